What follows belongs to an exercise in optimizing a design on an open flow for small area; a production flow would make more cautious choices. At most, simulation tests tie the RTL to the original design; equivalence was not proved. Runs are listed by start time; runs that overlapped did not see each other's results, and the first one shown may already differ from the original design. Some runs may be left out. An edit can pass the tests and still lose a function that they never use. For runs 2, 4, 12, 13 and 15, only the layout was checked, not whether the RTL still works. Power is estimated from default activity; no workload was simulated.

==> design.v <==
`timescale 1ns / 1ps
package cbcp_pkg;
    localparam int SAMPLE_BITS_DEF = 16;
    localparam int ACC_GROWTH      = 7;
    localparam int NUM_BANKS = 4;
    localparam int BANK_BITS = 2;
    localparam int POS_BITS  = 4;
    localparam int COEF_BITS = 4;
    localparam int POWER_BITS = 44;
    localparam logic [BANK_BITS-1:0] LAST_BANK = BANK_BITS'(NUM_BANKS - 1);
    typedef logic signed [COEF_BITS-1:0] t_coef;
    function automatic t_coef coef(input logic [BANK_BITS-1:0] bank,
                                   input logic [POS_BITS-1:0] pos);
        t_coef c;
        c = '0;
        case (bank)
            2'd0: begin
                case (pos[0])
                    1'd0: c = 4'sd2;
                    default: c = -4'sd2;
                endcase
            end
            2'd1: begin
                case (pos[1:0])
                    2'd0: c = 4'sd1;
                    2'd1: c = 4'sd2;
                    2'd2: c = -4'sd1;
                    default: c = -4'sd2;
                endcase
            end
            2'd2: begin
                case (pos[2:0])
                    3'd0: c = 4'sd2;
                    3'd1: c = 4'sd4;
                    3'd2: c = 4'sd2;
                    3'd3: c = 4'sd0;
                    3'd4: c = -4'sd2;
                    3'd5: c = -4'sd4;
                    3'd6: c = -4'sd2;
                    default: c = 4'sd0;
                endcase
            end
            default: begin
                case (pos)
                    4'd0:  c = 4'sd1;
                    4'd1:  c = 4'sd2;
                    4'd2:  c = 4'sd3;
                    4'd3:  c = 4'sd4;
                    4'd4:  c = 4'sd3;
                    4'd5:  c = 4'sd2;
                    4'd6:  c = 4'sd1;
                    4'd7:  c = 4'sd0;
                    4'd8:  c = -4'sd1;
                    4'd9:  c = -4'sd2;
                    4'd10: c = -4'sd3;
                    4'd11: c = -4'sd4;
                    4'd12: c = -4'sd3;
                    4'd13: c = -4'sd2;
                    4'd14: c = -4'sd1;
                    default: c = 4'sd0;
                endcase
            end
        endcase
        coef = c;
    endfunction
endpackage
`timescale 1ns / 1ps
module cbcp_accum #(
    parameter int SAMPLE_BITS = cbcp_pkg::SAMPLE_BITS_DEF,
    parameter int ACC_BITS    = SAMPLE_BITS + cbcp_pkg::ACC_GROWTH
) (
    input  logic                       i_clk,
    input  logic                       i_rst_n,
    input  logic                       i_valid,
    input  logic signed [SAMPLE_BITS-1:0] i_sample_real,
    input  logic signed [SAMPLE_BITS-1:0] i_sample_imag,
    input  logic                       i_end_of_stream,
    output logic                       o_load,
    output logic [cbcp_pkg::NUM_BANKS-1:0][ACC_BITS-1:0] o_acc_real,
    output logic [cbcp_pkg::NUM_BANKS-1:0][ACC_BITS-1:0] o_acc_imag
);
    localparam int TERM_BITS = SAMPLE_BITS + 1 + cbcp_pkg::COEF_BITS;
    logic [cbcp_pkg::NUM_BANKS-1:0][ACC_BITS-1:0] r_acc_real;
    logic [cbcp_pkg::NUM_BANKS-1:0][ACC_BITS-1:0] r_acc_imag;
    logic [cbcp_pkg::NUM_BANKS-1:0][ACC_BITS-1:0] n_acc_real;
    logic [cbcp_pkg::NUM_BANKS-1:0][ACC_BITS-1:0] n_acc_imag;
    logic [cbcp_pkg::POS_BITS-1:0] r_pos;
    logic [cbcp_pkg::POS_BITS-1:0] n_pos;
    logic signed [SAMPLE_BITS:0] w_sum;
    logic signed [SAMPLE_BITS:0] w_dif;
    assign w_sum = (SAMPLE_BITS + 1)'(i_sample_real) + (SAMPLE_BITS + 1)'(i_sample_imag);
    assign w_dif = (SAMPLE_BITS + 1)'(i_sample_imag) - (SAMPLE_BITS + 1)'(i_sample_real);
    always_comb begin
        logic signed [TERM_BITS-1:0] term_re;
        logic signed [TERM_BITS-1:0] term_im;
        logic [cbcp_pkg::POS_BITS-1:0] mask;
        logic first;
        cbcp_pkg::t_coef c;
        for (int b = 0; b < cbcp_pkg::NUM_BANKS; b++) begin
            mask    = cbcp_pkg::POS_BITS'((2 << b) - 1);
            first   = (r_pos & mask) == '0;
            c       = cbcp_pkg::coef(cbcp_pkg::BANK_BITS'(b), r_pos);
            term_re = c * w_sum;
            term_im = c * w_dif;
            n_acc_real[b] = (first ? '0 : r_acc_real[b]) + ACC_BITS'(term_re);
            n_acc_imag[b] = (first ? '0 : r_acc_imag[b]) + ACC_BITS'(term_im);
        end
    end
    assign n_pos = i_end_of_stream ? '0 : r_pos + 1'b1;
    always_ff @(posedge i_clk) begin
        if (!i_rst_n) begin
            r_pos <= '0;
            r_acc_real <= '0;
            r_acc_imag <= '0;
        end else if (i_valid) begin
            r_pos <= n_pos;
            r_acc_real <= n_acc_real;
            r_acc_imag <= n_acc_imag;
        end
    end
    assign o_load     = i_valid && i_end_of_stream;
    assign o_acc_real = n_acc_real;
    assign o_acc_imag = n_acc_imag;
endmodule
`timescale 1ns / 1ps
module cbcp_power #(
    parameter int ACC_BITS = cbcp_pkg::SAMPLE_BITS_DEF + cbcp_pkg::ACC_GROWTH
) (
    input  logic                                i_clk,
    input  logic                                i_rst_n,
    input  logic                                i_load,
    input  logic [cbcp_pkg::NUM_BANKS-1:0][ACC_BITS-1:0] i_acc_real,
    input  logic [cbcp_pkg::NUM_BANKS-1:0][ACC_BITS-1:0] i_acc_imag,
    output logic                                o_busy,
    output logic                                o_valid,
    input  logic                                i_stall,
    output logic [cbcp_pkg::BANK_BITS-1:0]      o_filter_index,
    output logic [cbcp_pkg::POWER_BITS-1:0]     o_block_power,
    output logic                                o_last_result
);
    localparam int PROD_BITS = 2 * ACC_BITS;
    localparam int EXT_BITS  = (PROD_BITS > cbcp_pkg::POWER_BITS) ? PROD_BITS
                                                                  : cbcp_pkg::POWER_BITS;
    logic [cbcp_pkg::NUM_BANKS-1:0][ACC_BITS-1:0] r_snap_re;
    logic [cbcp_pkg::NUM_BANKS-1:0][ACC_BITS-1:0] r_snap_im;
    logic                              r_busy;
    logic [cbcp_pkg::BANK_BITS-1:0]    r_idx;
    logic                              r_a_valid;
    logic [cbcp_pkg::BANK_BITS-1:0]    r_a_idx;
    logic [cbcp_pkg::POWER_BITS-1:0]   r_sq_re;
    logic [cbcp_pkg::POWER_BITS-1:0]   r_sq_im;
    logic                              r_out_valid;
    logic [cbcp_pkg::BANK_BITS-1:0]    r_out_idx;
    logic [cbcp_pkg::POWER_BITS-1:0]   r_out_power;
    logic                              w_b_adv;
    logic                              w_a_free;
    logic                              w_issue;
    logic signed [PROD_BITS-1:0]       w_prod_re;
    logic signed [PROD_BITS-1:0]       w_prod_im;
    logic [EXT_BITS-1:0]               w_ext_re;
    logic [EXT_BITS-1:0]               w_ext_im;
    assign w_b_adv  = !r_out_valid || !i_stall;
    assign w_a_free = !r_a_valid || w_b_adv;
    assign w_issue  = r_busy && w_a_free;
    assign w_prod_re = $signed(r_snap_re[r_idx]) * $signed(r_snap_re[r_idx]);
    assign w_prod_im = $signed(r_snap_im[r_idx]) * $signed(r_snap_im[r_idx]);
    assign w_ext_re  = EXT_BITS'(w_prod_re);
    assign w_ext_im  = EXT_BITS'(w_prod_im);
    always_ff @(posedge i_clk) begin
        if (i_load) begin
            r_snap_re <= i_acc_real;
            r_snap_im <= i_acc_imag;
        end
    end
    always_ff @(posedge i_clk) begin
        if (!i_rst_n) begin
            r_busy <= 1'b0;
            r_idx  <= '0;
        end else if (i_load) begin
            r_busy <= 1'b1;
            r_idx  <= '0;
        end else if (w_issue) begin
            r_idx <= r_idx + 1'b1;
            if (r_idx == cbcp_pkg::LAST_BANK) begin
                r_busy <= 1'b0;
            end
        end
    end
    always_ff @(posedge i_clk) begin
        if (!i_rst_n) begin
            r_a_valid <= 1'b0;
        end else if (w_a_free) begin
            r_a_valid <= w_issue;
        end
    end
    always_ff @(posedge i_clk) begin
        if (w_issue) begin
            r_a_idx <= r_idx;
            r_sq_re <= w_ext_re[cbcp_pkg::POWER_BITS-1:0];
            r_sq_im <= w_ext_im[cbcp_pkg::POWER_BITS-1:0];
        end
    end
    always_ff @(posedge i_clk) begin
        if (!i_rst_n) begin
            r_out_valid <= 1'b0;
        end else if (w_b_adv) begin
            r_out_valid <= r_a_valid;
        end
    end
    always_ff @(posedge i_clk) begin
        if (w_b_adv && r_a_valid) begin
            r_out_idx   <= r_a_idx;
            r_out_power <= r_sq_re + r_sq_im;
        end
    end
    assign o_busy         = r_busy;
    assign o_valid        = r_out_valid;
    assign o_filter_index = r_out_idx;
    assign o_block_power  = r_out_power;
    assign o_last_result  = r_out_idx == cbcp_pkg::LAST_BANK;
endmodule
`timescale 1ns / 1ps
module complex_block_correlator_power_top #(
    parameter int SAMPLE_BITS = cbcp_pkg::SAMPLE_BITS_DEF
) (
    input  logic                                i_clk,
    input  logic                                i_rst_n,
    input  logic                                i_in_valid,
    output logic                                o_in_stall,
    input  logic signed [SAMPLE_BITS-1:0]       i_sample_real,
    input  logic signed [SAMPLE_BITS-1:0]       i_sample_imag,
    input  logic                                i_end_of_stream,
    output logic                                o_out_valid,
    input  logic                                i_out_stall,
    output logic [cbcp_pkg::BANK_BITS-1:0]      o_filter_index,
    output logic [cbcp_pkg::POWER_BITS-1:0]     o_block_power,
    output logic                                o_last_result
);
    localparam int ACC_BITS = SAMPLE_BITS + cbcp_pkg::ACC_GROWTH;
    logic                          r_in_valid;
    logic signed [SAMPLE_BITS-1:0] r_in_real;
    logic signed [SAMPLE_BITS-1:0] r_in_imag;
    logic                          r_in_eos;
    logic                          w_hold;
    logic                          w_accept;
    logic                          w_consume;
    logic                          w_busy;
    logic                          w_load;
    logic [cbcp_pkg::NUM_BANKS-1:0][ACC_BITS-1:0] w_acc_real;
    logic [cbcp_pkg::NUM_BANKS-1:0][ACC_BITS-1:0] w_acc_imag;
    assign w_hold     = r_in_valid && r_in_eos && w_busy;
    assign o_in_stall = w_hold;
    assign w_accept   = i_in_valid && !w_hold;
    assign w_consume  = r_in_valid && !w_hold;
    always_ff @(posedge i_clk) begin
        if (!i_rst_n) begin
            r_in_valid <= 1'b0;
        end else if (!w_hold) begin
            r_in_valid <= i_in_valid;
        end
    end
    always_ff @(posedge i_clk) begin
        if (w_accept) begin
            r_in_real <= i_sample_real;
            r_in_imag <= i_sample_imag;
            r_in_eos  <= i_end_of_stream;
        end
    end
    cbcp_accum #(
        .SAMPLE_BITS (SAMPLE_BITS),
        .ACC_BITS    (ACC_BITS)
    ) u_accum (
        .i_clk           (i_clk),
        .i_rst_n         (i_rst_n),
        .i_valid         (w_consume),
        .i_sample_real   (r_in_real),
        .i_sample_imag   (r_in_imag),
        .i_end_of_stream (r_in_eos),
        .o_load          (w_load),
        .o_acc_real      (w_acc_real),
        .o_acc_imag      (w_acc_imag)
    );
    cbcp_power #(
        .ACC_BITS (ACC_BITS)
    ) u_power (
        .i_clk          (i_clk),
        .i_rst_n        (i_rst_n),
        .i_load         (w_load),
        .i_acc_real     (w_acc_real),
        .i_acc_imag     (w_acc_imag),
        .o_busy         (w_busy),
        .o_valid        (o_out_valid),
        .i_stall        (i_out_stall),
        .o_filter_index (o_filter_index),
        .o_block_power  (o_block_power),
        .o_last_result  (o_last_result)
    );
endmodule
==> run.sh <==
#!/bin/bash
# synth_recipe.tcl (not shown) runs the flow's synth.tcl, then flattens the netlist and writes it again
# the make line also repeats each setting of config.mk as NAME=value (left out here)
make -C /OpenROAD-flow-scripts/flow DESIGN_CONFIG=/design/flow/config.mk WORK_HOME=/design/flow/orfs CLKGATE_MAP_FILE= SYNTH_SCRIPT=/design/flow/synth_recipe.tcl finish
==> config.mk <==
export PLATFORM = sky130hd
export DESIGN_NAME = complex_block_correlator_power_top
export DESIGN_NICKNAME = complex_block_correlator_power_top
export VERILOG_FILES = /design/flow/design.v
export SDC_FILE = /design/flow/constraint.sdc
export NUM_CORES = 4
export LEC_CHECK = 0
export CAP_MARGIN = 20
export CORE_MARGIN = 2
export CORE_UTILIZATION = 40
export SLEW_MARGIN = 20
==> constraint.sdc <==
create_clock -name core_clock -period 10.0 [get_ports {i_clk}]
set_input_delay 2.0000 -clock core_clock [delete_from_list [all_inputs] [get_ports {i_clk}]]
set_output_delay 2.0000 -clock core_clock [all_outputs]
set_load 0.01 [all_outputs]
==> metrics.md, run 1 <==
| Metric | Value |
|---|---|
| CP Max Fanout | `55` |
| Hold_ws | `0.423 ns` |
| Fmax | `110 MHz` |
| Hold Path Stages | `0` |
| H-Tree Level Count | `3` |
| Wire per inst | `19.3 um` |
| Number of global-route vias before repair | `61,500` |
| Startpoint types | `flip-flop` |
| Multiplexer share of the synthesized area | `1.44%` |
| Post-synth top area cell | `fa_1` |
| Worst hold path class | `reg -> reg` |
| CTS Buffer Depth | `3` |
| Ys async rst share | `0%` |
| Post-synth top cells | `1,509 x inv_1, 1,204 x fa_1, 906 x nand2_1, 866 x ha_1, 804 x nor2_1` |
| Routability congestion estimate | `0.949` |
| Layout area overhead | `8.67%` |
| Core ar. | `197,000 um^2` |
| Hold_sp | `u_power.r_a_idx[0]` |
| Crit path time final | `9.06 ns` |
| # setup viols final | `0` |
| Xor/xnor share of the synthesized area | `5.65%` |
| Register area share after synthesis | `18.2%` |
| Final hold vios | `0` |
| Critical path class | `reg -> reg` |
| # port buffers | `85` |
| Simple-gate share of the synthesized area | `13.0%` |
| Rel. slew slack | `28.1%` |
| Clock Latency Late Sink | `0.71 ns` |
| Fin crit share | `90.6%` |
| Io pins | `86` |
| Max-slew violations | `0` |
| Mean area per synthesized cell | `9.32 um^2` |
| Area contributors post-synth | `fa_1 30%, ha_1 14%, edfxtp_1 13%` |
| Synthesized instance count | `8,528` |
| Critical Path End Type | `flip-flop` |
| Clock Pin Slew Worst Setup and Hold Paths | `0.06 ns` |
| Placed Area | `84,000 um^2` |
| Vias per cell | `5.18` |
| Netlist cell types | `96` |
| Antenna-violating nets left | `0` |
| Finished Cell Area | `86,400 um^2` |
| Layout cell share with drive strength beyond 1 | `4.75%` |
| Largest net degree at the start of global routing | `116` |
| Top cell type's share of synthesized area | `30.3%` |
| Post-Route Skew | `0.0581 ns` |
| GRT Residual Overflow | `0` |
| Clock net sink count | `549` |
| Cell repeated most along the worst path | `fa_1` |
| DRC viols | `0` |
| Number of synthesized flops with an enable pin | `351` |
| First-pass GRT wire length | `344,000 um` |
| Hold Buf Count CTS | `0` |
| Ys Warns | `3` |
| Adder-Cell Fraction of Synth Area | `44.0%` |
| Least-Margin Pin Slew | `1.08 ns` |
| Reg2Reg Setup Slack | `0.94 ns` |
| Final nets | `10,700` |
| RSZ-0062 raised after global routing | `false` |
| Antenna Cells | `0` |
| Starting DRC count in detailed routing | `3,847` |
| CTS tree | `done` |
| CP max stage delay | `0.88 ns` |
| Hold Path End | `u_power.r_out_idx[0]` |
| Total CTS buffers | `71` |
| Reg-to-reg critical path endpoint | `u_power.r_sq_im[40]` |
| Post-synthesis compound-gate area fraction | `9.24%` |
| Number of max-cap violations | `0` |
| TNS Setup | `0 ns` |
| Top_reg_cell synth | `edfxtp_1` |
| R2R Path Start | `u_power.r_idx[0]` |
| R2r worst-path depth | `26` |
| Number of buffers added for setup after CTS | `0` |
| Vias | `58,500` |
| Chip width | `450 um` |
| Starting Density | `40.3%` |
| Cts repair resizes | `0` |
| Chip height | `450 um` |
| Detailed Route WL | `218,000 um` |
| GR Util All Layers | `21.6%` |
| Synthesis-stage register bit count | `549` |
| Largest family of logic cells by synthesized area | `adder cells` |
| Mapped Area | `79,500 um^2` |
| Antenna violations before repair | `1` |
| Slowest library cell on the worst path | `fa_1` |
| TritonRoute pass-1 iters | `6` |
| Most common cell in the synthesized netlist | `inv_1` |
| Status | `timing/DRC/antenna clean` |
| Hpwl dp | `175,000 um` |
| Arr. time, crit path | `9.49 ns` |
| CP Data Required Time | `10.43 ns` |
| DIE AREA | `202,000 um^2` |
| Clock root cell | `clkbuf_16` |
| Row count | `163` |
-- per-stage QoR --
step                util (%)  std cells  setup slack (ns)
finish                  43.8      11300             0.940
global route            43.8      11300             0.412
detailed placement      42.5      11200             0.855
global placement        42.5      11200              1.05
CTS                     43.8      11300             0.856
floorplan                  -       8528              1.44
-- cell usage in the layout, fill, tap and decap left out, types with 70 or more instances in the layout --
cell	n
buf_4	152
clkbuf_16	72
edfxtp_1	351
and2_1	167
o21a_1	78
nor2b_1	88
ha_1	865
xor2_1	99
o21ai_0	149
nor2_1	802
nand3_1	70
clkdlybuf4s50_1	85
dfxtp_1	195
o21bai_1	70
fa_1	1204
nand2_1	905
a21o_1	118
nor3_1	97
xnor2_1	403
inv_1	1506
a21oi_1	448
-- state kept, by name, summed over array words and instances, names as in the netlist, named ones only --
register	cells
u_power.r_snap_im	92
u_power.r_sq_re	43
u_power.r_busy	1
u_power.r_sq_im	43
r_in_eos	1
u_accum.r_pos	4
u_power.r_out_power	44
u_power.r_out_idx	2
u_power.r_idx	2
u_power.r_snap_re	92
u_accum.r_acc_imag	92
u_power.r_a_valid	1
u_accum.r_acc_real	92
r_in_valid	1
u_power.r_a_idx	2
r_in_real	16
r_in_imag	16
u_power.r_out_valid	1
-- cells by family (layout without fill, tap and decap cells) --
group / Yosys count / count (layout)
mux: 107 / 107
xor+xnor: 507 / 507
flops: 549 / 549
compound gates: 1157 / 1157
simple gates: 2348 / 2348
buf+inv: 1790 / 1907
fa+ha+maj: 2070 / 2070
-- layer usage --
metal / up-vias / global-route usage [%] / share of wire [%]
met2: 1602 / 36.3 / 47
met3: 286 / 2.48 / 5.6
met4: 0 / 6.13 / 2.9
met1: 29200 / 29.4 / 44
li1: 27300 / - / -
met5: - / 0 / 0
-- how the worst max path moves through the flow --
stage	slack (ns)	to	startpoint	depth (start not counted)
finish	0.94	u_power.r_sq_im[40]	u_power.r_idx[0]	26
global route	0.41	u_power.r_sq_im[40]	u_power.r_idx[0]	23
CTS	0.86	u_power.r_sq_im[40]	u_power.r_idx[0]	26
detailed placement	0.85	u_power.r_sq_im[40]	u_power.r_idx[0]	26
global placement	1.05	u_power.r_sq_im[40]	u_power.r_idx[0]	23
floorplan	1.44	u_power.r_sq_re[42]	u_power.r_idx[0]	29
-- worst max-delay path, delay by kind of cell (launching register included) --
| family | cells | cell delay, ns |
|---|---|---|
| buf+inv | 7 | 1.23 |
| mux | 1 | 0.38 |
| flops | 1 | 0.47 |
| compound gates | 6 | 1.53 |
| xor+xnor | 1 | 0.14 |
| simple gates | 3 | 0.72 |
| fa+ha+maj | 8 | 4.31 |
-- layout make-up --
type / count / area, um^2
fillers: 19200 / 111000
multi-input cells: 6189 / 58300
flip-flops and latches: 549 / 14500
inverters: 1536 / 5780
well taps: 2640 / 3300
repair buffers: 240 / 2050
clock buffers: 91 / 1930
clock inverters: 40 / 458
Power of run 1 is left out: the tool's default activity adds up to more than one toggle a clock period on the data nets, which glitch-free logic cannot reach.
==> run 2: changes to the inputs <==
==> design.v (replaced) <==
`timescale 1ns / 1ps
package cbcp_pkg;
    localparam int SAMPLE_BITS_DEF = 16;
    localparam int NUM_BANKS  = 4;
    localparam int BANK_BITS  = 2;
    localparam int POS_BITS   = 4;
    localparam int POWER_BITS = 44;
    localparam int W0 = 17;
    localparam int W1 = 19;
    localparam int W2 = 19;
    localparam int W3 = 21;
    localparam int OP_BITS = 21;
    localparam logic [BANK_BITS-1:0] LAST_BANK = BANK_BITS'(NUM_BANKS - 1);
endpackage
`timescale 1ns / 1ps
module cbcp_accum (
    input  logic                            i_clk,
    input  logic                            i_rst_n,
    input  logic                            i_valid,
    input  logic [cbcp_pkg::POS_BITS-1:0]   i_pos,
    input  logic signed [15:0]              i_x,
    output logic signed [cbcp_pkg::W0-1:0]  o_acc0,
    output logic signed [cbcp_pkg::W1-1:0]  o_acc1,
    output logic signed [cbcp_pkg::W2-1:0]  o_acc2,
    output logic signed [cbcp_pkg::W3-1:0]  o_acc3
);
    logic signed [cbcp_pkg::W0-1:0] r_acc0;
    logic signed [cbcp_pkg::W1-1:0] r_acc1;
    logic signed [cbcp_pkg::W2-1:0] r_acc2;
    logic signed [cbcp_pkg::W3-1:0] r_acc3;
    logic signed [cbcp_pkg::W0-1:0] n_acc0;
    logic signed [cbcp_pkg::W1-1:0] n_acc1;
    logic signed [cbcp_pkg::W2-1:0] n_acc2;
    logic signed [cbcp_pkg::W3-1:0] n_acc3;
    logic signed [cbcp_pkg::W3-1:0] x1, x2, x3, x4;
    assign x1 = cbcp_pkg::W3'(i_x);
    assign x2 = x1 <<< 1;
    assign x3 = x1 + x2;
    assign x4 = x1 <<< 2;
    always_comb begin
        case (i_pos[0])
            1'b0:    n_acc0 = cbcp_pkg::W0'(x1);
            default: n_acc0 = r_acc0 - cbcp_pkg::W0'(x1);
        endcase
    end
    always_comb begin
        case (i_pos[1:0])
            2'd0:    n_acc1 = cbcp_pkg::W1'(x1);
            2'd1:    n_acc1 = r_acc1 + cbcp_pkg::W1'(x2);
            2'd2:    n_acc1 = r_acc1 - cbcp_pkg::W1'(x1);
            default: n_acc1 = r_acc1 - cbcp_pkg::W1'(x2);
        endcase
    end
    always_comb begin
        case (i_pos[2:0])
            3'd0:    n_acc2 = cbcp_pkg::W2'(x1);
            3'd1:    n_acc2 = r_acc2 + cbcp_pkg::W2'(x2);
            3'd2:    n_acc2 = r_acc2 + cbcp_pkg::W2'(x1);
            3'd4:    n_acc2 = r_acc2 - cbcp_pkg::W2'(x1);
            3'd5:    n_acc2 = r_acc2 - cbcp_pkg::W2'(x2);
            3'd6:    n_acc2 = r_acc2 - cbcp_pkg::W2'(x1);
            default: n_acc2 = r_acc2;
        endcase
    end
    always_comb begin
        logic signed [cbcp_pkg::W3-1:0] t;
        case (i_pos[2:0])
            3'd0, 3'd6: t = x1;
            3'd1, 3'd5: t = x2;
            3'd2, 3'd4: t = x3;
            3'd3:       t = x4;
            default:    t = '0;
        endcase
        if (i_pos == 4'd0)
            n_acc3 = t;
        else if (i_pos[3])
            n_acc3 = r_acc3 - t;
        else
            n_acc3 = r_acc3 + t;
    end
    always_ff @(posedge i_clk) begin
        if (!i_rst_n) begin
            r_acc0 <= '0;
            r_acc1 <= '0;
            r_acc2 <= '0;
            r_acc3 <= '0;
        end else if (i_valid) begin
            r_acc0 <= n_acc0;
            r_acc1 <= n_acc1;
            r_acc2 <= n_acc2;
            r_acc3 <= n_acc3;
        end
    end
    assign o_acc0 = r_acc0;
    assign o_acc1 = r_acc1;
    assign o_acc2 = r_acc2;
    assign o_acc3 = r_acc3;
endmodule
`timescale 1ns / 1ps
module cbcp_power (
    input  logic                                i_clk,
    input  logic                                i_rst_n,
    input  logic                                i_load,
    input  logic [cbcp_pkg::W0-1:0]             i_re0,
    input  logic [cbcp_pkg::W1-1:0]             i_re1,
    input  logic [cbcp_pkg::W2-1:0]             i_re2,
    input  logic [cbcp_pkg::W3-1:0]             i_re3,
    input  logic [cbcp_pkg::W0-1:0]             i_im0,
    input  logic [cbcp_pkg::W1-1:0]             i_im1,
    input  logic [cbcp_pkg::W2-1:0]             i_im2,
    input  logic [cbcp_pkg::W3-1:0]             i_im3,
    output logic                                o_busy,
    output logic                                o_valid,
    input  logic                                i_stall,
    output logic [cbcp_pkg::BANK_BITS-1:0]      o_filter_index,
    output logic [cbcp_pkg::POWER_BITS-1:0]     o_block_power,
    output logic                                o_last_result
);
    localparam int OB = cbcp_pkg::OP_BITS;
    logic [cbcp_pkg::W0-1:0] r_snap_re0, r_snap_im0;
    logic [cbcp_pkg::W1-1:0] r_snap_re1, r_snap_im1;
    logic [cbcp_pkg::W2-1:0] r_snap_re2, r_snap_im2;
    logic [cbcp_pkg::W3-1:0] r_snap_re3, r_snap_im3;
    logic                              r_busy;
    logic [cbcp_pkg::BANK_BITS-1:0]    r_idx;
    logic                              r_a_valid;
    logic [cbcp_pkg::BANK_BITS-1:0]    r_a_idx;
    logic [OB-2:0]                     r_a_re;
    logic [OB-2:0]                     r_a_im;
    logic                              r_out_valid;
    logic [cbcp_pkg::BANK_BITS-1:0]    r_out_idx;
    logic [40:0]                       r_out_half;
    logic                              w_b_adv;
    logic                              w_a_free;
    logic                              w_issue;
    logic signed [OB-1:0]              w_sel_re;
    logic signed [OB-1:0]              w_sel_im;
    logic [OB-2:0]                     w_mag_re;
    logic [OB-2:0]                     w_mag_im;
    logic [40:0]                       w_sum;
    assign w_b_adv  = !r_out_valid || !i_stall;
    assign w_a_free = !r_a_valid || w_b_adv;
    assign w_issue  = r_busy && w_a_free;
    always_comb begin
        case (r_idx)
            2'd0: begin
                w_sel_re = {{(OB-cbcp_pkg::W0-1){r_snap_re0[cbcp_pkg::W0-1]}}, r_snap_re0, 1'b0};
                w_sel_im = {{(OB-cbcp_pkg::W0-1){r_snap_im0[cbcp_pkg::W0-1]}}, r_snap_im0, 1'b0};
            end
            2'd1: begin
                w_sel_re = {{(OB-cbcp_pkg::W1){r_snap_re1[cbcp_pkg::W1-1]}}, r_snap_re1};
                w_sel_im = {{(OB-cbcp_pkg::W1){r_snap_im1[cbcp_pkg::W1-1]}}, r_snap_im1};
            end
            2'd2: begin
                w_sel_re = {{(OB-cbcp_pkg::W2-1){r_snap_re2[cbcp_pkg::W2-1]}}, r_snap_re2, 1'b0};
                w_sel_im = {{(OB-cbcp_pkg::W2-1){r_snap_im2[cbcp_pkg::W2-1]}}, r_snap_im2, 1'b0};
            end
            default: begin
                w_sel_re = r_snap_re3;
                w_sel_im = r_snap_im3;
            end
        endcase
    end
    assign w_mag_re = (w_sel_re[OB-2:0] ^ {(OB-1){w_sel_re[OB-1]}}) + (OB-1)'(w_sel_re[OB-1]);
    assign w_mag_im = (w_sel_im[OB-2:0] ^ {(OB-1){w_sel_im[OB-1]}}) + (OB-1)'(w_sel_im[OB-1]);
    cbcp_sumsq u_sumsq (
        .a (r_a_re),
        .b (r_a_im),
        .s (w_sum)
    );
    always_ff @(posedge i_clk) begin
        if (i_load) begin
            r_snap_re0 <= i_re0;  r_snap_im0 <= i_im0;
            r_snap_re1 <= i_re1;  r_snap_im1 <= i_im1;
            r_snap_re2 <= i_re2;  r_snap_im2 <= i_im2;
            r_snap_re3 <= i_re3;  r_snap_im3 <= i_im3;
        end
    end
    always_ff @(posedge i_clk) begin
        if (!i_rst_n) begin
            r_busy <= 1'b0;
            r_idx  <= '0;
        end else if (i_load) begin
            r_busy <= 1'b1;
            r_idx  <= '0;
        end else if (w_issue) begin
            r_idx <= r_idx + 1'b1;
            if (r_idx == cbcp_pkg::LAST_BANK) begin
                r_busy <= 1'b0;
            end
        end
    end
    always_ff @(posedge i_clk) begin
        if (!i_rst_n) begin
            r_a_valid <= 1'b0;
        end else if (w_a_free) begin
            r_a_valid <= w_issue;
        end
    end
    always_ff @(posedge i_clk) begin
        if (w_issue) begin
            r_a_idx <= r_idx;
            r_a_re  <= w_mag_re;
            r_a_im  <= w_mag_im;
        end
    end
    always_ff @(posedge i_clk) begin
        if (!i_rst_n) begin
            r_out_valid <= 1'b0;
        end else if (w_b_adv) begin
            r_out_valid <= r_a_valid;
        end
    end
    always_ff @(posedge i_clk) begin
        if (w_b_adv && r_a_valid) begin
            r_out_idx  <= r_a_idx;
            r_out_half <= w_sum[40:0];
        end
    end
    assign o_busy         = r_busy;
    assign o_valid        = r_out_valid;
    assign o_filter_index = r_out_idx;
    assign o_block_power  = {2'b00, r_out_half, 1'b0};
    assign o_last_result  = r_out_idx == cbcp_pkg::LAST_BANK;
endmodule
module cbcp_sumsq (
    input  logic [19:0] a,
    input  logic [19:0] b,
    output logic [40:0] s
);
    logic p1;
    logic p2;
    logic p3;
    logic p4;
    logic p5;
    logic p6;
    logic p7;
    logic p8;
    logic p9;
    logic p10;
    logic p11;
    logic p12;
    logic p13;
    logic p14;
    logic p15;
    logic p16;
    logic p17;
    logic p18;
    logic p19;
    logic p20;
    logic p21;
    logic p22;
    logic p23;
    logic p24;
    logic p25;
    logic p26;
    logic p27;
    logic p28;
    logic p29;
    logic p30;
    logic p31;
    logic p32;
    logic p33;
    logic p34;
    logic p35;
    logic p36;
    logic p37;
    logic p38;
    logic p39;
    logic p40;
    logic p41;
    logic p42;
    logic p43;
    logic p44;
    logic p45;
    logic p46;
    logic p47;
    logic p48;
    logic p49;
    logic p50;
    logic p51;
    logic p52;
    logic p53;
    logic p54;
    logic p55;
    logic p56;
    logic p57;
    logic p58;
    logic p59;
    logic p60;
    logic p61;
    logic p62;
    logic p63;
    logic p64;
    logic p65;
    logic p66;
    logic p67;
    logic p68;
    logic p69;
    logic p70;
    logic p71;
    logic p72;
    logic p73;
    logic p74;
    logic p75;
    logic p76;
    logic p77;
    logic p78;
    logic p79;
    logic p80;
    logic p81;
    logic p82;
    logic p83;
    logic p84;
    logic p85;
    logic p86;
    logic p87;
    logic p88;
    logic p89;
    logic p90;
    logic p91;
    logic p92;
    logic p93;
    logic p94;
    logic p95;
    logic p96;
    logic p97;
    logic p98;
    logic p99;
    logic p100;
    logic p101;
    logic p102;
    logic p103;
    logic p104;
    logic p105;
    logic p106;
    logic p107;
    logic p108;
    logic p109;
    logic p110;
    logic p111;
    logic p112;
    logic p113;
    logic p114;
    logic p115;
    logic p116;
    logic p117;
    logic p118;
    logic p119;
    logic p120;
    logic p121;
    logic p122;
    logic p123;
    logic p124;
    logic p125;
    logic p126;
    logic p127;
    logic p128;
    logic p129;
    logic p130;
    logic p131;
    logic p132;
    logic p133;
    logic p134;
    logic p135;
    logic p136;
    logic p137;
    logic p138;
    logic p139;
    logic p140;
    logic p141;
    logic p142;
    logic p143;
    logic p144;
    logic p145;
    logic p146;
    logic p147;
    logic p148;
    logic p149;
    logic p150;
    logic p151;
    logic p152;
    logic p153;
    logic p154;
    logic p155;
    logic p156;
    logic p157;
    logic p158;
    logic p159;
    logic p160;
    logic p161;
    logic p162;
    logic p163;
    logic p164;
    logic p165;
    logic p166;
    logic p167;
    logic p168;
    logic p169;
    logic p170;
    logic p171;
    logic p172;
    logic p173;
    logic p174;
    logic p175;
    logic p176;
    logic p177;
    logic p178;
    logic p179;
    logic p180;
    logic p181;
    logic p182;
    logic p183;
    logic p184;
    logic p185;
    logic p186;
    logic p187;
    logic p188;
    logic p189;
    logic p190;
    logic p191;
    logic p192;
    logic p193;
    logic p194;
    logic p195;
    logic p196;
    logic p197;
    logic p198;
    logic p199;
    logic p200;
    logic p201;
    logic p202;
    logic p203;
    logic p204;
    logic p205;
    logic p206;
    logic p207;
    logic p208;
    logic p209;
    logic p210;
    logic p211;
    logic p212;
    logic p213;
    logic p214;
    logic p215;
    logic p216;
    logic p217;
    logic p218;
    logic p219;
    logic p220;
    logic p221;
    logic p222;
    logic p223;
    logic p224;
    logic p225;
    logic p226;
    logic p227;
    logic p228;
    logic p229;
    logic p230;
    logic p231;
    logic p232;
    logic p233;
    logic p234;
    logic p235;
    logic p236;
    logic p237;
    logic p238;
    logic p239;
    logic p240;
    logic p241;
    logic p242;
    logic p243;
    logic p244;
    logic p245;
    logic p246;
    logic p247;
    logic p248;
    logic p249;
    logic p250;
    logic p251;
    logic p252;
    logic p253;
    logic p254;
    logic p255;
    logic p256;
    logic p257;
    logic p258;
    logic p259;
    logic p260;
    logic p261;
    logic p262;
    logic p263;
    logic p264;
    logic p265;
    logic p266;
    logic p267;
    logic p268;
    logic p269;
    logic p270;
    logic p271;
    logic p272;
    logic p273;
    logic p274;
    logic p275;
    logic p276;
    logic p277;
    logic p278;
    logic p279;
    logic p280;
    logic p281;
    logic p282;
    logic p283;
    logic p284;
    logic p285;
    logic p286;
    logic p287;
    logic p288;
    logic p289;
    logic p290;
    logic p291;
    logic p292;
    logic p293;
    logic p294;
    logic p295;
    logic p296;
    logic p297;
    logic p298;
    logic p299;
    logic p300;
    logic p301;
    logic p302;
    logic p303;
    logic p304;
    logic p305;
    logic p306;
    logic p307;
    logic p308;
    logic p309;
    logic p310;
    logic p311;
    logic p312;
    logic p313;
    logic p314;
    logic p315;
    logic p316;
    logic p317;
    logic p318;
    logic p319;
    logic p320;
    logic p321;
    logic p322;
    logic p323;
    logic p324;
    logic p325;
    logic p326;
    logic p327;
    logic p328;
    logic p329;
    logic p330;
    logic p331;
    logic p332;
    logic p333;
    logic p334;
    logic p335;
    logic p336;
    logic p337;
    logic p338;
    logic p339;
    logic p340;
    logic p341;
    logic p342;
    logic p343;
    logic p344;
    logic p345;
    logic p346;
    logic p347;
    logic p348;
    logic p349;
    logic p350;
    logic p351;
    logic p352;
    logic p353;
    logic p354;
    logic p355;
    logic p356;
    logic p357;
    logic p358;
    logic p359;
    logic p360;
    logic p361;
    logic p362;
    logic p363;
    logic p364;
    logic p365;
    logic p366;
    logic p367;
    logic p368;
    logic p369;
    logic p370;
    logic p371;
    logic p372;
    logic p373;
    logic p374;
    logic p375;
    logic p376;
    logic p377;
    logic p378;
    logic p379;
    logic p380;
    logic s381;
    logic c382;
    logic s383;
    logic c384;
    logic s385;
    logic c386;
    logic s387;
    logic c388;
    logic s389;
    logic c390;
    logic s391;
    logic c392;
    logic s393;
    logic c394;
    logic s395;
    logic c396;
    logic s397;
    logic c398;
    logic s399;
    logic c400;
    logic s401;
    logic c402;
    logic s403;
    logic c404;
    logic s405;
    logic c406;
    logic s407;
    logic c408;
    logic s409;
    logic c410;
    logic s411;
    logic c412;
    logic s413;
    logic c414;
    logic s415;
    logic c416;
    logic s417;
    logic c418;
    logic s419;
    logic c420;
    logic s421;
    logic c422;
    logic s423;
    logic c424;
    logic s425;
    logic c426;
    logic s427;
    logic c428;
    logic s429;
    logic c430;
    logic s431;
    logic c432;
    logic s433;
    logic c434;
    logic s435;
    logic c436;
    logic s437;
    logic c438;
    logic s439;
    logic c440;
    logic s441;
    logic c442;
    logic s443;
    logic c444;
    logic s445;
    logic c446;
    logic s447;
    logic c448;
    logic s449;
    logic c450;
    logic s451;
    logic c452;
    logic s453;
    logic c454;
    logic s455;
    logic c456;
    logic s457;
    logic c458;
    logic s459;
    logic c460;
    logic s461;
    logic c462;
    logic s463;
    logic c464;
    logic s465;
    logic c466;
    logic s467;
    logic c468;
    logic s469;
    logic c470;
    logic s471;
    logic c472;
    logic s473;
    logic c474;
    logic s475;
    logic c476;
    logic s477;
    logic c478;
    logic s479;
    logic c480;
    logic s481;
    logic c482;
    logic s483;
    logic c484;
    logic s485;
    logic c486;
    logic s487;
    logic c488;
    logic s489;
    logic c490;
    logic s491;
    logic c492;
    logic s493;
    logic c494;
    logic s495;
    logic c496;
    logic s497;
    logic c498;
    logic s499;
    logic c500;
    logic s501;
    logic c502;
    logic s503;
    logic c504;
    logic s505;
    logic c506;
    logic s507;
    logic c508;
    logic s509;
    logic c510;
    logic s511;
    logic c512;
    logic s513;
    logic c514;
    logic s515;
    logic c516;
    logic s517;
    logic c518;
    logic s519;
    logic c520;
    logic s521;
    logic c522;
    logic s523;
    logic c524;
    logic s525;
    logic c526;
    logic s527;
    logic c528;
    logic s529;
    logic c530;
    logic s531;
    logic c532;
    logic s533;
    logic c534;
    logic s535;
    logic c536;
    logic s537;
    logic c538;
    logic s539;
    logic c540;
    logic s541;
    logic c542;
    logic s543;
    logic c544;
    logic s545;
    logic c546;
    logic s547;
    logic c548;
    logic s549;
    logic c550;
    logic s551;
    logic c552;
    logic s553;
    logic c554;
    logic s555;
    logic c556;
    logic s557;
    logic c558;
    logic s559;
    logic c560;
    logic s561;
    logic c562;
    logic s563;
    logic c564;
    logic s565;
    logic c566;
    logic s567;
    logic c568;
    logic s569;
    logic c570;
    logic s571;
    logic c572;
    logic s573;
    logic c574;
    logic s575;
    logic c576;
    logic s577;
    logic c578;
    logic s579;
    logic c580;
    logic s581;
    logic c582;
    logic s583;
    logic c584;
    logic s585;
    logic c586;
    logic s587;
    logic c588;
    logic s589;
    logic c590;
    logic s591;
    logic c592;
    logic s593;
    logic c594;
    logic s595;
    logic c596;
    logic s597;
    logic c598;
    logic s599;
    logic c600;
    logic s601;
    logic c602;
    logic s603;
    logic c604;
    logic s605;
    logic c606;
    logic s607;
    logic c608;
    logic s609;
    logic c610;
    logic s611;
    logic c612;
    logic s613;
    logic c614;
    logic s615;
    logic c616;
    logic s617;
    logic c618;
    logic s619;
    logic c620;
    logic s621;
    logic c622;
    logic s623;
    logic c624;
    logic s625;
    logic c626;
    logic s627;
    logic c628;
    logic s629;
    logic c630;
    logic s631;
    logic c632;
    logic s633;
    logic c634;
    logic s635;
    logic c636;
    logic s637;
    logic c638;
    logic s639;
    logic c640;
    logic s641;
    logic c642;
    logic s643;
    logic c644;
    logic s645;
    logic c646;
    logic s647;
    logic c648;
    logic s649;
    logic c650;
    logic s651;
    logic c652;
    logic s653;
    logic c654;
    logic s655;
    logic c656;
    logic s657;
    logic c658;
    logic s659;
    logic c660;
    logic s661;
    logic c662;
    logic s663;
    logic c664;
    logic s665;
    logic c666;
    logic s667;
    logic c668;
    logic s669;
    logic c670;
    logic s671;
    logic c672;
    logic s673;
    logic c674;
    logic s675;
    logic c676;
    logic s677;
    logic c678;
    logic s679;
    logic c680;
    logic s681;
    logic c682;
    logic s683;
    logic c684;
    logic s685;
    logic c686;
    logic s687;
    logic c688;
    logic s689;
    logic c690;
    logic s691;
    logic c692;
    logic s693;
    logic c694;
    logic s695;
    logic c696;
    logic s697;
    logic c698;
    logic s699;
    logic c700;
    logic s701;
    logic c702;
    logic s703;
    logic c704;
    logic s705;
    logic c706;
    logic s707;
    logic c708;
    logic s709;
    logic c710;
    logic s711;
    logic c712;
    logic s713;
    logic c714;
    logic s715;
    logic c716;
    logic s717;
    logic c718;
    logic s719;
    logic c720;
    logic s721;
    logic c722;
    logic s723;
    logic c724;
    logic s725;
    logic c726;
    logic s727;
    logic c728;
    logic s729;
    logic c730;
    logic s731;
    logic c732;
    logic s733;
    logic c734;
    logic s735;
    logic c736;
    logic s737;
    logic c738;
    logic s739;
    logic c740;
    logic s741;
    logic c742;
    logic s743;
    logic c744;
    logic s745;
    logic c746;
    logic s747;
    logic c748;
    logic s749;
    logic c750;
    logic s751;
    logic c752;
    logic s753;
    logic c754;
    logic s755;
    logic c756;
    logic s757;
    logic c758;
    logic s759;
    logic c760;
    logic s761;
    logic c762;
    logic s763;
    logic c764;
    logic s765;
    logic c766;
    logic s767;
    logic c768;
    logic s769;
    logic c770;
    logic s771;
    logic c772;
    logic s773;
    logic c774;
    logic s775;
    logic c776;
    logic s777;
    logic c778;
    logic s779;
    logic c780;
    logic s781;
    logic c782;
    logic s783;
    logic c784;
    logic s785;
    logic c786;
    logic s787;
    logic c788;
    logic s789;
    logic c790;
    logic s791;
    logic c792;
    logic s793;
    logic c794;
    logic s795;
    logic c796;
    logic s797;
    logic c798;
    logic s799;
    logic c800;
    logic s801;
    logic c802;
    logic s803;
    logic c804;
    logic s805;
    logic c806;
    logic s807;
    logic c808;
    logic s809;
    logic c810;
    logic s811;
    logic c812;
    logic s813;
    logic c814;
    logic s815;
    logic c816;
    logic s817;
    logic c818;
    logic s819;
    logic c820;
    logic s821;
    logic c822;
    logic s823;
    logic c824;
    logic s825;
    logic c826;
    logic s827;
    logic c828;
    logic s829;
    logic c830;
    logic s831;
    logic c832;
    logic s833;
    logic c834;
    logic s835;
    logic c836;
    logic s837;
    logic c838;
    logic s839;
    logic c840;
    logic s841;
    logic c842;
    logic s843;
    logic c844;
    logic s845;
    logic c846;
    logic s847;
    logic c848;
    logic s849;
    logic c850;
    logic s851;
    logic c852;
    logic s853;
    logic c854;
    logic s855;
    logic c856;
    logic s857;
    logic c858;
    logic s859;
    logic c860;
    logic s861;
    logic c862;
    logic s863;
    logic c864;
    logic s865;
    logic c866;
    logic s867;
    logic c868;
    logic s869;
    logic c870;
    logic s871;
    logic c872;
    logic s873;
    logic c874;
    logic s875;
    logic c876;
    logic s877;
    logic c878;
    logic s879;
    logic c880;
    logic s881;
    logic c882;
    logic s883;
    logic c884;
    logic s885;
    logic c886;
    logic s887;
    logic c888;
    logic s889;
    logic c890;
    logic s891;
    logic c892;
    logic s893;
    logic c894;
    logic s895;
    logic c896;
    logic s897;
    logic c898;
    logic s899;
    logic c900;
    logic s901;
    logic c902;
    logic s903;
    logic c904;
    logic s905;
    logic c906;
    logic s907;
    logic c908;
    logic s909;
    logic c910;
    logic s911;
    logic c912;
    logic s913;
    logic c914;
    logic s915;
    logic c916;
    logic s917;
    logic c918;
    logic s919;
    logic c920;
    logic s921;
    logic c922;
    logic s923;
    logic c924;
    logic s925;
    logic c926;
    logic s927;
    logic c928;
    logic s929;
    logic c930;
    logic s931;
    logic c932;
    logic s933;
    logic c934;
    logic s935;
    logic c936;
    logic s937;
    logic c938;
    logic s939;
    logic c940;
    logic s941;
    logic c942;
    logic s943;
    logic c944;
    logic s945;
    logic c946;
    logic s947;
    logic c948;
    logic s949;
    logic c950;
    logic s951;
    logic c952;
    logic s953;
    logic c954;
    logic s955;
    logic c956;
    logic s957;
    logic c958;
    logic s959;
    logic c960;
    logic s961;
    logic c962;
    logic s963;
    logic c964;
    logic s965;
    logic c966;
    logic s967;
    logic c968;
    logic s969;
    logic c970;
    logic s971;
    logic c972;
    logic s973;
    logic c974;
    logic s975;
    logic c976;
    logic s977;
    logic c978;
    logic s979;
    logic c980;
    logic s981;
    logic c982;
    logic s983;
    logic c984;
    logic s985;
    logic c986;
    logic s987;
    logic c988;
    logic s989;
    logic c990;
    logic s991;
    logic c992;
    logic s993;
    logic c994;
    logic s995;
    logic c996;
    logic s997;
    logic c998;
    logic s999;
    logic c1000;
    logic s1001;
    logic c1002;
    logic s1003;
    logic c1004;
    logic s1005;
    logic c1006;
    logic s1007;
    logic c1008;
    logic s1009;
    logic c1010;
    logic s1011;
    logic c1012;
    logic s1013;
    logic c1014;
    logic s1015;
    logic c1016;
    logic s1017;
    logic c1018;
    logic s1019;
    logic c1020;
    logic s1021;
    logic c1022;
    logic s1023;
    logic c1024;
    logic s1025;
    logic c1026;
    logic s1027;
    logic c1028;
    logic s1029;
    logic c1030;
    logic s1031;
    logic c1032;
    logic s1033;
    logic c1034;
    logic s1035;
    logic c1036;
    logic s1037;
    logic c1038;
    logic s1039;
    logic c1040;
    logic s1041;
    logic c1042;
    logic s1043;
    logic c1044;
    logic s1045;
    logic c1046;
    logic s1047;
    logic c1048;
    logic s1049;
    logic c1050;
    logic s1051;
    logic c1052;
    logic s1053;
    logic c1054;
    logic s1055;
    logic c1056;
    logic s1057;
    logic c1058;
    logic s1059;
    logic c1060;
    logic s1061;
    logic c1062;
    logic s1063;
    logic c1064;
    logic s1065;
    logic c1066;
    logic s1067;
    logic c1068;
    logic s1069;
    logic c1070;
    logic s1071;
    logic c1072;
    logic s1073;
    logic c1074;
    logic s1075;
    logic c1076;
    logic s1077;
    logic c1078;
    logic s1079;
    logic c1080;
    logic s1081;
    logic c1082;
    logic s1083;
    logic c1084;
    logic s1085;
    logic c1086;
    logic s1087;
    logic c1088;
    logic s1089;
    logic c1090;
    logic s1091;
    logic c1092;
    logic s1093;
    logic c1094;
    logic s1095;
    logic c1096;
    logic s1097;
    logic c1098;
    logic s1099;
    logic c1100;
    logic s1101;
    logic c1102;
    logic s1103;
    logic c1104;
    logic [40:0] r0, r1;
    assign p1 = a[0] & a[1];
    assign p2 = a[0] & a[2];
    assign p3 = a[0] & a[3];
    assign p4 = a[0] & a[4];
    assign p5 = a[0] & a[5];
    assign p6 = a[0] & a[6];
    assign p7 = a[0] & a[7];
    assign p8 = a[0] & a[8];
    assign p9 = a[0] & a[9];
    assign p10 = a[0] & a[10];
    assign p11 = a[0] & a[11];
    assign p12 = a[0] & a[12];
    assign p13 = a[0] & a[13];
    assign p14 = a[0] & a[14];
    assign p15 = a[0] & a[15];
    assign p16 = a[0] & a[16];
    assign p17 = a[0] & a[17];
    assign p18 = a[0] & a[18];
    assign p19 = a[0] & a[19];
    assign p20 = a[1] & a[2];
    assign p21 = a[1] & a[3];
    assign p22 = a[1] & a[4];
    assign p23 = a[1] & a[5];
    assign p24 = a[1] & a[6];
    assign p25 = a[1] & a[7];
    assign p26 = a[1] & a[8];
    assign p27 = a[1] & a[9];
    assign p28 = a[1] & a[10];
    assign p29 = a[1] & a[11];
    assign p30 = a[1] & a[12];
    assign p31 = a[1] & a[13];
    assign p32 = a[1] & a[14];
    assign p33 = a[1] & a[15];
    assign p34 = a[1] & a[16];
    assign p35 = a[1] & a[17];
    assign p36 = a[1] & a[18];
    assign p37 = a[1] & a[19];
    assign p38 = a[2] & a[3];
    assign p39 = a[2] & a[4];
    assign p40 = a[2] & a[5];
    assign p41 = a[2] & a[6];
    assign p42 = a[2] & a[7];
    assign p43 = a[2] & a[8];
    assign p44 = a[2] & a[9];
    assign p45 = a[2] & a[10];
    assign p46 = a[2] & a[11];
    assign p47 = a[2] & a[12];
    assign p48 = a[2] & a[13];
    assign p49 = a[2] & a[14];
    assign p50 = a[2] & a[15];
    assign p51 = a[2] & a[16];
    assign p52 = a[2] & a[17];
    assign p53 = a[2] & a[18];
    assign p54 = a[2] & a[19];
    assign p55 = a[3] & a[4];
    assign p56 = a[3] & a[5];
    assign p57 = a[3] & a[6];
    assign p58 = a[3] & a[7];
    assign p59 = a[3] & a[8];
    assign p60 = a[3] & a[9];
    assign p61 = a[3] & a[10];
    assign p62 = a[3] & a[11];
    assign p63 = a[3] & a[12];
    assign p64 = a[3] & a[13];
    assign p65 = a[3] & a[14];
    assign p66 = a[3] & a[15];
    assign p67 = a[3] & a[16];
    assign p68 = a[3] & a[17];
    assign p69 = a[3] & a[18];
    assign p70 = a[3] & a[19];
    assign p71 = a[4] & a[5];
    assign p72 = a[4] & a[6];
    assign p73 = a[4] & a[7];
    assign p74 = a[4] & a[8];
    assign p75 = a[4] & a[9];
    assign p76 = a[4] & a[10];
    assign p77 = a[4] & a[11];
    assign p78 = a[4] & a[12];
    assign p79 = a[4] & a[13];
    assign p80 = a[4] & a[14];
    assign p81 = a[4] & a[15];
    assign p82 = a[4] & a[16];
    assign p83 = a[4] & a[17];
    assign p84 = a[4] & a[18];
    assign p85 = a[4] & a[19];
    assign p86 = a[5] & a[6];
    assign p87 = a[5] & a[7];
    assign p88 = a[5] & a[8];
    assign p89 = a[5] & a[9];
    assign p90 = a[5] & a[10];
    assign p91 = a[5] & a[11];
    assign p92 = a[5] & a[12];
    assign p93 = a[5] & a[13];
    assign p94 = a[5] & a[14];
    assign p95 = a[5] & a[15];
    assign p96 = a[5] & a[16];
    assign p97 = a[5] & a[17];
    assign p98 = a[5] & a[18];
    assign p99 = a[5] & a[19];
    assign p100 = a[6] & a[7];
    assign p101 = a[6] & a[8];
    assign p102 = a[6] & a[9];
    assign p103 = a[6] & a[10];
    assign p104 = a[6] & a[11];
    assign p105 = a[6] & a[12];
    assign p106 = a[6] & a[13];
    assign p107 = a[6] & a[14];
    assign p108 = a[6] & a[15];
    assign p109 = a[6] & a[16];
    assign p110 = a[6] & a[17];
    assign p111 = a[6] & a[18];
    assign p112 = a[6] & a[19];
    assign p113 = a[7] & a[8];
    assign p114 = a[7] & a[9];
    assign p115 = a[7] & a[10];
    assign p116 = a[7] & a[11];
    assign p117 = a[7] & a[12];
    assign p118 = a[7] & a[13];
    assign p119 = a[7] & a[14];
    assign p120 = a[7] & a[15];
    assign p121 = a[7] & a[16];
    assign p122 = a[7] & a[17];
    assign p123 = a[7] & a[18];
    assign p124 = a[7] & a[19];
    assign p125 = a[8] & a[9];
    assign p126 = a[8] & a[10];
    assign p127 = a[8] & a[11];
    assign p128 = a[8] & a[12];
    assign p129 = a[8] & a[13];
    assign p130 = a[8] & a[14];
    assign p131 = a[8] & a[15];
    assign p132 = a[8] & a[16];
    assign p133 = a[8] & a[17];
    assign p134 = a[8] & a[18];
    assign p135 = a[8] & a[19];
    assign p136 = a[9] & a[10];
    assign p137 = a[9] & a[11];
    assign p138 = a[9] & a[12];
    assign p139 = a[9] & a[13];
    assign p140 = a[9] & a[14];
    assign p141 = a[9] & a[15];
    assign p142 = a[9] & a[16];
    assign p143 = a[9] & a[17];
    assign p144 = a[9] & a[18];
    assign p145 = a[9] & a[19];
    assign p146 = a[10] & a[11];
    assign p147 = a[10] & a[12];
    assign p148 = a[10] & a[13];
    assign p149 = a[10] & a[14];
    assign p150 = a[10] & a[15];
    assign p151 = a[10] & a[16];
    assign p152 = a[10] & a[17];
    assign p153 = a[10] & a[18];
    assign p154 = a[10] & a[19];
    assign p155 = a[11] & a[12];
    assign p156 = a[11] & a[13];
    assign p157 = a[11] & a[14];
    assign p158 = a[11] & a[15];
    assign p159 = a[11] & a[16];
    assign p160 = a[11] & a[17];
    assign p161 = a[11] & a[18];
    assign p162 = a[11] & a[19];
    assign p163 = a[12] & a[13];
    assign p164 = a[12] & a[14];
    assign p165 = a[12] & a[15];
    assign p166 = a[12] & a[16];
    assign p167 = a[12] & a[17];
    assign p168 = a[12] & a[18];
    assign p169 = a[12] & a[19];
    assign p170 = a[13] & a[14];
    assign p171 = a[13] & a[15];
    assign p172 = a[13] & a[16];
    assign p173 = a[13] & a[17];
    assign p174 = a[13] & a[18];
    assign p175 = a[13] & a[19];
    assign p176 = a[14] & a[15];
    assign p177 = a[14] & a[16];
    assign p178 = a[14] & a[17];
    assign p179 = a[14] & a[18];
    assign p180 = a[14] & a[19];
    assign p181 = a[15] & a[16];
    assign p182 = a[15] & a[17];
    assign p183 = a[15] & a[18];
    assign p184 = a[15] & a[19];
    assign p185 = a[16] & a[17];
    assign p186 = a[16] & a[18];
    assign p187 = a[16] & a[19];
    assign p188 = a[17] & a[18];
    assign p189 = a[17] & a[19];
    assign p190 = a[18] & a[19];
    assign p191 = b[0] & b[1];
    assign p192 = b[0] & b[2];
    assign p193 = b[0] & b[3];
    assign p194 = b[0] & b[4];
    assign p195 = b[0] & b[5];
    assign p196 = b[0] & b[6];
    assign p197 = b[0] & b[7];
    assign p198 = b[0] & b[8];
    assign p199 = b[0] & b[9];
    assign p200 = b[0] & b[10];
    assign p201 = b[0] & b[11];
    assign p202 = b[0] & b[12];
    assign p203 = b[0] & b[13];
    assign p204 = b[0] & b[14];
    assign p205 = b[0] & b[15];
    assign p206 = b[0] & b[16];
    assign p207 = b[0] & b[17];
    assign p208 = b[0] & b[18];
    assign p209 = b[0] & b[19];
    assign p210 = b[1] & b[2];
    assign p211 = b[1] & b[3];
    assign p212 = b[1] & b[4];
    assign p213 = b[1] & b[5];
    assign p214 = b[1] & b[6];
    assign p215 = b[1] & b[7];
    assign p216 = b[1] & b[8];
    assign p217 = b[1] & b[9];
    assign p218 = b[1] & b[10];
    assign p219 = b[1] & b[11];
    assign p220 = b[1] & b[12];
    assign p221 = b[1] & b[13];
    assign p222 = b[1] & b[14];
    assign p223 = b[1] & b[15];
    assign p224 = b[1] & b[16];
    assign p225 = b[1] & b[17];
    assign p226 = b[1] & b[18];
    assign p227 = b[1] & b[19];
    assign p228 = b[2] & b[3];
    assign p229 = b[2] & b[4];
    assign p230 = b[2] & b[5];
    assign p231 = b[2] & b[6];
    assign p232 = b[2] & b[7];
    assign p233 = b[2] & b[8];
    assign p234 = b[2] & b[9];
    assign p235 = b[2] & b[10];
    assign p236 = b[2] & b[11];
    assign p237 = b[2] & b[12];
    assign p238 = b[2] & b[13];
    assign p239 = b[2] & b[14];
    assign p240 = b[2] & b[15];
    assign p241 = b[2] & b[16];
    assign p242 = b[2] & b[17];
    assign p243 = b[2] & b[18];
    assign p244 = b[2] & b[19];
    assign p245 = b[3] & b[4];
    assign p246 = b[3] & b[5];
    assign p247 = b[3] & b[6];
    assign p248 = b[3] & b[7];
    assign p249 = b[3] & b[8];
    assign p250 = b[3] & b[9];
    assign p251 = b[3] & b[10];
    assign p252 = b[3] & b[11];
    assign p253 = b[3] & b[12];
    assign p254 = b[3] & b[13];
    assign p255 = b[3] & b[14];
    assign p256 = b[3] & b[15];
    assign p257 = b[3] & b[16];
    assign p258 = b[3] & b[17];
    assign p259 = b[3] & b[18];
    assign p260 = b[3] & b[19];
    assign p261 = b[4] & b[5];
    assign p262 = b[4] & b[6];
    assign p263 = b[4] & b[7];
    assign p264 = b[4] & b[8];
    assign p265 = b[4] & b[9];
    assign p266 = b[4] & b[10];
    assign p267 = b[4] & b[11];
    assign p268 = b[4] & b[12];
    assign p269 = b[4] & b[13];
    assign p270 = b[4] & b[14];
    assign p271 = b[4] & b[15];
    assign p272 = b[4] & b[16];
    assign p273 = b[4] & b[17];
    assign p274 = b[4] & b[18];
    assign p275 = b[4] & b[19];
    assign p276 = b[5] & b[6];
    assign p277 = b[5] & b[7];
    assign p278 = b[5] & b[8];
    assign p279 = b[5] & b[9];
    assign p280 = b[5] & b[10];
    assign p281 = b[5] & b[11];
    assign p282 = b[5] & b[12];
    assign p283 = b[5] & b[13];
    assign p284 = b[5] & b[14];
    assign p285 = b[5] & b[15];
    assign p286 = b[5] & b[16];
    assign p287 = b[5] & b[17];
    assign p288 = b[5] & b[18];
    assign p289 = b[5] & b[19];
    assign p290 = b[6] & b[7];
    assign p291 = b[6] & b[8];
    assign p292 = b[6] & b[9];
    assign p293 = b[6] & b[10];
    assign p294 = b[6] & b[11];
    assign p295 = b[6] & b[12];
    assign p296 = b[6] & b[13];
    assign p297 = b[6] & b[14];
    assign p298 = b[6] & b[15];
    assign p299 = b[6] & b[16];
    assign p300 = b[6] & b[17];
    assign p301 = b[6] & b[18];
    assign p302 = b[6] & b[19];
    assign p303 = b[7] & b[8];
    assign p304 = b[7] & b[9];
    assign p305 = b[7] & b[10];
    assign p306 = b[7] & b[11];
    assign p307 = b[7] & b[12];
    assign p308 = b[7] & b[13];
    assign p309 = b[7] & b[14];
    assign p310 = b[7] & b[15];
    assign p311 = b[7] & b[16];
    assign p312 = b[7] & b[17];
    assign p313 = b[7] & b[18];
    assign p314 = b[7] & b[19];
    assign p315 = b[8] & b[9];
    assign p316 = b[8] & b[10];
    assign p317 = b[8] & b[11];
    assign p318 = b[8] & b[12];
    assign p319 = b[8] & b[13];
    assign p320 = b[8] & b[14];
    assign p321 = b[8] & b[15];
    assign p322 = b[8] & b[16];
    assign p323 = b[8] & b[17];
    assign p324 = b[8] & b[18];
    assign p325 = b[8] & b[19];
    assign p326 = b[9] & b[10];
    assign p327 = b[9] & b[11];
    assign p328 = b[9] & b[12];
    assign p329 = b[9] & b[13];
    assign p330 = b[9] & b[14];
    assign p331 = b[9] & b[15];
    assign p332 = b[9] & b[16];
    assign p333 = b[9] & b[17];
    assign p334 = b[9] & b[18];
    assign p335 = b[9] & b[19];
    assign p336 = b[10] & b[11];
    assign p337 = b[10] & b[12];
    assign p338 = b[10] & b[13];
    assign p339 = b[10] & b[14];
    assign p340 = b[10] & b[15];
    assign p341 = b[10] & b[16];
    assign p342 = b[10] & b[17];
    assign p343 = b[10] & b[18];
    assign p344 = b[10] & b[19];
    assign p345 = b[11] & b[12];
    assign p346 = b[11] & b[13];
    assign p347 = b[11] & b[14];
    assign p348 = b[11] & b[15];
    assign p349 = b[11] & b[16];
    assign p350 = b[11] & b[17];
    assign p351 = b[11] & b[18];
    assign p352 = b[11] & b[19];
    assign p353 = b[12] & b[13];
    assign p354 = b[12] & b[14];
    assign p355 = b[12] & b[15];
    assign p356 = b[12] & b[16];
    assign p357 = b[12] & b[17];
    assign p358 = b[12] & b[18];
    assign p359 = b[12] & b[19];
    assign p360 = b[13] & b[14];
    assign p361 = b[13] & b[15];
    assign p362 = b[13] & b[16];
    assign p363 = b[13] & b[17];
    assign p364 = b[13] & b[18];
    assign p365 = b[13] & b[19];
    assign p366 = b[14] & b[15];
    assign p367 = b[14] & b[16];
    assign p368 = b[14] & b[17];
    assign p369 = b[14] & b[18];
    assign p370 = b[14] & b[19];
    assign p371 = b[15] & b[16];
    assign p372 = b[15] & b[17];
    assign p373 = b[15] & b[18];
    assign p374 = b[15] & b[19];
    assign p375 = b[16] & b[17];
    assign p376 = b[16] & b[18];
    assign p377 = b[16] & b[19];
    assign p378 = b[17] & b[18];
    assign p379 = b[17] & b[19];
    assign p380 = b[18] & b[19];
    assign s381 = p17 ^ p34;
    assign c382 = p17 & p34;
    assign s383 = p19 ^ p36 ^ p52;
    assign c384 = (p19 & p36) | (p19 & p52) | (p36 & p52);
    assign s385 = p67 ^ p81;
    assign c386 = p67 & p81;
    assign s387 = p37 ^ p53;
    assign c388 = p37 & p53;
    assign s389 = p54 ^ p69 ^ p83;
    assign c390 = (p54 & p69) | (p54 & p83) | (p69 & p83);
    assign s391 = p11 ^ p28;
    assign c392 = p11 & p28;
    assign s393 = p13 ^ p30 ^ p46;
    assign c394 = (p13 & p30) | (p13 & p46) | (p30 & p46);
    assign s395 = p61 ^ p75;
    assign c396 = p61 & p75;
    assign s397 = p14 ^ p31 ^ p47;
    assign c398 = (p14 & p31) | (p14 & p47) | (p31 & p47);
    assign s399 = p62 ^ p76;
    assign c400 = p62 & p76;
    assign s401 = p15 ^ p32 ^ p48;
    assign c402 = (p15 & p32) | (p15 & p48) | (p32 & p48);
    assign s403 = p63 ^ p77 ^ p90;
    assign c404 = (p63 & p77) | (p63 & p90) | (p77 & p90);
    assign s405 = p102 ^ p113 ^ a[8];
    assign c406 = (p102 & p113) | (p102 & a[8]) | (p113 & a[8]);
    assign s407 = p205 ^ p222;
    assign c408 = p205 & p222;
    assign s409 = p16 ^ p33 ^ p49;
    assign c410 = (p16 & p33) | (p16 & p49) | (p33 & p49);
    assign s411 = p64 ^ p78 ^ p91;
    assign c412 = (p64 & p78) | (p64 & p91) | (p78 & p91);
    assign s413 = p103 ^ p114 ^ p206;
    assign c414 = (p103 & p114) | (p103 & p206) | (p114 & p206);
    assign s415 = p223 ^ p239;
    assign c416 = p223 & p239;
    assign s417 = s381 ^ p50 ^ p65;
    assign c418 = (s381 & p50) | (s381 & p65) | (p50 & p65);
    assign s419 = p79 ^ p92 ^ p104;
    assign c420 = (p79 & p92) | (p79 & p104) | (p92 & p104);
    assign s421 = p115 ^ p125 ^ a[9];
    assign c422 = (p115 & p125) | (p115 & a[9]) | (p125 & a[9]);
    assign s423 = p207 ^ p224 ^ p240;
    assign c424 = (p207 & p224) | (p207 & p240) | (p224 & p240);
    assign s425 = p255 ^ p269 ^ p282;
    assign c426 = (p255 & p269) | (p255 & p282) | (p269 & p282);
    assign s427 = c382 ^ p18 ^ p35;
    assign c428 = (c382 & p18) | (c382 & p35) | (p18 & p35);
    assign s429 = p51 ^ p66 ^ p80;
    assign c430 = (p51 & p66) | (p51 & p80) | (p66 & p80);
    assign s431 = p93 ^ p105 ^ p116;
    assign c432 = (p93 & p105) | (p93 & p116) | (p105 & p116);
    assign s433 = p126 ^ p208 ^ p225;
    assign c434 = (p126 & p208) | (p126 & p225) | (p208 & p225);
    assign s435 = p241 ^ p256 ^ p270;
    assign c436 = (p241 & p256) | (p241 & p270) | (p256 & p270);
    assign s437 = p283 ^ p295;
    assign c438 = p283 & p295;
    assign s439 = s383 ^ s385 ^ p94;
    assign c440 = (s383 & s385) | (s383 & p94) | (s385 & p94);
    assign s441 = p106 ^ p117 ^ p127;
    assign c442 = (p106 & p117) | (p106 & p127) | (p117 & p127);
    assign s443 = p136 ^ a[10] ^ p209;
    assign c444 = (p136 & a[10]) | (p136 & p209) | (a[10] & p209);
    assign s445 = p226 ^ p242 ^ p257;
    assign c446 = (p226 & p242) | (p226 & p257) | (p242 & p257);
    assign s447 = p271 ^ p284 ^ p296;
    assign c448 = (p271 & p284) | (p271 & p296) | (p284 & p296);
    assign s449 = p307 ^ p317 ^ p326;
    assign c450 = (p307 & p317) | (p307 & p326) | (p317 & p326);
    assign s451 = c384 ^ c386 ^ s387;
    assign c452 = (c384 & c386) | (c384 & s387) | (c386 & s387);
    assign s453 = p68 ^ p82 ^ p95;
    assign c454 = (p68 & p82) | (p68 & p95) | (p82 & p95);
    assign s455 = p107 ^ p118 ^ p128;
    assign c456 = (p107 & p118) | (p107 & p128) | (p118 & p128);
    assign s457 = p137 ^ p227 ^ p243;
    assign c458 = (p137 & p227) | (p137 & p243) | (p227 & p243);
    assign s459 = p258 ^ p272 ^ p285;
    assign c460 = (p258 & p272) | (p258 & p285) | (p272 & p285);
    assign s461 = p297 ^ p308 ^ p318;
    assign c462 = (p297 & p308) | (p297 & p318) | (p308 & p318);
    assign s463 = c388 ^ s389 ^ p96;
    assign c464 = (c388 & s389) | (c388 & p96) | (s389 & p96);
    assign s465 = p108 ^ p119 ^ p129;
    assign c466 = (p108 & p119) | (p108 & p129) | (p119 & p129);
    assign s467 = p138 ^ p146 ^ a[11];
    assign c468 = (p138 & p146) | (p138 & a[11]) | (p146 & a[11]);
    assign s469 = p244 ^ p259 ^ p273;
    assign c470 = (p244 & p259) | (p244 & p273) | (p259 & p273);
    assign s471 = p286 ^ p298 ^ p309;
    assign c472 = (p286 & p298) | (p286 & p309) | (p298 & p309);
    assign s473 = p319 ^ p328 ^ p336;
    assign c474 = (p319 & p328) | (p319 & p336) | (p328 & p336);
    assign s475 = c390 ^ p70 ^ p84;
    assign c476 = (c390 & p70) | (c390 & p84) | (p70 & p84);
    assign s477 = p97 ^ p109 ^ p120;
    assign c478 = (p97 & p109) | (p97 & p120) | (p109 & p120);
    assign s479 = p130 ^ p139 ^ p147;
    assign c480 = (p130 & p139) | (p130 & p147) | (p139 & p147);
    assign s481 = p260 ^ p274 ^ p287;
    assign c482 = (p260 & p274) | (p260 & p287) | (p274 & p287);
    assign s483 = p299 ^ p310 ^ p320;
    assign c484 = (p299 & p310) | (p299 & p320) | (p310 & p320);
    assign s485 = p85 ^ p98 ^ p110;
    assign c486 = (p85 & p98) | (p85 & p110) | (p98 & p110);
    assign s487 = p121 ^ p131 ^ p140;
    assign c488 = (p121 & p131) | (p121 & p140) | (p131 & p140);
    assign s489 = p148 ^ p155 ^ a[12];
    assign c490 = (p148 & p155) | (p148 & a[12]) | (p155 & a[12]);
    assign s491 = p275 ^ p288 ^ p300;
    assign c492 = (p275 & p288) | (p275 & p300) | (p288 & p300);
    assign s493 = p311 ^ p321 ^ p330;
    assign c494 = (p311 & p321) | (p311 & p330) | (p321 & p330);
    assign s495 = p99 ^ p111 ^ p122;
    assign c496 = (p99 & p111) | (p99 & p122) | (p111 & p122);
    assign s497 = p132 ^ p141 ^ p149;
    assign c498 = (p132 & p141) | (p132 & p149) | (p141 & p149);
    assign s499 = p156 ^ p289 ^ p301;
    assign c500 = (p156 & p289) | (p156 & p301) | (p289 & p301);
    assign s501 = p112 ^ p123 ^ p133;
    assign c502 = (p112 & p123) | (p112 & p133) | (p123 & p133);
    assign s503 = p142 ^ p150 ^ p157;
    assign c504 = (p142 & p150) | (p142 & p157) | (p150 & p157);
    assign s505 = p163 ^ a[13] ^ p302;
    assign c506 = (p163 & a[13]) | (p163 & p302) | (a[13] & p302);
    assign s507 = p124 ^ p134 ^ p143;
    assign c508 = (p124 & p134) | (p124 & p143) | (p134 & p143);
    assign s509 = p135 ^ p144 ^ p152;
    assign c510 = (p135 & p144) | (p135 & p152) | (p144 & p152);
    assign s511 = p7 ^ p24;
    assign c512 = p7 & p24;
    assign s513 = p9 ^ p26 ^ p42;
    assign c514 = (p9 & p26) | (p9 & p42) | (p26 & p42);
    assign s515 = p57 ^ p71;
    assign c516 = p57 & p71;
    assign s517 = p10 ^ p27 ^ p43;
    assign c518 = (p10 & p27) | (p10 & p43) | (p27 & p43);
    assign s519 = p58 ^ p72;
    assign c520 = p58 & p72;
    assign s521 = s391 ^ p44 ^ p59;
    assign c522 = (s391 & p44) | (s391 & p59) | (p44 & p59);
    assign s523 = p73 ^ p86 ^ a[6];
    assign c524 = (p73 & p86) | (p73 & a[6]) | (p86 & a[6]);
    assign s525 = p201 ^ p218 ^ p234;
    assign c526 = (p201 & p218) | (p201 & p234) | (p218 & p234);
    assign s527 = c392 ^ p12 ^ p29;
    assign c528 = (c392 & p12) | (c392 & p29) | (p12 & p29);
    assign s529 = p45 ^ p60 ^ p74;
    assign c530 = (p45 & p60) | (p45 & p74) | (p60 & p74);
    assign s531 = p87 ^ p202 ^ p219;
    assign c532 = (p87 & p202) | (p87 & p219) | (p202 & p219);
    assign s533 = p235 ^ p250;
    assign c534 = p235 & p250;
    assign s535 = s393 ^ s395 ^ p88;
    assign c536 = (s393 & s395) | (s393 & p88) | (s395 & p88);
    assign s537 = p100 ^ a[7] ^ p203;
    assign c538 = (p100 & a[7]) | (p100 & p203) | (a[7] & p203);
    assign s539 = p220 ^ p236 ^ p251;
    assign c540 = (p220 & p236) | (p220 & p251) | (p236 & p251);
    assign s541 = p265 ^ p278 ^ p290;
    assign c542 = (p265 & p278) | (p265 & p290) | (p278 & p290);
    assign s543 = c394 ^ c396 ^ s397;
    assign c544 = (c394 & c396) | (c394 & s397) | (c396 & s397);
    assign s545 = s399 ^ p89 ^ p101;
    assign c546 = (s399 & p89) | (s399 & p101) | (p89 & p101);
    assign s547 = p204 ^ p221 ^ p237;
    assign c548 = (p204 & p221) | (p204 & p237) | (p221 & p237);
    assign s549 = p252 ^ p266 ^ p279;
    assign c550 = (p252 & p266) | (p252 & p279) | (p266 & p279);
    assign s551 = c398 ^ c400 ^ s401;
    assign c552 = (c398 & c400) | (c398 & s401) | (c400 & s401);
    assign s553 = s403 ^ s405 ^ s407;
    assign c554 = (s403 & s405) | (s403 & s407) | (s405 & s407);
    assign s555 = p238 ^ p253 ^ p267;
    assign c556 = (p238 & p253) | (p238 & p267) | (p253 & p267);
    assign s557 = p280 ^ p292 ^ p303;
    assign c558 = (p280 & p292) | (p280 & p303) | (p292 & p303);
    assign s559 = c402 ^ c404 ^ c406;
    assign c560 = (c402 & c404) | (c402 & c406) | (c404 & c406);
    assign s561 = c408 ^ s409 ^ s411;
    assign c562 = (c408 & s409) | (c408 & s411) | (s409 & s411);
    assign s563 = s413 ^ s415 ^ p254;
    assign c564 = (s413 & s415) | (s413 & p254) | (s415 & p254);
    assign s565 = p268 ^ p281 ^ p293;
    assign c566 = (p268 & p281) | (p268 & p293) | (p281 & p293);
    assign s567 = c410 ^ c412 ^ c414;
    assign c568 = (c410 & c412) | (c410 & c414) | (c412 & c414);
    assign s569 = c416 ^ s417 ^ s419;
    assign c570 = (c416 & s417) | (c416 & s419) | (s417 & s419);
    assign s571 = s421 ^ s423 ^ s425;
    assign c572 = (s421 & s423) | (s421 & s425) | (s423 & s425);
    assign s573 = p294 ^ p305 ^ p315;
    assign c574 = (p294 & p305) | (p294 & p315) | (p305 & p315);
    assign s575 = c418 ^ c420 ^ c422;
    assign c576 = (c418 & c420) | (c418 & c422) | (c420 & c422);
    assign s577 = c424 ^ c426 ^ s427;
    assign c578 = (c424 & c426) | (c424 & s427) | (c426 & s427);
    assign s579 = s429 ^ s431 ^ s433;
    assign c580 = (s429 & s431) | (s429 & s433) | (s431 & s433);
    assign s581 = s435 ^ s437 ^ p306;
    assign c582 = (s435 & s437) | (s435 & p306) | (s437 & p306);
    assign s583 = c428 ^ c430 ^ c432;
    assign c584 = (c428 & c430) | (c428 & c432) | (c430 & c432);
    assign s585 = c434 ^ c436 ^ c438;
    assign c586 = (c434 & c436) | (c434 & c438) | (c436 & c438);
    assign s587 = s439 ^ s441 ^ s443;
    assign c588 = (s439 & s441) | (s439 & s443) | (s441 & s443);
    assign s589 = s445 ^ s447 ^ s449;
    assign c590 = (s445 & s447) | (s445 & s449) | (s447 & s449);
    assign s591 = c440 ^ c442 ^ c444;
    assign c592 = (c440 & c442) | (c440 & c444) | (c442 & c444);
    assign s593 = c446 ^ c448 ^ c450;
    assign c594 = (c446 & c448) | (c446 & c450) | (c448 & c450);
    assign s595 = s451 ^ s453 ^ s455;
    assign c596 = (s451 & s453) | (s451 & s455) | (s453 & s455);
    assign s597 = s457 ^ s459 ^ s461;
    assign c598 = (s457 & s459) | (s457 & s461) | (s459 & s461);
    assign s599 = c452 ^ c454 ^ c456;
    assign c600 = (c452 & c454) | (c452 & c456) | (c454 & c456);
    assign s601 = c458 ^ c460 ^ c462;
    assign c602 = (c458 & c460) | (c458 & c462) | (c460 & c462);
    assign s603 = s463 ^ s465 ^ s467;
    assign c604 = (s463 & s465) | (s463 & s467) | (s465 & s467);
    assign s605 = s469 ^ s471 ^ s473;
    assign c606 = (s469 & s471) | (s469 & s473) | (s471 & s473);
    assign s607 = c464 ^ c466 ^ c468;
    assign c608 = (c464 & c466) | (c464 & c468) | (c466 & c468);
    assign s609 = c470 ^ c472 ^ c474;
    assign c610 = (c470 & c472) | (c470 & c474) | (c472 & c474);
    assign s611 = s475 ^ s477 ^ s479;
    assign c612 = (s475 & s477) | (s475 & s479) | (s477 & s479);
    assign s613 = s481 ^ s483 ^ p329;
    assign c614 = (s481 & s483) | (s481 & p329) | (s483 & p329);
    assign s615 = c476 ^ c478 ^ c480;
    assign c616 = (c476 & c478) | (c476 & c480) | (c478 & c480);
    assign s617 = c482 ^ c484 ^ s485;
    assign c618 = (c482 & c484) | (c482 & s485) | (c484 & s485);
    assign s619 = s487 ^ s489 ^ s491;
    assign c620 = (s487 & s489) | (s487 & s491) | (s489 & s491);
    assign s621 = s493 ^ p338 ^ p345;
    assign c622 = (s493 & p338) | (s493 & p345) | (p338 & p345);
    assign s623 = c486 ^ c488 ^ c490;
    assign c624 = (c486 & c488) | (c486 & c490) | (c488 & c490);
    assign s625 = c492 ^ c494 ^ s495;
    assign c626 = (c492 & c494) | (c492 & s495) | (c494 & s495);
    assign s627 = s497 ^ s499 ^ p312;
    assign c628 = (s497 & s499) | (s497 & p312) | (s499 & p312);
    assign s629 = p322 ^ p331 ^ p339;
    assign c630 = (p322 & p331) | (p322 & p339) | (p331 & p339);
    assign s631 = c496 ^ c498 ^ c500;
    assign c632 = (c496 & c498) | (c496 & c500) | (c498 & c500);
    assign s633 = s501 ^ s503 ^ s505;
    assign c634 = (s501 & s503) | (s501 & s505) | (s503 & s505);
    assign s635 = p313 ^ p323 ^ p332;
    assign c636 = (p313 & p323) | (p313 & p332) | (p323 & p332);
    assign s637 = p340 ^ p347 ^ p353;
    assign c638 = (p340 & p347) | (p340 & p353) | (p347 & p353);
    assign s639 = c502 ^ c504 ^ c506;
    assign c640 = (c502 & c504) | (c502 & c506) | (c504 & c506);
    assign s641 = s507 ^ p151 ^ p158;
    assign c642 = (s507 & p151) | (s507 & p158) | (p151 & p158);
    assign s643 = p164 ^ p314 ^ p324;
    assign c644 = (p164 & p314) | (p164 & p324) | (p314 & p324);
    assign s645 = p333 ^ p341 ^ p348;
    assign c646 = (p333 & p341) | (p333 & p348) | (p341 & p348);
    assign s647 = c508 ^ s509 ^ p159;
    assign c648 = (c508 & s509) | (c508 & p159) | (s509 & p159);
    assign s649 = p165 ^ p170 ^ a[14];
    assign c650 = (p165 & p170) | (p165 & a[14]) | (p170 & a[14]);
    assign s651 = p325 ^ p334 ^ p342;
    assign c652 = (p325 & p334) | (p325 & p342) | (p334 & p342);
    assign s653 = p349 ^ p355 ^ p360;
    assign c654 = (p349 & p355) | (p349 & p360) | (p355 & p360);
    assign s655 = c510 ^ p145 ^ p153;
    assign c656 = (c510 & p145) | (c510 & p153) | (p145 & p153);
    assign s657 = p160 ^ p166 ^ p171;
    assign c658 = (p160 & p166) | (p160 & p171) | (p166 & p171);
    assign s659 = p335 ^ p343 ^ p350;
    assign c660 = (p335 & p343) | (p335 & p350) | (p343 & p350);
    assign s661 = p154 ^ p161 ^ p167;
    assign c662 = (p154 & p161) | (p154 & p167) | (p161 & p167);
    assign s663 = p172 ^ p176 ^ a[15];
    assign c664 = (p172 & p176) | (p172 & a[15]) | (p176 & a[15]);
    assign s665 = p344 ^ p351 ^ p357;
    assign c666 = (p344 & p351) | (p344 & p357) | (p351 & p357);
    assign s667 = p162 ^ p168 ^ p173;
    assign c668 = (p162 & p168) | (p162 & p173) | (p168 & p173);
    assign s669 = p169 ^ p174 ^ p178;
    assign c670 = (p169 & p174) | (p169 & p178) | (p174 & p178);
    assign s671 = p5 ^ p22 ^ p38;
    assign c672 = (p5 & p22) | (p5 & p38) | (p22 & p38);
    assign s673 = p6 ^ p23;
    assign c674 = p6 & p23;
    assign s675 = s511 ^ p40 ^ p55;
    assign c676 = (s511 & p40) | (s511 & p55) | (p40 & p55);
    assign s677 = a[4] ^ p197 ^ p214;
    assign c678 = (a[4] & p197) | (a[4] & p214) | (p197 & p214);
    assign s679 = c512 ^ p8 ^ p25;
    assign c680 = (c512 & p8) | (c512 & p25) | (p8 & p25);
    assign s681 = p41 ^ p56 ^ p198;
    assign c682 = (p41 & p56) | (p41 & p198) | (p56 & p198);
    assign s683 = p215 ^ p231;
    assign c684 = p215 & p231;
    assign s685 = s513 ^ s515 ^ a[5];
    assign c686 = (s513 & s515) | (s513 & a[5]) | (s515 & a[5]);
    assign s687 = p199 ^ p216 ^ p232;
    assign c688 = (p199 & p216) | (p199 & p232) | (p216 & p232);
    assign s689 = p247 ^ p261 ^ b[5];
    assign c690 = (p247 & p261) | (p247 & b[5]) | (p261 & b[5]);
    assign s691 = c514 ^ c516 ^ s517;
    assign c692 = (c514 & c516) | (c514 & s517) | (c516 & s517);
    assign s693 = s519 ^ p200 ^ p217;
    assign c694 = (s519 & p200) | (s519 & p217) | (p200 & p217);
    assign s695 = p233 ^ p248 ^ p262;
    assign c696 = (p233 & p248) | (p233 & p262) | (p248 & p262);
    assign s697 = c518 ^ c520 ^ s521;
    assign c698 = (c518 & c520) | (c518 & s521) | (c520 & s521);
    assign s699 = s523 ^ s525 ^ p249;
    assign c700 = (s523 & s525) | (s523 & p249) | (s525 & p249);
    assign s701 = p263 ^ p276 ^ b[6];
    assign c702 = (p263 & p276) | (p263 & b[6]) | (p276 & b[6]);
    assign s703 = c522 ^ c524 ^ c526;
    assign c704 = (c522 & c524) | (c522 & c526) | (c524 & c526);
    assign s705 = s527 ^ s529 ^ s531;
    assign c706 = (s527 & s529) | (s527 & s531) | (s529 & s531);
    assign s707 = s533 ^ p264 ^ p277;
    assign c708 = (s533 & p264) | (s533 & p277) | (p264 & p277);
    assign s709 = c528 ^ c530 ^ c532;
    assign c710 = (c528 & c530) | (c528 & c532) | (c530 & c532);
    assign s711 = c534 ^ s535 ^ s537;
    assign c712 = (c534 & s535) | (c534 & s537) | (s535 & s537);
    assign s713 = s539 ^ s541 ^ b[7];
    assign c714 = (s539 & s541) | (s539 & b[7]) | (s541 & b[7]);
    assign s715 = c536 ^ c538 ^ c540;
    assign c716 = (c536 & c538) | (c536 & c540) | (c538 & c540);
    assign s717 = c542 ^ s543 ^ s545;
    assign c718 = (c542 & s543) | (c542 & s545) | (s543 & s545);
    assign s719 = s547 ^ s549 ^ p291;
    assign c720 = (s547 & s549) | (s547 & p291) | (s549 & p291);
    assign s721 = c544 ^ c546 ^ c548;
    assign c722 = (c544 & c546) | (c544 & c548) | (c546 & c548);
    assign s723 = c550 ^ s551 ^ s553;
    assign c724 = (c550 & s551) | (c550 & s553) | (s551 & s553);
    assign s725 = s555 ^ s557 ^ b[8];
    assign c726 = (s555 & s557) | (s555 & b[8]) | (s557 & b[8]);
    assign s727 = c552 ^ c554 ^ c556;
    assign c728 = (c552 & c554) | (c552 & c556) | (c554 & c556);
    assign s729 = c558 ^ s559 ^ s561;
    assign c730 = (c558 & s559) | (c558 & s561) | (s559 & s561);
    assign s731 = s563 ^ s565 ^ p304;
    assign c732 = (s563 & s565) | (s563 & p304) | (s565 & p304);
    assign s733 = c560 ^ c562 ^ c564;
    assign c734 = (c560 & c562) | (c560 & c564) | (c562 & c564);
    assign s735 = c566 ^ s567 ^ s569;
    assign c736 = (c566 & s567) | (c566 & s569) | (s567 & s569);
    assign s737 = s571 ^ s573 ^ b[9];
    assign c738 = (s571 & s573) | (s571 & b[9]) | (s573 & b[9]);
    assign s739 = c568 ^ c570 ^ c572;
    assign c740 = (c568 & c570) | (c568 & c572) | (c570 & c572);
    assign s741 = c574 ^ s575 ^ s577;
    assign c742 = (c574 & s575) | (c574 & s577) | (s575 & s577);
    assign s743 = s579 ^ s581 ^ p316;
    assign c744 = (s579 & s581) | (s579 & p316) | (s581 & p316);
    assign s745 = c576 ^ c578 ^ c580;
    assign c746 = (c576 & c578) | (c576 & c580) | (c578 & c580);
    assign s747 = c582 ^ s583 ^ s585;
    assign c748 = (c582 & s583) | (c582 & s585) | (s583 & s585);
    assign s749 = s587 ^ s589 ^ b[10];
    assign c750 = (s587 & s589) | (s587 & b[10]) | (s589 & b[10]);
    assign s751 = c584 ^ c586 ^ c588;
    assign c752 = (c584 & c586) | (c584 & c588) | (c586 & c588);
    assign s753 = c590 ^ s591 ^ s593;
    assign c754 = (c590 & s591) | (c590 & s593) | (s591 & s593);
    assign s755 = s595 ^ s597 ^ p327;
    assign c756 = (s595 & s597) | (s595 & p327) | (s597 & p327);
    assign s757 = c592 ^ c594 ^ c596;
    assign c758 = (c592 & c594) | (c592 & c596) | (c594 & c596);
    assign s759 = c598 ^ s599 ^ s601;
    assign c760 = (c598 & s599) | (c598 & s601) | (s599 & s601);
    assign s761 = s603 ^ s605 ^ b[11];
    assign c762 = (s603 & s605) | (s603 & b[11]) | (s605 & b[11]);
    assign s763 = c600 ^ c602 ^ c604;
    assign c764 = (c600 & c602) | (c600 & c604) | (c602 & c604);
    assign s765 = c606 ^ s607 ^ s609;
    assign c766 = (c606 & s607) | (c606 & s609) | (s607 & s609);
    assign s767 = s611 ^ s613 ^ p337;
    assign c768 = (s611 & s613) | (s611 & p337) | (s613 & p337);
    assign s769 = c608 ^ c610 ^ c612;
    assign c770 = (c608 & c610) | (c608 & c612) | (c610 & c612);
    assign s771 = c614 ^ s615 ^ s617;
    assign c772 = (c614 & s615) | (c614 & s617) | (s615 & s617);
    assign s773 = s619 ^ s621 ^ b[12];
    assign c774 = (s619 & s621) | (s619 & b[12]) | (s621 & b[12]);
    assign s775 = c616 ^ c618 ^ c620;
    assign c776 = (c616 & c618) | (c616 & c620) | (c618 & c620);
    assign s777 = c622 ^ s623 ^ s625;
    assign c778 = (c622 & s623) | (c622 & s625) | (s623 & s625);
    assign s779 = s627 ^ s629 ^ p346;
    assign c780 = (s627 & s629) | (s627 & p346) | (s629 & p346);
    assign s781 = c624 ^ c626 ^ c628;
    assign c782 = (c624 & c626) | (c624 & c628) | (c626 & c628);
    assign s783 = c630 ^ s631 ^ s633;
    assign c784 = (c630 & s631) | (c630 & s633) | (s631 & s633);
    assign s785 = s635 ^ s637 ^ b[13];
    assign c786 = (s635 & s637) | (s635 & b[13]) | (s637 & b[13]);
    assign s787 = c632 ^ c634 ^ c636;
    assign c788 = (c632 & c634) | (c632 & c636) | (c634 & c636);
    assign s789 = c638 ^ s639 ^ s641;
    assign c790 = (c638 & s639) | (c638 & s641) | (s639 & s641);
    assign s791 = s643 ^ s645 ^ p354;
    assign c792 = (s643 & s645) | (s643 & p354) | (s645 & p354);
    assign s793 = c640 ^ c642 ^ c644;
    assign c794 = (c640 & c642) | (c640 & c644) | (c642 & c644);
    assign s795 = c646 ^ s647 ^ s649;
    assign c796 = (c646 & s647) | (c646 & s649) | (s647 & s649);
    assign s797 = s651 ^ s653 ^ b[14];
    assign c798 = (s651 & s653) | (s651 & b[14]) | (s653 & b[14]);
    assign s799 = c648 ^ c650 ^ c652;
    assign c800 = (c648 & c650) | (c648 & c652) | (c650 & c652);
    assign s801 = c654 ^ s655 ^ s657;
    assign c802 = (c654 & s655) | (c654 & s657) | (s655 & s657);
    assign s803 = s659 ^ p356 ^ p361;
    assign c804 = (s659 & p356) | (s659 & p361) | (p356 & p361);
    assign s805 = c656 ^ c658 ^ c660;
    assign c806 = (c656 & c658) | (c656 & c660) | (c658 & c660);
    assign s807 = s661 ^ s663 ^ s665;
    assign c808 = (s661 & s663) | (s661 & s665) | (s663 & s665);
    assign s809 = p362 ^ p366 ^ b[15];
    assign c810 = (p362 & p366) | (p362 & b[15]) | (p366 & b[15]);
    assign s811 = c662 ^ c664 ^ c666;
    assign c812 = (c662 & c664) | (c662 & c666) | (c664 & c666);
    assign s813 = s667 ^ p177 ^ p352;
    assign c814 = (s667 & p177) | (s667 & p352) | (p177 & p352);
    assign s815 = p358 ^ p363 ^ p367;
    assign c816 = (p358 & p363) | (p358 & p367) | (p363 & p367);
    assign s817 = c668 ^ s669 ^ p181;
    assign c818 = (c668 & s669) | (c668 & p181) | (s669 & p181);
    assign s819 = a[16] ^ p359 ^ p364;
    assign c820 = (a[16] & p359) | (a[16] & p364) | (p359 & p364);
    assign s821 = p368 ^ p371 ^ b[16];
    assign c822 = (p368 & p371) | (p368 & b[16]) | (p371 & b[16]);
    assign s823 = c670 ^ p175 ^ p179;
    assign c824 = (c670 & p175) | (c670 & p179) | (p175 & p179);
    assign s825 = p182 ^ p365 ^ p369;
    assign c826 = (p182 & p365) | (p182 & p369) | (p365 & p369);
    assign s827 = p180 ^ p183 ^ p185;
    assign c828 = (p180 & p183) | (p180 & p185) | (p183 & p185);
    assign s829 = a[17] ^ p370 ^ p373;
    assign c830 = (a[17] & p370) | (a[17] & p373) | (p370 & p373);
    assign s831 = p3 ^ p20 ^ a[2];
    assign c832 = (p3 & p20) | (p3 & a[2]) | (p20 & a[2]);
    assign s833 = p4 ^ p21;
    assign c834 = p4 & p21;
    assign s835 = s671 ^ a[3] ^ p195;
    assign c836 = (s671 & a[3]) | (s671 & p195) | (a[3] & p195);
    assign s837 = p212 ^ p228;
    assign c838 = p212 & p228;
    assign s839 = c672 ^ s673 ^ p39;
    assign c840 = (c672 & s673) | (c672 & p39) | (s673 & p39);
    assign s841 = p196 ^ p213 ^ p229;
    assign c842 = (p196 & p213) | (p196 & p229) | (p213 & p229);
    assign s843 = c674 ^ s675 ^ s677;
    assign c844 = (c674 & s675) | (c674 & s677) | (s675 & s677);
    assign s845 = p230 ^ p245 ^ b[4];
    assign c846 = (p230 & p245) | (p230 & b[4]) | (p245 & b[4]);
    assign s847 = c676 ^ c678 ^ s679;
    assign c848 = (c676 & c678) | (c676 & s679) | (c678 & s679);
    assign s849 = s681 ^ s683 ^ p246;
    assign c850 = (s681 & s683) | (s681 & p246) | (s683 & p246);
    assign s851 = c680 ^ c682 ^ c684;
    assign c852 = (c680 & c682) | (c680 & c684) | (c682 & c684);
    assign s853 = s685 ^ s687 ^ s689;
    assign c854 = (s685 & s687) | (s685 & s689) | (s687 & s689);
    assign s855 = c686 ^ c688 ^ c690;
    assign c856 = (c686 & c688) | (c686 & c690) | (c688 & c690);
    assign s857 = s691 ^ s693 ^ s695;
    assign c858 = (s691 & s693) | (s691 & s695) | (s693 & s695);
    assign s859 = c692 ^ c694 ^ c696;
    assign c860 = (c692 & c694) | (c692 & c696) | (c694 & c696);
    assign s861 = s697 ^ s699 ^ s701;
    assign c862 = (s697 & s699) | (s697 & s701) | (s699 & s701);
    assign s863 = c698 ^ c700 ^ c702;
    assign c864 = (c698 & c700) | (c698 & c702) | (c700 & c702);
    assign s865 = s703 ^ s705 ^ s707;
    assign c866 = (s703 & s705) | (s703 & s707) | (s705 & s707);
    assign s867 = c704 ^ c706 ^ c708;
    assign c868 = (c704 & c706) | (c704 & c708) | (c706 & c708);
    assign s869 = s709 ^ s711 ^ s713;
    assign c870 = (s709 & s711) | (s709 & s713) | (s711 & s713);
    assign s871 = c710 ^ c712 ^ c714;
    assign c872 = (c710 & c712) | (c710 & c714) | (c712 & c714);
    assign s873 = s715 ^ s717 ^ s719;
    assign c874 = (s715 & s717) | (s715 & s719) | (s717 & s719);
    assign s875 = c716 ^ c718 ^ c720;
    assign c876 = (c716 & c718) | (c716 & c720) | (c718 & c720);
    assign s877 = s721 ^ s723 ^ s725;
    assign c878 = (s721 & s723) | (s721 & s725) | (s723 & s725);
    assign s879 = c722 ^ c724 ^ c726;
    assign c880 = (c722 & c724) | (c722 & c726) | (c724 & c726);
    assign s881 = s727 ^ s729 ^ s731;
    assign c882 = (s727 & s729) | (s727 & s731) | (s729 & s731);
    assign s883 = c728 ^ c730 ^ c732;
    assign c884 = (c728 & c730) | (c728 & c732) | (c730 & c732);
    assign s885 = s733 ^ s735 ^ s737;
    assign c886 = (s733 & s735) | (s733 & s737) | (s735 & s737);
    assign s887 = c734 ^ c736 ^ c738;
    assign c888 = (c734 & c736) | (c734 & c738) | (c736 & c738);
    assign s889 = s739 ^ s741 ^ s743;
    assign c890 = (s739 & s741) | (s739 & s743) | (s741 & s743);
    assign s891 = c740 ^ c742 ^ c744;
    assign c892 = (c740 & c742) | (c740 & c744) | (c742 & c744);
    assign s893 = s745 ^ s747 ^ s749;
    assign c894 = (s745 & s747) | (s745 & s749) | (s747 & s749);
    assign s895 = c746 ^ c748 ^ c750;
    assign c896 = (c746 & c748) | (c746 & c750) | (c748 & c750);
    assign s897 = s751 ^ s753 ^ s755;
    assign c898 = (s751 & s753) | (s751 & s755) | (s753 & s755);
    assign s899 = c752 ^ c754 ^ c756;
    assign c900 = (c752 & c754) | (c752 & c756) | (c754 & c756);
    assign s901 = s757 ^ s759 ^ s761;
    assign c902 = (s757 & s759) | (s757 & s761) | (s759 & s761);
    assign s903 = c758 ^ c760 ^ c762;
    assign c904 = (c758 & c760) | (c758 & c762) | (c760 & c762);
    assign s905 = s763 ^ s765 ^ s767;
    assign c906 = (s763 & s765) | (s763 & s767) | (s765 & s767);
    assign s907 = c764 ^ c766 ^ c768;
    assign c908 = (c764 & c766) | (c764 & c768) | (c766 & c768);
    assign s909 = s769 ^ s771 ^ s773;
    assign c910 = (s769 & s771) | (s769 & s773) | (s771 & s773);
    assign s911 = c770 ^ c772 ^ c774;
    assign c912 = (c770 & c772) | (c770 & c774) | (c772 & c774);
    assign s913 = s775 ^ s777 ^ s779;
    assign c914 = (s775 & s777) | (s775 & s779) | (s777 & s779);
    assign s915 = c776 ^ c778 ^ c780;
    assign c916 = (c776 & c778) | (c776 & c780) | (c778 & c780);
    assign s917 = s781 ^ s783 ^ s785;
    assign c918 = (s781 & s783) | (s781 & s785) | (s783 & s785);
    assign s919 = c782 ^ c784 ^ c786;
    assign c920 = (c782 & c784) | (c782 & c786) | (c784 & c786);
    assign s921 = s787 ^ s789 ^ s791;
    assign c922 = (s787 & s789) | (s787 & s791) | (s789 & s791);
    assign s923 = c788 ^ c790 ^ c792;
    assign c924 = (c788 & c790) | (c788 & c792) | (c790 & c792);
    assign s925 = s793 ^ s795 ^ s797;
    assign c926 = (s793 & s795) | (s793 & s797) | (s795 & s797);
    assign s927 = c794 ^ c796 ^ c798;
    assign c928 = (c794 & c796) | (c794 & c798) | (c796 & c798);
    assign s929 = s799 ^ s801 ^ s803;
    assign c930 = (s799 & s801) | (s799 & s803) | (s801 & s803);
    assign s931 = c800 ^ c802 ^ c804;
    assign c932 = (c800 & c802) | (c800 & c804) | (c802 & c804);
    assign s933 = s805 ^ s807 ^ s809;
    assign c934 = (s805 & s807) | (s805 & s809) | (s807 & s809);
    assign s935 = c806 ^ c808 ^ c810;
    assign c936 = (c806 & c808) | (c806 & c810) | (c808 & c810);
    assign s937 = s811 ^ s813 ^ s815;
    assign c938 = (s811 & s813) | (s811 & s815) | (s813 & s815);
    assign s939 = c812 ^ c814 ^ c816;
    assign c940 = (c812 & c814) | (c812 & c816) | (c814 & c816);
    assign s941 = s817 ^ s819 ^ s821;
    assign c942 = (s817 & s819) | (s817 & s821) | (s819 & s821);
    assign s943 = c818 ^ c820 ^ c822;
    assign c944 = (c818 & c820) | (c818 & c822) | (c820 & c822);
    assign s945 = s823 ^ s825 ^ p372;
    assign c946 = (s823 & s825) | (s823 & p372) | (s825 & p372);
    assign s947 = c824 ^ c826 ^ s827;
    assign c948 = (c824 & c826) | (c824 & s827) | (c826 & s827);
    assign s949 = s829 ^ p375 ^ b[17];
    assign c950 = (s829 & p375) | (s829 & b[17]) | (p375 & b[17]);
    assign s951 = c828 ^ c830 ^ p184;
    assign c952 = (c828 & c830) | (c828 & p184) | (c830 & p184);
    assign s953 = p186 ^ p374 ^ p376;
    assign c954 = (p186 & p374) | (p186 & p376) | (p374 & p376);
    assign s955 = p187 ^ p188 ^ a[18];
    assign c956 = (p187 & p188) | (p187 & a[18]) | (p188 & a[18]);
    assign s957 = p377 ^ p378 ^ b[18];
    assign c958 = (p377 & p378) | (p377 & b[18]) | (p378 & b[18]);
    assign s959 = p1 ^ a[1];
    assign c960 = p1 & a[1];
    assign s961 = s831 ^ p193;
    assign c962 = s831 & p193;
    assign s963 = c832 ^ s833 ^ p194;
    assign c964 = (c832 & s833) | (c832 & p194) | (s833 & p194);
    assign s965 = c834 ^ s835 ^ s837;
    assign c966 = (c834 & s835) | (c834 & s837) | (s835 & s837);
    assign s967 = c836 ^ c838 ^ s839;
    assign c968 = (c836 & c838) | (c836 & s839) | (c838 & s839);
    assign s969 = c840 ^ c842 ^ s843;
    assign c970 = (c840 & c842) | (c840 & s843) | (c842 & s843);
    assign s971 = c844 ^ c846 ^ s847;
    assign c972 = (c844 & c846) | (c844 & s847) | (c846 & s847);
    assign s973 = c848 ^ c850 ^ s851;
    assign c974 = (c848 & c850) | (c848 & s851) | (c850 & s851);
    assign s975 = c852 ^ c854 ^ s855;
    assign c976 = (c852 & c854) | (c852 & s855) | (c854 & s855);
    assign s977 = c856 ^ c858 ^ s859;
    assign c978 = (c856 & c858) | (c856 & s859) | (c858 & s859);
    assign s979 = c860 ^ c862 ^ s863;
    assign c980 = (c860 & c862) | (c860 & s863) | (c862 & s863);
    assign s981 = c864 ^ c866 ^ s867;
    assign c982 = (c864 & c866) | (c864 & s867) | (c866 & s867);
    assign s983 = c868 ^ c870 ^ s871;
    assign c984 = (c868 & c870) | (c868 & s871) | (c870 & s871);
    assign s985 = c872 ^ c874 ^ s875;
    assign c986 = (c872 & c874) | (c872 & s875) | (c874 & s875);
    assign s987 = c876 ^ c878 ^ s879;
    assign c988 = (c876 & c878) | (c876 & s879) | (c878 & s879);
    assign s989 = c880 ^ c882 ^ s883;
    assign c990 = (c880 & c882) | (c880 & s883) | (c882 & s883);
    assign s991 = c884 ^ c886 ^ s887;
    assign c992 = (c884 & c886) | (c884 & s887) | (c886 & s887);
    assign s993 = c888 ^ c890 ^ s891;
    assign c994 = (c888 & c890) | (c888 & s891) | (c890 & s891);
    assign s995 = c892 ^ c894 ^ s895;
    assign c996 = (c892 & c894) | (c892 & s895) | (c894 & s895);
    assign s997 = c896 ^ c898 ^ s899;
    assign c998 = (c896 & c898) | (c896 & s899) | (c898 & s899);
    assign s999 = c900 ^ c902 ^ s903;
    assign c1000 = (c900 & c902) | (c900 & s903) | (c902 & s903);
    assign s1001 = c904 ^ c906 ^ s907;
    assign c1002 = (c904 & c906) | (c904 & s907) | (c906 & s907);
    assign s1003 = c908 ^ c910 ^ s911;
    assign c1004 = (c908 & c910) | (c908 & s911) | (c910 & s911);
    assign s1005 = c912 ^ c914 ^ s915;
    assign c1006 = (c912 & c914) | (c912 & s915) | (c914 & s915);
    assign s1007 = c916 ^ c918 ^ s919;
    assign c1008 = (c916 & c918) | (c916 & s919) | (c918 & s919);
    assign s1009 = c920 ^ c922 ^ s923;
    assign c1010 = (c920 & c922) | (c920 & s923) | (c922 & s923);
    assign s1011 = c924 ^ c926 ^ s927;
    assign c1012 = (c924 & c926) | (c924 & s927) | (c926 & s927);
    assign s1013 = c928 ^ c930 ^ s931;
    assign c1014 = (c928 & c930) | (c928 & s931) | (c930 & s931);
    assign s1015 = c932 ^ c934 ^ s935;
    assign c1016 = (c932 & c934) | (c932 & s935) | (c934 & s935);
    assign s1017 = c936 ^ c938 ^ s939;
    assign c1018 = (c936 & c938) | (c936 & s939) | (c938 & s939);
    assign s1019 = c940 ^ c942 ^ s943;
    assign c1020 = (c940 & c942) | (c940 & s943) | (c942 & s943);
    assign s1021 = c944 ^ c946 ^ s947;
    assign c1022 = (c944 & c946) | (c944 & s947) | (c946 & s947);
    assign s1023 = c948 ^ c950 ^ s951;
    assign c1024 = (c948 & c950) | (c948 & s951) | (c950 & s951);
    assign s1025 = c952 ^ c954 ^ s955;
    assign c1026 = (c952 & c954) | (c952 & s955) | (c954 & s955);
    assign s1027 = c956 ^ c958 ^ p189;
    assign c1028 = (c956 & c958) | (c956 & p189) | (c958 & p189);
    assign s1029 = p190 ^ a[19] ^ p380;
    assign c1030 = (p190 & a[19]) | (p190 & p380) | (a[19] & p380);
    assign s1031 = s959 ^ p191;
    assign c1032 = s959 & p191;
    assign s1033 = c960 ^ p2 ^ p192;
    assign c1034 = (c960 & p2) | (c960 & p192) | (p2 & p192);
    assign s1035 = s961 ^ p210 ^ b[2];
    assign c1036 = (s961 & p210) | (s961 & b[2]) | (p210 & b[2]);
    assign s1037 = c962 ^ s963 ^ p211;
    assign c1038 = (c962 & s963) | (c962 & p211) | (s963 & p211);
    assign s1039 = c964 ^ s965 ^ b[3];
    assign c1040 = (c964 & s965) | (c964 & b[3]) | (s965 & b[3]);
    assign s1041 = c966 ^ s967 ^ s841;
    assign c1042 = (c966 & s967) | (c966 & s841) | (s967 & s841);
    assign s1043 = c968 ^ s969 ^ s845;
    assign c1044 = (c968 & s969) | (c968 & s845) | (s969 & s845);
    assign s1045 = c970 ^ s971 ^ s849;
    assign c1046 = (c970 & s971) | (c970 & s849) | (s971 & s849);
    assign s1047 = c972 ^ s973 ^ s853;
    assign c1048 = (c972 & s973) | (c972 & s853) | (s973 & s853);
    assign s1049 = c974 ^ s975 ^ s857;
    assign c1050 = (c974 & s975) | (c974 & s857) | (s975 & s857);
    assign s1051 = c976 ^ s977 ^ s861;
    assign c1052 = (c976 & s977) | (c976 & s861) | (s977 & s861);
    assign s1053 = c978 ^ s979 ^ s865;
    assign c1054 = (c978 & s979) | (c978 & s865) | (s979 & s865);
    assign s1055 = c980 ^ s981 ^ s869;
    assign c1056 = (c980 & s981) | (c980 & s869) | (s981 & s869);
    assign s1057 = c982 ^ s983 ^ s873;
    assign c1058 = (c982 & s983) | (c982 & s873) | (s983 & s873);
    assign s1059 = c984 ^ s985 ^ s877;
    assign c1060 = (c984 & s985) | (c984 & s877) | (s985 & s877);
    assign s1061 = c986 ^ s987 ^ s881;
    assign c1062 = (c986 & s987) | (c986 & s881) | (s987 & s881);
    assign s1063 = c988 ^ s989 ^ s885;
    assign c1064 = (c988 & s989) | (c988 & s885) | (s989 & s885);
    assign s1065 = c990 ^ s991 ^ s889;
    assign c1066 = (c990 & s991) | (c990 & s889) | (s991 & s889);
    assign s1067 = c992 ^ s993 ^ s893;
    assign c1068 = (c992 & s993) | (c992 & s893) | (s993 & s893);
    assign s1069 = c994 ^ s995 ^ s897;
    assign c1070 = (c994 & s995) | (c994 & s897) | (s995 & s897);
    assign s1071 = c996 ^ s997 ^ s901;
    assign c1072 = (c996 & s997) | (c996 & s901) | (s997 & s901);
    assign s1073 = c998 ^ s999 ^ s905;
    assign c1074 = (c998 & s999) | (c998 & s905) | (s999 & s905);
    assign s1075 = c1000 ^ s1001 ^ s909;
    assign c1076 = (c1000 & s1001) | (c1000 & s909) | (s1001 & s909);
    assign s1077 = c1002 ^ s1003 ^ s913;
    assign c1078 = (c1002 & s1003) | (c1002 & s913) | (s1003 & s913);
    assign s1079 = c1004 ^ s1005 ^ s917;
    assign c1080 = (c1004 & s1005) | (c1004 & s917) | (s1005 & s917);
    assign s1081 = c1006 ^ s1007 ^ s921;
    assign c1082 = (c1006 & s1007) | (c1006 & s921) | (s1007 & s921);
    assign s1083 = c1008 ^ s1009 ^ s925;
    assign c1084 = (c1008 & s1009) | (c1008 & s925) | (s1009 & s925);
    assign s1085 = c1010 ^ s1011 ^ s929;
    assign c1086 = (c1010 & s1011) | (c1010 & s929) | (s1011 & s929);
    assign s1087 = c1012 ^ s1013 ^ s933;
    assign c1088 = (c1012 & s1013) | (c1012 & s933) | (s1013 & s933);
    assign s1089 = c1014 ^ s1015 ^ s937;
    assign c1090 = (c1014 & s1015) | (c1014 & s937) | (s1015 & s937);
    assign s1091 = c1016 ^ s1017 ^ s941;
    assign c1092 = (c1016 & s1017) | (c1016 & s941) | (s1017 & s941);
    assign s1093 = c1018 ^ s1019 ^ s945;
    assign c1094 = (c1018 & s1019) | (c1018 & s945) | (s1019 & s945);
    assign s1095 = c1020 ^ s1021 ^ s949;
    assign c1096 = (c1020 & s1021) | (c1020 & s949) | (s1021 & s949);
    assign s1097 = c1022 ^ s1023 ^ s953;
    assign c1098 = (c1022 & s1023) | (c1022 & s953) | (s1023 & s953);
    assign s1099 = c1024 ^ s1025 ^ s957;
    assign c1100 = (c1024 & s1025) | (c1024 & s957) | (s1025 & s957);
    assign s1101 = c1026 ^ s1027 ^ p379;
    assign c1102 = (c1026 & s1027) | (c1026 & p379) | (s1027 & p379);
    assign s1103 = c1028 ^ s1029 ^ b[19];
    assign c1104 = (c1028 & s1029) | (c1028 & b[19]) | (s1029 & b[19]);
    assign r0 = {1'b0, c1104, c1102, c1100, c1098, c1096, c1094, c1092, c1090, c1088, c1086, c1084, c1082, c1080, c1078, c1076, c1074, c1072, c1070, c1068, c1066, c1064, c1062, c1060, c1058, c1056, c1054, c1052, c1050, c1048, c1046, c1044, c1042, c1040, c1038, c1036, c1034, c1032, s1031, 1'b0, a[0]};
    assign r1 = {1'b0, c1030, s1103, s1101, s1099, s1097, s1095, s1093, s1091, s1089, s1087, s1085, s1083, s1081, s1079, s1077, s1075, s1073, s1071, s1069, s1067, s1065, s1063, s1061, s1059, s1057, s1055, s1053, s1051, s1049, s1047, s1045, s1043, s1041, s1039, s1037, s1035, s1033, b[1], 1'b0, b[0]};
    assign s = r0 + r1;
endmodule
`timescale 1ns / 1ps
module complex_block_correlator_power_top #(
    parameter int SAMPLE_BITS = cbcp_pkg::SAMPLE_BITS_DEF
) (
    input  logic                                i_clk,
    input  logic                                i_rst_n,
    input  logic                                i_in_valid,
    output logic                                o_in_stall,
    input  logic signed [SAMPLE_BITS-1:0]       i_sample_real,
    input  logic signed [SAMPLE_BITS-1:0]       i_sample_imag,
    input  logic                                i_end_of_stream,
    output logic                                o_out_valid,
    input  logic                                i_out_stall,
    output logic [cbcp_pkg::BANK_BITS-1:0]      o_filter_index,
    output logic [cbcp_pkg::POWER_BITS-1:0]     o_block_power,
    output logic                                o_last_result
);
    logic                          r_in_eos;
    logic [cbcp_pkg::POS_BITS-1:0] r_pos;
    logic                          w_hold;
    logic                          w_accept;
    logic                          w_busy;
    logic                          w_load;
    logic signed [cbcp_pkg::W0-1:0] re0, im0;
    logic signed [cbcp_pkg::W1-1:0] re1, im1;
    logic signed [cbcp_pkg::W2-1:0] re2, im2;
    logic signed [cbcp_pkg::W3-1:0] re3, im3;
    assign w_hold     = r_in_eos && w_busy;
    assign o_in_stall = w_hold;
    assign w_accept   = i_in_valid && !w_hold;
    assign w_load     = r_in_eos && !w_busy;
    always_ff @(posedge i_clk) begin
        if (!i_rst_n) begin
            r_in_eos <= 1'b0;
        end else if (!w_hold) begin
            r_in_eos <= i_in_valid && i_end_of_stream;
        end
    end
    always_ff @(posedge i_clk) begin
        if (!i_rst_n) begin
            r_pos <= '0;
        end else if (w_accept) begin
            r_pos <= i_end_of_stream ? '0 : r_pos + 1'b1;
        end
    end
    cbcp_accum u_acc_re (
        .i_clk   (i_clk),
        .i_rst_n (i_rst_n),
        .i_valid (w_accept),
        .i_pos   (r_pos),
        .i_x     (i_sample_real),
        .o_acc0  (re0),
        .o_acc1  (re1),
        .o_acc2  (re2),
        .o_acc3  (re3)
    );
    cbcp_accum u_acc_im (
        .i_clk   (i_clk),
        .i_rst_n (i_rst_n),
        .i_valid (w_accept),
        .i_pos   (r_pos),
        .i_x     (i_sample_imag),
        .o_acc0  (im0),
        .o_acc1  (im1),
        .o_acc2  (im2),
        .o_acc3  (im3)
    );
    cbcp_power u_power (
        .i_clk          (i_clk),
        .i_rst_n        (i_rst_n),
        .i_load         (w_load),
        .i_re0          (re0),
        .i_re1          (re1),
        .i_re2          (re2),
        .i_re3          (re3),
        .i_im0          (im0),
        .i_im1          (im1),
        .i_im2          (im2),
        .i_im3          (im3),
        .o_busy         (w_busy),
        .o_valid        (o_out_valid),
        .i_stall        (i_out_stall),
        .o_filter_index (o_filter_index),
        .o_block_power  (o_block_power),
        .o_last_result  (o_last_result)
    );
endmodule
==> run 2 against run 1 <==
Effect of this change:
- sequential share of layout area grew 5.2 points
- largest cell class unchanged
- clock skew grew 0.0061 ns
- area after synthesis shrank 46%
- final area shrank 46%
- worst hold slack lost 0.0051 ns
- critical path depth shrank 4
==> metrics.md, run 2 <==
| Metric | Value |
|---|---|
| Total CTS buffers | `51 (-28%)` |
| Clock Latency Late Sink | `0.69 ns (-0.02 ns)` |
| Reg-to-reg critical path endpoint | `u_power.r_out_half[38]` |
| Number of global-route vias before repair | `34,800 (-43%)` |
| CP Max Fanout | `11 (-80%)` |
| First-pass GRT wire length | `202,000 um (-41%)` |
| Core ar. | `107,000 um^2 (-46%)` |
| Clock Pin Slew Worst Setup and Hold Paths | `0.06 ns (about the same)` |
| RSZ-0062 raised after global routing | `false` |
| Netlist cell types | `91 (-5.2%)` |
| Dpl cells | `6,169 (-45%)` |
| Antenna-violating nets left | `0 (unchanged)` |
| Top_reg_cell synth | `edfxtp_1` |
| H-Tree Level Count | `2 (-1)` |
| Pwr Density | `244 nW/um^2` |
| Vias per cell | `5.62 (+8.5%)` |
| Most common cell after layout, fill and taps aside | `inv_1` |
| Top cell type's share of synthesized area | `16.4% (-14 points)` |
| Number of max-cap violations | `0 (unchanged)` |
| Status | `timing/DRC/antenna clean` |
| Non-filler cells, final | `6,268 (-44%)` |
| Final nets | `5,556 (-48%)` |
| Post-synth top area cell | `edfxtp_1` |
| Crit path time final | `7.61 ns (-1.45 ns)` |
| Worst hold path class | `reg -> reg` |
| TritonRoute pass-1 iters | `9 (+3)` |
| Clock net sink count | `399 (-27%)` |
| Ys Warns | `3 (unchanged)` |
| Reg2Reg Setup Slack | `2.54 ns (+1.60 ns)` |
| Place WS | `1.83 ns (+0.978 ns)` |
| Number of buffers added for setup after CTS | `0 (unchanged)` |
| Rel. slew slack | `8.71% (-19 points)` |
| Fmax | `131 MHz (+19%)` |
| Hpwl dp | `96,000 um (-45%)` |
| Vias | `35,300 (-40%)` |
| R2r worst-path depth | `21 (-19%)` |
| GRT Residual Overflow | `0 (unchanged)` |
| CP Data Required Time | `10.56 ns (+0.13 ns)` |
| Ys async rst share | `0% (unchanged)` |
| DIE AREA | `111,000 um^2 (-45%)` |
| Most common cell in the synthesized netlist | `inv_1` |
| Crit path from | `i_sample_real[1]` |
| Wire per inst | `20.6 um (+6.4%)` |
| Biggest register | `u_power.r_out_half` |
| Chip width | `333 um (-26%)` |
| # port buffers | `82 (-3.5%)` |
| Mean area per synthesized cell | `8.88 um^2 (-4.7%)` |
| Commonest cells after routing, fill and taps aside | `436 x inv_1, 366 x a21oi_1, 360 x nand2_1, 360 x ha_1, 336 x fa_1` |
| M1 WL | `56,600 um (-42%)` |
| Chip height | `333 um (-26%)` |
| Post-Route Skew | `0.0643 ns (+0.00611 ns)` |
| Row count | `120 (-26%)` |
| Clock root cell | `clkbuf_16` |
| GR Util All Layers | `23.0% (+1.4 points)` |
| Number of synthesized flops with an enable pin | `237 (-32%)` |
| Startpoint types | `input pin` |
| Fin crit share | `76.1% (-15 points)` |
| Max FFs per register | `41` |
| Final hold vios | `0 (unchanged)` |
| Area contributors post-synth | `edfxtp_1 16%, fa_1 16%, ha_1 10%` |
| CTS tree | `done` |
| Static Leak | `0.0195 uW` |
| DRC viols | `0 (unchanged)` |
| Setup crit end | `u_acc_re.r_acc3[19]` |
| Mapped Area | `43,300 um^2 (-46%)` |
| Post-synth top cells | `437 x inv_1, 368 x a21oi_1, 363 x ha_1, 361 x nand2_1, 336 x fa_1` |
| Antenna violations before repair | `9 (+8)` |
| Synthesis-stage register bit count | `399 (-27%)` |
| Critical path class | `in -> reg` |
| Cts repair resizes | `0 (unchanged)` |
| Hold Buf Count CTS | `0 (unchanged)` |
| Starting DRC count in detailed routing | `2,821 (-27%)` |
| Max rail drop VDD | `0.000490 V` |
| CTS Buffer Depth | `3 (unchanged)` |
| Largest net degree at the start of global routing | `153 (+32%)` |
| Io pins | `86 (unchanged)` |
| Least-Margin Pin Slew | `1.37 ns (+0.294 ns)` |
| TNS Setup | `0 ns (unchanged)` |
| Met2 WL post-DR | `58,800 um (-43%)` |
| R2R Path Start | `u_power.r_a_re[10]` |
| Final setup margin | `2.39 ns (+1.45 ns)` |
| Layout area overhead | `8.65% (about the same)` |
| # setup viols final | `0 (unchanged)` |
| Register area share after synthesis | `23.9% (+5.7 points)` |
| Routability congestion estimate | `0.895 (-5.7%)` |
| Synthesized instance count | `4,876 (-43%)` |
| Arr. time, crit path | `8.17 ns (-1.32 ns)` |
| Max-slew violations | `0 (unchanged)` |
| Critical Path End Type | `flip-flop` |
| Detailed Route WL | `129,000 um (-41%)` |
| Max Used Layer | `met5` |
| Layout cell share with drive strength beyond 1 | `4.36% (-0.39 points)` |
| Core Util, Final | `43.9% (+0.14 points)` |
| Starting Density | `40.4% (+0.13 points)` |
| Routed met3 length | `8290 um (-32%)` |
[run 2: cell count changes after synthesis, moves of 79 or more]
cell	previous run	this run
a21oi_1	448	368
and2_1	168	300
edfxtp_1	351	237
fa_1	1204	336
ha_1	866	363
inv_1	1509	437
nand2_1	906	361
nor2_1	804	312
o21ai_0	167	266
xnor2_1	403	324
[run 2: metrics by stage]
stage	total power (uW)	cell area, um^2	hold slack (ns)
floorplan	7840	43300	0.400
global placement	9530	45400	0.406
detailed placement	9630	45400	0.405
CTS	11500	47000	0.419
global route	12500	47000	0.428
finish	11500	47100	0.418
[run 2: final cells by class]
cell class              count  area [um^2]
fillers                 10500        60100
clock buffers              67         1370
diodes                      2         5.00
repair buffers            146         1320
inverters                 442         1660
well taps                1403         1760
flip-flops and latches    399        10400
multi-input cells        3780        30300
clock inverters            29          298
[run 2: worst max-delay path, cell delays in order]
cell and delay, ns:
clkdlybuf4s50_1 0.74, ha_1 0.39, fa_1 0.42, a21o_1 0.18
a21oi_1 0.32, o21ai_0 0.19, a311oi_1 0.37, o31ai_1 0.14
a2111oi_0 0.75, o2111a_1 0.33, and2_1 0.19, nor2_1 0.07
xnor2_1 0.14, ha_1 0.34, a21o_1 0.19, or3_1 0.30
a211o_1 0.26, a311o_1 0.31, nor2_1 0.10, o21bai_1 0.08
xnor2_1 0.13, o41ai_1 0.21
[run 2: where the power goes]
group,internal [uW],switching (uW),total [uW],leakage (uW)
sequential,2240,143,2380,0.00354
clock,1030,828,1860,0.000801
combinational,3060,4200,7270,0.0151
total,6330,5170,11500,0.0195
[run 2: layer usage]
layer  GRT usage, %  vias to the layer above
met3           3.38                      212
met4           8.95                       14
met2           37.6                     1052
met1           30.8                    17200
li1               -                    16800
met5              0                        -
[run 2: cell families (layout without fill, tap and decap cells)]
logic type | count (synthesis) | in the layout | synth area share [%]
buffers and inverters | 699 | 684 | 6.35
XOR/XNOR | 432 | 432 | 8.74
other | 1 | 5 | 0.00866
multiplexers | 29 | 29 | 0.702
AO/OA/AOI/OAI | 1215 | 1215 | 18.2
adder cells (fa/ha/maj) | 699 | 699 | 26.0
flip-flops | 399 | 399 | 23.9
AND/OR/NAND/NOR | 1402 | 1402 | 16.1
[run 2: worst min path at each step]
stage | cells after the start | to | slack (ns) | start
final | 0 | u_power.r_out_idx[0] | 0.42 | u_power.r_a_idx[0]
after global routing | 0 | u_power.r_out_idx[1] | 0.43 | u_power.r_a_idx[1]
after CTS | 0 | u_power.r_out_idx[0] | 0.42 | u_power.r_a_idx[0]
after detailed placement | 0 | u_power.r_out_idx[0] | 0.40 | u_power.r_a_idx[0]
after global placement | 0 | u_power.r_out_idx[0] | 0.41 | u_power.r_a_idx[0]
after floorplan | 0 | u_power.r_out_idx[0] | 0.40 | u_power.r_a_idx[0]
==> run 3: changes to the inputs <==
--- a/design.v
+++ b/design.v
@@ -12,2 +12,27 @@
     localparam int OP_BITS = 21;
+    localparam int CTL_BITS = 10;
+    localparam int C_P0   = 0;
+    localparam int C_P1   = 1;
+    localparam int C_P2   = 2;
+    localparam int C_P3   = 3;
+    localparam int C_K1   = 4;
+    localparam int C_K2   = 5;
+    localparam int C_K3   = 6;
+    localparam int C_B2X2 = 7;
+    localparam int C_B3X2 = 8;
+    localparam int C_B3X4 = 9;
+    function automatic logic [CTL_BITS-1:0] ctl_of(input logic [POS_BITS-1:0] p);
+        logic [CTL_BITS-1:0] c;
+        c[C_P0]   = p[0];
+        c[C_P1]   = p[1];
+        c[C_P2]   = p[2];
+        c[C_P3]   = p[3];
+        c[C_K1]   = p[1:0] != 2'd0;
+        c[C_K2]   = p[2:0] != 3'd0;
+        c[C_K3]   = p != 4'd0;
+        c[C_B2X2] = p[1:0] == 2'd1;
+        c[C_B3X2] = p[2:0] == 3'd1 || p[2:0] == 3'd2 || p[2:0] == 3'd4 || p[2:0] == 3'd5;
+        c[C_B3X4] = p[2:0] == 3'd3;
+        ctl_of = c;
+    endfunction
     localparam logic [BANK_BITS-1:0] LAST_BANK = BANK_BITS'(NUM_BANKS - 1);
@@ -15,2 +40,31 @@
 `timescale 1ns / 1ps
+module cbcp_add #(
+    parameter int W = 8,
+    parameter int K = 8
+) (
+    input  logic [W-1:0] a,
+    input  logic [W-1:0] b,
+    input  logic         ci,
+    output logic [W-1:0] s
+);
+    logic [W:0] c;
+    assign c[0] = ci;
+    for (genvar i = 0; i < K; i++) begin : g_lo
+        assign s[i]   = a[i] ^ b[i] ^ c[i];
+        assign c[i+1] = (a[i] & b[i]) | (a[i] & c[i]) | (b[i] & c[i]);
+    end
+    if (K < W) begin : g_sel
+        logic [W:K] c0, c1;
+        logic [W-1:K] s0, s1;
+        assign c0[K] = 1'b0;
+        assign c1[K] = 1'b1;
+        for (genvar i = K; i < W; i++) begin : g_hi
+            assign s0[i]   = a[i] ^ b[i] ^ c0[i];
+            assign c0[i+1] = (a[i] & b[i]) | (a[i] & c0[i]) | (b[i] & c0[i]);
+            assign s1[i]   = a[i] ^ b[i] ^ c1[i];
+            assign c1[i+1] = (a[i] & b[i]) | (a[i] & c1[i]) | (b[i] & c1[i]);
+        end
+        assign s[W-1:K] = c[K] ? s1 : s0;
+    end
+endmodule
 module cbcp_accum (
@@ -19,3 +73,3 @@
     input  logic                            i_valid,
-    input  logic [cbcp_pkg::POS_BITS-1:0]   i_pos,
+    input  logic [cbcp_pkg::CTL_BITS-1:0]   i_ctl,
     input  logic signed [15:0]              i_x,
@@ -26,56 +80,35 @@
 );
-    logic signed [cbcp_pkg::W0-1:0] r_acc0;
-    logic signed [cbcp_pkg::W1-1:0] r_acc1;
-    logic signed [cbcp_pkg::W2-1:0] r_acc2;
-    logic signed [cbcp_pkg::W3-1:0] r_acc3;
-    logic signed [cbcp_pkg::W0-1:0] n_acc0;
-    logic signed [cbcp_pkg::W1-1:0] n_acc1;
-    logic signed [cbcp_pkg::W2-1:0] n_acc2;
-    logic signed [cbcp_pkg::W3-1:0] n_acc3;
-    logic signed [cbcp_pkg::W3-1:0] x1, x2, x3, x4;
-    assign x1 = cbcp_pkg::W3'(i_x);
-    assign x2 = x1 <<< 1;
-    assign x3 = x1 + x2;
-    assign x4 = x1 <<< 2;
-    always_comb begin
-        case (i_pos[0])
-            1'b0:    n_acc0 = cbcp_pkg::W0'(x1);
-            default: n_acc0 = r_acc0 - cbcp_pkg::W0'(x1);
-        endcase
-    end
-    always_comb begin
-        case (i_pos[1:0])
-            2'd0:    n_acc1 = cbcp_pkg::W1'(x1);
-            2'd1:    n_acc1 = r_acc1 + cbcp_pkg::W1'(x2);
-            2'd2:    n_acc1 = r_acc1 - cbcp_pkg::W1'(x1);
-            default: n_acc1 = r_acc1 - cbcp_pkg::W1'(x2);
-        endcase
-    end
-    always_comb begin
-        case (i_pos[2:0])
-            3'd0:    n_acc2 = cbcp_pkg::W2'(x1);
-            3'd1:    n_acc2 = r_acc2 + cbcp_pkg::W2'(x2);
-            3'd2:    n_acc2 = r_acc2 + cbcp_pkg::W2'(x1);
-            3'd4:    n_acc2 = r_acc2 - cbcp_pkg::W2'(x1);
-            3'd5:    n_acc2 = r_acc2 - cbcp_pkg::W2'(x2);
-            3'd6:    n_acc2 = r_acc2 - cbcp_pkg::W2'(x1);
-            default: n_acc2 = r_acc2;
-        endcase
-    end
-    always_comb begin
-        logic signed [cbcp_pkg::W3-1:0] t;
-        case (i_pos[2:0])
-            3'd0, 3'd6: t = x1;
-            3'd1, 3'd5: t = x2;
-            3'd2, 3'd4: t = x3;
-            3'd3:       t = x4;
-            default:    t = '0;
-        endcase
-        if (i_pos == 4'd0)
-            n_acc3 = t;
-        else if (i_pos[3])
-            n_acc3 = r_acc3 - t;
-        else
-            n_acc3 = r_acc3 + t;
+    localparam int W0 = cbcp_pkg::W0;
+    localparam int W1 = cbcp_pkg::W1;
+    localparam int W2 = cbcp_pkg::W2;
+    localparam int W3 = cbcp_pkg::W3;
+    logic [W0-1:0] r_acc0, n_acc0, a0, b0;
+    logic [W1-1:0] r_acc1, n_acc1, a1, b1;
+    logic [W2-1:0] r_acc2, n_acc2, a2, b2;
+    logic [W3-1:0] r_acc3, n_acc3, a3, t31, t32, b31, b32, cs_s, cs_c;
+    logic [W3-1:0] x1, x2, x4;
+    assign x1 = W3'(i_x);
+    assign x2 = x1 << 1;
+    assign x4 = x1 << 2;
+    assign a0 = i_ctl[cbcp_pkg::C_P0] ? r_acc0 : '0;
+    assign b0 = W0'(x1) ^ {W0{i_ctl[cbcp_pkg::C_P0]}};
+    cbcp_add #(.W(W0), .K(15)) u_add0 (.a(a0), .b(b0), .ci(i_ctl[cbcp_pkg::C_P0]), .s(n_acc0));
+    assign a1 = i_ctl[cbcp_pkg::C_K1] ? r_acc1 : '0;
+    assign b1 = (i_ctl[cbcp_pkg::C_P0] ? W1'(x2) : W1'(x1)) ^ {W1{i_ctl[cbcp_pkg::C_P1]}};
+    cbcp_add #(.W(W1), .K(15)) u_add1 (.a(a1), .b(b1), .ci(i_ctl[cbcp_pkg::C_P1]), .s(n_acc1));
+    assign a2 = i_ctl[cbcp_pkg::C_K2] ? r_acc2 : '0;
+    assign b2 = (!i_ctl[cbcp_pkg::C_P0] ? W2'(x1) : i_ctl[cbcp_pkg::C_B2X2] ? W2'(x2) : '0)
+                ^ {W2{i_ctl[cbcp_pkg::C_P2]}};
+    cbcp_add #(.W(W2), .K(15)) u_add2 (.a(a2), .b(b2), .ci(i_ctl[cbcp_pkg::C_P2]), .s(n_acc2));
+    assign a3  = i_ctl[cbcp_pkg::C_K3] ? r_acc3 : '0;
+    assign t31 = !i_ctl[cbcp_pkg::C_P0] ? x1 : '0;
+    assign t32 = i_ctl[cbcp_pkg::C_B3X4] ? x4 : i_ctl[cbcp_pkg::C_B3X2] ? x2 : '0;
+    assign b31 = t31 ^ {W3{i_ctl[cbcp_pkg::C_P3]}};
+    assign b32 = t32 ^ {W3{i_ctl[cbcp_pkg::C_P3]}};
+    for (genvar i = 0; i < W3; i++) begin : g_csa
+        assign cs_s[i] = a3[i] ^ b31[i] ^ b32[i];
+        assign cs_c[i] = (a3[i] & b31[i]) | (a3[i] & b32[i]) | (b31[i] & b32[i]);
     end
+    cbcp_add #(.W(W3), .K(14)) u_add3 (.a(cs_s), .b({cs_c[W3-2:0], i_ctl[cbcp_pkg::C_P3]}),
+                                       .ci(i_ctl[cbcp_pkg::C_P3]), .s(n_acc3));
     always_ff @(posedge i_clk) begin
@@ -163,4 +196,4 @@
     end
-    assign w_mag_re = (w_sel_re[OB-2:0] ^ {(OB-1){w_sel_re[OB-1]}}) + (OB-1)'(w_sel_re[OB-1]);
-    assign w_mag_im = (w_sel_im[OB-2:0] ^ {(OB-1){w_sel_im[OB-1]}}) + (OB-1)'(w_sel_im[OB-1]);
+    cbcp_abs #(.W(OB)) u_abs_re (.x(w_sel_re), .m(w_mag_re));
+    cbcp_abs #(.W(OB)) u_abs_im (.x(w_sel_im), .m(w_mag_im));
     cbcp_sumsq u_sumsq (
@@ -225,2 +258,17 @@
 endmodule
+module cbcp_abs #(
+    parameter int W = 8
+) (
+    input  logic [W-1:0] x,
+    output logic [W-2:0] m
+);
+    logic [W-1:0] c;
+    logic [W-2:0] y;
+    assign y    = x[W-2:0] ^ {(W-1){x[W-1]}};
+    assign c[0] = x[W-1];
+    for (genvar i = 0; i < W-1; i++) begin : g_bit
+        assign m[i]   = y[i] ^ c[i];
+        assign c[i+1] = y[i] & c[i];
+    end
+endmodule
 module cbcp_sumsq (
@@ -2462,2 +2510,4 @@
     logic [cbcp_pkg::POS_BITS-1:0] r_pos;
+    logic [cbcp_pkg::CTL_BITS-1:0] r_ctl;
+    logic [cbcp_pkg::POS_BITS-1:0] w_pos_next;
     logic                          w_hold;
@@ -2481,2 +2531,3 @@
     end
+    assign w_pos_next = i_end_of_stream ? '0 : r_pos + 1'b1;
     always_ff @(posedge i_clk) begin
@@ -2484,4 +2535,6 @@
             r_pos <= '0;
+            r_ctl <= cbcp_pkg::ctl_of('0);
         end else if (w_accept) begin
-            r_pos <= i_end_of_stream ? '0 : r_pos + 1'b1;
+            r_pos <= w_pos_next;
+            r_ctl <= cbcp_pkg::ctl_of(w_pos_next);
         end
@@ -2492,3 +2545,3 @@
         .i_valid (w_accept),
-        .i_pos   (r_pos),
+        .i_ctl   (r_ctl),
         .i_x     (i_sample_real),
@@ -2503,3 +2556,3 @@
         .i_valid (w_accept),
-        .i_pos   (r_pos),
+        .i_ctl   (r_ctl),
         .i_x     (i_sample_imag),
==> run 3 against run 2 <==
Effect of this change:
- sequential share of layout area is 5.0 points higher
- highest routed layer is now met4
- register-to-register slack worse by 1.3 ns
- first-iteration DRC count is 48% lower
- sequential cell count is 6 higher
- critical endpoint is now u_acc_re.r_acc3[20]
- critical path depth is 5 higher
- synthesized cell count is 29% lower
==> metrics.md, run 3 <==
| Metric | Value |
|---|---|
| Clock Latency Late Sink | `0.61 ns (-0.08 ns)` |
| DRC viols | `0 (unchanged)` |
| Most common cell in the synthesized netlist | `fa_1` |
| GRT Residual Overflow | `0 (unchanged)` |
| Hpwl dp | `61,600 um (-36%)` |
| Crit path time final | `9.56 ns (+1.95 ns)` |
| Critical path class | `in -> reg` |
| Number of buffers added for setup after CTS | `0 (unchanged)` |
| Core ar. | `87,000 um^2 (-19%)` |
| Clock root cell | `clkbuf_16` |
| Clock Pin Slew Worst Setup and Hold Paths | `0.06 ns (about the same)` |
| Final nets | `4,129 (-26%)` |
| Detailed Route WL | `86,600 um (-33%)` |
| First-pass GRT wire length | `140,000 um (-31%)` |
| Dpl cells | `4,542 (-26%)` |
| Simple-gate share of the synthesized area | `14.0% (-2.1 points)` |
| Row count | `108 (-10%)` |
| GR Util All Layers | `19.7% (-3.4 points)` |
| Number of max-cap violations | `0 (unchanged)` |
| Most common cell after layout, fill and taps aside | `fa_1` |
| Antenna violations before repair | `0 (-9)` |
| Core Util, Final | `44.6% (+0.74 points)` |
| Post-synthesis compound-gate area fraction | `9.73% (-8.5 points)` |
| Biggest register | `u_power.r_out_half` |
| Starting DRC count in detailed routing | `1,478 (-48%)` |
| Vias | `23,600 (-33%)` |
| Ys async rst share | `0% (unchanged)` |
| Clock net sink count | `405 (+1.5%)` |
| Hold Buf Count CTS | `0 (unchanged)` |
| Post-Route Skew | `0.0314 ns (-0.0329 ns)` |
| Mapped Area | `35,200 um^2 (-19%)` |
| M1 WL | `40,100 um (-29%)` |
| Least-Margin Pin Slew | `1.04 ns (-0.326 ns)` |
| Chip height | `301 um (-9.7%)` |
| CP Max Fanout | `3 (-8)` |
| Final hold vios | `0 (unchanged)` |
| Multiplexer share of the synthesized area | `0.256% (-0.45 points)` |
| Cts repair resizes | `0 (unchanged)` |
| Xor/xnor share of the synthesized area | `6.67% (-2.1 points)` |
| Largest net degree at the start of global routing | `85 (-44%)` |
| Rel. slew slack | `30.4% (+22 points)` |
| Largest family of logic cells by synthesized area | `adder cells` |
| Status | `timing/DRC/antenna clean` |
| TritonRoute pass-1 iters | `7 (-2)` |
| Synthesis-stage register bit count | `405 (+1.5%)` |
| Final Total Pwr | `11,400 uW (-1.3%)` |
| Netlist cell types | `68 (-25%)` |
| Layout cell share with drive strength beyond 1 | `4.72% (+0.36 points)` |
| # setup viols final | `0 (unchanged)` |
| Non-filler cells, final | `4,628 (-26%)` |
| Critical Path End Type | `flip-flop` |
| Fmax | `105 MHz (-20%)` |
| Layout area overhead | `10.4%` |
| Static Leak | `0.0158 uW (-19%)` |
| Synthesized instance count | `3,447 (-29%)` |
| Antenna-violating nets left | `0 (unchanged)` |
| Area contributors post-synth | `fa_1 27%, edfxtp_1 20%, dfxtp_1 9.6%` |
| Max FFs per register | `41 (unchanged)` |
| H-Tree Level Count | `2 (unchanged)` |
| Ys Warns | `3 (unchanged)` |
| RSZ-0062 raised after global routing | `false` |
| Post-synth top area cell | `fa_1` |
| Arr. time, crit path | `10.08 ns (+1.91 ns)` |
| Fin crit share | `95.6% (+20 points)` |
| Adder-Cell Fraction of Synth Area | `33.3% (+7.3 points)` |
| Top_reg_cell synth | `edfxtp_1` |
| Mean area per synthesized cell | `10.2 um^2 (+15%)` |
| CTS tree | `done` |
| Register area share after synthesis | `29.8% (+5.9 points)` |
| Max Used Layer | `met4` |
| Max-slew violations | `0 (unchanged)` |
| Starting Density | `40.4% (+0.041 points)` |
| Routability congestion estimate | `0.817 (-8.7%)` |
| Pwr Density | `292 nW/um^2 (+20%)` |
| Top cell type's share of synthesized area | `26.6% (+10 points)` |
| Routed met3 length | `4770 um (-42%)` |
| Antenna Cells | `0 (-2)` |
| Post-synth top cells | `468 x fa_1, 365 x inv_1, 357 x and2_1, 320 x nand2_1, 237 x edfxtp_1` |
| Worst hold path class | `reg -> reg` |
| CTS Buffer Depth | `3 (unchanged)` |
| Io pins | `86 (unchanged)` |
| Wire per inst | `18.7 um (-9.0%)` |
| Total CTS buffers | `46 (-9.8%)` |
| # port buffers | `82 (unchanged)` |
| Vias per cell | `5.09 (-9.5%)` |
| Number of global-route vias before repair | `24,200 (-30%)` |
| Number of synthesized flops with an enable pin | `237 (unchanged)` |
| Startpoint types | `input pin` |
| CP Data Required Time | `10.52 ns (-0.04 ns)` |
| DIE AREA | `90,400 um^2 (-19%)` |
| Met2 WL post-DR | `40,200 um (-32%)` |
| Commonest cells after routing, fill and taps aside | `468 x fa_1, 364 x inv_1, 356 x and2_1` |
| Max rail drop VDD | `0.000327 V (-33%)` |
| Chip width | `301 um (-9.7%)` |
==> run 3: cell types whose count changed after synthesis, moves of 44 or more <==
cell     change
a21o_1      -44
a31oi_1     -46
nand3_1     -61
nor2_1     -122
o21ai_0    -209
xnor2_1    -153
nor3_1      -78
a21oi_1    -147
inv_1       -72
and2_1      +57
fa_1       +132
ha_1       -174
==> run 3: where the power goes <==
part	switching, uW	internal [uW]
combinational	4110	2990
clock	755	1070
sequential	129	2300
==> run 3: logic make-up after synthesis <==
logic type / Yosys count
and+or+nand+nor: 992
DFF: 405
AOI/OAI and AO/OA: 534
buffers and inverters: 582
xor gates and xnor gates: 267
adders and majority gates: 657
other: 1
muxes: 9
==> run 3: worst max-delay path: stages <==
cell	delay, ns
clkdlybuf4s50_1	0.48
ha_1	0.16
xor2_1	0.19
fa_1	0.46
nand3b_1	0.18
a21o_1	0.20
fa_1	0.40
fa_1	0.41
fa_1	0.41
fa_1	0.43
fa_1	0.42
fa_1	0.41
fa_1	0.41
fa_1	0.40
fa_1	0.40
fa_1	0.42
fa_1	0.40
fa_1	0.43
nor2_1	0.16
o31ai_1	0.11
buf_4	0.15
a21oi_1	0.20
nor2_1	0.09
or3_1	0.31
a21oi_1	0.16
xnor2_1	0.09
a211oi_1	0.21
==> run 3: per-layer routing <==
metal,GRT usage [%],up-vias
met5,0,-
met4,3.99,0
met3,2.71,104
met2,32.5,555
met1,27.7,11700
li1,-,11200
==> run 3: path summary, 6_finish.rpt <==
| kind | start | endpoint | slack (ns) | cells after the start |
|---|---|---|---|---|
| worst min-delay path | u_acc_re.r_acc1[13] | u_power.r_snap_re1[13] | 0.45 | 0 |
| worst max-delay path | i_sample_real[1] | u_acc_re.r_acc3[20] | 0.44 | 27 |
| worst max register to register | r_pos[0] | u_acc_im.r_acc3[20] | 1.25 | 27 |
| worst min register to register | u_acc_re.r_acc1[13] | u_power.r_snap_re1[13] | 0.45 | 0 |
==> run 3: through the flow <==
step           hold slack (ns)  cell area, um^2  setup slack (ns)  TNS [ns]
3_3_place_gp             0.432            37200           -0.0917    -0.196
4_1_cts                  0.443            38800             0.504         0
3_5_place_dp             0.434            37200            -0.177    -0.501
2_1_floorplan            0.400            35200             0.916         0
5_1_grt                  0.461            38800            0.0847         0
6_report                 0.446            38800             0.443         0
==> run 3: area by class of cell <==
class | count | area [um^2]
fill | 8350 | 48200
multi-input combinational | 2462 | 22600
sequential | 405 | 10500
tap | 1155 | 1450
inverter | 368 | 1380
timing repair buffer | 152 | 1350
clock buffer | 62 | 1280
clock inverter | 24 | 335
==> run 4: changes to the inputs <==
==> design.v (replaced) <==
`timescale 1ns / 1ps
package cbcp_pkg;
    localparam int SAMPLE_BITS_DEF = 16;
    localparam int NUM_BANKS  = 4;
    localparam int BANK_BITS  = 2;
    localparam int POS_BITS   = 4;
    localparam int POWER_BITS = 44;
    localparam int W0 = 17;
    localparam int W1 = 19;
    localparam int W2 = 19;
    localparam int W3 = 21;
    localparam int OP_BITS = 21;
    localparam int CTL_BITS = 10;
    localparam int C_P0   = 0;    
    localparam int C_P1   = 1;
    localparam int C_P2   = 2;
    localparam int C_P3   = 3;
    localparam int C_K1   = 4;    
    localparam int C_K2   = 5;
    localparam int C_K3   = 6;
    localparam int C_B2X2 = 7;    
    localparam int C_B3X2 = 8;    
    localparam int C_B3X4 = 9;    
    function automatic logic [CTL_BITS-1:0] ctl_of(input logic [POS_BITS-1:0] p);
        logic [CTL_BITS-1:0] c;
        c[C_P0]   = p[0];
        c[C_P1]   = p[1];
        c[C_P2]   = p[2];
        c[C_P3]   = p[3];
        c[C_K1]   = p[1:0] != 2'd0;
        c[C_K2]   = p[2:0] != 3'd0;
        c[C_K3]   = p != 4'd0;
        c[C_B2X2] = p[1:0] == 2'd1;
        c[C_B3X2] = p[2:0] == 3'd1 || p[2:0] == 3'd2 || p[2:0] == 3'd4 || p[2:0] == 3'd5;
        c[C_B3X4] = p[2:0] == 3'd3;
        ctl_of = c;
    endfunction
    localparam int EC_BITS = 14;
    localparam int E_K0   = 0;    
    localparam int E_S0   = 4;    
    localparam int E_X0   = 8;    
    localparam int E_X1   = 9;    
    localparam int E_1X2  = 10;   
    localparam int E_2X2  = 11;   
    localparam int E_3X2  = 12;   
    localparam int E_3X4  = 13;   
    localparam logic [BANK_BITS-1:0] LAST_BANK = BANK_BITS'(NUM_BANKS - 1);
endpackage
`timescale 1ns / 1ps
module cbcp_fa (
    input  logic a,
    input  logic b,
    input  logic c,
    output logic s,
    output logic co
);
    assign s  = a ^ b ^ c;
    assign co = (a & b) | (a & c) | (b & c);
endmodule
module cbcp_hai (
    input  logic a,
    input  logic b,
    output logic s,
    output logic co
);
    assign s  = ~(a ^ b);
    assign co = a | b;
endmodule
module cbcp_ha (
    input  logic a,
    input  logic b,
    output logic s,
    output logic co
);
    assign s  = a ^ b;
    assign co = a & b;
endmodule
module cbcp_add #(
    parameter int W = 8,
    parameter int K = 8,
    parameter bit FA_CELLS = 1'b1
) (
    input  logic [W-1:0] a,
    input  logic [W-1:0] b,
    input  logic         ci,
    output logic [W-1:0] s
);
    logic [W:0] c;
    assign c[0] = ci;
    for (genvar i = 0; i < K; i++) begin : g_lo
        if (FA_CELLS) begin : g_cell
            cbcp_fa u_fa (.a(a[i]), .b(b[i]), .c(c[i]), .s(s[i]), .co(c[i+1]));
        end else begin : g_expr
            assign s[i]   = a[i] ^ b[i] ^ c[i];
            assign c[i+1] = (a[i] & b[i]) | (a[i] & c[i]) | (b[i] & c[i]);
        end
    end
    if (K < W) begin : g_sel
        logic [W:K] c0, c1;
        logic [W-1:K] s0, s1;
        assign c0[K] = 1'b0;
        assign c1[K] = 1'b1;
        for (genvar i = K; i < W; i++) begin : g_hi
            assign s0[i]   = a[i] ^ b[i] ^ c0[i];
            assign c0[i+1] = (a[i] & b[i]) | (a[i] & c0[i]) | (b[i] & c0[i]);
            assign s1[i]   = a[i] ^ b[i] ^ c1[i];
            assign c1[i+1] = (a[i] & b[i]) | (a[i] & c1[i]) | (b[i] & c1[i]);
        end
        assign s[W-1:K] = c[K] ? s1 : s0;
    end
endmodule
`timescale 1ns / 1ps
module cbcp_sumsq (
    input  logic [19:0] a,
    input  logic [19:0] b,
    output logic [40:0] s
);
    logic d1;
    logic p2;
    logic p3;
    logic p4;
    logic p5;
    logic p6;
    logic p7;
    logic p8;
    logic p9;
    logic p10;
    logic p11;
    logic p12;
    logic p13;
    logic p14;
    logic p15;
    logic p16;
    logic p17;
    logic p18;
    logic p19;
    logic p20;
    logic d21;
    logic p22;
    logic p23;
    logic p24;
    logic p25;
    logic p26;
    logic p27;
    logic p28;
    logic p29;
    logic p30;
    logic p31;
    logic p32;
    logic p33;
    logic p34;
    logic p35;
    logic p36;
    logic p37;
    logic p38;
    logic p39;
    logic d40;
    logic p41;
    logic p42;
    logic p43;
    logic p44;
    logic p45;
    logic p46;
    logic p47;
    logic p48;
    logic p49;
    logic p50;
    logic p51;
    logic p52;
    logic p53;
    logic p54;
    logic p55;
    logic p56;
    logic p57;
    logic d58;
    logic p59;
    logic p60;
    logic p61;
    logic p62;
    logic p63;
    logic p64;
    logic p65;
    logic p66;
    logic p67;
    logic p68;
    logic p69;
    logic p70;
    logic p71;
    logic p72;
    logic p73;
    logic p74;
    logic d75;
    logic p76;
    logic p77;
    logic p78;
    logic p79;
    logic p80;
    logic p81;
    logic p82;
    logic p83;
    logic p84;
    logic p85;
    logic p86;
    logic p87;
    logic p88;
    logic p89;
    logic p90;
    logic d91;
    logic p92;
    logic p93;
    logic p94;
    logic p95;
    logic p96;
    logic p97;
    logic p98;
    logic p99;
    logic p100;
    logic p101;
    logic p102;
    logic p103;
    logic p104;
    logic p105;
    logic d106;
    logic p107;
    logic p108;
    logic p109;
    logic p110;
    logic p111;
    logic p112;
    logic p113;
    logic p114;
    logic p115;
    logic p116;
    logic p117;
    logic p118;
    logic p119;
    logic d120;
    logic p121;
    logic p122;
    logic p123;
    logic p124;
    logic p125;
    logic p126;
    logic p127;
    logic p128;
    logic p129;
    logic p130;
    logic p131;
    logic p132;
    logic d133;
    logic p134;
    logic p135;
    logic p136;
    logic p137;
    logic p138;
    logic p139;
    logic p140;
    logic p141;
    logic p142;
    logic p143;
    logic p144;
    logic d145;
    logic p146;
    logic p147;
    logic p148;
    logic p149;
    logic p150;
    logic p151;
    logic p152;
    logic p153;
    logic p154;
    logic p155;
    logic d156;
    logic p157;
    logic p158;
    logic p159;
    logic p160;
    logic p161;
    logic p162;
    logic p163;
    logic p164;
    logic p165;
    logic d166;
    logic p167;
    logic p168;
    logic p169;
    logic p170;
    logic p171;
    logic p172;
    logic p173;
    logic p174;
    logic d175;
    logic p176;
    logic p177;
    logic p178;
    logic p179;
    logic p180;
    logic p181;
    logic p182;
    logic d183;
    logic p184;
    logic p185;
    logic p186;
    logic p187;
    logic p188;
    logic p189;
    logic d190;
    logic p191;
    logic p192;
    logic p193;
    logic p194;
    logic p195;
    logic d196;
    logic p197;
    logic p198;
    logic p199;
    logic p200;
    logic d201;
    logic p202;
    logic p203;
    logic p204;
    logic d205;
    logic p206;
    logic p207;
    logic d208;
    logic p209;
    logic d210;
    logic d211;
    logic p212;
    logic p213;
    logic p214;
    logic p215;
    logic p216;
    logic p217;
    logic p218;
    logic p219;
    logic p220;
    logic p221;
    logic p222;
    logic p223;
    logic p224;
    logic p225;
    logic p226;
    logic p227;
    logic p228;
    logic p229;
    logic p230;
    logic d231;
    logic p232;
    logic p233;
    logic p234;
    logic p235;
    logic p236;
    logic p237;
    logic p238;
    logic p239;
    logic p240;
    logic p241;
    logic p242;
    logic p243;
    logic p244;
    logic p245;
    logic p246;
    logic p247;
    logic p248;
    logic p249;
    logic d250;
    logic p251;
    logic p252;
    logic p253;
    logic p254;
    logic p255;
    logic p256;
    logic p257;
    logic p258;
    logic p259;
    logic p260;
    logic p261;
    logic p262;
    logic p263;
    logic p264;
    logic p265;
    logic p266;
    logic p267;
    logic d268;
    logic p269;
    logic p270;
    logic p271;
    logic p272;
    logic p273;
    logic p274;
    logic p275;
    logic p276;
    logic p277;
    logic p278;
    logic p279;
    logic p280;
    logic p281;
    logic p282;
    logic p283;
    logic p284;
    logic d285;
    logic p286;
    logic p287;
    logic p288;
    logic p289;
    logic p290;
    logic p291;
    logic p292;
    logic p293;
    logic p294;
    logic p295;
    logic p296;
    logic p297;
    logic p298;
    logic p299;
    logic p300;
    logic d301;
    logic p302;
    logic p303;
    logic p304;
    logic p305;
    logic p306;
    logic p307;
    logic p308;
    logic p309;
    logic p310;
    logic p311;
    logic p312;
    logic p313;
    logic p314;
    logic p315;
    logic d316;
    logic p317;
    logic p318;
    logic p319;
    logic p320;
    logic p321;
    logic p322;
    logic p323;
    logic p324;
    logic p325;
    logic p326;
    logic p327;
    logic p328;
    logic p329;
    logic d330;
    logic p331;
    logic p332;
    logic p333;
    logic p334;
    logic p335;
    logic p336;
    logic p337;
    logic p338;
    logic p339;
    logic p340;
    logic p341;
    logic p342;
    logic d343;
    logic p344;
    logic p345;
    logic p346;
    logic p347;
    logic p348;
    logic p349;
    logic p350;
    logic p351;
    logic p352;
    logic p353;
    logic p354;
    logic d355;
    logic p356;
    logic p357;
    logic p358;
    logic p359;
    logic p360;
    logic p361;
    logic p362;
    logic p363;
    logic p364;
    logic p365;
    logic d366;
    logic p367;
    logic p368;
    logic p369;
    logic p370;
    logic p371;
    logic p372;
    logic p373;
    logic p374;
    logic p375;
    logic d376;
    logic p377;
    logic p378;
    logic p379;
    logic p380;
    logic p381;
    logic p382;
    logic p383;
    logic p384;
    logic d385;
    logic p386;
    logic p387;
    logic p388;
    logic p389;
    logic p390;
    logic p391;
    logic p392;
    logic d393;
    logic p394;
    logic p395;
    logic p396;
    logic p397;
    logic p398;
    logic p399;
    logic d400;
    logic p401;
    logic p402;
    logic p403;
    logic p404;
    logic p405;
    logic d406;
    logic p407;
    logic p408;
    logic p409;
    logic p410;
    logic d411;
    logic p412;
    logic p413;
    logic p414;
    logic d415;
    logic p416;
    logic p417;
    logic d418;
    logic p419;
    logic d420;
    logic s421;
    logic c422;
    logic s423;
    logic c424;
    logic s425;
    logic c426;
    logic s427;
    logic c428;
    logic s429;
    logic c430;
    logic s431;
    logic c432;
    logic s433;
    logic c434;
    logic s435;
    logic c436;
    logic s437;
    logic c438;
    logic s439;
    logic c440;
    logic s441;
    logic c442;
    logic s443;
    logic c444;
    logic s445;
    logic c446;
    logic s447;
    logic c448;
    logic s449;
    logic c450;
    logic s451;
    logic c452;
    logic s453;
    logic c454;
    logic s455;
    logic c456;
    logic s457;
    logic c458;
    logic s459;
    logic c460;
    logic s461;
    logic c462;
    logic s463;
    logic c464;
    logic s465;
    logic c466;
    logic s467;
    logic c468;
    logic s469;
    logic c470;
    logic s471;
    logic c472;
    logic s473;
    logic c474;
    logic s475;
    logic c476;
    logic s477;
    logic c478;
    logic s479;
    logic c480;
    logic s481;
    logic c482;
    logic s483;
    logic c484;
    logic s485;
    logic c486;
    logic s487;
    logic c488;
    logic s489;
    logic c490;
    logic s491;
    logic c492;
    logic s493;
    logic c494;
    logic s495;
    logic c496;
    logic s497;
    logic c498;
    logic s499;
    logic c500;
    logic s501;
    logic c502;
    logic s503;
    logic c504;
    logic s505;
    logic c506;
    logic s507;
    logic c508;
    logic s509;
    logic c510;
    logic s511;
    logic c512;
    logic s513;
    logic c514;
    logic s515;
    logic c516;
    logic s517;
    logic c518;
    logic s519;
    logic c520;
    logic s521;
    logic c522;
    logic s523;
    logic c524;
    logic s525;
    logic c526;
    logic s527;
    logic c528;
    logic s529;
    logic c530;
    logic s531;
    logic c532;
    logic s533;
    logic c534;
    logic s535;
    logic c536;
    logic s537;
    logic c538;
    logic s539;
    logic c540;
    logic s541;
    logic c542;
    logic s543;
    logic c544;
    logic s545;
    logic c546;
    logic s547;
    logic c548;
    logic s549;
    logic c550;
    logic s551;
    logic c552;
    logic s553;
    logic c554;
    logic s555;
    logic c556;
    logic s557;
    logic c558;
    logic s559;
    logic c560;
    logic s561;
    logic c562;
    logic s563;
    logic c564;
    logic s565;
    logic c566;
    logic s567;
    logic c568;
    logic s569;
    logic c570;
    logic s571;
    logic c572;
    logic s573;
    logic c574;
    logic s575;
    logic c576;
    logic s577;
    logic c578;
    logic s579;
    logic c580;
    logic s581;
    logic c582;
    logic s583;
    logic c584;
    logic s585;
    logic c586;
    logic s587;
    logic c588;
    logic s589;
    logic c590;
    logic s591;
    logic c592;
    logic s593;
    logic c594;
    logic s595;
    logic c596;
    logic s597;
    logic c598;
    logic s599;
    logic c600;
    logic s601;
    logic c602;
    logic s603;
    logic c604;
    logic s605;
    logic c606;
    logic s607;
    logic c608;
    logic s609;
    logic c610;
    logic s611;
    logic c612;
    logic s613;
    logic c614;
    logic s615;
    logic c616;
    logic s617;
    logic c618;
    logic s619;
    logic c620;
    logic s621;
    logic c622;
    logic s623;
    logic c624;
    logic s625;
    logic c626;
    logic s627;
    logic c628;
    logic s629;
    logic c630;
    logic s631;
    logic c632;
    logic s633;
    logic c634;
    logic s635;
    logic c636;
    logic s637;
    logic c638;
    logic s639;
    logic c640;
    logic s641;
    logic c642;
    logic s643;
    logic c644;
    logic s645;
    logic c646;
    logic s647;
    logic c648;
    logic s649;
    logic c650;
    logic s651;
    logic c652;
    logic s653;
    logic c654;
    logic s655;
    logic c656;
    logic s657;
    logic c658;
    logic s659;
    logic c660;
    logic s661;
    logic c662;
    logic s663;
    logic c664;
    logic s665;
    logic c666;
    logic s667;
    logic c668;
    logic s669;
    logic c670;
    logic s671;
    logic c672;
    logic s673;
    logic c674;
    logic s675;
    logic c676;
    logic s677;
    logic c678;
    logic s679;
    logic c680;
    logic s681;
    logic c682;
    logic s683;
    logic c684;
    logic s685;
    logic c686;
    logic s687;
    logic c688;
    logic s689;
    logic c690;
    logic s691;
    logic c692;
    logic s693;
    logic c694;
    logic s695;
    logic c696;
    logic s697;
    logic c698;
    logic s699;
    logic c700;
    logic s701;
    logic c702;
    logic s703;
    logic c704;
    logic s705;
    logic c706;
    logic s707;
    logic c708;
    logic s709;
    logic c710;
    logic s711;
    logic c712;
    logic s713;
    logic c714;
    logic s715;
    logic c716;
    logic s717;
    logic c718;
    logic s719;
    logic c720;
    logic s721;
    logic c722;
    logic s723;
    logic c724;
    logic s725;
    logic c726;
    logic s727;
    logic c728;
    logic s729;
    logic c730;
    logic s731;
    logic c732;
    logic s733;
    logic c734;
    logic s735;
    logic c736;
    logic s737;
    logic c738;
    logic s739;
    logic c740;
    logic s741;
    logic c742;
    logic s743;
    logic c744;
    logic s745;
    logic c746;
    logic s747;
    logic c748;
    logic s749;
    logic c750;
    logic s751;
    logic c752;
    logic s753;
    logic c754;
    logic s755;
    logic c756;
    logic s757;
    logic c758;
    logic s759;
    logic c760;
    logic s761;
    logic c762;
    logic s763;
    logic c764;
    logic s765;
    logic c766;
    logic s767;
    logic c768;
    logic s769;
    logic c770;
    logic s771;
    logic c772;
    logic s773;
    logic c774;
    logic s775;
    logic c776;
    logic s777;
    logic c778;
    logic s779;
    logic c780;
    logic s781;
    logic c782;
    logic s783;
    logic c784;
    logic s785;
    logic c786;
    logic s787;
    logic c788;
    logic s789;
    logic c790;
    logic s791;
    logic c792;
    logic s793;
    logic c794;
    logic s795;
    logic c796;
    logic s797;
    logic c798;
    logic s799;
    logic c800;
    logic s801;
    logic c802;
    logic s803;
    logic c804;
    logic s805;
    logic c806;
    logic s807;
    logic c808;
    logic s809;
    logic c810;
    logic s811;
    logic c812;
    logic s813;
    logic c814;
    logic s815;
    logic c816;
    logic s817;
    logic c818;
    logic s819;
    logic c820;
    logic s821;
    logic c822;
    logic s823;
    logic c824;
    logic s825;
    logic c826;
    logic s827;
    logic c828;
    logic s829;
    logic c830;
    logic s831;
    logic c832;
    logic s833;
    logic c834;
    logic s835;
    logic c836;
    logic s837;
    logic c838;
    logic s839;
    logic c840;
    logic s841;
    logic c842;
    logic s843;
    logic c844;
    logic s845;
    logic c846;
    logic s847;
    logic c848;
    logic s849;
    logic c850;
    logic s851;
    logic c852;
    logic s853;
    logic c854;
    logic s855;
    logic c856;
    logic s857;
    logic c858;
    logic s859;
    logic c860;
    logic s861;
    logic c862;
    logic s863;
    logic c864;
    logic s865;
    logic c866;
    logic s867;
    logic c868;
    logic s869;
    logic c870;
    logic s871;
    logic c872;
    logic s873;
    logic c874;
    logic s875;
    logic c876;
    logic s877;
    logic c878;
    logic s879;
    logic c880;
    logic s881;
    logic c882;
    logic s883;
    logic c884;
    logic s885;
    logic c886;
    logic s887;
    logic c888;
    logic s889;
    logic c890;
    logic s891;
    logic c892;
    logic s893;
    logic c894;
    logic s895;
    logic c896;
    logic s897;
    logic c898;
    logic s899;
    logic c900;
    logic s901;
    logic c902;
    logic s903;
    logic c904;
    logic s905;
    logic c906;
    logic s907;
    logic c908;
    logic s909;
    logic c910;
    logic s911;
    logic c912;
    logic s913;
    logic c914;
    logic s915;
    logic c916;
    logic s917;
    logic c918;
    logic s919;
    logic c920;
    logic s921;
    logic c922;
    logic s923;
    logic c924;
    logic s925;
    logic c926;
    logic s927;
    logic c928;
    logic s929;
    logic c930;
    logic s931;
    logic c932;
    logic s933;
    logic c934;
    logic s935;
    logic c936;
    logic s937;
    logic c938;
    logic s939;
    logic c940;
    logic s941;
    logic c942;
    logic s943;
    logic c944;
    logic s945;
    logic c946;
    logic s947;
    logic c948;
    logic s949;
    logic c950;
    logic s951;
    logic c952;
    logic s953;
    logic c954;
    logic s955;
    logic c956;
    logic s957;
    logic c958;
    logic s959;
    logic c960;
    logic s961;
    logic c962;
    logic s963;
    logic c964;
    logic s965;
    logic c966;
    logic s967;
    logic c968;
    logic s969;
    logic c970;
    logic s971;
    logic c972;
    logic s973;
    logic c974;
    logic s975;
    logic c976;
    logic s977;
    logic c978;
    logic s979;
    logic c980;
    logic s981;
    logic c982;
    logic s983;
    logic c984;
    logic s985;
    logic c986;
    logic s987;
    logic c988;
    logic s989;
    logic c990;
    logic s991;
    logic c992;
    logic s993;
    logic c994;
    logic s995;
    logic c996;
    logic s997;
    logic c998;
    logic s999;
    logic c1000;
    logic s1001;
    logic c1002;
    logic s1003;
    logic c1004;
    logic s1005;
    logic c1006;
    logic s1007;
    logic c1008;
    logic s1009;
    logic c1010;
    logic s1011;
    logic c1012;
    logic s1013;
    logic c1014;
    logic s1015;
    logic c1016;
    logic s1017;
    logic c1018;
    logic s1019;
    logic c1020;
    logic s1021;
    logic c1022;
    logic s1023;
    logic c1024;
    logic s1025;
    logic c1026;
    logic s1027;
    logic c1028;
    logic s1029;
    logic c1030;
    logic s1031;
    logic c1032;
    logic s1033;
    logic c1034;
    logic s1035;
    logic c1036;
    logic s1037;
    logic c1038;
    logic s1039;
    logic c1040;
    logic s1041;
    logic c1042;
    logic s1043;
    logic c1044;
    logic s1045;
    logic c1046;
    logic s1047;
    logic c1048;
    logic s1049;
    logic c1050;
    logic s1051;
    logic c1052;
    logic s1053;
    logic c1054;
    logic s1055;
    logic c1056;
    logic s1057;
    logic c1058;
    logic s1059;
    logic c1060;
    logic s1061;
    logic c1062;
    logic s1063;
    logic c1064;
    logic s1065;
    logic c1066;
    logic s1067;
    logic c1068;
    logic s1069;
    logic c1070;
    logic s1071;
    logic c1072;
    logic s1073;
    logic c1074;
    logic s1075;
    logic c1076;
    logic s1077;
    logic c1078;
    logic s1079;
    logic c1080;
    logic s1081;
    logic c1082;
    logic s1083;
    logic c1084;
    logic s1085;
    logic c1086;
    logic s1087;
    logic c1088;
    logic s1089;
    logic c1090;
    logic s1091;
    logic c1092;
    logic s1093;
    logic c1094;
    logic s1095;
    logic c1096;
    logic s1097;
    logic c1098;
    logic s1099;
    logic c1100;
    logic s1101;
    logic c1102;
    logic s1103;
    logic c1104;
    logic s1105;
    logic c1106;
    logic s1107;
    logic c1108;
    logic s1109;
    logic c1110;
    logic s1111;
    logic c1112;
    logic s1113;
    logic c1114;
    logic s1115;
    logic c1116;
    logic s1117;
    logic c1118;
    logic s1119;
    logic c1120;
    logic s1121;
    logic c1122;
    logic s1123;
    logic c1124;
    logic s1125;
    logic c1126;
    logic s1127;
    logic c1128;
    logic s1129;
    logic c1130;
    logic s1131;
    logic c1132;
    logic s1133;
    logic c1134;
    logic s1135;
    logic c1136;
    logic s1137;
    logic c1138;
    logic s1139;
    logic c1140;
    logic s1141;
    logic c1142;
    logic s1143;
    logic c1144;
    logic [40:0] r0, r1;
    assign d1 = ~a[0];
    assign p2 = ~(a[0] & a[1]);
    assign p3 = ~(a[0] & a[2]);
    assign p4 = ~(a[0] & a[3]);
    assign p5 = ~(a[0] & a[4]);
    assign p6 = ~(a[0] & a[5]);
    assign p7 = ~(a[0] & a[6]);
    assign p8 = ~(a[0] & a[7]);
    assign p9 = ~(a[0] & a[8]);
    assign p10 = ~(a[0] & a[9]);
    assign p11 = ~(a[0] & a[10]);
    assign p12 = ~(a[0] & a[11]);
    assign p13 = ~(a[0] & a[12]);
    assign p14 = ~(a[0] & a[13]);
    assign p15 = ~(a[0] & a[14]);
    assign p16 = ~(a[0] & a[15]);
    assign p17 = ~(a[0] & a[16]);
    assign p18 = ~(a[0] & a[17]);
    assign p19 = ~(a[0] & a[18]);
    assign p20 = ~(a[0] & a[19]);
    assign d21 = ~a[1];
    assign p22 = ~(a[1] & a[2]);
    assign p23 = ~(a[1] & a[3]);
    assign p24 = ~(a[1] & a[4]);
    assign p25 = ~(a[1] & a[5]);
    assign p26 = ~(a[1] & a[6]);
    assign p27 = ~(a[1] & a[7]);
    assign p28 = ~(a[1] & a[8]);
    assign p29 = ~(a[1] & a[9]);
    assign p30 = ~(a[1] & a[10]);
    assign p31 = ~(a[1] & a[11]);
    assign p32 = ~(a[1] & a[12]);
    assign p33 = ~(a[1] & a[13]);
    assign p34 = ~(a[1] & a[14]);
    assign p35 = ~(a[1] & a[15]);
    assign p36 = ~(a[1] & a[16]);
    assign p37 = ~(a[1] & a[17]);
    assign p38 = ~(a[1] & a[18]);
    assign p39 = ~(a[1] & a[19]);
    assign d40 = ~a[2];
    assign p41 = ~(a[2] & a[3]);
    assign p42 = ~(a[2] & a[4]);
    assign p43 = ~(a[2] & a[5]);
    assign p44 = ~(a[2] & a[6]);
    assign p45 = ~(a[2] & a[7]);
    assign p46 = ~(a[2] & a[8]);
    assign p47 = ~(a[2] & a[9]);
    assign p48 = ~(a[2] & a[10]);
    assign p49 = ~(a[2] & a[11]);
    assign p50 = ~(a[2] & a[12]);
    assign p51 = ~(a[2] & a[13]);
    assign p52 = ~(a[2] & a[14]);
    assign p53 = ~(a[2] & a[15]);
    assign p54 = ~(a[2] & a[16]);
    assign p55 = ~(a[2] & a[17]);
    assign p56 = ~(a[2] & a[18]);
    assign p57 = ~(a[2] & a[19]);
    assign d58 = ~a[3];
    assign p59 = ~(a[3] & a[4]);
    assign p60 = ~(a[3] & a[5]);
    assign p61 = ~(a[3] & a[6]);
    assign p62 = ~(a[3] & a[7]);
    assign p63 = ~(a[3] & a[8]);
    assign p64 = ~(a[3] & a[9]);
    assign p65 = ~(a[3] & a[10]);
    assign p66 = ~(a[3] & a[11]);
    assign p67 = ~(a[3] & a[12]);
    assign p68 = ~(a[3] & a[13]);
    assign p69 = ~(a[3] & a[14]);
    assign p70 = ~(a[3] & a[15]);
    assign p71 = ~(a[3] & a[16]);
    assign p72 = ~(a[3] & a[17]);
    assign p73 = ~(a[3] & a[18]);
    assign p74 = ~(a[3] & a[19]);
    assign d75 = ~a[4];
    assign p76 = ~(a[4] & a[5]);
    assign p77 = ~(a[4] & a[6]);
    assign p78 = ~(a[4] & a[7]);
    assign p79 = ~(a[4] & a[8]);
    assign p80 = ~(a[4] & a[9]);
    assign p81 = ~(a[4] & a[10]);
    assign p82 = ~(a[4] & a[11]);
    assign p83 = ~(a[4] & a[12]);
    assign p84 = ~(a[4] & a[13]);
    assign p85 = ~(a[4] & a[14]);
    assign p86 = ~(a[4] & a[15]);
    assign p87 = ~(a[4] & a[16]);
    assign p88 = ~(a[4] & a[17]);
    assign p89 = ~(a[4] & a[18]);
    assign p90 = ~(a[4] & a[19]);
    assign d91 = ~a[5];
    assign p92 = ~(a[5] & a[6]);
    assign p93 = ~(a[5] & a[7]);
    assign p94 = ~(a[5] & a[8]);
    assign p95 = ~(a[5] & a[9]);
    assign p96 = ~(a[5] & a[10]);
    assign p97 = ~(a[5] & a[11]);
    assign p98 = ~(a[5] & a[12]);
    assign p99 = ~(a[5] & a[13]);
    assign p100 = ~(a[5] & a[14]);
    assign p101 = ~(a[5] & a[15]);
    assign p102 = ~(a[5] & a[16]);
    assign p103 = ~(a[5] & a[17]);
    assign p104 = ~(a[5] & a[18]);
    assign p105 = ~(a[5] & a[19]);
    assign d106 = ~a[6];
    assign p107 = ~(a[6] & a[7]);
    assign p108 = ~(a[6] & a[8]);
    assign p109 = ~(a[6] & a[9]);
    assign p110 = ~(a[6] & a[10]);
    assign p111 = ~(a[6] & a[11]);
    assign p112 = ~(a[6] & a[12]);
    assign p113 = ~(a[6] & a[13]);
    assign p114 = ~(a[6] & a[14]);
    assign p115 = ~(a[6] & a[15]);
    assign p116 = ~(a[6] & a[16]);
    assign p117 = ~(a[6] & a[17]);
    assign p118 = ~(a[6] & a[18]);
    assign p119 = ~(a[6] & a[19]);
    assign d120 = ~a[7];
    assign p121 = ~(a[7] & a[8]);
    assign p122 = ~(a[7] & a[9]);
    assign p123 = ~(a[7] & a[10]);
    assign p124 = ~(a[7] & a[11]);
    assign p125 = ~(a[7] & a[12]);
    assign p126 = ~(a[7] & a[13]);
    assign p127 = ~(a[7] & a[14]);
    assign p128 = ~(a[7] & a[15]);
    assign p129 = ~(a[7] & a[16]);
    assign p130 = ~(a[7] & a[17]);
    assign p131 = ~(a[7] & a[18]);
    assign p132 = ~(a[7] & a[19]);
    assign d133 = ~a[8];
    assign p134 = ~(a[8] & a[9]);
    assign p135 = ~(a[8] & a[10]);
    assign p136 = ~(a[8] & a[11]);
    assign p137 = ~(a[8] & a[12]);
    assign p138 = ~(a[8] & a[13]);
    assign p139 = ~(a[8] & a[14]);
    assign p140 = ~(a[8] & a[15]);
    assign p141 = ~(a[8] & a[16]);
    assign p142 = ~(a[8] & a[17]);
    assign p143 = ~(a[8] & a[18]);
    assign p144 = ~(a[8] & a[19]);
    assign d145 = ~a[9];
    assign p146 = ~(a[9] & a[10]);
    assign p147 = ~(a[9] & a[11]);
    assign p148 = ~(a[9] & a[12]);
    assign p149 = ~(a[9] & a[13]);
    assign p150 = ~(a[9] & a[14]);
    assign p151 = ~(a[9] & a[15]);
    assign p152 = ~(a[9] & a[16]);
    assign p153 = ~(a[9] & a[17]);
    assign p154 = ~(a[9] & a[18]);
    assign p155 = ~(a[9] & a[19]);
    assign d156 = ~a[10];
    assign p157 = ~(a[10] & a[11]);
    assign p158 = ~(a[10] & a[12]);
    assign p159 = ~(a[10] & a[13]);
    assign p160 = ~(a[10] & a[14]);
    assign p161 = ~(a[10] & a[15]);
    assign p162 = ~(a[10] & a[16]);
    assign p163 = ~(a[10] & a[17]);
    assign p164 = ~(a[10] & a[18]);
    assign p165 = ~(a[10] & a[19]);
    assign d166 = ~a[11];
    assign p167 = ~(a[11] & a[12]);
    assign p168 = ~(a[11] & a[13]);
    assign p169 = ~(a[11] & a[14]);
    assign p170 = ~(a[11] & a[15]);
    assign p171 = ~(a[11] & a[16]);
    assign p172 = ~(a[11] & a[17]);
    assign p173 = ~(a[11] & a[18]);
    assign p174 = ~(a[11] & a[19]);
    assign d175 = ~a[12];
    assign p176 = ~(a[12] & a[13]);
    assign p177 = ~(a[12] & a[14]);
    assign p178 = ~(a[12] & a[15]);
    assign p179 = ~(a[12] & a[16]);
    assign p180 = ~(a[12] & a[17]);
    assign p181 = ~(a[12] & a[18]);
    assign p182 = ~(a[12] & a[19]);
    assign d183 = ~a[13];
    assign p184 = ~(a[13] & a[14]);
    assign p185 = ~(a[13] & a[15]);
    assign p186 = ~(a[13] & a[16]);
    assign p187 = ~(a[13] & a[17]);
    assign p188 = ~(a[13] & a[18]);
    assign p189 = ~(a[13] & a[19]);
    assign d190 = ~a[14];
    assign p191 = ~(a[14] & a[15]);
    assign p192 = ~(a[14] & a[16]);
    assign p193 = ~(a[14] & a[17]);
    assign p194 = ~(a[14] & a[18]);
    assign p195 = ~(a[14] & a[19]);
    assign d196 = ~a[15];
    assign p197 = ~(a[15] & a[16]);
    assign p198 = ~(a[15] & a[17]);
    assign p199 = ~(a[15] & a[18]);
    assign p200 = ~(a[15] & a[19]);
    assign d201 = ~a[16];
    assign p202 = ~(a[16] & a[17]);
    assign p203 = ~(a[16] & a[18]);
    assign p204 = ~(a[16] & a[19]);
    assign d205 = ~a[17];
    assign p206 = ~(a[17] & a[18]);
    assign p207 = ~(a[17] & a[19]);
    assign d208 = ~a[18];
    assign p209 = ~(a[18] & a[19]);
    assign d210 = ~a[19];
    assign d211 = ~b[0];
    assign p212 = ~(b[0] & b[1]);
    assign p213 = ~(b[0] & b[2]);
    assign p214 = ~(b[0] & b[3]);
    assign p215 = ~(b[0] & b[4]);
    assign p216 = ~(b[0] & b[5]);
    assign p217 = ~(b[0] & b[6]);
    assign p218 = ~(b[0] & b[7]);
    assign p219 = ~(b[0] & b[8]);
    assign p220 = ~(b[0] & b[9]);
    assign p221 = ~(b[0] & b[10]);
    assign p222 = ~(b[0] & b[11]);
    assign p223 = ~(b[0] & b[12]);
    assign p224 = ~(b[0] & b[13]);
    assign p225 = ~(b[0] & b[14]);
    assign p226 = ~(b[0] & b[15]);
    assign p227 = ~(b[0] & b[16]);
    assign p228 = ~(b[0] & b[17]);
    assign p229 = ~(b[0] & b[18]);
    assign p230 = ~(b[0] & b[19]);
    assign d231 = ~b[1];
    assign p232 = ~(b[1] & b[2]);
    assign p233 = ~(b[1] & b[3]);
    assign p234 = ~(b[1] & b[4]);
    assign p235 = ~(b[1] & b[5]);
    assign p236 = ~(b[1] & b[6]);
    assign p237 = ~(b[1] & b[7]);
    assign p238 = ~(b[1] & b[8]);
    assign p239 = ~(b[1] & b[9]);
    assign p240 = ~(b[1] & b[10]);
    assign p241 = ~(b[1] & b[11]);
    assign p242 = ~(b[1] & b[12]);
    assign p243 = ~(b[1] & b[13]);
    assign p244 = ~(b[1] & b[14]);
    assign p245 = ~(b[1] & b[15]);
    assign p246 = ~(b[1] & b[16]);
    assign p247 = ~(b[1] & b[17]);
    assign p248 = ~(b[1] & b[18]);
    assign p249 = ~(b[1] & b[19]);
    assign d250 = ~b[2];
    assign p251 = ~(b[2] & b[3]);
    assign p252 = ~(b[2] & b[4]);
    assign p253 = ~(b[2] & b[5]);
    assign p254 = ~(b[2] & b[6]);
    assign p255 = ~(b[2] & b[7]);
    assign p256 = ~(b[2] & b[8]);
    assign p257 = ~(b[2] & b[9]);
    assign p258 = ~(b[2] & b[10]);
    assign p259 = ~(b[2] & b[11]);
    assign p260 = ~(b[2] & b[12]);
    assign p261 = ~(b[2] & b[13]);
    assign p262 = ~(b[2] & b[14]);
    assign p263 = ~(b[2] & b[15]);
    assign p264 = ~(b[2] & b[16]);
    assign p265 = ~(b[2] & b[17]);
    assign p266 = ~(b[2] & b[18]);
    assign p267 = ~(b[2] & b[19]);
    assign d268 = ~b[3];
    assign p269 = ~(b[3] & b[4]);
    assign p270 = ~(b[3] & b[5]);
    assign p271 = ~(b[3] & b[6]);
    assign p272 = ~(b[3] & b[7]);
    assign p273 = ~(b[3] & b[8]);
    assign p274 = ~(b[3] & b[9]);
    assign p275 = ~(b[3] & b[10]);
    assign p276 = ~(b[3] & b[11]);
    assign p277 = ~(b[3] & b[12]);
    assign p278 = ~(b[3] & b[13]);
    assign p279 = ~(b[3] & b[14]);
    assign p280 = ~(b[3] & b[15]);
    assign p281 = ~(b[3] & b[16]);
    assign p282 = ~(b[3] & b[17]);
    assign p283 = ~(b[3] & b[18]);
    assign p284 = ~(b[3] & b[19]);
    assign d285 = ~b[4];
    assign p286 = ~(b[4] & b[5]);
    assign p287 = ~(b[4] & b[6]);
    assign p288 = ~(b[4] & b[7]);
    assign p289 = ~(b[4] & b[8]);
    assign p290 = ~(b[4] & b[9]);
    assign p291 = ~(b[4] & b[10]);
    assign p292 = ~(b[4] & b[11]);
    assign p293 = ~(b[4] & b[12]);
    assign p294 = ~(b[4] & b[13]);
    assign p295 = ~(b[4] & b[14]);
    assign p296 = ~(b[4] & b[15]);
    assign p297 = ~(b[4] & b[16]);
    assign p298 = ~(b[4] & b[17]);
    assign p299 = ~(b[4] & b[18]);
    assign p300 = ~(b[4] & b[19]);
    assign d301 = ~b[5];
    assign p302 = ~(b[5] & b[6]);
    assign p303 = ~(b[5] & b[7]);
    assign p304 = ~(b[5] & b[8]);
    assign p305 = ~(b[5] & b[9]);
    assign p306 = ~(b[5] & b[10]);
    assign p307 = ~(b[5] & b[11]);
    assign p308 = ~(b[5] & b[12]);
    assign p309 = ~(b[5] & b[13]);
    assign p310 = ~(b[5] & b[14]);
    assign p311 = ~(b[5] & b[15]);
    assign p312 = ~(b[5] & b[16]);
    assign p313 = ~(b[5] & b[17]);
    assign p314 = ~(b[5] & b[18]);
    assign p315 = ~(b[5] & b[19]);
    assign d316 = ~b[6];
    assign p317 = ~(b[6] & b[7]);
    assign p318 = ~(b[6] & b[8]);
    assign p319 = ~(b[6] & b[9]);
    assign p320 = ~(b[6] & b[10]);
    assign p321 = ~(b[6] & b[11]);
    assign p322 = ~(b[6] & b[12]);
    assign p323 = ~(b[6] & b[13]);
    assign p324 = ~(b[6] & b[14]);
    assign p325 = ~(b[6] & b[15]);
    assign p326 = ~(b[6] & b[16]);
    assign p327 = ~(b[6] & b[17]);
    assign p328 = ~(b[6] & b[18]);
    assign p329 = ~(b[6] & b[19]);
    assign d330 = ~b[7];
    assign p331 = ~(b[7] & b[8]);
    assign p332 = ~(b[7] & b[9]);
    assign p333 = ~(b[7] & b[10]);
    assign p334 = ~(b[7] & b[11]);
    assign p335 = ~(b[7] & b[12]);
    assign p336 = ~(b[7] & b[13]);
    assign p337 = ~(b[7] & b[14]);
    assign p338 = ~(b[7] & b[15]);
    assign p339 = ~(b[7] & b[16]);
    assign p340 = ~(b[7] & b[17]);
    assign p341 = ~(b[7] & b[18]);
    assign p342 = ~(b[7] & b[19]);
    assign d343 = ~b[8];
    assign p344 = ~(b[8] & b[9]);
    assign p345 = ~(b[8] & b[10]);
    assign p346 = ~(b[8] & b[11]);
    assign p347 = ~(b[8] & b[12]);
    assign p348 = ~(b[8] & b[13]);
    assign p349 = ~(b[8] & b[14]);
    assign p350 = ~(b[8] & b[15]);
    assign p351 = ~(b[8] & b[16]);
    assign p352 = ~(b[8] & b[17]);
    assign p353 = ~(b[8] & b[18]);
    assign p354 = ~(b[8] & b[19]);
    assign d355 = ~b[9];
    assign p356 = ~(b[9] & b[10]);
    assign p357 = ~(b[9] & b[11]);
    assign p358 = ~(b[9] & b[12]);
    assign p359 = ~(b[9] & b[13]);
    assign p360 = ~(b[9] & b[14]);
    assign p361 = ~(b[9] & b[15]);
    assign p362 = ~(b[9] & b[16]);
    assign p363 = ~(b[9] & b[17]);
    assign p364 = ~(b[9] & b[18]);
    assign p365 = ~(b[9] & b[19]);
    assign d366 = ~b[10];
    assign p367 = ~(b[10] & b[11]);
    assign p368 = ~(b[10] & b[12]);
    assign p369 = ~(b[10] & b[13]);
    assign p370 = ~(b[10] & b[14]);
    assign p371 = ~(b[10] & b[15]);
    assign p372 = ~(b[10] & b[16]);
    assign p373 = ~(b[10] & b[17]);
    assign p374 = ~(b[10] & b[18]);
    assign p375 = ~(b[10] & b[19]);
    assign d376 = ~b[11];
    assign p377 = ~(b[11] & b[12]);
    assign p378 = ~(b[11] & b[13]);
    assign p379 = ~(b[11] & b[14]);
    assign p380 = ~(b[11] & b[15]);
    assign p381 = ~(b[11] & b[16]);
    assign p382 = ~(b[11] & b[17]);
    assign p383 = ~(b[11] & b[18]);
    assign p384 = ~(b[11] & b[19]);
    assign d385 = ~b[12];
    assign p386 = ~(b[12] & b[13]);
    assign p387 = ~(b[12] & b[14]);
    assign p388 = ~(b[12] & b[15]);
    assign p389 = ~(b[12] & b[16]);
    assign p390 = ~(b[12] & b[17]);
    assign p391 = ~(b[12] & b[18]);
    assign p392 = ~(b[12] & b[19]);
    assign d393 = ~b[13];
    assign p394 = ~(b[13] & b[14]);
    assign p395 = ~(b[13] & b[15]);
    assign p396 = ~(b[13] & b[16]);
    assign p397 = ~(b[13] & b[17]);
    assign p398 = ~(b[13] & b[18]);
    assign p399 = ~(b[13] & b[19]);
    assign d400 = ~b[14];
    assign p401 = ~(b[14] & b[15]);
    assign p402 = ~(b[14] & b[16]);
    assign p403 = ~(b[14] & b[17]);
    assign p404 = ~(b[14] & b[18]);
    assign p405 = ~(b[14] & b[19]);
    assign d406 = ~b[15];
    assign p407 = ~(b[15] & b[16]);
    assign p408 = ~(b[15] & b[17]);
    assign p409 = ~(b[15] & b[18]);
    assign p410 = ~(b[15] & b[19]);
    assign d411 = ~b[16];
    assign p412 = ~(b[16] & b[17]);
    assign p413 = ~(b[16] & b[18]);
    assign p414 = ~(b[16] & b[19]);
    assign d415 = ~b[17];
    assign p416 = ~(b[17] & b[18]);
    assign p417 = ~(b[17] & b[19]);
    assign d418 = ~b[18];
    assign p419 = ~(b[18] & b[19]);
    assign d420 = ~b[19];
    cbcp_hai u_s421 (.a(p18), .b(p36), .s(s421), .co(c422));
    cbcp_fa u_s423 (.a(p20), .b(p38), .c(p55), .s(s423), .co(c424));
    cbcp_hai u_s425 (.a(p71), .b(p86), .s(s425), .co(c426));
    cbcp_hai u_s427 (.a(p39), .b(p56), .s(s427), .co(c428));
    cbcp_fa u_s429 (.a(p57), .b(p73), .c(p88), .s(s429), .co(c430));
    cbcp_hai u_s431 (.a(p12), .b(p30), .s(s431), .co(c432));
    cbcp_fa u_s433 (.a(p14), .b(p32), .c(p49), .s(s433), .co(c434));
    cbcp_hai u_s435 (.a(p65), .b(p80), .s(s435), .co(c436));
    cbcp_fa u_s437 (.a(p15), .b(p33), .c(p50), .s(s437), .co(c438));
    cbcp_hai u_s439 (.a(p66), .b(p81), .s(s439), .co(c440));
    cbcp_fa u_s441 (.a(p16), .b(p34), .c(p51), .s(s441), .co(c442));
    cbcp_fa u_s443 (.a(p67), .b(p82), .c(p96), .s(s443), .co(c444));
    cbcp_fa u_s445 (.a(p109), .b(p121), .c(d133), .s(s445), .co(c446));
    cbcp_hai u_s447 (.a(p226), .b(p244), .s(s447), .co(c448));
    cbcp_fa u_s449 (.a(p17), .b(p35), .c(p52), .s(s449), .co(c450));
    cbcp_fa u_s451 (.a(p68), .b(p83), .c(p97), .s(s451), .co(c452));
    cbcp_fa u_s453 (.a(p110), .b(p122), .c(p227), .s(s453), .co(c454));
    cbcp_hai u_s455 (.a(p245), .b(p262), .s(s455), .co(c456));
    cbcp_fa u_s457 (.a(s421), .b(p53), .c(p69), .s(s457), .co(c458));
    cbcp_fa u_s459 (.a(p84), .b(p98), .c(p111), .s(s459), .co(c460));
    cbcp_fa u_s461 (.a(p123), .b(p134), .c(d145), .s(s461), .co(c462));
    cbcp_fa u_s463 (.a(p228), .b(p246), .c(p263), .s(s463), .co(c464));
    cbcp_fa u_s465 (.a(p279), .b(p294), .c(p308), .s(s465), .co(c466));
    cbcp_fa u_s467 (.a(c422), .b(p19), .c(p37), .s(s467), .co(c468));
    cbcp_fa u_s469 (.a(p54), .b(p70), .c(p85), .s(s469), .co(c470));
    cbcp_fa u_s471 (.a(p99), .b(p112), .c(p124), .s(s471), .co(c472));
    cbcp_fa u_s473 (.a(p135), .b(p229), .c(p247), .s(s473), .co(c474));
    cbcp_fa u_s475 (.a(p264), .b(p280), .c(p295), .s(s475), .co(c476));
    cbcp_hai u_s477 (.a(p309), .b(p322), .s(s477), .co(c478));
    cbcp_fa u_s479 (.a(s423), .b(s425), .c(p100), .s(s479), .co(c480));
    cbcp_fa u_s481 (.a(p113), .b(p125), .c(p136), .s(s481), .co(c482));
    cbcp_fa u_s483 (.a(p146), .b(d156), .c(p230), .s(s483), .co(c484));
    cbcp_fa u_s485 (.a(p248), .b(p265), .c(p281), .s(s485), .co(c486));
    cbcp_fa u_s487 (.a(p296), .b(p310), .c(p323), .s(s487), .co(c488));
    cbcp_fa u_s489 (.a(p335), .b(p346), .c(p356), .s(s489), .co(c490));
    cbcp_fa u_s491 (.a(c424), .b(c426), .c(s427), .s(s491), .co(c492));
    cbcp_fa u_s493 (.a(p72), .b(p87), .c(p101), .s(s493), .co(c494));
    cbcp_fa u_s495 (.a(p114), .b(p126), .c(p137), .s(s495), .co(c496));
    cbcp_fa u_s497 (.a(p147), .b(p249), .c(p266), .s(s497), .co(c498));
    cbcp_fa u_s499 (.a(p282), .b(p297), .c(p311), .s(s499), .co(c500));
    cbcp_fa u_s501 (.a(p324), .b(p336), .c(p347), .s(s501), .co(c502));
    cbcp_fa u_s503 (.a(c428), .b(s429), .c(p102), .s(s503), .co(c504));
    cbcp_fa u_s505 (.a(p115), .b(p127), .c(p138), .s(s505), .co(c506));
    cbcp_fa u_s507 (.a(p148), .b(p157), .c(d166), .s(s507), .co(c508));
    cbcp_fa u_s509 (.a(p267), .b(p283), .c(p298), .s(s509), .co(c510));
    cbcp_fa u_s511 (.a(p312), .b(p325), .c(p337), .s(s511), .co(c512));
    cbcp_fa u_s513 (.a(p348), .b(p358), .c(p367), .s(s513), .co(c514));
    cbcp_fa u_s515 (.a(c430), .b(p74), .c(p89), .s(s515), .co(c516));
    cbcp_fa u_s517 (.a(p103), .b(p116), .c(p128), .s(s517), .co(c518));
    cbcp_fa u_s519 (.a(p139), .b(p149), .c(p158), .s(s519), .co(c520));
    cbcp_fa u_s521 (.a(p284), .b(p299), .c(p313), .s(s521), .co(c522));
    cbcp_fa u_s523 (.a(p326), .b(p338), .c(p349), .s(s523), .co(c524));
    cbcp_fa u_s525 (.a(p90), .b(p104), .c(p117), .s(s525), .co(c526));
    cbcp_fa u_s527 (.a(p129), .b(p140), .c(p150), .s(s527), .co(c528));
    cbcp_fa u_s529 (.a(p159), .b(p167), .c(d175), .s(s529), .co(c530));
    cbcp_fa u_s531 (.a(p300), .b(p314), .c(p327), .s(s531), .co(c532));
    cbcp_fa u_s533 (.a(p339), .b(p350), .c(p360), .s(s533), .co(c534));
    cbcp_fa u_s535 (.a(p105), .b(p118), .c(p130), .s(s535), .co(c536));
    cbcp_fa u_s537 (.a(p141), .b(p151), .c(p160), .s(s537), .co(c538));
    cbcp_fa u_s539 (.a(p168), .b(p315), .c(p328), .s(s539), .co(c540));
    cbcp_fa u_s541 (.a(p119), .b(p131), .c(p142), .s(s541), .co(c542));
    cbcp_fa u_s543 (.a(p152), .b(p161), .c(p169), .s(s543), .co(c544));
    cbcp_fa u_s545 (.a(p176), .b(d183), .c(p329), .s(s545), .co(c546));
    cbcp_fa u_s547 (.a(p132), .b(p143), .c(p153), .s(s547), .co(c548));
    cbcp_fa u_s549 (.a(p144), .b(p154), .c(p163), .s(s549), .co(c550));
    cbcp_hai u_s551 (.a(p8), .b(p26), .s(s551), .co(c552));
    cbcp_fa u_s553 (.a(p10), .b(p28), .c(p45), .s(s553), .co(c554));
    cbcp_hai u_s555 (.a(p61), .b(p76), .s(s555), .co(c556));
    cbcp_fa u_s557 (.a(p11), .b(p29), .c(p46), .s(s557), .co(c558));
    cbcp_hai u_s559 (.a(p62), .b(p77), .s(s559), .co(c560));
    cbcp_fa u_s561 (.a(s431), .b(p47), .c(p63), .s(s561), .co(c562));
    cbcp_fa u_s563 (.a(p78), .b(p92), .c(d106), .s(s563), .co(c564));
    cbcp_fa u_s565 (.a(p222), .b(p240), .c(p257), .s(s565), .co(c566));
    cbcp_fa u_s567 (.a(c432), .b(p13), .c(p31), .s(s567), .co(c568));
    cbcp_fa u_s569 (.a(p48), .b(p64), .c(p79), .s(s569), .co(c570));
    cbcp_fa u_s571 (.a(p93), .b(p223), .c(p241), .s(s571), .co(c572));
    cbcp_hai u_s573 (.a(p258), .b(p274), .s(s573), .co(c574));
    cbcp_fa u_s575 (.a(s433), .b(s435), .c(p94), .s(s575), .co(c576));
    cbcp_fa u_s577 (.a(p107), .b(d120), .c(p224), .s(s577), .co(c578));
    cbcp_fa u_s579 (.a(p242), .b(p259), .c(p275), .s(s579), .co(c580));
    cbcp_fa u_s581 (.a(p290), .b(p304), .c(p317), .s(s581), .co(c582));
    cbcp_fa u_s583 (.a(c434), .b(c436), .c(s437), .s(s583), .co(c584));
    cbcp_fa u_s585 (.a(s439), .b(p95), .c(p108), .s(s585), .co(c586));
    cbcp_fa u_s587 (.a(p225), .b(p243), .c(p260), .s(s587), .co(c588));
    cbcp_fa u_s589 (.a(p276), .b(p291), .c(p305), .s(s589), .co(c590));
    cbcp_fa u_s591 (.a(c438), .b(c440), .c(s441), .s(s591), .co(c592));
    cbcp_fa u_s593 (.a(s443), .b(s445), .c(s447), .s(s593), .co(c594));
    cbcp_fa u_s595 (.a(p261), .b(p277), .c(p292), .s(s595), .co(c596));
    cbcp_fa u_s597 (.a(p306), .b(p319), .c(p331), .s(s597), .co(c598));
    cbcp_fa u_s599 (.a(c442), .b(c444), .c(c446), .s(s599), .co(c600));
    cbcp_fa u_s601 (.a(c448), .b(s449), .c(s451), .s(s601), .co(c602));
    cbcp_fa u_s603 (.a(s453), .b(s455), .c(p278), .s(s603), .co(c604));
    cbcp_fa u_s605 (.a(p293), .b(p307), .c(p320), .s(s605), .co(c606));
    cbcp_fa u_s607 (.a(c450), .b(c452), .c(c454), .s(s607), .co(c608));
    cbcp_fa u_s609 (.a(c456), .b(s457), .c(s459), .s(s609), .co(c610));
    cbcp_fa u_s611 (.a(s461), .b(s463), .c(s465), .s(s611), .co(c612));
    cbcp_fa u_s613 (.a(p321), .b(p333), .c(p344), .s(s613), .co(c614));
    cbcp_fa u_s615 (.a(c458), .b(c460), .c(c462), .s(s615), .co(c616));
    cbcp_fa u_s617 (.a(c464), .b(c466), .c(s467), .s(s617), .co(c618));
    cbcp_fa u_s619 (.a(s469), .b(s471), .c(s473), .s(s619), .co(c620));
    cbcp_fa u_s621 (.a(s475), .b(s477), .c(p334), .s(s621), .co(c622));
    cbcp_fa u_s623 (.a(c468), .b(c470), .c(c472), .s(s623), .co(c624));
    cbcp_fa u_s625 (.a(c474), .b(c476), .c(c478), .s(s625), .co(c626));
    cbcp_fa u_s627 (.a(s479), .b(s481), .c(s483), .s(s627), .co(c628));
    cbcp_fa u_s629 (.a(s485), .b(s487), .c(s489), .s(s629), .co(c630));
    cbcp_fa u_s631 (.a(c480), .b(c482), .c(c484), .s(s631), .co(c632));
    cbcp_fa u_s633 (.a(c486), .b(c488), .c(c490), .s(s633), .co(c634));
    cbcp_fa u_s635 (.a(s491), .b(s493), .c(s495), .s(s635), .co(c636));
    cbcp_fa u_s637 (.a(s497), .b(s499), .c(s501), .s(s637), .co(c638));
    cbcp_fa u_s639 (.a(c492), .b(c494), .c(c496), .s(s639), .co(c640));
    cbcp_fa u_s641 (.a(c498), .b(c500), .c(c502), .s(s641), .co(c642));
    cbcp_fa u_s643 (.a(s503), .b(s505), .c(s507), .s(s643), .co(c644));
    cbcp_fa u_s645 (.a(s509), .b(s511), .c(s513), .s(s645), .co(c646));
    cbcp_fa u_s647 (.a(c504), .b(c506), .c(c508), .s(s647), .co(c648));
    cbcp_fa u_s649 (.a(c510), .b(c512), .c(c514), .s(s649), .co(c650));
    cbcp_fa u_s651 (.a(s515), .b(s517), .c(s519), .s(s651), .co(c652));
    cbcp_fa u_s653 (.a(s521), .b(s523), .c(p359), .s(s653), .co(c654));
    cbcp_fa u_s655 (.a(c516), .b(c518), .c(c520), .s(s655), .co(c656));
    cbcp_fa u_s657 (.a(c522), .b(c524), .c(s525), .s(s657), .co(c658));
    cbcp_fa u_s659 (.a(s527), .b(s529), .c(s531), .s(s659), .co(c660));
    cbcp_fa u_s661 (.a(s533), .b(p369), .c(p377), .s(s661), .co(c662));
    cbcp_fa u_s663 (.a(c526), .b(c528), .c(c530), .s(s663), .co(c664));
    cbcp_fa u_s665 (.a(c532), .b(c534), .c(s535), .s(s665), .co(c666));
    cbcp_fa u_s667 (.a(s537), .b(s539), .c(p340), .s(s667), .co(c668));
    cbcp_fa u_s669 (.a(p351), .b(p361), .c(p370), .s(s669), .co(c670));
    cbcp_fa u_s671 (.a(c536), .b(c538), .c(c540), .s(s671), .co(c672));
    cbcp_fa u_s673 (.a(s541), .b(s543), .c(s545), .s(s673), .co(c674));
    cbcp_fa u_s675 (.a(p341), .b(p352), .c(p362), .s(s675), .co(c676));
    cbcp_fa u_s677 (.a(p371), .b(p379), .c(p386), .s(s677), .co(c678));
    cbcp_fa u_s679 (.a(c542), .b(c544), .c(c546), .s(s679), .co(c680));
    cbcp_fa u_s681 (.a(s547), .b(p162), .c(p170), .s(s681), .co(c682));
    cbcp_fa u_s683 (.a(p177), .b(p342), .c(p353), .s(s683), .co(c684));
    cbcp_fa u_s685 (.a(p363), .b(p372), .c(p380), .s(s685), .co(c686));
    cbcp_fa u_s687 (.a(c548), .b(s549), .c(p171), .s(s687), .co(c688));
    cbcp_fa u_s689 (.a(p178), .b(p184), .c(d190), .s(s689), .co(c690));
    cbcp_fa u_s691 (.a(p354), .b(p364), .c(p373), .s(s691), .co(c692));
    cbcp_fa u_s693 (.a(p381), .b(p388), .c(p394), .s(s693), .co(c694));
    cbcp_fa u_s695 (.a(c550), .b(p155), .c(p164), .s(s695), .co(c696));
    cbcp_fa u_s697 (.a(p172), .b(p179), .c(p185), .s(s697), .co(c698));
    cbcp_fa u_s699 (.a(p365), .b(p374), .c(p382), .s(s699), .co(c700));
    cbcp_fa u_s701 (.a(p165), .b(p173), .c(p180), .s(s701), .co(c702));
    cbcp_fa u_s703 (.a(p186), .b(p191), .c(d196), .s(s703), .co(c704));
    cbcp_fa u_s705 (.a(p375), .b(p383), .c(p390), .s(s705), .co(c706));
    cbcp_fa u_s707 (.a(p174), .b(p181), .c(p187), .s(s707), .co(c708));
    cbcp_fa u_s709 (.a(p182), .b(p188), .c(p193), .s(s709), .co(c710));
    cbcp_fa u_s711 (.a(p6), .b(p24), .c(p41), .s(s711), .co(c712));
    cbcp_hai u_s713 (.a(p7), .b(p25), .s(s713), .co(c714));
    cbcp_fa u_s715 (.a(s551), .b(p43), .c(p59), .s(s715), .co(c716));
    cbcp_fa u_s717 (.a(d75), .b(p218), .c(p236), .s(s717), .co(c718));
    cbcp_fa u_s719 (.a(c552), .b(p9), .c(p27), .s(s719), .co(c720));
    cbcp_fa u_s721 (.a(p44), .b(p60), .c(p219), .s(s721), .co(c722));
    cbcp_hai u_s723 (.a(p237), .b(p254), .s(s723), .co(c724));
    cbcp_fa u_s725 (.a(s553), .b(s555), .c(d91), .s(s725), .co(c726));
    cbcp_fa u_s727 (.a(p220), .b(p238), .c(p255), .s(s727), .co(c728));
    cbcp_fa u_s729 (.a(p271), .b(p286), .c(d301), .s(s729), .co(c730));
    cbcp_fa u_s731 (.a(c554), .b(c556), .c(s557), .s(s731), .co(c732));
    cbcp_fa u_s733 (.a(s559), .b(p221), .c(p239), .s(s733), .co(c734));
    cbcp_fa u_s735 (.a(p256), .b(p272), .c(p287), .s(s735), .co(c736));
    cbcp_fa u_s737 (.a(c558), .b(c560), .c(s561), .s(s737), .co(c738));
    cbcp_fa u_s739 (.a(s563), .b(s565), .c(p273), .s(s739), .co(c740));
    cbcp_fa u_s741 (.a(p288), .b(p302), .c(d316), .s(s741), .co(c742));
    cbcp_fa u_s743 (.a(c562), .b(c564), .c(c566), .s(s743), .co(c744));
    cbcp_fa u_s745 (.a(s567), .b(s569), .c(s571), .s(s745), .co(c746));
    cbcp_fa u_s747 (.a(s573), .b(p289), .c(p303), .s(s747), .co(c748));
    cbcp_fa u_s749 (.a(c568), .b(c570), .c(c572), .s(s749), .co(c750));
    cbcp_fa u_s751 (.a(c574), .b(s575), .c(s577), .s(s751), .co(c752));
    cbcp_fa u_s753 (.a(s579), .b(s581), .c(d330), .s(s753), .co(c754));
    cbcp_fa u_s755 (.a(c576), .b(c578), .c(c580), .s(s755), .co(c756));
    cbcp_fa u_s757 (.a(c582), .b(s583), .c(s585), .s(s757), .co(c758));
    cbcp_fa u_s759 (.a(s587), .b(s589), .c(p318), .s(s759), .co(c760));
    cbcp_fa u_s761 (.a(c584), .b(c586), .c(c588), .s(s761), .co(c762));
    cbcp_fa u_s763 (.a(c590), .b(s591), .c(s593), .s(s763), .co(c764));
    cbcp_fa u_s765 (.a(s595), .b(s597), .c(d343), .s(s765), .co(c766));
    cbcp_fa u_s767 (.a(c592), .b(c594), .c(c596), .s(s767), .co(c768));
    cbcp_fa u_s769 (.a(c598), .b(s599), .c(s601), .s(s769), .co(c770));
    cbcp_fa u_s771 (.a(s603), .b(s605), .c(p332), .s(s771), .co(c772));
    cbcp_fa u_s773 (.a(c600), .b(c602), .c(c604), .s(s773), .co(c774));
    cbcp_fa u_s775 (.a(c606), .b(s607), .c(s609), .s(s775), .co(c776));
    cbcp_fa u_s777 (.a(s611), .b(s613), .c(d355), .s(s777), .co(c778));
    cbcp_fa u_s779 (.a(c608), .b(c610), .c(c612), .s(s779), .co(c780));
    cbcp_fa u_s781 (.a(c614), .b(s615), .c(s617), .s(s781), .co(c782));
    cbcp_fa u_s783 (.a(s619), .b(s621), .c(p345), .s(s783), .co(c784));
    cbcp_fa u_s785 (.a(c616), .b(c618), .c(c620), .s(s785), .co(c786));
    cbcp_fa u_s787 (.a(c622), .b(s623), .c(s625), .s(s787), .co(c788));
    cbcp_fa u_s789 (.a(s627), .b(s629), .c(d366), .s(s789), .co(c790));
    cbcp_fa u_s791 (.a(c624), .b(c626), .c(c628), .s(s791), .co(c792));
    cbcp_fa u_s793 (.a(c630), .b(s631), .c(s633), .s(s793), .co(c794));
    cbcp_fa u_s795 (.a(s635), .b(s637), .c(p357), .s(s795), .co(c796));
    cbcp_fa u_s797 (.a(c632), .b(c634), .c(c636), .s(s797), .co(c798));
    cbcp_fa u_s799 (.a(c638), .b(s639), .c(s641), .s(s799), .co(c800));
    cbcp_fa u_s801 (.a(s643), .b(s645), .c(d376), .s(s801), .co(c802));
    cbcp_fa u_s803 (.a(c640), .b(c642), .c(c644), .s(s803), .co(c804));
    cbcp_fa u_s805 (.a(c646), .b(s647), .c(s649), .s(s805), .co(c806));
    cbcp_fa u_s807 (.a(s651), .b(s653), .c(p368), .s(s807), .co(c808));
    cbcp_fa u_s809 (.a(c648), .b(c650), .c(c652), .s(s809), .co(c810));
    cbcp_fa u_s811 (.a(c654), .b(s655), .c(s657), .s(s811), .co(c812));
    cbcp_fa u_s813 (.a(s659), .b(s661), .c(d385), .s(s813), .co(c814));
    cbcp_fa u_s815 (.a(c656), .b(c658), .c(c660), .s(s815), .co(c816));
    cbcp_fa u_s817 (.a(c662), .b(s663), .c(s665), .s(s817), .co(c818));
    cbcp_fa u_s819 (.a(s667), .b(s669), .c(p378), .s(s819), .co(c820));
    cbcp_fa u_s821 (.a(c664), .b(c666), .c(c668), .s(s821), .co(c822));
    cbcp_fa u_s823 (.a(c670), .b(s671), .c(s673), .s(s823), .co(c824));
    cbcp_fa u_s825 (.a(s675), .b(s677), .c(d393), .s(s825), .co(c826));
    cbcp_fa u_s827 (.a(c672), .b(c674), .c(c676), .s(s827), .co(c828));
    cbcp_fa u_s829 (.a(c678), .b(s679), .c(s681), .s(s829), .co(c830));
    cbcp_fa u_s831 (.a(s683), .b(s685), .c(p387), .s(s831), .co(c832));
    cbcp_fa u_s833 (.a(c680), .b(c682), .c(c684), .s(s833), .co(c834));
    cbcp_fa u_s835 (.a(c686), .b(s687), .c(s689), .s(s835), .co(c836));
    cbcp_fa u_s837 (.a(s691), .b(s693), .c(d400), .s(s837), .co(c838));
    cbcp_fa u_s839 (.a(c688), .b(c690), .c(c692), .s(s839), .co(c840));
    cbcp_fa u_s841 (.a(c694), .b(s695), .c(s697), .s(s841), .co(c842));
    cbcp_fa u_s843 (.a(s699), .b(p389), .c(p395), .s(s843), .co(c844));
    cbcp_fa u_s845 (.a(c696), .b(c698), .c(c700), .s(s845), .co(c846));
    cbcp_fa u_s847 (.a(s701), .b(s703), .c(s705), .s(s847), .co(c848));
    cbcp_fa u_s849 (.a(p396), .b(p401), .c(d406), .s(s849), .co(c850));
    cbcp_fa u_s851 (.a(c702), .b(c704), .c(c706), .s(s851), .co(c852));
    cbcp_fa u_s853 (.a(s707), .b(p192), .c(p384), .s(s853), .co(c854));
    cbcp_fa u_s855 (.a(p391), .b(p397), .c(p402), .s(s855), .co(c856));
    cbcp_fa u_s857 (.a(c708), .b(s709), .c(p197), .s(s857), .co(c858));
    cbcp_fa u_s859 (.a(d201), .b(p392), .c(p398), .s(s859), .co(c860));
    cbcp_fa u_s861 (.a(p403), .b(p407), .c(d411), .s(s861), .co(c862));
    cbcp_fa u_s863 (.a(c710), .b(p189), .c(p194), .s(s863), .co(c864));
    cbcp_fa u_s865 (.a(p198), .b(p399), .c(p404), .s(s865), .co(c866));
    cbcp_fa u_s867 (.a(p195), .b(p199), .c(p202), .s(s867), .co(c868));
    cbcp_fa u_s869 (.a(d205), .b(p405), .c(p409), .s(s869), .co(c870));
    cbcp_fa u_s871 (.a(p4), .b(p22), .c(d40), .s(s871), .co(c872));
    cbcp_hai u_s873 (.a(p5), .b(p23), .s(s873), .co(c874));
    cbcp_fa u_s875 (.a(s711), .b(d58), .c(p216), .s(s875), .co(c876));
    cbcp_hai u_s877 (.a(p234), .b(p251), .s(s877), .co(c878));
    cbcp_fa u_s879 (.a(c712), .b(s713), .c(p42), .s(s879), .co(c880));
    cbcp_fa u_s881 (.a(p217), .b(p235), .c(p252), .s(s881), .co(c882));
    cbcp_fa u_s883 (.a(c714), .b(s715), .c(s717), .s(s883), .co(c884));
    cbcp_fa u_s885 (.a(p253), .b(p269), .c(d285), .s(s885), .co(c886));
    cbcp_fa u_s887 (.a(c716), .b(c718), .c(s719), .s(s887), .co(c888));
    cbcp_fa u_s889 (.a(s721), .b(s723), .c(p270), .s(s889), .co(c890));
    cbcp_fa u_s891 (.a(c720), .b(c722), .c(c724), .s(s891), .co(c892));
    cbcp_fa u_s893 (.a(s725), .b(s727), .c(s729), .s(s893), .co(c894));
    cbcp_fa u_s895 (.a(c726), .b(c728), .c(c730), .s(s895), .co(c896));
    cbcp_fa u_s897 (.a(s731), .b(s733), .c(s735), .s(s897), .co(c898));
    cbcp_fa u_s899 (.a(c732), .b(c734), .c(c736), .s(s899), .co(c900));
    cbcp_fa u_s901 (.a(s737), .b(s739), .c(s741), .s(s901), .co(c902));
    cbcp_fa u_s903 (.a(c738), .b(c740), .c(c742), .s(s903), .co(c904));
    cbcp_fa u_s905 (.a(s743), .b(s745), .c(s747), .s(s905), .co(c906));
    cbcp_fa u_s907 (.a(c744), .b(c746), .c(c748), .s(s907), .co(c908));
    cbcp_fa u_s909 (.a(s749), .b(s751), .c(s753), .s(s909), .co(c910));
    cbcp_fa u_s911 (.a(c750), .b(c752), .c(c754), .s(s911), .co(c912));
    cbcp_fa u_s913 (.a(s755), .b(s757), .c(s759), .s(s913), .co(c914));
    cbcp_fa u_s915 (.a(c756), .b(c758), .c(c760), .s(s915), .co(c916));
    cbcp_fa u_s917 (.a(s761), .b(s763), .c(s765), .s(s917), .co(c918));
    cbcp_fa u_s919 (.a(c762), .b(c764), .c(c766), .s(s919), .co(c920));
    cbcp_fa u_s921 (.a(s767), .b(s769), .c(s771), .s(s921), .co(c922));
    cbcp_fa u_s923 (.a(c768), .b(c770), .c(c772), .s(s923), .co(c924));
    cbcp_fa u_s925 (.a(s773), .b(s775), .c(s777), .s(s925), .co(c926));
    cbcp_fa u_s927 (.a(c774), .b(c776), .c(c778), .s(s927), .co(c928));
    cbcp_fa u_s929 (.a(s779), .b(s781), .c(s783), .s(s929), .co(c930));
    cbcp_fa u_s931 (.a(c780), .b(c782), .c(c784), .s(s931), .co(c932));
    cbcp_fa u_s933 (.a(s785), .b(s787), .c(s789), .s(s933), .co(c934));
    cbcp_fa u_s935 (.a(c786), .b(c788), .c(c790), .s(s935), .co(c936));
    cbcp_fa u_s937 (.a(s791), .b(s793), .c(s795), .s(s937), .co(c938));
    cbcp_fa u_s939 (.a(c792), .b(c794), .c(c796), .s(s939), .co(c940));
    cbcp_fa u_s941 (.a(s797), .b(s799), .c(s801), .s(s941), .co(c942));
    cbcp_fa u_s943 (.a(c798), .b(c800), .c(c802), .s(s943), .co(c944));
    cbcp_fa u_s945 (.a(s803), .b(s805), .c(s807), .s(s945), .co(c946));
    cbcp_fa u_s947 (.a(c804), .b(c806), .c(c808), .s(s947), .co(c948));
    cbcp_fa u_s949 (.a(s809), .b(s811), .c(s813), .s(s949), .co(c950));
    cbcp_fa u_s951 (.a(c810), .b(c812), .c(c814), .s(s951), .co(c952));
    cbcp_fa u_s953 (.a(s815), .b(s817), .c(s819), .s(s953), .co(c954));
    cbcp_fa u_s955 (.a(c816), .b(c818), .c(c820), .s(s955), .co(c956));
    cbcp_fa u_s957 (.a(s821), .b(s823), .c(s825), .s(s957), .co(c958));
    cbcp_fa u_s959 (.a(c822), .b(c824), .c(c826), .s(s959), .co(c960));
    cbcp_fa u_s961 (.a(s827), .b(s829), .c(s831), .s(s961), .co(c962));
    cbcp_fa u_s963 (.a(c828), .b(c830), .c(c832), .s(s963), .co(c964));
    cbcp_fa u_s965 (.a(s833), .b(s835), .c(s837), .s(s965), .co(c966));
    cbcp_fa u_s967 (.a(c834), .b(c836), .c(c838), .s(s967), .co(c968));
    cbcp_fa u_s969 (.a(s839), .b(s841), .c(s843), .s(s969), .co(c970));
    cbcp_fa u_s971 (.a(c840), .b(c842), .c(c844), .s(s971), .co(c972));
    cbcp_fa u_s973 (.a(s845), .b(s847), .c(s849), .s(s973), .co(c974));
    cbcp_fa u_s975 (.a(c846), .b(c848), .c(c850), .s(s975), .co(c976));
    cbcp_fa u_s977 (.a(s851), .b(s853), .c(s855), .s(s977), .co(c978));
    cbcp_fa u_s979 (.a(c852), .b(c854), .c(c856), .s(s979), .co(c980));
    cbcp_fa u_s981 (.a(s857), .b(s859), .c(s861), .s(s981), .co(c982));
    cbcp_fa u_s983 (.a(c858), .b(c860), .c(c862), .s(s983), .co(c984));
    cbcp_fa u_s985 (.a(s863), .b(s865), .c(p408), .s(s985), .co(c986));
    cbcp_fa u_s987 (.a(c864), .b(c866), .c(s867), .s(s987), .co(c988));
    cbcp_fa u_s989 (.a(s869), .b(p412), .c(d415), .s(s989), .co(c990));
    cbcp_fa u_s991 (.a(c868), .b(c870), .c(p200), .s(s991), .co(c992));
    cbcp_fa u_s993 (.a(p203), .b(p410), .c(p413), .s(s993), .co(c994));
    cbcp_fa u_s995 (.a(p204), .b(p206), .c(d208), .s(s995), .co(c996));
    cbcp_fa u_s997 (.a(p414), .b(p416), .c(d418), .s(s997), .co(c998));
    cbcp_hai u_s999 (.a(p2), .b(d21), .s(s999), .co(c1000));
    cbcp_hai u_s1001 (.a(s871), .b(p214), .s(s1001), .co(c1002));
    cbcp_fa u_s1003 (.a(c872), .b(s873), .c(p215), .s(s1003), .co(c1004));
    cbcp_fa u_s1005 (.a(c874), .b(s875), .c(s877), .s(s1005), .co(c1006));
    cbcp_fa u_s1007 (.a(c876), .b(c878), .c(s879), .s(s1007), .co(c1008));
    cbcp_fa u_s1009 (.a(c880), .b(c882), .c(s883), .s(s1009), .co(c1010));
    cbcp_fa u_s1011 (.a(c884), .b(c886), .c(s887), .s(s1011), .co(c1012));
    cbcp_fa u_s1013 (.a(c888), .b(c890), .c(s891), .s(s1013), .co(c1014));
    cbcp_fa u_s1015 (.a(c892), .b(c894), .c(s895), .s(s1015), .co(c1016));
    cbcp_fa u_s1017 (.a(c896), .b(c898), .c(s899), .s(s1017), .co(c1018));
    cbcp_fa u_s1019 (.a(c900), .b(c902), .c(s903), .s(s1019), .co(c1020));
    cbcp_fa u_s1021 (.a(c904), .b(c906), .c(s907), .s(s1021), .co(c1022));
    cbcp_fa u_s1023 (.a(c908), .b(c910), .c(s911), .s(s1023), .co(c1024));
    cbcp_fa u_s1025 (.a(c912), .b(c914), .c(s915), .s(s1025), .co(c1026));
    cbcp_fa u_s1027 (.a(c916), .b(c918), .c(s919), .s(s1027), .co(c1028));
    cbcp_fa u_s1029 (.a(c920), .b(c922), .c(s923), .s(s1029), .co(c1030));
    cbcp_fa u_s1031 (.a(c924), .b(c926), .c(s927), .s(s1031), .co(c1032));
    cbcp_fa u_s1033 (.a(c928), .b(c930), .c(s931), .s(s1033), .co(c1034));
    cbcp_fa u_s1035 (.a(c932), .b(c934), .c(s935), .s(s1035), .co(c1036));
    cbcp_fa u_s1037 (.a(c936), .b(c938), .c(s939), .s(s1037), .co(c1038));
    cbcp_fa u_s1039 (.a(c940), .b(c942), .c(s943), .s(s1039), .co(c1040));
    cbcp_fa u_s1041 (.a(c944), .b(c946), .c(s947), .s(s1041), .co(c1042));
    cbcp_fa u_s1043 (.a(c948), .b(c950), .c(s951), .s(s1043), .co(c1044));
    cbcp_fa u_s1045 (.a(c952), .b(c954), .c(s955), .s(s1045), .co(c1046));
    cbcp_fa u_s1047 (.a(c956), .b(c958), .c(s959), .s(s1047), .co(c1048));
    cbcp_fa u_s1049 (.a(c960), .b(c962), .c(s963), .s(s1049), .co(c1050));
    cbcp_fa u_s1051 (.a(c964), .b(c966), .c(s967), .s(s1051), .co(c1052));
    cbcp_fa u_s1053 (.a(c968), .b(c970), .c(s971), .s(s1053), .co(c1054));
    cbcp_fa u_s1055 (.a(c972), .b(c974), .c(s975), .s(s1055), .co(c1056));
    cbcp_fa u_s1057 (.a(c976), .b(c978), .c(s979), .s(s1057), .co(c1058));
    cbcp_fa u_s1059 (.a(c980), .b(c982), .c(s983), .s(s1059), .co(c1060));
    cbcp_fa u_s1061 (.a(c984), .b(c986), .c(s987), .s(s1061), .co(c1062));
    cbcp_fa u_s1063 (.a(c988), .b(c990), .c(s991), .s(s1063), .co(c1064));
    cbcp_fa u_s1065 (.a(c992), .b(c994), .c(s995), .s(s1065), .co(c1066));
    cbcp_fa u_s1067 (.a(c996), .b(c998), .c(p207), .s(s1067), .co(c1068));
    cbcp_fa u_s1069 (.a(p209), .b(d210), .c(p419), .s(s1069), .co(c1070));
    cbcp_hai u_s1071 (.a(s999), .b(p212), .s(s1071), .co(c1072));
    cbcp_fa u_s1073 (.a(c1000), .b(p3), .c(p213), .s(s1073), .co(c1074));
    cbcp_fa u_s1075 (.a(s1001), .b(p232), .c(d250), .s(s1075), .co(c1076));
    cbcp_fa u_s1077 (.a(c1002), .b(s1003), .c(p233), .s(s1077), .co(c1078));
    cbcp_fa u_s1079 (.a(c1004), .b(s1005), .c(d268), .s(s1079), .co(c1080));
    cbcp_fa u_s1081 (.a(c1006), .b(s1007), .c(s881), .s(s1081), .co(c1082));
    cbcp_fa u_s1083 (.a(c1008), .b(s1009), .c(s885), .s(s1083), .co(c1084));
    cbcp_fa u_s1085 (.a(c1010), .b(s1011), .c(s889), .s(s1085), .co(c1086));
    cbcp_fa u_s1087 (.a(c1012), .b(s1013), .c(s893), .s(s1087), .co(c1088));
    cbcp_fa u_s1089 (.a(c1014), .b(s1015), .c(s897), .s(s1089), .co(c1090));
    cbcp_fa u_s1091 (.a(c1016), .b(s1017), .c(s901), .s(s1091), .co(c1092));
    cbcp_fa u_s1093 (.a(c1018), .b(s1019), .c(s905), .s(s1093), .co(c1094));
    cbcp_fa u_s1095 (.a(c1020), .b(s1021), .c(s909), .s(s1095), .co(c1096));
    cbcp_fa u_s1097 (.a(c1022), .b(s1023), .c(s913), .s(s1097), .co(c1098));
    cbcp_fa u_s1099 (.a(c1024), .b(s1025), .c(s917), .s(s1099), .co(c1100));
    cbcp_fa u_s1101 (.a(c1026), .b(s1027), .c(s921), .s(s1101), .co(c1102));
    cbcp_fa u_s1103 (.a(c1028), .b(s1029), .c(s925), .s(s1103), .co(c1104));
    cbcp_fa u_s1105 (.a(c1030), .b(s1031), .c(s929), .s(s1105), .co(c1106));
    cbcp_fa u_s1107 (.a(c1032), .b(s1033), .c(s933), .s(s1107), .co(c1108));
    cbcp_fa u_s1109 (.a(c1034), .b(s1035), .c(s937), .s(s1109), .co(c1110));
    cbcp_fa u_s1111 (.a(c1036), .b(s1037), .c(s941), .s(s1111), .co(c1112));
    cbcp_fa u_s1113 (.a(c1038), .b(s1039), .c(s945), .s(s1113), .co(c1114));
    cbcp_fa u_s1115 (.a(c1040), .b(s1041), .c(s949), .s(s1115), .co(c1116));
    cbcp_fa u_s1117 (.a(c1042), .b(s1043), .c(s953), .s(s1117), .co(c1118));
    cbcp_fa u_s1119 (.a(c1044), .b(s1045), .c(s957), .s(s1119), .co(c1120));
    cbcp_fa u_s1121 (.a(c1046), .b(s1047), .c(s961), .s(s1121), .co(c1122));
    cbcp_fa u_s1123 (.a(c1048), .b(s1049), .c(s965), .s(s1123), .co(c1124));
    cbcp_fa u_s1125 (.a(c1050), .b(s1051), .c(s969), .s(s1125), .co(c1126));
    cbcp_fa u_s1127 (.a(c1052), .b(s1053), .c(s973), .s(s1127), .co(c1128));
    cbcp_fa u_s1129 (.a(c1054), .b(s1055), .c(s977), .s(s1129), .co(c1130));
    cbcp_fa u_s1131 (.a(c1056), .b(s1057), .c(s981), .s(s1131), .co(c1132));
    cbcp_fa u_s1133 (.a(c1058), .b(s1059), .c(s985), .s(s1133), .co(c1134));
    cbcp_fa u_s1135 (.a(c1060), .b(s1061), .c(s989), .s(s1135), .co(c1136));
    cbcp_fa u_s1137 (.a(c1062), .b(s1063), .c(s993), .s(s1137), .co(c1138));
    cbcp_fa u_s1139 (.a(c1064), .b(s1065), .c(s997), .s(s1139), .co(c1140));
    cbcp_fa u_s1141 (.a(c1066), .b(s1067), .c(p417), .s(s1141), .co(c1142));
    cbcp_fa u_s1143 (.a(c1068), .b(s1069), .c(d420), .s(s1143), .co(c1144));
    assign r0 = {1'b1, c1144, c1142, c1140, c1138, c1136, c1134, c1132, c1130, c1128, c1126, c1124, c1122, c1120, c1118, c1116, c1114, c1112, c1110, c1108, c1106, c1104, c1102, c1100, c1098, c1096, c1094, c1092, c1090, c1088, c1086, c1084, c1082, c1080, c1078, c1076, c1074, c1072, s1071, 1'b1, d1};
    assign r1 = {1'b1, c1070, s1143, s1141, s1139, s1137, s1135, s1133, s1131, s1129, s1127, s1125, s1123, s1121, s1119, s1117, s1115, s1113, s1111, s1109, s1107, s1105, s1103, s1101, s1099, s1097, s1095, s1093, s1091, s1089, s1087, s1085, s1083, s1081, s1079, s1077, s1075, s1073, d231, 1'b1, d211};
    assign s = ~(r0 + r1 + 1'b1);
endmodule
`timescale 1ns / 1ps
module complex_block_correlator_power_top #(
    parameter int SAMPLE_BITS = cbcp_pkg::SAMPLE_BITS_DEF
) (
    input  logic                                i_clk,
    input  logic                                i_rst_n,
    input  logic                                i_in_valid,
    output logic                                o_in_stall,
    input  logic signed [SAMPLE_BITS-1:0]       i_sample_real,
    input  logic signed [SAMPLE_BITS-1:0]       i_sample_imag,
    input  logic                                i_end_of_stream,
    output logic                                o_out_valid,
    input  logic                                i_out_stall,
    output logic [cbcp_pkg::BANK_BITS-1:0]      o_filter_index,
    output logic [cbcp_pkg::POWER_BITS-1:0]     o_block_power,
    output logic                                o_last_result
);
    localparam int W0 = cbcp_pkg::W0;
    localparam int W1 = cbcp_pkg::W1;
    localparam int W2 = cbcp_pkg::W2;
    localparam int W3 = cbcp_pkg::W3;
    localparam int OB = cbcp_pkg::OP_BITS;
    localparam int MB = OB - 1;                
    localparam bit FA_CELLS = 1'b1;            
    logic                          r_in_eos;
    logic                          r_in_new;
    logic [SAMPLE_BITS-1:0]        r_in_re;
    logic [SAMPLE_BITS-1:0]        r_in_im;
    logic [cbcp_pkg::POS_BITS-1:0] r_pos;
    logic [cbcp_pkg::CTL_BITS-1:0] r_ctl;
    logic [cbcp_pkg::POS_BITS-1:0] w_pos_next;
    logic [cbcp_pkg::EC_BITS-1:0]  w_ec;
    logic                          w_hold;
    logic                          w_accept;
    logic                          w_load;
    logic                          r_busy;
    assign w_hold     = r_in_eos && r_busy;
    assign o_in_stall = w_hold;
    assign w_accept   = i_in_valid && !w_hold;
    assign w_load     = r_in_eos && !r_busy;
    always_ff @(posedge i_clk) begin
        if (!i_rst_n) begin
            r_in_eos <= 1'b0;
        end else if (!w_hold) begin
            r_in_eos <= i_in_valid && i_end_of_stream;
        end
    end
    always_ff @(posedge i_clk) begin
        if (!i_rst_n) begin
            r_in_new <= 1'b0;
        end else begin
            r_in_new <= w_accept;
        end
    end
    always_ff @(posedge i_clk) begin
        r_in_re <= i_sample_real;
        r_in_im <= i_sample_imag;
    end
    assign w_pos_next = i_end_of_stream ? '0 : r_pos + 1'b1;
    always_ff @(posedge i_clk) begin
        if (!i_rst_n) begin
            r_pos <= '0;
        end else if (w_accept) begin
            r_pos <= w_pos_next;
        end
    end
    always_ff @(posedge i_clk) begin
        if (w_accept) begin
            r_ctl <= cbcp_pkg::ctl_of(r_pos);
        end
    end
    always_comb begin
        w_ec = '0;
        w_ec[cbcp_pkg::E_K0]     = !r_in_new || r_ctl[cbcp_pkg::C_P0];
        w_ec[cbcp_pkg::E_K0 + 1] = !r_in_new || r_ctl[cbcp_pkg::C_K1];
        w_ec[cbcp_pkg::E_K0 + 2] = !r_in_new || r_ctl[cbcp_pkg::C_K2];
        w_ec[cbcp_pkg::E_K0 + 3] = !r_in_new || r_ctl[cbcp_pkg::C_K3];
        w_ec[cbcp_pkg::E_S0]     = r_in_new && r_ctl[cbcp_pkg::C_P0];
        w_ec[cbcp_pkg::E_S0 + 1] = r_in_new && r_ctl[cbcp_pkg::C_P1];
        w_ec[cbcp_pkg::E_S0 + 2] = r_in_new && r_ctl[cbcp_pkg::C_P2];
        w_ec[cbcp_pkg::E_S0 + 3] = r_in_new && r_ctl[cbcp_pkg::C_P3];
        w_ec[cbcp_pkg::E_X0]     = r_in_new;
        w_ec[cbcp_pkg::E_X1]     = r_in_new && !r_ctl[cbcp_pkg::C_P0];
        w_ec[cbcp_pkg::E_1X2]    = r_in_new && r_ctl[cbcp_pkg::C_P0];
        w_ec[cbcp_pkg::E_2X2]    = r_in_new && r_ctl[cbcp_pkg::C_B2X2];
        w_ec[cbcp_pkg::E_3X2]    = r_in_new && r_ctl[cbcp_pkg::C_B3X2];
        w_ec[cbcp_pkg::E_3X4]    = r_in_new && r_ctl[cbcp_pkg::C_B3X4];
    end
    logic [1:0][W0-1:0] r_acc0, n_acc0;
    logic [1:0][W1-1:0] r_acc1, n_acc1;
    logic [1:0][W2-1:0] r_acc2, n_acc2;
    logic [1:0][W3-1:0] r_acc3, n_acc3;
    for (genvar k = 0; k < 2; k++) begin : g_comp
        logic [W3-1:0] x1, x2, x4;
        logic [W0-1:0] a0, b0;
        logic [W1-1:0] a1, b1;
        logic [W2-1:0] a2, b2;
        logic [W3-1:0] a3, t31, t32, b31, b32, cs_s, cs_c;
        assign x1 = W3'($signed(k == 0 ? r_in_re : r_in_im));
        assign x2 = x1 << 1;
        assign x4 = x1 << 2;
        assign a0 = w_ec[cbcp_pkg::E_K0] ? r_acc0[k] : '0;
        assign b0 = (w_ec[cbcp_pkg::E_X0] ? W0'(x1) : '0) ^ {W0{w_ec[cbcp_pkg::E_S0]}};
        cbcp_add #(.W(W0), .K(W0), .FA_CELLS(FA_CELLS)) u_add0 (
            .a(a0), .b(b0), .ci(w_ec[cbcp_pkg::E_S0]), .s(n_acc0[k]));
        assign a1 = w_ec[cbcp_pkg::E_K0 + 1] ? r_acc1[k] : '0;
        assign b1 = (w_ec[cbcp_pkg::E_1X2] ? W1'(x2) : w_ec[cbcp_pkg::E_X1] ? W1'(x1) : '0)
                    ^ {W1{w_ec[cbcp_pkg::E_S0 + 1]}};
        cbcp_add #(.W(W1), .K(W1), .FA_CELLS(FA_CELLS)) u_add1 (
            .a(a1), .b(b1), .ci(w_ec[cbcp_pkg::E_S0 + 1]), .s(n_acc1[k]));
        assign a2 = w_ec[cbcp_pkg::E_K0 + 2] ? r_acc2[k] : '0;
        assign b2 = (w_ec[cbcp_pkg::E_2X2] ? W2'(x2) : w_ec[cbcp_pkg::E_X1] ? W2'(x1) : '0)
                    ^ {W2{w_ec[cbcp_pkg::E_S0 + 2]}};
        cbcp_add #(.W(W2), .K(W2), .FA_CELLS(FA_CELLS)) u_add2 (
            .a(a2), .b(b2), .ci(w_ec[cbcp_pkg::E_S0 + 2]), .s(n_acc2[k]));
        assign a3  = w_ec[cbcp_pkg::E_K0 + 3] ? r_acc3[k] : '0;
        assign t31 = w_ec[cbcp_pkg::E_X1] ? x1 : '0;
        assign t32 = w_ec[cbcp_pkg::E_3X4] ? x4 : w_ec[cbcp_pkg::E_3X2] ? x2 : '0;
        assign b31 = t31 ^ {W3{w_ec[cbcp_pkg::E_S0 + 3]}};
        assign b32 = t32 ^ {W3{w_ec[cbcp_pkg::E_S0 + 3]}};
        for (genvar i = 0; i < W3; i++) begin : g_csa
            if (FA_CELLS) begin : g_cell
                cbcp_fa u_fa (.a(a3[i]), .b(b31[i]), .c(b32[i]), .s(cs_s[i]), .co(cs_c[i]));
            end else begin : g_expr
                assign cs_s[i] = a3[i] ^ b31[i] ^ b32[i];
                assign cs_c[i] = (a3[i] & b31[i]) | (a3[i] & b32[i]) | (b31[i] & b32[i]);
            end
        end
        cbcp_add #(.W(W3), .K(17), .FA_CELLS(FA_CELLS)) u_add3 (
            .a(cs_s), .b({cs_c[W3-2:0], w_ec[cbcp_pkg::E_S0 + 3]}), .ci(w_ec[cbcp_pkg::E_S0 + 3]),
            .s(n_acc3[k]));
    end
    always_ff @(posedge i_clk) begin
        r_acc0 <= n_acc0;
        r_acc1 <= n_acc1;
        r_acc2 <= n_acc2;
        r_acc3 <= n_acc3;
    end
    logic [1:0][W0-1:0]             r_snap0;
    logic [1:0][W1-1:0]             r_snap1;
    logic [1:0][W2-1:0]             r_snap2;
    logic [1:0][W3-1:0]             r_snap3;
    logic [cbcp_pkg::BANK_BITS-1:0] r_idx;
    logic                           r_a_valid;
    logic [cbcp_pkg::BANK_BITS-1:0] r_a_idx;
    logic [1:0][MB-1:0]             r_a_mag;
    logic                           r_out_valid;
    logic [cbcp_pkg::BANK_BITS-1:0] r_out_idx;
    logic [40:0]                    r_out_half;
    logic                           w_b_adv;
    logic                           w_a_free;
    logic                           w_issue;
    logic [1:0][OB-1:0]             w_sel;
    logic [1:0][MB-1:0]             w_mag;
    logic [40:0]                    w_sum;
    assign w_b_adv  = !r_out_valid || !i_out_stall;
    assign w_a_free = !r_a_valid || w_b_adv;
    assign w_issue  = r_busy && w_a_free;
    always_ff @(posedge i_clk) begin
        if (w_load) begin
            r_snap0 <= n_acc0;
            r_snap1 <= n_acc1;
            r_snap2 <= n_acc2;
            r_snap3 <= n_acc3;
        end
    end
    for (genvar k = 0; k < 2; k++) begin : g_sel
        logic [MB:0] c;
        logic [MB-1:0] y;
        always_comb begin
            case (r_idx)
                2'd0:    w_sel[k] = {{(OB-W0-1){r_snap0[k][W0-1]}}, r_snap0[k], 1'b0};
                2'd1:    w_sel[k] = {{(OB-W1){r_snap1[k][W1-1]}}, r_snap1[k]};
                2'd2:    w_sel[k] = {{(OB-W2-1){r_snap2[k][W2-1]}}, r_snap2[k], 1'b0};
                default: w_sel[k] = r_snap3[k];
            endcase
        end
        assign y    = w_sel[k][MB-1:0] ^ {MB{w_sel[k][OB-1]}};
        assign c[0] = w_sel[k][OB-1];
        for (genvar i = 0; i < MB; i++) begin : g_inc
            assign w_mag[k][i] = y[i] ^ c[i];
            assign c[i+1]      = y[i] & c[i];
        end
    end
    cbcp_sumsq u_sumsq (
        .a (r_a_mag[0]),
        .b (r_a_mag[1]),
        .s (w_sum)
    );
    always_ff @(posedge i_clk) begin
        if (!i_rst_n) begin
            r_busy <= 1'b0;
            r_idx  <= '0;
        end else if (w_load) begin
            r_busy <= 1'b1;
            r_idx  <= '0;
        end else if (w_issue) begin
            r_idx <= r_idx + 1'b1;
            if (r_idx == cbcp_pkg::LAST_BANK) begin
                r_busy <= 1'b0;
            end
        end
    end
    always_ff @(posedge i_clk) begin
        if (!i_rst_n) begin
            r_a_valid <= 1'b0;
        end else if (w_a_free) begin
            r_a_valid <= w_issue;
        end
    end
    always_ff @(posedge i_clk) begin
        if (w_issue) begin
            r_a_idx <= r_idx;
            r_a_mag <= w_mag;
        end
    end
    always_ff @(posedge i_clk) begin
        if (!i_rst_n) begin
            r_out_valid <= 1'b0;
        end else if (w_b_adv) begin
            r_out_valid <= r_a_valid;
        end
    end
    always_ff @(posedge i_clk) begin
        if (w_b_adv && r_a_valid) begin
            r_out_idx  <= r_a_idx;
            r_out_half <= w_sum;
        end
    end
    assign o_out_valid    = r_out_valid;
    assign o_filter_index = r_out_idx;
    assign o_block_power  = {2'b00, r_out_half, 1'b0};
    assign o_last_result  = r_out_idx == cbcp_pkg::LAST_BANK;
endmodule
--- a/config.mk
+++ b/config.mk
@@ -11 +11,3 @@
 export SLEW_MARGIN = 20
+export SYNTH_HIERARCHICAL = 1
+export SYNTH_MINIMUM_KEEP_SIZE = 0
==> run 4 against run 3 <==
Effect of this change:
- register-to-register slack got worse by 0.70 ns
- fmax grew 1.2%
- sequential cell count is 37 higher
- first-iteration DRC count up 3.5%
- wire length shrank 3.6%
- cell count fell by 12%
- non-clock buffer count decreased by 30
- worst setup slack better by 0.11 ns
- clock skew increased by 0.012 ns
- via count fell by 11%
- die area shrank 3.9%
- critical endpoint is now r_snap3[20]
==> metrics.md, run 4 <==
| Metric | Value |
|---|---|
| TNS Setup | `0 ns (unchanged)` |
| Chip height | `295 um (-1.9%)` |
| Clock Pin Slew Worst Setup and Hold Paths | `0.07 ns (about the same)` |
| Slowest library cell on the worst path | `edfxtp_1` |
| Final nets | `3,577 (-13%)` |
| Max-slew violations | `0 (unchanged)` |
| Post-synth top area cell | `fa_1` |
| CTS Buffer Depth | `3 (unchanged)` |
| Dpl cells | `3,978 (-12%)` |
| Clock Latency Late Sink | `0.63 ns (+0.02 ns)` |
| Buf+Inv Stages, Crit Path | `0 (-2)` |
| Worst hold path class | `reg -> reg` |
| Critical path class | `reg -> reg` |
| Wire per inst | `20.5 um (+9.5%)` |
| Number of fill cells in the layout | `7,684 (-8.0%)` |
| # port buffers | `82 (unchanged)` |
| Cell family with most CP delay | `adder cells` |
| Rel. slew slack | `21.5% (-9.0 points)` |
| Top cell type's share of synthesized area | `31.3% (+4.7 points)` |
| TritonRoute pass-1 iters | `8 (+1)` |
| Mean area per synthesized cell | `11.6 um^2 (+14%)` |
| DIE AREA | `86,900 um^2 (-3.9%)` |
| # setup viols final | `0 (unchanged)` |
| Least-Margin Pin Slew | `1.18 ns (+0.134 ns)` |
| Mapped Area | `33,800 um^2 (-3.9%)` |
| CP Data Required Time | `10.37 ns (-0.15 ns)` |
| Place WS | `0.596 ns (+0.773 ns)` |
| Largest net degree at the start of global routing | `74 (-13%)` |
| Netlist cell types | `65 (-4.4%)` |
| Post-synth top cells | `529 x fa_1, 455 x nand2_1, 260 x and2_1, 247 x edfxtp_1, 195 x dfxtp_1` |
| Number of synthesized flops with an enable pin | `247 (+4.2%)` |
| Vias | `21,000 (-11%)` |
| Critical Path End Type | `flip-flop` |
| Arr. time, crit path | `9.81 ns (-0.27 ns)` |
| Status | `timing/DRC/antenna clean` |
| Post-Route Skew | `0.0429 ns (+0.0115 ns)` |
| Most common cell after layout, fill and taps aside | `fa_1` |
| Final hold vios | `0 (unchanged)` |
| Crit path time final | `9.45 ns (-0.111 ns)` |
| Layout cell share with drive strength beyond 1 | `5.00% (+0.28 points)` |
| RSZ-0062 raised after global routing | `false` |
| Total CTS buffers | `51 (+11%)` |
| Clock net sink count | `442 (+9.1%)` |
| Hpwl dp | `60,500 um (-1.8%)` |
| Synthesis-stage register bit count | `442 (+9.1%)` |
| CP Max Fanout | `6 (+3)` |
| Antenna-violating nets left | `0 (unchanged)` |
| DRC viols | `0 (unchanged)` |
| Fin crit share | `94.5% (-1.1 points)` |
| Register area share after synthesis | `33.5% (+3.7 points)` |
| Cts repair resizes | `0 (unchanged)` |
| Most common cell in the synthesized netlist | `fa_1` |
| CP max stage delay | `0.49 ns (about the same)` |
| Synthesized instance count | `2,908 (-16%)` |
| Antenna violations before repair | `1 (+1)` |
| CTS tree | `done` |
| Detailed Route WL | `83,500 um (-3.6%)` |
| Hold Buf Count CTS | `0 (unchanged)` |
| Cell repeated most along the worst path | `fa_1` |
| Number of buffers added for setup after CTS | `0 (unchanged)` |
| Row count | `106 (-1.9%)` |
| Ys Warns | `7 (+4)` |
| Ys async rst share | `0% (unchanged)` |
| Area contributors post-synth | `fa_1 31%, edfxtp_1 22%, dfxtp_1 12%` |
| Starting DRC count in detailed routing | `1,530 (+3.5%)` |
| Number of max-cap violations | `0 (unchanged)` |
| Layout area overhead | `10.1%` |
| First-pass GRT wire length | `133,000 um (-4.6%)` |
| Number of global-route vias before repair | `23,200 (-4.3%)` |
| Leading registers by flop count | `r_acc3 (42), r_snap3 (42), r_out_half (41)` |
| Top_reg_cell synth | `edfxtp_1` |
| Clock root cell | `clkbuf_16` |
| Core Util, Final | `44.5% (-0.15 points)` |
| Cell chain of the critical path | `nor2b_1 -> xor2_1 -> and2_1 -> fa_1 -> fa_1 -> fa_1 -> fa_1 -> fa_1 -> fa_1 -> fa_1 -> fa_1 -> fa_1 -> fa_1 -> fa_1 -> fa_1 -> fa_1 -> fa_1 -> fa_1 -> fa_1 -> fa_1 -> fa_1 -> mux2i_1 -> o311ai_2 -> xnor2_1` |
| Startpoint types | `flip-flop` |
| Final setup margin | `0.554 ns (+0.111 ns)` |
| H-Tree Level Count | `2 (unchanged)` |
| Core ar. | `83,700 um^2 (-3.8%)` |
| Io pins | `86 (unchanged)` |
| Starting Density | `40.4% (about the same)` |
| Vias per cell | `5.15 (+1.3%)` |
| GR Util All Layers | `19.8% (+0.15 points)` |
| Chip width | `295 um (-1.9%)` |
| Routability congestion estimate | `0.866 (+5.9%)` |
| Fmax | `106 MHz (+1.2%)` |
| GRT Residual Overflow | `0 (unchanged)` |
| Non-filler cells, final | `4,075 (-12%)` |
| Commonest cells after routing, fill and taps aside | `529 x fa_1, 455 x nand2_1, 260 x and2_1` |
==> run 4: changes by cell type after synthesis, moves of 75 or more <==
cell      change
nor2_1      -162
a21oi_1     -139
nand2_1     +135
a211oi_1     -90
ha_1         -75
inv_1       -219
and2_1       -97
==> run 4: final cells by class <==
type	count	area [um^2]	area share, %
sequential	442	11300	30.4
clock buffer	69	1400	3.77
inverter	147	552	1.48
multi-input combinational	2133	21200	56.8
clock inverter	27	255	0.686
antenna	1	2.50	0.00672
tap	1134	1420	3.81
timing repair buffer	122	1120	3.01
==> run 4: path summary, 6_finish.rpt <==
check	from	to	slack [ns]	depth (start not counted)
worst max-delay path	r_ctl[0]	r_snap3[20]	0.55	24
worst min-delay path	r_idx[0]	r_a_idx[0]	0.52	0
worst max register to register	r_ctl[0]	r_snap3[20]	0.55	24
worst min register to register	r_idx[0]	r_a_idx[0]	0.52	0
==> run 4: worst reg2reg max path: cells and delay by family, from the launching register on <==
| kind | cells | cell delay, ns |
|---|---|---|
| AO/OA/AOI/OAI | 1 | 0.17 |
| XOR/XNOR | 2 | 0.34 |
| adder cells (fa/ha/maj) | 18 | 7.38 |
| flip-flops | 1 | 0.49 |
| multiplexers | 1 | 0.35 |
| AND/OR/NAND/NOR | 2 | 0.47 |
==> run 4: Yosys stat by module (local to each module, per instance), excerpt <==
| module | cell area, um^2 | copies in the design | cells inside | flops+latches |
|---|---|---|---|---|
| cbcp_sumsq | 3980 | 1 | 797 | 0 |
| cbcp_hai | 27.5 | 20 | 5 | 0 |
| complex_block_correlator_power_top | 18400 | 1 | 1445 | 442 |
| cbcp_fa | 20.0 | 528 | 1 | 0 |
==> run 4: routing by layer <==
metal | GRT usage (%) | wire length [um]
met4 | 6.61 | 2500
met2 | 31.4 | 38000
met3 | 3.98 | 5890
met1 | 27.3 | 37100
met5 | 0 | 0
==> run 4: stage by stage <==
step                hold WS (ns)  instance area [um^2]
global route               0.544                 37200
finish                     0.524                 37200
CTS                        0.523                 37200
floorplan                  0.400                 33800
global placement           0.494                 35600
detailed placement         0.525                 35600
==> run 4: cell families (layout without fill, tap and decap cells) <==
logic type | count (synthesis) | after routing | share of synthesized area, %
flip-flops | 442 | 442 | 33.5
other | 1 | 4 | 0.0111
AND/OR/NAND/NOR | 872 | 872 | 12.6
adder cells (fa/ha/maj) | 643 | 643 | 35.5
buffers and inverters | 335 | 365 | 4.07
AO/OA/AOI/OAI | 321 | 321 | 6.49
multiplexers | 40 | 40 | 1.20
XOR/XNOR | 254 | 254 | 6.58
Power of run 4 is not shown: the default activity estimate is doubtful for this run.
==> run 5: changes to the inputs <==
--- a/design.v
+++ b/design.v
@@ -2046,3 +2046,266 @@
     assign r1 = {1'b1, c1070, s1143, s1141, s1139, s1137, s1135, s1133, s1131, s1129, s1127, s1125, s1123, s1121, s1119, s1117, s1115, s1113, s1111, s1109, s1107, s1105, s1103, s1101, s1099, s1097, s1095, s1093, s1091, s1089, s1087, s1085, s1083, s1081, s1079, s1077, s1075, s1073, d231, 1'b1, d211};
-    assign s = ~(r0 + r1 + 1'b1);
+    logic [40:0] g, p, gg, pp, c;
+    assign g = r0 & r1;
+    assign p = r0 ^ r1;
+    logic bg1, bp1;
+    assign bg1 = g[1] | (p[1] & (g[0] | p[0]));
+    assign bp1 = 1'b0;
+    logic bg2, bp2;
+    assign bg2 = g[3] | (p[3] & g[2]);
+    assign bp2 = p[3] & p[2];
+    logic bg3, bp3;
+    assign bg3 = g[5] | (p[5] & g[4]);
+    assign bp3 = p[5] & p[4];
+    logic bg4, bp4;
+    assign bg4 = g[7] | (p[7] & g[6]);
+    assign bp4 = p[7] & p[6];
+    logic bg5, bp5;
+    assign bg5 = g[9] | (p[9] & g[8]);
+    assign bp5 = p[9] & p[8];
+    logic bg6, bp6;
+    assign bg6 = g[11] | (p[11] & g[10]);
+    assign bp6 = p[11] & p[10];
+    logic bg7, bp7;
+    assign bg7 = g[13] | (p[13] & g[12]);
+    assign bp7 = p[13] & p[12];
+    logic bg8, bp8;
+    assign bg8 = g[15] | (p[15] & g[14]);
+    assign bp8 = p[15] & p[14];
+    logic bg9, bp9;
+    assign bg9 = g[17] | (p[17] & g[16]);
+    assign bp9 = p[17] & p[16];
+    logic bg10, bp10;
+    assign bg10 = g[19] | (p[19] & g[18]);
+    assign bp10 = p[19] & p[18];
+    logic bg11, bp11;
+    assign bg11 = g[21] | (p[21] & g[20]);
+    assign bp11 = p[21] & p[20];
+    logic bg12, bp12;
+    assign bg12 = g[23] | (p[23] & g[22]);
+    assign bp12 = p[23] & p[22];
+    logic bg13, bp13;
+    assign bg13 = g[25] | (p[25] & g[24]);
+    assign bp13 = p[25] & p[24];
+    logic bg14, bp14;
+    assign bg14 = g[27] | (p[27] & g[26]);
+    assign bp14 = p[27] & p[26];
+    logic bg15, bp15;
+    assign bg15 = g[29] | (p[29] & g[28]);
+    assign bp15 = p[29] & p[28];
+    logic bg16, bp16;
+    assign bg16 = g[31] | (p[31] & g[30]);
+    assign bp16 = p[31] & p[30];
+    logic bg17, bp17;
+    assign bg17 = g[33] | (p[33] & g[32]);
+    assign bp17 = p[33] & p[32];
+    logic bg18, bp18;
+    assign bg18 = g[35] | (p[35] & g[34]);
+    assign bp18 = p[35] & p[34];
+    logic bg19, bp19;
+    assign bg19 = g[37] | (p[37] & g[36]);
+    assign bp19 = p[37] & p[36];
+    logic bg20, bp20;
+    assign bg20 = g[39] | (p[39] & g[38]);
+    assign bp20 = p[39] & p[38];
+    logic bg21, bp21;
+    assign bg21 = bg2 | (bp2 & bg1);
+    assign bp21 = 1'b0;
+    logic bg22, bp22;
+    assign bg22 = bg4 | (bp4 & bg3);
+    assign bp22 = bp4 & bp3;
+    logic bg23, bp23;
+    assign bg23 = bg6 | (bp6 & bg5);
+    assign bp23 = bp6 & bp5;
+    logic bg24, bp24;
+    assign bg24 = bg8 | (bp8 & bg7);
+    assign bp24 = bp8 & bp7;
+    logic bg25, bp25;
+    assign bg25 = bg10 | (bp10 & bg9);
+    assign bp25 = bp10 & bp9;
+    logic bg26, bp26;
+    assign bg26 = bg12 | (bp12 & bg11);
+    assign bp26 = bp12 & bp11;
+    logic bg27, bp27;
+    assign bg27 = bg14 | (bp14 & bg13);
+    assign bp27 = bp14 & bp13;
+    logic bg28, bp28;
+    assign bg28 = bg16 | (bp16 & bg15);
+    assign bp28 = bp16 & bp15;
+    logic bg29, bp29;
+    assign bg29 = bg18 | (bp18 & bg17);
+    assign bp29 = bp18 & bp17;
+    logic bg30, bp30;
+    assign bg30 = bg20 | (bp20 & bg19);
+    assign bp30 = bp20 & bp19;
+    logic bg31, bp31;
+    assign bg31 = bg22 | (bp22 & bg21);
+    assign bp31 = 1'b0;
+    logic bg32, bp32;
+    assign bg32 = bg24 | (bp24 & bg23);
+    assign bp32 = bp24 & bp23;
+    logic bg33, bp33;
+    assign bg33 = bg26 | (bp26 & bg25);
+    assign bp33 = bp26 & bp25;
+    logic bg34, bp34;
+    assign bg34 = bg28 | (bp28 & bg27);
+    assign bp34 = bp28 & bp27;
+    logic bg35, bp35;
+    assign bg35 = bg30 | (bp30 & bg29);
+    assign bp35 = bp30 & bp29;
+    logic bg36, bp36;
+    assign bg36 = bg32 | (bp32 & bg31);
+    assign bp36 = 1'b0;
+    logic bg37, bp37;
+    assign bg37 = bg34 | (bp34 & bg33);
+    assign bp37 = bp34 & bp33;
+    logic bg38, bp38;
+    assign bg38 = bg37 | (bp37 & bg36);
+    assign bp38 = 1'b0;
+    logic bg39, bp39;
+    assign bg39 = bg33 | (bp33 & bg36);
+    assign bp39 = 1'b0;
+    logic bg40, bp40;
+    assign bg40 = bg35 | (bp35 & bg38);
+    assign bp40 = 1'b0;
+    logic bg41, bp41;
+    assign bg41 = bg23 | (bp23 & bg31);
+    assign bp41 = 1'b0;
+    logic bg42, bp42;
+    assign bg42 = bg25 | (bp25 & bg36);
+    assign bp42 = 1'b0;
+    logic bg43, bp43;
+    assign bg43 = bg27 | (bp27 & bg39);
+    assign bp43 = 1'b0;
+    logic bg44, bp44;
+    assign bg44 = bg29 | (bp29 & bg38);
+    assign bp44 = 1'b0;
+    logic bg45, bp45;
+    assign bg45 = bg3 | (bp3 & bg21);
+    assign bp45 = 1'b0;
+    logic bg46, bp46;
+    assign bg46 = bg5 | (bp5 & bg31);
+    assign bp46 = 1'b0;
+    logic bg47, bp47;
+    assign bg47 = bg7 | (bp7 & bg41);
+    assign bp47 = 1'b0;
+    logic bg48, bp48;
+    assign bg48 = bg9 | (bp9 & bg36);
+    assign bp48 = 1'b0;
+    logic bg49, bp49;
+    assign bg49 = bg11 | (bp11 & bg42);
+    assign bp49 = 1'b0;
+    logic bg50, bp50;
+    assign bg50 = bg13 | (bp13 & bg39);
+    assign bp50 = 1'b0;
+    logic bg51, bp51;
+    assign bg51 = bg15 | (bp15 & bg43);
+    assign bp51 = 1'b0;
+    logic bg52, bp52;
+    assign bg52 = bg17 | (bp17 & bg38);
+    assign bp52 = 1'b0;
+    logic bg53, bp53;
+    assign bg53 = bg19 | (bp19 & bg44);
+    assign bp53 = 1'b0;
+    logic bg54, bp54;
+    assign bg54 = g[2] | (p[2] & bg1);
+    assign bp54 = 1'b0;
+    logic bg55, bp55;
+    assign bg55 = g[4] | (p[4] & bg21);
+    assign bp55 = 1'b0;
+    logic bg56, bp56;
+    assign bg56 = g[6] | (p[6] & bg45);
+    assign bp56 = 1'b0;
+    logic bg57, bp57;
+    assign bg57 = g[8] | (p[8] & bg31);
+    assign bp57 = 1'b0;
+    logic bg58, bp58;
+    assign bg58 = g[10] | (p[10] & bg46);
+    assign bp58 = 1'b0;
+    logic bg59, bp59;
+    assign bg59 = g[12] | (p[12] & bg41);
+    assign bp59 = 1'b0;
+    logic bg60, bp60;
+    assign bg60 = g[14] | (p[14] & bg47);
+    assign bp60 = 1'b0;
+    logic bg61, bp61;
+    assign bg61 = g[16] | (p[16] & bg36);
+    assign bp61 = 1'b0;
+    logic bg62, bp62;
+    assign bg62 = g[18] | (p[18] & bg48);
+    assign bp62 = 1'b0;
+    logic bg63, bp63;
+    assign bg63 = g[20] | (p[20] & bg42);
+    assign bp63 = 1'b0;
+    logic bg64, bp64;
+    assign bg64 = g[22] | (p[22] & bg49);
+    assign bp64 = 1'b0;
+    logic bg65, bp65;
+    assign bg65 = g[24] | (p[24] & bg39);
+    assign bp65 = 1'b0;
+    logic bg66, bp66;
+    assign bg66 = g[26] | (p[26] & bg50);
+    assign bp66 = 1'b0;
+    logic bg67, bp67;
+    assign bg67 = g[28] | (p[28] & bg43);
+    assign bp67 = 1'b0;
+    logic bg68, bp68;
+    assign bg68 = g[30] | (p[30] & bg51);
+    assign bp68 = 1'b0;
+    logic bg69, bp69;
+    assign bg69 = g[32] | (p[32] & bg38);
+    assign bp69 = 1'b0;
+    logic bg70, bp70;
+    assign bg70 = g[34] | (p[34] & bg52);
+    assign bp70 = 1'b0;
+    logic bg71, bp71;
+    assign bg71 = g[36] | (p[36] & bg44);
+    assign bp71 = 1'b0;
+    logic bg72, bp72;
+    assign bg72 = g[38] | (p[38] & bg53);
+    assign bp72 = 1'b0;
+    logic bg73, bp73;
+    assign bg73 = g[40] | (p[40] & bg40);
+    assign bp73 = 1'b0;
+    assign c[0] = 1'b1;
+    assign c[1] = (g[0] | p[0]);
+    assign c[2] = bg1;
+    assign c[3] = bg54;
+    assign c[4] = bg21;
+    assign c[5] = bg55;
+    assign c[6] = bg45;
+    assign c[7] = bg56;
+    assign c[8] = bg31;
+    assign c[9] = bg57;
+    assign c[10] = bg46;
+    assign c[11] = bg58;
+    assign c[12] = bg41;
+    assign c[13] = bg59;
+    assign c[14] = bg47;
+    assign c[15] = bg60;
+    assign c[16] = bg36;
+    assign c[17] = bg61;
+    assign c[18] = bg48;
+    assign c[19] = bg62;
+    assign c[20] = bg42;
+    assign c[21] = bg63;
+    assign c[22] = bg49;
+    assign c[23] = bg64;
+    assign c[24] = bg39;
+    assign c[25] = bg65;
+    assign c[26] = bg50;
+    assign c[27] = bg66;
+    assign c[28] = bg43;
+    assign c[29] = bg67;
+    assign c[30] = bg51;
+    assign c[31] = bg68;
+    assign c[32] = bg38;
+    assign c[33] = bg69;
+    assign c[34] = bg52;
+    assign c[35] = bg70;
+    assign c[36] = bg44;
+    assign c[37] = bg71;
+    assign c[38] = bg53;
+    assign c[39] = bg72;
+    assign c[40] = bg40;
+    assign s = ~(p ^ c);
 endmodule
--- a/config.mk
+++ b/config.mk
@@ -9,3 +9,4 @@
 export CORE_MARGIN = 2
-export CORE_UTILIZATION = 40
+export CORE_UTILIZATION = 60
+export CTS_BUF_LIST = sky130_fd_sc_hd__clkbuf_4 sky130_fd_sc_hd__clkbuf_8
 export SLEW_MARGIN = 20
==> run 5 against run 4 <==
Effect of this change:
- still clean on timing, DRC and antenna
- cell count down 11%
- worst hold slack got worse by 0.10 ns
- die area decreased by 34%
- worst setup slack worse by 0.050 ns
- final area decreased by 2.2%
- global-route usage grew 8.0 points
- first-iteration DRC count fell by 11%
- clock skew grew 0.00071 ns
- register-to-register slack got worse by 0.05 ns
- sequential share of layout area grew 0.68 points
- critical path type unchanged
- largest cell class unchanged
==> metrics.md, run 5 <==
| Metric | Value |
|---|---|
| Final nets | `3,530 (-1.3%)` |
| CTS tree | `done` |
| Mean area per synthesized cell | `11.9 um^2 (+2.4%)` |
| Detailed Route WL | `75,500 um (-9.5%)` |
| Critical Path End Type | `flip-flop` |
| Fin crit share | `95.0% (+0.50 points)` |
| Starting DRC count in detailed routing | `1,359 (-11%)` |
| Status | `timing/DRC/antenna clean` |
| Layout area overhead | `9.18%` |
| DIE AREA | `57,500 um^2 (-34%)` |
| Cts repair resizes | `0 (unchanged)` |
| Vias | `20,300 (-3.6%)` |
| Chip height | `240 um (-19%)` |
| Least-Margin Pin Slew | `1.09 ns (-0.0884 ns)` |
| Critical path class | `reg -> reg` |
| Clock Latency Late Sink | `0.67 ns (+0.04 ns)` |
| Clock root cell | `clkbuf_8` |
| Clock net sink count | `442 (unchanged)` |
| Wire per inst | `20.7 um (+1.1%)` |
| Synthesized instance count | `2,802 (-3.6%)` |
| H-Tree Level Count | `3 (+1)` |
| Leading registers by flop count | `r_acc3 (42), r_snap3 (42), r_out_half (41)` |
| Largest net degree at the start of global routing | `81 (+9.5%)` |
| Rel. slew slack | `27.4% (+5.9 points)` |
| Post-Route Skew | `0.0436 ns (+0.000710 ns)` |
| Number of global-route vias before repair | `21,800 (-6.1%)` |
| Number of synthesized flops with an enable pin | `247 (unchanged)` |
| CP Max Fanout | `39 (+33)` |
| Antenna violations before repair | `2 (+1)` |
| Max-slew violations | `0 (unchanged)` |
| Starting Density | `60.7% (+20 points)` |
| Clock Pin Slew Worst Setup and Hold Paths | `0.06 ns (about the same)` |
| Vias per cell | `5.55 (+7.7%)` |
| Synthesis-stage register bit count | `442 (unchanged)` |
| CTS Buffer Depth | `3 (unchanged)` |
| Post-synth top area cell | `fa_1` |
| Area contributors post-synth | `fa_1 33%, edfxtp_1 22%, dfxtp_1 12%` |
| Hpwl dp | `56,200 um (-7.2%)` |
| Non-filler cells, final | `3,647 (-11%)` |
| GR Util All Layers | `27.8% (+8.0 points)` |
| Crit path time final | `9.50 ns (+0.0495 ns)` |
| # port buffers | `82 (unchanged)` |
| Top cell type's share of synthesized area | `32.8% (+1.5 points)` |
| Total CTS buffers | `78 (+53%)` |
| Hold Buf Count CTS | `0 (unchanged)` |
| TritonRoute pass-1 iters | `6 (-2)` |
| Dpl cells | `3,500 (-12%)` |
| Row count | `86 (-19%)` |
| Commonest cells after routing, fill and taps aside | `546 x fa_1, 442 x nand2_1, 261 x and2_1` |
| Number of max-cap violations | `0 (unchanged)` |
| Routability congestion estimate | `0.872 (+0.69%)` |
| Worst hold path class | `reg -> reg` |
| # setup viols final | `0 (unchanged)` |
| TNS Setup | `0 ns (unchanged)` |
| Startpoint types | `flip-flop` |
| CP Data Required Time | `10.39 ns (+0.02 ns)` |
| Antenna-violating nets left | `0 (unchanged)` |
| DRC viols | `0 (unchanged)` |
| Register area share after synthesis | `33.9% (+0.46 points)` |
| Post-synth top cells | `546 x fa_1, 442 x nand2_1, 261 x and2_1, 247 x edfxtp_1, 195 x dfxtp_1` |
| Io pins | `86 (unchanged)` |
| Chip width | `240 um (-19%)` |
| Netlist cell types | `53 (-18%)` |
| RSZ-0062 raised after global routing | `false` |
| Fmax | `105 MHz (-0.52%)` |
| Most common cell in the synthesized netlist | `fa_1` |
| Top_reg_cell synth | `edfxtp_1` |
| Core ar. | `55,000 um^2 (-34%)` |
| Static Leak | `0.0145 uW` |
| Number of fill cells in the layout | `4,242 (-45%)` |
| Ys async rst share | `0% (unchanged)` |
| Layout cell share with drive strength beyond 1 | `6.94% (+1.9 points)` |
| First-pass GRT wire length | `121,000 um (-8.9%)` |
| Most common cell after layout, fill and taps aside | `fa_1` |
| Mapped Area | `33,400 um^2 (-1.4%)` |
| Pwr Density | `337 nW/um^2` |
| Ys Warns | `7 (unchanged)` |
| GRT Residual Overflow | `0 (unchanged)` |
| Number of buffers added for setup after CTS | `0 (unchanged)` |
| Arr. time, crit path | `9.89 ns (+0.08 ns)` |
| Max rail drop VDD | `0.000534 V` |
| Final hold vios | `0 (unchanged)` |
## run 5: cell types whose count changed after synthesis, moves of 7 or more
cell	delta
inv_1	+30
a21oi_1	-27
fa_1	+17
xnor2_1	-17
nand2_1	-13
o21ai_0	-13
nor2_1	-12
a21o_1	-10
nand4_1	-10
nand3_1	-7
## run 5: kinds of logic after synthesis
group                    after synthesis  share of synthesized area, %
buffers and inverters                355                          4.33
XOR/XNOR                             239                          6.28
adder cells (fa/ha/maj)              661                          37.1
AO/OA/AOI/OAI                        248                          5.24
multiplexers                          40                          1.21
flip-flops                           442                          33.9
AND/OR/NAND/NOR                      816                          11.9
other                                  1                        0.0112
## run 5: layer usage
layer  up-vias  wire [um]  GRT usage (%)  share of wire [%]
li1       9029          -              -                  -
met1     10300      34400           41.3                 46
met5         -          0              0                  0
met2       736      34300           42.2                 45
met3       150       4990           4.28                6.6
met4         0       1850           9.11                2.4
## run 5: power by group
part	switching, uW	internal (uW)
combinational	4000	3250
clock	782	1050
sequential	212	2970
total	4990	7270
## run 5: worst max-delay path, stage by stage (launching register included)
cell and delay [ns]:
dfxtp_4 0.45, buf_4 0.32, nand2b_1 0.40, and2_1 0.33
fa_1 0.44, fa_1 0.41, fa_1 0.40, fa_1 0.39
fa_1 0.39, fa_1 0.39, fa_1 0.39, fa_1 0.39
fa_1 0.42, fa_1 0.41, fa_1 0.39, fa_1 0.41
fa_1 0.43, fa_1 0.40, fa_1 0.39, fa_1 0.40
fa_1 0.41, fa_1 0.39, fa_1 0.46
## run 5: area by class of cell
class,count,area [um^2],share of cell area [%]
Multi-Input combinational cell,2007,20600,56.6
Sequential cell,442,11300,31.1
Timing Repair Buffer,126,1150,3.16
Tap cell,748,936,2.57
Antenna cell,1,2.50,0.00687
Clock buffer,110,1360,3.74
Inverter,177,664,1.82
Clock inverter,36,353,0.969
## run 5: final timing paths
check	startpoint	to	slack, ns	cells past startpoint
setup / recovery	r_in_new	r_snap2[37]	0.50	22
hold / removal	r_a_idx[1]	r_out_idx[1]	0.42	0
setup reg to reg	r_in_new	r_snap2[37]	0.50	22
hold reg to reg	r_a_idx[1]	r_out_idx[1]	0.42	0
## run 5: modules after synthesis, one instance, submodules excluded, a selection
| module | cell area (um^2) | copies in the design |
|---|---|---|
| complex_block_correlator_power_top | 18400 | 1 |
| cbcp_sumsq | 3510 | 1 |
| cbcp_hai | 27.5 | 20 |
| cbcp_fa | 20.0 | 528 |
## run 5: stage by stage
stage / util (%) / hold WS [ns] / worst slack (ns) / area (um^2) / power (uW)
after floorplan: - / 0.400 / 1.02 / 33400 / 8400
after global placement: 63.1 / 0.419 / 0.712 / 34700 / 10100
after detailed placement: 63.1 / 0.412 / 0.564 / 34700 / 10500
after CTS: 66.2 / 0.427 / 0.560 / 36400 / 12300
after global routing: 66.2 / 0.428 / 0.103 / 36400 / 13400
final: 66.2 / 0.424 / 0.505 / 36400 / 12300
==> run 6: changes to the inputs <==
--- a/config.mk
+++ b/config.mk
@@ -10,3 +10,5 @@
 export CORE_UTILIZATION = 60
-export CTS_BUF_LIST = sky130_fd_sc_hd__clkbuf_4 sky130_fd_sc_hd__clkbuf_8
+export CTS_BUF_LIST = sky130_fd_sc_hd__clkbuf_8 sky130_fd_sc_hd__clkbuf_16
+export CTS_CLUSTER_DIAMETER = 120
+export CTS_CLUSTER_SIZE = 25
 export SLEW_MARGIN = 20
==> run 6 against run 5 <==
Effect of this change:
- worst hold slack better by 0.012 ns
- global-route usage decreased by 0.64 points
- utilization decreased by 1.8 points
- first-iteration DRC count decreased by 0.22%
- combinational power about the same
- critical path depth stayed put
- non-clock buffer count is the same
- fmax is 0.19% higher
- sequential share of layout area up 0.87 points
- sequential power is essentially flat
- cell count is 2.9% lower
- count of clock-buffer cells in the layout decreased by 86
==> metrics.md, run 6 <==
| Metric | Value |
|---|---|
| Cell repeated most along the worst path | `fa_1` |
| Vias per cell | `5.59 (+0.70%)` |
| Max rail drop VDD | `0.000545 V (+2.0%)` |
| Non-filler cells, final | `3,543 (-2.9%)` |
| Max-slew violations | `0 (unchanged)` |
| Largest net degree at the start of global routing | `81 (unchanged)` |
| Chip height | `240 um (unchanged)` |
| CTS tree | `done` |
| Commonest cells after routing, fill and taps aside | `546 x fa_1, 442 x nand2_1, 261 x and2_1` |
| Ys async rst share | `0% (unchanged)` |
| CP max stage delay | `0.48 ns (+0.02 ns)` |
| Mean area per synthesized cell | `11.9 um^2 (unchanged)` |
| RSZ-0062 raised after global routing | `false` |
| Status | `timing/DRC/antenna clean` |
| Clock Pin Slew Worst Setup and Hold Paths | `0.11 ns (+0.05 ns)` |
| Crit path time final | `9.48 ns (-0.0185 ns)` |
| Number of max-cap violations | `0 (unchanged)` |
| Starting DRC count in detailed routing | `1,356 (-0.22%)` |
| Top_reg_cell synth | `edfxtp_1` |
| # port buffers | `82 (unchanged)` |
| Core ar. | `55,000 um^2 (unchanged)` |
| Rel. slew slack | `24.9% (-2.5 points)` |
| Row count | `86 (unchanged)` |
| Least-Margin Pin Slew | `1.13 ns (+0.0370 ns)` |
| Synthesized instance count | `2,802 (unchanged)` |
| TritonRoute pass-1 iters | `6 (unchanged)` |
| Pwr Density | `325 nW/um^2 (-3.6%)` |
| Dpl cells | `3,500 (unchanged)` |
| Antenna violations before repair | `1 (-1)` |
| GRT Residual Overflow | `0 (unchanged)` |
| Layout cell share with drive strength beyond 1 | `3.33% (-3.6 points)` |
| Detailed Route WL | `74,400 um (-1.5%)` |
| Final hold vios | `0 (unchanged)` |
| TNS Setup | `0 ns (unchanged)` |
| Sw frac | `42.0% (+1.3 points)` |
| Area contributors post-synth | `fa_1 33%, edfxtp_1 22%, dfxtp_1 12%` |
| Mapped Area | `33,400 um^2 (unchanged)` |
| Fmax | `106 MHz (+0.19%)` |
| Arr. time, crit path | `9.82 ns (-0.07 ns)` |
| Top cell type's share of synthesized area | `32.8% (unchanged)` |
| Clock Latency Late Sink | `0.60 ns (-0.07 ns)` |
| Ys Warns | `7 (unchanged)` |
| First-pass GRT wire length | `119,000 um (-1.7%)` |
| Clock Power Share | `9.4% (-5.5 points)` |
| Final nets | `3,475 (-1.6%)` |
| DIE AREA | `57,500 um^2 (unchanged)` |
| Fin crit share | `94.8% (-0.18 points)` |
| NetSw | `4830 uW (-3.3%)` |
| Wire per inst | `21.0 um (+1.4%)` |
| # setup viols final | `0 (unchanged)` |
| Layout area overhead | `6.23%` |
| Cell chain of the critical path | `buf_4 -> nand2b_1 -> and2_1 -> fa_1 -> fa_1 -> fa_1 -> fa_1 -> fa_1 -> fa_1 -> fa_1 -> fa_1 -> fa_1 -> fa_1 -> fa_1 -> fa_1 -> fa_1 -> fa_1 -> fa_1 -> fa_1 -> fa_1 -> fa_1 -> fa_1` |
| Leading registers by flop count | `r_acc3 (42), r_snap3 (42), r_out_half (41)` |
| Hold Buf Count CTS | `0 (unchanged)` |
| Sequential share of power | `27.6% (+1.6 points)` |
| Static Leak | `0.0140 uW (-3.3%)` |
| Slowest library cell on the worst path | `fa_1` |
| Chip width | `240 um (unchanged)` |
| Comb pwr share | `63.0% (+3.9 points)` |
| Post-synth top cells | `546 x fa_1, 442 x nand2_1, 261 x and2_1, 247 x edfxtp_1, 195 x dfxtp_1` |
| Cell-internal power | `6670 uW (-8.2%)` |
| Io pins | `86 (unchanged)` |
| Register area share after synthesis | `33.9% (unchanged)` |
| Critical Path End Type | `flip-flop` |
| GR Util All Layers | `27.1% (-0.64 points)` |
| Starting Density | `60.7% (unchanged)` |
| H-Tree Level Count | `1 (-2)` |
| Synthesis-stage register bit count | `442 (unchanged)` |
| DRC viols | `0 (unchanged)` |
| Routability congestion estimate | `0.872 (unchanged)` |
| CP Max Fanout | `39 (unchanged)` |
| Netlist cell types | `53 (unchanged)` |
| Critical path class | `reg -> reg` |
| Vias | `19,800 (-2.2%)` |
| Clock net sink count | `442 (unchanged)` |
| CTS Buffer Depth | `3 (unchanged)` |
| Number of global-route vias before repair | `21,200 (-2.8%)` |
| Clock root cell | `clkbuf_16` |
| Number of synthesized flops with an enable pin | `247 (unchanged)` |
| Post-synth top area cell | `fa_1` |
| Total CTS buffers | `23 (-71%)` |
| Hpwl dp | `56,200 um (unchanged)` |
| Startpoint types | `flip-flop` |
| Worst hold path class | `reg -> reg` |
| Cts repair resizes | `0 (unchanged)` |
| Most common cell after layout, fill and taps aside | `fa_1` |
| Post-Route Skew | `0.0270 ns (-0.0166 ns)` |
| CP Data Required Time | `10.34 ns (-0.05 ns)` |
| Antenna-violating nets left | `0 (unchanged)` |
| Most common cell in the synthesized netlist | `fa_1` |
| Number of buffers added for setup after CTS | `0 (unchanged)` |
==> run 6: final timing paths <==
path         startpoint      endpoint  slack (ns)  depth (start not counted)
max            r_in_new   r_snap2[18]        0.52                         22
min          r_a_idx[0]  r_out_idx[0]        0.44                          0
max reg2reg    r_in_new   r_snap2[18]        0.52                         22
min reg2reg  r_a_idx[0]  r_out_idx[0]        0.44                          0
==> run 6: power by group through the flow <==
| stage | clock network, uW | registers (uW) | logic, uW |
|---|---|---|---|
| final | 1080 | 3180 | 7240 |
| after global routing | 1170 | 3220 | 8250 |
| after detailed placement | 0 | 3210 | 7250 |
| after CTS | 1120 | 3180 | 7280 |
| after global placement | 0 | 3210 | 6860 |
| after floorplan | 0 | 3120 | 5280 |
==> run 6: metrics by stage <==
step | setup slack, ns | area [um^2] | hold slack [ns] | power, uW | util (%)
final | 0.523 | 35400 | 0.435 | 11500 | 64.4
after global routing | 0.0920 | 35400 | 0.439 | 12600 | 64.4
after CTS | 0.551 | 35400 | 0.437 | 11600 | 64.4
after detailed placement | 0.564 | 34700 | 0.412 | 10500 | 63.1
after global placement | 0.712 | 34700 | 0.419 | 10100 | 63.1
after floorplan | 1.02 | 33400 | 0.400 | 8400 | -
==> run 6: critical path: cells and delay by family (launching register included) <==
kind,cells,cell delay [ns]
DFF,1,0.47
and+or+nand+nor,2,0.73
adders and majority gates,19,7.67
buffers and inverters,1,0.32
==> run 6: layout make-up <==
class | count | area, um^2
clock inverters | 18 | 130
multi-input cells | 2007 | 20600
well taps | 748 | 936
clock buffers | 24 | 601
diodes | 1 | 2.50
flip-flops and latches | 442 | 11300
inverters | 177 | 664
repair buffers | 126 | 1150
fillers | 4311 | 19600
==> run 6: kinds of logic after synthesis <==
family / Yosys count / synth area share [%]
multiplexers: 40 / 1.21
buffers and inverters: 355 / 4.33
XOR/XNOR: 239 / 6.28
flip-flops: 442 / 33.9
AO/OA/AOI/OAI: 248 / 5.24
adder cells (fa/ha/maj): 661 / 37.1
other: 1 / 0.0112
AND/OR/NAND/NOR: 816 / 11.9
==> run 6: layer usage <==
metal  wire length, um  GRT usage [%]
met1             34100           41.1
met2             34100           42.1
met3              4650           3.72
met4              1620           6.16
met5                 0              0
==> run 6: modules after synthesis, one instance, submodules excluded, a selection <==
module / cell area (um^2) / cells inside / flops+latches
cbcp_sumsq: 3510 / 691 / 0
complex_block_correlator_power_top: 18400 / 1445 / 442
cbcp_hai: 27.5 / 5 / 0
cbcp_fa: 20.0 / 1 / 0
==> run 7: changes to the inputs <==
--- a/config.mk
+++ b/config.mk
@@ -10,5 +10,5 @@
 export CORE_UTILIZATION = 60
-export CTS_BUF_LIST = sky130_fd_sc_hd__clkbuf_8 sky130_fd_sc_hd__clkbuf_16
-export CTS_CLUSTER_DIAMETER = 120
-export CTS_CLUSTER_SIZE = 25
+export CTS_BUF_LIST = sky130_fd_sc_hd__clkbuf_16
+export CTS_CLUSTER_DIAMETER = 150
+export CTS_CLUSTER_SIZE = 30
 export SLEW_MARGIN = 20
==> run 7 against run 6 <==
Effect of this change:
- first-iteration DRC count rose by 16%
- power fell by 1.0%
- utilization fell by 0.29 points
- clock skew fell by 0.0046 ns
- die area did not move
- wire length barely moved
- final area fell by 0.45%
- register-to-register slack barely moved
- critical endpoint is now r_snap2[37]
==> metrics.md, run 7 <==
| Metric | Value |
|---|---|
| Register area share after synthesis | `33.9% (unchanged)` |
| Clock Pin Slew Worst Setup and Hold Paths | `0.12 ns (about the same)` |
| Routability congestion estimate | `0.872 (unchanged)` |
| Crit path time final | `9.47 ns (-0.0111 ns)` |
| Starting DRC count in detailed routing | `1,575 (+16%)` |
| DIE AREA | `57,500 um^2 (unchanged)` |
| Max-slew violations | `0 (unchanged)` |
| R2R Path Start | `r_in_new` |
| Starting Density | `60.7% (unchanged)` |
| CP max stage delay | `0.47 ns (about the same)` |
| TNS Setup | `0 ns (unchanged)` |
| Total CTS buffers | `19 (-17%)` |
| Ys Warns | `7 (unchanged)` |
| First-pass GRT wire length | `119,000 um (-0.15%)` |
| GR Util All Layers | `27.1% (-0.077 points)` |
| Post-synth top area cell | `fa_1` |
| Top_reg_cell synth | `edfxtp_1` |
| Ys async rst share | `0% (unchanged)` |
| Layout area overhead | `5.75%` |
| # port buffers | `82 (unchanged)` |
| Number of buffers added for setup after CTS | `0 (unchanged)` |
| Vias per cell | `5.60 (about the same)` |
| Pwr Density | `323 nW/um^2 (-0.56%)` |
| Synthesized instance count | `2,802 (unchanged)` |
| Final hold vios | `0 (unchanged)` |
| Clock net sink count | `442 (unchanged)` |
| Final nets | `3,471 (-0.12%)` |
| Antenna violations before repair | `1 (unchanged)` |
| DRC viols | `0 (unchanged)` |
| Reg2Reg Setup Slack | `0.53 ns (about the same)` |
| Hpwl dp | `56,200 um (unchanged)` |
| Largest net degree at the start of global routing | `81 (unchanged)` |
| Fin crit share | `94.7% (-0.11 points)` |
| Number of global-route vias before repair | `21,100 (-0.30%)` |
| Critical path class | `reg -> reg` |
| TritonRoute pass-1 iters | `5 (-1)` |
| Number of synthesized flops with an enable pin | `247 (unchanged)` |
| Vias | `19,800 (-0.11%)` |
| Fmax | `106 MHz (+0.12%)` |
| Arr. time, crit path | `9.79 ns (-0.03 ns)` |
| Chip height | `240 um (unchanged)` |
| Register Area | `11,300 um^2 (unchanged)` |
| Slowest library cell on the worst path | `dfxtp_4` |
| Chip width | `240 um (unchanged)` |
| Area contributors post-synth | `fa_1 33%, edfxtp_1 22%, dfxtp_1 12%` |
| Multi-input gate area | `20,600 um^2 (unchanged)` |
| Top cell type's share of synthesized area | `32.8% (unchanged)` |
| Reg-to-reg critical path endpoint | `r_snap2[37]` |
| Clock Latency Late Sink | `0.58 ns (-0.02 ns)` |
| Layout cell share with drive strength beyond 1 | `3.12% (-0.21 points)` |
| Detailed Route WL | `74,400 um (about the same)` |
| Commonest cells after routing, fill and taps aside | `546 x fa_1, 442 x nand2_1, 261 x and2_1` |
| Static Leak | `0.0139 uW (-0.63%)` |
| Post-synth top cells | `546 x fa_1, 442 x nand2_1, 261 x and2_1, 247 x edfxtp_1, 195 x dfxtp_1` |
| H-Tree Level Count | `1 (unchanged)` |
| Mean area per synthesized cell | `11.9 um^2 (unchanged)` |
| Final setup margin | `0.534 ns (+0.0111 ns)` |
| CTS Buffer Depth | `3 (unchanged)` |
| Worst hold path class | `reg -> reg` |
| Wire per inst | `21.0 um (+0.14%)` |
| Critical Path End Type | `flip-flop` |
| Core Util, Final | `64.2% (-0.29 points)` |
| Io pins | `86 (unchanged)` |
| CP Data Required Time | `10.33 ns (about the same)` |
| Post-Route Skew | `0.0224 ns (-0.00458 ns)` |
| Number of max-cap violations | `0 (unchanged)` |
| Netlist cell types | `53 (unchanged)` |
| Hold Path End | `r_out_idx[0]` |
| Hold Path Stages | `0 (unchanged)` |
| Max rail drop VDD | `0.000557 V (+2.3%)` |
| # setup viols final | `0 (unchanged)` |
| Startpoint types | `flip-flop` |
| Cell repeated most along the worst path | `fa_1` |
| Leading registers by flop count | `r_acc3 (42), r_snap3 (42), r_out_half (41)` |
| Buf+Inv Stages, Crit Path | `1 (unchanged)` |
| Least-Margin Pin Slew | `1.12 ns (-0.00643 ns)` |
| Synthesis-stage register bit count | `442 (unchanged)` |
| RSZ-0062 raised after global routing | `false` |
| Most common cell in the synthesized netlist | `fa_1` |
| R2r worst-path depth | `22 (unchanged)` |
| Antenna-violating nets left | `0 (unchanged)` |
| Status | `timing/DRC/antenna clean` |
| Core ar. | `55,000 um^2 (unchanged)` |
| Hold_sp | `r_a_idx[0]` |
| Row count | `86 (unchanged)` |
| Most common cell after layout, fill and taps aside | `fa_1` |
| GRT Residual Overflow | `0 (unchanged)` |
| Cell family with most CP delay | `adder cells` |
| CP Max Fanout | `39 (unchanged)` |
| Rel. slew slack | `25.3% (+0.43 points)` |
| Cell chain of the critical path | `buf_4 -> nand2b_1 -> and2_1 -> fa_1 -> fa_1 -> fa_1 -> fa_1 -> fa_1 -> fa_1 -> fa_1 -> fa_1 -> fa_1 -> fa_1 -> fa_1 -> fa_1 -> fa_1 -> fa_1 -> fa_1 -> fa_1 -> fa_1 -> fa_1 -> fa_1` |
| Hold Buf Count CTS | `0 (unchanged)` |
| Mapped Area | `33,400 um^2 (unchanged)` |
| Hold_ws | `0.437 ns (+0.00187 ns)` |
| Place WS | `0.564 ns (unchanged)` |
| Cts repair resizes | `0 (unchanged)` |
| Number of fill cells in the layout | `4,340 (+0.67%)` |
| CTS tree | `done` |
| Clock root cell | `clkbuf_16` |
## run 7: cell counts after synthesis
No cell type changed its count.
## run 7: worst max-delay path by stage
stage | start | slack (ns) | cells past startpoint | end
after floorplan | r_ctl[3] | 1.02 | 25 | r_snap3[20]
after global placement | r_in_new | 0.71 | 22 | r_snap2[37]
after detailed placement | r_in_new | 0.56 | 22 | r_snap2[37]
after CTS | r_in_new | 0.55 | 22 | r_snap2[37]
after global routing | r_in_new | 0.09 | 22 | r_snap2[18]
final | r_in_new | 0.53 | 22 | r_snap2[37]
## run 7: worst reg2reg max path: stages (launching register included)
cell and delay (ns):
dfxtp_4 0.47, buf_4 0.32, nand2b_1 0.40, and2_1 0.33
fa_1 0.44, fa_1 0.40, fa_1 0.40, fa_1 0.40
fa_1 0.39, fa_1 0.39, fa_1 0.39, fa_1 0.39
fa_1 0.42, fa_1 0.40, fa_1 0.39, fa_1 0.40
fa_1 0.43, fa_1 0.40, fa_1 0.39, fa_1 0.40
fa_1 0.41, fa_1 0.39, fa_1 0.45
## run 7: cells by family (layout without fill, tap and decap cells)
logic type,Yosys count,after routing,share of synthesized area [%]
AOI/OAI and AO/OA,248,248,5.24
muxes,40,40,1.21
and+or+nand+nor,816,816,11.9
buffers and inverters,355,337,4.33
xor gates and xnor gates,239,239,6.28
adders and majority gates,661,661,37.1
DFF,442,442,33.9
other,1,5,0.0112
## run 7: per-layer routing
| metal | global-route usage, % | part of all wire [%] |
|---|---|---|
| met5 | 0 | 0 |
| met4 | 6.04 | 2.2 |
| met2 | 41.9 | 45 |
| met3 | 3.05 | 5.9 |
| met1 | 41.5 | 46 |
## run 7: final cells by class
class / count / share of cell area [%]
Clock buffer: 19 / 1.35
Tap cell: 748 / 2.65
Sequential cell: 442 / 32.1
Multi-Input combinational cell: 2007 / 58.5
Antenna cell: 2 / 0.0142
Inverter: 177 / 1.88
Clock inverter: 15 / 0.270
Timing Repair Buffer: 126 / 3.26
## run 7: through the flow
| stage | cell area, um^2 | total power, uW | instances |
|---|---|---|---|
| floorplan | 33400 | 8400 | 2804 |
| global placement | 34700 | 10100 | 3500 |
| detailed placement | 34700 | 10500 | 3500 |
| CTS | 35300 | 11400 | 3534 |
| global route | 35300 | 12500 | 3534 |
| finish | 35300 | 11400 | 3536 |
## run 7: per-module statistics from Yosys, one instance, submodules excluded, excerpt
module | copies in the design | flops+latches | cell area (um^2)
cbcp_sumsq | 1 | 0 | 3510
complex_block_correlator_power_top | 1 | 442 | 18400
cbcp_hai | 20 | 0 | 27.5
cbcp_fa | 528 | 0 | 20.0
## run 7: report_power, final
part	leakage, uW	switching, uW	total, uW	internal [uW]
combinational	0.00969	4010	7260	3250
sequential	0.00393	211	3180	2970
clock	0.000314	590	953	363
total	0.0139	4810	11400	6580
==> run 8: changes to the inputs <==
==> flow/run.sh (new file) <==
#!/bin/bash
# Layout flow: the standard ORFS flow, with the port buffers that global
# placement inserts on every input and output made from the smallest buffer
# cell instead of the default one.  Everything else (synthesis, floorplan,
# power grid, tap cells, placement, CTS, routing) is the standard flow.
set -e
export BUFFER_PORTS_ARGS="-buffer_cell sky130_fd_sc_hd__buf_1"
cp standard.sh standard_copy.sh.txt 2>/dev/null || true
bash standard.sh > standard.log 2>&1
==> standard.sh (new file) <==
#!/bin/bash
# synth_recipe.tcl (not shown) runs the flow's synth.tcl, then flattens the netlist and writes it again
# the make line also repeats each setting of config.mk as NAME=value (left out here)
make -C /OpenROAD-flow-scripts/flow DESIGN_CONFIG=/design/flow/config.mk WORK_HOME=/design/flow/orfs CLKGATE_MAP_FILE= SYNTH_SCRIPT=/design/flow/synth_recipe.tcl "${@:-finish}"
--- a/config.mk
+++ b/config.mk
@@ -9,5 +9,5 @@
 export CORE_MARGIN = 2
-export CORE_UTILIZATION = 60
-export CTS_BUF_LIST = sky130_fd_sc_hd__clkbuf_16
-export CTS_CLUSTER_DIAMETER = 150
+export CORE_UTILIZATION = 75
+export CTS_BUF_LIST = sky130_fd_sc_hd__clkbuf_8 sky130_fd_sc_hd__clkbuf_16
+export CTS_CLUSTER_DIAMETER = 120
 export CTS_CLUSTER_SIZE = 30
removed: run.sh
==> run 8 against run 7 <==
Effect of this change:
- final area shrank 2.0%
- power grew 0.96%
- global-route usage grew 6.4 points
- area after synthesis is the same
- worst setup slack lost 0.041 ns
- via count grew 2.7%
- critical endpoint is now r_snap3[20]
- largest cell class unchanged
==> metrics.md, run 8 <==
| Metric | Value |
|---|---|
| Pwr Density | `332 nW/um^2 (+3.0%)` |
| Starting DRC count in detailed routing | `1,953 (+24%)` |
| Number of buffers added for setup after CTS | `0 (unchanged)` |
| Core Util, Final | `78.5% (+14 points)` |
| H-Tree Level Count | `1 (unchanged)` |
| Leading registers by flop count | `r_acc3 (42), r_snap3 (42), r_out_half (41)` |
| Least-Margin Pin Slew | `1.07 ns (-0.0543 ns)` |
| TNS Setup | `0 ns (unchanged)` |
| Synthesis-stage register bit count | `442 (unchanged)` |
| Slowest library cell on the worst path | `dfxtp_4` |
| Number of synthesized flops with an enable pin | `247 (unchanged)` |
| Antenna violations before repair | `0 (-1)` |
| Cell repeated most along the worst path | `fa_1` |
| Max rail drop VDD | `0.000842 V (+51%)` |
| CTS Buffer Depth | `3 (unchanged)` |
| CP max stage delay | `0.61 ns (+0.14 ns)` |
| RSZ-0062 raised after global routing | `false` |
| DIE AREA | `46,200 um^2 (-20%)` |
| Clock root cell | `clkbuf_16` |
| Antenna Cells | `0 (-2)` |
| GRT Residual Overflow | `0 (unchanged)` |
| Ys async rst share | `0% (unchanged)` |
| TritonRoute pass-1 iters | `6 (+1)` |
| Wire per inst | `21.8 um (+3.4%)` |
| Core ar. | `44,000 um^2 (-20%)` |
| Clock Latency Late Sink | `0.61 ns (+0.03 ns)` |
| Crit path time final | `9.51 ns (+0.0415 ns)` |
| CP Max Fanout | `42 (+7.7%)` |
| Critical Path End Type | `flip-flop` |
| Largest net degree at the start of global routing | `81 (unchanged)` |
| Vias per cell | `6.02 (+7.6%)` |
| Max-slew violations | `0 (unchanged)` |
| Rel. slew slack | `28.9% (+3.6 points)` |
| Antenna-violating nets left | `0 (unchanged)` |
| Starting Density | `75.8% (+15 points)` |
| # port buffers | `82 (unchanged)` |
| Routability congestion estimate | `0.929 (+6.6%)` |
| Total CTS buffers | `20 (+1)` |
| Worst hold path class | `reg -> reg` |
| Number of max-cap violations | `0 (unchanged)` |
| Netlist cell types | `53 (unchanged)` |
| Detailed Route WL | `73,400 um (-1.3%)` |
| GR Util All Layers | `33.5% (+6.4 points)` |
| First-pass GRT wire length | `119,000 um (+0.22%)` |
| Arr. time, crit path | `9.86 ns (+0.07 ns)` |
| Most common cell in the synthesized netlist | `fa_1` |
| Most common cell after layout, fill and taps aside | `fa_1` |
| Post-synth top cells | `546 x fa_1, 442 x nand2_1, 261 x and2_1, 247 x edfxtp_1, 195 x dfxtp_1` |
| Status | `timing/DRC/antenna clean` |
| Commonest cells after routing, fill and taps aside | `546 x fa_1, 442 x nand2_1, 261 x and2_1` |
| Clock net sink count | `442 (unchanged)` |
| Final nets | `3,465 (-0.17%)` |
| Layout cell share with drive strength beyond 1 | `2.98% (-0.14 points)` |
| Cts repair resizes | `0 (unchanged)` |
| Fin crit share | `95.1% (+0.41 points)` |
| Area contributors post-synth | `fa_1 33%, edfxtp_1 22%, dfxtp_1 12%` |
| Post-Route Skew | `0.0401 ns (+0.0177 ns)` |
| Startpoint types | `flip-flop` |
| Post-synth top area cell | `fa_1` |
| Chip height | `215 um (-10%)` |
| Synthesized instance count | `2,802 (unchanged)` |
| Ys Warns | `7 (unchanged)` |
| Mean area per synthesized cell | `11.9 um^2 (unchanged)` |
| Mapped Area | `33,400 um^2 (unchanged)` |
| Top cell type's share of synthesized area | `32.8% (unchanged)` |
| Hold_ws | `0.441 ns (+0.00353 ns)` |
| Critical path class | `reg -> reg` |
| Static Leak | `0.0137 uW (-1.6%)` |
| Chip width | `215 um (-10%)` |
| Number of fill cells in the layout | `2,742 (-37%)` |
| Number of global-route vias before repair | `21,800 (+3.6%)` |
| Io pins | `86 (unchanged)` |
| Top_reg_cell synth | `edfxtp_1` |
| Vias | `20,300 (+2.7%)` |
| Final hold vios | `0 (unchanged)` |
| CP Data Required Time | `10.35 ns (+0.02 ns)` |
| Hpwl dp | `55,100 um (-2.0%)` |
| Fmax | `105 MHz (-0.44%)` |
| Row count | `77 (-10%)` |
| Register area share after synthesis | `33.9% (unchanged)` |
| Layout area overhead | `3.68%` |
| Hold Buf Count CTS | `0 (unchanged)` |
| DRC viols | `0 (unchanged)` |
| Cell chain of the critical path | `nand2b_1 -> buf_4 -> and2_1 -> fa_1 -> fa_1 -> fa_1 -> fa_1 -> fa_1 -> fa_1 -> fa_1 -> fa_1 -> fa_1 -> fa_1 -> fa_1 -> fa_1 -> fa_1 -> fa_1 -> fa_1 -> fa_1 -> fa_1 -> fa_1 -> mux2i_1 -> o311ai_2 -> xnor2_1` |
| CTS tree | `done` |
| # setup viols final | `0 (unchanged)` |
| Clock Pin Slew Worst Setup and Hold Paths | `0.11 ns (about the same)` |
==> run 8: cell count changes in the layout (fill, tap and decap cells not counted), sizes merged <==
cell           change
clkbuf             +1
clkdlybuf4s50     -82
inv                +1
diode              -2
buf               +75
==> run 8: area by class of cell <==
class | instances | area, um^2 | area share, %
clock inverter | 16 | 145 | 0.420
multi-input combinational | 2007 | 20600 | 59.6
timing repair buffer | 119 | 586 | 1.69
sequential | 442 | 11300 | 32.7
tap | 592 | 741 | 2.14
clock buffer | 20 | 500 | 1.45
inverter | 177 | 664 | 1.92
==> run 8: per-layer routing <==
| metal | GRT usage [%] | vias to the layer above | share of wire [%] |
|---|---|---|---|
| met5 | 0 | - | 0 |
| met4 | 9.72 | 0 | 2.8 |
| met3 | 6.34 | 167 | 9.5 |
| met2 | 52.2 | 1021 | 46 |
| met1 | 49.0 | 10300 | 42 |
| li1 | - | 8856 | - |
==> run 8: per-stage QoR <==
stage	cell area (um^2)	setup slack (ns)	instances	power, uW
floorplan	33400	1.02	2804	8400
global placement	33900	0.690	3337	9900
detailed placement	33900	0.571	3337	10400
CTS	34600	0.527	3373	11500
global route	34600	0.167	3373	12600
finish	34600	0.493	3373	11500
==> run 8: final timing paths <==
path | from | to | slack, ns | depth (start not counted)
worst min-delay path | r_a_idx[1] | r_out_idx[1] | 0.44 | 0
worst max-delay path | r_in_new | r_snap3[20] | 0.49 | 24
worst min register to register | r_a_idx[1] | r_out_idx[1] | 0.44 | 0
worst max register to register | r_in_new | r_snap3[20] | 0.49 | 24
==> run 8: logic make-up (layout without fill, tap and decap cells) <==
group | after synthesis | count (layout) | share of synthesized area, %
simple gates | 816 | 816 | 11.9
other cells | 1 | 3 | 0.0112
mux | 40 | 40 | 1.21
compound gates | 248 | 248 | 5.24
fa+ha+maj | 661 | 661 | 37.1
flops | 442 | 442 | 33.9
xor+xnor | 239 | 239 | 6.28
buf+inv | 355 | 332 | 4.33
==> run 8: Yosys stat by module (local to each module, per instance), excerpt <==
module	copies in the design	flops+latches
cbcp_hai	20	0
complex_block_correlator_power_top	1	442
cbcp_fa	528	0
cbcp_sumsq	1	0
==> run 8: power breakdown <==
group / switching [uW] / internal [uW]
sequential: 223 / 2970
clock: 607 / 392
combinational: 4070 / 3230
total: 4900 / 6590
==> run 8: worst max-delay path: cells and delay by family (launching register included) <==
| kind | cells | cell delay (ns) |
|---|---|---|
| flip-flops | 1 | 0.61 |
| AND/OR/NAND/NOR | 2 | 0.33 |
| buffers and inverters | 1 | 0.26 |
| multiplexers | 1 | 0.33 |
| adder cells (fa/ha/maj) | 18 | 7.39 |
| AO/OA/AOI/OAI | 1 | 0.17 |
| XOR/XNOR | 1 | 0.15 |
==> run 9: changes to the inputs <==
==> run.sh (new file) <==
#!/bin/bash
# synth_recipe.tcl (not shown) runs the flow's synth.tcl, then flattens the netlist and writes it again
# the make line also repeats each setting of config.mk as NAME=value (left out here)
make -C /OpenROAD-flow-scripts/flow DESIGN_CONFIG=/design/flow/config.mk WORK_HOME=/design/flow/orfs CLKGATE_MAP_FILE= SYNTH_SCRIPT=/design/flow/synth_recipe.tcl finish
removed: flow/run.sh
removed: standard.sh
==> run 9 against run 8 <==
Effect of this change:
- global-route usage down 0.30 points
- cell count down 0.12%
- sequential power about the same
- worst setup slack worse by 0.0038 ns
- final area up 1.2%
- clock power down 6.3%
- clock skew down 0.023 ns
- wire length down 0.32%
- critical path type unchanged
- largest cell class unchanged
==> metrics.md, run 9 <==
| Metric | Value |
|---|---|
| Status | `timing/DRC/antenna clean` |
| Top cell type's share of synthesized area | `32.8% (unchanged)` |
| Detailed Route WL | `73,200 um (-0.32%)` |
| Layout area overhead | `4.97%` |
| Clock net sink count | `442 (unchanged)` |
| Least-Margin Pin Slew | `1.04 ns (-0.0220 ns)` |
| Top_reg_cell synth | `edfxtp_1` |
| Chip width | `215 um (unchanged)` |
| DRC viols | `0 (unchanged)` |
| Arr. time, crit path | `9.83 ns (-0.03 ns)` |
| Post-synth top area cell | `fa_1` |
| Sequential share of power | `27.8% (about the same)` |
| Post-Route Skew | `0.0169 ns (-0.0232 ns)` |
| Hpwl dp | `55,000 um (about the same)` |
| DIE AREA | `46,200 um^2 (unchanged)` |
| Ys Warns | `7 (unchanged)` |
| Commonest cells after routing, fill and taps aside | `546 x fa_1, 442 x nand2_1, 261 x and2_1` |
| Finished Cell Area | `35,000 um^2 (+1.2%)` |
| Critical path class | `reg -> reg` |
| Clock root cell | `clkbuf_16` |
| Number of buffers added for setup after CTS | `0 (unchanged)` |
| Startpoint types | `flip-flop` |
| Netlist cell types | `53 (unchanged)` |
| Clock Power Share | `8.2% (-0.5 points)` |
| Number of synthesized flops with an enable pin | `247 (unchanged)` |
| Row count | `77 (unchanged)` |
| Clock Latency Late Sink | `0.57 ns (-0.04 ns)` |
| Mapped Area | `33,400 um^2 (unchanged)` |
| Max rail drop VDD | `0.000649 V (-23%)` |
| Total CTS buffers | `19 (-5.0%)` |
| Starting Density | `75.8% (unchanged)` |
| Rel. slew slack | `30.4% (+1.5 points)` |
| Most common cell in the synthesized netlist | `fa_1` |
| Comb pwr share | `64.1% (+0.5 points)` |
| Wire per inst | `21.7 um (-0.21%)` |
| Ys async rst share | `0% (unchanged)` |
| Antenna violations before repair | `2 (+2)` |
| First-pass GRT wire length | `119,000 um (-0.39%)` |
| H-Tree Level Count | `1 (unchanged)` |
| Fin crit share | `95.1% (about the same)` |
| Critical Path End Type | `flip-flop` |
| Antenna Cells | `0 (unchanged)` |
| GR Util All Layers | `33.2% (-0.30 points)` |
| Starting DRC count in detailed routing | `2,113 (+8.2%)` |
| Clock Pin Slew Worst Setup and Hold Paths | `0.11 ns (about the same)` |
| Number of global-route vias before repair | `22,000 (+0.80%)` |
| Largest net degree at the start of global routing | `82 (+1.2%)` |
| Placed Area | `34,400 um^2 (+1.5%)` |
| Leading registers by flop count | `r_acc3 (42), r_snap3 (42), r_out_half (41)` |
| Crit path time final | `9.51 ns (+0.00383 ns)` |
| # port buffers | `82 (unchanged)` |
| Mean area per synthesized cell | `11.9 um^2 (unchanged)` |
| CTS Buffer Depth | `3 (unchanged)` |
| Sw frac | `42.4% (-0.27 points)` |
| CP Data Required Time | `10.32 ns (-0.03 ns)` |
| CP Max Fanout | `24 (-43%)` |
| Final hold vios | `0 (unchanged)` |
| NetSw | `4870 uW (-0.73%)` |
| Static Leak | `0.0139 uW (+1.3%)` |
| Fmax | `105 MHz (about the same)` |
| Synthesized instance count | `2,802 (unchanged)` |
| TNS Setup | `0 ns (unchanged)` |
| Register area share after synthesis | `33.9% (unchanged)` |
| CTS tree | `done` |
| Most common cell after layout, fill and taps aside | `fa_1` |
| Core ar. | `44,000 um^2 (unchanged)` |
| GRT Residual Overflow | `0 (unchanged)` |
| Pwr Density | `328 nW/um^2 (-1.3%)` |
| Antenna-violating nets left | `0 (unchanged)` |
| RSZ-0062 raised after global routing | `false` |
| Layout cell share with drive strength beyond 1 | `2.84% (-0.14 points)` |
| Number of max-cap violations | `0 (unchanged)` |
| Cell-internal power | `6610 uW (+0.37%)` |
| TritonRoute pass-1 iters | `7 (+1)` |
| Final nets | `3,463 (-0.058%)` |
| Vias per cell | `5.97 (-0.95%)` |
| Area contributors post-synth | `fa_1 33%, edfxtp_1 22%, dfxtp_1 12%` |
| Vias | `20,100 (-1.1%)` |
| Post-synth top cells | `546 x fa_1, 442 x nand2_1, 261 x and2_1, 247 x edfxtp_1, 195 x dfxtp_1` |
| Chip height | `215 um (unchanged)` |
| Cts repair resizes | `0 (unchanged)` |
| Hold Buf Count CTS | `0 (unchanged)` |
| Synthesis-stage register bit count | `442 (unchanged)` |
| # setup viols final | `0 (unchanged)` |
| Max-slew violations | `0 (unchanged)` |
| Io pins | `86 (unchanged)` |
| Routability congestion estimate | `0.909 (-2.2%)` |
| Worst hold path class | `reg -> reg` |
==> run 9: layout make-up <==
class / instances / area [um^2]
clock inverter: 14 / 90.1
sequential: 442 / 11300
fill: 2680 / 9020
tap: 592 / 741
timing repair buffer: 118 / 1090
inverter: 177 / 664
multi-input combinational: 2007 / 20600
clock buffer: 19 / 475
==> run 9: cell families (layout without fill, tap and decap cells) <==
group / Yosys count / after routing / share of synthesized area (%)
AOI/OAI and AO/OA: 248 / 248 / 5.24
xor gates and xnor gates: 239 / 239 / 6.28
adders and majority gates: 661 / 661 / 37.1
buffers and inverters: 355 / 328 / 4.33
DFF: 442 / 442 / 33.9
muxes: 40 / 40 / 1.21
other: 1 / 3 / 0.0112
and+or+nand+nor: 816 / 816 / 11.9
==> run 9: power groups by stage <==
stage	clock network, uW	registers [uW]	logic [uW]
2_1_floorplan	0	3120	5280
3_3_place_gp	0	3210	6690
3_5_place_dp	0	3220	7260
4_1_cts	951	3180	7320
5_1_grt	1010	3230	8230
6_report	936	3190	7360
==> run 9: critical path, stage by stage (launching register included) <==
cell	delay [ns]
dfxtp_4	0.51
nand2b_2	0.30
and2_1	0.28
fa_1	0.50
fa_1	0.45
fa_1	0.39
fa_1	0.41
fa_1	0.40
fa_1	0.40
fa_1	0.39
fa_1	0.41
fa_1	0.40
fa_1	0.39
fa_1	0.40
fa_1	0.40
fa_1	0.41
fa_1	0.45
fa_1	0.41
fa_1	0.40
fa_1	0.40
fa_1	0.43
mux2i_1	0.38
o311ai_2	0.18
xnor2_1	0.16
==> run 9: modules after synthesis, one instance, submodules excluded, excerpt <==
module                              times used  area (um^2)  flops+latches
complex_block_correlator_power_top           1        18400            442
cbcp_sumsq                                   1         3510              0
cbcp_hai                                    20         27.5              0
cbcp_fa                                    528         20.0              0
==> run 9: path summary, 6_finish.rpt <==
| kind | endpoint | cells after the start | startpoint | slack [ns] |
|---|---|---|---|---|
| max | r_snap3[20] | 23 | r_in_new | 0.49 |
| min | r_out_idx[1] | 0 | r_a_idx[1] | 0.48 |
| max reg2reg | r_snap3[20] | 23 | r_in_new | 0.49 |
| min reg2reg | r_out_idx[1] | 0 | r_a_idx[1] | 0.48 |
==> run 9: through the flow <==
step | util, % | hold WS [ns] | setup slack [ns] | power (uW) | cells
2_1_floorplan | - | 0.400 | 1.02 | 8400 | 2804
3_3_place_gp | 78.2 | 0.447 | 0.493 | 9900 | 3336
3_5_place_dp | 78.2 | 0.451 | 0.331 | 10500 | 3336
4_1_cts | 79.5 | 0.482 | 0.285 | 11500 | 3369
5_1_grt | 79.5 | 0.482 | 0.194 | 12500 | 3369
6_report | 79.5 | 0.478 | 0.489 | 11500 | 3369
==> run 9: per-layer routing <==
layer | track usage [%] | part of all wire [%] | vias to the layer above | wire length, um
met2 | 52.8 | 47 | 1049 | 34300
met3 | 6.11 | 9.5 | 179 | 6960
met1 | 47.9 | 41 | 10000 | 30000
met4 | 9.21 | 2.7 | 0 | 1980
met5 | 0 | 0 | - | 0
li1 | - | - | 8852 | -
==> run 10: changes to the inputs <==
==> flow/run.sh (new file) <==
#!/bin/bash
set -e
export BUFFER_PORTS_ARGS="-buffer_cell sky130_fd_sc_hd__buf_1"
export CTS_ARGS="-sink_clustering_enable -repair_clock_nets -dont_use_dummy_load -sink_clustering_size 30 -sink_clustering_max_diameter 120 -buf_list {sky130_fd_sc_hd__clkbuf_8 sky130_fd_sc_hd__clkbuf_16}"
bash standard.sh > standard.log 2>&1
==> standard.sh (new file) <==
#!/bin/bash
# synth_recipe.tcl (not shown) runs the flow's synth.tcl, then flattens the netlist and writes it again
# the make line also repeats each setting of config.mk as NAME=value (left out here)
make -C /OpenROAD-flow-scripts/flow DESIGN_CONFIG=/design/flow/config.mk WORK_HOME=/design/flow/orfs CLKGATE_MAP_FILE= SYNTH_SCRIPT=/design/flow/synth_recipe.tcl "${@:-finish}"
--- a/config.mk
+++ b/config.mk
@@ -9,3 +9,3 @@
 export CORE_MARGIN = 2
-export CORE_UTILIZATION = 75
+export CORE_UTILIZATION = 80
 export CTS_BUF_LIST = sky130_fd_sc_hd__clkbuf_8 sky130_fd_sc_hd__clkbuf_16
removed: run.sh
==> run 10 against run 9 <==
Effect of this change:
- wire length rose by 2.9%
- clock skew rose by 0.078 ns
- synthesized cell count did not move
- sequential cell count did not move
- area after synthesis did not move
- utilization rose by 4.3 points
- critical endpoint unchanged
- largest cell class unchanged
==> metrics.md, run 10 <==
| Metric | Value |
|---|---|
| Number of max-cap violations | `0 (unchanged)` |
| Critical path class | `reg -> reg` |
| Crit path time final | `9.66 ns (+0.151 ns)` |
| TritonRoute pass-1 iters | `8 (+1)` |
| Leading registers by flop count | `r_acc3 (42), r_snap3 (42), r_out_half (41)` |
| Place WS | `0.516 ns (+0.185 ns)` |
| Final hold vios | `0 (unchanged)` |
| Ys async rst share | `0% (unchanged)` |
| Multi-input gate area | `20,600 um^2 (about the same)` |
| Hold Path Stages | `0 (unchanged)` |
| GRT Residual Overflow | `0 (unchanged)` |
| CP Data Required Time | `10.30 ns (-0.02 ns)` |
| DIE AREA | `43,300 um^2 (-6.1%)` |
| R2R Path Start | `r_ctl[0]` |
| Antenna-violating nets left | `0 (unchanged)` |
| Clock net sink count | `442 (unchanged)` |
| Hold_sp | `r_a_idx[1]` |
| Starting Density | `81.3% (+5.6 points)` |
| Detailed Route WL | `75,300 um (+2.9%)` |
| Most common cell in the synthesized netlist | `fa_1` |
| Fin crit share | `96.6% (+1.5 points)` |
| Mapped Area | `33,400 um^2 (unchanged)` |
| Area contributors post-synth | `fa_1 33%, edfxtp_1 22%, dfxtp_1 12%` |
| R2r worst-path depth | `24 (+4.3%)` |
| Core ar. | `41,000 um^2 (-6.8%)` |
| Most common cell after layout, fill and taps aside | `fa_1` |
| Arr. time, crit path | `9.96 ns (+0.13 ns)` |
| Layout area overhead | `3.05%` |
| Post-synth top cells | `546 x fa_1, 442 x nand2_1, 261 x and2_1, 247 x edfxtp_1, 195 x dfxtp_1` |
| Synthesized instance count | `2,802 (unchanged)` |
| Status | `timing/DRC/antenna clean` |
| H-Tree Level Count | `1 (unchanged)` |
| Finished Cell Area | `34,400 um^2 (-1.8%)` |
| Clock root cell | `clkbuf_16` |
| Placed Area | `33,900 um^2 (-1.7%)` |
| Number of global-route vias before repair | `22,500 (+2.2%)` |
| Clock Latency Late Sink | `0.61 ns (+0.04 ns)` |
| Least-Margin Pin Slew | `1.08 ns (+0.0372 ns)` |
| Hold Buf Count CTS | `0 (unchanged)` |
| Wire per inst | `22.8 um (+5.1%)` |
| Starting DRC count in detailed routing | `2,298 (+8.8%)` |
| Reg-to-reg critical path endpoint | `r_snap3[20]` |
| Rel. slew slack | `27.9% (-2.5 points)` |
| Worst hold path class | `reg -> reg` |
| Vias per cell | `6.31 (+5.7%)` |
| Chip width | `208 um (-3.1%)` |
| TNS Setup | `0 ns (unchanged)` |
| Hold Path End | `r_out_idx[1]` |
| Max-slew violations | `0 (unchanged)` |
| Layout cell share with drive strength beyond 1 | `2.82% (-0.025 points)` |
| DRC viols | `0 (unchanged)` |
| RSZ-0062 raised after global routing | `false` |
| Post-Route Skew | `0.0954 ns (+0.0785 ns)` |
| GR Util All Layers | `36.2% (+3.1 points)` |
| Cts repair resizes | `0 (unchanged)` |
| Routability congestion estimate | `0.938 (+3.3%)` |
| Hpwl dp | `56,800 um (+3.2%)` |
| Final nets | `3,466 (+0.087%)` |
| Antenna violations before repair | `2 (unchanged)` |
| Row count | `74 (-3.9%)` |
| Vias | `20,800 (+3.5%)` |
| Hold_ws | `0.480 ns (+0.00237 ns)` |
| Cell chain of the critical path | `nor2b_1 -> xor2_1 -> and2_1 -> fa_1 -> fa_1 -> fa_1 -> fa_1 -> fa_1 -> fa_1 -> fa_1 -> fa_1 -> fa_1 -> fa_1 -> fa_1 -> fa_1 -> fa_1 -> fa_1 -> fa_1 -> fa_1 -> fa_1 -> fa_1 -> mux2i_1 -> o311ai_2 -> xnor2_1` |
| CTS tree | `done` |
| Slowest library cell on the worst path | `edfxtp_1` |
| Startpoint types | `flip-flop` |
| Critical Path End Type | `flip-flop` |
| Number of fill cells in the layout | `2,197 (-18%)` |
| Register Area | `11,300 um^2 (unchanged)` |
| Fmax | `103 MHz (-1.6%)` |
| First-pass GRT wire length | `121,000 um (+1.7%)` |
| CP Max Fanout | `9 (-63%)` |
| Total CTS buffers | `20 (+1)` |
| Reg2Reg Setup Slack | `0.34 ns (-0.15 ns)` |
| Final setup margin | `0.338 ns (-0.151 ns)` |
| Synthesis-stage register bit count | `442 (unchanged)` |
| Netlist cell types | `53 (unchanged)` |
| Number of buffers added for setup after CTS | `0 (unchanged)` |
| Register area share after synthesis | `33.9% (unchanged)` |
| Cell repeated most along the worst path | `fa_1` |
| Io pins | `86 (unchanged)` |
| Top_reg_cell synth | `edfxtp_1` |
| # setup viols final | `0 (unchanged)` |
| Number of synthesized flops with an enable pin | `247 (unchanged)` |
| Commonest cells after routing, fill and taps aside | `546 x fa_1, 442 x nand2_1, 261 x and2_1` |
| Largest net degree at the start of global routing | `81 (-1.2%)` |
| CTS Buffer Depth | `3 (unchanged)` |
| Top cell type's share of synthesized area | `32.8% (unchanged)` |
| CP max stage delay | `0.54 ns (+0.03 ns)` |
| # port buffers | `82 (unchanged)` |
| Chip height | `208 um (-3.1%)` |
| Ys Warns | `7 (unchanged)` |
| Post-synth top area cell | `fa_1` |
| Clock Pin Slew Worst Setup and Hold Paths | `0.11 ns (about the same)` |
| Mean area per synthesized cell | `11.9 um^2 (unchanged)` |
-- run 10: cell counts after synthesis --
No cell type changed its count.
-- run 10: how the worst max path moves through the flow --
| stage | to | slack (ns) | from |
|---|---|---|---|
| after global routing | r_snap3[20] | 0.08 | r_ctl[0] |
| after detailed placement | r_snap3[41] | 0.52 | r_ctl[0] |
| after global placement | r_snap3[20] | 0.71 | r_ctl[0] |
| after CTS | r_snap3[20] | 0.41 | r_ctl[0] |
| after floorplan | r_snap3[20] | 1.02 | r_ctl[3] |
| final | r_snap3[20] | 0.34 | r_ctl[0] |
-- run 10: worst max-delay path, delay by kind of cell, from the launching register on --
kind,cells,cell delay (ns)
AOI/OAI and AO/OA,1,0.17
xor gates and xnor gates,2,0.37
adders and majority gates,18,7.41
DFF,1,0.54
muxes,1,0.37
and+or+nand+nor,2,0.51
-- run 10: per-module statistics from Yosys, one instance, submodules excluded, a selection --
| module | copies in the design | cells inside | area (um^2) |
|---|---|---|---|
| cbcp_hai | 20 | 5 | 27.5 |
| cbcp_sumsq | 1 | 691 | 3510 |
| complex_block_correlator_power_top | 1 | 1445 | 18400 |
| cbcp_fa | 528 | 1 | 20.0 |
-- run 10: through the flow --
| stage | util [%] | instances |
|---|---|---|
| finish | 83.8 | 3299 |
| global route | 83.8 | 3298 |
| CTS | 83.8 | 3298 |
| detailed placement | 82.6 | 3278 |
| global placement | 82.6 | 3278 |
| floorplan | - | 2804 |
-- run 10: layer usage --
layer / global-route usage [%] / vias to the layer above / part of all wire [%]
met4: 10.9 / 2 / 3.2
met1: 50.6 / 10500 / 39
li1: - / 8830 / -
met2: 57.6 / 1274 / 47
met3: 8.95 / 222 / 11
met5: 0 / - / 0.020
-- run 10: kinds of logic (layout without fill, tap and decap cells) --
group                      count (synthesis)  after routing  share of synthesized area, %
buffers and inverters                    355            317                          4.33
and+or+nand+nor                          816            816                          11.9
adders and majority gates                661            661                          37.1
AOI/OAI and AO/OA                        248            248                          5.24
xor gates and xnor gates                 239            239                          6.28
other                                      1              4                        0.0112
DFF                                      442            442                          33.9
muxes                                     40             40                          1.21
-- run 10: layout make-up --
class / instances / area share (%)
Antenna cell: 1 / 0.00728
Tap cell: 532 / 1.94
Sequential cell: 442 / 32.9
Multi-Input combinational cell: 2007 / 60.0
Inverter: 177 / 1.93
Timing Repair Buffer: 120 / 1.73
Clock buffer: 20 / 1.46
Power of run 10 is not shown: the default activity estimate is doubtful for this run.
==> run 11: changes to the inputs <==
--- a/design.v
+++ b/design.v
@@ -2046,3 +2046,3 @@
     assign r1 = {1'b1, c1070, s1143, s1141, s1139, s1137, s1135, s1133, s1131, s1129, s1127, s1125, s1123, s1121, s1119, s1117, s1115, s1113, s1111, s1109, s1107, s1105, s1103, s1101, s1099, s1097, s1095, s1093, s1091, s1089, s1087, s1085, s1083, s1081, s1079, s1077, s1075, s1073, d231, 1'b1, d211};
-    logic [40:0] g, p, gg, pp, c;
+    logic [40:0] g, p, c;
     assign g = r0 & r1;
==> run 11 against run 10 <==
Effect of this change:
- register-to-register slack hardly changed
- first-iteration DRC count stayed put
- critical path depth stayed put
- critical path type unchanged
- worst setup slack stayed put
- still clean
- highest routed layer unchanged
==> metrics.md, run 11 <==
| Metric | Value |
|---|---|
| Row count | `74 (unchanged)` |
| # port buffers | `82 (unchanged)` |
| Slowest library cell on the worst path | `edfxtp_1` |
| Chip width | `208 um (unchanged)` |
| CP Data Required Time | `10.30 ns (about the same)` |
| Io pins | `86 (unchanged)` |
| Core ar. | `41,000 um^2 (unchanged)` |
| Netlist cell types | `53 (unchanged)` |
| Hold Buf Count CTS | `0 (unchanged)` |
| Reg2Reg Setup Slack | `0.34 ns (about the same)` |
| Final hold vios | `0 (unchanged)` |
| Crit path time final | `9.66 ns (unchanged)` |
| H-Tree Level Count | `1 (unchanged)` |
| CP Max Fanout | `9 (unchanged)` |
| Ys Warns | `7 (unchanged)` |
| Hpwl dp | `56,800 um (unchanged)` |
| Clock root cell | `clkbuf_16` |
| Starting DRC count in detailed routing | `2,298 (unchanged)` |
| Startpoint types | `flip-flop` |
| Number of max-cap violations | `0 (unchanged)` |
| Wire per inst | `22.8 um (unchanged)` |
| Most common cell in the synthesized netlist | `fa_1` |
| Post-synth top cells | `546 x fa_1, 442 x nand2_1, 261 x and2_1, 247 x edfxtp_1, 195 x dfxtp_1` |
| Fin crit share | `96.6% (unchanged)` |
| Chip height | `208 um (unchanged)` |
| Commonest cells after routing, fill and taps aside | `546 x fa_1, 442 x nand2_1, 261 x and2_1` |
| Critical Path End Type | `flip-flop` |
| CTS tree | `done` |
| CTS Buffer Depth | `3 (unchanged)` |
| CP max stage delay | `0.54 ns (about the same)` |
| Mean area per synthesized cell | `11.9 um^2 (unchanged)` |
| Number of global-route vias before repair | `22,500 (unchanged)` |
| Starting Density | `81.3% (unchanged)` |
| Least-Margin Pin Slew | `1.08 ns (unchanged)` |
| Final setup margin | `0.338 ns (unchanged)` |
| Layout cell share with drive strength beyond 1 | `2.82% (unchanged)` |
| GR Util All Layers | `36.2% (unchanged)` |
| TritonRoute pass-1 iters | `8 (unchanged)` |
| Place WS | `0.516 ns (unchanged)` |
| Number of buffers added for setup after CTS | `0 (unchanged)` |
| Post-synth top area cell | `fa_1` |
| Leading registers by flop count | `r_acc3 (42), r_snap3 (42), r_out_half (41)` |
| Status | `timing/DRC/antenna clean` |
| Max-slew violations | `0 (unchanged)` |
| Synthesis-stage register bit count | `442 (unchanged)` |
| TNS Setup | `0 ns (unchanged)` |
| Detailed Route WL | `75,300 um (unchanged)` |
| Cell chain of the critical path | `nor2b_1 -> xor2_1 -> and2_1 -> fa_1 -> fa_1 -> fa_1 -> fa_1 -> fa_1 -> fa_1 -> fa_1 -> fa_1 -> fa_1 -> fa_1 -> fa_1 -> fa_1 -> fa_1 -> fa_1 -> fa_1 -> fa_1 -> fa_1 -> fa_1 -> mux2i_1 -> o311ai_2 -> xnor2_1` |
| Total CTS buffers | `20 (unchanged)` |
| Most common cell after layout, fill and taps aside | `fa_1` |
| RSZ-0062 raised after global routing | `false` |
| Antenna violations before repair | `2 (unchanged)` |
| Layout area overhead | `3.05% (unchanged)` |
| Top_reg_cell synth | `edfxtp_1` |
| Setup crit end | `r_snap3[20]` |
| Vias | `20,800 (unchanged)` |
| R2R Path Start | `r_ctl[0]` |
| Synthesized instance count | `2,802 (unchanged)` |
| Top cell type's share of synthesized area | `32.8% (unchanged)` |
| # setup viols final | `0 (unchanged)` |
| Largest net degree at the start of global routing | `81 (unchanged)` |
| Register area share after synthesis | `33.9% (unchanged)` |
| Cell repeated most along the worst path | `fa_1` |
| Post-Route Skew | `0.0954 ns (unchanged)` |
| Area contributors post-synth | `fa_1 33%, edfxtp_1 22%, dfxtp_1 12%` |
| Mapped Area | `33,400 um^2 (unchanged)` |
| Clock Latency Late Sink | `0.61 ns (about the same)` |
| Rel. slew slack | `27.9% (unchanged)` |
| Ys async rst share | `0% (unchanged)` |
| Antenna-violating nets left | `0 (unchanged)` |
| Clock net sink count | `442 (unchanged)` |
| Arr. time, crit path | `9.96 ns (about the same)` |
| Critical path class | `reg -> reg` |
| First-pass GRT wire length | `121,000 um (unchanged)` |
| Cts repair resizes | `0 (unchanged)` |
| Routability congestion estimate | `0.938 (unchanged)` |
| Reg-to-reg critical path endpoint | `r_snap3[20]` |
| Crit path from | `r_ctl[0]` |
| R2r worst-path depth | `24 (unchanged)` |
| Worst hold path class | `reg -> reg` |
| DRC viols | `0 (unchanged)` |
| GRT Residual Overflow | `0 (unchanged)` |
| Number of synthesized flops with an enable pin | `247 (unchanged)` |
| DIE AREA | `43,300 um^2 (unchanged)` |
| Final nets | `3,466 (unchanged)` |
| Clock Pin Slew Worst Setup and Hold Paths | `0.11 ns (about the same)` |
| Fmax | `103 MHz (unchanged)` |
| Vias per cell | `6.31 (unchanged)` |
## run 11: cell counts in the layout (fill, tap and decap cells not counted)
Identical to the previous run, type by type.
## run 11: worst min path at each step
| stage | startpoint | to | slack, ns | cells after the start |
|---|---|---|---|---|
| floorplan | r_a_idx[0] | r_out_idx[0] | 0.40 | 0 |
| global placement | r_a_idx[1] | r_out_idx[1] | 0.41 | 0 |
| detailed placement | r_a_idx[1] | r_out_idx[1] | 0.44 | 0 |
| CTS | r_a_idx[1] | r_out_idx[1] | 0.48 | 0 |
| global route | r_a_idx[1] | r_out_idx[1] | 0.49 | 0 |
| finish | r_a_idx[1] | r_out_idx[1] | 0.48 | 0 |
## run 11: critical path: cells and delay by family (launching register included)
family | cells | cell delay, ns
AND/OR/NAND/NOR | 2 | 0.51
AO/OA/AOI/OAI | 1 | 0.17
flip-flops | 1 | 0.54
XOR/XNOR | 2 | 0.37
multiplexers | 1 | 0.37
adder cells (fa/ha/maj) | 18 | 7.41
## run 11: layer usage
metal,part of all wire (%),GRT usage (%),vias up
met2,47,57.6,1274
met4,3.2,10.9,2
met1,39,50.6,10500
met5,0.020,0,-
li1,-,-,8830
met3,11,8.95,222
## run 11: modules after synthesis, one instance, submodules excluded, a selection
module | cells inside | cell area (um^2) | copies in the design
cbcp_sumsq | 691 | 3510 | 1
complex_block_correlator_power_top | 1445 | 18400 | 1
cbcp_fa | 1 | 20.0 | 528
cbcp_hai | 5 | 27.5 | 20
## run 11: per-stage QoR
stage / instances / hold slack, ns / instance area [um^2] / util, %
final: 3299 / 0.480 / 34400 / 83.8
after global placement: 3278 / 0.408 / 33900 / 82.6
after global routing: 3298 / 0.493 / 34400 / 83.8
after detailed placement: 3278 / 0.436 / 33900 / 82.6
after CTS: 3298 / 0.483 / 34400 / 83.8
after floorplan: 2804 / 0.400 / 33400 / -
## run 11: logic make-up after synthesis
family / synth area share, %
other: 0.0112
xor gates and xnor gates: 6.28
buffers and inverters: 4.33
adders and majority gates: 37.1
muxes: 1.21
DFF: 33.9
and+or+nand+nor: 11.9
AOI/OAI and AO/OA: 5.24
## run 11: area by class of cell
cell class	count	area, um^2
Multi-Input combinational cell	2007	20600
Timing Repair Buffer	120	593
Antenna cell	1	2.50
Tap cell	532	666
Clock buffer	20	500
Inverter	177	664
Fill cell	2197	6640
Sequential cell	442	11300
Power of run 11 is not shown: the default activity estimate is doubtful for this run.
==> run 12: changes to the inputs <==
--- a/design.v
+++ b/design.v
@@ -68,2 +68,9 @@
 endmodule
+module cbcp_xnor2 (
+    input  logic a,
+    input  logic b,
+    output logic y
+);
+    assign y = ~(a ^ b);
+endmodule
 module cbcp_ha (
@@ -2047,4 +2054,6 @@
     logic [40:0] g, p, c;
-    assign g = r0 & r1;
-    assign p = r0 ^ r1;
+    for (genvar i = 0; i < 41; i++) begin : g_pg
+        cbcp_ha u_pg (.a(r0[i]), .b(r1[i]), .s(p[i]), .co(g[i]));
+        cbcp_xnor2 u_s (.a(p[i]), .b(c[i]), .y(s[i]));
+    end
     logic bg1, bp1;
@@ -2309,3 +2318,2 @@
     assign c[40] = bg40;
-    assign s = ~(p ^ c);
 endmodule
==> run 12 against run 11 <==
Effect of this change:
- worst hold slack lost 0.026 ns
- largest cell class unchanged
- global-route usage shrank 0.43 points
- area after synthesis shrank 0.32%
- sequential share of layout area grew 0.15 points
- clock skew shrank 0.058 ns
- still clean on timing, DRC and antenna
- register-to-register slack is essentially flat
- sequential cell count is the same
- critical path depth shrank 2
==> metrics.md, run 12 <==
| Metric | Value |
|---|---|
| Synthesized instance count | `2,800 (-0.071%)` |
| Cell family with most CP delay | `adder cells` |
| TNS Setup | `0 ns (unchanged)` |
| Register area share after synthesis | `34.0% (+0.11 points)` |
| Ys async rst share | `0% (unchanged)` |
| CP Max Fanout | `29 (+20)` |
| Clock Latency Late Sink | `0.58 ns (-0.03 ns)` |
| Wire per inst | `22.8 um (about the same)` |
| Number of fill cells in the layout | `2,215 (+0.82%)` |
| Cell repeated most along the worst path | `fa_1` |
| Layout cell share with drive strength beyond 1 | `2.72% (-0.10 points)` |
| Routing usage on met3 | `7.69% (-1.3 points)` |
| Hold Path End | `r_out_idx[1]` |
| Most common cell in the synthesized netlist | `fa_1` |
| Hpwl dp | `56,200 um (-1.1%)` |
| Fin crit share | `96.5% (-0.12 points)` |
| Number of global-route vias before repair | `22,000 (-2.4%)` |
| RSZ-0062 raised after global routing | `false` |
| Crit path from | `r_in_new` |
| Row count | `74 (unchanged)` |
| Clock root cell | `clkbuf_16` |
| Top cell type's share of synthesized area | `31.8% (-0.98 points)` |
| Critical Path End Type | `flip-flop` |
| Post-synth top cells | `528 x fa_1, 445 x nand2_1, 260 x and2_1, 247 x edfxtp_1, 195 x dfxtp_1` |
| DRC viols | `0 (unchanged)` |
| Starting Density | `81.2% (about the same)` |
| Chip width | `208 um (-0.16%)` |
| CTS tree | `done` |
| Largest net degree at the start of global routing | `81 (unchanged)` |
| Top_reg_cell synth | `edfxtp_1` |
| Leading registers by flop count | `r_acc3 (42), r_snap3 (42), r_out_half (41)` |
| Most common cell after layout, fill and taps aside | `fa_1` |
| CP max stage delay | `0.54 ns (about the same)` |
| Post-synth top area cell | `fa_1` |
| Io pins | `86 (unchanged)` |
| First-pass GRT wire length | `120,000 um (-1.0%)` |
| Met2 Track Usage GR | `56.9% (-0.72 points)` |
| H-Tree Level Count | `1 (unchanged)` |
| Antenna-violating nets left | `0 (unchanged)` |
| Antenna Cells | `0 (-1)` |
| Grt met1 use | `50.9% (+0.26 points)` |
| Antenna violations before repair | `0 (-2)` |
| Hold_sp | `r_a_idx[1]` |
| Final hold vios | `0 (unchanged)` |
| Least-Margin Pin Slew | `1.17 ns (+0.0878 ns)` |
| Status | `timing/DRC/antenna clean` |
| Startpoint types | `flip-flop` |
| Cell chain of the critical path | `buf_4 -> nand2b_1 -> and2_1 -> fa_1 -> fa_1 -> fa_1 -> fa_1 -> fa_1 -> fa_1 -> fa_1 -> fa_1 -> fa_1 -> fa_1 -> fa_1 -> fa_1 -> fa_1 -> fa_1 -> fa_1 -> fa_1 -> fa_1 -> fa_1 -> fa_1` |
| Clock Pin Slew Worst Setup and Hold Paths | `0.12 ns (about the same)` |
| CTS Buffer Depth | `3 (unchanged)` |
| Arr. time, crit path | `9.97 ns (about the same)` |
| Hold Buf Count CTS | `0 (unchanged)` |
| Number of max-cap violations | `0 (unchanged)` |
| Buf+Inv Stages, Crit Path | `1 (+1)` |
| Vias | `20,600 (-1.0%)` |
| Worst hold path class | `reg -> reg` |
| TritonRoute pass-1 iters | `8 (unchanged)` |
| Synthesis-stage register bit count | `442 (unchanged)` |
| Hold Path Stages | `0 (unchanged)` |
| Crit path time final | `9.65 ns (-0.0123 ns)` |
| Mean area per synthesized cell | `11.9 um^2 (-0.25%)` |
| R2R Path Start | `r_in_new` |
| Final nets | `3,444 (-0.63%)` |
| Routability congestion estimate | `0.933 (-0.52%)` |
| Layout area overhead | `2.91%` |
| Rel. slew slack | `21.0% (-7.0 points)` |
| Critical path class | `reg -> reg` |
| GRT busiest layer | `met2` |
| Max-slew violations | `0 (unchanged)` |
| CP Data Required Time | `10.32 ns (+0.02 ns)` |
| GRT Residual Overflow | `0 (unchanged)` |
| DIE AREA | `43,200 um^2 (-0.31%)` |
| Reg-to-reg critical path endpoint | `r_snap2[37]` |
| Slowest library cell on the worst path | `dfxtp_4` |
| Mapped Area | `33,200 um^2 (-0.32%)` |
| Clock net sink count | `442 (unchanged)` |
| R2r worst-path depth | `22 (-8.3%)` |
| Netlist cell types | `59 (+11%)` |
| Number of synthesized flops with an enable pin | `247 (unchanged)` |
| Detailed Route WL | `75,100 um (-0.23%)` |
| Chip height | `208 um (-0.16%)` |
| Total CTS buffers | `19 (-5.0%)` |
| # setup viols final | `0 (unchanged)` |
| # port buffers | `82 (unchanged)` |
| Non-filler cells, final | `3,293 (-0.18%)` |
| Reg2Reg Setup Slack | `0.35 ns (about the same)` |
| Dpl cells | `3,274 (-0.12%)` |
| Ys Warns | `7 (unchanged)` |
| Commonest cells after routing, fill and taps aside | `528 x fa_1, 445 x nand2_1, 260 x and2_1` |
| Fmax | `104 MHz (+0.13%)` |
| Starting DRC count in detailed routing | `2,211 (-3.8%)` |
| Area contributors post-synth | `fa_1 32%, edfxtp_1 22%, dfxtp_1 12%` |
| Core ar. | `40,900 um^2 (-0.23%)` |
| Vias per cell | `6.25 (-0.83%)` |
| Post-Route Skew | `0.0370 ns (-0.0584 ns)` |
| GR Util All Layers | `35.8% (-0.43 points)` |
run 12: routing by layer:
layer  up-vias  routed length, um
li1       8874                  -
met1     10300              29400
met2      1151              35600
met3       223               7660
met4         0               2460
met5         -                  0
run 12: cell families after synthesis:
| logic type | synth area share (%) |
|---|---|
| and+or+nand+nor | 12.2 |
| adders and majority gates | 36.2 |
| DFF | 34.0 |
| buffers and inverters | 3.94 |
| xor gates and xnor gates | 6.88 |
| AOI/OAI and AO/OA | 5.55 |
| muxes | 1.22 |
| other | 0.0226 |
run 12: how the worst max path moves through the flow:
stage,slack (ns),to,cells after the start
detailed placement,0.31,r_snap3[41],23
global route,0.006,r_snap2[37],22
floorplan,1.02,r_snap3[20],25
global placement,0.47,r_snap3[41],23
CTS,0.26,r_snap3[41],23
finish,0.35,r_snap2[37],22
run 12: final cells by class:
type	count	area (um^2)	area share, %
Clock buffer	19	475	1.39
Sequential cell	442	11300	33.1
Timing Repair Buffer	114	548	1.60
Tap cell	532	666	1.95
Inverter	141	529	1.55
Multi-Input combinational cell	2045	20700	60.4
run 12: worst reg2reg max path: cells and delay by family, from the launching register on:
| kind | cells | cell delay (ns) |
|---|---|---|
| flops | 1 | 0.54 |
| buf+inv | 1 | 0.29 |
| simple gates | 2 | 0.76 |
| fa+ha+maj | 19 | 7.78 |
run 12: stage by stage:
| step | setup slack (ns) | utilization [%] | area (um^2) | hold slack (ns) |
|---|---|---|---|---|
| global placement | 0.471 | 82.4 | 33700 | 0.406 |
| global route | 0.00585 | 83.6 | 34200 | 0.457 |
| detailed placement | 0.314 | 82.4 | 33700 | 0.435 |
| floorplan | 1.02 | - | 33300 | 0.400 |
| finish | 0.350 | 83.6 | 34200 | 0.454 |
| CTS | 0.259 | 83.6 | 34200 | 0.461 |
run 12: modules after synthesis, one instance, submodules excluded, a selection:
module / area [um^2] / flip-flops and latches / copies in the design / cells inside
complex_block_correlator_power_top: 18400 / 442 / 1 / 1445
cbcp_hai: 27.5 / 0 / 20 / 5
cbcp_fa: 20.0 / 0 / 528 / 1
cbcp_sumsq: 2530 / 0 / 1 / 607
cbcp_ha: 12.5 / 0 / 41 / 1
cbcp_xnor2: 8.76 / 0 / 41 / 1
run 12: repair_timing:
item                       CTS  global route
setup endpoints to repair    0             4
hold endpoints to repair     0             0
setup buffers                0             0
gates resized for setup      0             3
Power of run 12 is not shown: the default activity estimate is doubtful for this run.
==> run 13: changes to the inputs <==
--- a/design.v
+++ b/design.v
@@ -1689,12 +1689,12 @@
     assign d420 = ~b[19];
-    cbcp_hai u_s421 (.a(p18), .b(p36), .s(s421), .co(c422));
+    cbcp_fa u_s421 (.a(p18), .b(p36), .c(1'b1), .s(s421), .co(c422));
     cbcp_fa u_s423 (.a(p20), .b(p38), .c(p55), .s(s423), .co(c424));
-    cbcp_hai u_s425 (.a(p71), .b(p86), .s(s425), .co(c426));
-    cbcp_hai u_s427 (.a(p39), .b(p56), .s(s427), .co(c428));
+    cbcp_fa u_s425 (.a(p71), .b(p86), .c(1'b1), .s(s425), .co(c426));
+    cbcp_fa u_s427 (.a(p39), .b(p56), .c(1'b1), .s(s427), .co(c428));
     cbcp_fa u_s429 (.a(p57), .b(p73), .c(p88), .s(s429), .co(c430));
-    cbcp_hai u_s431 (.a(p12), .b(p30), .s(s431), .co(c432));
+    cbcp_fa u_s431 (.a(p12), .b(p30), .c(1'b1), .s(s431), .co(c432));
     cbcp_fa u_s433 (.a(p14), .b(p32), .c(p49), .s(s433), .co(c434));
-    cbcp_hai u_s435 (.a(p65), .b(p80), .s(s435), .co(c436));
+    cbcp_fa u_s435 (.a(p65), .b(p80), .c(1'b1), .s(s435), .co(c436));
     cbcp_fa u_s437 (.a(p15), .b(p33), .c(p50), .s(s437), .co(c438));
-    cbcp_hai u_s439 (.a(p66), .b(p81), .s(s439), .co(c440));
+    cbcp_fa u_s439 (.a(p66), .b(p81), .c(1'b1), .s(s439), .co(c440));
     cbcp_fa u_s441 (.a(p16), .b(p34), .c(p51), .s(s441), .co(c442));
@@ -1702,3 +1702,3 @@
     cbcp_fa u_s445 (.a(p109), .b(p121), .c(d133), .s(s445), .co(c446));
-    cbcp_hai u_s447 (.a(p226), .b(p244), .s(s447), .co(c448));
+    cbcp_fa u_s447 (.a(p226), .b(p244), .c(1'b1), .s(s447), .co(c448));
     cbcp_fa u_s449 (.a(p17), .b(p35), .c(p52), .s(s449), .co(c450));
@@ -1706,3 +1706,3 @@
     cbcp_fa u_s453 (.a(p110), .b(p122), .c(p227), .s(s453), .co(c454));
-    cbcp_hai u_s455 (.a(p245), .b(p262), .s(s455), .co(c456));
+    cbcp_fa u_s455 (.a(p245), .b(p262), .c(1'b1), .s(s455), .co(c456));
     cbcp_fa u_s457 (.a(s421), .b(p53), .c(p69), .s(s457), .co(c458));
@@ -1717,3 +1717,3 @@
     cbcp_fa u_s475 (.a(p264), .b(p280), .c(p295), .s(s475), .co(c476));
-    cbcp_hai u_s477 (.a(p309), .b(p322), .s(s477), .co(c478));
+    cbcp_fa u_s477 (.a(p309), .b(p322), .c(1'b1), .s(s477), .co(c478));
     cbcp_fa u_s479 (.a(s423), .b(s425), .c(p100), .s(s479), .co(c480));
@@ -1754,7 +1754,7 @@
     cbcp_fa u_s549 (.a(p144), .b(p154), .c(p163), .s(s549), .co(c550));
-    cbcp_hai u_s551 (.a(p8), .b(p26), .s(s551), .co(c552));
+    cbcp_fa u_s551 (.a(p8), .b(p26), .c(1'b1), .s(s551), .co(c552));
     cbcp_fa u_s553 (.a(p10), .b(p28), .c(p45), .s(s553), .co(c554));
-    cbcp_hai u_s555 (.a(p61), .b(p76), .s(s555), .co(c556));
+    cbcp_fa u_s555 (.a(p61), .b(p76), .c(1'b1), .s(s555), .co(c556));
     cbcp_fa u_s557 (.a(p11), .b(p29), .c(p46), .s(s557), .co(c558));
-    cbcp_hai u_s559 (.a(p62), .b(p77), .s(s559), .co(c560));
+    cbcp_fa u_s559 (.a(p62), .b(p77), .c(1'b1), .s(s559), .co(c560));
     cbcp_fa u_s561 (.a(s431), .b(p47), .c(p63), .s(s561), .co(c562));
@@ -1765,3 +1765,3 @@
     cbcp_fa u_s571 (.a(p93), .b(p223), .c(p241), .s(s571), .co(c572));
-    cbcp_hai u_s573 (.a(p258), .b(p274), .s(s573), .co(c574));
+    cbcp_fa u_s573 (.a(p258), .b(p274), .c(1'b1), .s(s573), .co(c574));
     cbcp_fa u_s575 (.a(s433), .b(s435), .c(p94), .s(s575), .co(c576));
@@ -1835,3 +1835,3 @@
     cbcp_fa u_s711 (.a(p6), .b(p24), .c(p41), .s(s711), .co(c712));
-    cbcp_hai u_s713 (.a(p7), .b(p25), .s(s713), .co(c714));
+    cbcp_fa u_s713 (.a(p7), .b(p25), .c(1'b1), .s(s713), .co(c714));
     cbcp_fa u_s715 (.a(s551), .b(p43), .c(p59), .s(s715), .co(c716));
@@ -1840,3 +1840,3 @@
     cbcp_fa u_s721 (.a(p44), .b(p60), .c(p219), .s(s721), .co(c722));
-    cbcp_hai u_s723 (.a(p237), .b(p254), .s(s723), .co(c724));
+    cbcp_fa u_s723 (.a(p237), .b(p254), .c(1'b1), .s(s723), .co(c724));
     cbcp_fa u_s725 (.a(s553), .b(s555), .c(d91), .s(s725), .co(c726));
@@ -1915,5 +1915,5 @@
     cbcp_fa u_s871 (.a(p4), .b(p22), .c(d40), .s(s871), .co(c872));
-    cbcp_hai u_s873 (.a(p5), .b(p23), .s(s873), .co(c874));
+    cbcp_fa u_s873 (.a(p5), .b(p23), .c(1'b1), .s(s873), .co(c874));
     cbcp_fa u_s875 (.a(s711), .b(d58), .c(p216), .s(s875), .co(c876));
-    cbcp_hai u_s877 (.a(p234), .b(p251), .s(s877), .co(c878));
+    cbcp_fa u_s877 (.a(p234), .b(p251), .c(1'b1), .s(s877), .co(c878));
     cbcp_fa u_s879 (.a(c712), .b(s713), .c(p42), .s(s879), .co(c880));
@@ -1978,4 +1978,4 @@
     cbcp_fa u_s997 (.a(p414), .b(p416), .c(d418), .s(s997), .co(c998));
-    cbcp_hai u_s999 (.a(p2), .b(d21), .s(s999), .co(c1000));
-    cbcp_hai u_s1001 (.a(s871), .b(p214), .s(s1001), .co(c1002));
+    cbcp_fa u_s999 (.a(p2), .b(d21), .c(1'b1), .s(s999), .co(c1000));
+    cbcp_fa u_s1001 (.a(s871), .b(p214), .c(1'b1), .s(s1001), .co(c1002));
     cbcp_fa u_s1003 (.a(c872), .b(s873), .c(p215), .s(s1003), .co(c1004));
@@ -2014,3 +2014,3 @@
     cbcp_fa u_s1069 (.a(p209), .b(d210), .c(p419), .s(s1069), .co(c1070));
-    cbcp_hai u_s1071 (.a(s999), .b(p212), .s(s1071), .co(c1072));
+    cbcp_fa u_s1071 (.a(s999), .b(p212), .c(1'b1), .s(s1071), .co(c1072));
     cbcp_fa u_s1073 (.a(c1000), .b(p3), .c(p213), .s(s1073), .co(c1074));
==> run 13 against run 12 <==
Effect of this change:
- still clean on timing, DRC and antenna
- synthesized cell count down 2.9%
- count of clock-buffer cells in the layout unchanged
- critical path depth down 1
- global-route usage up 0.22 points
- worst setup slack better by 0.058 ns
- fmax up 0.61%
- utilization up 0.13 points
- via count down 0.32%
- sequential share of layout area about the same
- cell count down 1.6%
- die area down 0.45%
- critical path type unchanged
- highest routed layer is now met5
==> metrics.md, run 13 <==
| Metric | Value |
|---|---|
| Status | `timing/DRC/antenna clean` |
| TNS Setup | `0 ns (unchanged)` |
| Post-synth top area cell | `fa_1` |
| Vias per cell | `6.33 (+1.3%)` |
| Multi-input gate area | `20,900 um^2 (+1.1%)` |
| Area contributors post-synth | `fa_1 33%, edfxtp_1 22%, dfxtp_1 12%` |
| Rel. slew slack | `26.0% (+5.0 points)` |
| Hold Buf Count CTS | `0 (unchanged)` |
| Row count | `74 (unchanged)` |
| Top cell type's share of synthesized area | `33.1% (+1.4 points)` |
| Startpoint types | `flip-flop` |
| Starting Density | `81.1% (-0.18 points)` |
| Fin crit share | `95.9% (-0.58 points)` |
| Cts repair resizes | `0 (unchanged)` |
| Core Util, Final | `83.7% (+0.13 points)` |
| Most common cell after layout, fill and taps aside | `fa_1` |
| Commonest cells after routing, fill and taps aside | `548 x fa_1, 445 x nand2_1, 260 x and2_1` |
| First-pass GRT wire length | `120,000 um (+0.49%)` |
| Most common cell in the synthesized netlist | `fa_1` |
| Antenna violations before repair | `1 (+1)` |
| GR Util All Layers | `36.0% (+0.22 points)` |
| Register area share after synthesis | `34.2% (+0.15 points)` |
| GRT Residual Overflow | `0 (unchanged)` |
| Wire per inst | `23.1 um (+1.3%)` |
| Leading registers by flop count | `r_acc3 (42), r_snap3 (42), r_out_half (41)` |
| DIE AREA | `43,000 um^2 (-0.45%)` |
| Synthesized instance count | `2,720 (-2.9%)` |
| Clock root cell | `clkbuf_16` |
| CTS Buffer Depth | `3 (unchanged)` |
| Hpwl dp | `55,400 um (-1.4%)` |
| Routability congestion estimate | `0.941 (+0.80%)` |
| Starting DRC count in detailed routing | `2,174 (-1.7%)` |
| CP Max Fanout | `34 (+17%)` |
| Chip height | `207 um (-0.22%)` |
| Ys Warns | `7 (unchanged)` |
| Antenna-violating nets left | `0 (unchanged)` |
| # setup viols final | `0 (unchanged)` |
| CP Data Required Time | `10.30 ns (-0.02 ns)` |
| H-Tree Level Count | `1 (unchanged)` |
| Arr. time, crit path | `9.89 ns (-0.08 ns)` |
| Number of global-route vias before repair | `22,300 (+1.7%)` |
| Chip width | `207 um (-0.22%)` |
| Total CTS buffers | `19 (unchanged)` |
| Number of fill cells in the layout | `2,132 (-3.7%)` |
| Layout cell share with drive strength beyond 1 | `3.03% (+0.31 points)` |
| Dpl cells | `3,222 (-1.6%)` |
| CP max stage delay | `0.55 ns (about the same)` |
| Mapped Area | `33,100 um^2 (-0.45%)` |
| Netlist cell types | `59 (unchanged)` |
| Top_reg_cell synth | `edfxtp_1` |
| # port buffers | `82 (unchanged)` |
| Cell chain of the critical path | `nand2b_1 -> and2_1 -> fa_1 -> fa_1 -> fa_1 -> fa_1 -> fa_1 -> fa_1 -> fa_1 -> fa_1 -> fa_1 -> fa_1 -> fa_1 -> fa_1 -> fa_1 -> fa_1 -> fa_1 -> fa_1 -> fa_1 -> fa_1 -> fa_1` |
| Max-slew violations | `0 (unchanged)` |
| Final nets | `3,392 (-1.5%)` |
| Number of max-cap violations | `0 (unchanged)` |
| Mean area per synthesized cell | `12.2 um^2 (+2.5%)` |
| Vias | `20,500 (-0.32%)` |
| Layout area overhead | `3.31%` |
| Register Area | `11,300 um^2 (unchanged)` |
| Crit path time final | `9.59 ns (-0.0584 ns)` |
| Clock net sink count | `442 (unchanged)` |
| Worst hold path class | `reg -> reg` |
| Detailed Route WL | `74,900 um (-0.32%)` |
| Critical Path End Type | `flip-flop` |
| Antenna Cells | `0 (unchanged)` |
| Non-filler cells, final | `3,241 (-1.6%)` |
| Post-Route Skew | `0.0258 ns (-0.0111 ns)` |
| Critical path class | `reg -> reg` |
| Post-synth top cells | `548 x fa_1, 445 x nand2_1, 260 x and2_1, 247 x edfxtp_1, 195 x dfxtp_1` |
| Number of buffers added for setup after CTS | `0 (unchanged)` |
| Number of synthesized flops with an enable pin | `247 (unchanged)` |
| Clock Latency Late Sink | `0.55 ns (-0.03 ns)` |
| Least-Margin Pin Slew | `1.09 ns (-0.0744 ns)` |
| Ys async rst share | `0% (unchanged)` |
| Synthesis-stage register bit count | `442 (unchanged)` |
| Core ar. | `40,800 um^2 (-0.23%)` |
| TritonRoute pass-1 iters | `8 (unchanged)` |
| Cell repeated most along the worst path | `fa_1` |
| CTS tree | `done` |
| DRC viols | `0 (unchanged)` |
| Final hold vios | `0 (unchanged)` |
| Io pins | `86 (unchanged)` |
| RSZ-0062 raised after global routing | `false` |
| Clock Pin Slew Worst Setup and Hold Paths | `0.11 ns (about the same)` |
| Largest net degree at the start of global routing | `73 (-9.9%)` |
| Slowest library cell on the worst path | `dfxtp_4` |
| Fmax | `104 MHz (+0.61%)` |
[run 13: through the flow]
| step | hold WS, ns | worst slack (ns) | cell area, um^2 |
|---|---|---|---|
| CTS | 0.515 | 0.473 | 34200 |
| finish | 0.507 | 0.409 | 34200 |
| global placement | 0.466 | 0.660 | 33700 |
| global route | 0.531 | 0.0885 | 34200 |
| floorplan | 0.400 | 1.02 | 33200 |
| detailed placement | 0.487 | 0.495 | 33700 |
[run 13: critical path, delay by kind of cell (launching register included)]
| kind | cells | cell delay, ns |
|---|---|---|
| flip-flops | 1 | 0.55 |
| adder cells (fa/ha/maj) | 19 | 7.98 |
| AND/OR/NAND/NOR | 2 | 0.82 |
[run 13: path summary, 6_finish.rpt]
check	start	to	slack (ns)	depth (start not counted)
worst min-delay path	r_pos[3]	r_ctl[3]	0.51	0
worst max-delay path	r_in_new	r_snap1[37]	0.41	21
worst min register to register	r_pos[3]	r_ctl[3]	0.51	0
worst max register to register	r_in_new	r_snap1[37]	0.41	21
[run 13: final cells by class]
type / count / share of cell area [%]
Clock buffer: 19 / 1.39
Inverter: 61 / 0.670
Multi-Input combinational cell: 2065 / 61.1
Sequential cell: 442 / 33.1
Tap cell: 532 / 1.95
Timing Repair Buffer: 122 / 1.78
[run 13: Yosys stat by module, one instance, submodules excluded, a selection]
| module | cell area (um^2) | cells inside | times used |
|---|---|---|---|
| complex_block_correlator_power_top | 18400 | 1445 | 1 |
| cbcp_sumsq | 2530 | 607 | 1 |
| cbcp_fa | 20.0 | 1 | 548 |
| cbcp_ha | 12.5 | 1 | 41 |
| cbcp_xnor2 | 8.76 | 1 | 41 |
[run 13: per-layer routing]
| layer | track usage [%] | routed length, um | vias to the layer above |
|---|---|---|---|
| met4 | 11.6 | 2240 | 4 |
| met2 | 58.0 | 36200 | 1246 |
| met3 | 7.00 | 7380 | 226 |
| met5 | 0 | 25 | - |
| met1 | 50.7 | 29000 | 10300 |
| li1 | - | - | 8728 |
[run 13: logic make-up after synthesis]
group,after synthesis,share of synthesized area [%]
AOI/OAI and AO/OA,260,5.58
and+or+nand+nor,832,12.2
other,2,0.0227
xor gates and xnor gates,261,6.91
buffers and inverters,239,3.05
adders and majority gates,644,36.8
muxes,40,1.22
DFF,442,34.2
Power of run 13 is not shown: the default activity estimate is doubtful for this run.
==> run 14: changes to the inputs <==
--- a/design.v
+++ b/design.v
@@ -59,11 +59,2 @@
 endmodule
-module cbcp_hai (
-    input  logic a,
-    input  logic b,
-    output logic s,
-    output logic co
-);
-    assign s  = ~(a ^ b);
-    assign co = a | b;
-endmodule
 module cbcp_xnor2 (
==> run 14 against run 13 <==
Effect of this change:
- via count unchanged
- final area stayed put
- critical path depth did not move
- worst hold slack unchanged
- synthesized cell count unchanged
- clock skew unchanged
- register-to-register slack is essentially flat
==> metrics.md, run 14 <==
| Metric | Value |
|---|---|
| GRT Residual Overflow | `0 (unchanged)` |
| Core Util, Final | `83.7% (unchanged)` |
| Crit path time final | `9.59 ns (unchanged)` |
| Routability congestion estimate | `0.941 (unchanged)` |
| Vias | `20,500 (unchanged)` |
| Antenna Cells | `0 (unchanged)` |
| Post-synth top cells | `548 x fa_1, 445 x nand2_1, 260 x and2_1, 247 x edfxtp_1, 195 x dfxtp_1` |
| CP Max Fanout | `34 (unchanged)` |
| Most common cell after layout, fill and taps aside | `fa_1` |
| # setup viols final | `0 (unchanged)` |
| Mapped Area | `33,100 um^2 (unchanged)` |
| Register area share after synthesis | `34.2% (unchanged)` |
| # port buffers | `82 (unchanged)` |
| Critical path class | `reg -> reg` |
| TNS Setup | `0 ns (unchanged)` |
| Number of buffers added for setup after CTS | `0 (unchanged)` |
| Layout cell share with drive strength beyond 1 | `3.03% (unchanged)` |
| Dpl cells | `3,222 (unchanged)` |
| Worst hold path class | `reg -> reg` |
| Non-filler cells, final | `3,241 (unchanged)` |
| Hold Buf Count CTS | `0 (unchanged)` |
| Core ar. | `40,800 um^2 (unchanged)` |
| Ys Warns | `7 (unchanged)` |
| Clock Pin Slew Worst Setup and Hold Paths | `0.11 ns (about the same)` |
| Rel. slew slack | `26.0% (unchanged)` |
| Layout area overhead | `3.31% (unchanged)` |
| Number of global-route vias before repair | `22,300 (unchanged)` |
| Most common cell in the synthesized netlist | `fa_1` |
| Final hold vios | `0 (unchanged)` |
| Synthesized instance count | `2,720 (unchanged)` |
| DRC viols | `0 (unchanged)` |
| Number of synthesized flops with an enable pin | `247 (unchanged)` |
| GR Util All Layers | `36.0% (unchanged)` |
| Critical Path End Type | `flip-flop` |
| Hold_sp | `r_pos[3]` |
| Row count | `74 (unchanged)` |
| Clock root cell | `clkbuf_16` |
| Ys async rst share | `0% (unchanged)` |
| Synthesis-stage register bit count | `442 (unchanged)` |
| CP Data Required Time | `10.30 ns (about the same)` |
| Commonest cells after routing, fill and taps aside | `548 x fa_1, 445 x nand2_1, 260 x and2_1` |
| Total CTS buffers | `19 (unchanged)` |
| Reg-to-reg critical path endpoint | `r_snap1[37]` |
| Post-synth top area cell | `fa_1` |
| Post-Route Skew | `0.0258 ns (unchanged)` |
| Fmax | `104 MHz (unchanged)` |
| Hold Path End | `r_ctl[3]` |
| Status | `timing/DRC/antenna clean` |
| Reg2Reg Setup Slack | `0.41 ns (about the same)` |
| TritonRoute pass-1 iters | `8 (unchanged)` |
| Largest net degree at the start of global routing | `73 (unchanged)` |
| Starting DRC count in detailed routing | `2,174 (unchanged)` |
| DIE AREA | `43,000 um^2 (unchanged)` |
| Wire per inst | `23.1 um (unchanged)` |
| Top cell type's share of synthesized area | `33.1% (unchanged)` |
| Vias per cell | `6.33 (unchanged)` |
| CTS tree | `done` |
| H-Tree Level Count | `1 (unchanged)` |
| Fin crit share | `95.9% (unchanged)` |
| Number of fill cells in the layout | `2,132 (unchanged)` |
| Clock Latency Late Sink | `0.55 ns (about the same)` |
| CTS Buffer Depth | `3 (unchanged)` |
| RSZ-0062 raised after global routing | `false` |
| First-pass GRT wire length | `120,000 um (unchanged)` |
| Top_reg_cell synth | `edfxtp_1` |
| Mean area per synthesized cell | `12.2 um^2 (unchanged)` |
| Arr. time, crit path | `9.89 ns (about the same)` |
| Startpoint types | `flip-flop` |
| Area contributors post-synth | `fa_1 33%, edfxtp_1 22%, dfxtp_1 12%` |
| Netlist cell types | `59 (unchanged)` |
| Final nets | `3,392 (unchanged)` |
| Starting Density | `81.1% (unchanged)` |
| Leading registers by flop count | `r_acc3 (42), r_snap3 (42), r_out_half (41)` |
| R2r worst-path depth | `21 (unchanged)` |
| Detailed Route WL | `74,900 um (unchanged)` |
| Clock net sink count | `442 (unchanged)` |
| Chip height | `207 um (unchanged)` |
| Number of max-cap violations | `0 (unchanged)` |
| R2R Path Start | `r_in_new` |
| Antenna violations before repair | `1 (unchanged)` |
| Chip width | `207 um (unchanged)` |
| Max-slew violations | `0 (unchanged)` |
| Io pins | `86 (unchanged)` |
| Antenna-violating nets left | `0 (unchanged)` |
| Crit path from | `r_in_new` |
| Least-Margin Pin Slew | `1.09 ns (unchanged)` |
| Cts repair resizes | `0 (unchanged)` |
| Hold Path Stages | `0 (unchanged)` |
| Hpwl dp | `55,400 um (unchanged)` |
## run 14: cell counts after synthesis
Identical to the previous run, type by type.
## run 14: layout make-up
class / count / area (um^2) / area share (%)
Multi-Input combinational cell: 2065 / 20900 / 61.1
Timing Repair Buffer: 122 / 608 / 1.78
Inverter: 61 / 229 / 0.670
Clock buffer: 19 / 475 / 1.39
Tap cell: 532 / 666 / 1.95
Sequential cell: 442 / 11300 / 33.1
## run 14: routing by layer
| layer | track usage, % | part of all wire [%] | up-vias |
|---|---|---|---|
| li1 | - | - | 8728 |
| met1 | 50.7 | 39 | 10300 |
| met2 | 58.0 | 48 | 1246 |
| met3 | 7.00 | 9.9 | 226 |
| met4 | 11.6 | 3.0 | 4 |
| met5 | 0 | 0.033 | - |
## run 14: cells by family (layout without fill, tap and decap cells)
logic type / count (synthesis) / after routing / share of synthesized area [%]
and+or+nand+nor: 832 / 832 / 12.2
xor gates and xnor gates: 261 / 261 / 6.91
DFF: 442 / 442 / 34.2
buffers and inverters: 239 / 202 / 3.05
adders and majority gates: 644 / 644 / 36.8
other: 2 / 28 / 0.0227
AOI/OAI and AO/OA: 260 / 260 / 5.58
muxes: 40 / 40 / 1.22
## run 14: modules after synthesis, one instance, submodules excluded, excerpt
module / flip-flops and latches / cells inside
complex_block_correlator_power_top: 442 / 1445
cbcp_sumsq: 0 / 607
cbcp_fa: 0 / 1
cbcp_ha: 0 / 1
cbcp_xnor2: 0 / 1
## run 14: per-stage QoR
step | instance area, um^2 | worst slack, ns | hold slack [ns]
floorplan | 33200 | 1.02 | 0.400
global placement | 33700 | 0.660 | 0.466
detailed placement | 33700 | 0.495 | 0.487
CTS | 34200 | 0.473 | 0.515
global route | 34200 | 0.0885 | 0.531
finish | 34200 | 0.409 | 0.507
## run 14: how the worst max path moves through the flow
stage                     slack, ns  cells after the start     endpoint
after global routing           0.09                     24  r_snap3[40]
final                          0.41                     21  r_snap1[37]
after CTS                      0.47                     21  r_snap1[37]
after global placement         0.66                     24  r_snap3[41]
after floorplan                1.02                     25  r_snap3[20]
after detailed placement       0.50                     21  r_snap1[37]
## run 14: worst max-delay path, stage by stage (launching register included)
cell and delay [ns]:
dfxtp_4 0.55, nand2b_1 0.46, and2_1 0.36, fa_1 0.45
fa_1 0.41, fa_1 0.42, fa_1 0.41, fa_1 0.44
fa_1 0.45, fa_1 0.41, fa_1 0.40, fa_1 0.40
fa_1 0.43, fa_1 0.42, fa_1 0.41, fa_1 0.42
fa_1 0.42, fa_1 0.42, fa_1 0.41, fa_1 0.40
fa_1 0.40, fa_1 0.46
Power of run 14 is not shown: the default activity estimate is doubtful for this run.
==> run 15: changes to the inputs <==
--- a/design.v
+++ b/design.v
@@ -59,2 +59,11 @@
 endmodule
+module cbcp_hai (
+    input  logic a,
+    input  logic b,
+    output logic s,
+    output logic co
+);
+    assign s  = ~(a ^ b);
+    assign co = a | b;
+endmodule
 module cbcp_xnor2 (
@@ -2338,4 +2347,6 @@
     logic [SAMPLE_BITS-1:0]        r_in_im;
-    logic [cbcp_pkg::POS_BITS-1:0] r_pos;
+    logic [cbcp_pkg::POS_BITS-1:0] r_spos;
+    logic                          r_last_eos;
     logic [cbcp_pkg::CTL_BITS-1:0] r_ctl;
+    logic [cbcp_pkg::CTL_BITS-1:0] w_ctl_next;
     logic [cbcp_pkg::POS_BITS-1:0] w_pos_next;
@@ -2368,8 +2379,9 @@
     end
-    assign w_pos_next = i_end_of_stream ? '0 : r_pos + 1'b1;
+    assign w_pos_next = r_last_eos ? '0 : r_spos + 1'b1;
+    assign w_ctl_next = cbcp_pkg::ctl_of(w_pos_next);
     always_ff @(posedge i_clk) begin
         if (!i_rst_n) begin
-            r_pos <= '0;
+            r_last_eos <= 1'b1;
         end else if (w_accept) begin
-            r_pos <= w_pos_next;
+            r_last_eos <= i_end_of_stream;
         end
@@ -2378,3 +2390,4 @@
         if (w_accept) begin
-            r_ctl <= cbcp_pkg::ctl_of(r_pos);
+            r_spos <= w_pos_next;
+            r_ctl  <= w_ctl_next;
         end
@@ -2454,3 +2467,2 @@
     logic                           r_a_valid;
-    logic [cbcp_pkg::BANK_BITS-1:0] r_a_idx;
     logic [1:0][MB-1:0]             r_a_mag;
@@ -2522,3 +2534,2 @@
         if (w_issue) begin
-            r_a_idx <= r_idx;
             r_a_mag <= w_mag;
@@ -2535,5 +2546,11 @@
         if (w_b_adv && r_a_valid) begin
-            r_out_idx  <= r_a_idx;
             r_out_half <= w_sum;
         end
+    end
+    always_ff @(posedge i_clk) begin
+        if (!i_rst_n) begin
+            r_out_idx <= cbcp_pkg::LAST_BANK;
+        end else if (w_b_adv && r_a_valid) begin
+            r_out_idx <= r_out_idx + 1'b1;
+        end
     end
==> run 15 against run 14 <==
Effect of this change:
- sequential cell count fell by 5
- wire length fell by 0.57%
- clock skew rose by 0.019 ns
- still clean on timing, DRC and antenna
- non-clock buffer count rose by 7
- cell count rose by 1.9%
- via count rose by 2.4%
- highest routed layer unchanged
- first-iteration DRC count rose by 12%
- utilization fell by 0.058 points
- worst setup slack improved by 0.14 ns
- fmax rose by 1.5%
==> metrics.md, run 15 <==
| Metric | Value |
|---|---|
| Multi-input gate area | `20,900 um^2 (+0.14%)` |
| Rel. slew slack | `12.1% (-14 points)` |
| Multiplexer share of the synthesized area | `1.15% (-0.074 points)` |
| Number of global-route vias before repair | `22,700 (+1.5%)` |
| Ys async rst share | `0% (unchanged)` |
| Arr. time, crit path | `9.75 ns (-0.14 ns)` |
| Clock root cell | `clkbuf_16` |
| Post-synthesis compound-gate area fraction | `4.97% (-0.60 points)` |
| Worst hold path class | `reg -> reg` |
| Hold Buf Count CTS | `0 (unchanged)` |
| Cts repair resizes | `0 (unchanged)` |
| Register Area | `11,200 um^2 (-1.3%)` |
| Crit path time final | `9.45 ns (-0.138 ns)` |
| Setup crit end | `r_snap2[18]` |
| CTS tree | `done` |
| Chip height | `208 um (about the same)` |
| Clock Pin Slew Worst Setup and Hold Paths | `0.11 ns (about the same)` |
| GRT Residual Overflow | `0 (unchanged)` |
| Max rail drop VDD | `0.000629 V` |
| Routability congestion estimate | `0.906 (-3.7%)` |
| Startpoint types | `flip-flop` |
| Largest net degree at the start of global routing | `154 (+110%)` |
| Core ar. | `40,800 um^2 (unchanged)` |
| Adder-Cell Fraction of Synth Area | `36.6% (-0.18 points)` |
| Reg2Reg Setup Slack | `0.55 ns (+0.14 ns)` |
| First-pass GRT wire length | `120,000 um (about the same)` |
| Xor/xnor share of the synthesized area | `6.84% (-0.066 points)` |
| Max Used Layer | `met5` |
| Top_reg_cell synth | `edfxtp_1` |
| # setup viols final | `0 (unchanged)` |
| Routed met3 length | `7970 um (+8.0%)` |
| Status | `timing/DRC/antenna clean` |
| Area contributors post-synth | `fa_1 33%, edfxtp_1 22%, dfxtp_1 12%` |
| Total CTS buffers | `19 (unchanged)` |
| Number of max-cap violations | `0 (unchanged)` |
| R2r worst-path depth | `23 (+9.5%)` |
| Crit path from | `r_in_new` |
| TritonRoute pass-1 iters | `7 (-1)` |
| Wire per inst | `22.6 um (-2.4%)` |
| Io pins | `86 (unchanged)` |
| Critical Path End Type | `flip-flop` |
| Post-synth top cells | `548 x fa_1, 441 x nand2_1, 243 x edfxtp_1, 194 x dfxtp_1, 186 x and2_1` |
| Vias per cell | `6.36 (+0.49%)` |
| Met2 WL post-DR | `36,300 um (+0.32%)` |
| Largest family of logic cells by synthesized area | `adder cells` |
| Final nets | `3,449 (+1.7%)` |
| H-Tree Level Count | `1 (unchanged)` |
| Placed Area | `33,700 um^2 (-0.15%)` |
| GR Util All Layers | `35.7% (-0.27 points)` |
| Synthesis-stage register bit count | `437 (-1.1%)` |
| Number of synthesized flops with an enable pin | `243 (-1.6%)` |
| Static Leak | `0.0127 uW` |
| Mapped Area | `33,200 um^2 (+0.19%)` |
| Layout area overhead | `3.04%` |
| # port buffers | `82 (unchanged)` |
| Leading registers by flop count | `r_acc3 (42), r_snap3 (42), r_out_half (41)` |
| Antenna violations before repair | `2 (+1)` |
| Starting DRC count in detailed routing | `2,432 (+12%)` |
| Antenna-violating nets left | `0 (unchanged)` |
| Number of fill cells in the layout | `2,209 (+3.6%)` |
| CP Data Required Time | `10.30 ns (about the same)` |
| M1 WL | `27,900 um (-4.0%)` |
| Final hold vios | `0 (unchanged)` |
| Most common cell in the synthesized netlist | `fa_1` |
| Synthesized instance count | `2,817 (+3.6%)` |
| Reg-to-reg critical path endpoint | `r_snap2[18]` |
| Number of buffers added for setup after CTS | `0 (unchanged)` |
| Clock net sink count | `437 (-1.1%)` |
| Critical path class | `reg -> reg` |
| Post-Route Skew | `0.0452 ns (+0.0193 ns)` |
| DRC viols | `0 (unchanged)` |
| Vias | `21,000 (+2.4%)` |
| Starting Density | `81.2% (+0.16 points)` |
| Fmax | `106 MHz (+1.5%)` |
| DIE AREA | `43,100 um^2 (+0.19%)` |
| CP Max Fanout | `49 (+44%)` |
| Antenna Cells | `0 (unchanged)` |
| Max-slew violations | `0 (unchanged)` |
| Top cell type's share of synthesized area | `33.1% (-0.064 points)` |
| Detailed Route WL | `74,500 um (-0.57%)` |
| Netlist cell types | `59 (unchanged)` |
| TNS Setup | `0 ns (unchanged)` |
| Register area share after synthesis | `33.7% (-0.49 points)` |
| Fin crit share | `94.5% (-1.4 points)` |
| Chip width | `208 um (about the same)` |
| Layout cell share with drive strength beyond 1 | `2.89% (-0.14 points)` |
| Post-synth top area cell | `fa_1` |
| Simple-gate share of the synthesized area | `13.1% (+0.89 points)` |
| Commonest cells after routing, fill and taps aside | `548 x fa_1, 441 x nand2_1, 243 x edfxtp_1` |
| Hpwl dp | `54,000 um (-2.4%)` |
| Row count | `74 (unchanged)` |
| R2R Path Start | `r_in_new` |
| Clock Latency Late Sink | `0.56 ns (about the same)` |
| Mean area per synthesized cell | `11.8 um^2 (-3.3%)` |
| Least-Margin Pin Slew | `1.30 ns (+0.205 ns)` |
| RSZ-0062 raised after global routing | `false` |
| CTS Buffer Depth | `3 (unchanged)` |
| Most common cell after layout, fill and taps aside | `fa_1` |
| Pwr Density | `345 nW/um^2` |
| Ys Warns | `7 (unchanged)` |
| Finished Cell Area | `34,200 um^2 (about the same)` |
==> run 15: layer usage <==
layer  vias to the layer above  GRT usage, %
met4                         2          11.3
met3                       211          7.02
li1                       8987             -
met5                         -             0
met2                      1253          57.9
met1                     10600          50.0
==> run 15: cell families after synthesis <==
logic type / after synthesis
XOR/XNOR: 259
AND/OR/NAND/NOR: 914
AO/OA/AOI/OAI: 242
other: 2
multiplexers: 38
adder cells (fa/ha/maj): 641
buffers and inverters: 284
flip-flops: 437
==> run 15: worst min-delay path by stage <==
| stage | endpoint | depth (start not counted) | from |
|---|---|---|---|
| finish | r_out_idx[1] | 2 | r_out_idx[1] |
| global route | r_out_idx[1] | 2 | r_out_idx[1] |
| CTS | r_out_idx[1] | 2 | r_out_idx[1] |
| detailed placement | r_out_idx[1] | 2 | r_out_idx[1] |
| global placement | r_out_idx[1] | 2 | r_out_idx[1] |
| floorplan | r_in_eos | 2 | r_in_eos |
==> run 15: worst max-delay path, stage by stage, from the launching register on <==
cell and delay, ns:
dfxtp_1 0.42, buf_4 0.20, inv_4 0.16, buf_4 0.32
buf_4 0.50, nor3b_1 0.16, fa_1 0.44, fa_1 0.41
fa_1 0.40, fa_1 0.40, fa_1 0.41, fa_1 0.40
fa_1 0.39, fa_1 0.39, fa_1 0.40, fa_1 0.43
fa_1 0.41, fa_1 0.43, fa_1 0.41, fa_1 0.43
fa_1 0.41, fa_1 0.40, fa_1 0.40, fa_1 0.45
==> run 15: final cells by class <==
type                       instances  area share [%]
clock buffer                      19            1.39
timing repair buffer             129            2.03
multi-input combinational       2122            61.2
tap                              532            1.95
inverter                          62           0.688
sequential                       437            32.7
==> run 15: per-module statistics from Yosys, one instance, submodules excluded, a selection <==
module                              cells  area [um^2]
complex_block_correlator_power_top   1542        18500
cbcp_sumsq                            607         2530
cbcp_fa                                 1         20.0
cbcp_ha                                 1         12.5
cbcp_xnor2                              1         8.76
==> run 15: through the flow <==
stage	instances	hold WS, ns	total power, uW	util (%)	setup slack [ns]
final	3301	0.511	11800	83.7	0.547
after floorplan	2843	0.478	9040	-	0.937
after detailed placement	3281	0.489	10800	82.5	0.648
after global routing	3301	0.560	12700	83.7	0.235
after CTS	3300	0.517	11700	83.6	0.632
after global placement	3281	0.479	10300	82.5	0.793
==> run 15: report_power, final <==
| group | leakage, uW | internal (uW) | switching [uW] |
|---|---|---|---|
| registers | 0.00389 | 2970 | 219 |
| clock network | 0.000234 | 344 | 532 |
| logic | 0.00860 | 3590 | 4120 |
| total | 0.0127 | 6900 | 4870 |
==> run 16: changes to the inputs <==
--- a/design.v
+++ b/design.v
@@ -59,11 +59,2 @@
 endmodule
-module cbcp_hai (
-    input  logic a,
-    input  logic b,
-    output logic s,
-    output logic co
-);
-    assign s  = ~(a ^ b);
-    assign co = a | b;
-endmodule
 module cbcp_xnor2 (
==> run 16 against run 15 <==
Effect of this change:
- still clean
- sequential cell count unchanged
- worst setup slack unchanged
- sequential share of layout area unchanged
- count of clock-buffer cells in the layout unchanged
- power unchanged
- sequential power about the same
- critical path type unchanged
- largest cell class unchanged
- largest power group unchanged
==> metrics.md, run 16 <==
| Metric | Value |
|---|---|
| Status | `timing/DRC/antenna clean` |
| # port buffers | `82 (unchanged)` |
| Starting DRC count in detailed routing | `2,432 (unchanged)` |
| Clock root cell | `clkbuf_16` |
| Final hold vios | `0 (unchanged)` |
| Fmax | `106 MHz (unchanged)` |
| Number of synthesized flops with an enable pin | `243 (unchanged)` |
| Layout cell share with drive strength beyond 1 | `2.89% (unchanged)` |
| Clock Pin Slew Worst Setup and Hold Paths | `0.11 ns (about the same)` |
| Critical path class | `reg -> reg` |
| Placed Area | `33,700 um^2 (unchanged)` |
| Hpwl dp | `54,000 um (unchanged)` |
| CP Max Fanout | `49 (unchanged)` |
| Cell family with most CP delay | `adder cells` |
| Row count | `74 (unchanged)` |
| Synthesis-stage register bit count | `437 (unchanged)` |
| Layout area overhead | `3.04% (unchanged)` |
| Crit path time final | `9.45 ns (unchanged)` |
| TNS Setup | `0 ns (unchanged)` |
| Multi-input gate area | `20,900 um^2 (unchanged)` |
| Most common cell after layout, fill and taps aside | `fa_1` |
| Clock net sink count | `437 (unchanged)` |
| Wire per inst | `22.6 um (unchanged)` |
| Number of fill cells in the layout | `2,209 (unchanged)` |
| Final Total Pwr | `11,800 uW (unchanged)` |
| DIE AREA | `43,100 um^2 (unchanged)` |
| Mapped Area | `33,200 um^2 (unchanged)` |
| Max rail drop VDD | `0.000629 V (unchanged)` |
| Max-slew violations | `0 (unchanged)` |
| Top cell type's share of synthesized area | `33.1% (unchanged)` |
| Most common cell in the synthesized netlist | `fa_1` |
| GRT Residual Overflow | `0 (unchanged)` |
| Ys async rst share | `0% (unchanged)` |
| Netlist cell types | `59 (unchanged)` |
| Synthesized instance count | `2,817 (unchanged)` |
| GR Util All Layers | `35.7% (unchanged)` |
| Number of buffers added for setup after CTS | `0 (unchanged)` |
| Core ar. | `40,800 um^2 (unchanged)` |
| Clock Latency Late Sink | `0.56 ns (about the same)` |
| Number of max-cap violations | `0 (unchanged)` |
| Area contributors post-synth | `fa_1 33%, edfxtp_1 22%, dfxtp_1 12%` |
| Buf+Inv Stages, Crit Path | `4 (unchanged)` |
| Fin crit share | `94.5% (unchanged)` |
| Antenna Cells | `0 (unchanged)` |
| Commonest cells after routing, fill and taps aside | `548 x fa_1, 441 x nand2_1, 243 x edfxtp_1` |
| Post-synth top cells | `548 x fa_1, 441 x nand2_1, 243 x edfxtp_1, 194 x dfxtp_1, 186 x and2_1` |
| GRT busiest layer | `met2` |
| Register Area | `11,200 um^2 (unchanged)` |
| Hold Buf Count CTS | `0 (unchanged)` |
| Finished Cell Area | `34,200 um^2 (unchanged)` |
| Startpoint types | `flip-flop` |
| Vias per cell | `6.36 (unchanged)` |
| Post-synth top area cell | `fa_1` |
| Pwr Density | `345 nW/um^2 (unchanged)` |
| Routability congestion estimate | `0.906 (unchanged)` |
| Hold_ws | `0.511 ns (unchanged)` |
| CTS tree | `done` |
| RSZ-0062 raised after global routing | `false` |
| Final nets | `3,449 (unchanged)` |
| Mean area per synthesized cell | `11.8 um^2 (unchanged)` |
| Number of global-route vias before repair | `22,700 (unchanged)` |
| Critical Path End Type | `flip-flop` |
| Met2 Track Usage GR | `57.9% (unchanged)` |
| Hold Path Stages | `2 (unchanged)` |
| Register area share after synthesis | `33.7% (unchanged)` |
| Cell repeated most along the worst path | `fa_1` |
| Worst hold path class | `reg -> reg` |
| Rel. slew slack | `12.1% (unchanged)` |
| Chip height | `208 um (unchanged)` |
| Post-Route Skew | `0.0452 ns (unchanged)` |
| # setup viols final | `0 (unchanged)` |
| Routing usage on met3 | `7.02% (unchanged)` |
| CP Data Required Time | `10.30 ns (about the same)` |
| First-pass GRT wire length | `120,000 um (unchanged)` |
| CP max stage delay | `0.50 ns (about the same)` |
| Total CTS buffers | `19 (unchanged)` |
| TritonRoute pass-1 iters | `7 (unchanged)` |
| Vias | `21,000 (unchanged)` |
| Least-Margin Pin Slew | `1.30 ns (unchanged)` |
| Chip width | `208 um (unchanged)` |
| Slowest library cell on the worst path | `buf_4` |
| R2r worst-path depth | `23 (unchanged)` |
| Cell chain of the critical path | `buf_4 -> inv_4 -> buf_4 -> buf_4 -> nor3b_1 -> fa_1 -> fa_1 -> fa_1 -> fa_1 -> fa_1 -> fa_1 -> fa_1 -> fa_1 -> fa_1 -> fa_1 -> fa_1 -> fa_1 -> fa_1 -> fa_1 -> fa_1 -> fa_1 -> fa_1 -> fa_1` |
| Starting Density | `81.2% (unchanged)` |
| Largest net degree at the start of global routing | `154 (unchanged)` |
| DRC viols | `0 (unchanged)` |
| Grt met1 use | `50.0% (unchanged)` |
| Static Leak | `0.0127 uW (unchanged)` |
| Crit. path cell count | `23 (unchanged)` |
| Top_reg_cell synth | `edfxtp_1` |
| Detailed Route WL | `74,500 um (unchanged)` |
| CTS Buffer Depth | `3 (unchanged)` |
| H-Tree Level Count | `1 (unchanged)` |
| Io pins | `86 (unchanged)` |
| Leading registers by flop count | `r_acc3 (42), r_snap3 (42), r_out_half (41)` |
| Ys Warns | `7 (unchanged)` |
| Cts repair resizes | `0 (unchanged)` |
| Antenna-violating nets left | `0 (unchanged)` |
| Antenna violations before repair | `2 (unchanged)` |
| Arr. time, crit path | `9.75 ns (about the same)` |
run 16: cell counts in the layout (fill, tap and decap cells not counted):
No cell type changed its count.
run 16: where the power goes:
part           total (uW)  internal, uW  switching (uW)  leakage, uW
clock network         876           344             532     0.000234
logic                7710          3590            4120      0.00860
registers            3190          2970             219      0.00389
total               11800          6900            4870       0.0127
run 16: cells by family (layout without fill, tap and decap cells):
logic type | after synthesis | in the layout | synth area share [%]
AOI/OAI and AO/OA | 242 | 242 | 4.97
xor gates and xnor gates | 259 | 259 | 6.84
adders and majority gates | 641 | 641 | 36.6
buffers and inverters | 284 | 210 | 3.58
DFF | 437 | 437 | 33.7
muxes | 38 | 38 | 1.15
other | 2 | 28 | 0.0226
and+or+nand+nor | 914 | 914 | 13.1
run 16: worst min-delay path, stage by stage, from the launching register on:
cell	delay (ns)
dfxtp_1	0.36
mux2i_1	0.07
nand2_1	0.06
run 16: per-module statistics from Yosys (local to each module, per instance), a selection:
module / flops+latches / times used
cbcp_xnor2: 0 / 41
cbcp_sumsq: 0 / 1
cbcp_fa: 0 / 548
complex_block_correlator_power_top: 437 / 1
cbcp_ha: 0 / 41
run 16: layer usage:
layer	part of all wire (%)	wire length, um
met5	0.017	13
met3	11	7970
met4	3.1	2270
met2	49	36300
met1	37	27900
run 16: worst paths after layout:
check	from	end	slack, ns
max	r_in_new	r_snap2[18]	0.55
min	r_out_idx[1]	r_out_idx[1]	0.51
max reg2reg	r_in_new	r_snap2[18]	0.55
min reg2reg	r_out_idx[1]	r_out_idx[1]	0.51
run 16: area by class of cell:
| cell class | instances | area share, % |
|---|---|---|
| multi-input combinational | 2122 | 61.2 |
| sequential | 437 | 32.7 |
| timing repair buffer | 129 | 2.03 |
| tap | 532 | 1.95 |
| clock buffer | 19 | 1.39 |
| inverter | 62 | 0.688 |
run 16: stage by stage:
stage / cells / worst slack (ns) / utilization, %
floorplan: 2843 / 0.937 / -
global placement: 3281 / 0.793 / 82.5
detailed placement: 3281 / 0.648 / 82.5
CTS: 3300 / 0.632 / 83.6
global route: 3301 / 0.235 / 83.7
finish: 3301 / 0.547 / 83.7

## static timing again, ports no longer ideal
Ports are ideal in the flow. The routed layouts listed here were re-timed in OpenROAD. Step 1, drivers: a clkbuf_16 drives i_clk and a buf_2 each remaining input, both assumed. Step 2 adds t to the input delays and takes it off the output delays; t is the mean of the earliest and latest rising clock arrival at the registers after step 1. Input paths then give back, and output paths get back, about the clock's delay inside the block. a / b / c = ideal / step 1 / step 2; a / b = the first two.
| run | shift t [ns] | slack for setup (ns) | latest minus earliest clock arrival (ns) | worst register clock-pin slew, ns | pins driven straight from the clock port |
|---|---|---|---|---|---|
| run 1 | 0.768 | 0.940 / 0.940 / 0.940 | 0.060 / 0.060 | 0.07 / 0.07 | 1 |
| run 2 | 0.726 | 2.393 / 2.358 / 1.633 | 0.069 / 0.069 | 0.07 / 0.07 | 1 |
| run 3 | 0.661 | 0.443 / 0.482 / -0.179 | 0.037 / 0.037 | 0.07 / 0.07 | 1 |
| run 4 | 0.671 | 0.554 / 0.554 / 0.554 | 0.046 / 0.047 | 0.07 / 0.07 | 1 |
| run 5 | 0.705 | 0.505 / 0.505 / 0.505 | 0.044 / 0.044 | 0.07 / 0.07 | 1 |
| run 6 | 0.653 | 0.523 / 0.523 / 0.523 | 0.041 / 0.041 | 0.11 / 0.11 | 1 |
| run 7 | 0.632 | 0.534 / 0.534 / 0.534 | 0.025 / 0.024 | 0.12 / 0.12 | 1 |
| run 8 | 0.648 | 0.493 / 0.493 / 0.493 | 0.049 / 0.048 | 0.12 / 0.12 | 1 |
| run 9 | 0.617 | 0.489 / 0.489 / 0.489 | 0.019 / 0.019 | 0.11 / 0.11 | 1 |
| run 10 | 0.613 | 0.338 / 0.338 / 0.338 | 0.096 / 0.095 | 0.12 / 0.12 | 1 |
| run 11 | 0.613 | 0.338 / 0.338 / 0.338 | 0.096 / 0.095 | 0.12 / 0.12 | 1 |
| run 12 | 0.614 | 0.350 / 0.350 / 0.350 | 0.050 / 0.050 | 0.12 / 0.12 | 1 |
| run 13 | 0.601 | 0.409 / 0.409 / 0.409 | 0.036 / 0.036 | 0.12 / 0.12 | 1 |
| run 14 | 0.601 | 0.409 / 0.409 / 0.409 | 0.036 / 0.036 | 0.12 / 0.12 | 1 |
| run 15 | 0.597 | 0.547 / 0.547 / 0.547 | 0.049 / 0.050 | 0.12 / 0.12 | 1 |
| run 16 | 0.597 | 0.547 / 0.547 / 0.547 | 0.049 / 0.050 | 0.12 / 0.12 | 1 |
With both steps, setup timing fails in run 3, where it was met with ideal ports. For run 2, which loses most, drivers alone change the setup slack by -0.035 ns; drivers and shift together by -0.760 ns.
